What follows belongs to an exercise in optimizing a design on an open flow for small area, a short achievable clock period and few clock cycles per item; a production flow would make more cautious choices. At most, simulation tests tie the RTL to the original design; equivalence was not proved. Runs are listed by start time; runs that overlapped did not see each other's results, and the first one shown may already differ from the original design. Not every run is shown, and edits may drop behaviour that the tests do not exercise. Function not checked in runs 1 and 3 to 13: the RTL went through the layout flow alone. Power is estimated from default activity; no workload was simulated.

==> design/flow/design.v <==
`timescale 1ns / 1ps
package wwcb_pkg;
   localparam int BUFFER_DEPTH = 32;
   localparam int IDX_W        = (BUFFER_DEPTH > 1) ? $clog2(BUFFER_DEPTH) : 1;
   localparam int CNT_W        = $clog2(BUFFER_DEPTH + 1);
   localparam int ITEM_W       = 16;
   localparam int MODEM_W      = 3;
   localparam int KEY_W        = ITEM_W + MODEM_W;
   localparam int CLASS_W      = 3;
   localparam int WEIGHT_W     = 8;
   localparam int CLIM_W       = 6;
   localparam int CMP_W        = (CNT_W > CLIM_W) ? CNT_W : CLIM_W;
   localparam int SERIAL_W     = 32;
   localparam int CSR_ADDR_W   = 3;
   localparam int CSR_DATA_W   = 32;
   localparam logic [WEIGHT_W-1:0] WEIGHT_LIMIT_RESET = 8'd20;
   localparam logic [CLIM_W-1:0]   COUNT_LIMIT_RESET  = 6'd32;
   localparam logic REG_WEIGHT_LIMIT = 1'b0;
   localparam logic REG_COUNT_LIMIT  = 1'b1;
   localparam logic MODE_ADD   = 1'b0;
   localparam logic MODE_FLUSH = 1'b1;
   typedef enum logic [2:0] {
      ST_IDLE,
      ST_SCAN,
      ST_UPDATE,
      ST_FLUSH_RD,
      ST_FLUSH_OUT
   } ctrl_state_type;
   function automatic logic [WEIGHT_W-1:0] class_weight(input logic [CLASS_W-1:0] wclass);
      logic [WEIGHT_W-1:0] w;
      unique case (wclass)
         3'd0:    w = 8'd20;
         3'd1:    w = 8'd1;
         3'd2:    w = 8'd1;
         3'd3:    w = 8'd1;
         3'd4:    w = 8'd1;
         3'd5:    w = 8'd1;
         default: w = 8'd0;
      endcase
      class_weight = w;
   endfunction
endpackage
`timescale 1ns / 1ps
import wwcb_pkg::*;
module wwcb_csr (
   input  logic                                clock,
   input  logic                                reset,
   input  logic                                csr_psel,
   input  logic                                csr_penable,
   input  logic                                csr_pwrite,
   input  logic [wwcb_pkg::CSR_ADDR_W-1:0]     csr_paddr,
   input  logic [wwcb_pkg::CSR_DATA_W-1:0]     csr_pwdata,
   output logic [wwcb_pkg::CSR_DATA_W-1:0]     csr_prdata,
   output logic                                csr_pready,
   output logic [wwcb_pkg::WEIGHT_W-1:0]       limit_weight,
   output logic [wwcb_pkg::CLIM_W-1:0]         limit_count
);
   logic [WEIGHT_W-1:0] weight_limit_ff, weight_limit_in;
   logic [CLIM_W-1:0]   count_limit_ff, count_limit_in;
   logic                wr_strobe;
   logic                reg_sel;
   assign csr_pready = 1'b1;
   assign wr_strobe  = csr_psel & csr_penable & csr_pwrite & csr_pready;
   assign reg_sel    = csr_paddr[2];
   always_comb begin
      weight_limit_in = weight_limit_ff;
      count_limit_in  = count_limit_ff;
      if (wr_strobe) begin
         unique case (reg_sel)
            REG_WEIGHT_LIMIT: weight_limit_in = csr_pwdata[WEIGHT_W-1:0];
            REG_COUNT_LIMIT:  count_limit_in  = csr_pwdata[CLIM_W-1:0];
            default:          ;
         endcase
      end
   end
   always_ff @(posedge clock) begin
      if (reset) begin
         weight_limit_ff <= WEIGHT_LIMIT_RESET;
         count_limit_ff  <= COUNT_LIMIT_RESET;
      end else begin
         weight_limit_ff <= weight_limit_in;
         count_limit_ff  <= count_limit_in;
      end
   end
   always_comb begin
      unique case (reg_sel)
         REG_WEIGHT_LIMIT: csr_prdata = {{(CSR_DATA_W-WEIGHT_W){1'b0}}, weight_limit_ff};
         REG_COUNT_LIMIT:  csr_prdata = {{(CSR_DATA_W-CLIM_W){1'b0}}, count_limit_ff};
         default:          csr_prdata = '0;
      endcase
   end
   assign limit_weight = weight_limit_ff;
   assign limit_count  = count_limit_ff;
endmodule
`timescale 1ns / 1ps
import wwcb_pkg::*;
module wwcb_entry_ram (
   input  logic                           clock,
   input  logic                           ram_wr_en,
   input  logic [wwcb_pkg::IDX_W-1:0]     ram_wr_addr,
   input  logic [wwcb_pkg::KEY_W-1:0]     ram_wr_data,
   input  logic                           ram_rd_en,
   input  logic [wwcb_pkg::IDX_W-1:0]     ram_rd_addr,
   output logic [wwcb_pkg::KEY_W-1:0]     ram_rdata
);
   logic [KEY_W-1:0] mem [BUFFER_DEPTH];
   logic [KEY_W-1:0] rdata_ff;
   always_ff @(posedge clock) begin
      if (ram_wr_en) begin
         mem[ram_wr_addr] <= ram_wr_data;
      end
   end
   always_ff @(posedge clock) begin
      if (ram_rd_en) begin
         rdata_ff <= mem[ram_rd_addr];
      end
   end
   assign ram_rdata = rdata_ff;
endmodule
`timescale 1ns / 1ps
import wwcb_pkg::*;
module wwcb_ctrl (
   input  logic                               clock,
   input  logic                               reset,
   input  logic [wwcb_pkg::WEIGHT_W-1:0]      limit_weight,
   input  logic [wwcb_pkg::CLIM_W-1:0]        limit_count,
   input  logic                               req_valid,
   output logic                               req_ready,
   input  logic                               req_mode,
   input  logic [wwcb_pkg::ITEM_W-1:0]        req_item_id,
   input  logic [wwcb_pkg::MODEM_W-1:0]       req_modem_index,
   input  logic [wwcb_pkg::CLASS_W-1:0]       req_weight_class,
   output logic                               rsp_valid,
   input  logic                               rsp_ready,
   output logic [wwcb_pkg::ITEM_W-1:0]        rsp_out_item_id,
   output logic [wwcb_pkg::MODEM_W-1:0]       rsp_out_modem_index,
   output logic [wwcb_pkg::SERIAL_W-1:0]      rsp_batch_serial,
   output logic                               rsp_last,
   output logic                               ram_wr_en,
   output logic [wwcb_pkg::IDX_W-1:0]         ram_wr_addr,
   output logic [wwcb_pkg::KEY_W-1:0]         ram_wr_data,
   output logic                               ram_rd_en,
   output logic [wwcb_pkg::IDX_W-1:0]         ram_rd_addr,
   input  logic [wwcb_pkg::KEY_W-1:0]         ram_rdata
);
   wwcb_pkg::ctrl_state_type       state_ff, state_in;
   logic [KEY_W-1:0]     key_ff, key_in;
   logic [CLASS_W-1:0]   wclass_ff, wclass_in;
   logic [IDX_W-1:0]     scan_idx_ff, scan_idx_in;
   logic                 found_ff, found_in;
   logic [CNT_W-1:0]     count_ff, count_in;
   logic [WEIGHT_W-1:0]  weight_ff, weight_in;
   logic [SERIAL_W-1:0]  serial_ff, serial_in;
   logic [IDX_W-1:0]     emit_idx_ff, emit_idx_in;
   logic                 rsp_valid_ff, rsp_valid_in;
   logic [ITEM_W-1:0]    rsp_item_ff, rsp_item_in;
   logic [MODEM_W-1:0]   rsp_modem_ff, rsp_modem_in;
   logic [SERIAL_W-1:0]  rsp_serial_ff, rsp_serial_in;
   logic                 rsp_last_ff, rsp_last_in;
   logic                 req_fire;
   logic                 key_match;
   logic                 scan_done;
   logic                 emit_done;
   logic                 append;
   logic [CNT_W-1:0]     new_count;
   logic [WEIGHT_W:0]    weight_sum;
   logic [WEIGHT_W-1:0]  new_weight;
   logic                 flush_hit;
   logic                 out_free;
   logic                 out_load;
   assign req_ready = (state_ff == ST_IDLE);
   assign req_fire  = req_valid & req_ready;
   assign key_match = (ram_rdata == key_ff);
   assign scan_done = ((CNT_W'(scan_idx_ff) + CNT_W'(1)) == count_ff);
   assign emit_done = ((CNT_W'(emit_idx_ff) + CNT_W'(1)) == count_ff);
   assign out_free  = ~rsp_valid_ff | rsp_ready;
   assign append     = ~found_ff & (count_ff < CNT_W'(BUFFER_DEPTH));
   assign new_count  = count_ff + CNT_W'(append);
   assign weight_sum = {1'b0, weight_ff} + {1'b0, wwcb_pkg::class_weight(wclass_ff)};
   assign new_weight = weight_sum[WEIGHT_W] ? {WEIGHT_W{1'b1}} : weight_sum[WEIGHT_W-1:0];
   assign flush_hit  = (new_weight >= limit_weight) ||
                       (CMP_W'(new_count) >= CMP_W'(limit_count));
   always_comb begin
      state_in    = state_ff;
      key_in      = key_ff;
      wclass_in   = wclass_ff;
      scan_idx_in = scan_idx_ff;
      found_in    = found_ff;
      count_in    = count_ff;
      weight_in   = weight_ff;
      serial_in   = serial_ff;
      emit_idx_in = emit_idx_ff;
      out_load    = 1'b0;
      ram_wr_en   = 1'b0;
      ram_wr_addr = '0;
      ram_wr_data = '0;
      ram_rd_en   = 1'b0;
      ram_rd_addr = '0;
      unique case (state_ff)
         ST_IDLE: begin
            if (req_fire) begin
               key_in    = {req_item_id, req_modem_index};
               wclass_in = req_weight_class;
               found_in  = 1'b0;
               if (req_mode == MODE_FLUSH) begin
                  serial_in   = serial_ff + SERIAL_W'(1);
                  weight_in   = '0;
                  emit_idx_in = '0;
                  if (count_ff != '0) begin
                     state_in = ST_FLUSH_RD;
                  end
               end else if (count_ff == '0) begin
                  state_in = ST_UPDATE;
               end else begin
                  ram_rd_en = 1'b1;
                  ram_rd_addr = '0;
                  scan_idx_in     = '0;
                  state_in        = ST_SCAN;
               end
            end
         end
         ST_SCAN: begin
            priority if (key_match) begin
               found_in = 1'b1;
               state_in = ST_UPDATE;
            end else if (scan_done) begin
               state_in = ST_UPDATE;
            end else begin
               scan_idx_in     = scan_idx_ff + IDX_W'(1);
               ram_rd_en = 1'b1;
               ram_rd_addr = scan_idx_ff + IDX_W'(1);
            end
         end
         ST_UPDATE: begin
            ram_wr_en = append;
            ram_wr_addr = count_ff[IDX_W-1:0];
            ram_wr_data = key_ff;
            count_in        = new_count;
            if (flush_hit) begin
               serial_in   = serial_ff + SERIAL_W'(1);
               weight_in   = '0;
               emit_idx_in = '0;
               state_in    = (new_count != '0) ? ST_FLUSH_RD : ST_IDLE;
            end else begin
               weight_in = new_weight;
               state_in  = ST_IDLE;
            end
         end
         ST_FLUSH_RD: begin
            ram_rd_en = 1'b1;
            ram_rd_addr = emit_idx_ff;
            state_in        = ST_FLUSH_OUT;
         end
         ST_FLUSH_OUT: begin
            if (out_free) begin
               out_load = 1'b1;
               if (emit_done) begin
                  count_in = '0;
                  state_in = ST_IDLE;
               end else begin
                  emit_idx_in     = emit_idx_ff + IDX_W'(1);
                  ram_rd_en = 1'b1;
                  ram_rd_addr = emit_idx_ff + IDX_W'(1);
               end
            end
         end
         default: state_in = ST_IDLE;
      endcase
   end
   always_comb begin
      rsp_item_in   = rsp_item_ff;
      rsp_modem_in  = rsp_modem_ff;
      rsp_serial_in = rsp_serial_ff;
      rsp_last_in   = rsp_last_ff;
      rsp_valid_in  = rsp_valid_ff & ~rsp_ready;
      if (out_load) begin
         rsp_valid_in  = 1'b1;
         rsp_item_in   = ram_rdata[KEY_W-1:MODEM_W];
         rsp_modem_in  = ram_rdata[MODEM_W-1:0];
         rsp_serial_in = serial_ff;
         rsp_last_in   = emit_done;
      end
   end
   always_ff @(posedge clock) begin
      if (reset) begin
         state_ff     <= ST_IDLE;
         count_ff     <= '0;
         weight_ff    <= '0;
         serial_ff    <= '0;
         rsp_valid_ff <= 1'b0;
      end else begin
         state_ff     <= state_in;
         count_ff     <= count_in;
         weight_ff    <= weight_in;
         serial_ff    <= serial_in;
         rsp_valid_ff <= rsp_valid_in;
      end
   end
   always_ff @(posedge clock) begin
      key_ff        <= key_in;
      wclass_ff     <= wclass_in;
      scan_idx_ff   <= scan_idx_in;
      found_ff      <= found_in;
      emit_idx_ff   <= emit_idx_in;
      rsp_item_ff   <= rsp_item_in;
      rsp_modem_ff  <= rsp_modem_in;
      rsp_serial_ff <= rsp_serial_in;
      rsp_last_ff   <= rsp_last_in;
   end
   assign rsp_valid           = rsp_valid_ff;
   assign rsp_out_item_id     = rsp_item_ff;
   assign rsp_out_modem_index = rsp_modem_ff;
   assign rsp_batch_serial    = rsp_serial_ff;
   assign rsp_last            = rsp_last_ff;
endmodule
`timescale 1ns / 1ps
import wwcb_pkg::*;
module weighted_write_coalescing_buffer_unit (
   input  logic                               clock,
   input  logic                               reset,
   input  logic                               req_valid,
   output logic                               req_ready,
   input  logic                               req_mode,
   input  logic [wwcb_pkg::ITEM_W-1:0]        req_item_id,
   input  logic [wwcb_pkg::MODEM_W-1:0]       req_modem_index,
   input  logic [wwcb_pkg::CLASS_W-1:0]       req_weight_class,
   output logic                               rsp_valid,
   input  logic                               rsp_ready,
   output logic [wwcb_pkg::ITEM_W-1:0]        rsp_out_item_id,
   output logic [wwcb_pkg::MODEM_W-1:0]       rsp_out_modem_index,
   output logic [wwcb_pkg::SERIAL_W-1:0]      rsp_batch_serial,
   output logic                               rsp_last,
   input  logic                               csr_psel,
   input  logic                               csr_penable,
   input  logic                               csr_pwrite,
   input  logic [wwcb_pkg::CSR_ADDR_W-1:0]    csr_paddr,
   input  logic [wwcb_pkg::CSR_DATA_W-1:0]    csr_pwdata,
   output logic [wwcb_pkg::CSR_DATA_W-1:0]    csr_prdata,
   output logic                               csr_pready
);
   logic [WEIGHT_W-1:0] limit_weight;
   logic [CLIM_W-1:0]   limit_count;
   logic                ram_wr_en;
   logic [IDX_W-1:0]    ram_wr_addr;
   logic [KEY_W-1:0]    ram_wr_data;
   logic                ram_rd_en;
   logic [IDX_W-1:0]    ram_rd_addr;
   logic [KEY_W-1:0]  ram_rdata;
   wwcb_csr u_csr (
      .clock       (clock),
      .reset       (reset),
      .csr_psel    (csr_psel),
      .csr_penable (csr_penable),
      .csr_pwrite  (csr_pwrite),
      .csr_paddr   (csr_paddr),
      .csr_pwdata  (csr_pwdata),
      .csr_prdata  (csr_prdata),
      .csr_pready  (csr_pready),
      .limit_weight (limit_weight),
      .limit_count  (limit_count)
   );
   wwcb_entry_ram u_entry_ram (
      .clock     (clock),
      .ram_wr_en   (ram_wr_en),
      .ram_wr_addr (ram_wr_addr),
      .ram_wr_data (ram_wr_data),
      .ram_rd_en   (ram_rd_en),
      .ram_rd_addr (ram_rd_addr),
      .ram_rdata (ram_rdata)
   );
   wwcb_ctrl u_ctrl (
      .clock               (clock),
      .reset               (reset),
      .limit_weight        (limit_weight),
      .limit_count         (limit_count),
      .req_valid           (req_valid),
      .req_ready           (req_ready),
      .req_mode            (req_mode),
      .req_item_id         (req_item_id),
      .req_modem_index     (req_modem_index),
      .req_weight_class    (req_weight_class),
      .rsp_valid           (rsp_valid),
      .rsp_ready           (rsp_ready),
      .rsp_out_item_id     (rsp_out_item_id),
      .rsp_out_modem_index (rsp_out_modem_index),
      .rsp_batch_serial    (rsp_batch_serial),
      .rsp_last            (rsp_last),
      .ram_wr_en           (ram_wr_en),
      .ram_wr_addr         (ram_wr_addr),
      .ram_wr_data         (ram_wr_data),
      .ram_rd_en           (ram_rd_en),
      .ram_rd_addr         (ram_rd_addr),
      .ram_rdata           (ram_rdata)
   );
endmodule
==> design/flow/run.sh <==
#!/bin/bash
# synth_recipe.tcl (not shown) runs the flow's synth.tcl, then flattens the netlist and writes it again
# the make line also repeats each setting of config.mk as NAME=value (left out here)
make -C /OpenROAD-flow-scripts/flow DESIGN_CONFIG=/design/flow/config.mk WORK_HOME=/design/flow/orfs CLKGATE_MAP_FILE= SYNTH_SCRIPT=/design/flow/synth_recipe.tcl finish
==> design/flow/config.mk <==
export PLATFORM = sky130hd
export DESIGN_NAME = weighted_write_coalescing_buffer_unit
export DESIGN_NICKNAME = weighted_write_coalescing_buffer_unit
export VERILOG_FILES = /design/flow/design.v
export SDC_FILE = /design/flow/constraint.sdc
export NUM_CORES = 4
export LEC_CHECK = 0
export CAP_MARGIN = 20
export CORE_MARGIN = 2
export CORE_UTILIZATION = 40
export SLEW_MARGIN = 20
==> design/flow/constraint.sdc <==
create_clock -name core_clock -period 6.0 [get_ports {clock}]
set_input_delay 1.2000 -clock core_clock [delete_from_list [all_inputs] [get_ports {clock}]]
set_output_delay 1.2000 -clock core_clock [all_outputs]
set_load 0.01 [all_outputs]
==> run notes, run 1 <==
- The detailed-route via count is 19847.
- The average via count per standard cell is 5.555.
- The average wire length per cell after detail routing is 22.61 um.
- The post-layout minimum cycle time is 4726 ps.
- The number of routed nets with antenna violations is 0.
- The number of diodes added for antenna fixing is 0.
- Measured along the y axis, the die boundary spans 286.2 um.
- For the final routed database, the setup TNS stands at 0 ps.
- A synthesized cell averages 13.54 sq um.
- The data arrival time of the critical path is 5210 ps.
- Synthesis produced 2353 cells.
- Along the worst path, the maximum fanout reaches 56.
- Of all flip-flops after synthesis, the portion carrying an async set or reset was 0%.
- For the pin with the worst max-slew slack, the measured transition is 1283 ps.
- The worst-case IR drop observed on VDD is 182.0 uV.
- The classification of the worst-slack hold path is flop to flop.
- The floorplan has 103 rows.
- The critical path endpoint category is a flop.
- For this design the ratio of total power to cell area is 332.1 nW/um^2.
- From synthesis to final layout, the design area changed by 15.40%.
- The most used flip-flop cell after synthesis is edfxtp_1.
- The net count of the finished layout is 2546.
- The post-placement cell count is 3425.
- The global router's overall resource usage is 19.44%.
- Once the clock tree was built, the resizer swapped 0 gates to a different size.
- The DRC violation count after routing is 0.
- The number of levels the H-tree was split into is 3.
- The standby leakage power is 12.38 nW.
- The number of antenna violations at the first check in global routing came to 1.
- On the worst path, the slowest cell contributes a delay of 1110 ps.
- The count of routing violations after the opening detailed-route iteration is 1973.
- The flow ran to the end and the layout has no timing, DRC or antenna violations.
- Counting distinct cell types in the post-synthesis netlist gives 72.
- Clock-pin slew was measured on the worst setup and hold paths at 60 ps.
- The count of filler cells inserted in the layout is 6808.
- The insertion delay of the later-clocked pin in the worst-skew pair is 620 ps.
- The number of hold buffers added after CTS was 0.
- The critical path data required time is 6480 ps.
- Yosys mapped a number of flops with a built-in enable equal to 712.
- The number of synthesized register bits is 776.
- The number of CTS-inserted buffers is 80.
- After detailed routing, the total wire length is 80.78 mm.
- The initial cell density of the core is 40.39%.
- The number of clock sinks seen by CTS is 776.
- The startpoint-to-endpoint class of the critical path is flop to flop.
- Setup violations remaining at the end of the flow were counted as 0.
- The count of buffers from port buffering is 100.
- The number of iterations in the first detailed-routing pass is 5.
- The maximum frequency from static timing analysis is 211.6 MHz.
- The worst setup path is launched from a flop.
- The number of warnings reported in the yosys synthesis log is 3.
- The maximum number of pins on one net before global-route repair is 160.
- The clock passes through at most 3 buffers.
- The part of the cycle the worst path needs is 78.77%.
- The ratio of cells with drive above 1 in the final layout is 9.631%.
- The global-route congestion overflow total is 0.
- The placeable core region is 78870 sq um.
- Excluding fillers, the count of instances in the completed layout stands at 3573.
- The clock skew is 27.53 ps.
- The die area is 81910 sq um.
- In this run the count of I/O pins placed on the die edge is 152.
- The total count of max-transition violations in the final report was 0.
- The HPWL after detailed placement is 50.01 mm.
- The number of global-route vias before repair is 19088.
- The first global-routing pass estimated 120.8 mm of wire.
- The clock tree from TritonCTS is done.
- The sequential element share of the synthesized area is 71.14%.
- Among all stages on the critical path, the largest delay is contributed by a2111oi_0.
- The signal on the critical path passes through ha_1 -> nand2_1 -> or4_1 -> nand4_1 -> or3_1 -> a31o_4 -> buf_4 -> nor2_1 -> a2111oi_0 -> a311oi_1 -> nand3_1.
- Setup repair after global routing left no endpoint under its margin.
- At the end of routability-driven placement, the weighted congestion stood at 0.8798.
- The post-CTS setup repair buffer count is 0.
- From left edge to right edge, the die measures 286.2 um.
- The number of maximum-capacitance violations is 0.
- CTS placed an instance of clkbuf_16 at the clock tree root.
- The final count of hold timing violations is 0.
- The max-slew headroom at the worst pin is 12.26%.
- In this run the cell area of the synthesized design comes to 31850 sq um.
-- cell type report --
type                            count  area, sq um  area share, %
Sequential cell                   776        22660          61.65
Clock inverter                     40        417.9          1.137
Tap cell                         1050         1314          3.574
Clock buffer                      107         2186          5.946
Inverter                           44        165.2         0.4493
Multi-Input combinational cell   1398         8504          23.14
Timing Repair Buffer              158         1510          4.108
-- cells in the final DEF (no fill, tap or decap), types with 43 or more instances in the layout --
cell,synthesis,final
edfxtp_1,712,712
nand2_1,333,333
nand3_1,175,175
nor2_1,144,115
mux2i_1,100,100
clkdlybuf4s50_1,0,99
a21oi_1,95,94
clkbuf_16,0,82
dfxtp_1,64,64
buf_4,36,51
inv_1,44,43
-- sequential cells by signal, summed over array words and instances, names as in the netlist --
name	count
u_ctrl.found_ff	1
u_entry_ram.rdata_ff	19
u_ctrl.scan_idx_ff	5
u_ctrl.rsp_item_ff	16
u_ctrl.wclass_ff	3
u_ctrl.rsp_last_ff	1
u_ctrl.state_ff	3
u_csr.count_limit_ff	6
u_ctrl.emit_idx_ff	5
u_ctrl.rsp_serial_ff	32
u_ctrl.rsp_valid_ff	1
u_entry_ram.mem	608
u_ctrl.serial_ff	32
u_ctrl.rsp_modem_ff	3
u_csr.weight_limit_ff	8
u_ctrl.count_ff	6
u_ctrl.weight_ff	8
u_ctrl.key_ff	19
-- worst max-delay path: cells and delay by family, from the launching register on --
kind,cells,cell delay [ps]
AO/OA/AOI/OAI,3,1770
AND/OR/NAND/NOR,6,1320
buffers and inverters,1,630
flip-flops,1,470
adder cells (fa/ha/maj),1,340
-- Yosys cell counts, types with 3 or more instances --
library cell,instances,share of area (%)
xor2_1,41,1.1
a21o_1,26,0.61
dfxtp_1,64,4.0
edfxtp_1,712,67
nand4_1,36,0.71
a211o_1,5,0.14
nor3_1,14,0.22
buf_1,6,0.071
nand3_1,175,2.7
mux2i_1,100,3.1
o211ai_1,20,0.47
a211oi_1,37,0.87
or4_1,4,0.094
a32oi_1,16,0.44
and3_1,29,0.57
and2_1,9,0.18
nor2_2,3,0.059
or3_1,6,0.12
o21ai_1,4,0.063
a31oi_1,42,0.82
or2_2,4,0.079
ha_1,23,0.90
o21ai_0,37,0.58
a22oi_1,14,0.33
nand2_1,333,3.9
nor2_1,144,1.7
xnor2_1,24,0.66
mux2_1,11,0.39
buf_2,47,0.74
a221oi_1,38,1.0
nor2b_1,4,0.079
buf_4,36,0.85
nand3b_1,6,0.14
inv_1,44,0.52
nand2b_1,12,0.24
a21oi_1,95,1.5
a2111oi_0,3,0.083
clkbuf_1,66,0.78
mux2_2,13,0.46
nor4_1,12,0.24
-- cell families (layout without fill, tap and decap cells) --
group                      count (synthesis)  in the layout  share of synthesized area [%]
and+or+nand+nor                          804            804                          11.43
DFF                                      776            776                          71.14
AOI/OAI and AO/OA                        355            355                          7.526
buffers and inverters                    202            349                          3.048
muxes                                    124            124                          3.991
xor gates and xnor gates                  67             67                          1.932
adders and majority gates                 23             23                         0.9034
other                                      2             25                        0.02358
-- through the flow --
step | utilization, % | hold WS, ps | cell area, sq um | power [mW] | setup WS (ps)
final | 46.61 | 443.3 | 36760 | 12.21 | 1274
after global routing | 46.61 | 457.9 | 36760 | 12.60 | 856.5
after CTS | 46.57 | 439.0 | 36730 | 12.28 | 1351
after detailed placement | 43.27 | 424.5 | 34130 | 7.403 | 1011
after global placement | 43.23 | 420.6 | 34090 | 7.369 | 1073
after floorplan | - | 408.2 | 31940 | 6.967 | 1463
-- final timing paths --
kind / from / end / slack [ps] / cells past startpoint
worst min register to register: u_ctrl.serial_ff[21] / u_ctrl.rsp_serial_ff[21] / 440 / 0
worst max-delay path: u_ctrl.scan_idx_ff[0] / u_entry_ram.rdata_ff[17] / 1270 / 11
worst max register to register: u_ctrl.scan_idx_ff[0] / u_entry_ram.rdata_ff[17] / 1270 / 11
worst min-delay path: u_ctrl.serial_ff[21] / u_ctrl.rsp_serial_ff[21] / 440 / 0
-- layer usage --
| metal | up-vias | wire (um) | track usage, % |
|---|---|---|---|
| met2 | 761 | 38790 | 32.31 |
| li1 | 8991 | - | - |
| met5 | - | 0 | 0 |
| met1 | 9962 | 34420 | 26.68 |
| met4 | 0 | 1842 | 5.445 |
| met3 | 133 | 5739 | 2.838 |
-- power by group --
part           internal (mW)  switching [mW]  total (mW)
clock                   2.87            2.03        4.91
sequential              6.10          0.0659        6.16
combinational          0.330           0.807        1.14
total                   9.30            2.91        12.2
==> run 2: changes to the inputs <==
==> design/flow/design.v (replaced) <==
`timescale 1ns / 1ps
package wwcb_pkg;
   localparam int BUFFER_DEPTH = 32;
   localparam int IDX_W        = 5;
   localparam int CNT_W        = 6;
   localparam int ITEM_W       = 16;
   localparam int MODEM_W      = 3;
   localparam int KEY_W        = ITEM_W + MODEM_W;
   localparam int CLASS_W      = 3;
   localparam int WEIGHT_W     = 8;
   localparam int CLIM_W       = 6;
   localparam int SERIAL_W     = 32;
   localparam int CSR_ADDR_W   = 3;
   localparam int CSR_DATA_W   = 32;
   localparam logic [WEIGHT_W-1:0] WEIGHT_LIMIT_RESET = 8'd20;
   localparam logic [CLIM_W-1:0]   COUNT_LIMIT_RESET  = 6'd32;
   localparam logic REG_WEIGHT_LIMIT = 1'b0;
   localparam logic REG_COUNT_LIMIT  = 1'b1;
   localparam logic MODE_ADD   = 1'b0;
   localparam logic MODE_FLUSH = 1'b1;
   function automatic logic [WEIGHT_W-1:0] class_weight(input logic [CLASS_W-1:0] wclass);
      logic [WEIGHT_W-1:0] w;
      unique case (wclass)
         3'd0:    w = 8'd20;
         3'd1:    w = 8'd1;
         3'd2:    w = 8'd1;
         3'd3:    w = 8'd1;
         3'd4:    w = 8'd1;
         3'd5:    w = 8'd1;
         default: w = 8'd0;
      endcase
      class_weight = w;
   endfunction
endpackage
`timescale 1ns / 1ps
import wwcb_pkg::*;
module wwcb_csr (
   input  logic                                clock,
   input  logic                                reset,
   input  logic                                csr_psel,
   input  logic                                csr_penable,
   input  logic                                csr_pwrite,
   input  logic [wwcb_pkg::CSR_ADDR_W-1:0]     csr_paddr,
   input  logic [wwcb_pkg::CSR_DATA_W-1:0]     csr_pwdata,
   output logic [wwcb_pkg::CSR_DATA_W-1:0]     csr_prdata,
   output logic                                csr_pready,
   output logic [wwcb_pkg::WEIGHT_W-1:0]       limit_weight,
   output logic [wwcb_pkg::CLIM_W-1:0]         limit_count
);
   logic [WEIGHT_W-1:0] weight_limit_ff, weight_limit_in;
   logic [CLIM_W-1:0]   count_limit_ff, count_limit_in;
   logic                wr_strobe;
   logic                reg_sel;
   assign csr_pready = 1'b1;
   assign wr_strobe  = csr_psel & csr_penable & csr_pwrite & csr_pready;
   assign reg_sel    = csr_paddr[2];
   always_comb begin
      weight_limit_in = weight_limit_ff;
      count_limit_in  = count_limit_ff;
      if (wr_strobe) begin
         unique case (reg_sel)
            REG_WEIGHT_LIMIT: weight_limit_in = csr_pwdata[WEIGHT_W-1:0];
            REG_COUNT_LIMIT:  count_limit_in  = csr_pwdata[CLIM_W-1:0];
            default:          ;
         endcase
      end
   end
   always_ff @(posedge clock) begin
      if (reset) begin
         weight_limit_ff <= WEIGHT_LIMIT_RESET;
         count_limit_ff  <= COUNT_LIMIT_RESET;
      end else begin
         weight_limit_ff <= weight_limit_in;
         count_limit_ff  <= count_limit_in;
      end
   end
   always_comb begin
      unique case (reg_sel)
         REG_WEIGHT_LIMIT: csr_prdata = {{(CSR_DATA_W-WEIGHT_W){1'b0}}, weight_limit_ff};
         REG_COUNT_LIMIT:  csr_prdata = {{(CSR_DATA_W-CLIM_W){1'b0}}, count_limit_ff};
         default:          csr_prdata = '0;
      endcase
   end
   assign limit_weight = weight_limit_ff;
   assign limit_count  = count_limit_ff;
endmodule
`timescale 1ns / 1ps
import wwcb_pkg::*;
module wwcb_entry_ram (
   input  logic                           clock,
   input  logic                           reset,
   input  logic                           wr_en,
   input  logic [wwcb_pkg::IDX_W-1:0]     wr_addr,
   input  logic [wwcb_pkg::KEY_W-1:0]     wr_data,
   input  logic                           act_set,
   input  logic                           act_clr,
   input  logic [wwcb_pkg::KEY_W-1:0]     cmp_key,
   output logic                           match,
   input  logic [wwcb_pkg::IDX_W-1:0]     rd_addr,
   output logic [wwcb_pkg::KEY_W-1:0]     rdata
);
   logic [KEY_W-1:0]        mem [BUFFER_DEPTH];
   logic [BUFFER_DEPTH-1:0] act;
   logic [BUFFER_DEPTH-1:0] hit;
   always_ff @(posedge clock) begin
      if (wr_en) begin
         mem[wr_addr] <= wr_data;
      end
   end
   always_ff @(posedge clock) begin
      for (int i = 0; i < BUFFER_DEPTH; i++) begin
         if (reset || act_clr) begin
            act[i] <= 1'b0;
         end else if (act_set && (wr_addr == IDX_W'(i))) begin
            act[i] <= 1'b1;
         end
      end
   end
   always_comb begin
      for (int i = 0; i < BUFFER_DEPTH; i++) begin
         hit[i] = act[i] & (mem[i] == cmp_key);
      end
   end
   assign match = |hit;
   assign rdata = mem[rd_addr];
endmodule
`timescale 1ns / 1ps
import wwcb_pkg::*;
module wwcb_ctrl #(
   parameter bit TWO_BATCH = 1'b1
) (
   input  logic                               clock,
   input  logic                               reset,
   input  logic [wwcb_pkg::WEIGHT_W-1:0]      limit_weight,
   input  logic [wwcb_pkg::CLIM_W-1:0]        limit_count,
   input  logic                               req_valid,
   output logic                               req_ready,
   input  logic                               req_mode,
   input  logic [wwcb_pkg::ITEM_W-1:0]        req_item_id,
   input  logic [wwcb_pkg::MODEM_W-1:0]       req_modem_index,
   input  logic [wwcb_pkg::CLASS_W-1:0]       req_weight_class,
   output logic                               rsp_valid,
   input  logic                               rsp_ready,
   output logic [wwcb_pkg::ITEM_W-1:0]        rsp_out_item_id,
   output logic [wwcb_pkg::MODEM_W-1:0]       rsp_out_modem_index,
   output logic [wwcb_pkg::SERIAL_W-1:0]      rsp_batch_serial,
   output logic                               rsp_last,
   output logic                               ram_wr_en,
   output logic [wwcb_pkg::IDX_W-1:0]         ram_wr_addr,
   output logic [wwcb_pkg::KEY_W-1:0]         ram_wr_data,
   output logic                               ram_act_set,
   output logic                               ram_act_clr,
   output logic [wwcb_pkg::KEY_W-1:0]         ram_cmp_key,
   input  logic                               ram_match,
   output logic [wwcb_pkg::IDX_W-1:0]         ram_rd_addr,
   input  logic [wwcb_pkg::KEY_W-1:0]         ram_rdata
);
   logic                 s_valid;
   logic                 s_mode;
   logic [KEY_W-1:0]     s_key;
   logic [CLASS_W-1:0]   s_cls;
   logic [CNT_W-1:0]     act_cnt;      
   logic [WEIGHT_W-1:0]  weight;
   logic [SERIAL_W-1:0]  serial;       
   logic [SERIAL_W-1:0]  head_serial;  
   logic [CNT_W-1:0]     rem1;         
   logic [CNT_W-1:0]     n2;           
   logic [IDX_W-1:0]     head;
   logic [IDX_W-1:0]     tail;
   logic [CNT_W-1:0]     occ;          
   logic                 s_add;
   logic [WEIGHT_W:0]    wsum;
   logic [WEIGHT_W-1:0]  new_w;
   logic                 w_hit;
   logic                 can_app;
   logic                 append;
   logic [CNT_W:0]       cnt_p1;
   logic                 c_hit_app;
   logic                 c_hit_no;
   logic                 rel_need;
   logic                 maybe_rel;
   logic                 rel_busy;
   logic                 full;
   logic                 stall;
   logic                 fire;
   logic                 release_b;
   logic [CNT_W-1:0]     new_cnt;
   logic [CNT_W-1:0]     rel_n;
   logic                 pop;
   logic                 pop_last;
   logic [CNT_W-1:0]     rem1_after;
   assign s_add     = ~s_mode;
   assign wsum      = {1'b0, weight} + {1'b0, wwcb_pkg::class_weight(s_cls)};
   assign new_w     = wsum[WEIGHT_W] ? {WEIGHT_W{1'b1}} : wsum[WEIGHT_W-1:0];
   assign w_hit     = (new_w >= limit_weight);
   assign can_app   = ~act_cnt[CNT_W-1];
   assign append    = s_add & ~ram_match & can_app;
   assign new_cnt   = act_cnt + CNT_W'(append);
   assign cnt_p1    = {1'b0, act_cnt} + 7'd1;
   assign c_hit_app = (cnt_p1 >= {1'b0, limit_count});
   assign c_hit_no  = (act_cnt >= limit_count);
   assign rel_need  = s_mode | w_hit | (append ? c_hit_app : c_hit_no);
   assign maybe_rel = s_mode | w_hit | c_hit_app;
   assign rel_busy  = TWO_BATCH ? (n2 != '0) : (rem1 != '0);
   assign full      = occ[CNT_W-1];
   assign stall     = (maybe_rel & rel_busy) | (s_add & full & can_app);
   assign fire      = s_valid & ~stall;
   assign release_b = fire & rel_need;
   assign rel_n     = s_add ? new_cnt : act_cnt;
   assign req_ready = ~s_valid | ~stall;
   assign rsp_valid  = (rem1 != '0);
   assign pop        = rsp_valid & rsp_ready;
   assign pop_last   = pop & (rem1 == CNT_W'(1));
   assign rem1_after = rem1 - CNT_W'(pop);
   assign ram_wr_en   = fire & s_add & ~full;
   assign ram_wr_addr = tail;
   assign ram_wr_data = s_key;
   assign ram_act_set = fire & append;
   assign ram_act_clr = release_b;
   assign ram_cmp_key = s_key;
   assign ram_rd_addr = head;
   always_ff @(posedge clock) begin
      if (req_valid & req_ready) begin
         s_mode <= req_mode;
         s_key  <= {req_item_id, req_modem_index};
         s_cls  <= req_weight_class;
      end
   end
   always_ff @(posedge clock) begin
      if (reset) begin
         s_valid <= 1'b0;
         act_cnt <= '0;
         weight  <= '0;
         serial  <= '0;
         rem1    <= '0;
         n2      <= '0;
         head    <= '0;
         tail    <= '0;
         occ     <= '0;
      end else begin
         if (req_valid & req_ready) begin
            s_valid <= 1'b1;
         end else if (fire) begin
            s_valid <= 1'b0;
         end
         if (fire) begin
            if (release_b) begin
               act_cnt <= '0;
               weight  <= '0;
               serial  <= serial + SERIAL_W'(1);
            end else begin
               act_cnt <= new_cnt;
               weight  <= new_w;
            end
         end
         tail <= tail + IDX_W'(fire & append);
         head <= head + IDX_W'(pop);
         occ  <= occ + CNT_W'(fire & append) - CNT_W'(pop);
         if (release_b && rel_n != '0) begin
            if (rem1_after == '0) begin
               rem1 <= rel_n;
            end else begin
               rem1 <= rem1_after;
               n2   <= rel_n;
            end
         end else if (TWO_BATCH && pop_last) begin
            rem1 <= n2;
            n2   <= '0;
         end else begin
            rem1 <= rem1_after;
         end
      end
   end
   always_ff @(posedge clock) begin
      if (release_b && rel_n != '0 && rem1_after == '0) begin
         head_serial <= serial + SERIAL_W'(1);
      end else if (pop_last) begin
         head_serial <= serial;
      end
   end
   assign rsp_out_item_id     = ram_rdata[KEY_W-1:MODEM_W];
   assign rsp_out_modem_index = ram_rdata[MODEM_W-1:0];
   assign rsp_batch_serial    = TWO_BATCH ? head_serial : serial;
   assign rsp_last            = (rem1 == CNT_W'(1));
endmodule
`timescale 1ns / 1ps
import wwcb_pkg::*;
module weighted_write_coalescing_buffer_unit (
   input  logic                               clock,
   input  logic                               reset,
   input  logic                               req_valid,
   output logic                               req_ready,
   input  logic                               req_mode,
   input  logic [wwcb_pkg::ITEM_W-1:0]        req_item_id,
   input  logic [wwcb_pkg::MODEM_W-1:0]       req_modem_index,
   input  logic [wwcb_pkg::CLASS_W-1:0]       req_weight_class,
   output logic                               rsp_valid,
   input  logic                               rsp_ready,
   output logic [wwcb_pkg::ITEM_W-1:0]        rsp_out_item_id,
   output logic [wwcb_pkg::MODEM_W-1:0]       rsp_out_modem_index,
   output logic [wwcb_pkg::SERIAL_W-1:0]      rsp_batch_serial,
   output logic                               rsp_last,
   input  logic                               csr_psel,
   input  logic                               csr_penable,
   input  logic                               csr_pwrite,
   input  logic [wwcb_pkg::CSR_ADDR_W-1:0]    csr_paddr,
   input  logic [wwcb_pkg::CSR_DATA_W-1:0]    csr_pwdata,
   output logic [wwcb_pkg::CSR_DATA_W-1:0]    csr_prdata,
   output logic                               csr_pready
);
   logic [WEIGHT_W-1:0] limit_weight;
   logic [CLIM_W-1:0]   limit_count;
   logic                ram_wr_en;
   logic [IDX_W-1:0]    ram_wr_addr;
   logic [KEY_W-1:0]    ram_wr_data;
   logic                ram_act_set;
   logic                ram_act_clr;
   logic [KEY_W-1:0]    ram_cmp_key;
   logic                ram_match;
   logic [IDX_W-1:0]    ram_rd_addr;
   logic [KEY_W-1:0]    ram_rdata;
   wwcb_csr u_csr (
      .clock       (clock),
      .reset       (reset),
      .csr_psel    (csr_psel),
      .csr_penable (csr_penable),
      .csr_pwrite  (csr_pwrite),
      .csr_paddr   (csr_paddr),
      .csr_pwdata  (csr_pwdata),
      .csr_prdata  (csr_prdata),
      .csr_pready  (csr_pready),
      .limit_weight (limit_weight),
      .limit_count  (limit_count)
   );
   wwcb_entry_ram u_entry_ram (
      .clock       (clock),
      .reset       (reset),
      .wr_en       (ram_wr_en),
      .wr_addr     (ram_wr_addr),
      .wr_data     (ram_wr_data),
      .act_set     (ram_act_set),
      .act_clr     (ram_act_clr),
      .cmp_key     (ram_cmp_key),
      .match       (ram_match),
      .rd_addr     (ram_rd_addr),
      .rdata       (ram_rdata)
   );
   wwcb_ctrl u_ctrl (
      .clock               (clock),
      .reset               (reset),
      .limit_weight        (limit_weight),
      .limit_count         (limit_count),
      .req_valid           (req_valid),
      .req_ready           (req_ready),
      .req_mode            (req_mode),
      .req_item_id         (req_item_id),
      .req_modem_index     (req_modem_index),
      .req_weight_class    (req_weight_class),
      .rsp_valid           (rsp_valid),
      .rsp_ready           (rsp_ready),
      .rsp_out_item_id     (rsp_out_item_id),
      .rsp_out_modem_index (rsp_out_modem_index),
      .rsp_batch_serial    (rsp_batch_serial),
      .rsp_last            (rsp_last),
      .ram_wr_en           (ram_wr_en),
      .ram_wr_addr         (ram_wr_addr),
      .ram_wr_data         (ram_wr_data),
      .ram_act_set         (ram_act_set),
      .ram_act_clr         (ram_act_clr),
      .ram_cmp_key         (ram_cmp_key),
      .ram_match           (ram_match),
      .ram_rd_addr         (ram_rd_addr),
      .ram_rdata           (ram_rdata)
   );
endmodule
==> run 2 against run 1 <==
  * Synthesized cell count increased by 16%
  * Final cell count grew 18%
  * Still clean
  * Sequential share of layout area down 12 points
  * Highest routed layer unchanged
  * Clock skew is 1.6 ps higher
  * Register-to-register slack got worse by 840 ps
==> run notes, run 2 <==
- The buffer levels on the longest clock path was 3 (unchanged).
- The startpoint-to-endpoint class of the critical path is flop to flop.
- The sequential element share of the synthesized area came to 57.41% (-14 points).
- The total power consumption of the routed design was 14.61 mW (+20%).
- The die area is 99750 sq um (+22%).
- The final standard cell count with taps included and fillers excluded is 4212 (+18%).
- The post-placement cell count was 4043 (+18%).
- The total count of max-transition violations in the final report was 0 (unchanged).
- The count of routing violations after the opening detailed-route iteration is 2730 (+38%).
- The top cell type's share of synthesized area came to 51.19% (-16 points).
- The sum of routed wire length over all layers is 112.5 mm (+39%).
- The flip-flop count of the largest register, all copies and words added came to 608 (unchanged).
- The count of flip-flops with a built-in enable after synthesis is 663 (-6.9%).
- The per-instance average area after synthesis is 14.30 sq um (+5.6%).
- The average wire length per cell after detail routing is 26.71 um (+18%).
- Ranked by total cell area, the synthesized netlist is headed by edfxtp_1 (51%), xor2_1 (12%), mux4_2 (11%), dfxtp_1 (6.2%), xnor2_1 (3.7%).
- The count of cell types in the netlist is 58 (-19%).
- The global-route congestion overflow total came to 0 (unchanged).
- The global router's overall resource usage is 22.47% (+3.0 points).
- The data arrival time of the critical path is 6070 ps (+860 ps).
- The detailed-route via count came to 23762 (+20%).
- The number of synthesized register bits was 784 (+1.0%).
- The logic depth of the worst register-to-register path is 19 (+8).
- The final count of negative-setup-slack endpoints is 0 (unchanged).
- The final HPWL from detailed placement is 78.60 mm (+57%).
- The clock slew seen by the registers of the worst setup and hold paths was 60 ps (about the same).
- The DRC violation count after routing is 0 (unchanged).
- u_entry_ram.mem holds more flip-flops than any other register.
- The number of warnings reported in the yosys synthesis log is 3 (unchanged).
- The number of levels the H-tree was split into is 3 (unchanged).
- The insertion delay of the later-clocked pin in the worst-skew pair was 670 ps (+50 ps).
- Setup repair after global routing left no endpoint under its margin.
- The library cells used most frequently in the layout, excluding fill and tap cells, are edfxtp_1 (663), xor2_1 (525), mux4_2 (190).
- The number of cells on the worst hold path was 2 (+2).
- The number of global-route vias before repair is 23599 (+24%).
- The summed instance area of the synthesized netlist came to 38890 sq um (+22%).
- The most repeated cell in the gate-level netlist after synthesis is edfxtp_1.
- The highest net fanout along the worst path is 64 (+14%).
- The part of the cycle the worst path needs is 92.82% (+14 points).
- The cell taking the most area after synthesis is edfxtp_1.
- Among all flip-flop cells after synthesis, the most frequent one is edfxtp_1.
- The number of maximum-capacitance violations is 0 (unchanged).
- The number of CTS-inserted buffers is 88 (+10%).
- The first-pass GRT wire length is 163.9 mm (+36%).
- The average via count per standard cell is 5.642 (+1.6%).
- The tree is rooted in a clkbuf_16.
- The summed negative setup slack over all endpoints is 0 ps (unchanged).
- The post-layout minimum cycle time is 5569 ps (+842.9 ps).
- The peak supply drop is 228.9 uV (+26%).
- The areal power density over the cells is 326.7 nW/um^2 (-1.6%).
- The ratio of cells with drive above 1 in the final layout came to 17.38% (+7.7 points).
- The maximum number of pins on one net before global-route repair was 65 (-59%).
- The last weighted congestion value of the routability-driven placer came to 0.9121 (+3.7%).
- The maximum frequency from static timing analysis is 179.6 MHz (-15%).
- The final cell area excluding filler cells came to 44720 sq um (+22%).
- The critical path data required time is 6500 ps (+20 ps).
- The transition time at the pin with the least slew margin is 987.8 ps (-295.1 ps).
- The standby leakage power is 14.81 nW (+20%).
- The clock tree from TritonCTS is done.
- Sorting the synthesized cells by how often they occur yields edfxtp_1 (663), xor2_1 (525), mux4_2 (190), nor2_1 (167), xnor2_1 (166).
- The placement row count is 114 (+11%).
- The final worst-path setup slack is 430.7 ps (-842.9 ps).
- The number of clock sinks seen by CTS is 784 (+1.0%).
- The layout overhead on the synthesized area is 14.97%.
- The number of top-level design ports came to 152 (unchanged).
- The startpoint kind of the worst setup timing path is a flop.
- The flow ran to the end and the layout has no timing, DRC or antenna violations.
- The reg2reg setup slack is 430 ps (-840 ps).
- The final count of hold timing violations is 0 (unchanged).
- STA classifies the critical path endpoint as a flop.
- The vertical extent of the die is 315.8 um (+10%).
- The count of buffers from port buffering was 100 (unchanged).
- The placeable core region was 96570 sq um (+22%).
- The clock skew came to 29.11 ps (+1.578 ps).
- The initial cell density of the core is 40.28% (-0.11 points).
- The number of antenna violations at the first check in global routing is 8 (+7).
- The number of iterations in the first detailed-routing pass is 7 (+2).
- The max-slew headroom at the worst pin was 33.91% (+22 points).
- The placement-stage cell area is 41720 sq um (+22%).
- In this run the worst hold path is classified as flop to flop.
- The number of instances in the synthesized netlist is 2720 (+16%).
- The final-stage net count is 2968 (+17%).
- The post-synthesis async set-or-reset flop share came to 0% (unchanged).
- The number of routed nets with antenna violations was 0 (unchanged).
- The die outline width is 315.8 um (+10%).
- The most frequent standard cell in the layout excluding fill and tap cells is edfxtp_1.
- The post-cts hold buffer count was 0 (unchanged).
- The pre-CTS setup slack came to 230.2 ps (-781.0 ps).
-- run 2: cell types whose count changed in the layout (fill, tap and decap cells not counted), sizes merged, moves of 34 or more --
cell	before	now
a211oi	37	1
a21oi	95	39
a221oi	39	0
buf	59	126
dfxtp	64	121
edfxtp	712	663
mux2i	100	12
mux4	0	190
nand2	334	92
nand3	176	72
nand4	37	71
nor4	12	117
xnor2	24	166
xor2	41	525
-- run 2: final timing paths --
kind / start / endpoint
worst max-delay path: u_ctrl.s_key[5] / u_ctrl.rem1[0]
worst max register to register: u_ctrl.s_key[5] / u_ctrl.rem1[0]
worst min register to register: u_ctrl.weight[4] / u_ctrl.weight[4]
worst min-delay path: u_ctrl.weight[4] / u_ctrl.weight[4]
-- run 2: per-stage QoR --
step | hold WS, ps | utilization, %
2_1_floorplan | 436.2 | -
3_3_place_gp | 446.8 | 43.20
3_5_place_dp | 456.7 | 43.20
4_1_cts | 465.3 | 46.25
5_1_grt | 496.5 | 46.30
6_report | 461.9 | 46.31
-- run 2: area by class of cell --
class / instances / area (sq um)
Clock buffer: 115 / 2385
Tap cell: 1276 / 1597
Clock inverter: 48 / 531.8
Sequential cell: 784 / 22340
Timing Repair Buffer: 225 / 2327
Antenna cell: 1 / 2.502
Multi-Input combinational cell: 1732 / 15410
Inverter: 31 / 116.4
Fill cell: 8364 / 51850
-- run 2: logic make-up (layout without fill, tap and decap cells) --
kind of cell,Yosys count,after routing,share of synthesized area [%]
other cells,2,26,0.01931
buf+inv,227,419,3.403
mux,225,225,11.98
simple gates,618,618,8.074
fa+ha+maj,41,41,1.338
flops,784,784,57.41
compound gates,132,132,2.213
xor+xnor,691,691,15.56
-- run 2: metal layers --
| metal | routed length, um | GRT usage (%) | up-vias |
|---|---|---|---|
| met5 | 0 | 0 | - |
| met4 | 2297 | 5.321 | 0 |
| met3 | 9206 | 4.185 | 133 |
| met2 | 53430 | 36.23 | 1019 |
| met1 | 47550 | 31.56 | 12261 |
| li1 | - | - | 10349 |
-- run 2: report_power, final --
| part | switching [mW] | leakage (nW) | total [mW] | internal, mW |
|---|---|---|---|---|
| Clock | 2.23 | 1.43 | 5.48 | 3.24 |
| Combinational | 1.65 | 6.42 | 2.96 | 1.31 |
| Sequential | 0.144 | 6.97 | 6.18 | 6.03 |
-- run 2: critical path, stage by stage, from the launching register on --
cell and delay [ps]:
edfxtp_1 380, buf_12 330, xor2_1 240, nor4_1 100
nand4_1 170, o22ai_1 120, or4_1 580, nor4_4 440
nand2_1 150, inv_1 160, ha_1 200, ha_1 250
mux2_2 310, or3_1 310, or4_1 540, nor2b_1 160
and2_1 440, buf_4 290, nand2_1 70, a21oi_1 60
-- run 2: timing repair --
item	CTS	global route
gates resized for setup	4	5
pin swaps	2	1
setup endpoints to repair	1	15
setup buffers	2	3
Testbench counts for the RTL of run 2, summed over its fixed seeds: cycles 12,575, items 12,000.
==> run 3: changes to the inputs <==
--- a/design/flow/design.v
+++ b/design/flow/design.v
@@ -94,6 +94,7 @@
    input  logic [wwcb_pkg::KEY_W-1:0]     wr_data,
    input  logic                           act_set,
    input  logic                           act_clr,
+   input  logic                           cmp_en,
    input  logic [wwcb_pkg::KEY_W-1:0]     cmp_key,
    output logic                           match,
    input  logic [wwcb_pkg::IDX_W-1:0]     rd_addr,
@@ -101,7 +102,9 @@
 );
    logic [KEY_W-1:0]        mem [BUFFER_DEPTH];
    logic [BUFFER_DEPTH-1:0] act;
-   logic [BUFFER_DEPTH-1:0] hit;
+   logic [BUFFER_DEPTH-1:0] eqv;
+   logic [BUFFER_DEPTH-1:0] eqv_in;
+   logic                    eq_wr;
    always_ff @(posedge clock) begin
       if (wr_en) begin
          mem[wr_addr] <= wr_data;
@@ -116,19 +119,23 @@
          end
       end
    end
+   assign eq_wr = (wr_data == cmp_key);
    always_comb begin
       for (int i = 0; i < BUFFER_DEPTH; i++) begin
-         hit[i] = act[i] & (mem[i] == cmp_key);
+         eqv_in[i] = (wr_en && (wr_addr == IDX_W'(i))) ? eq_wr : (mem[i] == cmp_key);
       end
    end
-   assign match = |hit;
+   always_ff @(posedge clock) begin
+      if (cmp_en) begin
+         eqv <= eqv_in;
+      end
+   end
+   assign match = |(eqv & act);
    assign rdata = mem[rd_addr];
 endmodule
 `timescale 1ns / 1ps
 import wwcb_pkg::*;
-module wwcb_ctrl #(
-   parameter bit TWO_BATCH = 1'b1
-) (
+module wwcb_ctrl (
    input  logic                               clock,
    input  logic                               reset,
    input  logic [wwcb_pkg::WEIGHT_W-1:0]      limit_weight,
@@ -150,6 +157,7 @@
    output logic [wwcb_pkg::KEY_W-1:0]         ram_wr_data,
    output logic                               ram_act_set,
    output logic                               ram_act_clr,
+   output logic                               ram_cmp_en,
    output logic [wwcb_pkg::KEY_W-1:0]         ram_cmp_key,
    input  logic                               ram_match,
    output logic [wwcb_pkg::IDX_W-1:0]         ram_rd_addr,
@@ -161,13 +169,14 @@
    logic [CLASS_W-1:0]   s_cls;
    logic [CNT_W-1:0]     act_cnt;      
    logic [WEIGHT_W-1:0]  weight;
-   logic [SERIAL_W-1:0]  serial;       
-   logic [SERIAL_W-1:0]  head_serial;  
+   logic [SERIAL_W-1:0]  hs;           
+   logic [1:0]           dser;         
    logic [CNT_W-1:0]     rem1;         
    logic [CNT_W-1:0]     n2;           
    logic [IDX_W-1:0]     head;
    logic [IDX_W-1:0]     tail;
    logic [CNT_W-1:0]     occ;          
+   logic                 accept;
    logic                 s_add;
    logic [WEIGHT_W:0]    wsum;
    logic [WEIGHT_W-1:0]  new_w;
@@ -179,7 +188,6 @@
    logic                 c_hit_no;
    logic                 rel_need;
    logic                 maybe_rel;
-   logic                 rel_busy;
    logic                 full;
    logic                 stall;
    logic                 fire;
@@ -189,38 +197,56 @@
    logic                 pop;
    logic                 pop_last;
    logic [CNT_W-1:0]     rem1_after;
+   logic                 n2_busy;
+   logic                 hs_cin;
+   logic [SERIAL_W-1:0]  hs_sum;
+   logic [SERIAL_W-1:0]  hs_sum0;
+   logic [SERIAL_W-1:0]  hs_sum1;
+   logic [IDX_W-1:0]     tail_p1;
+   logic [CNT_W-1:0]     occ_p1;
+   logic [CNT_W-1:0]     occ_m1;
    assign s_add     = ~s_mode;
    assign wsum      = {1'b0, weight} + {1'b0, wwcb_pkg::class_weight(s_cls)};
    assign new_w     = wsum[WEIGHT_W] ? {WEIGHT_W{1'b1}} : wsum[WEIGHT_W-1:0];
    assign w_hit     = (new_w >= limit_weight);
    assign can_app   = ~act_cnt[CNT_W-1];
    assign append    = s_add & ~ram_match & can_app;
-   assign new_cnt   = act_cnt + CNT_W'(append);
+   assign new_cnt   = append ? cnt_p1[CNT_W-1:0] : act_cnt;
    assign cnt_p1    = {1'b0, act_cnt} + 7'd1;
    assign c_hit_app = (cnt_p1 >= {1'b0, limit_count});
    assign c_hit_no  = (act_cnt >= limit_count);
    assign rel_need  = s_mode | w_hit | (append ? c_hit_app : c_hit_no);
    assign maybe_rel = s_mode | w_hit | c_hit_app;
-   assign rel_busy  = TWO_BATCH ? (n2 != '0) : (rem1 != '0);
+   assign n2_busy   = (n2 != '0);
    assign full      = occ[CNT_W-1];
-   assign stall     = (maybe_rel & rel_busy) | (s_add & full & can_app);
+   assign stall     = (maybe_rel & (n2_busy | (dser == 2'd3))) |
+                      (s_add & full & can_app);
    assign fire      = s_valid & ~stall;
    assign release_b = fire & rel_need;
-   assign rel_n     = s_add ? new_cnt : act_cnt;
+   assign rel_n     = new_cnt;
    assign req_ready = ~s_valid | ~stall;
+   assign accept    = req_valid & req_ready;
    assign rsp_valid  = (rem1 != '0);
    assign pop        = rsp_valid & rsp_ready;
    assign pop_last   = pop & (rem1 == CNT_W'(1));
    assign rem1_after = rem1 - CNT_W'(pop);
+   assign hs_cin     = release_b;
+   assign hs_sum0    = hs + SERIAL_W'(dser);
+   assign hs_sum1    = hs + SERIAL_W'(dser) + SERIAL_W'(1);
+   assign hs_sum     = hs_cin ? hs_sum1 : hs_sum0;
+   assign tail_p1    = tail + IDX_W'(1);
+   assign occ_p1     = occ + CNT_W'(1);
+   assign occ_m1     = occ - CNT_W'(1);
    assign ram_wr_en   = fire & s_add & ~full;
    assign ram_wr_addr = tail;
    assign ram_wr_data = s_key;
    assign ram_act_set = fire & append;
    assign ram_act_clr = release_b;
-   assign ram_cmp_key = s_key;
+   assign ram_cmp_en  = accept;
+   assign ram_cmp_key = {req_item_id, req_modem_index};
    assign ram_rd_addr = head;
    always_ff @(posedge clock) begin
-      if (req_valid & req_ready) begin
+      if (accept) begin
          s_mode <= req_mode;
          s_key  <= {req_item_id, req_modem_index};
          s_cls  <= req_weight_class;
@@ -231,14 +257,15 @@
          s_valid <= 1'b0;
          act_cnt <= '0;
          weight  <= '0;
-         serial  <= '0;
+         hs      <= '0;
+         dser    <= '0;
          rem1    <= '0;
          n2      <= '0;
          head    <= '0;
          tail    <= '0;
          occ     <= '0;
       end else begin
-         if (req_valid & req_ready) begin
+         if (accept) begin
             s_valid <= 1'b1;
          end else if (fire) begin
             s_valid <= 1'b0;
@@ -247,23 +274,33 @@
             if (release_b) begin
                act_cnt <= '0;
                weight  <= '0;
-               serial  <= serial + SERIAL_W'(1);
             end else begin
                act_cnt <= new_cnt;
                weight  <= new_w;
             end
          end
-         tail <= tail + IDX_W'(fire & append);
+         if (fire & append) begin
+            tail <= tail_p1;
+            if (!pop) begin
+               occ <= occ_p1;
+            end
+         end else if (pop) begin
+            occ <= occ_m1;
+         end
          head <= head + IDX_W'(pop);
-         occ  <= occ + CNT_W'(fire & append) - CNT_W'(pop);
-         if (release_b && rel_n != '0) begin
+         if (release_b) begin
             if (rem1_after == '0) begin
+               hs   <= hs_sum;
+               dser <= '0;
                rem1 <= rel_n;
             end else begin
+               dser <= dser + 2'd1;
                rem1 <= rem1_after;
                n2   <= rel_n;
             end
-         end else if (TWO_BATCH && pop_last) begin
+         end else if (pop_last) begin
+            hs   <= hs_sum;
+            dser <= '0;
             rem1 <= n2;
             n2   <= '0;
          end else begin
@@ -271,16 +308,9 @@
          end
       end
    end
-   always_ff @(posedge clock) begin
-      if (release_b && rel_n != '0 && rem1_after == '0) begin
-         head_serial <= serial + SERIAL_W'(1);
-      end else if (pop_last) begin
-         head_serial <= serial;
-      end
-   end
    assign rsp_out_item_id     = ram_rdata[KEY_W-1:MODEM_W];
    assign rsp_out_modem_index = ram_rdata[MODEM_W-1:0];
-   assign rsp_batch_serial    = TWO_BATCH ? head_serial : serial;
+   assign rsp_batch_serial    = hs;
    assign rsp_last            = (rem1 == CNT_W'(1));
 endmodule
 `timescale 1ns / 1ps
@@ -315,6 +345,7 @@
    logic [KEY_W-1:0]    ram_wr_data;
    logic                ram_act_set;
    logic                ram_act_clr;
+   logic                ram_cmp_en;
    logic [KEY_W-1:0]    ram_cmp_key;
    logic                ram_match;
    logic [IDX_W-1:0]    ram_rd_addr;
@@ -340,6 +371,7 @@
       .wr_data     (ram_wr_data),
       .act_set     (ram_act_set),
       .act_clr     (ram_act_clr),
+      .cmp_en      (ram_cmp_en),
       .cmp_key     (ram_cmp_key),
       .match       (ram_match),
       .rd_addr     (ram_rd_addr),
@@ -367,6 +399,7 @@
       .ram_wr_data         (ram_wr_data),
       .ram_act_set         (ram_act_set),
       .ram_act_clr         (ram_act_clr),
+      .ram_cmp_en          (ram_cmp_en),
       .ram_cmp_key         (ram_cmp_key),
       .ram_match           (ram_match),
       .ram_rd_addr         (ram_rd_addr),
==> run 3 against run 2 <==
  * Combinational power grew 16%
  * Power grew 3.6%
  * Global-route usage grew 2.6 points
  * Sequential share of layout area shrank 0.62 points
  * Sequential power grew 1%
  * Critical path type is now flop to primary output
  * Largest cell class unchanged
  * Largest power group unchanged
  * Highest routed layer is now met5
==> run notes, run 3 <==
- The final-stage net count is 3067 (+3.3%).
- The sequential element share of the synthesized area is 56.56% (-0.85 points).
- The data arrival time of the critical path is 4440 ps (-1630 ps).
- The placeable core region came to 98130 sq um (+1.6%).
- The areal power density over the cells is 333.7 nW/um^2 (+2.1%).
- In this run the worst setup path terminates at req_ready.
- The highest net fanout along the worst path was 6 (-91%).
- The startpoint of the most critical register-to-register path is u_ctrl.s_cls[2].
- The clock skew is 59.72 ps (+30.61 ps).
- The DRC violation count after routing came to 0 (unchanged).
- The post-synthesis async set-or-reset flop share is 0% (unchanged).
- The share of power burned in the clock network is 36.1% (-1.4 points).
- The die outline width is 318.5 um (+0.83%).
- The reg2reg setup slack came to 530 ps (+100 ps).
- The placement row count is 115 (+0.88%).
- The summed instance area of the synthesized netlist is 39550 sq um (+1.7%).
- The top cell types in the final layout, fill and taps aside, are edfxtp_1 (663), xor2_1 (361), xnor2_1 (316).
- The peak supply drop is 258.2 uV (+13%).
- The number of antenna violations at the first check in global routing is 8 (unchanged).
- The total count of max-transition violations in the final report is 0 (unchanged).
- The cell taking the most area after synthesis is edfxtp_1.
- The count of buffers from port buffering came to 100 (unchanged).
- The maximum number of pins on one net before global-route repair was 81 (+25%).
- The number of clock sinks seen by CTS is 786 (+0.26%).
- The detailed-route via count is 25869 (+8.9%).
- The part of the cycle the worst path needs is 94.03% (+1.2 points).
- The die area was 101400 sq um (+1.7%).
- The number of top-level design ports is 152 (unchanged).
- The maximum frequency from static timing analysis was 177.2 MHz (-1.3%).
- The transition time at the pin with the least slew margin was 1158 ps (+170.7 ps).
- The number of CTS-inserted buffers is 89 (+1.1%).
- The min-delay analysis places its worst path in the category flop to flop.
- The end-of-flow core utilization is 46.22% (-0.088 points).
- The buffer levels on the longest clock path is 3 (unchanged).
- The share of power burned in combinational logic is 22.6% (+2.4 points).
- The critical path endpoint category is a primary output.
- The global router's overall resource usage came to 25.03% (+2.6 points).
- The vertical extent of the die is 318.5 um (+0.83%).
- By count the netlist is led by edfxtp_1 (663), xor2_1 (361), xnor2_1 (316), mux4_2 (190), nor2_1 (151).
- The number of cells on the worst hold path is 2 (unchanged).
- The flip-flop count of the largest register, all copies and words added is 608 (unchanged).
- The top cell type's share of synthesized area was 50.34% (-0.85 points).
- The count of cell types in the netlist is 73 (+26%).
- The final count of hold timing violations is 0 (unchanged).
- The ratio of cells with drive above 1 in the final layout is 17.61% (+0.24 points).
- Setup repair after global routing left no endpoint under its margin.
- The root buffer cell chosen for the clock tree is clkbuf_16.
- The last weighted congestion value of the routability-driven placer came to 0.9012 (-1.2%).
- The standby leakage power is 14.57 nW (-1.6%).
- The first-pass GRT wire length is 184.3 mm (+12%).
- The final HPWL from detailed placement is 87.62 mm (+11%).
- Compared with the post-synthesis result, the final layout area differs by 14.67%.
- The clock slew seen by the registers of the worst setup and hold paths was 60 ps (about the same).
- The critical path data required time is 4800 ps (-1700 ps).
- The number of levels the H-tree was split into is 3 (unchanged).
- The initial cell density of the core is 40.31% (about the same).
- The number of synthesized register bits came to 786 (+0.26%).
- The per-instance average area after synthesis is 14.02 sq um (-2.0%).
- The startpoint kind of the worst setup timing path is a flop.
- By area the synthesized netlist is led by edfxtp_1 (50%), mux4_2 (11%), xor2_1 (8.0%), xnor2_1 (7.0%), dfxtp_1 (6.2%).
- The number of routed nets with antenna violations came to 0 (unchanged).
- The post-layout minimum cycle time is 5642 ps (+72.58 ps).
- Tracing the worst setup path back leads to its startpoint at u_ctrl.s_cls[2].
- The number of iterations in the first detailed-routing pass is 6 (-1).
- The final count of negative-setup-slack endpoints is 0 (unchanged).
- The register containing the most flip-flops in the final layout is u_entry_ram.mem.
- In this run the critical register-to-register path is captured at u_entry_ram.mem[21][7].
- The number of global-route vias before repair is 25477 (+8.0%).
- The average via count per standard cell is 5.983 (+6.0%).
- The count of routing violations after the opening detailed-route iteration is 3036 (+11%).
- The most common cell in the synthesized netlist is edfxtp_1.
- The worst setup path is of the flop to primary output kind.
- The number of instances in the synthesized netlist is 2822 (+3.8%).
- The final worst-path setup slack is 358.1 ps (-72.58 ps).
- The internal power of the cells is 10.71 mW (+1.2%).
- The pre-CTS setup slack was 261.8 ps (+31.59 ps).
- The max-slew headroom at the worst pin was 22.77% (-11 points).
- The insertion delay of the later-clocked pin in the worst-skew pair is 680 ps (about the same).
- The count of flip-flops with a built-in enable after synthesis is 663 (unchanged).
- The average wire length per cell after detail routing is 29.72 um (+11%).
- The switching power of the nets came to 4.426 mW (+9.9%).
- The clock tree from TritonCTS is done.
- The sum of routed wire length over all layers came to 128.5 mm (+14%).
- The number of maximum-capacitance violations came to 0 (unchanged).
- The logic depth of the worst register-to-register path came to 22 (+3).
- The part of the total power dissipated in sequential elements is 41.3% (-1.0 points).
- The run finished with no timing, DRC or antenna violations.
- The global-route congestion overflow total was 0 (unchanged).
- The switching share of total power is 29.24% (+1.7 points).
- The most used flip-flop cell after synthesis is edfxtp_1.
- The post-cts hold buffer count is 0 (unchanged).
- The number of warnings reported in the yosys synthesis log came to 3 (unchanged).
- The summed negative setup slack over all endpoints is 0 ps (unchanged).
- The most frequent standard cell in the layout excluding fill and tap cells is edfxtp_1.
run 3: cell count changes in the layout (fill, tap and decap cells not counted), moves of 20 or more:
cell and delta:
and2_1 +20, buf_12 -20, buf_2 +20, nand2_1 -29, nand3_1 -29, nand4_1 +29, o21ai_0 +34, xnor2_1 +150
xor2_1 -164
run 3: logic make-up (layout without fill, tap and decap cells):
kind of cell / Yosys count / count (layout) / share of synthesized area, %
flops: 786 / 786 / 56.56
xor+xnor: 677 / 677 / 14.99
simple gates: 606 / 606 / 8.241
mux: 250 / 250 / 12.50
buf+inv: 232 / 419 / 2.464
compound gates: 223 / 223 / 3.730
fa+ha+maj: 46 / 46 / 1.493
other cells: 2 / 30 / 0.01899
run 3: timing repair:
| action | CTS | global route |
|---|---|---|
| hold endpoints to repair | 0 | 0 |
| setup endpoints to repair | 1 | 160 |
| gates resized for setup | 0 | 4 |
| setup buffers | 1 | 0 |
| pin swaps | 1 | 1 |
run 3: metrics by stage:
step / cells / area, sq um / total power, mW / hold slack [ps]
after floorplan: 2845 / 39640 / 8.398 / 435.7
after global placement: 4151 / 42380 / 9.714 / 448.6
after detailed placement: 4151 / 42380 / 9.748 / 456.3
after CTS: 4319 / 45320 / 15.19 / 469.2
after global routing: 4319 / 45340 / 15.59 / 495.9
final: 4324 / 45360 / 15.14 / 470.0
run 3: area by class of cell:
class | count | area, sq um
diodes | 5 | 12.51
clock buffers | 128 | 2537
clock inverters | 39 | 395.4
fillers | 8666 | 52780
inverters | 36 | 135.1
multi-input cells | 1827 | 16370
flip-flops and latches | 786 | 22380
well taps | 1287 | 1610
repair buffers | 216 | 1909
run 3: worst max-delay path: stages, from the launching register on:
cell and delay [ps]:
edfxtp_1 410, nor3_2 220, a21oi_1 70, ha_1 210, ha_1 220, a21oi_1 200
nor2_1 100, o21ai_2 140, inv_1 90, nand3_1 180, nand2_1 90, ha_1 290
a21oi_1 150, o21ai_0 120, a211oi_2 270, o211ai_1 190, a21o_1 250, nand2_1 80
clkdlybuf4s50_1 540
run 3: worst min path at each step:
stage | slack, ps | start | endpoint
after floorplan | 440 | u_entry_ram.act[7] | u_entry_ram.act[7]
after global placement | 450 | u_entry_ram.act[23] | u_entry_ram.act[23]
after detailed placement | 460 | u_entry_ram.act[23] | u_entry_ram.act[23]
after CTS | 470 | u_entry_ram.act[23] | u_entry_ram.act[23]
after global routing | 500 | u_entry_ram.act[28] | u_entry_ram.act[28]
final | 470 | u_entry_ram.act[23] | u_entry_ram.act[23]
run 3: power groups by stage:
stage / Clock, mW / Combinational (mW) / Sequential, mW
after floorplan: 0 / 2.13 / 6.27
after global placement: 0 / 3.35 / 6.36
after detailed placement: 0 / 3.38 / 6.37
after CTS: 5.54 / 3.41 / 6.25
after global routing: 5.76 / 3.57 / 6.26
final: 5.46 / 3.42 / 6.25
run 3: layer usage:
layer	routed length [um]	up-vias	track usage, %
met5	15	-	0
met4	3163	2	6.319
met3	11880	174	4.782
met2	61060	1314	40.71
met1	52400	13459	34.55
li1	-	10920	-
==> run 4: changes to the inputs <==
--- a/design/flow/config.mk
+++ b/design/flow/config.mk
@@ -5,7 +5,8 @@
 export SDC_FILE = /design/flow/constraint.sdc
 export NUM_CORES = 4
 export LEC_CHECK = 0
+export ABC_CLOCK_PERIOD_IN_PS = 3000
 export CAP_MARGIN = 20
 export CORE_MARGIN = 2
-export CORE_UTILIZATION = 40
+export CORE_UTILIZATION = 60
 export SLEW_MARGIN = 20
==> run 4 against run 3 <==
  * Sequential power hardly changed
  * Non-clock buffer count fell by 7
  * Clock skew decreased by 25 ps
  * Routed wire length shrank 5.6%
  * Die area decreased by 33%
  * Final area down 1.4%
  * Flip-flop and latch count is the same
  * Still clean on timing, DRC and antenna
  * Hold slack got worse by 1.7 ps
  * Utilization grew 22 points
  * Sequential share of layout area up 0.70 points
==> run notes, run 4 <==
- The post-cts hold buffer count is 0 (unchanged).
- The insertion delay of the later-clocked pin in the worst-skew pair was 650 ps (-30 ps).
- The combinational family with the most area after synthesis is XOR/XNOR gates.
- The average via count per standard cell is 6.657 (+11%).
- The standard cell with the maximum stage delay on the critical path is clkdlybuf4s50_1.
- The initial cell density of the core is 60.38% (+20 points).
- The critical path endpoint category is a primary output.
- The maximum number of pins on one net before global-route repair is 56 (-31%).
- The number of maximum-capacitance violations is 0 (unchanged).
- Among all flip-flop cells after synthesis, the most frequent one is edfxtp_1.
- The placement row count came to 94 (-18%).
- The flip-flop count of the largest register, all copies and words added is 608 (unchanged).
- The area share of fa/ha/maj cells after synthesis is 1.493% (unchanged).
- The average wire length per cell after detail routing is 31.25 um (+5.1%).
- The post-synthesis async set-or-reset flop share came to 0% (unchanged).
- The signal on the critical path passes through nor3_2 -> a21oi_1 -> ha_1 -> ha_1 -> a21oi_1 -> nor2_1 -> o21ai_1 -> inv_1 -> nand3b_1 -> o21a_1 -> ha_1 -> a21o_1 -> a211oi_2 -> and2_1 -> o211ai_1 -> a21o_1 -> nand2_1 -> clkdlybuf4s50_1.
- By area the synthesized netlist is led by edfxtp_1 (50%), mux4_2 (11%), xor2_1 (8.0%), xnor2_1 (7.0%), dfxtp_1 (6.2%).
- The classification of the worst-slack hold path is flop to flop.
- The global router's overall resource usage came to 35.86% (+11 points).
- Among all cell types in the netlist, the one instantiated most often is edfxtp_1.
- The delay of the slowest cell on the worst path is 530 ps (about the same).
- The number of antenna violations at the first check in global routing is 5 (-3).
- The startpoint-to-endpoint class of the critical path is flop to primary output.
- The final standard cell count with taps included and fillers excluded came to 3881 (-10%).
- The vertical extent of the die is 260.8 um (-18%).
- In this run the critical register-to-register path is launched from u_ctrl.s_cls[2].
- The count of routing violations after the opening detailed-route iteration is 3272 (+7.8%).
- The source of the worst hold timing path is u_entry_ram.act[19].
- The number of warnings reported in the yosys synthesis log is 3 (unchanged).
- The number of iterations in the first detailed-routing pass came to 5 (-1).
- The xor and xnor area share after synthesis is 14.99% (unchanged).
- The area share of and/or/nand/nor cells after synthesis was 8.241% (unchanged).
- The number of routed nets with antenna violations is 0 (unchanged).
- The maximum frequency from static timing analysis is 176.0 MHz (-0.72%).
- The global-route congestion overflow total is 0 (unchanged).
- The most frequent cell on the critical path is ha_1.
- In the layout the commonest cells are edfxtp_1 (663), xor2_1 (361), xnor2_1 (316).
- The ratio of cells with drive above 1 in the final layout is 17.31% (-0.30 points).
- The DRC violation count after routing is 0 (unchanged).
- The clock tree from TritonCTS is done.
- The final count of negative-setup-slack endpoints was 0 (unchanged).
- The post-layout minimum cycle time came to 5683 ps (+41.15 ps).
- The buffer levels on the longest clock path is 3 (unchanged).
- The startpoint kind of the worst setup timing path is a flop.
- The final-stage net count is 3056 (-0.36%).
- The total power consumption of the routed design was 14.84 mW (-1.9%).
- The number of clock sinks seen by CTS is 786 (unchanged).
- The summed instance area of the synthesized netlist is 39550 sq um (unchanged).
- The highest net fanout along the worst path is 4 (-2).
- The post-synthesis mux area share is 12.50% (unchanged).
- The sequential element share of the synthesized area is 56.56% (unchanged).
- Setup repair after global routing left no endpoint under its margin.
- The number of synthesized register bits was 786 (unchanged).
- The pre-CTS setup slack is 154.3 ps (-107.6 ps).
- The critical path data required time is 4800 ps (about the same).
- The launching element of the worst setup path is u_ctrl.s_cls[2].
- The clock skew is 34.69 ps (-25.04 ps).
- The cell taking the most area after synthesis is edfxtp_1.
- The number of instances in the synthesized netlist is 2822 (unchanged).
- The last weighted congestion value of the routability-driven placer is 0.9183 (+1.9%).
- The final worst-path setup slack was 316.9 ps (-41.15 ps).
- On the critical path the largest part of the delay comes from compound AO/OA/AOI/OAI gates.
- The data arrival time of the critical path came to 4480 ps (+40 ps).
- The total count of max-transition violations in the final report is 0 (unchanged).
- The post-placement cell count is 3720 (-10%).
- The count of cell types in the netlist is 73 (unchanged).
- The number of buffers and inverters on the critical path came to 2 (unchanged).
- The transition time at the pin with the least slew margin came to 1128 ps (-30.49 ps).
- The count of flip-flops with a built-in enable after synthesis is 663 (unchanged).
- The detailed-route via count is 25836 (-0.13%).
- The top cell type's share of synthesized area came to 50.34% (unchanged).
- The layout overhead on the synthesized area is 13.06%.
- The most frequent standard cell in the layout excluding fill and tap cells is edfxtp_1.
- The first-pass GRT wire length is 173.3 mm (-6.0%).
- The part of the cycle the worst path needs came to 94.72% (+0.69 points).
- The flow ran to the end and the layout has no timing, DRC or antenna violations.
- The sum of routed wire length over all layers is 121.3 mm (-5.6%).
- The die outline width is 260.8 um (-18%).
- The count of buffers from port buffering is 100 (unchanged).
- The number of levels the H-tree was split into came to 3 (unchanged).
- The die area is 67990 sq um (-33%).
- The clock tree root buffer cell is clkbuf_16.
- The peak supply drop is 289.6 uV (+12%).
- Sorting the synthesized cells by how often they occur yields edfxtp_1 (663), xor2_1 (361), xnor2_1 (316), mux4_2 (190), nor2_1 (151).
- Counting flops per register, the top entry is u_entry_ram.mem.
- The standby leakage power was 14.46 nW (-0.74%).
- The post-synthesis compound-gate area fraction came to 3.730% (unchanged).
- The per-instance average area after synthesis is 14.02 sq um (unchanged).
- The clock slew seen by the registers of the worst setup and hold paths is 60 ps (about the same).
- The number of CTS-inserted buffers is 85 (-4.5%).
- The areal power density over the cells is 331.8 nW/um^2 (-0.56%).
- The number of top-level design ports came to 152 (unchanged).
- The summed negative setup slack over all endpoints was 0 ps (unchanged).
- The placeable core region is 65510 sq um (-33%).
- The number of global-route vias before repair was 25154 (-1.3%).
- The final HPWL from detailed placement came to 82.04 mm (-6.4%).
- The end-of-flow core utilization was 68.26% (+22 points).
- The max-slew headroom at the worst pin is 24.80% (+2.0 points).
- The final count of hold timing violations is 0 (unchanged).
[run 4: through the flow]
stage                     area [sq um]  hold slack [ps]
after floorplan                  39640            435.7
after global placement           41950            447.7
after detailed placement         41950            456.7
after CTS                        44690            470.1
after global routing             44720            493.2
final                            44720            468.3
[run 4: power by group]
part | internal (mW) | total [mW] | switching (mW) | leakage, nW
clock | 2.97 | 5.17 | 2.20 | 1.32
sequential | 6.05 | 6.25 | 0.197 | 7.02
combinational | 1.51 | 3.42 | 1.91 | 6.12
total | 10.5 | 14.8 | 4.30 | 14.5
[run 4: area by class of cell]
class	instances	area, sq um
diodes	2	5.005
clock buffers	106	2247
clock inverters	51	485.5
fillers	4623	20790
inverters	36	135.1
multi-input cells	1827	16380
flip-flops and latches	786	22380
well taps	864	1081
repair buffers	209	2004
[run 4: worst paths after layout]
path                                            end  depth (start not counted)  slack, ps
worst max register to register  u_entry_ram.eqv[23]                         23        380
worst min register to register  u_entry_ram.act[19]                          2        470
worst max-delay path                      req_ready                         18        320
worst min-delay path            u_entry_ram.act[19]                          2        470
[run 4: kinds of logic (layout without fill, tap and decap cells)]
logic type	Yosys count	count (layout)
other	2	27
flip-flops	786	786
AO/OA/AOI/OAI	223	223
multiplexers	250	250
adder cells (fa/ha/maj)	46	46
XOR/XNOR	677	677
buffers and inverters	232	402
AND/OR/NAND/NOR	606	606
[run 4: worst reg2reg max path, cell delays in order, from the launching register on]
cell      delay (ps)
edfxtp_1         390
nor3_2           210
a21oi_1           60
ha_1             200
ha_1             210
a21oi_1          210
nor2_1            90
o21ai_1          150
inv_1            110
nand3b_1         100
o21a_1           140
ha_1             250
a21o_1           190
a211oi_2         310
and2_1           180
o211ai_1         180
buf_4            230
a211oi_2         460
buf_4            230
nand3_1          340
nor2_1           520
and2_1           250
buf_12           200
o21ai_0          150
[run 4: what timing repair did]
action / 4_1_cts / 5_1_grt
pin swaps: 1 / 2
resized for setup: 1 / 5
setup endpoints to repair: 1 / 302
setup buffers: 1 / 0
[run 4: layer usage]
| layer | wire length [um] | GRT usage, % | vias up |
|---|---|---|---|
| met5 | 40 | 0 | - |
| met4 | 4854 | 13.32 | 6 |
| met3 | 12950 | 8.061 | 224 |
| met2 | 56420 | 56.17 | 1475 |
| met1 | 47010 | 49.52 | 13239 |
| li1 | - | - | 10892 |
==> run 5: changes to the inputs <==
--- a/design/flow/design.v
+++ b/design/flow/design.v
@@ -45,7 +45,11 @@
    output logic [wwcb_pkg::CSR_DATA_W-1:0]     csr_prdata,
    output logic                                csr_pready,
    output logic [wwcb_pkg::WEIGHT_W-1:0]       limit_weight,
-   output logic [wwcb_pkg::CLIM_W-1:0]         limit_count
+   output logic [wwcb_pkg::CLIM_W-1:0]         limit_count,
+   output logic                                limit_weight_we,
+   output logic [wwcb_pkg::WEIGHT_W-1:0]       limit_weight_wdata,
+   output logic                                limit_count_we,
+   output logic [wwcb_pkg::CLIM_W-1:0]         limit_count_wdata
 );
    logic [WEIGHT_W-1:0] weight_limit_ff, weight_limit_in;
    logic [CLIM_W-1:0]   count_limit_ff, count_limit_in;
@@ -83,6 +87,10 @@
    end
    assign limit_weight = weight_limit_ff;
    assign limit_count  = count_limit_ff;
+   assign limit_weight_we    = wr_strobe & (reg_sel == REG_WEIGHT_LIMIT);
+   assign limit_weight_wdata = csr_pwdata[WEIGHT_W-1:0];
+   assign limit_count_we     = wr_strobe & (reg_sel == REG_COUNT_LIMIT);
+   assign limit_count_wdata  = csr_pwdata[CLIM_W-1:0];
 endmodule
 `timescale 1ns / 1ps
 import wwcb_pkg::*;
@@ -135,11 +143,17 @@
 endmodule
 `timescale 1ns / 1ps
 import wwcb_pkg::*;
-module wwcb_ctrl (
+module wwcb_ctrl #(
+   parameter int QDEPTH = 2
+) (
    input  logic                               clock,
    input  logic                               reset,
    input  logic [wwcb_pkg::WEIGHT_W-1:0]      limit_weight,
    input  logic [wwcb_pkg::CLIM_W-1:0]        limit_count,
+   input  logic                               limit_weight_we,
+   input  logic [wwcb_pkg::WEIGHT_W-1:0]      limit_weight_wdata,
+   input  logic                               limit_count_we,
+   input  logic [wwcb_pkg::CLIM_W-1:0]        limit_count_wdata,
    input  logic                               req_valid,
    output logic                               req_ready,
    input  logic                               req_mode,
@@ -163,27 +177,31 @@
    output logic [wwcb_pkg::IDX_W-1:0]         ram_rd_addr,
    input  logic [wwcb_pkg::KEY_W-1:0]         ram_rdata
 );
+   localparam int QC_W = $clog2(QDEPTH + 1);
    logic                 s_valid;
    logic                 s_mode;
    logic [KEY_W-1:0]     s_key;
    logic [CLASS_W-1:0]   s_cls;
-   logic [CNT_W-1:0]     act_cnt;      
-   logic [WEIGHT_W-1:0]  weight;
+   logic [CNT_W-1:0]         act_cnt;   
+   logic signed [CNT_W:0]    crem;      
+   logic signed [WEIGHT_W:0] wrem;      
    logic [SERIAL_W-1:0]  hs;           
-   logic [1:0]           dser;         
    logic [CNT_W-1:0]     rem1;         
-   logic [CNT_W-1:0]     n2;           
-   logic [IDX_W-1:0]     head;
+   logic [1:0]           emp;          
+   logic [CNT_W-1:0]     qn [QDEPTH];  
+   logic [1:0]           qd [QDEPTH];  
+   logic [QC_W-1:0]      qcnt;
+   logic [IDX_W-1:0]     rd;           
    logic [IDX_W-1:0]     tail;
    logic [CNT_W-1:0]     occ;          
+   logic                 o_valid;
+   logic [KEY_W-1:0]     o_key;
    logic                 accept;
    logic                 s_add;
-   logic [WEIGHT_W:0]    wsum;
-   logic [WEIGHT_W-1:0]  new_w;
+   logic [WEIGHT_W-1:0]  cls_w;
    logic                 w_hit;
    logic                 can_app;
    logic                 append;
-   logic [CNT_W:0]       cnt_p1;
    logic                 c_hit_app;
    logic                 c_hit_no;
    logic                 rel_need;
@@ -193,125 +211,164 @@
    logic                 fire;
    logic                 release_b;
    logic [CNT_W-1:0]     new_cnt;
-   logic [CNT_W-1:0]     rel_n;
    logic                 pop;
    logic                 pop_last;
-   logic [CNT_W-1:0]     rem1_after;
-   logic                 n2_busy;
-   logic                 hs_cin;
-   logic [SERIAL_W-1:0]  hs_sum;
+   logic                 rem1_is0;
+   logic                 rem1_is1;
+   logic                 rem1_after0;
+   logic                 q_empty;
+   logic                 idle_after;
+   logic                 o_load;
+   logic [1:0]           hs_add;
    logic [SERIAL_W-1:0]  hs_sum0;
    logic [SERIAL_W-1:0]  hs_sum1;
-   logic [IDX_W-1:0]     tail_p1;
-   logic [CNT_W-1:0]     occ_p1;
-   logic [CNT_W-1:0]     occ_m1;
    assign s_add     = ~s_mode;
-   assign wsum      = {1'b0, weight} + {1'b0, wwcb_pkg::class_weight(s_cls)};
-   assign new_w     = wsum[WEIGHT_W] ? {WEIGHT_W{1'b1}} : wsum[WEIGHT_W-1:0];
-   assign w_hit     = (new_w >= limit_weight);
+   assign cls_w     = wwcb_pkg::class_weight(s_cls);
+   always_comb begin
+      unique case (s_cls)
+         3'd0:                         w_hit = (wrem <= 9'sd20);
+         3'd1, 3'd2, 3'd3, 3'd4, 3'd5: w_hit = (wrem <= 9'sd1);
+         default:                      w_hit = (wrem <= 9'sd0);
+      endcase
+   end
+   assign c_hit_no  = (crem <= 7'sd0);
+   assign c_hit_app = (crem <= 7'sd1);
    assign can_app   = ~act_cnt[CNT_W-1];
    assign append    = s_add & ~ram_match & can_app;
-   assign new_cnt   = append ? cnt_p1[CNT_W-1:0] : act_cnt;
-   assign cnt_p1    = {1'b0, act_cnt} + 7'd1;
-   assign c_hit_app = (cnt_p1 >= {1'b0, limit_count});
-   assign c_hit_no  = (act_cnt >= limit_count);
+   assign new_cnt   = act_cnt + CNT_W'(append);
    assign rel_need  = s_mode | w_hit | (append ? c_hit_app : c_hit_no);
    assign maybe_rel = s_mode | w_hit | c_hit_app;
-   assign n2_busy   = (n2 != '0);
    assign full      = occ[CNT_W-1];
-   assign stall     = (maybe_rel & (n2_busy | (dser == 2'd3))) |
+   assign stall     = (maybe_rel & ((qcnt == QC_W'(QDEPTH)) | (emp == 2'd3))) |
                       (s_add & full & can_app);
    assign fire      = s_valid & ~stall;
    assign release_b = fire & rel_need;
-   assign rel_n     = new_cnt;
    assign req_ready = ~s_valid | ~stall;
    assign accept    = req_valid & req_ready;
-   assign rsp_valid  = (rem1 != '0);
-   assign pop        = rsp_valid & rsp_ready;
-   assign pop_last   = pop & (rem1 == CNT_W'(1));
-   assign rem1_after = rem1 - CNT_W'(pop);
-   assign hs_cin     = release_b;
-   assign hs_sum0    = hs + SERIAL_W'(dser);
-   assign hs_sum1    = hs + SERIAL_W'(dser) + SERIAL_W'(1);
-   assign hs_sum     = hs_cin ? hs_sum1 : hs_sum0;
-   assign tail_p1    = tail + IDX_W'(1);
-   assign occ_p1     = occ + CNT_W'(1);
-   assign occ_m1     = occ - CNT_W'(1);
-   assign ram_wr_en   = fire & s_add & ~full;
+   assign pop         = o_valid & rsp_ready;
+   assign rem1_is0    = (rem1 == '0);
+   assign rem1_is1    = (rem1 == CNT_W'(1));
+   assign pop_last    = pop & rem1_is1;
+   assign rem1_after0 = rem1_is0 | pop_last;
+   assign q_empty     = (qcnt == '0);
+   assign idle_after  = rem1_after0 & q_empty;
+   assign o_load      = (~o_valid & ~rem1_is0) | (pop & (~rem1_is1 | ~q_empty));
+   assign hs_add  = q_empty ? emp : qd[0];
+   assign hs_sum0 = hs + SERIAL_W'(hs_add);
+   assign hs_sum1 = hs + SERIAL_W'(hs_add) + SERIAL_W'(1);
+   assign ram_wr_en   = s_valid & ~full;
    assign ram_wr_addr = tail;
    assign ram_wr_data = s_key;
    assign ram_act_set = fire & append;
    assign ram_act_clr = release_b;
    assign ram_cmp_en  = accept;
    assign ram_cmp_key = {req_item_id, req_modem_index};
-   assign ram_rd_addr = head;
+   assign ram_rd_addr = rd;
    always_ff @(posedge clock) begin
       if (accept) begin
          s_mode <= req_mode;
          s_key  <= {req_item_id, req_modem_index};
          s_cls  <= req_weight_class;
       end
+      if (o_load) begin
+         o_key <= ram_rdata;
+      end
    end
    always_ff @(posedge clock) begin
       if (reset) begin
          s_valid <= 1'b0;
          act_cnt <= '0;
-         weight  <= '0;
+         crem    <= 7'sd32;
+         wrem    <= 9'sd20;
          hs      <= '0;
-         dser    <= '0;
+         emp     <= '0;
          rem1    <= '0;
-         n2      <= '0;
-         head    <= '0;
+         qcnt    <= '0;
+         rd      <= '0;
          tail    <= '0;
          occ     <= '0;
+         o_valid <= 1'b0;
       end else begin
          if (accept) begin
             s_valid <= 1'b1;
          end else if (fire) begin
             s_valid <= 1'b0;
          end
-         if (fire) begin
-            if (release_b) begin
-               act_cnt <= '0;
-               weight  <= '0;
-            end else begin
-               act_cnt <= new_cnt;
-               weight  <= new_w;
-            end
+         if (release_b) begin
+            act_cnt <= '0;
+         end else if (fire) begin
+            act_cnt <= new_cnt;
+         end
+         if (limit_count_we) begin
+            crem <= crem + $signed({1'b0, limit_count_wdata}) - $signed({1'b0, limit_count});
+         end else if (release_b) begin
+            crem <= $signed({1'b0, limit_count});
+         end else if (fire & append) begin
+            crem <= crem - 7'sd1;
+         end
+         if (limit_weight_we) begin
+            wrem <= wrem + $signed({1'b0, limit_weight_wdata}) - $signed({1'b0, limit_weight});
+         end else if (release_b) begin
+            wrem <= $signed({1'b0, limit_weight});
+         end else if (fire) begin
+            wrem <= wrem - $signed({1'b0, cls_w});
          end
          if (fire & append) begin
-            tail <= tail_p1;
-            if (!pop) begin
-               occ <= occ_p1;
-            end
+            tail <= tail + IDX_W'(1);
+         end
+         if (o_load) begin
+            rd <= rd + IDX_W'(1);
+         end
+         if ((fire & append) & ~o_load) begin
+            occ <= occ + CNT_W'(1);
+         end else if (~(fire & append) & o_load) begin
+            occ <= occ - CNT_W'(1);
+         end
+         if (o_load) begin
+            o_valid <= 1'b1;
          end else if (pop) begin
-            occ <= occ_m1;
+            o_valid <= 1'b0;
          end
-         head <= head + IDX_W'(pop);
-         if (release_b) begin
-            if (rem1_after == '0) begin
-               hs   <= hs_sum;
-               dser <= '0;
-               rem1 <= rel_n;
-            end else begin
-               dser <= dser + 2'd1;
-               rem1 <= rem1_after;
-               n2   <= rel_n;
-            end
-         end else if (pop_last) begin
-            hs   <= hs_sum;
-            dser <= '0;
-            rem1 <= n2;
-            n2   <= '0;
+         if (release_b & idle_after) begin
+            hs   <= hs_sum1;
+            emp  <= '0;
+            rem1 <= new_cnt;
          end else begin
-            rem1 <= rem1_after;
+            if (pop_last) begin
+               hs   <= hs_sum0;
+               rem1 <= q_empty ? '0 : qn[0];
+            end else if (pop) begin
+               rem1 <= rem1 - CNT_W'(1);
+            end
+            if (q_empty & pop_last) begin
+               emp <= '0;
+            end
+            if (release_b) begin
+               emp <= (new_cnt == '0) ? emp + 2'd1 : 2'd0;
+            end
+            if (pop_last & ~q_empty) begin
+               for (int j = 0; j < QDEPTH - 1; j++) begin
+                  qn[j] <= qn[j + 1];
+                  qd[j] <= qd[j + 1];
+               end
+            end
+            if (release_b && new_cnt != '0) begin
+               for (int j = 0; j < QDEPTH; j++) begin
+                  if (QC_W'(j) == qcnt - QC_W'(pop_last & ~q_empty)) begin
+                     qn[j] <= new_cnt;
+                     qd[j] <= emp + 2'd1;
+                  end
+               end
+            end
+            qcnt <= qcnt - QC_W'(pop_last & ~q_empty) + QC_W'(release_b && new_cnt != '0);
          end
       end
    end
-   assign rsp_out_item_id     = ram_rdata[KEY_W-1:MODEM_W];
-   assign rsp_out_modem_index = ram_rdata[MODEM_W-1:0];
+   assign rsp_valid           = o_valid;
+   assign rsp_out_item_id     = o_key[KEY_W-1:MODEM_W];
+   assign rsp_out_modem_index = o_key[MODEM_W-1:0];
    assign rsp_batch_serial    = hs;
-   assign rsp_last            = (rem1 == CNT_W'(1));
+   assign rsp_last            = rem1_is1;
 endmodule
 `timescale 1ns / 1ps
 import wwcb_pkg::*;
@@ -340,6 +397,10 @@
 );
    logic [WEIGHT_W-1:0] limit_weight;
    logic [CLIM_W-1:0]   limit_count;
+   logic                limit_weight_we;
+   logic [WEIGHT_W-1:0] limit_weight_wdata;
+   logic                limit_count_we;
+   logic [CLIM_W-1:0]   limit_count_wdata;
    logic                ram_wr_en;
    logic [IDX_W-1:0]    ram_wr_addr;
    logic [KEY_W-1:0]    ram_wr_data;
@@ -361,7 +422,11 @@
       .csr_prdata  (csr_prdata),
       .csr_pready  (csr_pready),
       .limit_weight (limit_weight),
-      .limit_count  (limit_count)
+      .limit_count  (limit_count),
+      .limit_weight_we    (limit_weight_we),
+      .limit_weight_wdata (limit_weight_wdata),
+      .limit_count_we     (limit_count_we),
+      .limit_count_wdata  (limit_count_wdata)
    );
    wwcb_entry_ram u_entry_ram (
       .clock       (clock),
@@ -382,6 +447,10 @@
       .reset               (reset),
       .limit_weight        (limit_weight),
       .limit_count         (limit_count),
+      .limit_weight_we     (limit_weight_we),
+      .limit_weight_wdata  (limit_weight_wdata),
+      .limit_count_we      (limit_count_we),
+      .limit_count_wdata   (limit_count_wdata),
       .req_valid           (req_valid),
       .req_ready           (req_ready),
       .req_mode            (req_mode),
--- a/design/flow/config.mk
+++ b/design/flow/config.mk
@@ -5,8 +5,8 @@
 export SDC_FILE = /design/flow/constraint.sdc
 export NUM_CORES = 4
 export LEC_CHECK = 0
-export ABC_CLOCK_PERIOD_IN_PS = 3000
 export CAP_MARGIN = 20
 export CORE_MARGIN = 2
-export CORE_UTILIZATION = 60
+export CORE_UTILIZATION = 40
+export SETUP_SLACK_MARGIN = 2.5
 export SLEW_MARGIN = 20
==> run 5 against run 4 <==
  * Via count up 7.6%
  * Routed wire length up 12%
  * Die area up 59%
  * Highest routed layer unchanged
  * Largest power group unchanged
  * Largest cell class unchanged
==> run notes, run 5 <==
- The flow ran to the end and the layout has no timing, DRC or antenna violations.
- The sum of routed wire length over all layers is 135.6 mm (+12%).
- Ranked by instance count, the synthesized netlist is headed by edfxtp_1 (698), xnor2_1 (631), mux4_2 (190), nand4_1 (183), nor2_1 (181).
- The final count of negative-setup-slack endpoints is 0 (unchanged).
- The placement-stage cell area is 44940 sq um (+7.1%).
- The number of buffers and inverters on the critical path is 1 (-1).
- The tree is rooted in a clkbuf_16.
- The flip-flop count of the largest register, all copies and words added is 608 (unchanged).
- The number of global-route vias before repair is 26969 (+7.2%).
- The most frequent standard cell in the layout excluding fill and tap cells is edfxtp_1.
- The top cell type's share of synthesized area is 49.70% (-0.64 points).
- The number of clock sinks seen by CTS is 826 (+5.1%).
- The transition time at the pin with the least slew margin is 1086 ps (-42.09 ps).
- The last weighted congestion value of the routability-driven placer was 0.9099 (-0.91%).
- The number of routed nets with antenna violations is 0 (unchanged).
- The placeable core region is 105000 sq um (+60%).
- The sequential element share of the synthesized area is 55.77% (-0.79 points).
- The maximum number of pins on one net before global-route repair came to 82 (+46%).
- The peak supply drop is 291.3 uV (+0.59%).
- The startpoint identified for the worst register-to-register timing path is u_ctrl.qcnt[0].
- The number of top-level design ports is 152 (unchanged).
- The number of instances in the synthesized netlist is 3100 (+9.9%).
- The number of levels the H-tree was split into was 3 (unchanged).
- The number of cells on the critical path is 14 (-4).
- The sum of met3 wire segment lengths after detailed routing is 14.09 mm (+8.8%).
- The reg2reg setup slack is 2420 ps (+2040 ps).
- The startpoint-to-endpoint class of the critical path is flop to flop.
- The areal power density over the cells came to 340.6 nW/um^2 (+2.6%).
- The launching element of the worst setup path is u_ctrl.qcnt[0].
- The placement row count was 119 (+27%).
- The average via count per standard cell is 5.882 (-12%).
- The data arrival time of the critical path is 4150 ps (-330 ps).
- The count of routing violations after the opening detailed-route iteration came to 3350 (+2.4%).
- The final cell area excluding filler cells is 48840 sq um (+9.2%).
- The end-of-flow core utilization is 46.53% (-22 points).
- The library cells used most frequently in the layout, excluding fill and tap cells, are edfxtp_1 (698), xnor2_1 (627), mux4_2 (190).
- The last element of the critical path is u_ctrl.hs[25].
- After synthesis, the cell types taking the most area are edfxtp_1 (50%), xnor2_1 (13%), mux4_2 (10%), dfxtp_1 (6.1%), nand4_1 (2.7%).
- The number of maximum-capacitance violations was 0 (unchanged).
- The part of the cycle the worst path needs is 59.61% (-35 points).
- The first-pass GRT wire length is 194.6 mm (+12%).
- STA classifies the critical path endpoint as a flop.
- The post-synthesis async set-or-reset flop share came to 0% (unchanged).
- The number of warnings reported in the yosys synthesis log is 5 (+2).
- The die outline width is 328.7 um (+26%).
- Compared with the post-synthesis result, the final layout area differs by 15.80%.
- The ratio of cells with drive above 1 in the final layout is 20.05% (+2.7 points).
- The DRC violation count after routing is 0 (unchanged).
- The routed wire length on met2 is 60.65 mm (+7.5%).
- The summed instance area of the synthesized netlist is 42180 sq um (+6.6%).
- The total count of max-transition violations in the final report is 0 (unchanged).
- The final-stage net count was 3380 (+11%).
- The maximum frequency from static timing analysis is 279.6 MHz (+59%).
- The clock skew is 63.75 ps (+29.06 ps).
- The logic depth of the worst register-to-register path is 14 (-39%).
- The critical path data required time is 6580 ps (+1780 ps).
- The register containing the most flip-flops in the final layout is u_entry_ram.mem.
- After detailed routing, no signal wire sits above met5.
- The delay of the slowest cell on the worst path is 450 ps (-80 ps).
- The buffer levels on the longest clock path came to 3 (unchanged).
- The detailed-route via count is 27792 (+7.6%).
- The max-slew headroom at the worst pin came to 27.51% (+2.7 points).
- The standard cell with the maximum stage delay on the critical path is o41a_1.
- The clock slew seen by the registers of the worst setup and hold paths is 60 ps (about the same).
- The initial cell density of the core was 40.18% (-20 points).
- The global router's overall resource usage is 24.89% (-11 points).
- The vertical extent of the die is 328.7 um (+26%).
- The end of the worst register-to-register path is u_ctrl.hs[25].
- The worst setup path is launched from a flop.
- The per-instance average area after synthesis is 13.61 sq um (-2.9%).
- The count of buffers from port buffering is 100 (unchanged).
- The cell family with the largest share of critical-path delay is simple AND/OR/NAND/NOR gates.
- Among all flip-flop cells after synthesis, the most frequent one is edfxtp_1.
- Setup repair after global routing could not meet its margin everywhere.
- The number of synthesized register bits came to 826 (+5.1%).
- The count of cell types in the netlist was 85 (+16%).
- The clock tree from TritonCTS is done.
- The highest net fanout along the worst path is 7 (+3).
- The number of CTS-inserted buffers is 92 (+8.2%).
- By instance count, the leading cell after synthesis is edfxtp_1.
- The count of flip-flops with a built-in enable after synthesis is 698 (+5.3%).
- In this run the worst hold path is classified as flop to flop.
- The average wire length per cell after detail routing came to 28.70 um (-8.2%).
- The final count of hold timing violations is 0 (unchanged).
- The wire length on met1 is 55.94 mm (+19%).
- The number of antenna violations at the first check in global routing came to 16 (+11).
- The post-layout minimum cycle time was 3577 ps (-2106 ps).
- The final HPWL from detailed placement is 90.48 mm (+10%).
- The global-route congestion overflow total is 0 (unchanged).
- The summed negative setup slack over all endpoints came to 0 ps (unchanged).
- The die area is 108100 sq um (+59%).
- Walking the worst path, the cells encountered are or2_4 -> o21ai_2 -> ha_2 -> inv_2 -> fa_2 -> and4b_4 -> a32oi_1 -> o22ai_2 -> and3_4 -> o21a_1 -> nand4_4 -> o41a_1 -> or3_1 -> a21oi_1.
- The standby leakage power is 15.20 nW (+5.1%).
- Summed over all instances, the cell type with the most area after synthesis is edfxtp_1.
- The insertion delay of the later-clocked pin in the worst-skew pair is 690 ps (+40 ps).
- The number of iterations in the first detailed-routing pass is 6 (+1).
run 5: cell count changes in the layout (fill, tap and decap cells not counted), sizes merged, moves of 46 or more:
cell / before / now
inv: 38 / 84
nor4: 116 / 48
xnor2: 316 / 631
nand4: 101 / 185
xor2: 361 / 64
nand2: 63 / 109
run 5: power breakdown:
group | internal [mW] | total [mW] | leakage [nW] | switching, mW
clock network | 3.21 | 5.67 | 1.48 | 2.46
logic | 1.84 | 4.28 | 6.32 | 2.44
registers | 6.48 | 6.68 | 7.41 | 0.202
total | 11.5 | 16.6 | 15.2 | 5.10
run 5: stage by stage:
stage / total power, mW / hold WS, ps / instances / setup WS (ps)
after floorplan: 9.252 / 436.6 / 3123 / 2233
after global placement: 10.80 / 446.7 / 4501 / 1413
after CTS: 16.63 / 471.0 / 4708 / 2400
after detailed placement: 10.80 / 455.6 / 4502 / 1315
after global routing: 17.14 / 484.8 / 4722 / 2273
final: 16.64 / 469.4 / 4725 / 2423
run 5: kinds of logic (layout without fill, tap and decap cells):
family / Yosys count / count (layout) / synth area share (%)
buffers and inverters: 301 / 508 / 2.967
flip-flops: 826 / 826 / 55.77
XOR/XNOR: 695 / 695 / 14.43
adder cells (fa/ha/maj): 61 / 61 / 2.094
AND/OR/NAND/NOR: 665 / 666 / 8.345
other: 2 / 28 / 0.01781
multiplexers: 259 / 259 / 11.86
AO/OA/AOI/OAI: 291 / 291 / 4.509
run 5: repair_timing:
action,CTS,global route
gates cloned,2,0
endpoints found under the setup margin,76,43
hold buffers,0,0
resized for setup,80,49
setup buffers,33,14
pin swaps,39,27
run 5: tightest hold or removal path, delay by kind of cell (launching register included):
family,cells,cell delay (ps)
DFF,1,320
and+or+nand+nor,1,70
AOI/OAI and AO/OA,1,40
run 5: layout make-up:
| cell class | count | area (sq um) |
|---|---|---|
| Clock buffer | 121 | 2576 |
| Antenna cell | 3 | 7.507 |
| Fill cell | 9360 | 56130 |
| Inverter | 82 | 311.5 |
| Timing Repair Buffer | 255 | 2163 |
| Tap cell | 1391 | 1740 |
| Sequential cell | 826 | 23540 |
| Multi-Input combinational cell | 1997 | 18060 |
| Clock inverter | 50 | 439.2 |
run 5: how the worst min path moves through the flow:
stage          cells after the start                from                  to
3_5_place_dp                       2  u_entry_ram.act[3]  u_entry_ram.act[3]
6_report                           2  u_entry_ram.act[6]  u_entry_ram.act[6]
2_1_floorplan                      2  u_entry_ram.act[3]  u_entry_ram.act[3]
3_3_place_gp                       2  u_entry_ram.act[5]  u_entry_ram.act[5]
4_1_cts                            2  u_entry_ram.act[6]  u_entry_ram.act[6]
5_1_grt                            2  u_entry_ram.act[6]  u_entry_ram.act[6]
run 5: layer usage:
metal	track usage, %	vias up
li1	-	11884
met1	35.24	14067
met2	38.13	1577
met3	5.415	254
met4	7.971	10
met5	0	-
==> run 6: changes to the inputs <==
--- a/design/flow/design.v
+++ b/design/flow/design.v
@@ -47,9 +47,7 @@
    output logic [wwcb_pkg::WEIGHT_W-1:0]       limit_weight,
    output logic [wwcb_pkg::CLIM_W-1:0]         limit_count,
    output logic                                limit_weight_we,
-   output logic [wwcb_pkg::WEIGHT_W-1:0]       limit_weight_wdata,
-   output logic                                limit_count_we,
-   output logic [wwcb_pkg::CLIM_W-1:0]         limit_count_wdata
+   output logic [wwcb_pkg::WEIGHT_W-1:0]       limit_weight_wdata
 );
    logic [WEIGHT_W-1:0] weight_limit_ff, weight_limit_in;
    logic [CLIM_W-1:0]   count_limit_ff, count_limit_in;
@@ -89,8 +87,6 @@
    assign limit_count  = count_limit_ff;
    assign limit_weight_we    = wr_strobe & (reg_sel == REG_WEIGHT_LIMIT);
    assign limit_weight_wdata = csr_pwdata[WEIGHT_W-1:0];
-   assign limit_count_we     = wr_strobe & (reg_sel == REG_COUNT_LIMIT);
-   assign limit_count_wdata  = csr_pwdata[CLIM_W-1:0];
 endmodule
 `timescale 1ns / 1ps
 import wwcb_pkg::*;
@@ -143,17 +139,13 @@
 endmodule
 `timescale 1ns / 1ps
 import wwcb_pkg::*;
-module wwcb_ctrl #(
-   parameter int QDEPTH = 2
-) (
+module wwcb_ctrl (
    input  logic                               clock,
    input  logic                               reset,
    input  logic [wwcb_pkg::WEIGHT_W-1:0]      limit_weight,
    input  logic [wwcb_pkg::CLIM_W-1:0]        limit_count,
    input  logic                               limit_weight_we,
    input  logic [wwcb_pkg::WEIGHT_W-1:0]      limit_weight_wdata,
-   input  logic                               limit_count_we,
-   input  logic [wwcb_pkg::CLIM_W-1:0]        limit_count_wdata,
    input  logic                               req_valid,
    output logic                               req_ready,
    input  logic                               req_mode,
@@ -177,31 +169,29 @@
    output logic [wwcb_pkg::IDX_W-1:0]         ram_rd_addr,
    input  logic [wwcb_pkg::KEY_W-1:0]         ram_rdata
 );
-   localparam int QC_W = $clog2(QDEPTH + 1);
    logic                 s_valid;
    logic                 s_mode;
    logic [KEY_W-1:0]     s_key;
    logic [CLASS_W-1:0]   s_cls;
-   logic [CNT_W-1:0]         act_cnt;   
-   logic signed [CNT_W:0]    crem;      
-   logic signed [WEIGHT_W:0] wrem;      
+   logic [CNT_W-1:0]     act_cnt;      
+   logic signed [WEIGHT_W:0] wrem;     
    logic [SERIAL_W-1:0]  hs;           
+   logic [1:0]           dser;         
    logic [CNT_W-1:0]     rem1;         
-   logic [1:0]           emp;          
-   logic [CNT_W-1:0]     qn [QDEPTH];  
-   logic [1:0]           qd [QDEPTH];  
-   logic [QC_W-1:0]      qcnt;
-   logic [IDX_W-1:0]     rd;           
+   logic [CNT_W-1:0]     n2;           
+   logic [IDX_W-1:0]     head;
    logic [IDX_W-1:0]     tail;
    logic [CNT_W-1:0]     occ;          
-   logic                 o_valid;
-   logic [KEY_W-1:0]     o_key;
    logic                 accept;
    logic                 s_add;
    logic [WEIGHT_W-1:0]  cls_w;
    logic                 w_hit;
+   logic                 w_ge0;
+   logic                 w_ge1;
+   logic                 w_ge20;
    logic                 can_app;
    logic                 append;
+   logic [CNT_W:0]       cnt_p1;
    logic                 c_hit_app;
    logic                 c_hit_no;
    logic                 rel_need;
@@ -211,51 +201,58 @@
    logic                 fire;
    logic                 release_b;
    logic [CNT_W-1:0]     new_cnt;
+   logic [CNT_W-1:0]     rel_n;
    logic                 pop;
    logic                 pop_last;
-   logic                 rem1_is0;
-   logic                 rem1_is1;
-   logic                 rem1_after0;
-   logic                 q_empty;
-   logic                 idle_after;
-   logic                 o_load;
-   logic [1:0]           hs_add;
+   logic [CNT_W-1:0]     rem1_after;
+   logic                 n2_busy;
+   logic                 hs_cin;
+   logic [SERIAL_W-1:0]  hs_sum;
    logic [SERIAL_W-1:0]  hs_sum0;
    logic [SERIAL_W-1:0]  hs_sum1;
+   logic [IDX_W-1:0]     tail_p1;
+   logic [CNT_W-1:0]     occ_p1;
+   logic [CNT_W-1:0]     occ_m1;
    assign s_add     = ~s_mode;
    assign cls_w     = wwcb_pkg::class_weight(s_cls);
+   assign w_ge0     = (wrem <= 9'sd0);
+   assign w_ge1     = (wrem <= 9'sd1);
+   assign w_ge20    = (wrem <= 9'sd20);
    always_comb begin
       unique case (s_cls)
-         3'd0:                         w_hit = (wrem <= 9'sd20);
-         3'd1, 3'd2, 3'd3, 3'd4, 3'd5: w_hit = (wrem <= 9'sd1);
-         default:                      w_hit = (wrem <= 9'sd0);
+         3'd0:                         w_hit = w_ge20;
+         3'd1, 3'd2, 3'd3, 3'd4, 3'd5: w_hit = w_ge1;
+         default:                      w_hit = w_ge0;
       endcase
    end
-   assign c_hit_no  = (crem <= 7'sd0);
-   assign c_hit_app = (crem <= 7'sd1);
    assign can_app   = ~act_cnt[CNT_W-1];
    assign append    = s_add & ~ram_match & can_app;
-   assign new_cnt   = act_cnt + CNT_W'(append);
+   assign new_cnt   = append ? cnt_p1[CNT_W-1:0] : act_cnt;
+   assign cnt_p1    = {1'b0, act_cnt} + 7'd1;
+   assign c_hit_app = (cnt_p1 >= {1'b0, limit_count});
+   assign c_hit_no  = (act_cnt >= limit_count);
    assign rel_need  = s_mode | w_hit | (append ? c_hit_app : c_hit_no);
    assign maybe_rel = s_mode | w_hit | c_hit_app;
+   assign n2_busy   = (n2 != '0);
    assign full      = occ[CNT_W-1];
-   assign stall     = (maybe_rel & ((qcnt == QC_W'(QDEPTH)) | (emp == 2'd3))) |
+   assign stall     = (maybe_rel & (n2_busy | (dser == 2'd3))) |
                       (s_add & full & can_app);
    assign fire      = s_valid & ~stall;
    assign release_b = fire & rel_need;
+   assign rel_n     = new_cnt;
    assign req_ready = ~s_valid | ~stall;
    assign accept    = req_valid & req_ready;
-   assign pop         = o_valid & rsp_ready;
-   assign rem1_is0    = (rem1 == '0);
-   assign rem1_is1    = (rem1 == CNT_W'(1));
-   assign pop_last    = pop & rem1_is1;
-   assign rem1_after0 = rem1_is0 | pop_last;
-   assign q_empty     = (qcnt == '0);
-   assign idle_after  = rem1_after0 & q_empty;
-   assign o_load      = (~o_valid & ~rem1_is0) | (pop & (~rem1_is1 | ~q_empty));
-   assign hs_add  = q_empty ? emp : qd[0];
-   assign hs_sum0 = hs + SERIAL_W'(hs_add);
-   assign hs_sum1 = hs + SERIAL_W'(hs_add) + SERIAL_W'(1);
+   assign rsp_valid  = (rem1 != '0);
+   assign pop        = rsp_valid & rsp_ready;
+   assign pop_last   = pop & (rem1 == CNT_W'(1));
+   assign rem1_after = rem1 - CNT_W'(pop);
+   assign hs_cin     = release_b;
+   assign hs_sum0    = hs + SERIAL_W'(dser);
+   assign hs_sum1    = hs + SERIAL_W'(dser) + SERIAL_W'(1);
+   assign hs_sum     = hs_cin ? hs_sum1 : hs_sum0;
+   assign tail_p1    = tail + IDX_W'(1);
+   assign occ_p1     = occ + CNT_W'(1);
+   assign occ_m1     = occ - CNT_W'(1);
    assign ram_wr_en   = s_valid & ~full;
    assign ram_wr_addr = tail;
    assign ram_wr_data = s_key;
@@ -263,48 +260,38 @@
    assign ram_act_clr = release_b;
    assign ram_cmp_en  = accept;
    assign ram_cmp_key = {req_item_id, req_modem_index};
-   assign ram_rd_addr = rd;
+   assign ram_rd_addr = head;
    always_ff @(posedge clock) begin
       if (accept) begin
          s_mode <= req_mode;
          s_key  <= {req_item_id, req_modem_index};
          s_cls  <= req_weight_class;
       end
-      if (o_load) begin
-         o_key <= ram_rdata;
-      end
    end
    always_ff @(posedge clock) begin
       if (reset) begin
          s_valid <= 1'b0;
          act_cnt <= '0;
-         crem    <= 7'sd32;
          wrem    <= 9'sd20;
          hs      <= '0;
-         emp     <= '0;
+         dser    <= '0;
          rem1    <= '0;
-         qcnt    <= '0;
-         rd      <= '0;
+         n2      <= '0;
+         head    <= '0;
          tail    <= '0;
          occ     <= '0;
-         o_valid <= 1'b0;
       end else begin
          if (accept) begin
             s_valid <= 1'b1;
          end else if (fire) begin
             s_valid <= 1'b0;
          end
-         if (release_b) begin
-            act_cnt <= '0;
-         end else if (fire) begin
-            act_cnt <= new_cnt;
-         end
-         if (limit_count_we) begin
-            crem <= crem + $signed({1'b0, limit_count_wdata}) - $signed({1'b0, limit_count});
-         end else if (release_b) begin
-            crem <= $signed({1'b0, limit_count});
-         end else if (fire & append) begin
-            crem <= crem - 7'sd1;
+         if (fire) begin
+            if (release_b) begin
+               act_cnt <= '0;
+            end else begin
+               act_cnt <= new_cnt;
+            end
          end
          if (limit_weight_we) begin
             wrem <= wrem + $signed({1'b0, limit_weight_wdata}) - $signed({1'b0, limit_weight});
@@ -314,61 +301,38 @@
             wrem <= wrem - $signed({1'b0, cls_w});
          end
          if (fire & append) begin
-            tail <= tail + IDX_W'(1);
-         end
-         if (o_load) begin
-            rd <= rd + IDX_W'(1);
-         end
-         if ((fire & append) & ~o_load) begin
-            occ <= occ + CNT_W'(1);
-         end else if (~(fire & append) & o_load) begin
-            occ <= occ - CNT_W'(1);
-         end
-         if (o_load) begin
-            o_valid <= 1'b1;
+            tail <= tail_p1;
+            if (!pop) begin
+               occ <= occ_p1;
+            end
          end else if (pop) begin
-            o_valid <= 1'b0;
+            occ <= occ_m1;
          end
-         if (release_b & idle_after) begin
-            hs   <= hs_sum1;
-            emp  <= '0;
-            rem1 <= new_cnt;
-         end else begin
-            if (pop_last) begin
-               hs   <= hs_sum0;
-               rem1 <= q_empty ? '0 : qn[0];
-            end else if (pop) begin
-               rem1 <= rem1 - CNT_W'(1);
-            end
-            if (q_empty & pop_last) begin
-               emp <= '0;
-            end
-            if (release_b) begin
-               emp <= (new_cnt == '0) ? emp + 2'd1 : 2'd0;
-            end
-            if (pop_last & ~q_empty) begin
-               for (int j = 0; j < QDEPTH - 1; j++) begin
-                  qn[j] <= qn[j + 1];
-                  qd[j] <= qd[j + 1];
-               end
-            end
-            if (release_b && new_cnt != '0) begin
-               for (int j = 0; j < QDEPTH; j++) begin
-                  if (QC_W'(j) == qcnt - QC_W'(pop_last & ~q_empty)) begin
-                     qn[j] <= new_cnt;
-                     qd[j] <= emp + 2'd1;
-                  end
-               end
+         head <= head + IDX_W'(pop);
+         if (release_b) begin
+            if (rem1_after == '0) begin
+               hs   <= hs_sum;
+               dser <= '0;
+               rem1 <= rel_n;
+            end else begin
+               dser <= dser + 2'd1;
+               rem1 <= rem1_after;
+               n2   <= rel_n;
             end
-            qcnt <= qcnt - QC_W'(pop_last & ~q_empty) + QC_W'(release_b && new_cnt != '0);
+         end else if (pop_last) begin
+            hs   <= hs_sum;
+            dser <= '0;
+            rem1 <= n2;
+            n2   <= '0;
+         end else begin
+            rem1 <= rem1_after;
          end
       end
    end
-   assign rsp_valid           = o_valid;
-   assign rsp_out_item_id     = o_key[KEY_W-1:MODEM_W];
-   assign rsp_out_modem_index = o_key[MODEM_W-1:0];
+   assign rsp_out_item_id     = ram_rdata[KEY_W-1:MODEM_W];
+   assign rsp_out_modem_index = ram_rdata[MODEM_W-1:0];
    assign rsp_batch_serial    = hs;
-   assign rsp_last            = rem1_is1;
+   assign rsp_last            = (rem1 == CNT_W'(1));
 endmodule
 `timescale 1ns / 1ps
 import wwcb_pkg::*;
@@ -399,8 +363,6 @@
    logic [CLIM_W-1:0]   limit_count;
    logic                limit_weight_we;
    logic [WEIGHT_W-1:0] limit_weight_wdata;
-   logic                limit_count_we;
-   logic [CLIM_W-1:0]   limit_count_wdata;
    logic                ram_wr_en;
    logic [IDX_W-1:0]    ram_wr_addr;
    logic [KEY_W-1:0]    ram_wr_data;
@@ -424,9 +386,7 @@
       .limit_weight (limit_weight),
       .limit_count  (limit_count),
       .limit_weight_we    (limit_weight_we),
-      .limit_weight_wdata (limit_weight_wdata),
-      .limit_count_we     (limit_count_we),
-      .limit_count_wdata  (limit_count_wdata)
+      .limit_weight_wdata (limit_weight_wdata)
    );
    wwcb_entry_ram u_entry_ram (
       .clock       (clock),
@@ -449,8 +409,6 @@
       .limit_count         (limit_count),
       .limit_weight_we     (limit_weight_we),
       .limit_weight_wdata  (limit_weight_wdata),
-      .limit_count_we      (limit_count_we),
-      .limit_count_wdata   (limit_count_wdata),
       .req_valid           (req_valid),
       .req_ready           (req_ready),
       .req_mode            (req_mode),
==> run 6 against run 5 <==
  * Clock-buffer cell count shrank 5
  * Routed wire length shrank 3.2%
  * Critical path depth shrank 6
  * Via count shrank 4.0%
  * Synthesized cell count shrank 7.0%
  * Clock power is essentially flat
  * Power shrank 5.1%
  * Flip-flop and latch count shrank 39
  * Die area shrank 4.8%
  * Final cell count shrank 4.6%
  * Sequential share of layout area shrank 1.7 points
==> run notes, run 6 <==
- The clock slew seen by the registers of the worst setup and hold paths is 60 ps (about the same).
- The final worst-path setup slack is 1577 ps (-845.9 ps).
- The pre-CTS setup slack is 1175 ps (-141.0 ps).
- The number of clock sinks seen by CTS is 787 (-4.7%).
- Ranked by total cell area, the synthesized netlist is headed by edfxtp_1 (50%), xnor2_1 (14%), mux4_2 (11%), dfxtp_1 (6.2%), nand4_1 (2.6%).
- The ratio of cells with drive above 1 in the final layout was 24.64% (+4.6 points).
- The count of buffers from port buffering is 100 (unchanged).
- The placeable core region was 99710 sq um (-5.0%).
- The number of top-level design ports is 152 (unchanged).
- The clock skew came to 39.74 ps (-24.01 ps).
- The maximum number of pins on one net before global-route repair was 49 (-40%).
- The sum of routed wire length over all layers came to 131.3 mm (-3.2%).
- The number of levels the H-tree was split into came to 3 (unchanged).
- The final count of negative-setup-slack endpoints is 0 (unchanged).
- The worst hold path belongs to the class flop to flop.
- The count of filler cells inserted in the layout is 8436 (-9.9%).
- The global-route congestion overflow total is 0 (unchanged).
- Leaving out fill and tap cells, the most frequent cells in the layout are edfxtp_1 (663), xnor2_1 (633), mux4_2 (190).
- The number of instances in the synthesized netlist came to 2883 (-7.0%).
- The number of cells on the worst hold path is 2 (unchanged).
- The last weighted congestion value of the routability-driven placer is 0.9487 (+4.3%).
- The detailed-route via count is 26689 (-4.0%).
- The flip-flop count of the largest register, all copies and words added was 608 (unchanged).
- The register containing the most flip-flops in the final layout is u_entry_ram.mem.
- The sequential element share of the synthesized area is 55.82% (about the same).
- The max-slew headroom at the worst pin is 25.78% (-1.7 points).
- The number of routed nets with antenna violations is 0 (unchanged).
- The number of antenna violations at the first check in global routing is 5 (-11).
- The number of synthesized register bits is 787 (-4.7%).
- The cell taking the most area after synthesis is edfxtp_1.
- The die area is 102800 sq um (-4.8%).
- The peak supply drop was 271.4 uV (-6.8%).
- The total power consumption of the routed design is 15.80 mW (-5.1%).
- The total count of max-transition violations in the final report was 0 (unchanged).
- The average wire length per cell after detail routing came to 29.12 um (+1.5%).
- The initial cell density of the core is 40.23% (+0.051 points).
- The number of CTS-inserted buffers is 90 (-2.2%).
- The path with the worst hold slack has its endpoint at u_entry_ram.act[4].
- The die outline width is 320.7 um (-2.4%).
- The end-of-flow core utilization came to 48.38% (+1.9 points).
- The vertical extent of the die is 320.7 um (-2.4%).
- The most frequent standard cell in the layout excluding fill and tap cells is edfxtp_1.
- The data arrival time of the critical path is 3220 ps (-930 ps).
- The layer with the highest usage after global routing is met2.
- The insertion delay of the later-clocked pin in the worst-skew pair is 680 ps (about the same).
- The first-pass GRT wire length was 187.4 mm (-3.7%).
- The summed negative setup slack over all endpoints came to 0 ps (unchanged).
- The maximum frequency from static timing analysis is 226.1 MHz (-19%).
- The end of the worst register-to-register path is u_ctrl.occ[5].
- The clock tree root buffer cell is clkbuf_16.
- The standby leakage power is 15.16 nW (-0.24%).
- For this run, the leading register cell type out of synthesis is edfxtp_1.
- The global router's overall resource usage was 25.19% (+0.30 points).
- The logic depth of the worst register-to-register path is 21 (+7).
- The flow ran to the end and the layout has no timing, DRC or antenna violations.
- The most repeated cell in the gate-level netlist after synthesis is edfxtp_1.
- The post-cts hold buffer count was 0 (unchanged).
- Ranked by instance count, the synthesized netlist is headed by edfxtp_1 (663), xnor2_1 (637), mux4_2 (190), nor2_1 (166), nand4_1 (165).
- The top cell type's share of synthesized area is 49.63% (-0.066 points).
- Setup repair after global routing could not meet its margin everywhere.
- The number of warnings reported in the yosys synthesis log is 3 (-2).
- The count of flip-flops with a built-in enable after synthesis is 663 (-5.0%).
- The buffer levels on the longest clock path was 3 (unchanged).
- The worst setup path is captured at a primary output.
- The routing usage on met2 is 39.62% (+1.5 points).
- The met3 track demand over resource is 5.506% (+0.091 points).
- TritonCTS built the clock tree.
- The final HPWL from detailed placement is 86.36 mm (-4.6%).
- The reg2reg setup slack came to 2240 ps (-180 ps).
- The fraction of met1 tracks used by global routing came to 35.18% (-0.060 points).
- The critical path data required time is 4800 ps (-1780 ps).
- The number of global-route vias before repair is 26483 (-1.8%).
- The average via count per standard cell is 5.918 (+0.61%).
- The number of iterations in the first detailed-routing pass is 5 (-1).
- The number of maximum-capacitance violations came to 0 (unchanged).
- The final-stage net count is 3250 (-3.8%).
- The startpoint kind of the worst setup timing path is a flop.
- The count of cell types in the netlist is 85 (unchanged).
- The highest net fanout along the worst path is 8 (+1).
- The placement row count is 116 (-2.5%).
- The post-layout minimum cycle time is 4423 ps (+845.9 ps).
- The worst register-to-register path begins at u_ctrl.act_cnt[0].
- The part of the cycle the worst path needs is 73.71% (+14 points).
- The layout overhead on the synthesized area is 20.26%.
- The DRC violation count after routing is 0 (unchanged).
- The startpoint-to-endpoint class of the critical path is flop to primary output.
- The summed instance area of the synthesized netlist is 40110 sq um (-4.9%).
- The count of routing violations after the opening detailed-route iteration is 3423 (+2.2%).
- The final count of hold timing violations is 0 (unchanged).
- The transition time at the pin with the least slew margin came to 1113 ps (+27.44 ps).
- The areal power density over the cells is 327.4 nW/um^2 (-3.9%).
- The post-synthesis async set-or-reset flop share came to 0% (unchanged).
- The per-instance average area after synthesis was 13.91 sq um (+2.3%).
- The source of the worst hold timing path is u_entry_ram.act[4].
[run 6: metal layers]
layer / part of all wire, % / vias up
met2: 46 / 1363
met5: 0.0099 / -
met1: 41 / 13758
li1: - / 11346
met4: 3.1 / 2
met3: 9.8 / 220
[run 6: area by class of cell]
class,instances,area (sq um),share of cell area (%)
inverters,57,225.2,0.4668
multi-input cells,1865,17530,36.33
repair buffers,329,3395,7.036
diodes,6,15.01,0.03112
clock inverters,52,598.1,1.240
clock buffers,116,2432,5.042
well taps,1298,1624,3.366
flip-flops and latches,787,22430,46.49
[run 6: stage by stage]
step / area (sq um) / instances / hold slack, ps
after floorplan: 40320 / 2906 / 435.7
after global placement: 42820 / 4205 / 447.3
after detailed placement: 42830 / 4205 / 458.5
after CTS: 47560 / 4475 / 477.3
after global routing: 48230 / 4504 / 491.6
final: 48240 / 4510 / 473.0
[run 6: critical path, stage by stage (launching register included)]
cell and delay [ps]:
dfxtp_4 400, buf_12 190, buf_12 130, buf_12 100, buf_16 130, mux4_2 530
mux4_2 580, mux2_4 340, buf_6 140
[run 6: how the worst max path moves through the flow]
stage	start	endpoint
6_report	u_ctrl.head[0]	rsp_out_item_id[15]
5_1_grt	u_ctrl.head[0]	rsp_out_item_id[15]
4_1_cts	u_ctrl.head[0]	rsp_out_modem_index[0]
3_5_place_dp	rsp_ready	u_ctrl.hs[19]
3_3_place_gp	rsp_ready	u_ctrl.hs[21]
2_1_floorplan	rsp_ready	u_ctrl.hs[17]
[run 6: report_power, final]
group	leakage, nW	internal, mW	total, mW	switching, mW
Clock	1.47	3.31	5.64	2.33
Sequential	7.04	6.07	6.18	0.108
Combinational	6.66	1.92	3.97	2.06
Total	15.2	11.3	15.8	4.49
[run 6: logic make-up after synthesis]
kind of cell | after synthesis | share of synthesized area, %
buffers and inverters | 256 | 2.788
XOR/XNOR | 691 | 15.09
other | 2 | 0.01872
AO/OA/AOI/OAI | 231 | 3.877
multiplexers | 257 | 12.43
flip-flops | 787 | 55.82
adder cells (fa/ha/maj) | 55 | 1.903
AND/OR/NAND/NOR | 604 | 8.075
[run 6: repair_timing]
action	CTS	global route
pin swaps	44	41
gates resized for setup	220	86
setup buffers	92	26
endpoints found under the setup margin	180	117
gates cloned	10	3
==> run 7: changes to the inputs <==
--- a/design/flow/design.v
+++ b/design/flow/design.v
@@ -47,12 +47,15 @@
    output logic [wwcb_pkg::WEIGHT_W-1:0]       limit_weight,
    output logic [wwcb_pkg::CLIM_W-1:0]         limit_count,
    output logic                                limit_weight_we,
-   output logic [wwcb_pkg::WEIGHT_W-1:0]       limit_weight_wdata
+   output logic [wwcb_pkg::WEIGHT_W-1:0]       limit_weight_wdata,
+   output logic                                limit_count_we,
+   output logic [wwcb_pkg::CLIM_W-1:0]         limit_count_wdata
 );
    logic [WEIGHT_W-1:0] weight_limit_ff, weight_limit_in;
    logic [CLIM_W-1:0]   count_limit_ff, count_limit_in;
    logic                wr_strobe;
    logic                reg_sel;
+   logic                rd_sel_ff;
    assign csr_pready = 1'b1;
    assign wr_strobe  = csr_psel & csr_penable & csr_pwrite & csr_pready;
    assign reg_sel    = csr_paddr[2];
@@ -76,8 +79,11 @@
          count_limit_ff  <= count_limit_in;
       end
    end
+   always_ff @(posedge clock) begin
+      rd_sel_ff <= reg_sel;
+   end
    always_comb begin
-      unique case (reg_sel)
+      unique case (rd_sel_ff)
          REG_WEIGHT_LIMIT: csr_prdata = {{(CSR_DATA_W-WEIGHT_W){1'b0}}, weight_limit_ff};
          REG_COUNT_LIMIT:  csr_prdata = {{(CSR_DATA_W-CLIM_W){1'b0}}, count_limit_ff};
          default:          csr_prdata = '0;
@@ -87,6 +93,8 @@
    assign limit_count  = count_limit_ff;
    assign limit_weight_we    = wr_strobe & (reg_sel == REG_WEIGHT_LIMIT);
    assign limit_weight_wdata = csr_pwdata[WEIGHT_W-1:0];
+   assign limit_count_we     = wr_strobe & (reg_sel == REG_COUNT_LIMIT);
+   assign limit_count_wdata  = csr_pwdata[CLIM_W-1:0];
 endmodule
 `timescale 1ns / 1ps
 import wwcb_pkg::*;
@@ -139,13 +147,17 @@
 endmodule
 `timescale 1ns / 1ps
 import wwcb_pkg::*;
-module wwcb_ctrl (
+module wwcb_ctrl #(
+   parameter int QDEPTH = 2
+) (
    input  logic                               clock,
    input  logic                               reset,
    input  logic [wwcb_pkg::WEIGHT_W-1:0]      limit_weight,
    input  logic [wwcb_pkg::CLIM_W-1:0]        limit_count,
    input  logic                               limit_weight_we,
    input  logic [wwcb_pkg::WEIGHT_W-1:0]      limit_weight_wdata,
+   input  logic                               limit_count_we,
+   input  logic [wwcb_pkg::CLIM_W-1:0]        limit_count_wdata,
    input  logic                               req_valid,
    output logic                               req_ready,
    input  logic                               req_mode,
@@ -169,29 +181,31 @@
    output logic [wwcb_pkg::IDX_W-1:0]         ram_rd_addr,
    input  logic [wwcb_pkg::KEY_W-1:0]         ram_rdata
 );
+   localparam int QC_W = $clog2(QDEPTH + 1);
    logic                 s_valid;
    logic                 s_mode;
    logic [KEY_W-1:0]     s_key;
    logic [CLASS_W-1:0]   s_cls;
-   logic [CNT_W-1:0]     act_cnt;      
-   logic signed [WEIGHT_W:0] wrem;     
+   logic [CNT_W-1:0]         act_cnt;   
+   logic signed [CNT_W:0]    crem;      
+   logic signed [WEIGHT_W:0] wrem;      
    logic [SERIAL_W-1:0]  hs;           
-   logic [1:0]           dser;         
    logic [CNT_W-1:0]     rem1;         
-   logic [CNT_W-1:0]     n2;           
-   logic [IDX_W-1:0]     head;
+   logic [1:0]           emp;          
+   logic [CNT_W-1:0]     qn [QDEPTH];  
+   logic [1:0]           qd [QDEPTH];  
+   logic [QC_W-1:0]      qcnt;
+   logic [IDX_W-1:0]     rd;           
    logic [IDX_W-1:0]     tail;
    logic [CNT_W-1:0]     occ;          
+   logic                 o_valid;
+   logic [KEY_W-1:0]     o_key;
    logic                 accept;
    logic                 s_add;
    logic [WEIGHT_W-1:0]  cls_w;
    logic                 w_hit;
-   logic                 w_ge0;
-   logic                 w_ge1;
-   logic                 w_ge20;
    logic                 can_app;
    logic                 append;
-   logic [CNT_W:0]       cnt_p1;
    logic                 c_hit_app;
    logic                 c_hit_no;
    logic                 rel_need;
@@ -201,58 +215,65 @@
    logic                 fire;
    logic                 release_b;
    logic [CNT_W-1:0]     new_cnt;
-   logic [CNT_W-1:0]     rel_n;
    logic                 pop;
    logic                 pop_last;
-   logic [CNT_W-1:0]     rem1_after;
-   logic                 n2_busy;
-   logic                 hs_cin;
-   logic [SERIAL_W-1:0]  hs_sum;
+   logic                 rem1_is0;
+   logic                 rem1_is1;
+   logic                 rem1_after0;
+   logic                 q_empty;
+   logic                 idle_after;
+   logic                 o_load;
+   logic [1:0]           hs_add;
    logic [SERIAL_W-1:0]  hs_sum0;
    logic [SERIAL_W-1:0]  hs_sum1;
-   logic [IDX_W-1:0]     tail_p1;
    logic [CNT_W-1:0]     occ_p1;
    logic [CNT_W-1:0]     occ_m1;
+   logic [3:0]           hs_lo0;
+   logic [3:0]           hs_lo1;
+   logic [SERIAL_W-4:0]  hs_hi_inc;
+   logic signed [WEIGHT_W:0] wrem_less_lim;
+   logic signed [CNT_W:0]    crem_less_lim;
    assign s_add     = ~s_mode;
    assign cls_w     = wwcb_pkg::class_weight(s_cls);
-   assign w_ge0     = (wrem <= 9'sd0);
-   assign w_ge1     = (wrem <= 9'sd1);
-   assign w_ge20    = (wrem <= 9'sd20);
    always_comb begin
       unique case (s_cls)
-         3'd0:                         w_hit = w_ge20;
-         3'd1, 3'd2, 3'd3, 3'd4, 3'd5: w_hit = w_ge1;
-         default:                      w_hit = w_ge0;
+         3'd0:                         w_hit = (wrem <= 9'sd20);
+         3'd1, 3'd2, 3'd3, 3'd4, 3'd5: w_hit = (wrem <= 9'sd1);
+         default:                      w_hit = (wrem <= 9'sd0);
       endcase
    end
+   assign c_hit_no  = (crem <= 7'sd0);
+   assign c_hit_app = (crem <= 7'sd1);
    assign can_app   = ~act_cnt[CNT_W-1];
    assign append    = s_add & ~ram_match & can_app;
-   assign new_cnt   = append ? cnt_p1[CNT_W-1:0] : act_cnt;
-   assign cnt_p1    = {1'b0, act_cnt} + 7'd1;
-   assign c_hit_app = (cnt_p1 >= {1'b0, limit_count});
-   assign c_hit_no  = (act_cnt >= limit_count);
+   assign new_cnt   = act_cnt + CNT_W'(append);
    assign rel_need  = s_mode | w_hit | (append ? c_hit_app : c_hit_no);
    assign maybe_rel = s_mode | w_hit | c_hit_app;
-   assign n2_busy   = (n2 != '0);
    assign full      = occ[CNT_W-1];
-   assign stall     = (maybe_rel & (n2_busy | (dser == 2'd3))) |
+   assign stall     = (maybe_rel & ((qcnt == QC_W'(QDEPTH)) | (emp == 2'd3))) |
                       (s_add & full & can_app);
    assign fire      = s_valid & ~stall;
    assign release_b = fire & rel_need;
-   assign rel_n     = new_cnt;
    assign req_ready = ~s_valid | ~stall;
    assign accept    = req_valid & req_ready;
-   assign rsp_valid  = (rem1 != '0);
-   assign pop        = rsp_valid & rsp_ready;
-   assign pop_last   = pop & (rem1 == CNT_W'(1));
-   assign rem1_after = rem1 - CNT_W'(pop);
-   assign hs_cin     = release_b;
-   assign hs_sum0    = hs + SERIAL_W'(dser);
-   assign hs_sum1    = hs + SERIAL_W'(dser) + SERIAL_W'(1);
-   assign hs_sum     = hs_cin ? hs_sum1 : hs_sum0;
-   assign tail_p1    = tail + IDX_W'(1);
-   assign occ_p1     = occ + CNT_W'(1);
-   assign occ_m1     = occ - CNT_W'(1);
+   assign pop         = o_valid & rsp_ready;
+   assign rem1_is0    = (rem1 == '0);
+   assign rem1_is1    = (rem1 == CNT_W'(1));
+   assign pop_last    = pop & rem1_is1;
+   assign rem1_after0 = rem1_is0 | pop_last;
+   assign q_empty     = (qcnt == '0);
+   assign idle_after  = rem1_after0 & q_empty;
+   assign o_load      = (~o_valid & ~rem1_is0) | (pop & (~rem1_is1 | ~q_empty));
+   assign hs_add  = q_empty ? emp : qd[0];
+   assign hs_lo0    = {1'b0, hs[2:0]} + {2'b00, hs_add};
+   assign hs_lo1    = {1'b0, hs[2:0]} + {2'b00, hs_add} + 4'd1;
+   assign hs_hi_inc = hs[SERIAL_W-1:3] + (SERIAL_W-3)'(1);
+   assign hs_sum0   = {hs_lo0[3] ? hs_hi_inc : hs[SERIAL_W-1:3], hs_lo0[2:0]};
+   assign hs_sum1   = {hs_lo1[3] ? hs_hi_inc : hs[SERIAL_W-1:3], hs_lo1[2:0]};
+   assign occ_p1 = occ + CNT_W'(1);
+   assign occ_m1 = occ - CNT_W'(1);
+   assign wrem_less_lim = wrem - $signed({1'b0, limit_weight});
+   assign crem_less_lim = crem - $signed({1'b0, limit_count});
    assign ram_wr_en   = s_valid & ~full;
    assign ram_wr_addr = tail;
    assign ram_wr_data = s_key;
@@ -260,79 +281,112 @@
    assign ram_act_clr = release_b;
    assign ram_cmp_en  = accept;
    assign ram_cmp_key = {req_item_id, req_modem_index};
-   assign ram_rd_addr = head;
+   assign ram_rd_addr = rd;
    always_ff @(posedge clock) begin
       if (accept) begin
          s_mode <= req_mode;
          s_key  <= {req_item_id, req_modem_index};
          s_cls  <= req_weight_class;
       end
+      if (o_load) begin
+         o_key <= ram_rdata;
+      end
    end
    always_ff @(posedge clock) begin
       if (reset) begin
          s_valid <= 1'b0;
          act_cnt <= '0;
+         crem    <= 7'sd32;
          wrem    <= 9'sd20;
          hs      <= '0;
-         dser    <= '0;
+         emp     <= '0;
          rem1    <= '0;
-         n2      <= '0;
-         head    <= '0;
+         qcnt    <= '0;
+         rd      <= '0;
          tail    <= '0;
          occ     <= '0;
+         o_valid <= 1'b0;
       end else begin
          if (accept) begin
             s_valid <= 1'b1;
          end else if (fire) begin
             s_valid <= 1'b0;
          end
-         if (fire) begin
-            if (release_b) begin
-               act_cnt <= '0;
-            end else begin
-               act_cnt <= new_cnt;
-            end
+         if (release_b) begin
+            act_cnt <= '0;
+         end else if (fire) begin
+            act_cnt <= new_cnt;
+         end
+         if (limit_count_we) begin
+            crem <= crem_less_lim + $signed({1'b0, limit_count_wdata});
+         end else if (release_b) begin
+            crem <= $signed({1'b0, limit_count});
+         end else if (fire & append) begin
+            crem <= crem - 7'sd1;
          end
          if (limit_weight_we) begin
-            wrem <= wrem + $signed({1'b0, limit_weight_wdata}) - $signed({1'b0, limit_weight});
+            wrem <= wrem_less_lim + $signed({1'b0, limit_weight_wdata});
          end else if (release_b) begin
             wrem <= $signed({1'b0, limit_weight});
          end else if (fire) begin
             wrem <= wrem - $signed({1'b0, cls_w});
          end
          if (fire & append) begin
-            tail <= tail_p1;
-            if (!pop) begin
-               occ <= occ_p1;
-            end
-         end else if (pop) begin
+            tail <= tail + IDX_W'(1);
+         end
+         if (o_load) begin
+            rd <= rd + IDX_W'(1);
+         end
+         if ((fire & append) & ~o_load) begin
+            occ <= occ_p1;
+         end else if (~(fire & append) & o_load) begin
             occ <= occ_m1;
          end
-         head <= head + IDX_W'(pop);
-         if (release_b) begin
-            if (rem1_after == '0) begin
-               hs   <= hs_sum;
-               dser <= '0;
-               rem1 <= rel_n;
-            end else begin
-               dser <= dser + 2'd1;
-               rem1 <= rem1_after;
-               n2   <= rel_n;
-            end
-         end else if (pop_last) begin
-            hs   <= hs_sum;
-            dser <= '0;
-            rem1 <= n2;
-            n2   <= '0;
+         if (o_load) begin
+            o_valid <= 1'b1;
+         end else if (pop) begin
+            o_valid <= 1'b0;
+         end
+         if (release_b & idle_after) begin
+            hs   <= hs_sum1;
+            emp  <= '0;
+            rem1 <= new_cnt;
          end else begin
-            rem1 <= rem1_after;
+            if (pop_last) begin
+               hs   <= hs_sum0;
+               rem1 <= q_empty ? '0 : qn[0];
+            end else if (pop) begin
+               rem1 <= rem1 - CNT_W'(1);
+            end
+            if (q_empty & pop_last) begin
+               emp <= '0;
+            end
+            if (release_b) begin
+               emp <= (new_cnt == '0) ? emp + 2'd1 : 2'd0;
+            end
+            if (pop_last & ~q_empty) begin
+               for (int j = 0; j < QDEPTH - 1; j++) begin
+                  qn[j] <= qn[j + 1];
+                  qd[j] <= qd[j + 1];
+               end
+            end
+            if (release_b && new_cnt != '0) begin
+               for (int j = 0; j < QDEPTH; j++) begin
+                  if (QC_W'(j) == qcnt - QC_W'(pop_last & ~q_empty)) begin
+                     qn[j] <= new_cnt;
+                     qd[j] <= emp + 2'd1;
+                  end
+               end
+            end
+            qcnt <= qcnt - QC_W'(pop_last & ~q_empty) + QC_W'(release_b && new_cnt != '0);
          end
       end
    end
-   assign rsp_out_item_id     = ram_rdata[KEY_W-1:MODEM_W];
-   assign rsp_out_modem_index = ram_rdata[MODEM_W-1:0];
+   assign rsp_valid           = o_valid;
+   assign rsp_out_item_id     = o_key[KEY_W-1:MODEM_W];
+   assign rsp_out_modem_index = o_key[MODEM_W-1:0];
    assign rsp_batch_serial    = hs;
-   assign rsp_last            = (rem1 == CNT_W'(1));
+   assign rsp_last            = rem1_is1;
 endmodule
 `timescale 1ns / 1ps
 import wwcb_pkg::*;
@@ -363,6 +417,8 @@
    logic [CLIM_W-1:0]   limit_count;
    logic                limit_weight_we;
    logic [WEIGHT_W-1:0] limit_weight_wdata;
+   logic                limit_count_we;
+   logic [CLIM_W-1:0]   limit_count_wdata;
    logic                ram_wr_en;
    logic [IDX_W-1:0]    ram_wr_addr;
    logic [KEY_W-1:0]    ram_wr_data;
@@ -386,7 +442,9 @@
       .limit_weight (limit_weight),
       .limit_count  (limit_count),
       .limit_weight_we    (limit_weight_we),
-      .limit_weight_wdata (limit_weight_wdata)
+      .limit_weight_wdata (limit_weight_wdata),
+      .limit_count_we     (limit_count_we),
+      .limit_count_wdata  (limit_count_wdata)
    );
    wwcb_entry_ram u_entry_ram (
       .clock       (clock),
@@ -409,6 +467,8 @@
       .limit_count         (limit_count),
       .limit_weight_we     (limit_weight_we),
       .limit_weight_wdata  (limit_weight_wdata),
+      .limit_count_we      (limit_count_we),
+      .limit_count_wdata   (limit_count_wdata),
       .req_valid           (req_valid),
       .req_ready           (req_ready),
       .req_mode            (req_mode),
==> run 7 against run 6 <==
  * Non-clock buffer count is 125 lower
  * Critical path type is now flop to flop
  * Clock power increased by 4.6%
  * Still clean on timing, DRC and antenna
  * Final cell count rose by 2.4%
  * Power increased by 4.0%
  * Sequential power rose by 9.4%
  * Routed wire length is 0.24% higher
  * Synthesized cell count up 5.4%
  * Setup slack improved by 750 ps
==> run notes, run 7 <==
- By area the synthesized netlist is led by edfxtp_1 (50%), xnor2_1 (12%), mux4_2 (10%), dfxtp_1 (6.2%), nand4_1 (2.3%).
- The maximum number of pins on one net before global-route repair came to 74 (+51%).
- The number of maximum-capacitance violations is 0 (unchanged).
- The flow ran to the end and the layout has no timing, DRC or antenna violations.
- The insertion delay of the later-clocked pin in the worst-skew pair is 690 ps (about the same).
- The most used flip-flop cell after synthesis is edfxtp_1.
- The routing usage on met2 is 37.29% (-2.3 points).
- The sum of routed wire length over all layers is 131.6 mm (+0.24%).
- The total count of max-transition violations in the final report was 0 (unchanged).
- The number of routed nets with antenna violations came to 0 (unchanged).
- The summed instance area of the synthesized netlist came to 41800 sq um (+4.2%).
- The number of instances in the synthesized netlist was 3039 (+5.4%).
- The die outline width is 327.3 um (+2.1%).
- In this run the worst hold path is classified as flop to flop.
- The global router's overall resource usage is 24.26% (-0.93 points).
- The DRC violation count after routing came to 0 (unchanged).
- The startpoint-to-endpoint class of the critical path is flop to flop.
- The number of levels the H-tree was split into is 3 (unchanged).
- The data arrival time of the critical path is 4090 ps (+870 ps).
- From synthesis to final layout, the design area changed by 14.77%.
- STA classifies the critical path startpoint as a flop.
- The average wire length per cell after detail routing came to 28.50 um (-2.1%).
- The clock tree from TritonCTS is done.
- The met3 track demand over resource came to 4.632% (-0.87 points).
- The final count of negative-setup-slack endpoints came to 0 (unchanged).
- The final-stage net count came to 3290 (+1.2%).
- Ranked by instance count, the synthesized netlist is headed by edfxtp_1 (698), xnor2_1 (570), mux4_2 (190), nand4_1 (157), nor2_1 (154).
- The number of clock sinks seen by CTS is 827 (+5.1%).
- The transition time at the pin with the least slew margin is 1141 ps (+27.53 ps).
- The sequential element share of the synthesized area was 56.33% (+0.51 points).
- The count of flip-flops with a built-in enable after synthesis was 698 (+5.3%).
- The final count of hold timing violations is 0 (unchanged).
- The critical path endpoint category is a flop.
- The global-route congestion overflow total is 0 (unchanged).
- The detailed-route via count is 26874 (+0.69%).
- The average via count per standard cell came to 5.819 (-1.7%).
- The count of cell types in the netlist was 59 (-31%).
- The buffer levels on the longest clock path is 3 (unchanged).
- The top cell types in the final layout, fill and taps aside, are edfxtp_1 (698), xnor2_1 (568), mux4_2 (190).
- The fraction of met1 tracks used by global routing is 34.69% (-0.49 points).
- The vertical extent of the die was 327.3 um (+2.1%).
- edfxtp_1 takes more of the synthesized area than any other cell.
- The register containing the most flip-flops in the final layout is u_entry_ram.mem.
- The placement row count was 118 (+1.7%).
- The critical path data required time was 6410 ps (+1610 ps).
- The ratio of cells with drive above 1 in the final layout was 17.99% (-6.7 points).
- The number of iterations in the first detailed-routing pass is 7 (+2).
- The count of buffers from port buffering is 100 (unchanged).
- The number of global-route vias before repair came to 26099 (-1.4%).
- The clock skew was 44.17 ps (+4.429 ps).
- The number of CTS-inserted buffers is 94 (+4.4%).
- Setup repair after global routing could not meet its margin everywhere.
- The number of warnings reported in the yosys synthesis log is 5 (+2).
- The clock tree root buffer cell is clkbuf_16.
- The last weighted congestion value of the routability-driven placer was 0.8715 (-8.1%).
- The clock slew seen by the registers of the worst setup and hold paths was 60 ps (about the same).
- The final HPWL from detailed placement was 87.29 mm (+1.1%).
- In this run the most used layer during global routing was met2.
- The placeable core region was 103600 sq um (+3.9%).
- The count of routing violations after the opening detailed-route iteration came to 3080 (-10%).
- The summed negative setup slack over all endpoints is 0 ps (unchanged).
- The per-instance average area after synthesis is 13.75 sq um (-1.2%).
- The initial cell density of the core came to 40.33% (+0.097 points).
- The peak supply drop is 292.3 uV (+7.7%).
- The number of synthesized register bits is 827 (+5.1%).
- The post-cts hold buffer count is 0 (unchanged).
- The part of the cycle the worst path needs came to 61.24% (-12 points).
- The die area came to 107100 sq um (+4.1%).
- The first-pass GRT wire length is 188.0 mm (+0.30%).
- The number of antenna violations at the first check in global routing came to 10 (+5).
- The top cell type's share of synthesized area is 50.15% (+0.52 points).
- Leaving out fill and tap cells, the most frequent cell in the layout is edfxtp_1.
- The highest net fanout along the worst path was 8 (unchanged).
- The flip-flop count of the largest register, all copies and words added is 608 (unchanged).
- The maximum frequency from static timing analysis was 272.2 MHz (+20%).
- The post-layout minimum cycle time was 3674 ps (-748.5 ps).
- The worst hold margin is 470.3 ps (-2.755 ps).
- edfxtp_1 is the most common cell in the netlist.
- The areal power density over the cells is 342.4 nW/um^2 (+4.6%).
- The max-slew headroom at the worst pin is 23.94% (-1.8 points).
- The post-synthesis async set-or-reset flop share came to 0% (unchanged).
- The number of top-level design ports is 152 (unchanged).
- The standby leakage power is 15.20 nW (+0.25%).
run 7: path summary, 6_finish.rpt:
path	startpoint	to	slack, ps	depth (start not counted)
hold / removal	u_entry_ram.act[1]	u_entry_ram.act[1]	470	1
hold reg to reg	u_entry_ram.act[1]	u_entry_ram.act[1]	470	1
setup / recovery	u_entry_ram.eqv[13]	u_ctrl.qd[0][1]	2330	14
setup reg to reg	u_entry_ram.eqv[13]	u_ctrl.qd[0][1]	2330	14
run 7: cells by family after synthesis:
kind of cell,Yosys count,share of synthesized area (%)
AOI/OAI and AO/OA,224,3.386
xor gates and xnor gates,668,14.00
adders and majority gates,62,2.143
buffers and inverters,290,2.922
DFF,827,56.33
muxes,308,13.26
other,2,0.01797
and+or+nand+nor,658,7.951
run 7: where the power goes:
group / switching (mW) / internal [mW]
Clock: 2.44 / 3.46
Combinational: 2.11 / 1.65
Sequential: 0.271 / 6.49
run 7: worst max-delay path, stage by stage, from the launching register on:
cell	delay [ps]
edfxtp_1	390
a22oi_2	280
nand2_1	100
or4_4	580
or2_4	270
inv_2	60
ha_4	140
ha_4	160
nand3_4	100
xnor2_4	150
or4_4	430
nor3_4	170
nor2b_2	70
and3_4	220
mux2_2	290
run 7: cell type report:
class,count,area (sq um)
Antenna cell,2,5.005
Timing Repair Buffer,204,1759
Sequential cell,827,23550
Fill cell,9204,55670
Inverter,90,347.8
Multi-Input combinational cell,1946,17460
Clock inverter,58,650.6
Clock buffer,111,2467
Tap cell,1380,1727
run 7: routing by layer:
layer,up-vias,wire length [um]
li1,11525,-
met1,13749,55560
met2,1381,59950
met3,213,11800
met4,6,4283
met5,-,36
run 7: what timing repair did:
item	CTS	global route
gates resized for setup	36	28
endpoints found under the hold margin	0	0
setup endpoints to repair	54	55
setup buffers	11	16
gates cloned	0	1
pin swaps	15	23
run 7: metrics by stage:
stage          total power, mW  cells  area [sq um]  util [%]  worst slack [ps]
3_5_place_dp             10.49   4418         44370     42.81              1619
2_1_floorplan            9.081   3062         41990         -              2459
4_1_cts                  16.42   4598         47710     46.03              2341
3_3_place_gp             10.49   4418         44370     42.81              1644
6_report                 16.42   4618         47970     46.28              2326
5_1_grt                  16.94   4616         47960     46.28              2211
==> run 8: changes to the inputs <==
--- a/design/flow/config.mk
+++ b/design/flow/config.mk
@@ -8,5 +8,5 @@
 export CAP_MARGIN = 20
 export CORE_MARGIN = 2
 export CORE_UTILIZATION = 40
-export SETUP_SLACK_MARGIN = 2.5
+export SETUP_SLACK_MARGIN = 3.0
 export SLEW_MARGIN = 20
==> run 8 against run 7 <==
  * Setup slack got worse by 34 ps
  * Sequential power down 1%
  * Final cell count rose by 1.2%
  * Critical path type unchanged
  * Non-clock buffer count rose by 49
  * Power increased by 2.7%
==> run notes, run 8 <==
- Setup repair after global routing could not meet its margin everywhere.
- The post-placement cell count is 4421 (+0.068%).
- The summed instance area of the synthesized netlist came to 41800 sq um (unchanged).
- The startpoint-to-endpoint class of the critical path is flop to flop.
- The clock tree root buffer cell is clkbuf_16.
- The per-instance average area after synthesis came to 13.75 sq um (unchanged).
- The end-of-flow core utilization is 47.60% (+1.3 points).
- The part of the cycle the worst path needs is 61.80% (+0.56 points).
- The ratio of cells with drive above 1 in the final layout was 22.36% (+4.4 points).
- The sum of routed wire length over all layers was 134.9 mm (+2.5%).
- The flow ran to the end and the layout has no timing, DRC or antenna violations.
- The clock slew seen by the registers of the worst setup and hold paths came to 60 ps (about the same).
- The final standard cell count with taps included and fillers excluded was 4674 (+1.2%).
- The standby leakage power was 15.54 nW (+2.2%).
- The global-route congestion overflow total is 0 (unchanged).
- The first-pass GRT wire length was 191.8 mm (+2.0%).
- The number of iterations in the first detailed-routing pass is 5 (-2).
- The number of CTS-inserted buffers is 94 (unchanged).
- The post-layout minimum cycle time is 3708 ps (+33.61 ps).
- The number of synthesized register bits is 827 (unchanged).
- The transition time at the pin with the least slew margin was 1090 ps (-50.75 ps).
- The layout overhead on the synthesized area is 18.03%.
- The placement row count was 118 (unchanged).
- The register containing the most flip-flops in the final layout is u_entry_ram.mem.
- The average wire length per cell after detail routing is 28.87 um (+1.3%).
- The flip-flop count of the largest register, all copies and words added was 608 (unchanged).
- The sequential element share of the synthesized area is 56.33% (unchanged).
- The footprint of the multi-input gates is 18020 sq um (+3.2%).
- The insertion delay of the later-clocked pin in the worst-skew pair is 700 ps (about the same).
- The sum of met3 wire segment lengths after detailed routing was 12.38 mm (+4.8%).
- The critical path data required time is 6410 ps (about the same).
- The global router's overall resource usage is 24.83% (+0.57 points).
- The count of routing violations after the opening detailed-route iteration is 2992 (-2.9%).
- The wire length on met1 is 56.65 mm (+2.0%).
- The placeable core region is 103600 sq um (unchanged).
- The commonest cells after synthesis are edfxtp_1 (698), xnor2_1 (570), mux4_2 (190), nand4_1 (157), nor2_1 (154).
- The initial cell density of the core is 40.33% (unchanged).
- The count of cell types in the netlist is 59 (unchanged).
- The areal power density over the cells is 341.9 nW/um^2 (-0.15%).
- The number of warnings reported in the yosys synthesis log is 5 (unchanged).
- The clock tree from TritonCTS is done.
- The last weighted congestion value of the routability-driven placer is 0.8796 (+0.93%).
- The final-stage net count is 3342 (+1.6%).
- The post-synthesis async set-or-reset flop share is 0% (unchanged).
- The combined flip-flop and latch cell area is 23570 sq um (about the same).
- The DRC violation count after routing is 0 (unchanged).
- The topmost layer with routed signal wires is met5.
- The number of routed nets with antenna violations was 0 (unchanged).
- In the synthesized netlist the dominant register cell turns out to be edfxtp_1.
- The routed wire length on met2 is 61.44 mm (+2.5%).
- The critical path endpoint category is a flop.
- The number of maximum-capacitance violations is 0 (unchanged).
- The final count of negative-setup-slack endpoints is 0 (unchanged).
- The startpoint kind of the worst setup timing path is a flop.
- After synthesis, the cell types taking the most area are edfxtp_1 (50%), xnor2_1 (12%), mux4_2 (10%), dfxtp_1 (6.2%), nand4_1 (2.3%).
- The peak supply drop is 321.4 uV (+9.9%).
- The data arrival time of the critical path is 4120 ps (+30 ps).
- The average via count per standard cell is 5.820 (about the same).
- The post-cts hold buffer count is 0 (unchanged).
- The number of top-level design ports is 152 (unchanged).
- The count of filler cells inserted in the layout was 9105 (-1.1%).
- The count of flip-flops with a built-in enable after synthesis is 698 (unchanged).
- The number of instances in the synthesized netlist is 3039 (unchanged).
- The final HPWL from detailed placement is 88.48 mm (+1.4%).
- The pre-CTS setup slack is 1694 ps (+75.20 ps).
- The buffer levels on the longest clock path came to 3 (unchanged).
- The number of levels the H-tree was split into came to 3 (unchanged).
- The top cell type's share of synthesized area is 50.15% (unchanged).
- The library cell used most frequently in the layout, excluding fill and tap cells, is edfxtp_1.
- The clock skew is 71.38 ps (+27.21 ps).
- The die area was 107100 sq um (unchanged).
- The classification of the worst-slack hold path is flop to flop.
- Yosys instantiated no cell more often than edfxtp_1.
- The maximum number of pins on one net before global-route repair is 93 (+26%).
- The max-slew headroom at the worst pin is 27.33% (+3.4 points).
- The total count of max-transition violations in the final report is 0 (unchanged).
- The maximum frequency from static timing analysis is 269.7 MHz (-0.91%).
- The worst hold margin came to 471.0 ps (+0.7490 ps).
- The count of buffers from port buffering was 100 (unchanged).
- The highest net fanout along the worst path was 8 (unchanged).
- The final count of hold timing violations is 0 (unchanged).
- The number of antenna violations at the first check in global routing was 8 (-2).
- The cell taking the most area after synthesis is edfxtp_1.
- The vertical extent of the die was 327.3 um (unchanged).
- The detailed-route via count is 27201 (+1.2%).
- The top cell types in the final layout, fill and taps aside, are edfxtp_1 (698), xnor2_1 (567), mux4_2 (190).
- The final worst-path setup slack is 2292 ps (-33.61 ps).
- The die outline width is 327.3 um (unchanged).
- The summed negative setup slack over all endpoints is 0 ps (unchanged).
- The number of global-route vias before repair is 26626 (+2.0%).
- The number of clock sinks seen by CTS is 827 (unchanged).
-- run 8: cell count changes in the layout (fill, tap and decap cells not counted), moves of 13 or more --
cell,previous run,this run
mux2i_1,53,37
inv_1,83,64
mux2_4,0,13
buf_6,2,31
clkdlybuf4s50_1,79,64
clkinvlp_4,4,22
-- run 8: power by group --
group / leakage (nW) / internal [mW] / switching [mW]
Clock: 1.55 / 3.54 / 2.47
Combinational: 6.58 / 1.83 / 2.35
Sequential: 7.41 / 6.49 / 0.179
Total: 15.5 / 11.9 / 5.00
-- run 8: worst paths after layout --
check                                    startpoint                   to  slack [ps]  cells past startpoint
worst max-delay path             u_entry_ram.eqv[9]      u_ctrl.qn[0][2]        2290                     14
worst min-delay path            u_entry_ram.act[15]  u_entry_ram.act[15]         470                      2
worst max register to register   u_entry_ram.eqv[9]      u_ctrl.qn[0][2]        2290                     14
worst min register to register  u_entry_ram.act[15]  u_entry_ram.act[15]         470                      2
-- run 8: cell families after synthesis --
kind of cell	after synthesis	share of synthesized area [%]
muxes	308	13.26
and+or+nand+nor	658	7.951
AOI/OAI and AO/OA	224	3.386
xor gates and xnor gates	668	14.00
DFF	827	56.33
other	2	0.01797
adders and majority gates	62	2.143
buffers and inverters	290	2.922
-- run 8: timing repair --
item | 4_1_cts | 5_1_grt
resized for setup | 137 | 129
setup endpoints to repair | 316 | 424
setup buffers | 44 | 26
cloned | 5 | 3
pin swaps | 24 | 20
-- run 8: cell type report --
| cell class | instances | area share, % |
|---|---|---|
| Antenna cell | 3 | 0.01522 |
| Tap cell | 1380 | 3.500 |
| Multi-Input combinational cell | 1949 | 36.54 |
| Inverter | 90 | 0.8497 |
| Sequential cell | 827 | 47.77 |
| Timing Repair Buffer | 253 | 4.839 |
| Clock buffer | 119 | 5.106 |
| Clock inverter | 53 | 1.385 |
-- run 8: through the flow --
| stage | power [mW] | area, sq um |
|---|---|---|
| 2_1_floorplan | 9.106 | 42070 |
| 4_1_cts | 16.77 | 48600 |
| 5_1_grt | 17.37 | 49320 |
| 3_3_place_gp | 10.52 | 44480 |
| 6_report | 16.87 | 49330 |
| 3_5_place_dp | 10.53 | 44500 |
-- run 8: critical path, cell delays in order, from the launching register on --
cell,delay (ps)
edfxtp_1,360
a22oi_1,360
nand4_1,160
or4_4,470
or2_4,290
inv_2,60
ha_4,130
ha_4,150
nand3_4,100
xnor2_4,160
or4_4,430
nor3_4,170
nor2b_2,90
and3_4,220
mux2_2,280
-- run 8: per-layer routing --
layer / track usage, % / vias to the layer above
li1: - / 11628
met1: 35.34 / 14033
met2: 38.32 / 1322
met3: 5.068 / 216
met4: 7.619 / 2
met5: 0.1331 / -
==> run 9: changes to the inputs <==
==> design/flow/design.v (replaced) <==
`timescale 1ns / 1ps
package wwcb_pkg;
   localparam int BUFFER_DEPTH = 32;
   localparam int IDX_W        = 5;
   localparam int CNT_W        = 6;
   localparam int ITEM_W       = 16;
   localparam int MODEM_W      = 3;
   localparam int KEY_W        = ITEM_W + MODEM_W;
   localparam int CLASS_W      = 3;
   localparam int WEIGHT_W     = 8;
   localparam int CLIM_W       = 6;
   localparam int SERIAL_W     = 32;
   localparam int CSR_ADDR_W   = 3;
   localparam int CSR_DATA_W   = 32;
   localparam logic [WEIGHT_W-1:0] WEIGHT_LIMIT_RESET = 8'd20;
   localparam logic [CLIM_W-1:0]   COUNT_LIMIT_RESET  = 6'd32;
   localparam logic REG_WEIGHT_LIMIT = 1'b0;
   localparam logic REG_COUNT_LIMIT  = 1'b1;
   localparam logic MODE_ADD   = 1'b0;
   localparam logic MODE_FLUSH = 1'b1;
   function automatic logic [WEIGHT_W-1:0] class_weight(input logic [CLASS_W-1:0] wclass);
      logic [WEIGHT_W-1:0] w;
      unique case (wclass)
         3'd0:    w = 8'd20;
         3'd1:    w = 8'd1;
         3'd2:    w = 8'd1;
         3'd3:    w = 8'd1;
         3'd4:    w = 8'd1;
         3'd5:    w = 8'd1;
         default: w = 8'd0;
      endcase
      class_weight = w;
   endfunction
endpackage
`timescale 1ns / 1ps
import wwcb_pkg::*;
module wwcb_csr (
   input  logic                                clock,
   input  logic                                reset,
   input  logic                                csr_psel,
   input  logic                                csr_penable,
   input  logic                                csr_pwrite,
   input  logic [wwcb_pkg::CSR_ADDR_W-1:0]     csr_paddr,
   input  logic [wwcb_pkg::CSR_DATA_W-1:0]     csr_pwdata,
   output logic [wwcb_pkg::CSR_DATA_W-1:0]     csr_prdata,
   output logic                                csr_pready,
   output logic [wwcb_pkg::WEIGHT_W-1:0]       limit_weight,
   output logic [wwcb_pkg::CLIM_W-1:0]         limit_count,
   output logic                                limit_weight_we,
   output logic                                limit_count_we,
   output logic signed [wwcb_pkg::WEIGHT_W:0]  limit_delta     
);
   logic [WEIGHT_W-1:0]        weight_limit_ff;
   logic [CLIM_W-1:0]          count_limit_ff;
   logic                       wr_strobe;
   logic                       reg_sel;
   logic [WEIGHT_W-1:0]        rdata_ff;
   logic signed [WEIGHT_W:0]   delta_ff;
   assign csr_pready = 1'b1;
   assign wr_strobe  = csr_psel & csr_penable & csr_pwrite & csr_pready;
   assign reg_sel    = csr_paddr[2];
   always_ff @(posedge clock) begin
      if (reset) begin
         weight_limit_ff <= WEIGHT_LIMIT_RESET;
         count_limit_ff  <= COUNT_LIMIT_RESET;
      end else if (wr_strobe) begin
         unique case (reg_sel)
            REG_WEIGHT_LIMIT: weight_limit_ff <= csr_pwdata[WEIGHT_W-1:0];
            REG_COUNT_LIMIT:  count_limit_ff  <= csr_pwdata[CLIM_W-1:0];
            default:          ;
         endcase
      end
   end
   always_ff @(posedge clock) begin
      unique case (reg_sel)
         REG_WEIGHT_LIMIT: begin
            rdata_ff <= weight_limit_ff;
            delta_ff <= $signed({1'b0, csr_pwdata[WEIGHT_W-1:0]}) - $signed({1'b0, weight_limit_ff});
         end
         REG_COUNT_LIMIT: begin
            rdata_ff <= WEIGHT_W'(count_limit_ff);
            delta_ff <= $signed({3'b000, csr_pwdata[CLIM_W-1:0]}) - $signed({3'b000, count_limit_ff});
         end
         default: ;
      endcase
   end
   assign csr_prdata      = {{(CSR_DATA_W-WEIGHT_W){1'b0}}, rdata_ff};
   assign limit_weight    = weight_limit_ff;
   assign limit_count     = count_limit_ff;
   assign limit_weight_we = wr_strobe & (reg_sel == REG_WEIGHT_LIMIT);
   assign limit_count_we  = wr_strobe & (reg_sel == REG_COUNT_LIMIT);
   assign limit_delta     = delta_ff;
endmodule
`timescale 1ns / 1ps
import wwcb_pkg::*;
module wwcb_entry_ram (
   input  logic                           clock,
   input  logic                           reset,
   input  logic [wwcb_pkg::IDX_W-1:0]     tail,
   input  logic                           wr_en0,    
   input  logic                           wr_en1,    
   input  logic [wwcb_pkg::KEY_W-1:0]     wr_data,
   input  logic                           act_set,   
   input  logic                           act_clr,
   input  logic                           cmp_en,
   input  logic [wwcb_pkg::KEY_W-1:0]     cmp_key,
   output logic                           match,
   input  logic [wwcb_pkg::IDX_W-1:0]     rd_addr,
   output logic [wwcb_pkg::KEY_W-1:0]     rdata
);
   logic [KEY_W-1:0]        mem [BUFFER_DEPTH];
   logic [BUFFER_DEPTH-1:0] act;
   logic [BUFFER_DEPTH-1:0] eqv;
   logic [BUFFER_DEPTH-1:0] eqv_in;
   logic [BUFFER_DEPTH-1:0] at_tail;
   logic [BUFFER_DEPTH-1:0] after_tail;
   logic [BUFFER_DEPTH-1:0] rd_sel;
   always_comb begin
      for (int i = 0; i < BUFFER_DEPTH; i++) begin
         at_tail[i] = (tail == IDX_W'(i));
         rd_sel[i]  = (rd_addr == IDX_W'(i));
      end
      after_tail = {at_tail[BUFFER_DEPTH-2:0], at_tail[BUFFER_DEPTH-1]};
   end
   always_ff @(posedge clock) begin
      for (int i = 0; i < BUFFER_DEPTH; i++) begin
         if ((wr_en0 & at_tail[i]) | (wr_en1 & after_tail[i])) begin
            mem[i] <= wr_data;
         end
      end
   end
   always_ff @(posedge clock) begin
      for (int i = 0; i < BUFFER_DEPTH; i++) begin
         if (reset || act_clr) begin
            act[i] <= 1'b0;
         end else if (act_set && at_tail[i]) begin
            act[i] <= 1'b1;
         end
      end
   end
   always_comb begin
      for (int i = 0; i < BUFFER_DEPTH; i++) begin
         eqv_in[i] = (mem[i] == cmp_key);
      end
   end
   always_ff @(posedge clock) begin
      if (cmp_en) begin
         eqv <= eqv_in;
      end
   end
   assign match = |(eqv & act);
   always_comb begin
      rdata = '0;
      for (int i = 0; i < BUFFER_DEPTH; i++) begin
         rdata = rdata | (mem[i] & {KEY_W{rd_sel[i]}});
      end
   end
endmodule
`timescale 1ns / 1ps
import wwcb_pkg::*;
module wwcb_ctrl (
   input  logic                               clock,
   input  logic                               reset,
   input  logic [wwcb_pkg::WEIGHT_W-1:0]      limit_weight,
   input  logic [wwcb_pkg::CLIM_W-1:0]        limit_count,
   input  logic                               limit_weight_we,
   input  logic                               limit_count_we,
   input  logic signed [wwcb_pkg::WEIGHT_W:0] limit_delta,
   input  logic                               req_valid,
   output logic                               req_ready,
   input  logic                               req_mode,
   input  logic [wwcb_pkg::ITEM_W-1:0]        req_item_id,
   input  logic [wwcb_pkg::MODEM_W-1:0]       req_modem_index,
   input  logic [wwcb_pkg::CLASS_W-1:0]       req_weight_class,
   output logic                               rsp_valid,
   input  logic                               rsp_ready,
   output logic [wwcb_pkg::ITEM_W-1:0]        rsp_out_item_id,
   output logic [wwcb_pkg::MODEM_W-1:0]       rsp_out_modem_index,
   output logic [wwcb_pkg::SERIAL_W-1:0]      rsp_batch_serial,
   output logic                               rsp_last,
   output logic [wwcb_pkg::IDX_W-1:0]         ram_tail,
   output logic                               ram_wr_en0,
   output logic                               ram_wr_en1,
   output logic [wwcb_pkg::KEY_W-1:0]         ram_wr_data,
   output logic                               ram_act_set,
   output logic                               ram_act_clr,
   output logic                               ram_cmp_en,
   output logic [wwcb_pkg::KEY_W-1:0]         ram_cmp_key,
   input  logic                               ram_match,
   output logic [wwcb_pkg::IDX_W-1:0]         ram_rd_addr,
   input  logic [wwcb_pkg::KEY_W-1:0]         ram_rdata
);
   logic                 s_valid;
   logic                 s_mode;
   logic [CLASS_W-1:0]   s_cls;
   logic [CNT_W-1:0]         act_cnt;   
   logic signed [CNT_W:0]    crem;      
   logic signed [WEIGHT_W:0] wrem;      
   logic [SERIAL_W-1:0]  hs;           
   logic [CNT_W-1:0]     rem1;         
   logic                 last_ff;      
   logic [1:0]           emp;          
   logic                 qv0, qv1;     
   logic [CNT_W-1:0]     qn0, qn1;     
   logic [1:0]           qd0, qd1;     
   logic [IDX_W-1:0]     rd;           
   logic [IDX_W-1:0]     tail;
   logic [CNT_W-1:0]     occ;          
   logic                 o_valid;
   logic [KEY_W-1:0]     o_key;
   logic                 accept;
   logic                 s_add;
   logic [WEIGHT_W-1:0]  cls_w;
   logic                 w_hit;
   logic                 can_app;
   logic                 pre_app;
   logic                 append;
   logic                 c_hit_app;
   logic                 c_hit_no;
   logic                 rel_base;
   logic                 rel_if_app;
   logic                 rel_if_not;
   logic                 rel_need;
   logic                 maybe_rel;
   logic                 stall;
   logic                 fire;
   logic                 release_b;
   logic                 fa;
   logic                 may_app;
   logic                 slot_ok;
   logic [CNT_W-1:0]     act_p1;
   logic                 act_nz;
   logic [CNT_W-1:0]     rn;           
   logic                 rn_nz;
   logic                 rn_is1;
   logic                 pop;
   logic                 pop_last;
   logic                 rem1_is0;
   logic                 rem1_is1;
   logic                 rem1_is2;
   logic                 rem1_after0;
   logic                 idle_after;
   logic                 o_load;
   logic                 deq;
   logic                 enq;
   logic [1:0]           emp_p1;
   logic [1:0]           hs_add;
   logic [SERIAL_W-1:0]  hs_sum0;
   logic [SERIAL_W-1:0]  hs_sum1;
   logic [3:0]           hs_lo0;
   logic [3:0]           hs_lo1;
   logic [SERIAL_W-4:0]  hs_hi_inc;
   logic [CNT_W-1:0]     occ_p1;
   logic [CNT_W-1:0]     occ_m1;
   logic [CNT_W-1:0]     rem1_m1;
   logic signed [CNT_W:0]    crem_m1;
   logic signed [WEIGHT_W:0] wrem_mc;
   assign s_add     = ~s_mode;
   assign cls_w     = wwcb_pkg::class_weight(s_cls);
   always_comb begin
      unique case (s_cls)
         3'd0:                         w_hit = (wrem <= 9'sd20);
         3'd1, 3'd2, 3'd3, 3'd4, 3'd5: w_hit = (wrem <= 9'sd1);
         default:                      w_hit = (wrem <= 9'sd0);
      endcase
   end
   assign c_hit_no   = (crem <= 7'sd0);
   assign c_hit_app  = (crem <= 7'sd1);
   assign can_app    = ~act_cnt[CNT_W-1];
   assign pre_app    = s_add & can_app;             
   assign append     = pre_app & ~ram_match;
   assign rel_base   = s_mode | w_hit;
   assign rel_if_app = rel_base | c_hit_app;
   assign rel_if_not = rel_base | c_hit_no;
   assign rel_need   = append ? rel_if_app : rel_if_not;
   assign maybe_rel  = rel_if_app;
   assign stall      = maybe_rel & (qv1 | (emp == 2'd3));
   assign fire       = s_valid & ~stall;
   assign release_b  = fire & rel_need;
   assign fa         = fire & append;
   assign act_p1     = act_cnt + CNT_W'(1);
   assign act_nz     = (act_cnt != '0);
   assign rn         = append ? act_p1 : act_cnt;
   assign rn_nz      = append | act_nz;
   assign rn_is1     = append ? ~act_nz : (act_cnt == CNT_W'(1));
   assign crem_m1    = crem - 7'sd1;
   assign wrem_mc    = wrem - $signed({1'b0, cls_w});
   assign may_app   = s_valid & pre_app;
   assign slot_ok   = may_app ? (occ <= CNT_W'(BUFFER_DEPTH - 2)) : (occ <= CNT_W'(BUFFER_DEPTH - 1));
   assign req_ready = ~(s_valid & stall) & (slot_ok | (~s_valid & act_cnt[CNT_W-1]));
   assign accept    = req_valid & req_ready;
   assign pop         = o_valid & rsp_ready;
   assign rem1_is0    = (rem1 == '0);
   assign rem1_is1    = last_ff;
   assign rem1_is2    = (rem1 == CNT_W'(2));
   assign pop_last    = pop & rem1_is1;
   assign rem1_after0 = rem1_is0 | pop_last;
   assign idle_after  = rem1_after0 & ~qv0;
   assign o_load      = (~o_valid & ~rem1_is0) | (pop & (~rem1_is1 | qv0));
   assign deq         = pop_last & qv0;
   assign enq         = release_b & rn_nz & ~idle_after;
   assign emp_p1      = emp + 2'd1;
   assign rem1_m1     = rem1 - CNT_W'(1);
   assign hs_add    = qv0 ? qd0 : emp;
   assign hs_lo0    = {1'b0, hs[2:0]} + {2'b00, hs_add};
   assign hs_lo1    = {1'b0, hs[2:0]} + {2'b00, hs_add} + 4'd1;
   assign hs_hi_inc = hs[SERIAL_W-1:3] + (SERIAL_W-3)'(1);
   assign hs_sum0   = {hs_lo0[3] ? hs_hi_inc : hs[SERIAL_W-1:3], hs_lo0[2:0]};
   assign hs_sum1   = {hs_lo1[3] ? hs_hi_inc : hs[SERIAL_W-1:3], hs_lo1[2:0]};
   assign occ_p1 = occ + CNT_W'(1);
   assign occ_m1 = occ - CNT_W'(1);
   assign ram_tail    = tail;
   assign ram_wr_en0  = accept & ~fa & (occ != CNT_W'(BUFFER_DEPTH));
   assign ram_wr_en1  = accept & (occ <= CNT_W'(BUFFER_DEPTH - 2));
   assign ram_wr_data = {req_item_id, req_modem_index};
   assign ram_act_set = fa;
   assign ram_act_clr = release_b;
   assign ram_cmp_en  = accept;
   assign ram_cmp_key = {req_item_id, req_modem_index};
   assign ram_rd_addr = rd;
   always_ff @(posedge clock) begin
      if (accept) begin
         s_mode <= req_mode;
         s_cls  <= req_weight_class;
      end
      if (o_load) begin
         o_key <= ram_rdata;
      end
   end
   always_ff @(posedge clock) begin
      if (reset) begin
         s_valid <= 1'b0;
         act_cnt <= '0;
         crem    <= 7'sd32;
         wrem    <= 9'sd20;
         hs      <= '0;
         emp     <= '0;
         rem1    <= '0;
         last_ff <= 1'b0;
         qv0     <= 1'b0;
         qv1     <= 1'b0;
         rd      <= '0;
         tail    <= '0;
         occ     <= '0;
         o_valid <= 1'b0;
      end else begin
         if (accept) begin
            s_valid <= 1'b1;
         end else if (fire) begin
            s_valid <= 1'b0;
         end
         if (release_b) begin
            act_cnt <= '0;
         end else if (fa) begin
            act_cnt <= act_p1;
         end
         if (limit_count_we) begin
            crem <= crem + limit_delta[CNT_W:0];
         end else if (release_b) begin
            crem <= $signed({1'b0, limit_count});
         end else if (fa) begin
            crem <= crem_m1;
         end
         if (limit_weight_we) begin
            wrem <= wrem + limit_delta;
         end else if (release_b) begin
            wrem <= $signed({1'b0, limit_weight});
         end else if (fire) begin
            wrem <= wrem_mc;
         end
         if (fa) begin
            tail <= tail + IDX_W'(1);
         end
         if (o_load) begin
            rd <= rd + IDX_W'(1);
         end
         if (fa & ~o_load) begin
            occ <= occ_p1;
         end else if (~fa & o_load) begin
            occ <= occ_m1;
         end
         if (o_load) begin
            o_valid <= 1'b1;
         end else if (pop) begin
            o_valid <= 1'b0;
         end
         if (release_b & idle_after) begin
            hs      <= hs_sum1;
            emp     <= '0;
            rem1    <= rn;
            last_ff <= rn_is1;
         end else begin
            if (pop_last) begin
               hs      <= hs_sum0;
               rem1    <= qv0 ? qn0 : '0;
               last_ff <= qv0 & (qn0 == CNT_W'(1));
            end else if (pop) begin
               rem1    <= rem1_m1;
               last_ff <= rem1_is2;
            end
            if (release_b) begin
               emp <= rn_nz ? 2'd0 : emp_p1;
            end else if (pop_last & ~qv0) begin
               emp <= '0;
            end
            if (deq) begin
               if (enq & ~qv1) begin
                  qn0 <= rn;
                  qd0 <= emp_p1;
               end else begin
                  qn0 <= qn1;
                  qd0 <= qd1;
               end
               qv0 <= qv1 | enq;
               qv1 <= qv1 & enq;
               if (enq & qv1) begin
                  qn1 <= rn;
                  qd1 <= emp_p1;
               end
            end else if (enq) begin
               if (qv0) begin
                  qn1 <= rn;
                  qd1 <= emp_p1;
                  qv1 <= 1'b1;
               end else begin
                  qn0 <= rn;
                  qd0 <= emp_p1;
                  qv0 <= 1'b1;
               end
            end
         end
      end
   end
   assign rsp_valid           = o_valid;
   assign rsp_out_item_id     = o_key[KEY_W-1:MODEM_W];
   assign rsp_out_modem_index = o_key[MODEM_W-1:0];
   assign rsp_batch_serial    = hs;
   assign rsp_last            = last_ff;
endmodule
`timescale 1ns / 1ps
import wwcb_pkg::*;
module weighted_write_coalescing_buffer_unit (
   input  logic                               clock,
   input  logic                               reset,
   input  logic                               req_valid,
   output logic                               req_ready,
   input  logic                               req_mode,
   input  logic [wwcb_pkg::ITEM_W-1:0]        req_item_id,
   input  logic [wwcb_pkg::MODEM_W-1:0]       req_modem_index,
   input  logic [wwcb_pkg::CLASS_W-1:0]       req_weight_class,
   output logic                               rsp_valid,
   input  logic                               rsp_ready,
   output logic [wwcb_pkg::ITEM_W-1:0]        rsp_out_item_id,
   output logic [wwcb_pkg::MODEM_W-1:0]       rsp_out_modem_index,
   output logic [wwcb_pkg::SERIAL_W-1:0]      rsp_batch_serial,
   output logic                               rsp_last,
   input  logic                               csr_psel,
   input  logic                               csr_penable,
   input  logic                               csr_pwrite,
   input  logic [wwcb_pkg::CSR_ADDR_W-1:0]    csr_paddr,
   input  logic [wwcb_pkg::CSR_DATA_W-1:0]    csr_pwdata,
   output logic [wwcb_pkg::CSR_DATA_W-1:0]    csr_prdata,
   output logic                               csr_pready
);
   logic [WEIGHT_W-1:0] limit_weight;
   logic [CLIM_W-1:0]   limit_count;
   logic                limit_weight_we;
   logic                limit_count_we;
   logic signed [WEIGHT_W:0] limit_delta;
   logic [IDX_W-1:0]    ram_tail;
   logic                ram_wr_en0;
   logic                ram_wr_en1;
   logic [KEY_W-1:0]    ram_wr_data;
   logic                ram_act_set;
   logic                ram_act_clr;
   logic                ram_cmp_en;
   logic [KEY_W-1:0]    ram_cmp_key;
   logic                ram_match;
   logic [IDX_W-1:0]    ram_rd_addr;
   logic [KEY_W-1:0]    ram_rdata;
   wwcb_csr u_csr (
      .clock       (clock),
      .reset       (reset),
      .csr_psel    (csr_psel),
      .csr_penable (csr_penable),
      .csr_pwrite  (csr_pwrite),
      .csr_paddr   (csr_paddr),
      .csr_pwdata  (csr_pwdata),
      .csr_prdata  (csr_prdata),
      .csr_pready  (csr_pready),
      .limit_weight (limit_weight),
      .limit_count  (limit_count),
      .limit_weight_we (limit_weight_we),
      .limit_count_we  (limit_count_we),
      .limit_delta     (limit_delta)
   );
   wwcb_entry_ram u_entry_ram (
      .clock       (clock),
      .reset       (reset),
      .tail        (ram_tail),
      .wr_en0      (ram_wr_en0),
      .wr_en1      (ram_wr_en1),
      .wr_data     (ram_wr_data),
      .act_set     (ram_act_set),
      .act_clr     (ram_act_clr),
      .cmp_en      (ram_cmp_en),
      .cmp_key     (ram_cmp_key),
      .match       (ram_match),
      .rd_addr     (ram_rd_addr),
      .rdata       (ram_rdata)
   );
   wwcb_ctrl u_ctrl (
      .clock               (clock),
      .reset               (reset),
      .limit_weight        (limit_weight),
      .limit_count         (limit_count),
      .limit_weight_we     (limit_weight_we),
      .limit_count_we      (limit_count_we),
      .limit_delta         (limit_delta),
      .req_valid           (req_valid),
      .req_ready           (req_ready),
      .req_mode            (req_mode),
      .req_item_id         (req_item_id),
      .req_modem_index     (req_modem_index),
      .req_weight_class    (req_weight_class),
      .rsp_valid           (rsp_valid),
      .rsp_ready           (rsp_ready),
      .rsp_out_item_id     (rsp_out_item_id),
      .rsp_out_modem_index (rsp_out_modem_index),
      .rsp_batch_serial    (rsp_batch_serial),
      .rsp_last            (rsp_last),
      .ram_tail            (ram_tail),
      .ram_wr_en0          (ram_wr_en0),
      .ram_wr_en1          (ram_wr_en1),
      .ram_wr_data         (ram_wr_data),
      .ram_act_set         (ram_act_set),
      .ram_act_clr         (ram_act_clr),
      .ram_cmp_en          (ram_cmp_en),
      .ram_cmp_key         (ram_cmp_key),
      .ram_match           (ram_match),
      .ram_rd_addr         (ram_rd_addr),
      .ram_rdata           (ram_rdata)
   );
endmodule
--- a/design/flow/config.mk
+++ b/design/flow/config.mk
@@ -8,5 +8,5 @@
 export CAP_MARGIN = 20
 export CORE_MARGIN = 2
 export CORE_UTILIZATION = 40
-export SETUP_SLACK_MARGIN = 3.0
+export SETUP_SLACK_MARGIN = 2.5
 export SLEW_MARGIN = 20
==> run 9 against run 8 <==
  * Via count grew 5.0%
  * Clock skew shrank 36 ps
  * Largest power group unchanged
  * Die area shrank 5.4%
  * Combinational power decreased by about 30%
==> run notes, run 9 <==
- The run finished with no timing, DRC or antenna violations.
- The maximum number of pins on one net before global-route repair is 59 (-37%).
- The highest net fanout along the worst path is 34 (+26).
- The cell taking the most area after synthesis is edfxtp_1.
- The clock slew seen by the registers of the worst setup and hold paths is 50 ps (about the same).
- The buffer levels on the longest clock path is 3 (unchanged).
- The part of the total power dissipated in sequential elements was 44.2% (+4.7 points).
- The global router's overall resource usage is 26.93% (+2.1 points).
- The first-pass GRT wire length was 197.2 mm (+2.8%).
- The number of maximum-capacitance violations is 0 (unchanged).
- The global-route congestion overflow total is 0 (unchanged).
- The final HPWL from detailed placement was 98.81 mm (+12%).
- The number of instances in the synthesized netlist came to 3161 (+4.0%).
- The count of cell types in the netlist is 77 (+31%).
- The placement row count was 115 (-2.5%).
- The number of CTS-inserted buffers came to 93 (-1.1%).
- The final-stage net count was 3439 (+2.9%).
- The areal power density over the cells was 331.9 nW/um^2 (-2.9%).
- The number of top-level design ports is 152 (unchanged).
- The standby leakage power came to 15.68 nW (+0.88%).
- The ratio of cells with drive above 1 in the final layout was 11.47% (-11 points).
- In the synthesized netlist the dominant register cell turns out to be edfxtp_1.
- The number of iterations in the first detailed-routing pass came to 8 (+3).
- The placement-stage cell area is 42370 sq um (-4.8%).
- The transition time at the pin with the least slew margin is 1267 ps (+177.3 ps).
- The register with the most flip-flops in the final layout is u_entry_ram.mem.
- The pre-CTS setup slack is 1806 ps (+112.0 ps).
- The switching power of the nets is 4.558 mW (-8.8%).
- The number of clock sinks seen by CTS is 825 (-0.24%).
- The maximum frequency from static timing analysis was 271.3 MHz (+0.60%).
- The switching share of total power is 29.81% (+0.16 points).
- The die area came to 101300 sq um (-5.4%).
- The summed instance area of the synthesized netlist is 39530 sq um (-5.4%).
- The sum of routed wire length over all layers is 140.7 mm (+4.3%).
- The data arrival time of the critical path is 4010 ps (-110 ps).
- Leaving out fill and tap cells, the most frequent cell in the layout is edfxtp_1.
- The commonest cells after synthesis are edfxtp_1 (679), xor2_1 (627), a22oi_1 (174), nor4_1 (166), nor2_1 (152).
- The startpoint kind of the worst setup timing path is a primary input.
- The reg2reg setup slack came to 2480 ps (+190 ps).
- The insertion delay of the later-clocked pin in the worst-skew pair is 690 ps (about the same).
- The end-of-flow core utilization is 46.95% (-0.65 points).
- In this run the most critical hold path is launched from u_csr.weight_limit_ff[7].
- The peak supply drop is 255.3 uV (-21%).
- The post-layout minimum cycle time was 3686 ps (-22.03 ps).
- The placeable core region is 98130 sq um (-5.3%).
- The number of global-route vias before repair came to 26650 (+0.090%).
- The vertical extent of the die came to 318.3 um (-2.7%).
- The average via count per standard cell is 6.117 (+5.1%).
- The count of flip-flops with a built-in enable after synthesis is 679 (-2.7%).
- The number of warnings reported in the yosys synthesis log is 4 (-1).
- The count of filler cells inserted in the layout is 8831 (-3.0%).
- The critical path data required time is 6320 ps (-90 ps).
- The final standard cell count with taps included and fillers excluded was 4670 (-0.086%).
- The launching element of the worst setup path is req_item_id[15].
- The count of buffers from port buffering is 100 (unchanged).
- The sequential element share of the synthesized area is 58.98% (+2.7 points).
- The number of synthesized register bits came to 825 (-0.24%).
- The number of antenna violations at the first check in global routing is 2 (-6).
- The worst register-to-register path ends at u_ctrl.o_key[0].
- Setup repair after global routing could not meet its margin everywhere.
- The tightest min-delay check is of the flop to flop type.
- The flip-flop count of the largest register, all copies and words added is 608 (unchanged).
- The detailed-route via count is 28567 (+5.0%).
- The average wire length per cell after detail routing is 30.14 um (+4.4%).
- The per-instance average area after synthesis is 12.50 sq um (-9.1%).
- By area the synthesized netlist is led by edfxtp_1 (52%), xor2_1 (14%), dfxtp_1 (7.4%), a22oi_1 (3.3%), nor4_1 (2.6%).
- The initial cell density of the core came to 40.28% (-0.050 points).
- The top cell types in the final layout, fill and taps aside, are edfxtp_1 (679), xor2_1 (627), a22oi_1 (173).
- The summed negative setup slack over all endpoints was 0 ps (unchanged).
- The last weighted congestion value of the routability-driven placer is 0.9734 (+11%).
- The share of power burned in combinational logic is 19.0% (-5.8 points).
- The capture endpoint of the worst hold path is u_csr.weight_limit_ff[7].
- The final cell area excluding filler cells is 46070 sq um (-6.6%).
- The worst setup path is captured at a flop.
- The clock tree root buffer cell is clkbuf_16.
- The die outline width is 318.3 um (-2.7%).
- The final count of negative-setup-slack endpoints was 0 (unchanged).
- The startpoint-to-endpoint class of the critical path is primary input to flop.
- The DRC violation count after routing is 0 (unchanged).
- The logic depth of the worst register-to-register path is 8 (-6).
- The startpoint of the most critical register-to-register path is u_ctrl.rd[2].
- The number of cells on the worst hold path is 2 (unchanged).
- The final worst-path setup slack is 2314 ps (+22.03 ps).
- The post-placement cell count is 4461 (+0.90%).
- The total count of max-transition violations in the final report is 0 (unchanged).
- The clock skew is 35.86 ps (-35.52 ps).
- The number of levels the H-tree was split into is 3 (unchanged).
- The max-slew headroom at the worst pin was 15.50% (-12 points).
- The internal power of the cells is 10.73 mW (-9.5%).
- The count of routing violations after the opening detailed-route iteration is 4484 (+50%).
- The part of the cycle the worst path needs is 61.43% (-0.37 points).
- The number of routed nets with antenna violations was 0 (unchanged).
- Compared with the post-synthesis result, the final layout area differs by 16.55%.
- The final count of hold timing violations is 0 (unchanged).
- The most common cell in the synthesized netlist is edfxtp_1.
- The post-synthesis async set-or-reset flop share is 0% (unchanged).
- TritonCTS built the clock tree.
- The top cell type's share of synthesized area is 51.59% (+1.4 points).
- The share of power burned in the clock network is 36.8% (+1.1 points).
[run 9: cell type report]
type | count | area (sq um) | share of cell area [%]
clock inverter | 46 | 445.4 | 0.9669
inverter | 50 | 187.7 | 0.4074
antenna | 1 | 2.502 | 0.005432
clock buffer | 124 | 2506 | 5.440
tap | 1287 | 1610 | 3.495
sequential | 825 | 23310 | 50.61
multi-input combinational | 2101 | 15650 | 33.97
timing repair buffer | 236 | 2354 | 5.109
[run 9: logic make-up after synthesis]
group                      synth area share [%]
muxes                                    0.8389
buffers and inverters                     2.817
xor gates and xnor gates                  14.40
DFF                                       58.98
other                                   0.01900
AOI/OAI and AO/OA                         10.58
and+or+nand+nor                           10.13
adders and majority gates                 2.235
[run 9: power groups by stage]
stage / Clock, mW / Sequential [mW] / Combinational (mW)
final: 5.62 / 6.76 / 2.91
after global routing: 5.89 / 6.79 / 3.09
after CTS: 5.70 / 6.76 / 2.84
after detailed placement: 0 / 6.88 / 2.81
after global placement: 0 / 6.87 / 2.80
after floorplan: 0 / 6.83 / 1.64
[run 9: through the flow]
stage	hold WS, ps	power (mW)
6_report	455.0	15.29
5_1_grt	480.1	15.78
4_1_cts	455.8	15.30
3_5_place_dp	449.0	9.688
3_3_place_gp	442.1	9.671
2_1_floorplan	435.7	8.472
[run 9: worst max-delay path, stage by stage]
cell	delay (ps)
buf_4	420
buf_4	370
xor2_1	110
nor4_1	890
nand4_1	170
nor4_1	790
[run 9: how the worst max path moves through the flow]
stage | endpoint | cells past startpoint
floorplan | u_entry_ram.mem[12][0] | 5
global placement | u_entry_ram.mem[26][12] | 6
detailed placement | u_ctrl.hs[31] | 8
CTS | u_ctrl.occ[5] | 16
global route | u_ctrl.occ[5] | 16
finish | u_entry_ram.eqv[19] | 6
[run 9: per-layer routing]
layer  part of all wire [%]  global-route usage [%]
met1                     39                   36.02
met4                    6.1                   13.42
met5                      0                       0
met2                     45                   41.84
met3                     10                   5.228
[run 9: timing repair]
action	CTS	global route
hold buffers	0	0
gates resized for setup	9	30
gates cloned	0	2
setup buffers	17	19
setup endpoints to repair	357	383
pin swaps	14	14
==> run 10: changes to the inputs <==
--- a/design/flow/design.v
+++ b/design/flow/design.v
@@ -47,49 +47,54 @@
    output logic [wwcb_pkg::WEIGHT_W-1:0]       limit_weight,
    output logic [wwcb_pkg::CLIM_W-1:0]         limit_count,
    output logic                                limit_weight_we,
+   output logic [wwcb_pkg::WEIGHT_W-1:0]       limit_weight_wdata,
    output logic                                limit_count_we,
-   output logic signed [wwcb_pkg::WEIGHT_W:0]  limit_delta     
+   output logic [wwcb_pkg::CLIM_W-1:0]         limit_count_wdata
 );
-   logic [WEIGHT_W-1:0]        weight_limit_ff;
-   logic [CLIM_W-1:0]          count_limit_ff;
-   logic                       wr_strobe;
-   logic                       reg_sel;
-   logic [WEIGHT_W-1:0]        rdata_ff;
-   logic signed [WEIGHT_W:0]   delta_ff;
+   logic [WEIGHT_W-1:0] weight_limit_ff, weight_limit_in;
+   logic [CLIM_W-1:0]   count_limit_ff, count_limit_in;
+   logic                wr_strobe;
+   logic                reg_sel;
+   logic                rd_sel_ff;
    assign csr_pready = 1'b1;
    assign wr_strobe  = csr_psel & csr_penable & csr_pwrite & csr_pready;
    assign reg_sel    = csr_paddr[2];
+   always_comb begin
+      weight_limit_in = weight_limit_ff;
+      count_limit_in  = count_limit_ff;
+      if (wr_strobe) begin
+         unique case (reg_sel)
+            REG_WEIGHT_LIMIT: weight_limit_in = csr_pwdata[WEIGHT_W-1:0];
+            REG_COUNT_LIMIT:  count_limit_in  = csr_pwdata[CLIM_W-1:0];
+            default:          ;
+         endcase
+      end
+   end
    always_ff @(posedge clock) begin
       if (reset) begin
          weight_limit_ff <= WEIGHT_LIMIT_RESET;
          count_limit_ff  <= COUNT_LIMIT_RESET;
-      end else if (wr_strobe) begin
-         unique case (reg_sel)
-            REG_WEIGHT_LIMIT: weight_limit_ff <= csr_pwdata[WEIGHT_W-1:0];
-            REG_COUNT_LIMIT:  count_limit_ff  <= csr_pwdata[CLIM_W-1:0];
-            default:          ;
-         endcase
+      end else begin
+         weight_limit_ff <= weight_limit_in;
+         count_limit_ff  <= count_limit_in;
       end
    end
    always_ff @(posedge clock) begin
-      unique case (reg_sel)
-         REG_WEIGHT_LIMIT: begin
-            rdata_ff <= weight_limit_ff;
-            delta_ff <= $signed({1'b0, csr_pwdata[WEIGHT_W-1:0]}) - $signed({1'b0, weight_limit_ff});
-         end
-         REG_COUNT_LIMIT: begin
-            rdata_ff <= WEIGHT_W'(count_limit_ff);
-            delta_ff <= $signed({3'b000, csr_pwdata[CLIM_W-1:0]}) - $signed({3'b000, count_limit_ff});
-         end
-         default: ;
+      rd_sel_ff <= reg_sel;
+   end
+   always_comb begin
+      unique case (rd_sel_ff)
+         REG_WEIGHT_LIMIT: csr_prdata = {{(CSR_DATA_W-WEIGHT_W){1'b0}}, weight_limit_ff};
+         REG_COUNT_LIMIT:  csr_prdata = {{(CSR_DATA_W-CLIM_W){1'b0}}, count_limit_ff};
+         default:          csr_prdata = '0;
       endcase
    end
-   assign csr_prdata      = {{(CSR_DATA_W-WEIGHT_W){1'b0}}, rdata_ff};
-   assign limit_weight    = weight_limit_ff;
-   assign limit_count     = count_limit_ff;
-   assign limit_weight_we = wr_strobe & (reg_sel == REG_WEIGHT_LIMIT);
-   assign limit_count_we  = wr_strobe & (reg_sel == REG_COUNT_LIMIT);
-   assign limit_delta     = delta_ff;
+   assign limit_weight = weight_limit_ff;
+   assign limit_count  = count_limit_ff;
+   assign limit_weight_we    = wr_strobe & (reg_sel == REG_WEIGHT_LIMIT);
+   assign limit_weight_wdata = csr_pwdata[WEIGHT_W-1:0];
+   assign limit_count_we     = wr_strobe & (reg_sel == REG_COUNT_LIMIT);
+   assign limit_count_wdata  = csr_pwdata[CLIM_W-1:0];
 endmodule
 `timescale 1ns / 1ps
 import wwcb_pkg::*;
@@ -158,14 +163,17 @@
 endmodule
 `timescale 1ns / 1ps
 import wwcb_pkg::*;
-module wwcb_ctrl (
+module wwcb_ctrl #(
+   parameter int QDEPTH = 2
+) (
    input  logic                               clock,
    input  logic                               reset,
    input  logic [wwcb_pkg::WEIGHT_W-1:0]      limit_weight,
    input  logic [wwcb_pkg::CLIM_W-1:0]        limit_count,
    input  logic                               limit_weight_we,
+   input  logic [wwcb_pkg::WEIGHT_W-1:0]      limit_weight_wdata,
    input  logic                               limit_count_we,
-   input  logic signed [wwcb_pkg::WEIGHT_W:0] limit_delta,
+   input  logic [wwcb_pkg::CLIM_W-1:0]        limit_count_wdata,
    input  logic                               req_valid,
    output logic                               req_ready,
    input  logic                               req_mode,
@@ -190,6 +198,7 @@
    output logic [wwcb_pkg::IDX_W-1:0]         ram_rd_addr,
    input  logic [wwcb_pkg::KEY_W-1:0]         ram_rdata
 );
+   localparam int QC_W = $clog2(QDEPTH + 1);
    logic                 s_valid;
    logic                 s_mode;
    logic [CLASS_W-1:0]   s_cls;
@@ -198,11 +207,10 @@
    logic signed [WEIGHT_W:0] wrem;      
    logic [SERIAL_W-1:0]  hs;           
    logic [CNT_W-1:0]     rem1;         
-   logic                 last_ff;      
    logic [1:0]           emp;          
-   logic                 qv0, qv1;     
-   logic [CNT_W-1:0]     qn0, qn1;     
-   logic [1:0]           qd0, qd1;     
+   logic [CNT_W-1:0]     qn [QDEPTH];  
+   logic [1:0]           qd [QDEPTH];  
+   logic [QC_W-1:0]      qcnt;
    logic [IDX_W-1:0]     rd;           
    logic [IDX_W-1:0]     tail;
    logic [CNT_W-1:0]     occ;          
@@ -213,48 +221,36 @@
    logic [WEIGHT_W-1:0]  cls_w;
    logic                 w_hit;
    logic                 can_app;
-   logic                 pre_app;
    logic                 append;
    logic                 c_hit_app;
    logic                 c_hit_no;
-   logic                 rel_base;
-   logic                 rel_if_app;
-   logic                 rel_if_not;
    logic                 rel_need;
    logic                 maybe_rel;
-   logic                 stall;
-   logic                 fire;
-   logic                 release_b;
    logic                 fa;
    logic                 may_app;
    logic                 slot_ok;
-   logic [CNT_W-1:0]     act_p1;
-   logic                 act_nz;
-   logic [CNT_W-1:0]     rn;           
-   logic                 rn_nz;
-   logic                 rn_is1;
+   logic                 stall;
+   logic                 fire;
+   logic                 release_b;
+   logic [CNT_W-1:0]     new_cnt;
    logic                 pop;
    logic                 pop_last;
    logic                 rem1_is0;
    logic                 rem1_is1;
-   logic                 rem1_is2;
    logic                 rem1_after0;
+   logic                 q_empty;
    logic                 idle_after;
    logic                 o_load;
-   logic                 deq;
-   logic                 enq;
-   logic [1:0]           emp_p1;
    logic [1:0]           hs_add;
    logic [SERIAL_W-1:0]  hs_sum0;
    logic [SERIAL_W-1:0]  hs_sum1;
+   logic [CNT_W-1:0]     occ_p1;
+   logic [CNT_W-1:0]     occ_m1;
    logic [3:0]           hs_lo0;
    logic [3:0]           hs_lo1;
    logic [SERIAL_W-4:0]  hs_hi_inc;
-   logic [CNT_W-1:0]     occ_p1;
-   logic [CNT_W-1:0]     occ_m1;
-   logic [CNT_W-1:0]     rem1_m1;
-   logic signed [CNT_W:0]    crem_m1;
-   logic signed [WEIGHT_W:0] wrem_mc;
+   logic signed [WEIGHT_W:0] wrem_less_lim;
+   logic signed [CNT_W:0]    crem_less_lim;
    assign s_add     = ~s_mode;
    assign cls_w     = wwcb_pkg::class_weight(s_cls);
    always_comb begin
@@ -264,44 +260,30 @@
          default:                      w_hit = (wrem <= 9'sd0);
       endcase
    end
-   assign c_hit_no   = (crem <= 7'sd0);
-   assign c_hit_app  = (crem <= 7'sd1);
-   assign can_app    = ~act_cnt[CNT_W-1];
-   assign pre_app    = s_add & can_app;             
-   assign append     = pre_app & ~ram_match;
-   assign rel_base   = s_mode | w_hit;
-   assign rel_if_app = rel_base | c_hit_app;
-   assign rel_if_not = rel_base | c_hit_no;
-   assign rel_need   = append ? rel_if_app : rel_if_not;
-   assign maybe_rel  = rel_if_app;
-   assign stall      = maybe_rel & (qv1 | (emp == 2'd3));
-   assign fire       = s_valid & ~stall;
-   assign release_b  = fire & rel_need;
-   assign fa         = fire & append;
-   assign act_p1     = act_cnt + CNT_W'(1);
-   assign act_nz     = (act_cnt != '0);
-   assign rn         = append ? act_p1 : act_cnt;
-   assign rn_nz      = append | act_nz;
-   assign rn_is1     = append ? ~act_nz : (act_cnt == CNT_W'(1));
-   assign crem_m1    = crem - 7'sd1;
-   assign wrem_mc    = wrem - $signed({1'b0, cls_w});
-   assign may_app   = s_valid & pre_app;
+   assign c_hit_no  = (crem <= 7'sd0);
+   assign c_hit_app = (crem <= 7'sd1);
+   assign can_app   = ~act_cnt[CNT_W-1];
+   assign append    = s_add & ~ram_match & can_app;
+   assign new_cnt   = act_cnt + CNT_W'(append);
+   assign rel_need  = s_mode | w_hit | (append ? c_hit_app : c_hit_no);
+   assign maybe_rel = s_mode | w_hit | c_hit_app;
+   assign stall     = maybe_rel & ((qcnt == QC_W'(QDEPTH)) | (emp == 2'd3));
+   assign fire      = s_valid & ~stall;
+   assign release_b = fire & rel_need;
+   assign fa        = fire & append;
+   assign may_app   = s_valid & s_add & can_app;
    assign slot_ok   = may_app ? (occ <= CNT_W'(BUFFER_DEPTH - 2)) : (occ <= CNT_W'(BUFFER_DEPTH - 1));
    assign req_ready = ~(s_valid & stall) & (slot_ok | (~s_valid & act_cnt[CNT_W-1]));
    assign accept    = req_valid & req_ready;
    assign pop         = o_valid & rsp_ready;
    assign rem1_is0    = (rem1 == '0);
-   assign rem1_is1    = last_ff;
-   assign rem1_is2    = (rem1 == CNT_W'(2));
+   assign rem1_is1    = (rem1 == CNT_W'(1));
    assign pop_last    = pop & rem1_is1;
    assign rem1_after0 = rem1_is0 | pop_last;
-   assign idle_after  = rem1_after0 & ~qv0;
-   assign o_load      = (~o_valid & ~rem1_is0) | (pop & (~rem1_is1 | qv0));
-   assign deq         = pop_last & qv0;
-   assign enq         = release_b & rn_nz & ~idle_after;
-   assign emp_p1      = emp + 2'd1;
-   assign rem1_m1     = rem1 - CNT_W'(1);
-   assign hs_add    = qv0 ? qd0 : emp;
+   assign q_empty     = (qcnt == '0);
+   assign idle_after  = rem1_after0 & q_empty;
+   assign o_load      = (~o_valid & ~rem1_is0) | (pop & (~rem1_is1 | ~q_empty));
+   assign hs_add  = q_empty ? emp : qd[0];
    assign hs_lo0    = {1'b0, hs[2:0]} + {2'b00, hs_add};
    assign hs_lo1    = {1'b0, hs[2:0]} + {2'b00, hs_add} + 4'd1;
    assign hs_hi_inc = hs[SERIAL_W-1:3] + (SERIAL_W-3)'(1);
@@ -309,6 +291,8 @@
    assign hs_sum1   = {hs_lo1[3] ? hs_hi_inc : hs[SERIAL_W-1:3], hs_lo1[2:0]};
    assign occ_p1 = occ + CNT_W'(1);
    assign occ_m1 = occ - CNT_W'(1);
+   assign wrem_less_lim = wrem - $signed({1'b0, limit_weight});
+   assign crem_less_lim = crem - $signed({1'b0, limit_count});
    assign ram_tail    = tail;
    assign ram_wr_en0  = accept & ~fa & (occ != CNT_W'(BUFFER_DEPTH));
    assign ram_wr_en1  = accept & (occ <= CNT_W'(BUFFER_DEPTH - 2));
@@ -336,9 +320,7 @@
          hs      <= '0;
          emp     <= '0;
          rem1    <= '0;
-         last_ff <= 1'b0;
-         qv0     <= 1'b0;
-         qv1     <= 1'b0;
+         qcnt    <= '0;
          rd      <= '0;
          tail    <= '0;
          occ     <= '0;
@@ -351,32 +333,32 @@
          end
          if (release_b) begin
             act_cnt <= '0;
-         end else if (fa) begin
-            act_cnt <= act_p1;
+         end else if (fire) begin
+            act_cnt <= new_cnt;
          end
          if (limit_count_we) begin
-            crem <= crem + limit_delta[CNT_W:0];
+            crem <= crem_less_lim + $signed({1'b0, limit_count_wdata});
          end else if (release_b) begin
             crem <= $signed({1'b0, limit_count});
-         end else if (fa) begin
-            crem <= crem_m1;
+         end else if (fire & append) begin
+            crem <= crem - 7'sd1;
          end
          if (limit_weight_we) begin
-            wrem <= wrem + limit_delta;
+            wrem <= wrem_less_lim + $signed({1'b0, limit_weight_wdata});
          end else if (release_b) begin
             wrem <= $signed({1'b0, limit_weight});
          end else if (fire) begin
-            wrem <= wrem_mc;
+            wrem <= wrem - $signed({1'b0, cls_w});
          end
-         if (fa) begin
+         if (fire & append) begin
             tail <= tail + IDX_W'(1);
          end
          if (o_load) begin
             rd <= rd + IDX_W'(1);
          end
-         if (fa & ~o_load) begin
+         if ((fire & append) & ~o_load) begin
             occ <= occ_p1;
-         end else if (~fa & o_load) begin
+         end else if (~(fire & append) & o_load) begin
             occ <= occ_m1;
          end
          if (o_load) begin
@@ -385,49 +367,37 @@
             o_valid <= 1'b0;
          end
          if (release_b & idle_after) begin
-            hs      <= hs_sum1;
-            emp     <= '0;
-            rem1    <= rn;
-            last_ff <= rn_is1;
+            hs   <= hs_sum1;
+            emp  <= '0;
+            rem1 <= new_cnt;
          end else begin
             if (pop_last) begin
-               hs      <= hs_sum0;
-               rem1    <= qv0 ? qn0 : '0;
-               last_ff <= qv0 & (qn0 == CNT_W'(1));
+               hs   <= hs_sum0;
+               rem1 <= q_empty ? '0 : qn[0];
             end else if (pop) begin
-               rem1    <= rem1_m1;
-               last_ff <= rem1_is2;
+               rem1 <= rem1 - CNT_W'(1);
             end
-            if (release_b) begin
-               emp <= rn_nz ? 2'd0 : emp_p1;
-            end else if (pop_last & ~qv0) begin
+            if (q_empty & pop_last) begin
                emp <= '0;
             end
-            if (deq) begin
-               if (enq & ~qv1) begin
-                  qn0 <= rn;
-                  qd0 <= emp_p1;
-               end else begin
-                  qn0 <= qn1;
-                  qd0 <= qd1;
-               end
-               qv0 <= qv1 | enq;
-               qv1 <= qv1 & enq;
-               if (enq & qv1) begin
-                  qn1 <= rn;
-                  qd1 <= emp_p1;
+            if (release_b) begin
+               emp <= (new_cnt == '0) ? emp + 2'd1 : 2'd0;
+            end
+            if (pop_last & ~q_empty) begin
+               for (int j = 0; j < QDEPTH - 1; j++) begin
+                  qn[j] <= qn[j + 1];
+                  qd[j] <= qd[j + 1];
                end
-            end else if (enq) begin
-               if (qv0) begin
-                  qn1 <= rn;
-                  qd1 <= emp_p1;
-                  qv1 <= 1'b1;
-               end else begin
-                  qn0 <= rn;
-                  qd0 <= emp_p1;
-                  qv0 <= 1'b1;
+            end
+            if (release_b && new_cnt != '0) begin
+               for (int j = 0; j < QDEPTH; j++) begin
+                  if (QC_W'(j) == qcnt - QC_W'(pop_last & ~q_empty)) begin
+                     qn[j] <= new_cnt;
+                     qd[j] <= emp + 2'd1;
+                  end
                end
             end
+            qcnt <= qcnt - QC_W'(pop_last & ~q_empty) + QC_W'(release_b && new_cnt != '0);
          end
       end
    end
@@ -435,7 +405,7 @@
    assign rsp_out_item_id     = o_key[KEY_W-1:MODEM_W];
    assign rsp_out_modem_index = o_key[MODEM_W-1:0];
    assign rsp_batch_serial    = hs;
-   assign rsp_last            = last_ff;
+   assign rsp_last            = rem1_is1;
 endmodule
 `timescale 1ns / 1ps
 import wwcb_pkg::*;
@@ -465,8 +435,9 @@
    logic [WEIGHT_W-1:0] limit_weight;
    logic [CLIM_W-1:0]   limit_count;
    logic                limit_weight_we;
+   logic [WEIGHT_W-1:0] limit_weight_wdata;
    logic                limit_count_we;
-   logic signed [WEIGHT_W:0] limit_delta;
+   logic [CLIM_W-1:0]   limit_count_wdata;
    logic [IDX_W-1:0]    ram_tail;
    logic                ram_wr_en0;
    logic                ram_wr_en1;
@@ -490,9 +461,10 @@
       .csr_pready  (csr_pready),
       .limit_weight (limit_weight),
       .limit_count  (limit_count),
-      .limit_weight_we (limit_weight_we),
-      .limit_count_we  (limit_count_we),
-      .limit_delta     (limit_delta)
+      .limit_weight_we    (limit_weight_we),
+      .limit_weight_wdata (limit_weight_wdata),
+      .limit_count_we     (limit_count_we),
+      .limit_count_wdata  (limit_count_wdata)
    );
    wwcb_entry_ram u_entry_ram (
       .clock       (clock),
@@ -515,8 +487,9 @@
       .limit_weight        (limit_weight),
       .limit_count         (limit_count),
       .limit_weight_we     (limit_weight_we),
+      .limit_weight_wdata  (limit_weight_wdata),
       .limit_count_we      (limit_count_we),
-      .limit_delta         (limit_delta),
+      .limit_count_wdata   (limit_count_wdata),
       .req_valid           (req_valid),
       .req_ready           (req_ready),
       .req_mode            (req_mode),
==> run 10 against run 9 <==
  * Clock power is 3% lower
  * Routed wire length grew 6.6%
  * Critical path depth shrank 1
  * Final area decreased by 1.6%
  * Flip-flop and latch count down 17
  * First-iteration DRC count up 2.2%
  * Setup slack improved by 56 ps
  * Utilization is essentially flat
  * Power down 2.4%
  * Die area shrank 1.8%
  * Combinational power fell by 2%
  * Area after synthesis is 1.8% lower
  * Largest power group unchanged
==> run notes, run 10 <==
- Clock tree synthesis selected as its root buffer the cell clkbuf_16.
- The die area is 99530 sq um (-1.8%).
- The top cell type's share of synthesized area is 52.54% (+0.95 points).
- The summed instance area of the synthesized netlist is 38810 sq um (-1.8%).
- The count of filler cells inserted in the layout was 8801 (-0.34%).
- The flow ran to the end and the layout has no timing, DRC or antenna violations.
- The average wire length per cell after detail routing is 32.58 um (+8.1%).
- The die outline width is 315.5 um (-0.90%).
- The post-cts hold buffer count came to 0 (unchanged).
- The critical path ends at u_entry_ram.eqv[26].
- The clock skew is 53.06 ps (+17.20 ps).
- Sorting the synthesized cells by how often they occur yields edfxtp_1 (679), xor2_1 (628), a22oi_1 (178), nor2_1 (177), nor4_1 (163).
- The final count of negative-setup-slack endpoints is 0 (unchanged).
- Ranked by total cell area, the synthesized netlist is headed by edfxtp_1 (53%), xor2_1 (14%), dfxtp_1 (6.7%), a22oi_1 (3.4%), nor4_1 (2.6%).
- In this run the worst setup path begins at req_item_id[6].
- The total power consumption of the routed design was 14.92 mW (-2.4%).
- The classification of the worst-slack hold path is flop to flop.
- The DRC violation count after routing is 0 (unchanged).
- The count of buffers from port buffering is 100 (unchanged).
- The standby leakage power is 15.59 nW (-0.56%).
- The clock slew seen by the registers of the worst setup and hold paths is 60 ps (about the same).
- The library cell used most frequently in the layout, excluding fill and tap cells, is edfxtp_1.
- The cell taking the most area after synthesis is edfxtp_1.
- The maximum number of pins on one net before global-route repair is 51 (-14%).
- The post-synthesis async set-or-reset flop share was 0% (unchanged).
- The critical path endpoint category is a flop.
- The number of instances in the synthesized netlist is 3083 (-2.5%).
- The number of clock sinks seen by CTS is 808 (-2.1%).
- The number of routed nets with antenna violations is 0 (unchanged).
- The initial cell density of the core came to 40.25% (about the same).
- The data arrival time of the critical path was 4020 ps (about the same).
- The buffer levels on the longest clock path is 3 (unchanged).
- The reg2reg setup slack is 2430 ps (-50 ps).
- The critical path data required time is 6390 ps (+70 ps).
- The combined flip-flop and latch cell area came to 22980 sq um (-1.4%).
- The number of maximum-capacitance violations was 0 (unchanged).
- Setup repair after global routing could not meet its margin everywhere.
- The vertical extent of the die is 315.5 um (-0.90%).
- The most used flip-flop cell after synthesis is edfxtp_1.
- The transition time at the pin with the least slew margin came to 1235 ps (-32.18 ps).
- The areal power density over the cells is 329.3 nW/um^2 (-0.80%).
- The part of the cycle the worst path needs came to 60.50% (-0.93 points).
- The number of CTS-inserted buffers came to 90 (-3.2%).
- The count of routing violations after the opening detailed-route iteration was 4583 (+2.2%).
- The global router's overall resource usage is 29.55% (+2.6 points).
- The logic depth of the worst register-to-register path is 7 (-1).
- The startpoint kind of the worst setup timing path is a primary input.
- The last weighted congestion value of the routability-driven placer is 1.005 (+3.3%).
- In the layout the commonest cells are edfxtp_1 (679), xor2_1 (626), a22oi_1 (172).
- The number of antenna violations at the first check in global routing is 4 (+2).
- The number of iterations in the first detailed-routing pass was 7 (-1).
- In this run the critical register-to-register path is launched from u_ctrl.rd[0].
- The final count of hold timing violations is 0 (unchanged).
- The placeable core region was 96420 sq um (-1.7%).
- Relative to the synthesized area, the layout overhead comes to 16.75%.
- The sum of routed wire length over all layers was 150.0 mm (+6.6%).
- The number of top-level design ports is 152 (unchanged).
- The final HPWL from detailed placement is 104.7 mm (+6.0%).
- The startpoint-to-endpoint class of the critical path is primary input to flop.
- The flip-flop count of the largest register, all copies and words added is 608 (unchanged).
- The summed negative setup slack over all endpoints was 0 ps (unchanged).
- The count of flip-flops with a built-in enable after synthesis is 679 (unchanged).
- The count of cell types in the netlist is 68 (-12%).
- The global-route congestion overflow total is 0 (unchanged).
- The insertion delay of the later-clocked pin in the worst-skew pair came to 690 ps (about the same).
- The ratio of cells with drive above 1 in the final layout is 13.41% (+1.9 points).
- The sequential element share of the synthesized area is 59.19% (+0.21 points).
- The footprint of the multi-input gates is 15490 sq um (-1.0%).
- The number of warnings reported in the yosys synthesis log is 6 (+2).
- The number of global-route vias before repair is 26990 (+1.3%).
- The peak supply drop is 261.8 uV (+2.5%).
- The post-layout minimum cycle time is 3630 ps (-55.53 ps).
- The placement row count was 114 (-0.87%).
- The register containing the most flip-flops in the final layout is u_entry_ram.mem.
- The average via count per standard cell is 6.246 (+2.1%).
- The end of the worst register-to-register path is u_ctrl.o_key[5].
- The number of synthesized register bits is 808 (-2.1%).
- The number of levels the H-tree was split into was 3 (unchanged).
- The first-pass GRT wire length is 207.2 mm (+5.1%).
- The total count of max-transition violations in the final report is 0 (unchanged).
- The detailed-route via count was 28755 (+0.66%).
- The highest net fanout along the worst path is 29 (-15%).
- The maximum frequency from static timing analysis is 275.5 MHz (+1.5%).
- The max-slew headroom at the worst pin is 17.65% (+2.1 points).
- The final-stage net count came to 3384 (-1.6%).
- The clock tree from TritonCTS is done.
- The per-instance average area after synthesis is 12.59 sq um (+0.68%).
- The most repeated cell in the gate-level netlist after synthesis is edfxtp_1.
run 10: cell types whose count changed after synthesis, moves of 11 or more:
cell	before	now
a21oi_1	108	97
a222oi_1	58	39
a22o_1	25	44
dfxtp_1	146	129
inv_1	50	84
nand2_1	120	102
nand3_1	55	30
nor2_1	152	177
nor3_1	46	23
o31ai_1	26	11
or3_1	14	26
run 10: worst min path at each step:
stage / to / slack (ps) / startpoint / cells after the start
CTS: u_entry_ram.act[18] / 470 / u_entry_ram.act[18] / 2
global route: u_entry_ram.act[8] / 510 / u_entry_ram.act[8] / 2
detailed placement: u_entry_ram.act[18] / 460 / u_entry_ram.act[18] / 2
floorplan: u_entry_ram.act[11] / 440 / u_entry_ram.act[11] / 2
finish: u_entry_ram.act[25] / 470 / u_entry_ram.act[25] / 2
global placement: u_ctrl.act_cnt[0] / 450 / u_ctrl.act_cnt[0] / 2
run 10: metal layers:
metal  up-vias  wire (um)  GRT usage, %
met1     14428      57290         38.55
li1      11965          -             -
met3       373      16440         7.189
met2      1987      66390         45.42
met5         -         13             0
met4         2       9871         16.07
run 10: cell type report:
type,count,area share [%]
Clock inverter,45,0.9637
Tap cell,1276,3.523
Multi-Input combinational cell,2025,34.18
Sequential cell,808,50.72
Inverter,84,0.7041
Antenna cell,3,0.01657
Timing Repair Buffer,243,4.608
Clock buffer,120,5.285
run 10: timing repair:
action / CTS / global route
gates cloned: 0 / 2
hold endpoints to repair: 0 / 0
setup buffers: 19 / 7
gates resized for setup: 50 / 73
pin swaps: 22 / 24
setup endpoints to repair: 616 / 272
run 10: critical path, stage by stage:
cell and delay [ps]:
buf_4 430, xor2_1 250, nor4_1 990, nand4_1 520
nor4_1 600
run 10: cell families (layout without fill, tap and decap cells):
group                      count (synthesis)  after routing  synth area share, %
AOI/OAI and AO/OA                        550            550                10.43
xor gates and xnor gates                 656            656                14.80
adders and majority gates                 67             67                2.469
buffers and inverters                    273            492                2.895
DFF                                      808            808                59.19
muxes                                     28             28               0.7512
other                                      2             28              0.01935
and+or+nand+nor                          699            699                9.446
run 10: through the flow:
step | area, sq um | setup slack, ps | hold WS [ps] | utilization, % | instances
5_1_grt | 45310 | 2399 | 512.2 | 46.99 | 4601
3_3_place_gp | 41760 | 1291 | 446.9 | 43.31 | 4406
4_1_cts | 44950 | 2404 | 474.7 | 46.62 | 4592
6_report | 45310 | 2370 | 474.4 | 46.99 | 4604
3_5_place_dp | 41780 | 1251 | 459.1 | 43.33 | 4408
2_1_floorplan | 39030 | 2247 | 435.7 | - | 3106
run 10: power by group:
part / leakage [nW] / switching (mW) / internal [mW]
combinational: 6.99 / 1.87 / 0.995
sequential: 7.22 / 0.198 / 6.43
clock: 1.38 / 2.39 / 3.04
total: 15.6 / 4.46 / 10.5
==> run 11: changes to the inputs <==
--- a/design/flow/config.mk
+++ b/design/flow/config.mk
@@ -7,6 +7,6 @@
 export LEC_CHECK = 0
 export CAP_MARGIN = 20
 export CORE_MARGIN = 2
-export CORE_UTILIZATION = 40
+export CORE_UTILIZATION = 65
 export SETUP_SLACK_MARGIN = 2.5
 export SLEW_MARGIN = 20
==> run 11 against run 10 <==
  * Still clean on timing, DRC and antenna
  * First-iteration DRC count grew 14%
  * Utilization increased by 29 points
  * Sequential share of layout area is 0.71 points higher
  * Via count increased by 3.9%
  * Sequential power is essentially flat
  * Clock power down 7.2%
  * Final area down 1.4%
  * Global-route usage grew 18 points
  * Register-to-register slack got worse by 100 ps
==> run notes, run 11 <==
- The run finished with no timing, DRC or antenna violations.
- The number of clock sinks seen by CTS is 808 (unchanged).
- The max-slew headroom at the worst pin is 17.06% (-0.59 points).
- The detailed-route via count is 29876 (+3.9%).
- The highest net fanout along the worst path is 5 (-83%).
- The count of flip-flops with a built-in enable after synthesis is 679 (unchanged).
- The switching share of total power is 30.01% (+0.14 points).
- The critical path data required time is 6570 ps (+180 ps).
- The commonest cells after synthesis are edfxtp_1 (679), xor2_1 (628), a22oi_1 (178), nor2_1 (177), nor4_1 (163).
- The count of cell types in the netlist is 68 (unchanged).
- The number of warnings reported in the yosys synthesis log is 6 (unchanged).
- The library cell used most frequently in the layout, excluding fill and tap cells, is edfxtp_1.
- Counting flops per register, the top entry is u_entry_ram.mem.
- Broken down by cell family, the worst path's largest delay share belongs to simple AND/OR/NAND/NOR gates.
- The placement-stage cell area was 40980 sq um (-1.9%).
- The clock tree root buffer cell is clkbuf_16.
- The number of instances in the synthesized netlist was 3083 (unchanged).
- The clock skew was 42.87 ps (-10.19 ps).
- The peak supply drop is 591.3 uV (+130%).
- The DRC violation count after routing is 0 (unchanged).
- The reg2reg setup slack was 2330 ps (-100 ps).
- The placement row count is 89 (-22%).
- The die outline width is 248.4 um (-21%).
- The final cell area excluding filler cells came to 44680 sq um (-1.4%).
- The post-cts hold buffer count is 0 (unchanged).
- The most repeated cell in the gate-level netlist after synthesis is edfxtp_1.
- The average wire length per cell after detail routing was 35.90 um (+10%).
- The summed instance area of the synthesized netlist is 38810 sq um (unchanged).
- The number of routed nets with antenna violations was 0 (unchanged).
- The global-route congestion overflow total is 0 (unchanged).
- In this run the worst hold path is classified as flop to flop.
- STA classifies the critical path endpoint as a flop.
- The most used flip-flop cell after synthesis is edfxtp_1.
- The initial cell density of the core is 65.76% (+26 points).
- The number of levels the H-tree was split into is 3 (unchanged).
- The total count of max-transition violations in the final report is 0 (unchanged).
- The per-instance average area after synthesis is 12.59 sq um (unchanged).
- The maximum number of pins on one net before global-route repair is 55 (+7.8%).
- The summed negative setup slack over all endpoints came to 0 ps (unchanged).
- The library cells used most frequently in the layout, excluding fill and tap cells, are edfxtp_1 (679), xor2_1 (627), a22oi_1 (175).
- The sequential element share of the synthesized area was 59.19% (unchanged).
- The share of power burned in combinational logic is 20.4% (+1.2 points).
- The part of the total power dissipated in sequential elements is 45.2% (+0.8 points).
- The share of power burned in the clock network is 34.4% (-2.0 points).
- The standby leakage power is 15.55 nW (-0.25%).
- The buffer levels on the longest clock path is 3 (unchanged).
- The top cell type's share of synthesized area is 52.54% (unchanged).
- The number of antenna violations at the first check in global routing is 11 (+7).
- The delay of the slowest cell on the worst path came to 550 ps (-440 ps).
- The sum of routed wire length over all layers is 147.2 mm (-1.9%).
- The ratio of cells with drive above 1 in the final layout is 13.15% (-0.27 points).
- The switching power of the nets came to 4.399 mW (-1.3%).
- The most frequent cell on the critical path is buf_6.
- The number of CTS-inserted buffers is 82 (-8.9%).
- The number of iterations in the first detailed-routing pass is 12 (+5).
- The die area was 61680 sq um (-38%).
- The transition time at the pin with the least slew margin was 1244 ps (+8.850 ps).
- The clock tree from TritonCTS is done.
- The final count of negative-setup-slack endpoints is 0 (unchanged).
- The part of the cycle the worst path needs is 61.22% (+0.72 points).
- The final count of hold timing violations is 0 (unchanged).
- The placeable core region is 59020 sq um (-39%).
- The areal power density over the cells is 328.1 nW/um^2 (-0.36%).
- The worst hold margin is 471.3 ps (-3.117 ps).
- The number of synthesized register bits is 808 (unchanged).
- Setup repair after global routing could not meet its margin everywhere.
- The final standard cell count with taps included and fillers excluded was 4100 (-11%).
- The post-layout minimum cycle time is 3673 ps (+43.19 ps).
- The count of filler cells inserted in the layout is 3658 (-58%).
- The last weighted congestion value of the routability-driven placer came to 1.086 (+8.0%).
- The data arrival time of the critical path is 4240 ps (+220 ps).
- The clock slew seen by the registers of the worst setup and hold paths came to 60 ps (about the same).
- The footprint of the multi-input gates is 15520 sq um (+0.19%).
- The number of top-level design ports is 152 (unchanged).
- The insertion delay of the later-clocked pin in the worst-skew pair came to 670 ps (-20 ps).
- The vertical extent of the die is 248.4 um (-21%).
- The combined flip-flop and latch cell area is 22980 sq um (about the same).
- The global router's overall resource usage is 47.51% (+18 points).
- The average via count per standard cell is 7.287 (+17%).
- The internal power of the cells is 10.26 mW (-2.0%).
- The maximum frequency from static timing analysis came to 272.2 MHz (-1.2%).
- The startpoint-to-endpoint class of the critical path is flop to flop.
- The flip-flop count of the largest register, all copies and words added is 608 (unchanged).
- The slowest stage of the critical path belongs to the cell or4_4.
- The count of routing violations after the opening detailed-route iteration was 5240 (+14%).
- The post-placement cell count came to 3895 (-12%).
- The number of global-route vias before repair is 27988 (+3.7%).
- The layout overhead on the synthesized area is 15.12%.
- The cell taking the most area after synthesis is edfxtp_1.
- The startpoint kind of the worst setup timing path is a flop.
- The first-pass GRT wire length is 203.3 mm (-1.9%).
- The count of buffers from port buffering is 100 (unchanged).
- The final HPWL from detailed placement is 100.8 mm (-3.7%).
- The end-of-flow core utilization is 75.70% (+29 points).
- The number of maximum-capacitance violations came to 0 (unchanged).
- The number of buffers and inverters on the critical path is 6 (+5).
- The final-stage net count was 3391 (+0.21%).
- The critical path goes through buf_6 -> a211oi_4 -> nand4_1 -> or4_4 -> nor2_4 -> buf_6 -> nand3b_1 -> inv_1 -> ha_2 -> inv_4 -> buf_4 -> ha_1 -> inv_2 -> o21bai_1 -> a21oi_2 -> xnor2_1 -> or3_1 -> a21oi_1.
- By area the synthesized netlist is led by edfxtp_1 (53%), xor2_1 (14%), dfxtp_1 (6.7%), a22oi_1 (3.4%), nor4_1 (2.6%).
- The post-synthesis async set-or-reset flop share came to 0% (unchanged).
## run 11: cell counts after synthesis
No cell type changed its count.
## run 11: kinds of logic after synthesis
group,synth area share [%]
flip-flops,59.19
AND/OR/NAND/NOR,9.446
XOR/XNOR,14.80
AO/OA/AOI/OAI,10.43
buffers and inverters,2.895
adder cells (fa/ha/maj),2.469
multiplexers,0.7512
other,0.01935
## run 11: area by class of cell
type | count | area share [%]
clock buffer | 108 | 4.867
antenna | 3 | 0.01680
sequential | 808 | 51.43
inverter | 84 | 0.7113
tap | 773 | 2.165
clock inverter | 41 | 0.8934
multi-input combinational | 2026 | 34.73
timing repair buffer | 257 | 5.184
## run 11: power groups by stage
stage	clock, mW	combinational, mW	sequential, mW
floorplan	0	1.48	6.71
global placement	0	2.60	6.70
detailed placement	0	2.64	6.72
CTS	5.02	2.77	6.61
global route	5.24	3.10	6.64
finish	5.04	2.99	6.62
## run 11: path summary, 6_finish.rpt
kind                                            to  cells past startpoint          startpoint
worst max-delay path                 u_ctrl.occ[5]                     18       u_ctrl.s_mode
worst min-delay path            u_entry_ram.act[4]                      2  u_entry_ram.act[4]
worst max register to register       u_ctrl.occ[5]                     18       u_ctrl.s_mode
worst min register to register  u_entry_ram.act[4]                      2  u_entry_ram.act[4]
## run 11: metrics by stage
| step | total power, mW | worst slack (ps) |
|---|---|---|
| 2_1_floorplan | 8.185 | 2247 |
| 3_3_place_gp | 9.299 | 1299 |
| 3_5_place_dp | 9.360 | 1186 |
| 4_1_cts | 14.40 | 2323 |
| 5_1_grt | 14.98 | 2224 |
| 6_report | 14.66 | 2327 |
## run 11: repair_timing
action,4_1_cts,5_1_grt
setup endpoints to repair,605,506
gates resized for setup,80,81
pin swaps,34,26
cloned,1,1
setup buffers,29,20
## run 11: per-layer routing
layer / GRT usage, % / up-vias / wire length, um
li1: - / 11956 / -
met1: 57.28 / 14464 / 47140
met2: 70.13 / 2791 / 63240
met3: 17.05 / 647 / 22660
met4: 35.84 / 18 / 14060
met5: 0 / - / 106
## run 11: worst reg2reg max path, cell delays in order (launching register included)
cell	delay, ps
edfxtp_1	400
buf_6	150
a211oi_4	170
nand4_1	120
or4_4	550
nor2_4	180
buf_6	120
nand3b_1	100
inv_1	80
ha_2	210
inv_4	60
buf_4	140
ha_1	310
inv_2	60
o21bai_1	220
a21oi_2	90
xnor2_1	130
or3_1	360
a21oi_1	140
==> run 12: changes to the inputs <==
--- a/design/flow/config.mk
+++ b/design/flow/config.mk
@@ -7,6 +7,8 @@
 export LEC_CHECK = 0
 export CAP_MARGIN = 20
 export CORE_MARGIN = 2
-export CORE_UTILIZATION = 65
+export CORE_UTILIZATION = 40
+export GPL_TIMING_DRIVEN = 1
 export SETUP_SLACK_MARGIN = 2.5
 export SLEW_MARGIN = 20
+export TNS_END_PERCENT = 100
==> run 12 against run 11 <==
  * Synthesized cell count unchanged
  * Power rose by 1.8%
  * Clock skew rose by 10 ps
  * Largest cell class unchanged
  * Critical path depth down 13
  * Largest power group unchanged
==> run notes, run 12 <==
- The flow ran to the end and the layout has no timing, DRC or antenna violations.
- The peak supply drop came to 261.8 uV (-56%).
- The global-route congestion overflow total is 0 (unchanged).
- From synthesis to final layout, the design area changed by 16.75%.
- The detailed-route via count came to 28755 (-3.8%).
- The ratio of cells with drive above 1 in the final layout is 13.41% (+0.27 points).
- The clock tree root buffer cell is clkbuf_16.
- The initial cell density of the core came to 40.25% (-26 points).
- The routing usage on met2 is 45.42% (-25 points).
- The maximum number of pins on one net before global-route repair is 51 (-7.3%).
- The standby leakage power is 15.59 nW (+0.25%).
- The highest net fanout along the worst path was 29 (+24).
- The vertical extent of the die is 315.5 um (+27%).
- The top cell type's share of synthesized area came to 52.54% (unchanged).
- The post-layout minimum cycle time is 3630 ps (-43.19 ps).
- The library cell used most frequently in the layout, excluding fill and tap cells, is edfxtp_1.
- The number of top-level design ports is 152 (unchanged).
- The global router's overall resource usage is 29.55% (-18 points).
- The number of CTS-inserted buffers is 90 (+9.8%).
- The most critical setup path has its startpoint at req_item_id[6].
- The number of routed nets with antenna violations was 0 (unchanged).
- TritonCTS built the clock tree.
- The number of global-route vias before repair is 26990 (-3.6%).
- The register containing the most flip-flops in the final layout is u_entry_ram.mem.
- The placeable core region is 96420 sq um (+63%).
- The fraction of met1 tracks used by global routing is 38.55% (-19 points).
- The final count of hold timing violations was 0 (unchanged).
- The summed instance area of the synthesized netlist is 38810 sq um (unchanged).
- The part of the cycle the worst path needs is 60.50% (-0.72 points).
- The critical path is of the primary input to flop type.
- The average via count per standard cell is 6.246 (-14%).
- The number of levels the H-tree was split into came to 3 (unchanged).
- The count of cell types in the netlist is 68 (unchanged).
- The commonest cells after synthesis are edfxtp_1 (679), xor2_1 (628), a22oi_1 (178), nor2_1 (177), nor4_1 (163).
- The layer with the highest usage after global routing is met2.
- The worst register-to-register path begins at u_ctrl.rd[0].
- The transition time at the pin with the least slew margin is 1235 ps (-8.850 ps).
- The number of iterations in the first detailed-routing pass was 7 (-5).
- The met3 track demand over resource is 7.189% (-9.9 points).
- The DRC violation count after routing is 0 (unchanged).
- The critical path endpoint category is a flop.
- The logic depth of the worst register-to-register path is 7 (-11).
- The last element of the critical path is u_entry_ram.eqv[26].
- The min-delay analysis places its worst path in the category flop to flop.
- The final-stage net count came to 3384 (-0.21%).
- The reg2reg setup slack is 2430 ps (+100 ps).
- The buffer levels on the longest clock path is 3 (unchanged).
- The die area is 99530 sq um (+61%).
- The post-synthesis async set-or-reset flop share is 0% (unchanged).
- The count of buffers from port buffering is 100 (unchanged).
- The number of synthesized register bits is 808 (unchanged).
- The largest total area in the synthesized netlist belongs to edfxtp_1.
- The count of routing violations after the opening detailed-route iteration is 4583 (-13%).
- The number of instances in the synthesized netlist came to 3083 (unchanged).
- The die outline width came to 315.5 um (+27%).
- The placement row count was 114 (+28%).
- Yosys attributes the largest share of cell area to edfxtp_1 (53%), xor2_1 (14%), dfxtp_1 (6.7%), a22oi_1 (3.4%), nor4_1 (2.6%).
- The first-pass GRT wire length was 207.2 mm (+1.9%).
- The last weighted congestion value of the routability-driven placer is 1.005 (-7.4%).
- The summed negative setup slack over all endpoints came to 0 ps (unchanged).
- The total count of max-transition violations in the final report came to 0 (unchanged).
- The final count of negative-setup-slack endpoints is 0 (unchanged).
- The count of flip-flops with a built-in enable after synthesis came to 679 (unchanged).
- The areal power density over the cells is 329.3 nW/um^2 (+0.36%).
- The per-instance average area after synthesis is 12.59 sq um (unchanged).
- The data arrival time of the critical path was 4020 ps (-220 ps).
- The insertion delay of the later-clocked pin in the worst-skew pair is 690 ps (+20 ps).
- The critical path data required time came to 6390 ps (-180 ps).
- The end of the worst register-to-register path is u_ctrl.o_key[5].
- The number of antenna violations at the first check in global routing came to 4 (-7).
- The number of warnings reported in the yosys synthesis log was 6 (unchanged).
- The clock slew seen by the registers of the worst setup and hold paths was 60 ps (about the same).
- The most common cell in the synthesized netlist is edfxtp_1.
- The number of clock sinks seen by CTS is 808 (unchanged).
- The maximum frequency from static timing analysis is 275.5 MHz (+1.2%).
- The most used flip-flop cell after synthesis is edfxtp_1.
- The post-placement cell count was 4408 (+13%).
- The max-slew headroom at the worst pin came to 17.65% (+0.59 points).
- The average wire length per cell after detail routing was 32.58 um (-9.3%).
- Setup repair after global routing could not meet its margin everywhere.
- The final standard cell count with taps included and fillers excluded was 4604 (+12%).
- The sum of routed wire length over all layers is 150.0 mm (+1.9%).
- Leaving out fill and tap cells, the most frequent cells in the layout are edfxtp_1 (679), xor2_1 (626), a22oi_1 (172).
- The final HPWL from detailed placement came to 104.7 mm (+3.9%).
- The clock skew is 53.06 ps (+10.19 ps).
- The sequential element share of the synthesized area is 59.19% (unchanged).
- The flip-flop count of the largest register, all copies and words added was 608 (unchanged).
- The number of maximum-capacitance violations is 0 (unchanged).
- The startpoint kind of the worst setup timing path is a primary input.
==> run 12: where the power goes <==
group          switching [mW]  internal [mW]
clock                    2.39           3.04
combinational            1.87          0.995
sequential              0.198           6.43
==> run 12: worst min path at each step <==
stage,start,end,slack (ps),depth (start not counted)
after floorplan,u_entry_ram.act[11],u_entry_ram.act[11],440,2
after global placement,u_ctrl.act_cnt[0],u_ctrl.act_cnt[0],450,2
after detailed placement,u_entry_ram.act[18],u_entry_ram.act[18],460,2
after CTS,u_entry_ram.act[18],u_entry_ram.act[18],470,2
after global routing,u_entry_ram.act[8],u_entry_ram.act[8],510,2
final,u_entry_ram.act[25],u_entry_ram.act[25],470,2
==> run 12: kinds of logic after synthesis <==
kind of cell,synth area share (%)
muxes,0.7512
AOI/OAI and AO/OA,10.43
adders and majority gates,2.469
and+or+nand+nor,9.446
buffers and inverters,2.895
other,0.01935
xor gates and xnor gates,14.80
DFF,59.19
==> run 12: routing by layer <==
layer | up-vias | wire (um)
met2 | 1987 | 66390
met4 | 2 | 9871
li1 | 11965 | -
met5 | - | 13
met3 | 373 | 16440
met1 | 14428 | 57290
==> run 12: layout make-up <==
| class | instances | area, sq um |
|---|---|---|
| clock buffer | 120 | 2395 |
| multi-input combinational | 2025 | 15490 |
| inverter | 84 | 319.1 |
| antenna | 3 | 7.507 |
| sequential | 808 | 22980 |
| tap | 1276 | 1597 |
| fill | 8801 | 51110 |
| clock inverter | 45 | 436.7 |
| timing repair buffer | 243 | 2088 |
==> run 12: repair_timing <==
item,4_1_cts,5_1_grt
pin swaps,22,24
endpoints found under the hold margin,0,0
gates cloned,0,2
setup buffers,19,7
gates resized for setup,50,73
setup endpoints to repair,616,272
hold buffers,0,0
==> run 12: through the flow <==
step / hold slack, ps / cell area (sq um) / util (%) / worst slack [ps] / total power [mW]
after CTS: 474.7 / 44950 / 46.62 / 2404 / 14.85
after floorplan: 435.7 / 39030 / - / 2247 / 8.185
final: 474.4 / 45310 / 46.99 / 2370 / 14.92
after detailed placement: 459.1 / 41780 / 43.33 / 1251 / 9.395
after global placement: 446.9 / 41760 / 43.31 / 1291 / 9.384
after global routing: 512.2 / 45310 / 46.99 / 2399 / 15.38
==> run 12: critical path, cell delays in order <==
cell and delay [ps]:
buf_4 430, xor2_1 250, nor4_1 990, nand4_1 520
nor4_1 600
==> run 13: changes to the inputs <==
--- a/design/flow/design.v
+++ b/design/flow/design.v
@@ -31,6 +31,26 @@
       endcase
       class_weight = w;
    endfunction
+   function automatic logic [8:0] inc9(input logic [8:0] x);
+      logic [8:0] y;
+      logic       c;
+      c = 1'b1;
+      for (int i = 0; i < 9; i++) begin
+         y[i] = x[i] ^ c;
+         c    = c & x[i];
+      end
+      inc9 = y;
+   endfunction
+   function automatic logic [8:0] dec9(input logic [8:0] x);
+      logic [8:0] y;
+      logic       b;
+      b = 1'b1;
+      for (int i = 0; i < 9; i++) begin
+         y[i] = x[i] ^ b;
+         b    = b & ~x[i];
+      end
+      dec9 = y;
+   endfunction
 endpackage
 `timescale 1ns / 1ps
 import wwcb_pkg::*;
@@ -47,54 +67,49 @@
    output logic [wwcb_pkg::WEIGHT_W-1:0]       limit_weight,
    output logic [wwcb_pkg::CLIM_W-1:0]         limit_count,
    output logic                                limit_weight_we,
-   output logic [wwcb_pkg::WEIGHT_W-1:0]       limit_weight_wdata,
    output logic                                limit_count_we,
-   output logic [wwcb_pkg::CLIM_W-1:0]         limit_count_wdata
+   output logic signed [wwcb_pkg::WEIGHT_W:0]  limit_delta     
 );
-   logic [WEIGHT_W-1:0] weight_limit_ff, weight_limit_in;
-   logic [CLIM_W-1:0]   count_limit_ff, count_limit_in;
-   logic                wr_strobe;
-   logic                reg_sel;
-   logic                rd_sel_ff;
+   logic [WEIGHT_W-1:0]        weight_limit_ff;
+   logic [CLIM_W-1:0]          count_limit_ff;
+   logic                       wr_strobe;
+   logic                       reg_sel;
+   logic [WEIGHT_W-1:0]        rdata_ff;
+   logic signed [WEIGHT_W:0]   delta_ff;
    assign csr_pready = 1'b1;
    assign wr_strobe  = csr_psel & csr_penable & csr_pwrite & csr_pready;
    assign reg_sel    = csr_paddr[2];
-   always_comb begin
-      weight_limit_in = weight_limit_ff;
-      count_limit_in  = count_limit_ff;
-      if (wr_strobe) begin
-         unique case (reg_sel)
-            REG_WEIGHT_LIMIT: weight_limit_in = csr_pwdata[WEIGHT_W-1:0];
-            REG_COUNT_LIMIT:  count_limit_in  = csr_pwdata[CLIM_W-1:0];
-            default:          ;
-         endcase
-      end
-   end
    always_ff @(posedge clock) begin
       if (reset) begin
          weight_limit_ff <= WEIGHT_LIMIT_RESET;
          count_limit_ff  <= COUNT_LIMIT_RESET;
-      end else begin
-         weight_limit_ff <= weight_limit_in;
-         count_limit_ff  <= count_limit_in;
+      end else if (wr_strobe) begin
+         unique case (reg_sel)
+            REG_WEIGHT_LIMIT: weight_limit_ff <= csr_pwdata[WEIGHT_W-1:0];
+            REG_COUNT_LIMIT:  count_limit_ff  <= csr_pwdata[CLIM_W-1:0];
+            default:          ;
+         endcase
       end
    end
    always_ff @(posedge clock) begin
-      rd_sel_ff <= reg_sel;
-   end
-   always_comb begin
-      unique case (rd_sel_ff)
-         REG_WEIGHT_LIMIT: csr_prdata = {{(CSR_DATA_W-WEIGHT_W){1'b0}}, weight_limit_ff};
-         REG_COUNT_LIMIT:  csr_prdata = {{(CSR_DATA_W-CLIM_W){1'b0}}, count_limit_ff};
-         default:          csr_prdata = '0;
+      unique case (reg_sel)
+         REG_WEIGHT_LIMIT: begin
+            rdata_ff <= weight_limit_ff;
+            delta_ff <= $signed({1'b0, csr_pwdata[WEIGHT_W-1:0]}) - $signed({1'b0, weight_limit_ff});
+         end
+         REG_COUNT_LIMIT: begin
+            rdata_ff <= WEIGHT_W'(count_limit_ff);
+            delta_ff <= $signed({3'b000, csr_pwdata[CLIM_W-1:0]}) - $signed({3'b000, count_limit_ff});
+         end
+         default: ;
       endcase
    end
-   assign limit_weight = weight_limit_ff;
-   assign limit_count  = count_limit_ff;
-   assign limit_weight_we    = wr_strobe & (reg_sel == REG_WEIGHT_LIMIT);
-   assign limit_weight_wdata = csr_pwdata[WEIGHT_W-1:0];
-   assign limit_count_we     = wr_strobe & (reg_sel == REG_COUNT_LIMIT);
-   assign limit_count_wdata  = csr_pwdata[CLIM_W-1:0];
+   assign csr_prdata      = {{(CSR_DATA_W-WEIGHT_W){1'b0}}, rdata_ff};
+   assign limit_weight    = weight_limit_ff;
+   assign limit_count     = count_limit_ff;
+   assign limit_weight_we = wr_strobe & (reg_sel == REG_WEIGHT_LIMIT);
+   assign limit_count_we  = wr_strobe & (reg_sel == REG_COUNT_LIMIT);
+   assign limit_delta     = delta_ff;
 endmodule
 `timescale 1ns / 1ps
 import wwcb_pkg::*;
@@ -115,8 +130,9 @@
 );
    logic [KEY_W-1:0]        mem [BUFFER_DEPTH];
    logic [BUFFER_DEPTH-1:0] act;
-   logic [BUFFER_DEPTH-1:0] eqv;
-   logic [BUFFER_DEPTH-1:0] eqv_in;
+   logic [BUFFER_DEPTH-1:0] act_next;
+   logic [BUFFER_DEPTH-1:0] hit;
+   logic                    match_ff;
    logic [BUFFER_DEPTH-1:0] at_tail;
    logic [BUFFER_DEPTH-1:0] after_tail;
    logic [BUFFER_DEPTH-1:0] rd_sel;
@@ -134,26 +150,25 @@
          end
       end
    end
-   always_ff @(posedge clock) begin
+   always_comb begin
       for (int i = 0; i < BUFFER_DEPTH; i++) begin
-         if (reset || act_clr) begin
-            act[i] <= 1'b0;
-         end else if (act_set && at_tail[i]) begin
-            act[i] <= 1'b1;
-         end
+         act_next[i] = act[i] | (act_set & at_tail[i]);
+         hit[i]      = (mem[i] == cmp_key) & act_next[i];
       end
    end
-   always_comb begin
-      for (int i = 0; i < BUFFER_DEPTH; i++) begin
-         eqv_in[i] = (mem[i] == cmp_key);
+   always_ff @(posedge clock) begin
+      if (reset || act_clr) begin
+         act <= '0;
+      end else begin
+         act <= act_next;
       end
    end
    always_ff @(posedge clock) begin
       if (cmp_en) begin
-         eqv <= eqv_in;
+         match_ff <= ~act_clr & (|hit);
       end
    end
-   assign match = |(eqv & act);
+   assign match = match_ff;
    always_comb begin
       rdata = '0;
       for (int i = 0; i < BUFFER_DEPTH; i++) begin
@@ -164,16 +179,15 @@
 `timescale 1ns / 1ps
 import wwcb_pkg::*;
 module wwcb_ctrl #(
-   parameter int QDEPTH = 2
+   parameter int QDEPTH = 3
 ) (
    input  logic                               clock,
    input  logic                               reset,
    input  logic [wwcb_pkg::WEIGHT_W-1:0]      limit_weight,
    input  logic [wwcb_pkg::CLIM_W-1:0]        limit_count,
    input  logic                               limit_weight_we,
-   input  logic [wwcb_pkg::WEIGHT_W-1:0]      limit_weight_wdata,
    input  logic                               limit_count_we,
-   input  logic [wwcb_pkg::CLIM_W-1:0]        limit_count_wdata,
+   input  logic signed [wwcb_pkg::WEIGHT_W:0] limit_delta,
    input  logic                               req_valid,
    output logic                               req_ready,
    input  logic                               req_mode,
@@ -198,7 +212,10 @@
    output logic [wwcb_pkg::IDX_W-1:0]         ram_rd_addr,
    input  logic [wwcb_pkg::KEY_W-1:0]         ram_rdata
 );
-   localparam int QC_W = $clog2(QDEPTH + 1);
+   logic                 a_valid;
+   logic                 a_mode;
+   logic [KEY_W-1:0]     a_key;
+   logic [CLASS_W-1:0]   a_cls;
    logic                 s_valid;
    logic                 s_mode;
    logic [CLASS_W-1:0]   s_cls;
@@ -207,50 +224,67 @@
    logic signed [WEIGHT_W:0] wrem;      
    logic [SERIAL_W-1:0]  hs;           
    logic [CNT_W-1:0]     rem1;         
+   logic                 last_ff;      
    logic [1:0]           emp;          
-   logic [CNT_W-1:0]     qn [QDEPTH];  
-   logic [1:0]           qd [QDEPTH];  
-   logic [QC_W-1:0]      qcnt;
+   logic [QDEPTH-1:0]    qv;           
+   logic [QDEPTH-1:0][CNT_W-1:0] qn;    
+   logic [QDEPTH-1:0][1:0]       qd;    
+   logic [QDEPTH-1:0]            qv_n;
+   logic [QDEPTH-1:0]            qv_sh;
+   logic [QDEPTH-1:0][CNT_W-1:0] qn_n;
+   logic [QDEPTH-1:0][1:0]       qd_n;
    logic [IDX_W-1:0]     rd;           
    logic [IDX_W-1:0]     tail;
    logic [CNT_W-1:0]     occ;          
    logic                 o_valid;
    logic [KEY_W-1:0]     o_key;
-   logic                 accept;
+   logic                 accept;       
+   logic                 s_take;
    logic                 s_add;
    logic [WEIGHT_W-1:0]  cls_w;
    logic                 w_hit;
    logic                 can_app;
+   logic                 pre_app;
    logic                 append;
    logic                 c_hit_app;
    logic                 c_hit_no;
+   logic                 rel_base;
+   logic                 rel_if_app;
+   logic                 rel_if_not;
    logic                 rel_need;
-   logic                 maybe_rel;
-   logic                 fa;
-   logic                 may_app;
-   logic                 slot_ok;
    logic                 stall;
    logic                 fire;
    logic                 release_b;
-   logic [CNT_W-1:0]     new_cnt;
+   logic                 fa;
+   logic                 may_app;
+   logic                 slot_ok;
+   logic [CNT_W-1:0]     act_p1;
+   logic                 act_nz;
+   logic [CNT_W-1:0]     rn;           
+   logic                 rn_nz;
+   logic                 rn_is1;
    logic                 pop;
    logic                 pop_last;
    logic                 rem1_is0;
    logic                 rem1_is1;
+   logic                 rem1_is2;
    logic                 rem1_after0;
-   logic                 q_empty;
    logic                 idle_after;
    logic                 o_load;
+   logic                 deq;
+   logic                 enq;
+   logic [1:0]           emp_p1;
    logic [1:0]           hs_add;
    logic [SERIAL_W-1:0]  hs_sum0;
    logic [SERIAL_W-1:0]  hs_sum1;
-   logic [CNT_W-1:0]     occ_p1;
-   logic [CNT_W-1:0]     occ_m1;
    logic [3:0]           hs_lo0;
    logic [3:0]           hs_lo1;
    logic [SERIAL_W-4:0]  hs_hi_inc;
-   logic signed [WEIGHT_W:0] wrem_less_lim;
-   logic signed [CNT_W:0]    crem_less_lim;
+   logic [CNT_W-1:0]     occ_p1;
+   logic [CNT_W-1:0]     occ_m1;
+   logic [CNT_W-1:0]     rem1_m1;
+   logic signed [CNT_W:0]    crem_m1;
+   logic signed [WEIGHT_W:0] wrem_mc;
    assign s_add     = ~s_mode;
    assign cls_w     = wwcb_pkg::class_weight(s_cls);
    always_comb begin
@@ -260,59 +294,102 @@
          default:                      w_hit = (wrem <= 9'sd0);
       endcase
    end
-   assign c_hit_no  = (crem <= 7'sd0);
-   assign c_hit_app = (crem <= 7'sd1);
-   assign can_app   = ~act_cnt[CNT_W-1];
-   assign append    = s_add & ~ram_match & can_app;
-   assign new_cnt   = act_cnt + CNT_W'(append);
-   assign rel_need  = s_mode | w_hit | (append ? c_hit_app : c_hit_no);
-   assign maybe_rel = s_mode | w_hit | c_hit_app;
-   assign stall     = maybe_rel & ((qcnt == QC_W'(QDEPTH)) | (emp == 2'd3));
-   assign fire      = s_valid & ~stall;
-   assign release_b = fire & rel_need;
-   assign fa        = fire & append;
-   assign may_app   = s_valid & s_add & can_app;
+   assign c_hit_no   = (crem <= 7'sd0);
+   assign c_hit_app  = (crem <= 7'sd1);
+   assign can_app    = ~act_cnt[CNT_W-1];
+   assign pre_app    = s_add & can_app;             
+   assign append     = pre_app & ~ram_match;
+   assign rel_base   = s_mode | w_hit;
+   assign rel_if_app = rel_base | c_hit_app;
+   assign rel_if_not = rel_base | c_hit_no;
+   assign rel_need   = append ? rel_if_app : rel_if_not;
+   assign stall      = qv[QDEPTH-1] | (emp == 2'd3);
+   assign fire       = s_valid & ~stall;
+   assign release_b  = fire & rel_need;
+   assign fa         = fire & append;
+   assign act_p1     = CNT_W'(wwcb_pkg::inc9(9'(act_cnt)));
+   assign act_nz     = (act_cnt != '0);
+   assign rn         = append ? act_p1 : act_cnt;
+   assign rn_nz      = append | act_nz;
+   assign rn_is1     = append ? ~act_nz : (act_cnt == CNT_W'(1));
+   assign crem_m1    = $signed((CNT_W+1)'(wwcb_pkg::dec9(9'($unsigned(crem)))));
+   assign wrem_mc    = wrem - $signed({1'b0, cls_w});
+   assign may_app   = s_valid & pre_app;
    assign slot_ok   = may_app ? (occ <= CNT_W'(BUFFER_DEPTH - 2)) : (occ <= CNT_W'(BUFFER_DEPTH - 1));
-   assign req_ready = ~(s_valid & stall) & (slot_ok | (~s_valid & act_cnt[CNT_W-1]));
-   assign accept    = req_valid & req_ready;
+   assign s_take    = ~(s_valid & stall) & (slot_ok | (~s_valid & act_cnt[CNT_W-1]));
+   assign accept    = a_valid & s_take;
+   assign req_ready = ~a_valid | s_take;
    assign pop         = o_valid & rsp_ready;
    assign rem1_is0    = (rem1 == '0);
-   assign rem1_is1    = (rem1 == CNT_W'(1));
+   assign rem1_is1    = last_ff;
+   assign rem1_is2    = (rem1 == CNT_W'(2));
    assign pop_last    = pop & rem1_is1;
    assign rem1_after0 = rem1_is0 | pop_last;
-   assign q_empty     = (qcnt == '0);
-   assign idle_after  = rem1_after0 & q_empty;
-   assign o_load      = (~o_valid & ~rem1_is0) | (pop & (~rem1_is1 | ~q_empty));
-   assign hs_add  = q_empty ? emp : qd[0];
+   assign idle_after  = rem1_after0 & ~qv[0];
+   assign o_load      = (~o_valid & ~rem1_is0) | (pop & (~rem1_is1 | qv[0]));
+   assign deq         = pop_last & qv[0];
+   assign enq         = release_b & rn_nz & ~idle_after;
+   assign emp_p1      = 2'(wwcb_pkg::inc9(9'(emp)));
+   assign rem1_m1     = CNT_W'(wwcb_pkg::dec9(9'(rem1)));
+   assign hs_add    = qv[0] ? qd[0] : emp;
    assign hs_lo0    = {1'b0, hs[2:0]} + {2'b00, hs_add};
    assign hs_lo1    = {1'b0, hs[2:0]} + {2'b00, hs_add} + 4'd1;
    assign hs_hi_inc = hs[SERIAL_W-1:3] + (SERIAL_W-3)'(1);
    assign hs_sum0   = {hs_lo0[3] ? hs_hi_inc : hs[SERIAL_W-1:3], hs_lo0[2:0]};
    assign hs_sum1   = {hs_lo1[3] ? hs_hi_inc : hs[SERIAL_W-1:3], hs_lo1[2:0]};
-   assign occ_p1 = occ + CNT_W'(1);
-   assign occ_m1 = occ - CNT_W'(1);
-   assign wrem_less_lim = wrem - $signed({1'b0, limit_weight});
-   assign crem_less_lim = crem - $signed({1'b0, limit_count});
+   assign occ_p1 = CNT_W'(wwcb_pkg::inc9(9'(occ)));
+   assign occ_m1 = CNT_W'(wwcb_pkg::dec9(9'(occ)));
    assign ram_tail    = tail;
    assign ram_wr_en0  = accept & ~fa & (occ != CNT_W'(BUFFER_DEPTH));
    assign ram_wr_en1  = accept & (occ <= CNT_W'(BUFFER_DEPTH - 2));
-   assign ram_wr_data = {req_item_id, req_modem_index};
+   assign ram_wr_data = a_key;
    assign ram_act_set = fa;
    assign ram_act_clr = release_b;
    assign ram_cmp_en  = accept;
-   assign ram_cmp_key = {req_item_id, req_modem_index};
+   assign ram_cmp_key = a_key;
    assign ram_rd_addr = rd;
+   always_comb begin
+      qv_n = qv;
+      qn_n = qn;
+      qd_n = qd;
+      if (deq) begin
+         for (int j = 0; j < QDEPTH - 1; j++) begin
+            qv_n[j] = qv[j + 1];
+            qn_n[j] = qn[j + 1];
+            qd_n[j] = qd[j + 1];
+         end
+         qv_n[QDEPTH-1] = 1'b0;
+      end
+      qv_sh = qv_n;
+      if (enq) begin
+         for (int j = 0; j < QDEPTH; j++) begin
+            if (~qv_sh[j] && (j == 0 || qv_sh[(j > 0) ? j - 1 : 0])) begin
+               qv_n[j] = 1'b1;
+               qn_n[j] = rn;
+               qd_n[j] = emp_p1;
+            end
+         end
+      end
+   end
    always_ff @(posedge clock) begin
+      if (req_valid & req_ready) begin
+         a_mode <= req_mode;
+         a_key  <= {req_item_id, req_modem_index};
+         a_cls  <= req_weight_class;
+      end
       if (accept) begin
-         s_mode <= req_mode;
-         s_cls  <= req_weight_class;
+         s_mode <= a_mode;
+         s_cls  <= a_cls;
       end
+      qn <= qn_n;
+      qd <= qd_n;
       if (o_load) begin
          o_key <= ram_rdata;
       end
    end
    always_ff @(posedge clock) begin
       if (reset) begin
+         a_valid <= 1'b0;
          s_valid <= 1'b0;
          act_cnt <= '0;
          crem    <= 7'sd32;
@@ -320,12 +397,18 @@
          hs      <= '0;
          emp     <= '0;
          rem1    <= '0;
-         qcnt    <= '0;
+         last_ff <= 1'b0;
+         qv      <= '0;
          rd      <= '0;
          tail    <= '0;
          occ     <= '0;
          o_valid <= 1'b0;
       end else begin
+         if (req_valid & req_ready) begin
+            a_valid <= 1'b1;
+         end else if (accept) begin
+            a_valid <= 1'b0;
+         end
          if (accept) begin
             s_valid <= 1'b1;
          end else if (fire) begin
@@ -333,32 +416,32 @@
          end
          if (release_b) begin
             act_cnt <= '0;
-         end else if (fire) begin
-            act_cnt <= new_cnt;
+         end else if (fa) begin
+            act_cnt <= act_p1;
          end
          if (limit_count_we) begin
-            crem <= crem_less_lim + $signed({1'b0, limit_count_wdata});
+            crem <= crem + limit_delta[CNT_W:0];
          end else if (release_b) begin
             crem <= $signed({1'b0, limit_count});
-         end else if (fire & append) begin
-            crem <= crem - 7'sd1;
+         end else if (fa) begin
+            crem <= crem_m1;
          end
          if (limit_weight_we) begin
-            wrem <= wrem_less_lim + $signed({1'b0, limit_weight_wdata});
+            wrem <= wrem + limit_delta;
          end else if (release_b) begin
             wrem <= $signed({1'b0, limit_weight});
          end else if (fire) begin
-            wrem <= wrem - $signed({1'b0, cls_w});
+            wrem <= wrem_mc;
          end
-         if (fire & append) begin
+         if (fa) begin
             tail <= tail + IDX_W'(1);
          end
          if (o_load) begin
             rd <= rd + IDX_W'(1);
          end
-         if ((fire & append) & ~o_load) begin
+         if (fa & ~o_load) begin
             occ <= occ_p1;
-         end else if (~(fire & append) & o_load) begin
+         end else if (~fa & o_load) begin
             occ <= occ_m1;
          end
          if (o_load) begin
@@ -367,37 +450,25 @@
             o_valid <= 1'b0;
          end
          if (release_b & idle_after) begin
-            hs   <= hs_sum1;
-            emp  <= '0;
-            rem1 <= new_cnt;
+            hs      <= hs_sum1;
+            emp     <= '0;
+            rem1    <= rn;
+            last_ff <= rn_is1;
          end else begin
             if (pop_last) begin
-               hs   <= hs_sum0;
-               rem1 <= q_empty ? '0 : qn[0];
+               hs      <= hs_sum0;
+               rem1    <= qv[0] ? qn[0] : '0;
+               last_ff <= qv[0] & (qn[0] == CNT_W'(1));
             end else if (pop) begin
-               rem1 <= rem1 - CNT_W'(1);
-            end
-            if (q_empty & pop_last) begin
-               emp <= '0;
+               rem1    <= rem1_m1;
+               last_ff <= rem1_is2;
             end
             if (release_b) begin
-               emp <= (new_cnt == '0) ? emp + 2'd1 : 2'd0;
-            end
-            if (pop_last & ~q_empty) begin
-               for (int j = 0; j < QDEPTH - 1; j++) begin
-                  qn[j] <= qn[j + 1];
-                  qd[j] <= qd[j + 1];
-               end
-            end
-            if (release_b && new_cnt != '0) begin
-               for (int j = 0; j < QDEPTH; j++) begin
-                  if (QC_W'(j) == qcnt - QC_W'(pop_last & ~q_empty)) begin
-                     qn[j] <= new_cnt;
-                     qd[j] <= emp + 2'd1;
-                  end
-               end
+               emp <= rn_nz ? 2'd0 : emp_p1;
+            end else if (pop_last & ~qv[0]) begin
+               emp <= '0;
             end
-            qcnt <= qcnt - QC_W'(pop_last & ~q_empty) + QC_W'(release_b && new_cnt != '0);
+            qv <= qv_n;
          end
       end
    end
@@ -405,7 +476,7 @@
    assign rsp_out_item_id     = o_key[KEY_W-1:MODEM_W];
    assign rsp_out_modem_index = o_key[MODEM_W-1:0];
    assign rsp_batch_serial    = hs;
-   assign rsp_last            = rem1_is1;
+   assign rsp_last            = last_ff;
 endmodule
 `timescale 1ns / 1ps
 import wwcb_pkg::*;
@@ -435,9 +506,8 @@
    logic [WEIGHT_W-1:0] limit_weight;
    logic [CLIM_W-1:0]   limit_count;
    logic                limit_weight_we;
-   logic [WEIGHT_W-1:0] limit_weight_wdata;
    logic                limit_count_we;
-   logic [CLIM_W-1:0]   limit_count_wdata;
+   logic signed [WEIGHT_W:0] limit_delta;
    logic [IDX_W-1:0]    ram_tail;
    logic                ram_wr_en0;
    logic                ram_wr_en1;
@@ -461,10 +531,9 @@
       .csr_pready  (csr_pready),
       .limit_weight (limit_weight),
       .limit_count  (limit_count),
-      .limit_weight_we    (limit_weight_we),
-      .limit_weight_wdata (limit_weight_wdata),
-      .limit_count_we     (limit_count_we),
-      .limit_count_wdata  (limit_count_wdata)
+      .limit_weight_we (limit_weight_we),
+      .limit_count_we  (limit_count_we),
+      .limit_delta     (limit_delta)
    );
    wwcb_entry_ram u_entry_ram (
       .clock       (clock),
@@ -487,9 +556,8 @@
       .limit_weight        (limit_weight),
       .limit_count         (limit_count),
       .limit_weight_we     (limit_weight_we),
-      .limit_weight_wdata  (limit_weight_wdata),
       .limit_count_we      (limit_count_we),
-      .limit_count_wdata   (limit_count_wdata),
+      .limit_delta         (limit_delta),
       .req_valid           (req_valid),
       .req_ready           (req_ready),
       .req_mode            (req_mode),
--- a/design/flow/config.mk
+++ b/design/flow/config.mk
@@ -8,7 +8,5 @@
 export CAP_MARGIN = 20
 export CORE_MARGIN = 2
 export CORE_UTILIZATION = 40
-export GPL_TIMING_DRIVEN = 1
 export SETUP_SLACK_MARGIN = 2.5
 export SLEW_MARGIN = 20
-export TNS_END_PERCENT = 100
==> run 13 against run 12 <==
  * Setup slack worse by 14 ps
  * First-iteration DRC count rose by 5.4%
  * Die area increased by 1.5%
  * Largest cell class unchanged
  * Power is 2.6% higher
  * Hold slack got worse by 29 ps
  * Non-clock buffer count increased by 32
  * Routed wire length increased by 7.3%
==> run notes, run 13 <==
- STA classifies the critical path endpoint as a flop.
- The post-cts hold buffer count was 0 (unchanged).
- Leaving out fill and tap cells, the most frequent cells in the layout are edfxtp_1 (663), xnor2_1 (338), xor2_1 (304).
- The routed wire length on met2 is 66.07 mm (-0.49%).
- The number of top-level design ports is 152 (unchanged).
- The per-instance average area after synthesis is 12.40 sq um (-1.5%).
- The maximum frequency from static timing analysis is 274.4 MHz (-0.39%).
- The top cell type's share of synthesized area is 50.55% (-2.0 points).
- The number of clock sinks seen by CTS came to 827 (+2.4%).
- The part of the cycle the worst path needs is 60.74% (+0.24 points).
- The cell taking the most area after synthesis is edfxtp_1.
- The count of flip-flops with a built-in enable after synthesis came to 663 (-2.4%).
- The final-stage net count is 3515 (+3.9%).
- The detailed-route via count is 30378 (+5.6%).
- The summed negative setup slack over all endpoints came to 0 ps (unchanged).
- The post-layout minimum cycle time is 3644 ps (+14.17 ps).
- The data arrival time of the critical path is 4030 ps (about the same).
- Setup repair after global routing could not meet its margin everywhere.
- The buffer levels on the longest clock path is 3 (unchanged).
- The clock tree from TritonCTS is done.
- The critical path goes through or2_2 -> nor3_1 -> buf_4 -> a31oi_2 -> nor3_1 -> nor4_1 -> and4_1 -> a41oi_1.
- The maximum number of pins on one net before global-route repair came to 83 (+63%).
- The post-synthesis async set-or-reset flop share is 0% (unchanged).
- The global-route congestion overflow total is 0 (unchanged).
- The number of levels the H-tree was split into was 3 (unchanged).
- The max-slew headroom at the worst pin is 9.739% (-7.9 points).
- The number of antenna violations at the first check in global routing is 15 (+11).
- The peak supply drop is 245.8 uV (-6.1%).
- The placement-stage cell area is 42490 sq um (+1.7%).
- The sum of routed wire length over all layers is 161.0 mm (+7.3%).
- The sequential element share of the synthesized area is 58.89% (-0.30 points).
- The layout overhead on the synthesized area is 18.53%.
- The delay of the slowest cell on the worst path is 670 ps (-320 ps).
- The die outline width came to 317.8 um (+0.72%).
- The initial cell density of the core came to 40.19% (-0.061 points).
- The number of global-route vias before repair is 27395 (+1.5%).
- The run finished with no timing, DRC or antenna violations.
- The number of CTS-inserted buffers is 94 (+4.4%).
- The summed instance area of the synthesized netlist came to 39380 sq um (+1.5%).
- The clock skew is 29.77 ps (-23.29 ps).
- Leaving out fill and tap cells, the most frequent cell in the layout is edfxtp_1.
- The flip-flop count of the largest register, all copies and words added is 608 (unchanged).
- The sum of met3 wire segment lengths after detailed routing came to 21.46 mm (+31%).
- The number of synthesized register bits is 827 (+2.4%).
- The first-pass GRT wire length is 218.5 mm (+5.4%).
- The number of maximum-capacitance violations came to 0 (unchanged).
- The path class of the tightest hold or removal check is flop to flop.
- The areal power density over the cells is 328.0 nW/um^2 (-0.40%).
- The most used flip-flop cell after synthesis is edfxtp_1.
- The number of iterations in the first detailed-routing pass is 9 (+2).
- The ratio of cells with drive above 1 in the final layout is 12.12% (-1.3 points).
- The cell sitting at the root of the clock tree is a clkbuf_16.
- The final count of negative-setup-slack endpoints came to 0 (unchanged).
- Counting flops per register, the top entry is u_entry_ram.mem.
- The average wire length per cell after detail routing was 33.89 um (+4.0%).
- The count of buffers from port buffering is 100 (unchanged).
- The insertion delay of the later-clocked pin in the worst-skew pair came to 700 ps (about the same).
- The count of cell types in the netlist is 69 (+1.5%).
- The final count of hold timing violations is 0 (unchanged).
- The placement row count came to 115 (+0.88%).
- The transition time at the pin with the least slew margin was 1354 ps (+118.7 ps).
- The wire length on met1 came to 59.19 mm (+3.3%).
- The average via count per standard cell is 6.393 (+2.4%).
- The count of routing violations after the opening detailed-route iteration is 4830 (+5.4%).
- The critical path data required time is 6390 ps (about the same).
- The standby leakage power came to 15.49 nW (-0.64%).
- The DRC violation count after routing is 0 (unchanged).
- Among all stages on the critical path, the largest delay is contributed by dfxtp_1.
- The number of warnings reported in the yosys synthesis log was 4 (-2).
- The vertical extent of the die came to 317.8 um (+0.72%).
- The largest registers in the layout are u_entry_ram.mem: 608 flops, u_ctrl.hs: 32 flops, u_entry_ram.act: 32 flops.
- The final HPWL from detailed placement was 112.5 mm (+7.4%).
- The die area is 101000 sq um (+1.5%).
- The global router's overall resource usage is 30.81% (+1.3 points).
- By area the synthesized netlist is led by edfxtp_1 (51%), dfxtp_1 (8.3%), xnor2_1 (7.5%), xor2_1 (6.8%), a22oi_1 (3.1%).
- The total count of max-transition violations in the final report came to 0 (unchanged).
- The last weighted congestion value of the routability-driven placer came to 1.076 (+7.0%).
- The most frequent cell on the critical path is nor3_1.
- The highest layer touched by signal routing is met5.
- The highest net fanout along the worst path came to 12 (-59%).
- The startpoint-to-endpoint class of the critical path is flop to flop.
- The final cell area excluding filler cells was 46680 sq um (+3.0%).
- By count the netlist is led by edfxtp_1 (663), xnor2_1 (338), xor2_1 (304), dfxtp_1 (164), a22oi_1 (161).
- The number of instances in the synthesized netlist is 3176 (+3.0%).
- The most repeated cell in the gate-level netlist after synthesis is edfxtp_1.
- The number of routed nets with antenna violations was 0 (unchanged).
- The startpoint kind of the worst setup timing path is a flop.
- The clock slew seen by the registers of the worst setup and hold paths came to 60 ps (about the same).
- The count of filler cells inserted in the layout is 8729 (-0.82%).
- The placeable core region came to 97990 sq um (+1.6%).
## run 13: cell count changes in the layout (fill, tap and decap cells not counted), sizes merged, moves of 16 or more
| cell | before | now |
|---|---|---|
| dfxtp | 129 | 164 |
| xnor2 | 28 | 338 |
| ha | 51 | 67 |
| nor2 | 177 | 155 |
| edfxtp | 679 | 663 |
| nor3 | 23 | 45 |
| nand4 | 100 | 159 |
| a22oi | 178 | 161 |
| xor2 | 628 | 304 |
| nor4 | 164 | 95 |
| clkdlybuf4s50 | 74 | 98 |
| o21ai | 40 | 68 |
| nand2 | 102 | 120 |
## run 13: layer usage
| layer | vias to the layer above | GRT usage [%] |
|---|---|---|
| met5 | - | 0 |
| li1 | 12429 | - |
| met3 | 568 | 10.93 |
| met2 | 2338 | 43.82 |
| met4 | 18 | 21.80 |
| met1 | 15025 | 38.92 |
## run 13: where the power goes
group	internal [mW]	switching, mW	total [mW]
registers	6.44	0.156	6.59
logic	0.874	1.80	2.67
clock network	3.54	2.50	6.04
## run 13: final cells by class
type	count	area (sq um)	area share (%)
Antenna cell	7	17.52	0.03753
Multi-Input combinational cell	2105	15650	33.53
Inverter	75	281.5	0.6031
Tap cell	1287	1610	3.450
Timing Repair Buffer	275	2713	5.811
Sequential cell	827	23200	49.70
Clock buffer	114	2542	5.447
Clock inverter	62	664.4	1.423
## run 13: path summary, 6_finish.rpt
kind,startpoint,endpoint,slack [ps],cells past startpoint
worst max-delay path,u_ctrl.tail[3],u_entry_ram.match_ff,2360,8
worst min-delay path,u_ctrl.a_cls[1],u_ctrl.s_cls[1],450,0
worst max register to register,u_ctrl.tail[3],u_entry_ram.match_ff,2360,8
worst min register to register,u_ctrl.a_cls[1],u_ctrl.s_cls[1],450,0
## run 13: repair_timing
| item | in CTS | in global routing |
|---|---|---|
| pin swaps | 4 | 21 |
| setup endpoints to repair | 220 | 338 |
| setup buffers | 13 | 35 |
| resized for setup | 25 | 30 |
## run 13: logic make-up (layout without fill, tap and decap cells)
family	Yosys count	count (layout)	share of synthesized area (%)
buffers and inverters	267	526	2.809
other	2	32	0.01907
flip-flops	827	827	58.89
adder cells (fa/ha/maj)	72	72	2.383
XOR/XNOR	642	642	14.28
multiplexers	36	36	0.9277
AND/OR/NAND/NOR	733	733	9.814
AO/OA/AOI/OAI	597	597	10.88
## run 13: through the flow
step           utilization (%)  setup slack [ps]  cells  power [mW]  hold slack [ps]
2_1_floorplan                -              2384   3199       7.908            400.3
3_3_place_gp             43.31              1508   4512       9.109            438.2
3_5_place_dp             43.37              1429   4513       9.121            430.8
4_1_cts                  46.85              2240   4702       15.12            446.0
5_1_grt                  47.62              2236   4745       15.64            457.4
6_report                 47.64              2356   4752       15.31            445.1
## run 13: worst max-delay path, delay by kind of cell (launching register included)
| family | cells | cell delay (ps) |
|---|---|---|
| AOI/OAI and AO/OA | 2 | 660 |
| and+or+nand+nor | 5 | 1820 |
| buffers and inverters | 1 | 190 |
| DFF | 1 | 670 |
==> run 14: changes to the inputs <==
--- a/design/flow/design.v
+++ b/design/flow/design.v
@@ -68,14 +68,14 @@
    output logic [wwcb_pkg::CLIM_W-1:0]         limit_count,
    output logic                                limit_weight_we,
    output logic                                limit_count_we,
-   output logic signed [wwcb_pkg::WEIGHT_W:0]  limit_delta     
+   output logic [wwcb_pkg::WEIGHT_W:0]         limit_delta     
 );
    logic [WEIGHT_W-1:0]        weight_limit_ff;
    logic [CLIM_W-1:0]          count_limit_ff;
    logic                       wr_strobe;
    logic                       reg_sel;
    logic [WEIGHT_W-1:0]        rdata_ff;
-   logic signed [WEIGHT_W:0]   delta_ff;
+   logic [WEIGHT_W:0]          delta_ff;
    assign csr_pready = 1'b1;
    assign wr_strobe  = csr_psel & csr_penable & csr_pwrite & csr_pready;
    assign reg_sel    = csr_paddr[2];
@@ -95,11 +95,11 @@
       unique case (reg_sel)
          REG_WEIGHT_LIMIT: begin
             rdata_ff <= weight_limit_ff;
-            delta_ff <= $signed({1'b0, csr_pwdata[WEIGHT_W-1:0]}) - $signed({1'b0, weight_limit_ff});
+            delta_ff <= {1'b0, csr_pwdata[WEIGHT_W-1:0]} - {1'b0, weight_limit_ff};
          end
          REG_COUNT_LIMIT: begin
             rdata_ff <= WEIGHT_W'(count_limit_ff);
-            delta_ff <= $signed({3'b000, csr_pwdata[CLIM_W-1:0]}) - $signed({3'b000, count_limit_ff});
+            delta_ff <= {3'b000, csr_pwdata[CLIM_W-1:0]} - {3'b000, count_limit_ff};
          end
          default: ;
       endcase
@@ -187,7 +187,7 @@
    input  logic [wwcb_pkg::CLIM_W-1:0]        limit_count,
    input  logic                               limit_weight_we,
    input  logic                               limit_count_we,
-   input  logic signed [wwcb_pkg::WEIGHT_W:0] limit_delta,
+   input  logic [wwcb_pkg::WEIGHT_W:0]        limit_delta,
    input  logic                               req_valid,
    output logic                               req_ready,
    input  logic                               req_mode,
@@ -220,8 +220,8 @@
    logic                 s_mode;
    logic [CLASS_W-1:0]   s_cls;
    logic [CNT_W-1:0]         act_cnt;   
-   logic signed [CNT_W:0]    crem;      
-   logic signed [WEIGHT_W:0] wrem;      
+   logic [CNT_W:0]       crem;         
+   logic [WEIGHT_W:0]    wrem;         
    logic [SERIAL_W-1:0]  hs;           
    logic [CNT_W-1:0]     rem1;         
    logic                 last_ff;      
@@ -283,19 +283,19 @@
    logic [CNT_W-1:0]     occ_p1;
    logic [CNT_W-1:0]     occ_m1;
    logic [CNT_W-1:0]     rem1_m1;
-   logic signed [CNT_W:0]    crem_m1;
-   logic signed [WEIGHT_W:0] wrem_mc;
+   logic [CNT_W:0]       crem_m1;
+   logic [WEIGHT_W:0]    wrem_mc;
    assign s_add     = ~s_mode;
    assign cls_w     = wwcb_pkg::class_weight(s_cls);
    always_comb begin
       unique case (s_cls)
-         3'd0:                         w_hit = (wrem <= 9'sd20);
-         3'd1, 3'd2, 3'd3, 3'd4, 3'd5: w_hit = (wrem <= 9'sd1);
-         default:                      w_hit = (wrem <= 9'sd0);
+         3'd0:                         w_hit = wrem[WEIGHT_W] | (wrem[WEIGHT_W-1:0] <= 8'd20);
+         3'd1, 3'd2, 3'd3, 3'd4, 3'd5: w_hit = wrem[WEIGHT_W] | (wrem[WEIGHT_W-1:0] <= 8'd1);
+         default:                      w_hit = wrem[WEIGHT_W] | (wrem[WEIGHT_W-1:0] == 8'd0);
       endcase
    end
-   assign c_hit_no   = (crem <= 7'sd0);
-   assign c_hit_app  = (crem <= 7'sd1);
+   assign c_hit_no   = crem[CNT_W] | (crem[CNT_W-1:0] == 6'd0);
+   assign c_hit_app  = crem[CNT_W] | (crem[CNT_W-1:0] <= 6'd1);
    assign can_app    = ~act_cnt[CNT_W-1];
    assign pre_app    = s_add & can_app;             
    assign append     = pre_app & ~ram_match;
@@ -312,8 +312,8 @@
    assign rn         = append ? act_p1 : act_cnt;
    assign rn_nz      = append | act_nz;
    assign rn_is1     = append ? ~act_nz : (act_cnt == CNT_W'(1));
-   assign crem_m1    = $signed((CNT_W+1)'(wwcb_pkg::dec9(9'($unsigned(crem)))));
-   assign wrem_mc    = wrem - $signed({1'b0, cls_w});
+   assign crem_m1    = (CNT_W+1)'(wwcb_pkg::dec9(9'(crem)));
+   assign wrem_mc    = wrem - {1'b0, cls_w};
    assign may_app   = s_valid & pre_app;
    assign slot_ok   = may_app ? (occ <= CNT_W'(BUFFER_DEPTH - 2)) : (occ <= CNT_W'(BUFFER_DEPTH - 1));
    assign s_take    = ~(s_valid & stall) & (slot_ok | (~s_valid & act_cnt[CNT_W-1]));
@@ -392,8 +392,8 @@
          a_valid <= 1'b0;
          s_valid <= 1'b0;
          act_cnt <= '0;
-         crem    <= 7'sd32;
-         wrem    <= 9'sd20;
+         crem    <= 7'd32;
+         wrem    <= 9'd20;
          hs      <= '0;
          emp     <= '0;
          rem1    <= '0;
@@ -422,14 +422,14 @@
          if (limit_count_we) begin
             crem <= crem + limit_delta[CNT_W:0];
          end else if (release_b) begin
-            crem <= $signed({1'b0, limit_count});
+            crem <= {1'b0, limit_count};
          end else if (fa) begin
             crem <= crem_m1;
          end
          if (limit_weight_we) begin
             wrem <= wrem + limit_delta;
          end else if (release_b) begin
-            wrem <= $signed({1'b0, limit_weight});
+            wrem <= {1'b0, limit_weight};
          end else if (fire) begin
             wrem <= wrem_mc;
          end
@@ -507,7 +507,7 @@
    logic [CLIM_W-1:0]   limit_count;
    logic                limit_weight_we;
    logic                limit_count_we;
-   logic signed [WEIGHT_W:0] limit_delta;
+   logic [WEIGHT_W:0]   limit_delta;
    logic [IDX_W-1:0]    ram_tail;
    logic                ram_wr_en0;
    logic                ram_wr_en1;
==> run 14 against run 13 <==
  * Final cell count down 0.36%
  * First-iteration DRC count increased by 0.29%
  * Global-route usage fell by 0.39 points
  * Sequential power grew 2%
  * Critical path type unchanged
  * Largest cell class unchanged
  * Largest power group unchanged
  * Highest routed layer unchanged
==> run notes, run 14 <==
- Leaving out fill and tap cells, the most frequent cell in the layout is edfxtp_1.
- The critical path data required time is 6420 ps (+30 ps).
- The post-placement cell count came to 4537 (+0.53%).
- The post-layout minimum cycle time is 3667 ps (+22.62 ps).
- The number of warnings reported in the yosys synthesis log is 4 (unchanged).
- The max-slew headroom at the worst pin came to 4.483% (-5.3 points).
- The end of the worst register-to-register path is u_ctrl.o_key[10].
- The pre-CTS setup slack came to 1706 ps (+276.6 ps).
- The top cell type's share of synthesized area is 50.37% (-0.18 points).
- The count of buffers from port buffering is 100 (unchanged).
- The ratio of cells with drive above 1 in the final layout came to 11.26% (-0.86 points).
- The worst hold path terminates at u_ctrl.s_cls[0].
- The number of routed nets with antenna violations is 0 (unchanged).
- The summed negative setup slack over all endpoints came to 0 ps (unchanged).
- The detailed-route via count is 29612 (-2.5%).
- The reg2reg setup slack is 2330 ps (-20 ps).
- The number of levels the H-tree was split into is 3 (unchanged).
- The global router's overall resource usage came to 30.42% (-0.39 points).
- The source of the worst hold timing path is u_ctrl.a_cls[0].
- The delay of the slowest cell on the worst path came to 1240 ps (+570 ps).
- The standard cell with the maximum stage delay on the critical path is a222oi_1.
- The transition time at the pin with the least slew margin came to 1433 ps (+78.84 ps).
- The startpoint of the most critical register-to-register path is u_ctrl.rd[0].
- The count of cell types in the netlist is 73 (+5.8%).
- The insertion delay of the later-clocked pin in the worst-skew pair is 700 ps (about the same).
- The clock tree from TritonCTS is done.
- The flip-flop count of the largest register, all copies and words added is 608 (unchanged).
- The highest net fanout along the worst path is 19 (+7).
- The per-instance average area after synthesis is 12.37 sq um (-0.20%).
- STA classifies the critical path endpoint as a flop.
- The sum of routed wire length over all layers came to 158.3 mm (-1.7%).
- The part of the cycle the worst path needs is 61.12% (+0.38 points).
- The average via count per standard cell is 6.254 (-2.2%).
- The placement row count is 115 (unchanged).
- The startpoint kind of the worst setup timing path is a flop.
- The die area is 101300 sq um (+0.36%).
- The maximum number of pins on one net before global-route repair came to 65 (-22%).
- The DRC violation count after routing is 0 (unchanged).
- The tightest min-delay check is of the flop to flop type.
- The final worst-path setup slack is 2333 ps (-22.62 ps).
- Setup repair after global routing could not meet its margin everywhere.
- The die outline width was 318.3 um (+0.18%).
- The final standard cell count with taps included and fillers excluded is 4735 (-0.36%).
- The final-stage net count is 3506 (-0.26%).
- The placeable core region was 98130 sq um (+0.15%).
- The final count of hold timing violations is 0 (unchanged).
- The number of clock sinks seen by CTS is 827 (unchanged).
- Sorting the synthesized cells by how often they occur yields edfxtp_1 (663), xor2_1 (462), xnor2_1 (182), dfxtp_1 (164), nor2_1 (163).
- The count of routing violations after the opening detailed-route iteration was 4844 (+0.29%).
- The number of maximum-capacitance violations is 0 (unchanged).
- The post-cts hold buffer count is 0 (unchanged).
- The flow ran to the end and the layout has no timing, DRC or antenna violations.
- The startpoint-to-endpoint class of the critical path is flop to flop.
- The number of CTS-inserted buffers is 94 (unchanged).
- The number of synthesized register bits is 827 (unchanged).
- In this design, the largest share of critical-path delay is due to compound AO/OA/AOI/OAI gates.
- Walking the worst path, the cells encountered are ha_1 -> and3_1 -> ha_1 -> buf_6 -> a222oi_1 -> nand4_1 -> or3_4.
- The count of flip-flops with a built-in enable after synthesis is 663 (unchanged).
- The final count of negative-setup-slack endpoints is 0 (unchanged).
- In the final layout, the registers with the most flip-flops are u_entry_ram.mem: 608 flops, u_ctrl.hs: 32 flops, u_entry_ram.act: 32 flops.
- For this run, the leading register cell type out of synthesis is edfxtp_1.
- The peak supply drop is 303.0 uV (+23%).
- The last weighted congestion value of the routability-driven placer was 1.064 (-1.2%).
- The final HPWL from detailed placement is 111.1 mm (-1.2%).
- The number of global-route vias before repair came to 27570 (+0.64%).
- The post-synthesis async set-or-reset flop share is 0% (unchanged).
- Counting flops per register, the top entry is u_entry_ram.mem.
- The total count of max-transition violations in the final report was 0 (unchanged).
- The sequential element share of the synthesized area was 58.68% (-0.21 points).
- The global-route congestion overflow total is 0 (unchanged).
- The vertical extent of the die is 318.3 um (+0.18%).
- The logic depth of the worst register-to-register path is 7 (-1).
- The number of buffers and inverters on the critical path was 1 (unchanged).
- The clock slew seen by the registers of the worst setup and hold paths is 60 ps (about the same).
- By area the synthesized netlist is led by edfxtp_1 (50%), xor2_1 (10%), dfxtp_1 (8.3%), xnor2_1 (4.0%), a22oi_1 (2.9%).
- The data arrival time of the critical path is 4080 ps (+50 ps).
- The tree is rooted in a clkbuf_16.
- The initial cell density of the core is 40.28% (+0.086 points).
- The layout overhead on the synthesized area is 16.86%.
- The summed instance area of the synthesized netlist is 39520 sq um (+0.36%).
- In the post-synthesis netlist, the cell with the most instances is edfxtp_1.
- The areal power density over the cells is 337.8 nW/um^2 (+3.0%).
- The maximum frequency from static timing analysis is 272.7 MHz (-0.62%).
- The most numerous cell type found on the critical path is ha_1.
- The top cell types in the final layout, fill and taps aside, are edfxtp_1 (663), xor2_1 (462), xnor2_1 (182).
- The average wire length per cell after detail routing is 33.44 um (-1.3%).
- The cell taking the most area after synthesis is edfxtp_1.
- The first-pass GRT wire length is 217.0 mm (-0.69%).
- The number of iterations in the first detailed-routing pass came to 9 (unchanged).
- The number of top-level design ports is 152 (unchanged).
- The standby leakage power is 15.61 nW (+0.78%).
- The clock skew is 42.60 ps (+12.83 ps).
- The buffer levels on the longest clock path came to 3 (unchanged).
- The number of instances in the synthesized netlist came to 3194 (+0.57%).
- The number of antenna violations at the first check in global routing is 9 (-6).
- The number of cells on the worst hold path was 0 (unchanged).
[run 14: cell types whose count changed after synthesis, sizes merged, moves of 11 or more]
cell and delta:
xor2 +158, xnor2 -156, nand4 -44, nor4 +35
clkbuf -16, buf +15, a21oi -12, nor2b +11
o211ai -11
[run 14: worst max-delay path by stage]
| stage | start | slack [ps] | end | cells after the start |
|---|---|---|---|---|
| floorplan | u_ctrl.emp[0] | 2520 | u_entry_ram.mem[20][0] | 7 |
| global placement | rsp_ready | 1770 | u_ctrl.hs[31] | 8 |
| detailed placement | rsp_ready | 1710 | u_ctrl.hs[31] | 8 |
| CTS | u_ctrl.s_mode | 2230 | req_ready | 5 |
| global route | u_ctrl.s_mode | 2470 | req_ready | 5 |
| finish | u_ctrl.rd[0] | 2330 | u_ctrl.o_key[10] | 7 |
[run 14: where the power goes]
part | internal (mW) | switching (mW) | total (mW)
registers | 6.53 | 0.184 | 6.71
clock network | 3.58 | 2.50 | 6.09
logic | 0.945 | 1.86 | 2.81
total | 11.1 | 4.55 | 15.6
[run 14: kinds of logic (layout without fill, tap and decap cells)]
| group | after synthesis | after routing | synth area share [%] |
|---|---|---|---|
| compound gates | 558 | 558 | 10.29 |
| xor+xnor | 644 | 644 | 14.27 |
| fa+ha+maj | 72 | 72 | 2.374 |
| buf+inv | 265 | 494 | 2.789 |
| flops | 827 | 827 | 58.68 |
| mux | 50 | 50 | 1.320 |
| other cells | 2 | 27 | 0.01900 |
| simple gates | 776 | 776 | 10.26 |
[run 14: metrics by stage]
step / total power, mW / hold slack (ps) / utilization (%) / area (sq um)
after global placement: 9.452 / 407.1 / 43.44 / 42630
after CTS: 15.51 / 419.2 / 46.94 / 46060
after detailed placement: 9.471 / 404.5 / 43.45 / 42630
final: 15.60 / 419.0 / 47.07 / 46190
after global routing: 15.99 / 443.6 / 47.06 / 46180
after floorplan: 8.241 / 400.3 / - / 39620
[run 14: cell type report]
type                       count  area (sq um)
fill                        8856         51940
sequential                   827         23200
multi-input combinational   2125         15600
clock buffer                 113          2547
timing repair buffer         247          2296
tap                         1287          1610
clock inverter                60         654.4
inverter                      74         277.8
antenna                        2         5.005
[run 14: worst register-to-register path, delay by kind of cell (launching register included)]
family,cells,cell delay (ps)
fa+ha+maj,2,480
simple gates,3,1100
compound gates,1,1270
flops,1,370
buf+inv,1,200
[run 14: per-layer routing]
layer	GRT usage [%]	vias up	part of all wire, %
li1	-	12347	-
met1	38.68	14538	37
met2	44.85	2213	42
met3	9.673	510	13
met4	19.25	4	8.2
met5	0	-	0.013
[run 14: repair_timing]
action,in CTS,in global routing
resized for setup,11,15
endpoints found under the setup margin,130,250
pin swaps,0,5
setup buffers,17,0
gates cloned,0,0
Testbench counts for the RTL of run 14, summed over its fixed seeds: cycles 12,315, items 12,000.
==> run 15: changes to the inputs <==
==> design/flow/design.v (replaced) <==
`timescale 1ns / 1ps
package wwcb_pkg;
   localparam int BUFFER_DEPTH = 32;
   localparam int IDX_W        = 5;
   localparam int CNT_W        = 6;
   localparam int ITEM_W       = 16;
   localparam int MODEM_W      = 3;
   localparam int KEY_W        = ITEM_W + MODEM_W;
   localparam int CLASS_W      = 3;
   localparam int WEIGHT_W     = 8;
   localparam int CLIM_W       = 6;
   localparam int SERIAL_W     = 32;
   localparam int CSR_ADDR_W   = 3;
   localparam int CSR_DATA_W   = 32;
   localparam logic [WEIGHT_W-1:0] WEIGHT_LIMIT_RESET = 8'd20;
   localparam logic [CLIM_W-1:0]   COUNT_LIMIT_RESET  = 6'd32;
   localparam logic REG_WEIGHT_LIMIT = 1'b0;
   localparam logic REG_COUNT_LIMIT  = 1'b1;
   localparam logic MODE_ADD   = 1'b0;
   localparam logic MODE_FLUSH = 1'b1;
   function automatic logic [WEIGHT_W-1:0] class_weight(input logic [CLASS_W-1:0] wclass);
      logic [WEIGHT_W-1:0] w;
      unique case (wclass)
         3'd0:    w = 8'd20;
         3'd1:    w = 8'd1;
         3'd2:    w = 8'd1;
         3'd3:    w = 8'd1;
         3'd4:    w = 8'd1;
         3'd5:    w = 8'd1;
         default: w = 8'd0;
      endcase
      class_weight = w;
   endfunction
endpackage
`timescale 1ns / 1ps
import wwcb_pkg::*;
module wwcb_csr (
   input  logic                                clock,
   input  logic                                reset,
   input  logic                                csr_psel,
   input  logic                                csr_penable,
   input  logic                                csr_pwrite,
   input  logic [wwcb_pkg::CSR_ADDR_W-1:0]     csr_paddr,
   input  logic [wwcb_pkg::CSR_DATA_W-1:0]     csr_pwdata,
   output logic [wwcb_pkg::CSR_DATA_W-1:0]     csr_prdata,
   output logic                                csr_pready,
   output logic [wwcb_pkg::WEIGHT_W-1:0]       limit_weight,
   output logic [wwcb_pkg::CLIM_W-1:0]         limit_count,
   output logic                                limit_weight_we,
   output logic [wwcb_pkg::WEIGHT_W-1:0]       limit_weight_wdata,
   output logic                                limit_count_we,
   output logic [wwcb_pkg::CLIM_W-1:0]         limit_count_wdata
);
   logic [WEIGHT_W-1:0] weight_limit_ff, weight_limit_in;
   logic [CLIM_W-1:0]   count_limit_ff, count_limit_in;
   logic                wr_strobe;
   logic                reg_sel;
   logic                rd_sel_ff;
   assign csr_pready = 1'b1;
   assign wr_strobe  = csr_psel & csr_penable & csr_pwrite & csr_pready;
   assign reg_sel    = csr_paddr[2];
   always_comb begin
      weight_limit_in = weight_limit_ff;
      count_limit_in  = count_limit_ff;
      if (wr_strobe) begin
         unique case (reg_sel)
            REG_WEIGHT_LIMIT: weight_limit_in = csr_pwdata[WEIGHT_W-1:0];
            REG_COUNT_LIMIT:  count_limit_in  = csr_pwdata[CLIM_W-1:0];
            default:          ;
         endcase
      end
   end
   always_ff @(posedge clock) begin
      if (reset) begin
         weight_limit_ff <= WEIGHT_LIMIT_RESET;
         count_limit_ff  <= COUNT_LIMIT_RESET;
      end else begin
         weight_limit_ff <= weight_limit_in;
         count_limit_ff  <= count_limit_in;
      end
   end
   always_ff @(posedge clock) begin
      rd_sel_ff <= reg_sel;
   end
   always_comb begin
      unique case (rd_sel_ff)
         REG_WEIGHT_LIMIT: csr_prdata = {{(CSR_DATA_W-WEIGHT_W){1'b0}}, weight_limit_ff};
         REG_COUNT_LIMIT:  csr_prdata = {{(CSR_DATA_W-CLIM_W){1'b0}}, count_limit_ff};
         default:          csr_prdata = '0;
      endcase
   end
   assign limit_weight = weight_limit_ff;
   assign limit_count  = count_limit_ff;
   assign limit_weight_we    = wr_strobe & (reg_sel == REG_WEIGHT_LIMIT);
   assign limit_weight_wdata = csr_pwdata[WEIGHT_W-1:0];
   assign limit_count_we     = wr_strobe & (reg_sel == REG_COUNT_LIMIT);
   assign limit_count_wdata  = csr_pwdata[CLIM_W-1:0];
endmodule
`timescale 1ns / 1ps
import wwcb_pkg::*;
module wwcb_entry_ram (
   input  logic                           clock,
   input  logic                           reset,
   input  logic [wwcb_pkg::IDX_W-1:0]     tail,
   input  logic                           wr_en0,    
   input  logic                           wr_en1,    
   input  logic [wwcb_pkg::KEY_W-1:0]     wr_data,
   input  logic                           act_set,   
   input  logic                           act_clr,
   input  logic                           cmp_en,
   input  logic [wwcb_pkg::KEY_W-1:0]     cmp_key,
   output logic                           match,
   input  logic [wwcb_pkg::IDX_W-1:0]     rd_addr,
   output logic [wwcb_pkg::KEY_W-1:0]     rdata
);
   logic [KEY_W-1:0]        mem [BUFFER_DEPTH];
   logic [BUFFER_DEPTH-1:0] act;
   logic [BUFFER_DEPTH-1:0] eqv;
   logic [BUFFER_DEPTH-1:0] eqv_in;
   logic [BUFFER_DEPTH-1:0] at_tail;
   logic [BUFFER_DEPTH-1:0] after_tail;
   logic [BUFFER_DEPTH-1:0] rd_sel;
   always_comb begin
      for (int i = 0; i < BUFFER_DEPTH; i++) begin
         at_tail[i] = (tail == IDX_W'(i));
         rd_sel[i]  = (rd_addr == IDX_W'(i));
      end
      after_tail = {at_tail[BUFFER_DEPTH-2:0], at_tail[BUFFER_DEPTH-1]};
   end
   always_ff @(posedge clock) begin
      for (int i = 0; i < BUFFER_DEPTH; i++) begin
         if ((wr_en0 & at_tail[i]) | (wr_en1 & after_tail[i])) begin
            mem[i] <= wr_data;
         end
      end
   end
   always_ff @(posedge clock) begin
      for (int i = 0; i < BUFFER_DEPTH; i++) begin
         if (reset || act_clr) begin
            act[i] <= 1'b0;
         end else if (act_set && at_tail[i]) begin
            act[i] <= 1'b1;
         end
      end
   end
   always_comb begin
      for (int i = 0; i < BUFFER_DEPTH; i++) begin
         eqv_in[i] = (mem[i] == cmp_key);
      end
   end
   always_ff @(posedge clock) begin
      if (cmp_en) begin
         eqv <= eqv_in;
      end
   end
   assign match = |(eqv & act);
   always_comb begin
      rdata = '0;
      for (int i = 0; i < BUFFER_DEPTH; i++) begin
         rdata = rdata | (mem[i] & {KEY_W{rd_sel[i]}});
      end
   end
endmodule
`timescale 1ns / 1ps
import wwcb_pkg::*;
module wwcb_ctrl #(
   parameter int QDEPTH = 2
) (
   input  logic                               clock,
   input  logic                               reset,
   input  logic [wwcb_pkg::WEIGHT_W-1:0]      limit_weight,
   input  logic [wwcb_pkg::CLIM_W-1:0]        limit_count,
   input  logic                               limit_weight_we,
   input  logic [wwcb_pkg::WEIGHT_W-1:0]      limit_weight_wdata,
   input  logic                               limit_count_we,
   input  logic [wwcb_pkg::CLIM_W-1:0]        limit_count_wdata,
   input  logic                               req_valid,
   output logic                               req_ready,
   input  logic                               req_mode,
   input  logic [wwcb_pkg::ITEM_W-1:0]        req_item_id,
   input  logic [wwcb_pkg::MODEM_W-1:0]       req_modem_index,
   input  logic [wwcb_pkg::CLASS_W-1:0]       req_weight_class,
   output logic                               rsp_valid,
   input  logic                               rsp_ready,
   output logic [wwcb_pkg::ITEM_W-1:0]        rsp_out_item_id,
   output logic [wwcb_pkg::MODEM_W-1:0]       rsp_out_modem_index,
   output logic [wwcb_pkg::SERIAL_W-1:0]      rsp_batch_serial,
   output logic                               rsp_last,
   output logic [wwcb_pkg::IDX_W-1:0]         ram_tail,
   output logic                               ram_wr_en0,
   output logic                               ram_wr_en1,
   output logic [wwcb_pkg::KEY_W-1:0]         ram_wr_data,
   output logic                               ram_act_set,
   output logic                               ram_act_clr,
   output logic                               ram_cmp_en,
   output logic [wwcb_pkg::KEY_W-1:0]         ram_cmp_key,
   input  logic                               ram_match,
   output logic [wwcb_pkg::IDX_W-1:0]         ram_rd_addr,
   input  logic [wwcb_pkg::KEY_W-1:0]         ram_rdata
);
   localparam int QC_W = $clog2(QDEPTH + 1);
   logic                 s_valid;
   logic                 s_mode;
   logic [CLASS_W-1:0]   s_cls;
   logic [CNT_W-1:0]         act_cnt;   
   logic [CNT_W:0]       crem;         
   logic [WEIGHT_W:0]    wrem;         
   logic [SERIAL_W-1:0]  hs;           
   logic [CNT_W-1:0]     rem1;         
   logic [1:0]           emp;          
   logic [CNT_W-1:0]     qn [QDEPTH];  
   logic [1:0]           qd [QDEPTH];  
   logic [QC_W-1:0]      qcnt;
   logic [IDX_W-1:0]     rd;           
   logic [IDX_W-1:0]     tail;
   logic [CNT_W-1:0]     occ;          
   logic                 o_valid;
   logic [KEY_W-1:0]     o_key;
   logic                 accept;
   logic                 s_add;
   logic [WEIGHT_W-1:0]  cls_w;
   logic                 w_hit;
   logic                 can_app;
   logic                 append;
   logic                 c_hit_app;
   logic                 c_hit_no;
   logic                 rel_need;
   logic                 maybe_rel;
   logic                 fa;
   logic                 may_app;
   logic                 slot_ok;
   logic                 stall;
   logic                 fire;
   logic                 release_b;
   logic [CNT_W-1:0]     new_cnt;
   logic                 pop;
   logic                 pop_last;
   logic                 rem1_is0;
   logic                 rem1_is1;
   logic                 rem1_after0;
   logic                 q_empty;
   logic                 idle_after;
   logic                 o_load;
   logic [1:0]           hs_add;
   logic [SERIAL_W-1:0]  hs_sum0;
   logic [SERIAL_W-1:0]  hs_sum1;
   logic [CNT_W-1:0]     occ_p1;
   logic [CNT_W-1:0]     occ_m1;
   logic [3:0]           hs_lo0;
   logic [3:0]           hs_lo1;
   logic [SERIAL_W-4:0]  hs_hi_inc;
   logic [WEIGHT_W:0]    wrem_less_lim;
   logic [CNT_W:0]       crem_less_lim;
   assign s_add     = ~s_mode;
   assign cls_w     = wwcb_pkg::class_weight(s_cls);
   always_comb begin
      unique case (s_cls)
         3'd0:                         w_hit = wrem[WEIGHT_W] | (wrem[WEIGHT_W-1:0] <= 8'd20);
         3'd1, 3'd2, 3'd3, 3'd4, 3'd5: w_hit = wrem[WEIGHT_W] | (wrem[WEIGHT_W-1:0] <= 8'd1);
         default:                      w_hit = wrem[WEIGHT_W] | (wrem[WEIGHT_W-1:0] == 8'd0);
      endcase
   end
   assign c_hit_no  = crem[CNT_W] | (crem[CNT_W-1:0] == 6'd0);
   assign c_hit_app = crem[CNT_W] | (crem[CNT_W-1:0] <= 6'd1);
   assign can_app   = ~act_cnt[CNT_W-1];
   assign append    = s_add & ~ram_match & can_app;
   assign new_cnt   = act_cnt + CNT_W'(append);
   assign rel_need  = s_mode | w_hit | (append ? c_hit_app : c_hit_no);
   assign maybe_rel = s_mode | w_hit | c_hit_app;
   assign stall     = maybe_rel & ((qcnt == QC_W'(QDEPTH)) | (emp == 2'd3));
   assign fire      = s_valid & ~stall;
   assign release_b = fire & rel_need;
   assign fa        = fire & append;
   assign may_app   = s_valid & s_add & can_app;
   assign slot_ok   = may_app ? (occ <= CNT_W'(BUFFER_DEPTH - 2)) : (occ <= CNT_W'(BUFFER_DEPTH - 1));
   assign req_ready = ~(s_valid & stall) & (slot_ok | (~s_valid & act_cnt[CNT_W-1]));
   assign accept    = req_valid & req_ready;
   assign pop         = o_valid & rsp_ready;
   assign rem1_is0    = (rem1 == '0);
   assign rem1_is1    = (rem1 == CNT_W'(1));
   assign pop_last    = pop & rem1_is1;
   assign rem1_after0 = rem1_is0 | pop_last;
   assign q_empty     = (qcnt == '0);
   assign idle_after  = rem1_after0 & q_empty;
   assign o_load      = (~o_valid & ~rem1_is0) | (pop & (~rem1_is1 | ~q_empty));
   assign hs_add  = q_empty ? emp : qd[0];
   assign hs_lo0    = {1'b0, hs[2:0]} + {2'b00, hs_add};
   assign hs_lo1    = {1'b0, hs[2:0]} + {2'b00, hs_add} + 4'd1;
   assign hs_hi_inc = hs[SERIAL_W-1:3] + (SERIAL_W-3)'(1);
   assign hs_sum0   = {hs_lo0[3] ? hs_hi_inc : hs[SERIAL_W-1:3], hs_lo0[2:0]};
   assign hs_sum1   = {hs_lo1[3] ? hs_hi_inc : hs[SERIAL_W-1:3], hs_lo1[2:0]};
   assign occ_p1 = occ + CNT_W'(1);
   assign occ_m1 = occ - CNT_W'(1);
   assign wrem_less_lim = wrem - {1'b0, limit_weight};
   assign crem_less_lim = crem - {1'b0, limit_count};
   assign ram_tail    = tail;
   assign ram_wr_en0  = accept & ~fa & (occ != CNT_W'(BUFFER_DEPTH));
   assign ram_wr_en1  = accept & (occ <= CNT_W'(BUFFER_DEPTH - 2));
   assign ram_wr_data = {req_item_id, req_modem_index};
   assign ram_act_set = fa;
   assign ram_act_clr = release_b;
   assign ram_cmp_en  = accept;
   assign ram_cmp_key = {req_item_id, req_modem_index};
   assign ram_rd_addr = rd;
   always_ff @(posedge clock) begin
      if (accept) begin
         s_mode <= req_mode;
         s_cls  <= req_weight_class;
      end
      if (o_load) begin
         o_key <= ram_rdata;
      end
   end
   always_ff @(posedge clock) begin
      if (reset) begin
         s_valid <= 1'b0;
         act_cnt <= '0;
         crem    <= 7'd32;
         wrem    <= 9'd20;
         hs      <= '0;
         emp     <= '0;
         rem1    <= '0;
         qcnt    <= '0;
         rd      <= '0;
         tail    <= '0;
         occ     <= '0;
         o_valid <= 1'b0;
      end else begin
         if (accept) begin
            s_valid <= 1'b1;
         end else if (fire) begin
            s_valid <= 1'b0;
         end
         if (release_b) begin
            act_cnt <= '0;
         end else if (fire) begin
            act_cnt <= new_cnt;
         end
         if (limit_count_we) begin
            crem <= crem_less_lim + {1'b0, limit_count_wdata};
         end else if (release_b) begin
            crem <= {1'b0, limit_count};
         end else if (fire & append) begin
            crem <= crem - 7'd1;
         end
         if (limit_weight_we) begin
            wrem <= wrem_less_lim + {1'b0, limit_weight_wdata};
         end else if (release_b) begin
            wrem <= {1'b0, limit_weight};
         end else if (fire) begin
            wrem <= wrem - {1'b0, cls_w};
         end
         if (fire & append) begin
            tail <= tail + IDX_W'(1);
         end
         if (o_load) begin
            rd <= rd + IDX_W'(1);
         end
         if ((fire & append) & ~o_load) begin
            occ <= occ_p1;
         end else if (~(fire & append) & o_load) begin
            occ <= occ_m1;
         end
         if (o_load) begin
            o_valid <= 1'b1;
         end else if (pop) begin
            o_valid <= 1'b0;
         end
         if (release_b & idle_after) begin
            hs   <= hs_sum1;
            emp  <= '0;
            rem1 <= new_cnt;
         end else begin
            if (pop_last) begin
               hs   <= hs_sum0;
               rem1 <= q_empty ? '0 : qn[0];
            end else if (pop) begin
               rem1 <= rem1 - CNT_W'(1);
            end
            if (q_empty & pop_last) begin
               emp <= '0;
            end
            if (release_b) begin
               emp <= (new_cnt == '0) ? emp + 2'd1 : 2'd0;
            end
            if (pop_last & ~q_empty) begin
               for (int j = 0; j < QDEPTH - 1; j++) begin
                  qn[j] <= qn[j + 1];
                  qd[j] <= qd[j + 1];
               end
            end
            if (release_b && new_cnt != '0) begin
               for (int j = 0; j < QDEPTH; j++) begin
                  if (QC_W'(j) == qcnt - QC_W'(pop_last & ~q_empty)) begin
                     qn[j] <= new_cnt;
                     qd[j] <= emp + 2'd1;
                  end
               end
            end
            qcnt <= qcnt - QC_W'(pop_last & ~q_empty) + QC_W'(release_b && new_cnt != '0);
         end
      end
   end
   assign rsp_valid           = o_valid;
   assign rsp_out_item_id     = o_key[KEY_W-1:MODEM_W];
   assign rsp_out_modem_index = o_key[MODEM_W-1:0];
   assign rsp_batch_serial    = hs;
   assign rsp_last            = rem1_is1;
endmodule
`timescale 1ns / 1ps
import wwcb_pkg::*;
module weighted_write_coalescing_buffer_unit (
   input  logic                               clock,
   input  logic                               reset,
   input  logic                               req_valid,
   output logic                               req_ready,
   input  logic                               req_mode,
   input  logic [wwcb_pkg::ITEM_W-1:0]        req_item_id,
   input  logic [wwcb_pkg::MODEM_W-1:0]       req_modem_index,
   input  logic [wwcb_pkg::CLASS_W-1:0]       req_weight_class,
   output logic                               rsp_valid,
   input  logic                               rsp_ready,
   output logic [wwcb_pkg::ITEM_W-1:0]        rsp_out_item_id,
   output logic [wwcb_pkg::MODEM_W-1:0]       rsp_out_modem_index,
   output logic [wwcb_pkg::SERIAL_W-1:0]      rsp_batch_serial,
   output logic                               rsp_last,
   input  logic                               csr_psel,
   input  logic                               csr_penable,
   input  logic                               csr_pwrite,
   input  logic [wwcb_pkg::CSR_ADDR_W-1:0]    csr_paddr,
   input  logic [wwcb_pkg::CSR_DATA_W-1:0]    csr_pwdata,
   output logic [wwcb_pkg::CSR_DATA_W-1:0]    csr_prdata,
   output logic                               csr_pready
);
   logic [WEIGHT_W-1:0] limit_weight;
   logic [CLIM_W-1:0]   limit_count;
   logic                limit_weight_we;
   logic [WEIGHT_W-1:0] limit_weight_wdata;
   logic                limit_count_we;
   logic [CLIM_W-1:0]   limit_count_wdata;
   logic [IDX_W-1:0]    ram_tail;
   logic                ram_wr_en0;
   logic                ram_wr_en1;
   logic [KEY_W-1:0]    ram_wr_data;
   logic                ram_act_set;
   logic                ram_act_clr;
   logic                ram_cmp_en;
   logic [KEY_W-1:0]    ram_cmp_key;
   logic                ram_match;
   logic [IDX_W-1:0]    ram_rd_addr;
   logic [KEY_W-1:0]    ram_rdata;
   wwcb_csr u_csr (
      .clock       (clock),
      .reset       (reset),
      .csr_psel    (csr_psel),
      .csr_penable (csr_penable),
      .csr_pwrite  (csr_pwrite),
      .csr_paddr   (csr_paddr),
      .csr_pwdata  (csr_pwdata),
      .csr_prdata  (csr_prdata),
      .csr_pready  (csr_pready),
      .limit_weight (limit_weight),
      .limit_count  (limit_count),
      .limit_weight_we    (limit_weight_we),
      .limit_weight_wdata (limit_weight_wdata),
      .limit_count_we     (limit_count_we),
      .limit_count_wdata  (limit_count_wdata)
   );
   wwcb_entry_ram u_entry_ram (
      .clock       (clock),
      .reset       (reset),
      .tail        (ram_tail),
      .wr_en0      (ram_wr_en0),
      .wr_en1      (ram_wr_en1),
      .wr_data     (ram_wr_data),
      .act_set     (ram_act_set),
      .act_clr     (ram_act_clr),
      .cmp_en      (ram_cmp_en),
      .cmp_key     (ram_cmp_key),
      .match       (ram_match),
      .rd_addr     (ram_rd_addr),
      .rdata       (ram_rdata)
   );
   wwcb_ctrl u_ctrl (
      .clock               (clock),
      .reset               (reset),
      .limit_weight        (limit_weight),
      .limit_count         (limit_count),
      .limit_weight_we     (limit_weight_we),
      .limit_weight_wdata  (limit_weight_wdata),
      .limit_count_we      (limit_count_we),
      .limit_count_wdata   (limit_count_wdata),
      .req_valid           (req_valid),
      .req_ready           (req_ready),
      .req_mode            (req_mode),
      .req_item_id         (req_item_id),
      .req_modem_index     (req_modem_index),
      .req_weight_class    (req_weight_class),
      .rsp_valid           (rsp_valid),
      .rsp_ready           (rsp_ready),
      .rsp_out_item_id     (rsp_out_item_id),
      .rsp_out_modem_index (rsp_out_modem_index),
      .rsp_batch_serial    (rsp_batch_serial),
      .rsp_last            (rsp_last),
      .ram_tail            (ram_tail),
      .ram_wr_en0          (ram_wr_en0),
      .ram_wr_en1          (ram_wr_en1),
      .ram_wr_data         (ram_wr_data),
      .ram_act_set         (ram_act_set),
      .ram_act_clr         (ram_act_clr),
      .ram_cmp_en          (ram_cmp_en),
      .ram_cmp_key         (ram_cmp_key),
      .ram_match           (ram_match),
      .ram_rd_addr         (ram_rd_addr),
      .ram_rdata           (ram_rdata)
   );
endmodule
==> run 15 against run 14 <==
  * Power is 1.8% lower
  * Clock-buffer cell count is 3 lower
  * Critical path type is now primary input to flop
  * Synthesized cell count is 3.2% lower
  * Largest cell class unchanged
==> run notes, run 15 <==
- The share of power burned in the clock network is 36.2% (-2.8 points).
- The final cell area excluding filler cells is 46060 sq um (-0.28%).
- The switching power of the nets came to 4.650 mW (+2.3%).
- The last weighted congestion value of the routability-driven placer is 1.046 (-1.7%).
- The number of warnings reported in the yosys synthesis log is 6 (+2).
- The final count of hold timing violations is 0 (unchanged).
- The DRC violation count after routing came to 0 (unchanged).
- Among all stages on the critical path, the largest delay is contributed by nor4_1.
- The highest net fanout along the worst path came to 35 (+16).
- The flip-flop count of the largest register, all copies and words added came to 608 (unchanged).
- The number of buffers and inverters on the critical path is 2 (+1).
- The peak supply drop came to 259.0 uV (-15%).
- The clock skew was 31.97 ps (-10.64 ps).
- The top cell type's share of synthesized area was 52.49% (+2.1 points).
- Grouping stages by cell kind, the critical path spends the most delay in simple AND/OR/NAND/NOR gates.
- The clock slew seen by the registers of the worst setup and hold paths is 60 ps (about the same).
- The most repeated cell in the gate-level netlist after synthesis is edfxtp_1.
- The die outline width is 315.6 um (-0.85%).
- The total count of max-transition violations in the final report is 0 (unchanged).
- The vertical extent of the die is 315.6 um (-0.85%).
- Leaving out fill and tap cells, the most frequent cells in the layout are edfxtp_1 (679), xor2_1 (621), a22oi_1 (199).
- The worst hold margin was 468.7 ps (+49.69 ps).
- The part of the cycle the worst path needs is 61.37% (+0.26 points).
- The transition time at the pin with the least slew margin came to 1326 ps (-106.9 ps).
- The ratio of cells with drive above 1 in the final layout is 13.24% (+2.0 points).
- The initial cell density of the core is 40.29% (about the same).
- The maximum frequency from static timing analysis is 271.6 MHz (-0.42%).
- The placeable core region came to 96420 sq um (-1.7%).
- The buffer levels on the longest clock path is 3 (unchanged).
- The count of filler cells inserted in the layout came to 8691 (-1.9%).
- Compared with the post-synthesis result, the final layout area differs by 18.56%.
- The detailed-route via count is 29371 (-0.81%).
- The summed negative setup slack over all endpoints came to 0 ps (unchanged).
- The number of instances in the synthesized netlist is 3092 (-3.2%).
- The average via count per standard cell is 6.353 (+1.6%).
- The part of the total power dissipated in sequential elements was 43.6% (+0.6 points).
- The final count of negative-setup-slack endpoints is 0 (unchanged).
- The end-of-flow core utilization came to 47.77% (+0.70 points).
- The final-stage net count is 3406 (-2.9%).
- The placement-stage cell area is 41740 sq um (-2.1%).
- STA classifies the critical path endpoint as a flop.
- The flow ran to the end and the layout has no timing, DRC or antenna violations.
- The post-synthesis async set-or-reset flop share is 0% (unchanged).
- The sequential element share of the synthesized area is 59.13% (+0.46 points).
- The startpoint-to-endpoint class of the critical path is primary input to flop.
- The number of routed nets with antenna violations was 0 (unchanged).
- The most frequent standard cell in the layout excluding fill and tap cells is edfxtp_1.
- In the post-synthesis netlist, the biggest area contributors are edfxtp_1 (52%), xor2_1 (14%), dfxtp_1 (6.6%), a22oi_1 (3.9%), nor4_1 (2.7%).
- The data arrival time of the critical path is 4090 ps (about the same).
- The insertion delay of the later-clocked pin in the worst-skew pair came to 700 ps (about the same).
- The number of global-route vias before repair was 26638 (-3.4%).
- The startpoint of the most critical register-to-register path is u_ctrl.rd[0].
- The final HPWL from detailed placement is 106.8 mm (-3.9%).
- The internal power of the cells was 10.67 mW (-3.5%).
- The most frequent cell on the critical path is nor4_1.
- Setup repair after global routing could not meet its margin everywhere.
- The die area is 99630 sq um (-1.7%).
- Counting flops per register, the top entry is u_entry_ram.mem.
- The classification of the worst-slack hold path is flop to flop.
- The number of iterations in the first detailed-routing pass was 10 (+1).
- The number of synthesized register bits was 808 (-2.3%).
- The max-slew headroom at the worst pin was 10.79% (+6.3 points).
- The number of maximum-capacitance violations is 0 (unchanged).
- The number of antenna violations at the first check in global routing is 5 (-4).
- The number of levels the H-tree was split into is 3 (unchanged).
- The launching element of the worst setup path is req_modem_index[2].
- The commonest cells after synthesis are edfxtp_1 (679), xor2_1 (623), a22oi_1 (201), nor2_1 (170), nor4_1 (165).
- The global router's overall resource usage is 30.11% (-0.31 points).
- The count of cell types in the netlist is 68 (-6.8%).
- The count of buffers from port buffering came to 100 (unchanged).
- The count of routing violations after the opening detailed-route iteration is 4746 (-2.0%).
- The clock tree root buffer cell is clkbuf_16.
- The number of CTS-inserted buffers is 90 (-4.3%).
- The count of flip-flops with a built-in enable after synthesis was 679 (+2.4%).
- The placement row count came to 114 (-0.87%).
- The per-instance average area after synthesis is 12.56 sq um (+1.5%).
- The first-pass GRT wire length is 209.1 mm (-3.6%).
- The areal power density over the cells is 332.7 nW/um^2 (-1.5%).
- The largest total area in the synthesized netlist belongs to edfxtp_1.
- Traced cell by cell, the critical path runs through buf_4 -> buf_12 -> xor2_1 -> nor4_1 -> nand4_1 -> nor4_1.
- The most used flip-flop cell after synthesis is edfxtp_1.
- The source of the worst hold timing path is u_entry_ram.act[8].
- The global-route congestion overflow total is 0 (unchanged).
- TritonCTS built the clock tree.
- The delay of the slowest cell on the worst path is 1010 ps (-230 ps).
- The summed instance area of the synthesized netlist is 38850 sq um (-1.7%).
- The startpoint kind of the worst setup timing path is a primary input.
- The standby leakage power is 15.74 nW (+0.85%).
- The maximum number of pins on one net before global-route repair is 52 (-20%).
- The critical path data required time is 6400 ps (-20 ps).
- The share of power burned in combinational logic came to 20.2% (+2.2 points).
- The number of clock sinks seen by CTS is 808 (-2.3%).
- The post-layout minimum cycle time is 3682 ps (+15.40 ps).
- The number of top-level design ports is 152 (unchanged).
- The post-cts hold buffer count came to 0 (unchanged).
- The switching share of total power is 30.34% (+1.2 points).
- The final worst-path setup slack is 2318 ps (-15.40 ps).
- The sum of routed wire length over all layers is 157.4 mm (-0.62%).
- The pre-CTS setup slack is 1557 ps (-148.5 ps).
- The average wire length per cell after detail routing is 34.04 um (+1.8%).
run 15: changes by cell type after synthesis, moves of 17 or more:
| cell | change |
|---|---|
| a21oi_1 | +21 |
| a221oi_1 | -19 |
| a22oi_1 | +47 |
| dfxtp_1 | -35 |
| ha_1 | -17 |
| mux2i_1 | -20 |
| nand2_1 | -33 |
| nand3_1 | -25 |
| nor3_1 | -23 |
| nor4_1 | +36 |
| o21ai_0 | -27 |
| xnor2_1 | -158 |
| xor2_1 | +161 |
run 15: cell families after synthesis:
kind of cell	count (synthesis)	share of synthesized area (%)
buf+inv	284	3.047
other cells	2	0.01933
fa+ha+maj	66	2.435
flops	808	59.13
mux	21	0.5604
simple gates	704	9.724
xor+xnor	647	14.59
compound gates	560	10.49
run 15: worst min-delay path, cell delays in order (launching register included):
cell and delay [ps]:
dfxtp_1 330, a21oi_1 40, nor2_1 70
run 15: repair_timing:
action | CTS | global route
endpoints found under the hold margin | 0 | 0
pin swaps | 25 | 26
resized for setup | 69 | 84
endpoints found under the setup margin | 667 | 560
setup buffers | 18 | 17
cloned | 1 | 17
run 15: area by class of cell:
class | count | area (sq um) | share of cell area [%]
sequential | 808 | 22980 | 49.88
multi-input combinational | 2026 | 15410 | 33.47
timing repair buffer | 260 | 2820 | 6.123
clock buffer | 110 | 2377 | 5.162
tap | 1276 | 1597 | 3.466
clock inverter | 52 | 524.3 | 1.138
inverter | 89 | 344.1 | 0.7471
antenna | 2 | 5.005 | 0.01087
run 15: power groups by stage:
| stage | registers, mW | logic [mW] | clock network, mW |
|---|---|---|---|
| finish | 6.69 | 3.10 | 5.54 |
| floorplan | 6.74 | 1.58 | 0 |
| CTS | 6.68 | 2.92 | 5.59 |
| global placement | 6.79 | 2.81 | 0 |
| global route | 6.71 | 3.27 | 5.78 |
| detailed placement | 6.79 | 2.81 | 0 |
run 15: worst paths after layout:
check	to	slack [ps]	cells after the start
worst max-delay path	u_entry_ram.eqv[3]	2320	6
worst min-delay path	u_entry_ram.act[8]	470	2
worst max register to register	u_ctrl.o_key[18]	2380	7
worst min register to register	u_entry_ram.act[8]	470	2
run 15: stage by stage:
| stage | cells | total power [mW] |
|---|---|---|
| 6_report | 4623 | 15.32 |
| 3_3_place_gp | 4406 | 9.597 |
| 4_1_cts | 4587 | 15.20 |
| 5_1_grt | 4621 | 15.77 |
| 3_5_place_dp | 4406 | 9.609 |
| 2_1_floorplan | 3115 | 8.322 |
run 15: metal layers:
layer	global-route usage (%)	vias to the layer above	wire, um
li1	-	12056	-
met1	39.34	14581	57280
met2	44.45	2234	66820
met3	7.576	494	19930
met4	19.80	6	13270
met5	0	-	39
Testbench counts for the RTL of run 15, summed over its fixed seeds: cycles 12,318, items 12,000.
==> run 16: changes to the inputs <==
--- a/design/flow/design.v
+++ b/design/flow/design.v
@@ -31,6 +31,26 @@
       endcase
       class_weight = w;
    endfunction
+   function automatic logic [8:0] inc9(input logic [8:0] x);
+      logic [8:0] y;
+      logic       c;
+      c = 1'b1;
+      for (int i = 0; i < 9; i++) begin
+         y[i] = x[i] ^ c;
+         c    = c & x[i];
+      end
+      inc9 = y;
+   endfunction
+   function automatic logic [8:0] dec9(input logic [8:0] x);
+      logic [8:0] y;
+      logic       b;
+      b = 1'b1;
+      for (int i = 0; i < 9; i++) begin
+         y[i] = x[i] ^ b;
+         b    = b & ~x[i];
+      end
+      dec9 = y;
+   endfunction
 endpackage
 `timescale 1ns / 1ps
 import wwcb_pkg::*;
@@ -47,54 +67,49 @@
    output logic [wwcb_pkg::WEIGHT_W-1:0]       limit_weight,
    output logic [wwcb_pkg::CLIM_W-1:0]         limit_count,
    output logic                                limit_weight_we,
-   output logic [wwcb_pkg::WEIGHT_W-1:0]       limit_weight_wdata,
    output logic                                limit_count_we,
-   output logic [wwcb_pkg::CLIM_W-1:0]         limit_count_wdata
+   output logic [wwcb_pkg::WEIGHT_W:0]         limit_delta     
 );
-   logic [WEIGHT_W-1:0] weight_limit_ff, weight_limit_in;
-   logic [CLIM_W-1:0]   count_limit_ff, count_limit_in;
-   logic                wr_strobe;
-   logic                reg_sel;
-   logic                rd_sel_ff;
+   logic [WEIGHT_W-1:0]        weight_limit_ff;
+   logic [CLIM_W-1:0]          count_limit_ff;
+   logic                       wr_strobe;
+   logic                       reg_sel;
+   logic [WEIGHT_W-1:0]        rdata_ff;
+   logic [WEIGHT_W:0]          delta_ff;
    assign csr_pready = 1'b1;
    assign wr_strobe  = csr_psel & csr_penable & csr_pwrite & csr_pready;
    assign reg_sel    = csr_paddr[2];
-   always_comb begin
-      weight_limit_in = weight_limit_ff;
-      count_limit_in  = count_limit_ff;
-      if (wr_strobe) begin
-         unique case (reg_sel)
-            REG_WEIGHT_LIMIT: weight_limit_in = csr_pwdata[WEIGHT_W-1:0];
-            REG_COUNT_LIMIT:  count_limit_in  = csr_pwdata[CLIM_W-1:0];
-            default:          ;
-         endcase
-      end
-   end
    always_ff @(posedge clock) begin
       if (reset) begin
          weight_limit_ff <= WEIGHT_LIMIT_RESET;
          count_limit_ff  <= COUNT_LIMIT_RESET;
-      end else begin
-         weight_limit_ff <= weight_limit_in;
-         count_limit_ff  <= count_limit_in;
+      end else if (wr_strobe) begin
+         unique case (reg_sel)
+            REG_WEIGHT_LIMIT: weight_limit_ff <= csr_pwdata[WEIGHT_W-1:0];
+            REG_COUNT_LIMIT:  count_limit_ff  <= csr_pwdata[CLIM_W-1:0];
+            default:          ;
+         endcase
       end
    end
    always_ff @(posedge clock) begin
-      rd_sel_ff <= reg_sel;
-   end
-   always_comb begin
-      unique case (rd_sel_ff)
-         REG_WEIGHT_LIMIT: csr_prdata = {{(CSR_DATA_W-WEIGHT_W){1'b0}}, weight_limit_ff};
-         REG_COUNT_LIMIT:  csr_prdata = {{(CSR_DATA_W-CLIM_W){1'b0}}, count_limit_ff};
-         default:          csr_prdata = '0;
+      unique case (reg_sel)
+         REG_WEIGHT_LIMIT: begin
+            rdata_ff <= weight_limit_ff;
+            delta_ff <= {1'b0, csr_pwdata[WEIGHT_W-1:0]} - {1'b0, weight_limit_ff};
+         end
+         REG_COUNT_LIMIT: begin
+            rdata_ff <= WEIGHT_W'(count_limit_ff);
+            delta_ff <= {3'b000, csr_pwdata[CLIM_W-1:0]} - {3'b000, count_limit_ff};
+         end
+         default: ;
       endcase
    end
-   assign limit_weight = weight_limit_ff;
-   assign limit_count  = count_limit_ff;
-   assign limit_weight_we    = wr_strobe & (reg_sel == REG_WEIGHT_LIMIT);
-   assign limit_weight_wdata = csr_pwdata[WEIGHT_W-1:0];
-   assign limit_count_we     = wr_strobe & (reg_sel == REG_COUNT_LIMIT);
-   assign limit_count_wdata  = csr_pwdata[CLIM_W-1:0];
+   assign csr_prdata      = {{(CSR_DATA_W-WEIGHT_W){1'b0}}, rdata_ff};
+   assign limit_weight    = weight_limit_ff;
+   assign limit_count     = count_limit_ff;
+   assign limit_weight_we = wr_strobe & (reg_sel == REG_WEIGHT_LIMIT);
+   assign limit_count_we  = wr_strobe & (reg_sel == REG_COUNT_LIMIT);
+   assign limit_delta     = delta_ff;
 endmodule
 `timescale 1ns / 1ps
 import wwcb_pkg::*;
@@ -164,16 +179,15 @@
 `timescale 1ns / 1ps
 import wwcb_pkg::*;
 module wwcb_ctrl #(
-   parameter int QDEPTH = 2
+   parameter int QDEPTH = 3
 ) (
    input  logic                               clock,
    input  logic                               reset,
    input  logic [wwcb_pkg::WEIGHT_W-1:0]      limit_weight,
    input  logic [wwcb_pkg::CLIM_W-1:0]        limit_count,
    input  logic                               limit_weight_we,
-   input  logic [wwcb_pkg::WEIGHT_W-1:0]      limit_weight_wdata,
    input  logic                               limit_count_we,
-   input  logic [wwcb_pkg::CLIM_W-1:0]        limit_count_wdata,
+   input  logic [wwcb_pkg::WEIGHT_W:0]        limit_delta,
    input  logic                               req_valid,
    output logic                               req_ready,
    input  logic                               req_mode,
@@ -198,7 +212,10 @@
    output logic [wwcb_pkg::IDX_W-1:0]         ram_rd_addr,
    input  logic [wwcb_pkg::KEY_W-1:0]         ram_rdata
 );
-   localparam int QC_W = $clog2(QDEPTH + 1);
+   logic                 a_valid;
+   logic                 a_mode;
+   logic [KEY_W-1:0]     a_key;
+   logic [CLASS_W-1:0]   a_cls;
    logic                 s_valid;
    logic                 s_mode;
    logic [CLASS_W-1:0]   s_cls;
@@ -207,50 +224,71 @@
    logic [WEIGHT_W:0]    wrem;         
    logic [SERIAL_W-1:0]  hs;           
    logic [CNT_W-1:0]     rem1;         
+   logic                 last_ff;      
    logic [1:0]           emp;          
-   logic [CNT_W-1:0]     qn [QDEPTH];  
-   logic [1:0]           qd [QDEPTH];  
-   logic [QC_W-1:0]      qcnt;
+   logic [QDEPTH-1:0]    qv;           
+   logic [QDEPTH-1:0][CNT_W-1:0] qn;    
+   logic [QDEPTH-1:0][1:0]       qd;    
+   logic [QDEPTH-1:0]            qv_n;
+   logic [QDEPTH-1:0]            qv_sh;
+   logic [QDEPTH-1:0][CNT_W-1:0] qn_n;
+   logic [QDEPTH-1:0][1:0]       qd_n;
    logic [IDX_W-1:0]     rd;           
    logic [IDX_W-1:0]     tail;
    logic [CNT_W-1:0]     occ;          
+   logic                 occ_le30;     
+   logic                 occ_le31;     
    logic                 o_valid;
    logic [KEY_W-1:0]     o_key;
-   logic                 accept;
+   logic                 accept;       
+   logic                 s_take;
    logic                 s_add;
    logic [WEIGHT_W-1:0]  cls_w;
    logic                 w_hit;
    logic                 can_app;
+   logic                 pre_app;
    logic                 append;
    logic                 c_hit_app;
    logic                 c_hit_no;
+   logic                 rel_base;
+   logic                 rel_if_app;
+   logic                 rel_if_not;
    logic                 rel_need;
-   logic                 maybe_rel;
-   logic                 fa;
-   logic                 may_app;
-   logic                 slot_ok;
    logic                 stall;
    logic                 fire;
    logic                 release_b;
-   logic [CNT_W-1:0]     new_cnt;
+   logic                 fa;
+   logic                 may_app;
+   logic                 slot_ok;
+   logic [CNT_W-1:0]     act_p1;
+   logic                 act_nz;
+   logic [CNT_W-1:0]     rn;           
+   logic                 rn_nz;
+   logic                 rn_is1;
    logic                 pop;
    logic                 pop_last;
    logic                 rem1_is0;
    logic                 rem1_is1;
-   logic                 rem1_after0;
-   logic                 q_empty;
-   logic                 idle_after;
+   logic                 rem1_is2;
+   logic                 idle_now;
+   logic                 pl_nq;
+   logic                 promote;
+   logic [1:0]           qd_new;
    logic                 o_load;
+   logic                 deq;
+   logic                 enq;
+   logic [1:0]           emp_p1;
    logic [1:0]           hs_add;
    logic [SERIAL_W-1:0]  hs_sum0;
    logic [SERIAL_W-1:0]  hs_sum1;
-   logic [CNT_W-1:0]     occ_p1;
-   logic [CNT_W-1:0]     occ_m1;
    logic [3:0]           hs_lo0;
    logic [3:0]           hs_lo1;
    logic [SERIAL_W-4:0]  hs_hi_inc;
-   logic [WEIGHT_W:0]    wrem_less_lim;
-   logic [CNT_W:0]       crem_less_lim;
+   logic [CNT_W-1:0]     occ_p1;
+   logic [CNT_W-1:0]     occ_m1;
+   logic [CNT_W-1:0]     rem1_m1;
+   logic [CNT_W:0]       crem_m1;
+   logic [WEIGHT_W:0]    wrem_mc;
    assign s_add     = ~s_mode;
    assign cls_w     = wwcb_pkg::class_weight(s_cls);
    always_comb begin
@@ -260,59 +298,104 @@
          default:                      w_hit = wrem[WEIGHT_W] | (wrem[WEIGHT_W-1:0] == 8'd0);
       endcase
    end
-   assign c_hit_no  = crem[CNT_W] | (crem[CNT_W-1:0] == 6'd0);
-   assign c_hit_app = crem[CNT_W] | (crem[CNT_W-1:0] <= 6'd1);
-   assign can_app   = ~act_cnt[CNT_W-1];
-   assign append    = s_add & ~ram_match & can_app;
-   assign new_cnt   = act_cnt + CNT_W'(append);
-   assign rel_need  = s_mode | w_hit | (append ? c_hit_app : c_hit_no);
-   assign maybe_rel = s_mode | w_hit | c_hit_app;
-   assign stall     = maybe_rel & ((qcnt == QC_W'(QDEPTH)) | (emp == 2'd3));
-   assign fire      = s_valid & ~stall;
-   assign release_b = fire & rel_need;
-   assign fa        = fire & append;
-   assign may_app   = s_valid & s_add & can_app;
-   assign slot_ok   = may_app ? (occ <= CNT_W'(BUFFER_DEPTH - 2)) : (occ <= CNT_W'(BUFFER_DEPTH - 1));
-   assign req_ready = ~(s_valid & stall) & (slot_ok | (~s_valid & act_cnt[CNT_W-1]));
-   assign accept    = req_valid & req_ready;
+   assign c_hit_no   = crem[CNT_W] | (crem[CNT_W-1:0] == 6'd0);
+   assign c_hit_app  = crem[CNT_W] | (crem[CNT_W-1:0] <= 6'd1);
+   assign can_app    = ~act_cnt[CNT_W-1];
+   assign pre_app    = s_add & can_app;             
+   assign append     = pre_app & ~ram_match;
+   assign rel_base   = s_mode | w_hit;
+   assign rel_if_app = rel_base | c_hit_app;
+   assign rel_if_not = rel_base | c_hit_no;
+   assign rel_need   = append ? rel_if_app : rel_if_not;
+   assign stall      = qv[QDEPTH-1] | (emp == 2'd3);
+   assign fire       = s_valid & ~stall;
+   assign release_b  = fire & rel_need;
+   assign fa         = fire & append;
+   assign act_p1     = CNT_W'(wwcb_pkg::inc9(9'(act_cnt)));
+   assign act_nz     = (act_cnt != '0);
+   assign rn         = append ? act_p1 : act_cnt;
+   assign rn_nz      = append | act_nz;
+   assign rn_is1     = append ? ~act_nz : (act_cnt == CNT_W'(1));
+   assign crem_m1    = (CNT_W+1)'(wwcb_pkg::dec9(9'(crem)));
+   assign wrem_mc    = wrem - {1'b0, cls_w};
+   assign may_app   = s_valid & pre_app;
+   assign slot_ok   = may_app ? occ_le30 : occ_le31;
+   assign s_take    = ~(s_valid & stall) & (slot_ok | (~s_valid & act_cnt[CNT_W-1]));
+   assign accept    = a_valid & s_take;
+   assign req_ready = ~a_valid | s_take;
    assign pop         = o_valid & rsp_ready;
    assign rem1_is0    = (rem1 == '0);
-   assign rem1_is1    = (rem1 == CNT_W'(1));
+   assign rem1_is1    = last_ff;
+   assign rem1_is2    = (rem1 == CNT_W'(2));
    assign pop_last    = pop & rem1_is1;
-   assign rem1_after0 = rem1_is0 | pop_last;
-   assign q_empty     = (qcnt == '0);
-   assign idle_after  = rem1_after0 & q_empty;
-   assign o_load      = (~o_valid & ~rem1_is0) | (pop & (~rem1_is1 | ~q_empty));
-   assign hs_add  = q_empty ? emp : qd[0];
+   assign idle_now    = rem1_is0 & ~qv[0];
+   assign pl_nq       = pop_last & ~qv[0];
+   assign promote     = rem1_is0 & qv[0];
+   assign o_load      = (~o_valid & ~rem1_is0) | (pop & (~rem1_is1 | qv[0]));
+   assign deq         = (pop_last & qv[0]) | promote;
+   assign enq         = release_b & rn_nz & ~idle_now;
+   assign qd_new      = pl_nq ? 2'd1 : emp_p1;
+   assign emp_p1      = 2'(wwcb_pkg::inc9(9'(emp)));
+   assign rem1_m1     = CNT_W'(wwcb_pkg::dec9(9'(rem1)));
+   assign hs_add    = qv[0] ? qd[0] : emp;
    assign hs_lo0    = {1'b0, hs[2:0]} + {2'b00, hs_add};
    assign hs_lo1    = {1'b0, hs[2:0]} + {2'b00, hs_add} + 4'd1;
    assign hs_hi_inc = hs[SERIAL_W-1:3] + (SERIAL_W-3)'(1);
    assign hs_sum0   = {hs_lo0[3] ? hs_hi_inc : hs[SERIAL_W-1:3], hs_lo0[2:0]};
    assign hs_sum1   = {hs_lo1[3] ? hs_hi_inc : hs[SERIAL_W-1:3], hs_lo1[2:0]};
-   assign occ_p1 = occ + CNT_W'(1);
-   assign occ_m1 = occ - CNT_W'(1);
-   assign wrem_less_lim = wrem - {1'b0, limit_weight};
-   assign crem_less_lim = crem - {1'b0, limit_count};
+   assign occ_p1 = CNT_W'(wwcb_pkg::inc9(9'(occ)));
+   assign occ_m1 = CNT_W'(wwcb_pkg::dec9(9'(occ)));
    assign ram_tail    = tail;
-   assign ram_wr_en0  = accept & ~fa & (occ != CNT_W'(BUFFER_DEPTH));
-   assign ram_wr_en1  = accept & (occ <= CNT_W'(BUFFER_DEPTH - 2));
-   assign ram_wr_data = {req_item_id, req_modem_index};
+   assign ram_wr_en0  = accept & ~fa & occ_le31;
+   assign ram_wr_en1  = accept & occ_le30;
+   assign ram_wr_data = a_key;
    assign ram_act_set = fa;
    assign ram_act_clr = release_b;
    assign ram_cmp_en  = accept;
-   assign ram_cmp_key = {req_item_id, req_modem_index};
+   assign ram_cmp_key = a_key;
    assign ram_rd_addr = rd;
+   always_comb begin
+      qv_n = qv;
+      qn_n = qn;
+      qd_n = qd;
+      if (deq) begin
+         for (int j = 0; j < QDEPTH - 1; j++) begin
+            qv_n[j] = qv[j + 1];
+            qn_n[j] = qn[j + 1];
+            qd_n[j] = qd[j + 1];
+         end
+         qv_n[QDEPTH-1] = 1'b0;
+      end
+      qv_sh = qv_n;
+      if (enq) begin
+         for (int j = 0; j < QDEPTH; j++) begin
+            if (~qv_sh[j] && (j == 0 || qv_sh[(j > 0) ? j - 1 : 0])) begin
+               qv_n[j] = 1'b1;
+               qn_n[j] = rn;
+               qd_n[j] = qd_new;
+            end
+         end
+      end
+   end
    always_ff @(posedge clock) begin
+      if (req_valid & req_ready) begin
+         a_mode <= req_mode;
+         a_key  <= {req_item_id, req_modem_index};
+         a_cls  <= req_weight_class;
+      end
       if (accept) begin
-         s_mode <= req_mode;
-         s_cls  <= req_weight_class;
+         s_mode <= a_mode;
+         s_cls  <= a_cls;
       end
+      qn <= qn_n;
+      qd <= qd_n;
       if (o_load) begin
          o_key <= ram_rdata;
       end
    end
    always_ff @(posedge clock) begin
       if (reset) begin
+         a_valid <= 1'b0;
          s_valid <= 1'b0;
          act_cnt <= '0;
          crem    <= 7'd32;
@@ -320,12 +403,20 @@
          hs      <= '0;
          emp     <= '0;
          rem1    <= '0;
-         qcnt    <= '0;
+         last_ff <= 1'b0;
+         qv      <= '0;
          rd      <= '0;
          tail    <= '0;
          occ     <= '0;
+         occ_le30 <= 1'b1;
+         occ_le31 <= 1'b1;
          o_valid <= 1'b0;
       end else begin
+         if (req_valid & req_ready) begin
+            a_valid <= 1'b1;
+         end else if (accept) begin
+            a_valid <= 1'b0;
+         end
          if (accept) begin
             s_valid <= 1'b1;
          end else if (fire) begin
@@ -333,79 +424,74 @@
          end
          if (release_b) begin
             act_cnt <= '0;
-         end else if (fire) begin
-            act_cnt <= new_cnt;
+         end else if (fa) begin
+            act_cnt <= act_p1;
          end
          if (limit_count_we) begin
-            crem <= crem_less_lim + {1'b0, limit_count_wdata};
+            crem <= crem + limit_delta[CNT_W:0];
          end else if (release_b) begin
             crem <= {1'b0, limit_count};
-         end else if (fire & append) begin
-            crem <= crem - 7'd1;
+         end else if (fa) begin
+            crem <= crem_m1;
          end
          if (limit_weight_we) begin
-            wrem <= wrem_less_lim + {1'b0, limit_weight_wdata};
+            wrem <= wrem + limit_delta;
          end else if (release_b) begin
             wrem <= {1'b0, limit_weight};
          end else if (fire) begin
-            wrem <= wrem - {1'b0, cls_w};
+            wrem <= wrem_mc;
          end
-         if (fire & append) begin
+         if (fa) begin
             tail <= tail + IDX_W'(1);
          end
          if (o_load) begin
             rd <= rd + IDX_W'(1);
          end
-         if ((fire & append) & ~o_load) begin
-            occ <= occ_p1;
-         end else if (~(fire & append) & o_load) begin
-            occ <= occ_m1;
+         if (fa & ~o_load) begin
+            occ      <= occ_p1;
+            occ_le30 <= (occ <= CNT_W'(BUFFER_DEPTH - 3));
+            occ_le31 <= (occ <= CNT_W'(BUFFER_DEPTH - 2));
+         end else if (~fa & o_load) begin
+            occ      <= occ_m1;
+            occ_le30 <= (occ <= CNT_W'(BUFFER_DEPTH - 1));
+            occ_le31 <= 1'b1;
          end
          if (o_load) begin
             o_valid <= 1'b1;
          end else if (pop) begin
             o_valid <= 1'b0;
          end
-         if (release_b & idle_after) begin
-            hs   <= hs_sum1;
-            emp  <= '0;
-            rem1 <= new_cnt;
-         end else begin
-            if (pop_last) begin
-               hs   <= hs_sum0;
-               rem1 <= q_empty ? '0 : qn[0];
-            end else if (pop) begin
-               rem1 <= rem1 - CNT_W'(1);
-            end
-            if (q_empty & pop_last) begin
-               emp <= '0;
-            end
-            if (release_b) begin
-               emp <= (new_cnt == '0) ? emp + 2'd1 : 2'd0;
-            end
-            if (pop_last & ~q_empty) begin
-               for (int j = 0; j < QDEPTH - 1; j++) begin
-                  qn[j] <= qn[j + 1];
-                  qd[j] <= qd[j + 1];
-               end
-            end
-            if (release_b && new_cnt != '0) begin
-               for (int j = 0; j < QDEPTH; j++) begin
-                  if (QC_W'(j) == qcnt - QC_W'(pop_last & ~q_empty)) begin
-                     qn[j] <= new_cnt;
-                     qd[j] <= emp + 2'd1;
-                  end
-               end
-            end
-            qcnt <= qcnt - QC_W'(pop_last & ~q_empty) + QC_W'(release_b && new_cnt != '0);
+         if (release_b & idle_now) begin
+            hs      <= hs_sum1;
+            rem1    <= rn;
+            last_ff <= rn_is1;
+         end else if (deq) begin
+            hs      <= hs_sum0;
+            rem1    <= qn[0];
+            last_ff <= (qn[0] == CNT_W'(1));
+         end else if (pl_nq) begin
+            hs      <= hs_sum0;
+            rem1    <= '0;
+            last_ff <= 1'b0;
+         end else if (pop) begin
+            rem1    <= rem1_m1;
+            last_ff <= rem1_is2;
+         end
+         if (release_b & idle_now) begin
+            emp <= '0;
+         end else if (release_b) begin
+            emp <= rn_nz ? 2'd0 : (pl_nq ? 2'd1 : emp_p1);
+         end else if (pl_nq) begin
+            emp <= '0;
          end
+         qv <= qv_n;
       end
    end
    assign rsp_valid           = o_valid;
    assign rsp_out_item_id     = o_key[KEY_W-1:MODEM_W];
    assign rsp_out_modem_index = o_key[MODEM_W-1:0];
    assign rsp_batch_serial    = hs;
-   assign rsp_last            = rem1_is1;
+   assign rsp_last            = last_ff;
 endmodule
 `timescale 1ns / 1ps
 import wwcb_pkg::*;
@@ -435,9 +521,8 @@
    logic [WEIGHT_W-1:0] limit_weight;
    logic [CLIM_W-1:0]   limit_count;
    logic                limit_weight_we;
-   logic [WEIGHT_W-1:0] limit_weight_wdata;
    logic                limit_count_we;
-   logic [CLIM_W-1:0]   limit_count_wdata;
+   logic [WEIGHT_W:0]   limit_delta;
    logic [IDX_W-1:0]    ram_tail;
    logic                ram_wr_en0;
    logic                ram_wr_en1;
@@ -461,10 +546,9 @@
       .csr_pready  (csr_pready),
       .limit_weight (limit_weight),
       .limit_count  (limit_count),
-      .limit_weight_we    (limit_weight_we),
-      .limit_weight_wdata (limit_weight_wdata),
-      .limit_count_we     (limit_count_we),
-      .limit_count_wdata  (limit_count_wdata)
+      .limit_weight_we (limit_weight_we),
+      .limit_count_we  (limit_count_we),
+      .limit_delta     (limit_delta)
    );
    wwcb_entry_ram u_entry_ram (
       .clock       (clock),
@@ -487,9 +571,8 @@
       .limit_weight        (limit_weight),
       .limit_count         (limit_count),
       .limit_weight_we     (limit_weight_we),
-      .limit_weight_wdata  (limit_weight_wdata),
       .limit_count_we      (limit_count_we),
-      .limit_count_wdata   (limit_count_wdata),
+      .limit_delta         (limit_delta),
       .req_valid           (req_valid),
       .req_ready           (req_ready),
       .req_mode            (req_mode),
==> run 16 against run 15 <==
  * Routed wire length decreased by 2.7%
  * Register-to-register slack improved by 50 ps
  * Global-route usage decreased by 1.2 points
  * Sequential power increased by 4.6%
  * Largest power group unchanged
  * Largest cell class unchanged
  * Non-clock buffer count decreased by 47
  * Still clean
  * Final cell count increased by 3.3%
  * Critical path depth increased by 3
  * Die area increased by 4.5%
  * Hold slack improved by 0.89 ps
  * Setup slack improved by 110 ps
  * Critical endpoint is now u_ctrl.o_key[11]
  * Utilization decreased by 0.97 points
==> run notes, run 16 <==
- The flow ran to the end and the layout has no timing, DRC or antenna violations.
- The global router's overall resource usage is 28.91% (-1.2 points).
- The count of cell types in the netlist is 70 (+2.9%).
- The clock slew seen by the registers of the worst setup and hold paths is 60 ps (about the same).
- Ranked by instance count, the synthesized netlist is headed by edfxtp_1 (694), xor2_1 (621), dfxtp_1 (166), nor4_1 (166), a22oi_1 (165).
- The initial cell density of the core is 40.48% (+0.20 points).
- The die area is 104100 sq um (+4.5%).
- The post-layout minimum cycle time came to 3572 ps (-110.6 ps).
- The highest net fanout along the worst path is 19 (-46%).
- The count of routing violations after the opening detailed-route iteration came to 4540 (-4.3%).
- The average via count per standard cell was 6.190 (-2.6%).
- The ratio of cells with drive above 1 in the final layout is 9.748% (-3.5 points).
- The post-placement cell count is 4591 (+4.2%).
- The per-instance average area after synthesis came to 12.64 sq um (+0.61%).
- The sequential element share of the synthesized area came to 59.51% (+0.38 points).
- The flip-flop count of the largest register, all copies and words added was 608 (unchanged).
- The insertion delay of the later-clocked pin in the worst-skew pair is 710 ps (about the same).
- The last weighted congestion value of the routability-driven placer came to 1.029 (-1.6%).
- Setup repair after global routing could not meet its margin everywhere.
- The final-stage net count is 3476 (+2.1%).
- The average wire length per cell after detail routing came to 32.06 um (-5.8%).
- The number of cells on the worst hold path is 2 (unchanged).
- The final HPWL from detailed placement was 106.2 mm (-0.57%).
- The startpoint kind of the worst setup timing path is a flop.
- The first-pass GRT wire length is 211.6 mm (+1.2%).
- The part of the cycle the worst path needs was 59.53% (-1.8 points).
- The total count of max-transition violations in the final report is 0 (unchanged).
- The DRC violation count after routing came to 0 (unchanged).
- The placement row count is 116 (+1.8%).
- The register containing the most flip-flops in the final layout is u_entry_ram.mem.
- The areal power density over the cells came to 329.0 nW/um^2 (-1.1%).
- The number of global-route vias before repair is 27696 (+4.0%).
- The number of top-level design ports is 152 (unchanged).
- The most repeated cell in the gate-level netlist after synthesis is edfxtp_1.
- The end-of-flow core utilization is 46.80% (-0.97 points).
- The worst register-to-register path ends at u_ctrl.o_key[11].
- The worst hold margin is 469.6 ps (+0.8910 ps).
- The number of levels the H-tree was split into was 3 (unchanged).
- The combined flip-flop and latch cell area is 24170 sq um (+5.2%).
- The final standard cell count with taps included and fillers excluded came to 4776 (+3.3%).
- The buffer levels on the longest clock path came to 3 (unchanged).
- The startpoint of the most critical register-to-register path is u_ctrl.rd[0].
- The number of CTS-inserted buffers is 94 (+4.4%).
- The number of routed nets with antenna violations was 0 (unchanged).
- The max-slew headroom at the worst pin is 14.58% (+3.8 points).
- The maximum number of pins on one net before global-route repair is 71 (+37%).
- The summed negative setup slack over all endpoints is 0 ps (unchanged).
- The count of filler cells inserted in the layout is 9015 (+3.7%).
- The cell taking the most area after synthesis is edfxtp_1.
- The placeable core region came to 100300 sq um (+4.0%).
- The number of synthesized register bits is 860 (+6.4%).
- The detailed-route via count came to 29564 (+0.66%).
- The data arrival time of the critical path is 3980 ps (-110 ps).
- The number of iterations in the first detailed-routing pass is 9 (-1).
- The worst hold path terminates at u_entry_ram.act[20].
- The maximum frequency from static timing analysis came to 280.0 MHz (+3.1%).
- The count of buffers from port buffering is 100 (unchanged).
- The number of warnings reported in the yosys synthesis log is 4 (-2).
- TritonCTS built the clock tree.
- The most frequent standard cell in the layout excluding fill and tap cells is edfxtp_1.
- From synthesis to final layout, the design area changed by 15.60%.
- The transition time at the pin with the least slew margin is 1270 ps (-56.26 ps).
- The min-delay analysis places its worst path in the category flop to flop.
- The final count of hold timing violations is 0 (unchanged).
- The global-route congestion overflow total came to 0 (unchanged).
- The footprint of the multi-input gates is 15760 sq um (+2.2%).
- The sum of routed wire length over all layers is 153.1 mm (-2.7%).
- The count of flip-flops with a built-in enable after synthesis is 694 (+2.2%).
- The critical path endpoint category is a flop.
- The vertical extent of the die was 322.6 um (+2.2%).
- The post-synthesis async set-or-reset flop share is 0% (unchanged).
- The clock skew was 47.18 ps (+15.22 ps).
- The final count of negative-setup-slack endpoints is 0 (unchanged).
- The top cell type's share of synthesized area is 51.33% (-1.2 points).
- The peak supply drop is 233.8 uV (-9.8%).
- The critical path data required time is 6410 ps (about the same).
- Yosys attributes the largest share of cell area to edfxtp_1 (51%), xor2_1 (13%), dfxtp_1 (8.2%), a22oi_1 (3.1%), nor4_1 (2.6%).
- The number of instances in the synthesized netlist was 3212 (+3.9%).
- The number of maximum-capacitance violations is 0 (unchanged).
- The source of the worst hold timing path is u_entry_ram.act[20].
- The summed instance area of the synthesized netlist is 40600 sq um (+4.5%).
- The number of antenna violations at the first check in global routing is 4 (-1).
- The reg2reg setup slack is 2430 ps (+50 ps).
- The number of clock sinks seen by CTS is 860 (+6.4%).
- The most used flip-flop cell after synthesis is edfxtp_1.
- The library cells used most frequently in the layout, excluding fill and tap cells, are edfxtp_1 (694), xor2_1 (621), a22oi_1 (165).
- The logic depth of the worst register-to-register path was 9 (+2).
- The die outline width is 322.6 um (+2.2%).
- The standby leakage power is 16.10 nW (+2.2%).
- The startpoint-to-endpoint class of the critical path is flop to flop.
- The root buffer cell chosen for the clock tree is clkbuf_16.
- The post-cts hold buffer count came to 0 (unchanged).
-- run 16: final cells by class --
type                    instances  area share (%)
well taps                    1357           3.617
inverters                      72          0.5758
clock inverters                57           1.136
clock buffers                 116           5.411
flip-flops and latches        860           51.49
diodes                          3         0.01599
multi-input cells            2098           33.57
repair buffers                213           4.180
-- run 16: routing by layer --
metal,GRT usage (%),share of wire (%),up-vias
met2,43.40,43,1928
met3,6.109,11,403
met5,0.2315,0.0098,-
met1,37.94,39,14780
met4,18.59,7.7,2
li1,-,-,12451
-- run 16: critical path: stages (launching register included) --
cell and delay [ps]:
dfxtp_1 430, inv_1 100, ha_1 230, nand2_1 230, nor2_2 70, buf_4 270
a22o_1 380, a221oi_1 660, nand4_1 410, or3_1 510
-- run 16: how the worst max path moves through the flow --
stage / start / endpoint / depth (start not counted)
global route: rsp_ready / u_ctrl.occ[5] / 10
floorplan: rsp_ready / u_ctrl.occ[5] / 10
CTS: u_ctrl.emp[1] / u_ctrl.hs[22] / 8
finish: u_ctrl.rd[0] / u_ctrl.o_key[11] / 9
detailed placement: rsp_ready / u_ctrl.occ[5] / 10
global placement: rsp_ready / u_ctrl.occ[5] / 10
-- run 16: power by group --
part | switching, mW | internal (mW) | total (mW)
Combinational | 1.68 | 0.861 | 2.54
Sequential | 0.203 | 6.80 | 7.00
Clock | 2.54 | 3.36 | 5.91
-- run 16: cell families (layout without fill, tap and decap cells) --
family / after synthesis / count (layout) / share of synthesized area [%]
xor+xnor: 643 / 643 / 13.87
simple gates: 713 / 713 / 9.436
fa+ha+maj: 72 / 72 / 2.311
buf+inv: 278 / 458 / 2.832
flops: 860 / 860 / 59.51
other cells: 2 / 28 / 0.01850
mux: 54 / 55 / 1.362
compound gates: 590 / 590 / 10.66
-- run 16: what timing repair did --
item                       4_1_cts  5_1_grt
setup endpoints to repair      275      305
gates cloned                     1        0
pin swaps                        2        3
setup buffers                    2        6
gates resized for setup         18        7
-- run 16: stage by stage --
step / power, mW / instance area, sq um / worst slack (ps)
after floorplan: 8.461 / 40710 / 2415
after detailed placement: 9.584 / 43660 / 1969
final: 15.44 / 46940 / 2428
after CTS: 15.45 / 46820 / 2369
after global routing: 15.87 / 46930 / 2378
after global placement: 9.562 / 43630 / 2006
Testbench counts for the RTL of run 16, summed over its fixed seeds: cycles 12,315, items 12,000.
==> run 17: changes to the inputs <==
==> design/flow/design.v: back to that of run 14 <==
==> design/flow/flow/run.sh (new file) <==
#!/bin/bash
# Standard layout, with the port buffers made from buf_4 cells instead of the default choice.
cp standard.sh standard_sh_copy.txt
export BUFFER_PORTS_ARGS="-buffer_cell sky130_fd_sc_hd__buf_4"
bash standard.sh > standard_flow.log 2>&1
status=$?
exit $status
==> design/flow/standard.sh (new file) <==
#!/bin/bash
# synth_recipe.tcl (not shown) runs the flow's synth.tcl, then flattens the netlist and writes it again
# the make line also repeats each setting of config.mk as NAME=value (left out here)
make -C /OpenROAD-flow-scripts/flow DESIGN_CONFIG=/design/flow/config.mk WORK_HOME=/design/flow/orfs CLKGATE_MAP_FILE= SYNTH_SCRIPT=/design/flow/synth_recipe.tcl "${@:-finish}"
removed: design/flow/run.sh
==> run 17 against run 16 <==
  * Setup slack worse by 95 ps
  * Combinational power is 7% higher
  * Register-to-register slack worse by 90 ps
  * First-iteration DRC count is 6.3% higher
  * Hold slack worse by 52 ps
  * Flip-flop and latch count is 33 lower
  * Highest routed layer unchanged
==> run notes, run 17 <==
- The critical path goes through buf_4 -> xnor2_1 -> nand4_1 -> nor4_1 -> nand4_1 -> o221ai_1 -> o31a_1.
- The cell family with the largest share of critical-path delay is simple AND/OR/NAND/NOR gates.
- The peak supply drop is 227.3 uV (-2.8%).
- The detailed-route via count came to 29412 (-0.51%).
- The clock skew is 60.33 ps (+13.14 ps).
- The per-instance average area after synthesis was 12.37 sq um (-2.1%).
- After synthesis, the cell types taking the most area are edfxtp_1 (50%), xor2_1 (10%), dfxtp_1 (8.3%), xnor2_1 (4.0%), a22oi_1 (2.9%).
- The critical path data required time is 6520 ps (+110 ps).
- The data arrival time of the critical path is 4190 ps (+210 ps).
- The count of filler cells inserted in the layout is 8853 (-1.8%).
- The part of the cycle the worst path needs is 61.11% (+1.6 points).
- The flip-flop count of the largest register, all copies and words added is 608 (unchanged).
- The number of instances in the synthesized netlist is 3194 (-0.56%).
- In this design, the critical path's most frequently occurring cell is nand4_1.
- The insertion delay of the later-clocked pin in the worst-skew pair is 690 ps (-20 ps).
- The sum of routed wire length over all layers was 156.4 mm (+2.1%).
- The total power consumption of the routed design was 15.47 mW (+0.15%).
- The startpoint-to-endpoint class of the critical path is flop to flop.
- u_entry_ram.mem holds more flip-flops than any other register.
- The placement row count is 115 (-0.86%).
- The last weighted congestion value of the routability-driven placer was 1.070 (+3.9%).
- Compared with the post-synthesis result, the final layout area differs by 16.00%.
- The number of maximum-capacitance violations came to 0 (unchanged).
- The final-stage net count is 3482 (+0.17%).
- The worst hold margin is 417.8 ps (-51.82 ps).
- The number of global-route vias before repair came to 27294 (-1.5%).
- The most used flip-flop cell after synthesis is edfxtp_1.
- The critical path endpoint category is a flop.
- The number of buffers and inverters on the critical path is 1 (-1).
- The reg2reg setup slack is 2330 ps (-90 ps).
- The post-synthesis compound-gate area fraction is 10.29% (-0.37 points).
- The number of clock sinks seen by CTS is 827 (-3.8%).
- The delay of the slowest cell on the worst path is 980 ps (+320 ps).
- The number of routed nets with antenna violations is 0 (unchanged).
- The max-slew headroom at the worst pin came to 18.54% (+4.0 points).
- The most repeated cell in the gate-level netlist after synthesis is edfxtp_1.
- The die outline width is 318.3 um (-1.3%).
- The average wire length per cell after detail routing is 33.19 um (+3.5%).
- The ratio of cells with drive above 1 in the final layout is 13.77% (+4.0 points).
- The classification of the worst-slack hold path is flop to flop.
- The number of antenna violations at the first check in global routing is 9 (+5).
- The count of cell types in the netlist is 73 (+4.3%).
- By area, the combinational part of the netlist is dominated by XOR/XNOR gates.
- The area share of fa/ha/maj cells after synthesis is 2.374% (+0.063 points).
- The number of synthesized register bits is 827 (-3.8%).
- The final count of hold timing violations is 0 (unchanged).
- The global-route congestion overflow total is 0 (unchanged).
- The areal power density over the cells is 337.4 nW/um^2 (+2.5%).
- The count of routing violations after the opening detailed-route iteration is 4827 (+6.3%).
- The post-placement cell count is 4520 (-1.5%).
- The sequential element share of the synthesized area came to 58.68% (-0.83 points).
- The post-synthesis mux area share is 1.320% (-0.042 points).
- The standby leakage power is 15.64 nW (-2.8%).
- The xor and xnor area share after synthesis is 14.27% (+0.40 points).
- The global router's overall resource usage is 30.01% (+1.1 points).
- The summed negative setup slack over all endpoints is 0 ps (unchanged).
- The buffer levels on the longest clock path came to 3 (unchanged).
- Summed over all instances, the cell type with the most area after synthesis is edfxtp_1.
- The final HPWL from detailed placement is 110.1 mm (+3.7%).
- The post-layout minimum cycle time was 3667 ps (+94.86 ps).
- The number of iterations in the first detailed-routing pass is 9 (unchanged).
- The number of warnings reported in the yosys synthesis log was 4 (unchanged).
- The startpoint kind of the worst setup timing path is a flop.
- The post-cts hold buffer count is 0 (unchanged).
- Sorting the synthesized cells by how often they occur yields edfxtp_1 (663), xor2_1 (462), xnor2_1 (182), dfxtp_1 (164), nor2_1 (163).
- The number of top-level design ports is 152 (unchanged).
- TritonCTS built the clock tree.
- The count of buffers from port buffering is 100 (unchanged).
- The post-synthesis async set-or-reset flop share is 0% (unchanged).
- The vertical extent of the die is 318.3 um (-1.3%).
- The count of flip-flops with a built-in enable after synthesis is 663 (-4.5%).
- The placeable core region is 98130 sq um (-2.2%).
- The area share of and/or/nand/nor cells after synthesis is 10.26% (+0.82 points).
- The final standard cell count with taps included and fillers excluded is 4711 (-1.4%).
- Leaving out fill and tap cells, the most frequent cells in the layout are edfxtp_1 (663), xor2_1 (462), buf_4 (205).
- The most frequent standard cell in the layout excluding fill and tap cells is edfxtp_1.
- The transition time at the pin with the least slew margin is 1222 ps (-47.73 ps).
- The number of levels the H-tree was split into is 3 (unchanged).
- The summed instance area of the synthesized netlist is 39520 sq um (-2.7%).
- The top cell type's share of synthesized area is 50.37% (-0.95 points).
- The initial cell density of the core is 40.28% (-0.21 points).
- The final count of negative-setup-slack endpoints is 0 (unchanged).
- The die area is 101300 sq um (-2.6%).
- The standard cell with the maximum stage delay on the critical path is edfxtp_1.
- The total count of max-transition violations in the final report was 0 (unchanged).
- The flow ran to the end and the layout has no timing, DRC or antenna violations.
- The clock slew seen by the registers of the worst setup and hold paths came to 60 ps (about the same).
- The maximum number of pins on one net before global-route repair is 68 (-4.2%).
- Setup repair after global routing could not meet its margin everywhere.
- The clock tree root buffer cell is clkbuf_16.
- The first-pass GRT wire length is 214.2 mm (+1.2%).
- The highest net fanout along the worst path is 25 (+6).
- In the final layout, the registers with the most flip-flops are u_entry_ram.mem: 608 flops, u_ctrl.hs: 32 flops, u_entry_ram.act: 32 flops.
- The average via count per standard cell is 6.243 (+0.86%).
- The maximum frequency from static timing analysis came to 272.7 MHz (-2.6%).
- The DRC violation count after routing is 0 (unchanged).
- The number of CTS-inserted buffers is 91 (-3.2%).
run 17: cell types whose count changed after synthesis, moves of 18 or more:
cell,previous run,this run
xor2_1,621,462
xnor2_1,22,182
nand2_1,102,130
a31oi_1,41,17
clkbuf_1,123,97
nor4_1,166,129
o21ai_0,40,58
nor3_1,15,50
edfxtp_1,694,663
run 17: cells by family after synthesis:
kind of cell / count (synthesis)
flops: 827
simple gates: 776
xor+xnor: 644
compound gates: 558
buf+inv: 265
fa+ha+maj: 72
mux: 50
other cells: 2
run 17: path summary, 6_finish.rpt:
path / cells past startpoint / endpoint / startpoint
max reg2reg: 7 / u_entry_ram.match_ff / u_ctrl.a_key[8]
max: 7 / u_entry_ram.match_ff / u_ctrl.a_key[8]
min: 0 / u_ctrl.s_cls[0] / u_ctrl.a_cls[0]
min reg2reg: 0 / u_ctrl.s_cls[0] / u_ctrl.a_cls[0]
run 17: report_power, final:
group	leakage, nW	internal [mW]	switching (mW)
clock	1.55	3.59	2.42
sequential	7.33	6.53	0.198
combinational	6.76	0.891	1.84
run 17: repair_timing:
item / in CTS / in global routing
endpoints found under the setup margin: 154 / 288
cloned: 0 / 0
resized for setup: 14 / 19
setup buffers: 8 / 11
pin swaps: 0 / 7
run 17: worst reg2reg max path: stages, from the launching register on:
cell	delay, ps
edfxtp_1	980
buf_4	510
xnor2_1	180
nand4_1	120
nor4_1	770
nand4_1	440
o221ai_1	290
o31a_1	230
run 17: area by class of cell:
class,instances,area (sq um),share of cell area (%)
sequential,827,23200,50.59
multi-input combinational,2125,15650,34.14
clock buffer,114,2522,5.502
timing repair buffer,226,1924,4.197
tap,1287,1610,3.512
clock inverter,54,655.6,1.430
inverter,74,277.8,0.6059
antenna,4,10.01,0.02183
run 17: metrics by stage:
step                area, sq um  util, %  setup slack (ps)
global route              45840    46.71              2441
global placement          42270    43.07              2128
finish                    45850    46.72              2333
CTS                       45610    46.47              2458
detailed placement        42280    43.08              2145
floorplan                 39620        -              2518
run 17: routing by layer:
metal  vias to the layer above  share of wire [%]  track usage (%)
li1                      12303                  -                -
met1                     14543                 37            38.20
met2                      2061                 42            43.53
met3                       499                 12            10.03
met4                         6                8.2            19.62
met5                         -              0.029                0
Testbench counts for the RTL of run 17, summed over its fixed seeds: cycles 12,315, items 12,000.
==> run 18: changes to the inputs <==
==> design/flow/run.sh (new file) <==
#!/bin/bash
# synth_recipe.tcl (not shown) runs the flow's synth.tcl, then flattens the netlist and writes it again
# the make line also repeats each setting of config.mk as NAME=value (left out here)
make -C /OpenROAD-flow-scripts/flow DESIGN_CONFIG=/design/flow/config.mk WORK_HOME=/design/flow/orfs CLKGATE_MAP_FILE= SYNTH_SCRIPT=/design/flow/synth_recipe.tcl finish
--- a/design/flow/config.mk
+++ b/design/flow/config.mk
@@ -8,5 +8,5 @@
 export CAP_MARGIN = 20
 export CORE_MARGIN = 2
 export CORE_UTILIZATION = 40
-export SETUP_SLACK_MARGIN = 2.5
+export SETUP_SLACK_MARGIN = 2.2
 export SLEW_MARGIN = 20
removed: design/flow/flow/run.sh
removed: design/flow/standard.sh
==> run 18 against run 17 <==
  * Non-clock buffer count rose by 7
  * Final area rose by 0.27%
  * Die area did not move
  * Synthesized cell count did not move
  * Sequential share of layout area fell by 0.14 points
  * Power rose by 0.61%
  * Clock skew fell by 24 ps
  * Flip-flop and latch count did not move
  * Critical endpoint unchanged
==> run notes, run 18 <==
- The number of antenna violations at the first check in global routing is 13 (+4).
- The number of top-level design ports came to 152 (unchanged).
- Ranked by total cell area, the synthesized netlist is headed by edfxtp_1 (50%), xor2_1 (10%), dfxtp_1 (8.3%), xnor2_1 (4.0%), a22oi_1 (2.9%).
- The count of flip-flops with a built-in enable after synthesis is 663 (unchanged).
- In the final layout, the registers with the most flip-flops are u_entry_ram.mem: 608 flops, u_ctrl.hs: 32 flops, u_entry_ram.act: 32 flops.
- The area share of and/or/nand/nor cells after synthesis is 10.26% (unchanged).
- The DRC violation count after routing is 0 (unchanged).
- More flip-flops sit in one register than any other, and that register is u_entry_ram.mem.
- The transition time at the pin with the least slew margin is 1368 ps (+145.9 ps).
- The number of CTS-inserted buffers is 94 (+3.3%).
- The delay of the slowest cell on the worst path is 950 ps (-30 ps).
- Summed over all instances, the cell type with the most area after synthesis is edfxtp_1.
- The combinational family with the most area after synthesis is XOR/XNOR gates.
- The final cell area excluding filler cells came to 45970 sq um (+0.27%).
- The post-synthesis compound-gate area fraction is 10.29% (unchanged).
- The count of buffers from port buffering was 100 (unchanged).
- The layout overhead on the synthesized area is 16.31%.
- The ratio of cells with drive above 1 in the final layout is 10.69% (-3.1 points).
- The first-pass GRT wire length is 216.4 mm (+1.0%).
- The die outline width came to 318.3 um (unchanged).
- The placement-stage cell area came to 42630 sq um (+0.84%).
- The insertion delay of the later-clocked pin in the worst-skew pair came to 690 ps (about the same).
- The buffer levels on the longest clock path was 3 (unchanged).
- The part of the cycle the worst path needs is 64.38% (+3.3 points).
- The clock slew seen by the registers of the worst setup and hold paths is 60 ps (about the same).
- The routing usage on met2 was 44.56% (+1.0 points).
- The number of warnings reported in the yosys synthesis log was 4 (unchanged).
- The number of routed nets with antenna violations is 0 (unchanged).
- The run finished with no timing, DRC or antenna violations.
- The most repeated cell in the gate-level netlist after synthesis is edfxtp_1.
- The number of global-route vias before repair is 27495 (+0.74%).
- The global-route congestion overflow total is 0 (unchanged).
- The post-layout minimum cycle time was 3863 ps (+195.9 ps).
- The library cells used most frequently in the layout, excluding fill and tap cells, are edfxtp_1 (663), xor2_1 (462), xnor2_1 (182).
- The maximum number of pins on one net before global-route repair was 65 (-4.4%).
- The final count of negative-setup-slack endpoints is 0 (unchanged).
- The post-synthesis mux area share came to 1.320% (unchanged).
- The number of iterations in the first detailed-routing pass is 9 (unchanged).
- The post-synthesis async set-or-reset flop share is 0% (unchanged).
- The initial cell density of the core is 40.28% (unchanged).
- The post-cts hold buffer count came to 0 (unchanged).
- The summed instance area of the synthesized netlist came to 39520 sq um (unchanged).
- The slowest stage of the critical path is the edfxtp_1 cell.
- The average via count per standard cell came to 6.291 (+0.76%).
- The critical path data required time is 6530 ps (about the same).
- The data arrival time of the critical path is 4390 ps (+200 ps).
- The final-stage net count came to 3492 (+0.29%).
- The final count of hold timing violations is 0 (unchanged).
- After global routing, the most crowded layer is met2.
- The startpoint kind of the worst setup timing path is a flop.
- The number of maximum-capacitance violations came to 0 (unchanged).
- The flip-flop count of the largest register, all copies and words added is 608 (unchanged).
- The clock tree root buffer cell is clkbuf_16.
- The fraction of met1 tracks used by global routing came to 38.78% (+0.58 points).
- The peak supply drop is 305.8 uV (+35%).
- The die area is 101300 sq um (unchanged).
- The number of instances in the synthesized netlist came to 3194 (unchanged).
- The min-delay analysis places its worst path in the category flop to flop.
- The number of clock sinks seen by CTS is 827 (unchanged).
- Among all flip-flop cells after synthesis, the most frequent one is edfxtp_1.
- The highest net fanout along the worst path came to 12 (-52%).
- The last weighted congestion value of the routability-driven placer is 1.064 (-0.56%).
- The critical path endpoint category is a flop.
- The sequential element share of the synthesized area is 58.68% (unchanged).
- Setup repair after global routing left no endpoint under its margin.
- The worst hold margin is 419.0 ps (+1.265 ps).
- The most frequent cell on the critical path is nand4_1.
- The areal power density over the cells is 338.5 nW/um^2 (+0.34%).
- The area share of fa/ha/maj cells after synthesis is 2.374% (unchanged).
- The average wire length per cell after detail routing came to 33.46 um (+0.80%).
- The number of levels the H-tree was split into came to 3 (unchanged).
- The standby leakage power was 15.52 nW (-0.78%).
- The met3 track demand over resource is 9.444% (-0.59 points).
- The critical path goes through buf_4 -> xnor2_1 -> nand4_1 -> nor4_1 -> nand4_1 -> o221ai_1 -> o31a_1.
- The most frequent standard cell in the layout excluding fill and tap cells is edfxtp_1.
- The sum of routed wire length over all layers came to 158.0 mm (+1.1%).
- The top cell type's share of synthesized area was 50.37% (unchanged).
- The count of routing violations after the opening detailed-route iteration is 4721 (-2.2%).
- The maximum frequency from static timing analysis is 258.9 MHz (-5.1%).
- The vertical extent of the die is 318.3 um (unchanged).
- The max-slew headroom at the worst pin came to 8.811% (-9.7 points).
- The placement row count is 115 (unchanged).
- The global router's overall resource usage is 30.35% (+0.34 points).
- The number of synthesized register bits is 827 (unchanged).
- The placeable core region is 98130 sq um (unchanged).
- The summed negative setup slack over all endpoints is 0 ps (unchanged).
- The count of cell types in the netlist is 73 (unchanged).
- TritonCTS built the clock tree.
- The final worst-path setup slack was 2137 ps (-195.9 ps).
- The xor and xnor area share after synthesis was 14.27% (unchanged).
- The total count of max-transition violations in the final report is 0 (unchanged).
- The clock skew is 36.39 ps (-23.93 ps).
- The pre-CTS setup slack is 1706 ps (-439.2 ps).
- The final HPWL from detailed placement is 111.1 mm (+0.88%).
- The worst setup path is of the flop to flop kind.
- The per-instance average area after synthesis is 12.37 sq um (unchanged).
- Sorting the synthesized cells by how often they occur yields edfxtp_1 (663), xor2_1 (462), xnor2_1 (182), dfxtp_1 (164), nor2_1 (163).
- The detailed-route via count is 29712 (+1.0%).
## run 18: changes by cell type in the layout (fill, tap and decap cells not counted), moves of 5 or more
cell	before	now
nor2_2	27	32
nor2_4	14	6
clkinv_1	13	20
buf_4	205	114
clkbuf_1	15	10
clkdlybuf4s50_1	0	98
buf_2	0	5
clkbuf_8	1	6
## run 18: final timing paths
path | cells after the start | slack (ps) | start | to
hold / removal | 0 | 420 | u_ctrl.a_cls[0] | u_ctrl.s_cls[0]
setup / recovery | 7 | 2140 | u_ctrl.a_key[15] | u_entry_ram.match_ff
hold reg to reg | 0 | 420 | u_ctrl.a_cls[0] | u_ctrl.s_cls[0]
setup reg to reg | 7 | 2140 | u_ctrl.a_key[15] | u_entry_ram.match_ff
## run 18: cell type report
type	instances	area (sq um)
Fill cell	8862	52160
Sequential cell	827	23190
Multi-Input combinational cell	2125	15520
Clock buffer	113	2547
Timing Repair Buffer	233	2153
Tap cell	1287	1610
Clock inverter	60	654.4
Inverter	74	277.8
Antenna cell	4	10.01
## run 18: critical path, delay by kind of cell, from the launching register on
family / cells / cell delay, ps
AND/OR/NAND/NOR: 3 / 1470
XOR/XNOR: 1 / 140
flip-flops: 1 / 950
buffers and inverters: 1 / 360
AO/OA/AOI/OAI: 2 / 750
## run 18: cells by family (layout without fill, tap and decap cells)
family | count (synthesis) | after routing
compound gates | 558 | 558
xor+xnor | 644 | 644
fa+ha+maj | 72 | 72
buf+inv | 265 | 480
flops | 827 | 827
mux | 50 | 50
other cells | 2 | 29
simple gates | 776 | 776
## run 18: metrics by stage
stage	power [mW]	std cells	utilization, %
detailed placement	9.471	4537	43.45
finish	15.56	4723	46.84
global placement	9.452	4536	43.44
CTS	15.49	4710	46.72
global route	15.95	4719	46.83
floorplan	8.241	3217	-
## run 18: power breakdown
part	internal, mW	switching (mW)	total (mW)
Sequential	6.53	0.197	6.73
Clock	3.58	2.49	6.08
Combinational	0.923	1.83	2.76
Total	11.0	4.52	15.6
## run 18: repair_timing
action / in CTS / in global routing
hold endpoints to repair: 0 / 0
setup endpoints to repair: 2 / 3
cloned: 0 / 0
setup buffers: 0 / 3
resized for setup: 2 / 2
## run 18: metal layers
metal | routed length, um | share of wire (%)
met4 | 12690 | 8.0
met5 | 71 | 0.045
met2 | 66520 | 42
met3 | 19590 | 12
met1 | 59140 | 37
==> run 19: changes to the inputs <==
--- a/design/flow/config.mk
+++ b/design/flow/config.mk
@@ -8,5 +8,6 @@
 export CAP_MARGIN = 20
 export CORE_MARGIN = 2
 export CORE_UTILIZATION = 40
-export SETUP_SLACK_MARGIN = 2.2
+export CTS_BUF_LIST = sky130_fd_sc_hd__clkbuf_4
+export SETUP_SLACK_MARGIN = 2.8
 export SLEW_MARGIN = 20
==> run 19 against run 18 <==
  * Still clean on timing, DRC and antenna
  * Final cell count rose by 5.6%
  * Via count is 3.5% higher
  * Sequential power is essentially flat
  * Clock-buffer cell count is 219 higher
  * Synthesized cell count unchanged
  * Flip-flop and latch count is the same
  * Global-route usage is 1.0 points higher
  * Clock skew grew 67 ps
  * Clock power decreased by 15%
  * Area after synthesis unchanged
  * Final area is 1.4% higher
  * Die area unchanged
  * Highest routed layer unchanged
==> run notes, run 19 <==
- The most used flip-flop cell after synthesis is edfxtp_1.
- The total count of max-transition violations in the final report is 0 (unchanged).
- The share of power burned in the clock network was 35.1% (-4.0 points).
- The standard cell with the maximum stage delay on the critical path is edfxtp_1.
- In the post-synthesis netlist, the biggest area contributors are edfxtp_1 (50%), xor2_1 (10%), dfxtp_1 (8.3%), xnor2_1 (4.0%), a22oi_1 (2.9%).
- The number of top-level design ports is 152 (unchanged).
- The share of power burned in combinational logic came to 19.3% (+1.6 points).
- The sequential element share of the synthesized area was 58.68% (unchanged).
- The number of maximum-capacitance violations is 0 (unchanged).
- Setup repair after global routing could not meet its margin everywhere.
- The buffer levels on the longest clock path is 3 (unchanged).
- The most frequent standard cell in the layout excluding fill and tap cells is edfxtp_1.
- The final count of hold timing violations is 0 (unchanged).
- The maximum frequency from static timing analysis is 273.0 MHz (+5.5%).
- The flip-flop count of the largest register, all copies and words added came to 608 (unchanged).
- In this run the most used layer during global routing was met2.
- The number of levels the H-tree was split into is 4 (+1).
- The max-slew headroom at the worst pin is 21.04% (+12 points).
- In the synthesized netlist, the cells that appear most often are edfxtp_1 (663), xor2_1 (462), xnor2_1 (182), dfxtp_1 (164), nor2_1 (163).
- The total power consumption of the routed design was 14.69 mW (-5.6%).
- The number of antenna violations at the first check in global routing came to 12 (-1).
- The placement row count is 115 (unchanged).
- The startpoint kind of the worst setup timing path is a flop.
- The switching share of total power is 30.95% (+1.9 points).
- The number of iterations in the first detailed-routing pass is 8 (-1).
- The per-instance average area after synthesis is 12.37 sq um (unchanged).
- The final worst-path setup slack is 2337 ps (+199.6 ps).
- The first-pass GRT wire length came to 222.4 mm (+2.8%).
- The count of buffers from port buffering is 100 (unchanged).
- The tightest min-delay check is of the flop to flop type.
- The count of cell types in the netlist is 73 (unchanged).
- The number of synthesized register bits is 827 (unchanged).
- The routing usage on met2 is 45.64% (+1.1 points).
- The highest net fanout along the worst path was 2 (-10).
- The maximum number of pins on one net before global-route repair was 85 (+31%).
- Walking the worst path, the cells encountered are or2_4 -> o31ai_4 -> a22o_1 -> nand2_2 -> buf_6.
- The areal power density over the cells is 315.0 nW/um^2 (-6.9%).
- Relative to the synthesized area, the layout overhead comes to 17.96%.
- edfxtp_1 takes more of the synthesized area than any other cell.
- The number of clock sinks seen by CTS is 827 (unchanged).
- The final HPWL from detailed placement was 113.8 mm (+2.5%).
- The part of the total power dissipated in sequential elements came to 45.6% (+2.4 points).
- The internal power of the cells is 10.14 mW (-8.1%).
- The summed negative setup slack over all endpoints was 0 ps (unchanged).
- The critical path endpoint category is a primary output.
- The startpoint-to-endpoint class of the critical path is flop to primary output.
- The part of the cycle the worst path needs came to 61.05% (-3.3 points).
- The ratio of cells with drive above 1 in the final layout is 18.76% (+8.1 points).
- The summed instance area of the synthesized netlist is 39520 sq um (unchanged).
- The average wire length per cell after detail routing was 32.69 um (-2.3%).
- The last weighted congestion value of the routability-driven placer is 1.053 (-1.0%).
- The largest registers in the layout are u_entry_ram.mem: 608 flops, u_ctrl.hs: 32 flops, u_entry_ram.act: 32 flops.
- TritonCTS built the clock tree.
- The post-cts hold buffer count was 0 (unchanged).
- The placeable core region is 98130 sq um (unchanged).
- The post-layout minimum cycle time is 3663 ps (-199.6 ps).
- The count of flip-flops with a built-in enable after synthesis was 663 (unchanged).
- The number of warnings reported in the yosys synthesis log is 4 (unchanged).
- The run finished with no timing, DRC or antenna violations.
- The clock skew is 103.7 ps (+67.26 ps).
- The fraction of met1 tracks used by global routing was 39.96% (+1.2 points).
- The standby leakage power is 16.24 nW (+4.7%).
- The DRC violation count after routing is 0 (unchanged).
- edfxtp_1 is the most common cell in the netlist.
- The data arrival time of the critical path came to 2460 ps (-1930 ps).
- The worst hold margin is 416.9 ps (-2.163 ps).
- The die area came to 101300 sq um (unchanged).
- The post-synthesis async set-or-reset flop share is 0% (unchanged).
- The number of CTS-inserted buffers is 217 (+130%).
- The peak supply drop is 204.6 uV (-33%).
- The met3 track demand over resource was 9.648% (+0.20 points).
- The count of filler cells inserted in the layout is 9062 (+2.3%).
- The average via count per standard cell is 6.168 (-1.9%).
- The tree is rooted in a clkbuf_4.
- The delay of the slowest cell on the worst path was 460 ps (-490 ps).
- The clock slew seen by the registers of the worst setup and hold paths came to 70 ps (about the same).
- The switching power of the nets came to 4.544 mW (+0.44%).
- The transition time at the pin with the least slew margin came to 1174 ps (-194.3 ps).
- The vertical extent of the die was 318.3 um (unchanged).
- The global-route congestion overflow total is 0 (unchanged).
- The final-stage net count is 3655 (+4.7%).
- The end-of-flow core utilization was 47.51% (+0.67 points).
- The critical path data required time is 4800 ps (-1730 ps).
- The sum of routed wire length over all layers is 163.0 mm (+3.2%).
- The insertion delay of the later-clocked pin in the worst-skew pair is 1160 ps (+470 ps).
- The die outline width is 318.3 um (unchanged).
- The global router's overall resource usage is 31.38% (+1.0 points).
- The number of routed nets with antenna violations is 0 (unchanged).
- The final count of negative-setup-slack endpoints was 0 (unchanged).
- The count of routing violations after the opening detailed-route iteration is 4599 (-2.6%).
- The pre-CTS setup slack is 1711 ps (+4.930 ps).
- The initial cell density of the core is 40.28% (unchanged).
- In the layout the commonest cells are edfxtp_1 (663), xor2_1 (462), clkbuf_4 (332).
- The detailed-route via count is 30762 (+3.5%).
- The number of global-route vias before repair is 28563 (+3.9%).
- The number of instances in the synthesized netlist came to 3194 (unchanged).
- The register with the most flip-flops in the final layout is u_entry_ram.mem.
- The top cell type's share of synthesized area is 50.37% (unchanged).
-- run 19: cell counts after synthesis --
No cell type changed its count.
-- run 19: critical path: cells and delay by family, from the launching register on --
family | cells | cell delay, ps
buffers and inverters | 1 | 130
AND/OR/NAND/NOR | 2 | 380
flip-flops | 1 | 460
AO/OA/AOI/OAI | 2 | 390
-- run 19: final cells by class --
cell class / count / area [sq um] / share of cell area [%]
flip-flops and latches: 827 / 23210 / 49.79
multi-input cells: 2128 / 16020 / 34.37
repair buffers: 270 / 2629 / 5.638
clock buffers: 332 / 2492 / 5.346
well taps: 1287 / 1610 / 3.454
clock inverters: 58 / 347.8 / 0.7461
inverters: 74 / 277.8 / 0.5958
diodes: 11 / 27.53 / 0.05904
-- run 19: per-layer routing --
metal	routed length, um	vias up
met1	60590	15093
met3	20440	521
met2	68610	2320
li1	-	12818
met4	13330	10
met5	61	-
-- run 19: kinds of logic (layout without fill, tap and decap cells) --
| group | after synthesis | after routing | synth area share (%) |
|---|---|---|---|
| flip-flops | 827 | 827 | 58.68 |
| AND/OR/NAND/NOR | 776 | 776 | 10.26 |
| multiplexers | 50 | 51 | 1.320 |
| other | 2 | 36 | 0.01900 |
| XOR/XNOR | 644 | 644 | 14.27 |
| buffers and inverters | 265 | 734 | 2.789 |
| AO/OA/AOI/OAI | 558 | 560 | 10.29 |
| adder cells (fa/ha/maj) | 72 | 72 | 2.374 |
-- run 19: worst paths after layout --
check,startpoint,endpoint,slack (ps),depth (start not counted)
max reg2reg,u_ctrl.a_key[4],u_entry_ram.match_ff,2570,8
min reg2reg,u_ctrl.a_cls[2],u_ctrl.s_cls[2],420,0
min,u_ctrl.a_cls[2],u_ctrl.s_cls[2],420,0
max,u_ctrl.s_mode,req_ready,2340,5
-- run 19: repair_timing --
action | in CTS | in global routing
gates resized for setup | 129 | 49
gates cloned | 2 | 1
endpoints found under the setup margin | 643 | 569
setup buffers | 44 | 10
pin swaps | 27 | 23
-- run 19: power by group through the flow --
stage | clock [mW] | combinational [mW] | sequential (mW)
floorplan | 0 | 1.40 | 6.85
global placement | 0 | 2.64 | 6.84
detailed placement | 0 | 2.65 | 6.85
CTS | 5.22 | 2.73 | 6.70
global route | 5.52 | 2.95 | 6.72
finish | 5.15 | 2.83 | 6.70
-- run 19: per-stage QoR --
| stage | cell area [sq um] | cells |
|---|---|---|
| final | 46620 | 4987 |
| after global routing | 46610 | 4983 |
| after CTS | 46280 | 4965 |
| after detailed placement | 42650 | 4529 |
| after global placement | 42640 | 4529 |
| after floorplan | 39670 | 3217 |
==> run 20: changes to the inputs <==
--- a/design/flow/config.mk
+++ b/design/flow/config.mk
@@ -8,6 +8,5 @@
 export CAP_MARGIN = 20
 export CORE_MARGIN = 2
 export CORE_UTILIZATION = 40
-export CTS_BUF_LIST = sky130_fd_sc_hd__clkbuf_4
-export SETUP_SLACK_MARGIN = 2.8
+export SETUP_SLACK_MARGIN = 3.2
 export SLEW_MARGIN = 20
==> run 20 against run 19 <==
  * Critical path type is now flop to flop
  * Largest power group unchanged
  * Critical path depth is 5 higher
  * Sequential share of layout area decreased by 3.2 points
  * Area after synthesis unchanged
  * Highest routed layer unchanged
  * Combinational power up 19%
  * Now fails the layout checks on slew limit
==> run notes, run 20 <==
- The count of buffers from port buffering is 100 (unchanged).
- The placeable core region was 98130 sq um (unchanged).
- The final-stage net count came to 3664 (+0.25%).
- The number of top-level design ports is 152 (unchanged).
- The checks that failed were slew limit.
- The register containing the most flip-flops in the final layout is u_entry_ram.mem.
- The last weighted congestion value of the routability-driven placer is 1.033 (-1.9%).
- The library cell used most frequently in the layout, excluding fill and tap cells, is edfxtp_1.
- The final cell area excluding filler cells was 49940 sq um (+7.1%).
- The post-layout minimum cycle time is 3826 ps (+163.1 ps).
- The number of iterations in the first detailed-routing pass is 8 (unchanged).
- The number of CTS-inserted buffers is 91 (-58%).
- The post-cts hold buffer count was 0 (unchanged).
- The standby leakage power was 17.39 nW (+7.1%).
- The top cell type's share of synthesized area is 50.37% (unchanged).
- The final HPWL from detailed placement was 112.8 mm (-0.90%).
- Counting instances in the post-synthesis netlist gives the leading cell types as edfxtp_1 (663), xor2_1 (462), xnor2_1 (182), dfxtp_1 (164), nor2_1 (163).
- By instance count, the leading cell after synthesis is edfxtp_1.
- The startpoint-to-endpoint class of the critical path is flop to flop.
- The per-instance average area after synthesis is 12.37 sq um (unchanged).
- The count of flip-flops with a built-in enable after synthesis is 663 (unchanged).
- The number of clock sinks seen by CTS was 827 (unchanged).
- The critical path data required time came to 6430 ps (+1630 ps).
- The buffer levels on the longest clock path is 3 (unchanged).
- The die area is 101300 sq um (unchanged).
- The summed negative setup slack over all endpoints is 0 ps (unchanged).
- The number of maximum-capacitance violations was 0 (unchanged).
- The max-slew headroom at the worst pin is -16.20% (-37 points).
- The reg2reg setup slack is 2170 ps (-400 ps).
- The placement row count came to 115 (unchanged).
- The final standard cell count with taps included and fillers excluded came to 4891 (-1.9%).
- The total power consumption of the routed design is 15.63 mW (+6.4%).
- The maximum number of pins on one net before global-route repair is 76 (-11%).
- The placement-stage cell area is 42680 sq um (about the same).
- The pre-CTS setup slack is 1945 ps (+234.5 ps).
- The number of routed nets with antenna violations came to 0 (unchanged).
- The number of global-route vias before repair is 28352 (-0.74%).
- The areal power density over the cells is 312.9 nW/um^2 (-0.66%).
- The transition time at the pin with the least slew margin was 1743 ps (+569.5 ps).
- The count of routing violations after the opening detailed-route iteration is 4775 (+3.8%).
- The routing usage on met2 was 47.60% (+2.0 points).
- The detailed-route via count was 31296 (+1.7%).
- The end-of-flow core utilization is 50.90% (+3.4 points).
- The met3 track demand over resource is 10.07% (+0.42 points).
- The ratio of cells with drive above 1 in the final layout is 21.33% (+2.6 points).
- The fraction of met1 tracks used by global routing came to 40.84% (+0.88 points).
- The data arrival time of the critical path is 4250 ps (+1790 ps).
- The global-route congestion overflow total was 0 (unchanged).
- The average wire length per cell after detail routing is 35.95 um (+10%).
- STA classifies the critical path startpoint as a flop.
- The sum of routed wire length over all layers is 175.8 mm (+7.8%).
- The clock skew came to 47.37 ps (-56.29 ps).
- TritonCTS built the clock tree.
- The final worst-path setup slack came to 2174 ps (-163.1 ps).
- The tree is rooted in a clkbuf_16.
- In the final layout, the registers with the most flip-flops are u_entry_ram.mem: 608 flops, u_ctrl.hs: 32 flops, u_entry_ram.act: 32 flops.
- The average via count per standard cell came to 6.399 (+3.7%).
- The worst setup path is captured at a flop.
- The maximum frequency from static timing analysis is 261.4 MHz (-4.3%).
- The post-placement cell count is 4520 (-0.20%).
- The cell taking the most area after synthesis is edfxtp_1.
- The flip-flop count of the largest register, all copies and words added is 608 (unchanged).
- The part of the cycle the worst path needs is 63.77% (+2.7 points).
- The worst hold margin is 436.9 ps (+20.04 ps).
- The total count of max-transition violations in the final report is 1 (+1).
- met2 is the most crowded layer.
- The first-pass GRT wire length is 230.2 mm (+3.5%).
- The global router's overall resource usage is 32.56% (+1.2 points).
- In this run the worst hold path is classified as flop to flop.
- The vertical extent of the die was 318.3 um (unchanged).
- The final count of hold timing violations came to 0 (unchanged).
- The summed instance area of the synthesized netlist is 39520 sq um (unchanged).
- The number of instances in the synthesized netlist is 3194 (unchanged).
- The DRC violation count after routing was 0 (unchanged).
- The number of antenna violations at the first check in global routing is 8 (-4).
- The peak supply drop was 256.4 uV (+25%).
- Setup repair after global routing could not meet its margin everywhere.
- The number of synthesized register bits is 827 (unchanged).
- The final count of negative-setup-slack endpoints is 0 (unchanged).
- By area the synthesized netlist is led by edfxtp_1 (50%), xor2_1 (10%), dfxtp_1 (8.3%), xnor2_1 (4.0%), a22oi_1 (2.9%).
- The top cell types in the final layout, fill and taps aside, are edfxtp_1 (663), xor2_1 (446), xnor2_1 (175).
- Among all flip-flop cells after synthesis, the most frequent one is edfxtp_1.
- The initial cell density of the core is 40.28% (unchanged).
- The clock slew seen by the registers of the worst setup and hold paths is 60 ps (about the same).
- The area growth from synthesis to layout is 26.36%.
- The count of cell types in the netlist is 73 (unchanged).
- The run finished, with violations left.
- The number of warnings reported in the yosys synthesis log is 4 (unchanged).
- The die outline width was 318.3 um (unchanged).
- The sequential element share of the synthesized area came to 58.68% (unchanged).
- The number of levels the H-tree was split into is 3 (-1).
- The post-synthesis async set-or-reset flop share is 0% (unchanged).
- The insertion delay of the later-clocked pin in the worst-skew pair is 710 ps (-450 ps).
- The highest net fanout along the worst path is 6 (+4).
-- run 20: cell type report --
class | instances | area [sq um]
well taps | 1287 | 1610
fillers | 8490 | 48190
diodes | 3 | 7.507
repair buffers | 405 | 4705
flip-flops and latches | 827 | 23240
multi-input cells | 2128 | 17240
inverters | 74 | 284.0
clock inverters | 54 | 464.2
clock buffers | 113 | 2390
-- run 20: worst max-delay path, stage by stage (launching register included) --
cell and delay, ps:
dfxtp_4 370, buf_6 120, inv_4 50, ha_4 160, nand2_4 60, nor2_2 40, buf_6 150, buf_8 130
a222oi_1 1400, nand4_1 530, or3_4 540
-- run 20: kinds of logic (layout without fill, tap and decap cells) --
kind of cell | Yosys count | after routing | share of synthesized area (%)
xor gates and xnor gates | 644 | 644 | 14.27
DFF | 827 | 827 | 58.68
AOI/OAI and AO/OA | 558 | 561 | 10.29
other | 2 | 28 | 0.01900
buffers and inverters | 265 | 646 | 2.789
adders and majority gates | 72 | 72 | 2.374
and+or+nand+nor | 776 | 776 | 10.26
muxes | 50 | 50 | 1.320
-- run 20: final timing paths --
path,from,end,cells after the start
max,u_ctrl.rd[1],u_ctrl.o_key[11],10
min,u_ctrl.a_cls[0],u_ctrl.s_cls[0],0
max reg2reg,u_ctrl.rd[1],u_ctrl.o_key[11],10
min reg2reg,u_ctrl.a_cls[0],u_ctrl.s_cls[0],0
-- run 20: timing repair --
item,4_1_cts,5_1_grt
endpoints found under the hold margin,0,0
cloned,10,15
pin swaps,89,81
setup buffers,99,76
gates resized for setup,335,189
endpoints found under the setup margin,799,593
-- run 20: layer usage --
layer	vias to the layer above	part of all wire, %
li1	12699	-
met1	15487	36
met2	2455	41
met3	653	13
met4	2	9.4
met5	-	0.0063
-- run 20: where the power goes --
| part | switching (mW) | internal, mW |
|---|---|---|
| logic | 2.10 | 1.26 |
| registers | 0.187 | 6.53 |
| clock network | 2.48 | 3.06 |
==> run 21: changes to the inputs <==
--- a/design/flow/config.mk
+++ b/design/flow/config.mk
@@ -8,5 +8,5 @@
 export CAP_MARGIN = 20
 export CORE_MARGIN = 2
 export CORE_UTILIZATION = 40
-export SETUP_SLACK_MARGIN = 3.2
+export SETUP_SLACK_MARGIN = 2.8
 export SLEW_MARGIN = 20
==> run 21 against run 20 <==
  * The run now finishes clean
  * Clock power up 6.3%
  * Hold slack worse by 13 ps
  * Via count down 4.6%
  * Final area down 6.0%
  * Global-route usage down 1.7 points
==> run notes, run 21 <==
- The worst setup path is of the flop to flop kind.
- The placeable core region is 98130 sq um (unchanged).
- The end of the worst register-to-register path is u_entry_ram.match_ff.
- In the final layout, the registers with the most flip-flops are u_entry_ram.mem: 608 flops, u_ctrl.hs: 32 flops, u_entry_ram.act: 32 flops.
- The initial cell density of the core is 40.28% (unchanged).
- The number of maximum-capacitance violations is 0 (unchanged).
- The placement row count is 115 (unchanged).
- The final worst-path setup slack is 2612 ps (+438.6 ps).
- The data arrival time of the critical path is 3930 ps (-320 ps).
- The number of warnings reported in the yosys synthesis log came to 4 (unchanged).
- The final count of hold timing violations is 0 (unchanged).
- The max-slew headroom at the worst pin is 24.79% (+41 points).
- The peak supply drop was 265.2 uV (+3.4%).
- The global-route congestion overflow total is 0 (unchanged).
- The summed negative setup slack over all endpoints is 0 ps (unchanged).
- The insertion delay of the later-clocked pin in the worst-skew pair is 690 ps (-20 ps).
- The final count of negative-setup-slack endpoints was 0 (unchanged).
- Setup repair after global routing could not meet its margin everywhere.
- The number of synthesized register bits is 827 (unchanged).
- The part of the cycle the worst path needs was 56.46% (-7.3 points).
- The number of levels the H-tree was split into came to 3 (unchanged).
- The number of global-route vias before repair is 27233 (-3.9%).
- STA classifies the critical path startpoint as a flop.
- The source of the worst hold timing path is u_ctrl.a_mode.
- The DRC violation count after routing is 0 (unchanged).
- The count of flip-flops with a built-in enable after synthesis came to 663 (unchanged).
- The final HPWL from detailed placement is 113.8 mm (+0.91%).
- The vertical extent of the die came to 318.3 um (unchanged).
- The ratio of cells with drive above 1 in the final layout was 13.40% (-7.9 points).
- The path with the worst hold slack has its endpoint at u_ctrl.s_mode.
- The number of antenna violations at the first check in global routing is 8 (unchanged).
- The number of instances in the synthesized netlist was 3194 (unchanged).
- The top cell type's share of synthesized area is 50.37% (unchanged).
- The maximum frequency from static timing analysis is 295.2 MHz (+13%).
- The number of clock sinks seen by CTS is 827 (unchanged).
- The post-layout minimum cycle time came to 3388 ps (-438.6 ps).
- In this run the clock root is driven by a clkbuf_16.
- The register with the most flip-flops in the final layout is u_entry_ram.mem.
- The post-synthesis async set-or-reset flop share is 0% (unchanged).
- The number of top-level design ports was 152 (unchanged).
- The clock tree from TritonCTS is done.
- In the post-synthesis netlist, the biggest area contributors are edfxtp_1 (50%), xor2_1 (10%), dfxtp_1 (8.3%), xnor2_1 (4.0%), a22oi_1 (2.9%).
- The transition time at the pin with the least slew margin is 1128 ps (-614.9 ps).
- The clock skew is 34.79 ps (-12.58 ps).
- The summed instance area of the synthesized netlist is 39520 sq um (unchanged).
- The die area came to 101300 sq um (unchanged).
- The average via count per standard cell is 6.275 (-1.9%).
- The logic depth of the worst register-to-register path is 8 (-2).
- The worst hold margin came to 424.3 ps (-12.59 ps).
- The maximum number of pins on one net before global-route repair came to 85 (+12%).
- The flip-flop count of the largest register, all copies and words added came to 608 (unchanged).
- The count of filler cells inserted in the layout is 8820 (+3.9%).
- The sum of routed wire length over all layers came to 161.1 mm (-8.4%).
- The number of iterations in the first detailed-routing pass came to 6 (-2).
- The total count of max-transition violations in the final report came to 0 (-1).
- The areal power density over the cells was 330.7 nW/um^2 (+5.7%).
- The count of buffers from port buffering is 100 (unchanged).
- The most used flip-flop cell after synthesis is edfxtp_1.
- Leaving out fill and tap cells, the most frequent cell in the layout is edfxtp_1.
- The per-instance average area after synthesis was 12.37 sq um (unchanged).
- In the layout the commonest cells are edfxtp_1 (663), xor2_1 (461), xnor2_1 (182).
- The count of routing violations after the opening detailed-route iteration is 4848 (+1.5%).
- The critical path data required time came to 6540 ps (+110 ps).
- The clock slew seen by the registers of the worst setup and hold paths is 60 ps (about the same).
- The sequential element share of the synthesized area is 58.68% (unchanged).
- The layout overhead on the synthesized area is 18.73%.
- The highest net fanout along the worst path came to 64 (+58).
- The detailed-route via count was 29868 (-4.6%).
- The reg2reg setup slack was 2610 ps (+440 ps).
- The count of cell types in the netlist is 73 (unchanged).
- The last weighted congestion value of the routability-driven placer is 1.053 (+1.9%).
- The most repeated cell in the gate-level netlist after synthesis is edfxtp_1.
- The startpoint of the most critical register-to-register path is u_ctrl.a_key[2].
- The critical path endpoint category is a flop.
- The global router's overall resource usage was 30.89% (-1.7 points).
- The buffer levels on the longest clock path is 3 (unchanged).
- edfxtp_1 takes more of the synthesized area than any other cell.
- The number of CTS-inserted buffers is 91 (unchanged).
- The pre-CTS setup slack was 1711 ps (-234.5 ps).
- The standby leakage power came to 15.87 nW (-8.7%).
- Sorting the synthesized cells by how often they occur yields edfxtp_1 (663), xor2_1 (462), xnor2_1 (182), dfxtp_1 (164), nor2_1 (163).
- The average wire length per cell after detail routing is 33.84 um (-5.9%).
- The final-stage net count is 3533 (-3.6%).
- The first-pass GRT wire length was 219.4 mm (-4.7%).
- The die outline width was 318.3 um (unchanged).
- The run finished with no timing, DRC or antenna violations.
- The number of cells on the worst hold path is 0 (unchanged).
- The tightest min-delay check is of the flop to flop type.
- The number of routed nets with antenna violations is 0 (unchanged).
- The post-cts hold buffer count was 0 (unchanged).
==> run 21: worst max-delay path: stages (launching register included) <==
cell,delay [ps]
edfxtp_1,370
buf_12,340
xor2_1,190
nor4_1,690
nand4_1,650
nor3_1,380
nor4_1,110
nand4_1,260
o31a_1,180
==> run 21: routing by layer <==
layer | vias up | wire length, um | GRT usage [%] | part of all wire (%)
met2 | 2180 | 68460 | 45.77 | 42
met3 | 461 | 18630 | 7.517 | 12
met4 | 6 | 12640 | 19.53 | 7.8
met1 | 14802 | 61330 | 40.59 | 38
met5 | - | 39 | 0 | 0.024
li1 | 12419 | - | - | -
==> run 21: final cells by class <==
type	count	area [sq um]	area share, %
well taps	1287	1610	3.431
flip-flops and latches	827	23200	49.44
multi-input cells	2127	15960	34.01
clock buffers	110	2475	5.274
inverters	74	277.8	0.5919
repair buffers	275	2776	5.916
clock inverters	57	619.3	1.320
diodes	3	7.507	0.01600
==> run 21: cells by family (layout without fill, tap and decap cells) <==
family                     Yosys count  count (layout)  share of synthesized area [%]
DFF                                827             827                          58.68
and+or+nand+nor                    776             776                          10.26
xor gates and xnor gates           644             644                          14.27
AOI/OAI and AO/OA                  558             560                          10.29
buffers and inverters              265             516                          2.789
adders and majority gates           72              72                          2.374
muxes                               50              50                          1.320
other                                2              28                        0.01900
==> run 21: where the power goes <==
part	internal [mW]	leakage, nW	switching [mW]
sequential	6.53	7.33	0.184
combinational	1.02	7.02	1.90
clock	3.46	1.52	2.43
==> run 21: worst max-delay path by stage <==
stage / slack, ps / from / end / cells past startpoint
finish: 2610 / u_ctrl.a_key[2] / u_entry_ram.match_ff / 8
CTS: 2730 / u_ctrl.s_mode / req_ready / 5
floorplan: 2520 / u_ctrl.emp[0] / u_entry_ram.mem[20][0] / 7
global route: 2690 / u_ctrl.s_mode / req_ready / 5
global placement: 1740 / rsp_ready / u_ctrl.hs[31] / 8
detailed placement: 1710 / rsp_ready / u_ctrl.hs[31] / 8
==> run 21: per-stage QoR <==
stage	total power [mW]	instances	utilization, %	area [sq um]
floorplan	8.251	3217	-	39670
global placement	9.485	4529	43.45	42640
detailed placement	9.495	4529	43.46	42650
CTS	15.43	4736	47.44	46560
global route	15.94	4757	47.81	46920
finish	15.52	4760	47.82	46930
==> run 21: timing repair <==
action	CTS	global route
cloned	0	2
setup buffers	40	19
setup endpoints to repair	542	351
gates resized for setup	57	48
pin swaps	25	23
==> run 22: changes to the inputs <==
==> design/flow/design.v: back to that of run 16 <==
==> run 22 against run 21 <==
  * Clock power grew 2%
  * Power grew 0.51%
  * Flip-flop and latch count grew 33
  * Die area grew 2.7%
  * Combinational power shrank 11%
  * Largest cell class unchanged
==> run notes, run 22 <==
- The root buffer cell chosen for the clock tree is clkbuf_16.
- The number of synthesized register bits is 860 (+4.0%).
- The average wire length per cell after detail routing is 31.85 um (-5.9%).
- Setup repair after global routing could not meet its margin everywhere.
- The final count of hold timing violations is 0 (unchanged).
- The worst setup path is captured at a flop.
- The global router's overall resource usage is 28.91% (-2.0 points).
- The register containing the most flip-flops in the final layout is u_entry_ram.mem.
- The first-pass GRT wire length came to 211.6 mm (-3.6%).
- The critical path data required time was 6400 ps (-140 ps).
- The number of clock sinks seen by CTS is 860 (+4.0%).
- The buffer levels on the longest clock path came to 3 (unchanged).
- The total count of max-transition violations in the final report was 0 (unchanged).
- The post-cts hold buffer count is 0 (unchanged).
- The final worst-path setup slack is 2655 ps (+42.92 ps).
- The flip-flop count of the largest register, all copies and words added is 608 (unchanged).
- The die area came to 104100 sq um (+2.7%).
- The count of routing violations after the opening detailed-route iteration is 4703 (-3.0%).
- The summed instance area of the synthesized netlist is 40600 sq um (+2.7%).
- The worst setup path is launched from a flop.
- The die outline width is 322.6 um (+1.3%).
- The count of buffers from port buffering is 100 (unchanged).
- The final cell area excluding filler cells was 47410 sq um (+1.0%).
- The number of global-route vias before repair came to 27573 (+1.2%).
- The placement row count is 116 (+0.87%).
- The delay of the slowest cell on the worst path is 840 ps (+150 ps).
- The sequential element share of the synthesized area came to 59.51% (+0.83 points).
- The final-stage net count is 3504 (-0.82%).
- The initial cell density of the core was 40.48% (+0.21 points).
- The vertical extent of the die is 322.6 um (+1.3%).
- The maximum frequency from static timing analysis is 299.0 MHz (+1.3%).
- The maximum number of pins on one net before global-route repair is 65 (-24%).
- The cell family with the largest share of critical-path delay is simple AND/OR/NAND/NOR gates.
- The layout overhead on the synthesized area is 16.76%.
- The pre-CTS setup slack is 2152 ps (+441.3 ps).
- The placeable core region is 100300 sq um (+2.2%).
- The final HPWL from detailed placement came to 104.6 mm (-8.1%).
- Counting stages on the worst path, the most repeated cell is nor4_1.
- The number of buffers and inverters on the critical path came to 1 (unchanged).
- The number of top-level design ports came to 152 (unchanged).
- The classification of the worst-slack hold path is flop to flop.
- The average via count per standard cell was 6.140 (-2.2%).
- The number of diodes added for antenna fixing is 0 (-3).
- The number of instances in the synthesized netlist was 3212 (+0.56%).
- The clock slew seen by the registers of the worst setup and hold paths is 60 ps (about the same).
- The summed negative setup slack over all endpoints is 0 ps (unchanged).
- Leaving out fill and tap cells, the most frequent cells in the layout are edfxtp_1 (694), xor2_1 (621), a22oi_1 (165).
- The max-slew headroom at the worst pin is 19.58% (-5.2 points).
- The standby leakage power is 16.32 nW (+2.8%).
- The number of levels the H-tree was split into is 3 (unchanged).
- TritonCTS built the clock tree.
- The top cell type's share of synthesized area is 51.33% (+0.95 points).
- The global-route congestion overflow total is 0 (unchanged).
- Leaving out fill and tap cells, the most frequent cell in the layout is edfxtp_1.
- The count of cell types in the netlist came to 70 (-4.1%).
- edfxtp_1 takes more of the synthesized area than any other cell.
- The number of antenna violations at the first check in global routing is 6 (-2).
- The peak supply drop is 352.3 uV (+33%).
- The number of CTS-inserted buffers is 94 (+3.3%).
- The placement-stage cell area is 43670 sq um (+2.4%).
- The critical path in this run is classified as flop to flop.
- After synthesis, the most frequently instantiated cells are edfxtp_1 (694), xor2_1 (621), dfxtp_1 (166), nor4_1 (166), a22oi_1 (165).
- The DRC violation count after routing is 0 (unchanged).
- The last weighted congestion value of the routability-driven placer came to 1.033 (-1.8%).
- The number of warnings reported in the yosys synthesis log is 4 (unchanged).
- The transition time at the pin with the least slew margin is 1195 ps (+67.09 ps).
- The data arrival time of the critical path was 3750 ps (-180 ps).
- The post-synthesis async set-or-reset flop share is 0% (unchanged).
- The post-layout minimum cycle time is 3345 ps (-42.92 ps).
- Among all flip-flop cells after synthesis, the most frequent one is edfxtp_1.
- The number of routed nets with antenna violations came to 0 (unchanged).
- The count of flip-flops with a built-in enable after synthesis is 694 (+4.7%).
- The ratio of cells with drive above 1 in the final layout came to 11.35% (-2.0 points).
- The clock skew is 58.27 ps (+23.48 ps).
- After synthesis, the cell types taking the most area are edfxtp_1 (51%), xor2_1 (13%), dfxtp_1 (8.2%), a22oi_1 (3.1%), nor4_1 (2.6%).
- The signal on the critical path passes through buf_4 -> xor2_1 -> nor4_1 -> nand4_1 -> nor4_1.
- The detailed-route via count came to 29476 (-1.3%).
- The number of maximum-capacitance violations is 0 (unchanged).
- The reg2reg setup slack came to 2660 ps (+40 ps).
- The highest net fanout along the worst path is 38 (-41%).
- The per-instance average area after synthesis is 12.64 sq um (+2.2%).
- The flow ran to the end and the layout has no timing, DRC or antenna violations.
- The final count of negative-setup-slack endpoints is 0 (unchanged).
- The part of the cycle the worst path needs came to 55.74% (-0.72 points).
- The number of iterations in the first detailed-routing pass is 6 (unchanged).
- The insertion delay of the later-clocked pin in the worst-skew pair came to 710 ps (+20 ps).
- The standard cell with the maximum stage delay on the critical path is nor4_1.
- The sum of routed wire length over all layers came to 152.9 mm (-5.1%).
- The most repeated cell in the gate-level netlist after synthesis is edfxtp_1.
- The areal power density over the cells is 329.0 nW/um^2 (-0.51%).
==> run 22: cell types whose count changed in the layout (fill, tap and decap cells not counted), moves of 15 or more <==
cell	change
a31oi_1	+23
buf_12	-23
edfxtp_1	+31
nand2_1	-23
nand3_1	-15
nor2_1	-21
nor3_1	-30
nor4_1	+43
o21ai_0	-15
o31ai_1	+15
xnor2_1	-160
xor2_1	+160
==> run 22: final timing paths <==
check	endpoint	from	depth (start not counted)
max	u_entry_ram.eqv[26]	u_ctrl.a_key[9]	5
min	u_ctrl.s_cls[0]	u_ctrl.a_cls[0]	0
max reg2reg	u_entry_ram.eqv[26]	u_ctrl.a_key[9]	5
min reg2reg	u_ctrl.s_cls[0]	u_ctrl.a_cls[0]	0
==> run 22: repair_timing <==
action                                  4_1_cts  5_1_grt
setup buffers                                23        9
pin swaps                                     7       11
resized for setup                            25       30
cloned                                        2        1
endpoints found under the setup margin      308      141
endpoints found under the hold margin         0        0
==> run 22: report_power, final <==
part	total, mW	internal (mW)	switching (mW)	leakage [nW]
Clock	6.01	3.49	2.52	1.55
Combinational	2.60	0.911	1.69	7.11
Sequential	6.99	6.80	0.193	7.66
Total	15.6	11.2	4.40	16.3
==> run 22: per-layer routing <==
metal  up-vias  part of all wire, %  routed length, um  GRT usage (%)
li1      12517                    -                  -              -
met1     14673                   38              58510          37.60
met2      1851                   43              65800          43.11
met3       425                   11              16750          7.057
met4        10                  7.7              11780          18.60
met5         -                0.048                 73              0
==> run 22: metrics by stage <==
stage,instances,util [%],hold slack (ps),power (mW)
after floorplan,3235,-,400.3,8.472
after global placement,4593,43.51,420.0,9.570
after detailed placement,4593,43.54,413.2,9.592
after CTS,4791,47.04,430.9,15.61
after global routing,4801,47.27,444.7,16.03
final,4801,47.27,427.7,15.60
==> run 22: logic make-up after synthesis <==
group                      Yosys count  share of synthesized area, %
xor gates and xnor gates           643                         13.87
muxes                               54                         1.362
buffers and inverters              278                         2.832
and+or+nand+nor                    713                         9.436
adders and majority gates           72                         2.311
DFF                                860                         59.51
other                                2                       0.01850
AOI/OAI and AO/OA                  590                         10.66
==> run 22: final cells by class <==
class	count	area, sq um
Fill cell	8936	52880
Inverter	72	270.3
Clock buffer	113	2496
Clock inverter	60	659.4
Tap cell	1357	1698
Timing Repair Buffer	239	2218
Multi-Input combinational cell	2100	15900
Sequential cell	860	24170
Testbench counts for the RTL of run 22, summed over its fixed seeds: cycles 12,315, items 12,000.
==> run 23: changes to the inputs <==
==> design/flow/design.v: back to that of run 15 <==
==> run 23 against run 22 <==
  * Final area rose by 2.1%
  * Sequential share of layout area is 3.5 points lower
  * Combinational power grew 32%
  * Clock skew fell by 15 ps
  * First-iteration DRC count is 3.2% higher
  * Hold slack better by 42 ps
  * Critical endpoint is now u_entry_ram.mem[14][9]
==> run notes, run 23 <==
- The flow ran to the end and the layout has no timing, DRC or antenna violations.
- In the layout the commonest cells are edfxtp_1 (679), xor2_1 (621), a22oi_1 (195).
- The post-synthesis async set-or-reset flop share is 0% (unchanged).
- The most frequent standard cell in the layout excluding fill and tap cells is edfxtp_1.
- The vertical extent of the die is 315.6 um (-2.2%).
- The number of CTS-inserted buffers is 89 (-5.3%).
- Setup repair after global routing could not meet its margin everywhere.
- The last weighted congestion value of the routability-driven placer is 1.037 (+0.37%).
- The detailed-route via count is 30459 (+3.3%).
- The xor and xnor area share after synthesis came to 14.59% (+0.72 points).
- The flip-flop count of the largest register, all copies and words added is 608 (unchanged).
- The area share of and/or/nand/nor cells after synthesis is 9.724% (+0.29 points).
- The count of filler cells inserted in the layout is 8408 (-5.9%).
- The post-layout minimum cycle time is 3690 ps (+345.1 ps).
- The maximum number of pins on one net before global-route repair is 51 (-22%).
- The post-cts hold buffer count came to 0 (unchanged).
- The most used flip-flop cell after synthesis is edfxtp_1.
- The number of instances in the synthesized netlist is 3092 (-3.7%).
- The die outline width came to 315.6 um (-2.2%).
- The count of routing violations after the opening detailed-route iteration came to 4853 (+3.2%).
- The peak supply drop was 243.9 uV (-31%).
- The startpoint kind of the worst setup timing path is a flop.
- The summed instance area of the synthesized netlist is 38850 sq um (-4.3%).
- The placement row count is 114 (-1.7%).
- The per-instance average area after synthesis is 12.56 sq um (-0.61%).
- The first-pass GRT wire length is 218.1 mm (+3.1%).
- The total count of max-transition violations in the final report was 0 (unchanged).
- The buffer levels on the longest clock path is 3 (unchanged).
- The summed negative setup slack over all endpoints is 0 ps (unchanged).
- The max-slew headroom at the worst pin is 15.02% (-4.6 points).
- The final HPWL from detailed placement is 107.3 mm (+2.6%).
- The number of levels the H-tree was split into is 3 (unchanged).
- The most repeated cell in the gate-level netlist after synthesis is edfxtp_1.
- The insertion delay of the later-clocked pin in the worst-skew pair is 690 ps (-20 ps).
- The number of global-route vias before repair is 27638 (+0.24%).
- The critical path data required time is 6390 ps (about the same).
- The final worst-path setup slack is 2310 ps (-345.1 ps).
- The register containing the most flip-flops in the final layout is u_entry_ram.mem.
- The standard cell with the maximum stage delay on the critical path is a2111o_1.
- The global-route congestion overflow total is 0 (unchanged).
- The clock skew was 43.49 ps (-14.78 ps).
- The area share of fa/ha/maj cells after synthesis is 2.435% (+0.12 points).
- The post-synthesis mux area share is 0.5604% (-0.80 points).
- The logic depth of the worst register-to-register path is 17 (+12).
- The number of synthesized register bits is 808 (-6.0%).
- The setup path with the least slack is of type flop to flop.
- The highest net fanout along the worst path is 9 (-76%).
- The final count of hold timing violations was 0 (unchanged).
- The number of clock sinks seen by CTS is 808 (-6.0%).
- The number of antenna violations at the first check in global routing is 8 (+2).
- The cell taking the most area after synthesis is edfxtp_1.
- The number of top-level design ports came to 152 (unchanged).
- The average via count per standard cell was 6.422 (+4.6%).
- The placeable core region is 96420 sq um (-3.9%).
- The die area was 99630 sq um (-4.3%).
- The average wire length per cell after detail routing was 34.70 um (+8.9%).
- The maximum frequency from static timing analysis came to 271.0 MHz (-9.4%).
- Walking the worst path, the cells encountered are nor3_4 -> o21ai_2 -> a2111o_1 -> buf_6 -> buf_6 -> a41o_4 -> nand2_4 -> clkinv_8 -> a311oi_4 -> buf_12 -> buf_12 -> buf_6 -> a22oi_2 -> buf_12 -> nor3_4 -> buf_12 -> clkbuf_16.
- The critical path endpoint category is a flop.
- The number of routed nets with antenna violations was 0 (unchanged).
- The final count of negative-setup-slack endpoints is 0 (unchanged).
- The count of flip-flops with a built-in enable after synthesis is 679 (-2.2%).
- The final-stage net count is 3519 (+0.43%).
- The post-synthesis compound-gate area fraction is 10.49% (-0.17 points).
- The delay of the slowest cell on the worst path is 470 ps (-370 ps).
- The clock tree root buffer cell is clkbuf_16.
- The number of maximum-capacitance violations is 0 (unchanged).
- The part of the cycle the worst path needs was 61.50% (+5.8 points).
- After synthesis, the largest family of logic cells by area is XOR/XNOR gates.
- The sequential element share of the synthesized area is 59.13% (-0.38 points).
- The classification of the worst-slack hold path is flop to flop.
- The top cell type's share of synthesized area is 52.49% (+1.2 points).
- The count of cell types in the netlist is 68 (-2.9%).
- The transition time at the pin with the least slew margin was 1275 ps (+79.42 ps).
- The pre-CTS setup slack was 1513 ps (-638.7 ps).
- The number of cells on the worst hold path was 2 (+2).
- The standby leakage power is 16.63 nW (+1.9%).
- The sum of routed wire length over all layers is 164.6 mm (+7.6%).
- The count of buffers from port buffering is 100 (unchanged).
- The clock slew seen by the registers of the worst setup and hold paths is 60 ps (about the same).
- Among the stages of the critical path, the cell type that occurs most often is buf_12.
- The DRC violation count after routing is 0 (unchanged).
- The number of iterations in the first detailed-routing pass is 9 (+3).
- The global router's overall resource usage was 31.35% (+2.4 points).
- The number of warnings reported in the yosys synthesis log is 6 (+2).
- The areal power density over the cells is 327.8 nW/um^2 (-0.37%).
- The ratio of cells with drive above 1 in the final layout came to 19.17% (+7.8 points).
- By count the netlist is led by edfxtp_1 (679), xor2_1 (623), a22oi_1 (201), nor2_1 (170), nor4_1 (165).
- TritonCTS built the clock tree.
- The data arrival time of the critical path is 4080 ps (+330 ps).
- The initial cell density of the core is 40.29% (-0.20 points).
- From synthesis to final layout, the design area changed by 24.62%.
- Ranked by total cell area, the synthesized netlist is headed by edfxtp_1 (52%), xor2_1 (14%), dfxtp_1 (6.6%), a22oi_1 (3.9%), nor4_1 (2.7%).
## run 23: cell types whose count changed in the layout (fill, tap and decap cells not counted), moves of 19 or more
cell	change
clkdlybuf4s50_1	-23
buf_4	+33
a22oi_1	+30
dfxtp_1	-41
buf_12	+36
mux2i_1	-32
o21ai_0	-19
ha_1	-26
buf_6	+52
a31oi_1	-23
## run 23: timing repair
item | CTS | global route
cloned | 13 | 23
setup buffers | 101 | 44
pin swaps | 72 | 60
resized for setup | 162 | 123
endpoints found under the setup margin | 706 | 728
endpoints found under the hold margin | 0 | 0
## run 23: layout make-up
cell class,count,area [sq um],share of cell area (%)
well taps,1276,1597,3.298
flip-flops and latches,808,22990,47.48
inverters,89,355.3,0.7340
clock buffers,112,2396,4.949
clock inverters,54,589.3,1.217
diodes,4,10.01,0.02068
repair buffers,370,4268,8.816
multi-input cells,2030,16210,33.49
## run 23: final timing paths
check / to / from / slack [ps]
worst max-delay path: u_entry_ram.mem[14][9] / u_ctrl.s_cls[1] / 2310
worst min-delay path: u_ctrl.hs[31] / u_ctrl.hs[31] / 470
worst max register to register: u_entry_ram.mem[14][9] / u_ctrl.s_cls[1] / 2310
worst min register to register: u_ctrl.hs[31] / u_ctrl.hs[31] / 470
## run 23: worst max-delay path, delay by kind of cell, from the launching register on
kind / cells / cell delay (ps)
buffers and inverters: 9 / 1220
AO/OA/AOI/OAI: 5 / 1170
AND/OR/NAND/NOR: 3 / 570
flip-flops: 1 / 450
## run 23: cell families (layout without fill, tap and decap cells)
kind of cell / after synthesis / in the layout
and+or+nand+nor: 704 / 705
DFF: 808 / 808
xor gates and xnor gates: 647 / 647
buffers and inverters: 284 / 625
adders and majority gates: 66 / 66
other: 2 / 29
muxes: 21 / 21
AOI/OAI and AO/OA: 560 / 566
## run 23: per-stage QoR
step	utilization [%]	std cells	hold slack [ps]	power, mW	cell area [sq um]
3_5_place_dp	43.41	4391	454.4	9.659	41860
4_1_cts	48.69	4671	469.2	15.56	46950
2_1_floorplan	-	3115	435.7	8.388	39330
5_1_grt	50.20	4739	495.0	16.27	48400
3_3_place_gp	43.41	4391	445.2	9.637	41860
6_report	50.21	4743	470.1	15.87	48410
## run 23: where the power goes
part / switching, mW / total (mW) / internal (mW) / leakage, nW
registers: 0.232 / 6.69 / 6.45 / 7.24
logic: 2.17 / 3.44 / 1.27 / 7.94
clock network: 2.42 / 5.74 / 3.32 / 1.46
## run 23: layer usage
metal | vias to the layer above | global-route usage [%] | part of all wire (%)
met3 | 600 | 10.20 | 14
met5 | - | 0 | 0.021
met4 | 6 | 19.85 | 8.7
li1 | 12313 | - | -
met2 | 2461 | 45.97 | 42
met1 | 15079 | 40.03 | 36
Testbench counts for the RTL of run 23, summed over its fixed seeds: cycles 12,318, items 12,000.
==> run 24: changes to the inputs <==
==> design/flow/design.v: back to that of run 14 <==
--- a/design/flow/config.mk
+++ b/design/flow/config.mk
@@ -8,5 +8,5 @@
 export CAP_MARGIN = 20
 export CORE_MARGIN = 2
 export CORE_UTILIZATION = 40
-export SETUP_SLACK_MARGIN = 2.8
+export SETUP_SLACK_MARGIN = 3.0
 export SLEW_MARGIN = 20
==> run 24 against run 23 <==
  * Still clean
  * Synthesized cell count grew 3.3%
  * First-iteration DRC count is 0.64% higher
  * Via count decreased by 1.2%
  * Critical path type unchanged
  * Critical endpoint is now u_ctrl.o_key[8]
==> run notes, run 24 <==
- The count of routing violations after the opening detailed-route iteration is 4884 (+0.64%).
- The number of instances in the synthesized netlist was 3194 (+3.3%).
- The number of top-level design ports is 152 (unchanged).
- The most repeated cell in the gate-level netlist after synthesis is edfxtp_1.
- The worst setup path is captured at a flop.
- Yosys attributes the largest share of cell area to edfxtp_1 (50%), xor2_1 (10%), dfxtp_1 (8.3%), xnor2_1 (4.0%), a22oi_1 (2.9%).
- The clock tree from TritonCTS is done.
- The last weighted congestion value of the routability-driven placer is 1.074 (+3.5%).
- The number of synthesized register bits is 827 (+2.4%).
- The critical path is of the flop to flop type.
- The standby leakage power came to 16.09 nW (-3.3%).
- The ratio of cells with drive above 1 in the final layout is 15.77% (-3.4 points).
- The clock slew seen by the registers of the worst setup and hold paths came to 60 ps (about the same).
- The number of warnings reported in the yosys synthesis log is 4 (-2).
- The number of levels the H-tree was split into was 3 (unchanged).
- The buffer levels on the longest clock path is 3 (unchanged).
- The placement row count is 115 (+0.88%).
- The insertion delay of the later-clocked pin in the worst-skew pair is 680 ps (about the same).
- The first-pass GRT wire length was 218.0 mm (about the same).
- The transition time at the pin with the least slew margin came to 1070 ps (-204.3 ps).
- In the final layout, the registers with the most flip-flops are u_entry_ram.mem: 608 flops, u_ctrl.hs: 32 flops, u_entry_ram.act: 32 flops.
- The DRC violation count after routing came to 0 (unchanged).
- The post-placement cell count is 4529 (+3.1%).
- The total count of max-transition violations in the final report is 0 (unchanged).
- Setup repair after global routing could not meet its margin everywhere.
- The startpoint kind of the worst setup timing path is a flop.
- The part of the cycle the worst path needs came to 54.12% (-7.4 points).
- The vertical extent of the die came to 318.3 um (+0.86%).
- Summed over all instances, the cell type with the most area after synthesis is edfxtp_1.
- The highest net fanout along the worst path is 5 (-4).
- Traced cell by cell, the critical path runs through inv_1 -> ha_2 -> nand2_2 -> nor2_4 -> buf_12 -> a222oi_1 -> nand4_1 -> or3_4.
- The most frequent standard cell in the layout excluding fill and tap cells is edfxtp_1.
- The number of antenna violations at the first check in global routing is 9 (+1).
- The peak supply drop is 268.6 uV (+10%).
- The final HPWL from detailed placement is 109.5 mm (+2.1%).
- The data arrival time of the critical path came to 3630 ps (-450 ps).
- The commonest cells after synthesis are edfxtp_1 (663), xor2_1 (462), xnor2_1 (182), dfxtp_1 (164), nor2_1 (163).
- The cell family with the largest share of critical-path delay is simple AND/OR/NAND/NOR gates.
- The end-of-flow core utilization was 48.41% (-1.8 points).
- The flip-flop count of the largest register, all copies and words added came to 608 (unchanged).
- The die outline width is 318.3 um (+0.86%).
- The final count of hold timing violations is 0 (unchanged).
- The classification of the worst-slack hold path is flop to flop.
- The critical path data required time came to 6380 ps (about the same).
- The root buffer cell chosen for the clock tree is clkbuf_16.
- The global-route congestion overflow total was 0 (unchanged).
- The post-layout minimum cycle time is 3247 ps (-442.3 ps).
- The flow ran to the end and the layout has no timing, DRC or antenna violations.
- The post-synthesis async set-or-reset flop share is 0% (unchanged).
- The count of flip-flops with a built-in enable after synthesis is 663 (-2.4%).
- The top cell type's share of synthesized area is 50.37% (-2.1 points).
- The summed instance area of the synthesized netlist is 39520 sq um (+1.7%).
- The placeable core region is 98130 sq um (+1.8%).
- The area growth from synthesis to layout is 20.19%.
- The maximum number of pins on one net before global-route repair is 65 (+27%).
- The number of CTS-inserted buffers was 90 (+1.1%).
- The number of iterations in the first detailed-routing pass was 9 (unchanged).
- The final standard cell count with taps included and fillers excluded is 4788 (+0.95%).
- The average wire length per cell after detail routing came to 33.27 um (-4.1%).
- The maximum frequency from static timing analysis is 307.9 MHz (+14%).
- The total power consumption of the routed design came to 15.33 mW (-3.4%).
- The global router's overall resource usage is 30.50% (-0.85 points).
- The final count of negative-setup-slack endpoints came to 0 (unchanged).
- The register containing the most flip-flops in the final layout is u_entry_ram.mem.
- The clock skew is 31.84 ps (-11.65 ps).
- The summed negative setup slack over all endpoints was 0 ps (unchanged).
- The areal power density over the cells is 322.7 nW/um^2 (-1.5%).
- The sum of routed wire length over all layers is 159.3 mm (-3.2%).
- The average via count per standard cell was 6.288 (-2.1%).
- The per-instance average area after synthesis was 12.37 sq um (-1.5%).
- The final-stage net count is 3566 (+1.3%).
- The detailed-route via count was 30107 (-1.2%).
- The delay of the slowest cell on the worst path is 830 ps (+360 ps).
- The most used flip-flop cell after synthesis is edfxtp_1.
- The count of cell types in the netlist came to 73 (+7.4%).
- The sequential element share of the synthesized area was 58.68% (-0.46 points).
- The standard cell with the maximum stage delay on the critical path is a222oi_1.
- The initial cell density of the core is 40.28% (about the same).
- The number of maximum-capacitance violations is 0 (unchanged).
- The number of routed nets with antenna violations is 0 (unchanged).
- The die area came to 101300 sq um (+1.7%).
- In the layout the commonest cells are edfxtp_1 (663), xor2_1 (459), xnor2_1 (182).
- The count of buffers from port buffering was 100 (unchanged).
- The max-slew headroom at the worst pin was 28.64% (+14 points).
- The number of buffers and inverters on the critical path is 2 (-7).
- The post-cts hold buffer count is 0 (unchanged).
- The number of clock sinks seen by CTS is 827 (+2.4%).
- The number of global-route vias before repair was 27905 (+0.97%).
[run 24: cell type report]
cell class / count / area, sq um
Sequential cell: 827 / 23220
Clock buffer: 122 / 2550
Inverter: 74 / 285.3
Tap cell: 1287 / 1610
Multi-Input combinational cell: 2128 / 16340
Fill cell: 8668 / 50630
Timing Repair Buffer: 308 / 3192
Clock inverter: 41 / 305.3
Antenna cell: 1 / 2.502
[run 24: metal layers]
metal | part of all wire (%) | track usage, % | wire, um | vias to the layer above
met1 | 36 | 38.65 | 58120 | 14869
li1 | - | - | - | 12466
met5 | 0.12 | 0.8511 | 195 | -
met2 | 42 | 44.59 | 66470 | 2225
met4 | 8.7 | 20.28 | 13820 | 14
met3 | 13 | 9.679 | 20710 | 533
[run 24: power by group]
| part | switching (mW) | total (mW) | internal (mW) |
|---|---|---|---|
| registers | 0.191 | 6.72 | 6.53 |
| clock network | 2.36 | 5.50 | 3.14 |
| logic | 1.99 | 3.10 | 1.12 |
| total | 4.54 | 15.3 | 10.8 |
[run 24: worst paths after layout]
kind                            cells past startpoint              end     startpoint  slack (ps)
worst max-delay path                                8  u_ctrl.o_key[8]   u_ctrl.rd[0]        2750
worst min-delay path                                0    u_ctrl.s_mode  u_ctrl.a_mode         420
worst max register to register                      8  u_ctrl.o_key[8]   u_ctrl.rd[0]        2750
worst min register to register                      0    u_ctrl.s_mode  u_ctrl.a_mode         420
[run 24: kinds of logic after synthesis]
group | after synthesis | synth area share (%)
adder cells (fa/ha/maj) | 72 | 2.374
multiplexers | 50 | 1.320
XOR/XNOR | 644 | 14.27
AND/OR/NAND/NOR | 776 | 10.26
AO/OA/AOI/OAI | 558 | 10.29
buffers and inverters | 265 | 2.789
other | 2 | 0.01900
flip-flops | 827 | 58.68
[run 24: timing repair]
action                                  CTS  global route
setup buffers                            67            22
gates cloned                              2             3
pin swaps                                48            45
endpoints found under the setup margin  701           498
resized for setup                       138           112
[run 24: per-stage QoR]
stage          area, sq um  setup WS, ps  hold WS [ps]
5_1_grt              47500          2748         420.2
3_5_place_dp         42660          1962         404.5
2_1_floorplan        39770          2518         400.3
4_1_cts              46800          2796         418.4
3_3_place_gp         42630          1987         405.2
6_report             47500          2753         419.3
Testbench counts for the RTL of run 24, summed over its fixed seeds: cycles 12,315, items 12,000.
==> run 25: changes to the inputs <==
--- a/design/flow/config.mk
+++ b/design/flow/config.mk
@@ -8,5 +8,5 @@
 export CAP_MARGIN = 20
 export CORE_MARGIN = 2
 export CORE_UTILIZATION = 40
-export SETUP_SLACK_MARGIN = 3.0
+export SETUP_SLACK_MARGIN = 3.1
 export SLEW_MARGIN = 20
==> run 25 against run 24 <==
  * Final cell count up 1.2%
  * Non-clock buffer count is 48 higher
  * Sequential share of layout area shrank 0.95 points
  * Final area grew 2.1%
  * Largest cell class unchanged
==> run notes, run 25 <==
- The number of antenna violations at the first check in global routing is 8 (-1).
- The number of instances in the synthesized netlist is 3194 (unchanged).
- The final worst-path setup slack is 2660 ps (-93.02 ps).
- The part of the cycle the worst path needs is 55.67% (+1.6 points).
- The worst hold margin is 414.8 ps (-4.557 ps).
- The number of clock sinks seen by CTS was 827 (unchanged).
- The insertion delay of the later-clocked pin in the worst-skew pair is 680 ps (about the same).
- The final cell area excluding filler cells was 48480 sq um (+2.1%).
- The placeable core region is 98130 sq um (unchanged).
- The number of levels the H-tree was split into is 3 (unchanged).
- After synthesis, the cell types taking the most area are edfxtp_1 (50%), xor2_1 (10%), dfxtp_1 (8.3%), xnor2_1 (4.0%), a22oi_1 (2.9%).
- The run finished with no timing, DRC or antenna violations.
- The number of CTS-inserted buffers is 93 (+3.3%).
- The average wire length per cell after detail routing came to 34.77 um (+4.5%).
- The clock slew seen by the registers of the worst setup and hold paths is 60 ps (about the same).
- The standby leakage power is 16.49 nW (+2.4%).
- The summed negative setup slack over all endpoints is 0 ps (unchanged).
- The final-stage net count is 3617 (+1.4%).
- The placement-stage cell area is 42800 sq um (+0.34%).
- The most frequent cell on the critical path is nor4_1.
- Among all cell types in the netlist, the one instantiated most often is edfxtp_1.
- The pre-CTS setup slack is 1941 ps (-20.86 ps).
- The flip-flop count of the largest register, all copies and words added is 608 (unchanged).
- The count of routing violations after the opening detailed-route iteration is 4903 (+0.39%).
- The die area is 101300 sq um (unchanged).
- Ranked by instance count, the synthesized netlist is headed by edfxtp_1 (663), xor2_1 (462), xnor2_1 (182), dfxtp_1 (164), nor2_1 (163).
- The combined flip-flop and latch cell area is 23240 sq um (about the same).
- The summed instance area of the synthesized netlist is 39520 sq um (unchanged).
- The delay of the slowest cell on the worst path is 780 ps (-50 ps).
- The die outline width is 318.3 um (unchanged).
- The sum of met3 wire segment lengths after detailed routing is 21.60 mm (+4.3%).
- The number of maximum-capacitance violations was 0 (unchanged).
- Setup repair after global routing could not meet its margin everywhere.
- The vertical extent of the die is 318.3 um (unchanged).
- STA classifies the critical path startpoint as a flop.
- The first-pass GRT wire length is 224.8 mm (+3.1%).
- The clock skew is 24.01 ps (-7.826 ps).
- The top cell type's share of synthesized area is 50.37% (unchanged).
- The layout overhead on the synthesized area is 22.67%.
- The last weighted congestion value of the routability-driven placer is 1.084 (+0.97%).
- The global-route congestion overflow total came to 0 (unchanged).
- The final count of hold timing violations is 0 (unchanged).
- The final HPWL from detailed placement is 117.9 mm (+7.7%).
- The max-slew headroom at the worst pin is 29.77% (+1.1 points).
- The final count of negative-setup-slack endpoints was 0 (unchanged).
- The post-layout minimum cycle time came to 3340 ps (+93.02 ps).
- The total power consumption of the routed design is 15.52 mW (+1.2%).
- The maximum number of pins on one net before global-route repair is 85 (+31%).
- The peak supply drop is 258.5 uV (-3.8%).
- The most used flip-flop cell after synthesis is edfxtp_1.
- The placement row count is 115 (unchanged).
- The data arrival time of the critical path is 3880 ps (+250 ps).
- The sum of routed wire length over all layers is 168.5 mm (+5.8%).
- The critical path endpoint category is a flop.
- The maximum frequency from static timing analysis is 299.4 MHz (-2.8%).
- The average via count per standard cell came to 6.333 (+0.72%).
- The highest layer touched by signal routing is met5.
- The number of routed nets with antenna violations is 0 (unchanged).
- The number of top-level design ports is 152 (unchanged).
- The footprint of the multi-input gates is 16610 sq um (+1.7%).
- The critical path goes through buf_12 -> xor2_1 -> nor4_1 -> nand4_1 -> nor3_1 -> nor4_1 -> o2111ai_1 -> o31a_1.
- The post-cts hold buffer count is 0 (unchanged).
- Of all cell types, the one taking the most synthesized area is edfxtp_1.
- The register containing the most flip-flops in the final layout is u_entry_ram.mem.
- The DRC violation count after routing is 0 (unchanged).
- The critical path data required time is 6540 ps (+160 ps).
- TritonCTS built the clock tree.
- The count of buffers from port buffering came to 100 (unchanged).
- The worst setup path is of the flop to flop kind.
- The number of global-route vias before repair came to 28019 (+0.41%).
- The largest registers in the layout are u_entry_ram.mem: 608 flops, u_ctrl.hs: 32 flops, u_entry_ram.act: 32 flops.
- The count of filler cells inserted in the layout was 8645 (-0.27%).
- The total count of max-transition violations in the final report is 0 (unchanged).
- The ratio of cells with drive above 1 in the final layout is 18.20% (+2.4 points).
- The path class of the tightest hold or removal check is flop to flop.
- The global router's overall resource usage is 31.77% (+1.3 points).
- The count of flip-flops with a built-in enable after synthesis is 663 (unchanged).
- The per-instance average area after synthesis came to 12.37 sq um (unchanged).
- The highest net fanout along the worst path is 64 (+59).
- The library cells used most frequently in the layout, excluding fill and tap cells, are edfxtp_1 (663), xor2_1 (462), xnor2_1 (181).
- The routed wire length on met2 is 70.09 mm (+5.5%).
- The number of warnings reported in the yosys synthesis log is 4 (unchanged).
- For this design, the slowest cell found on the critical path is nor4_1.
- The number of synthesized register bits was 827 (unchanged).
- Clock tree synthesis selected as its root buffer the cell clkbuf_16.
- The buffer levels on the longest clock path came to 3 (unchanged).
- The initial cell density of the core was 40.28% (unchanged).
- The sequential element share of the synthesized area is 58.68% (unchanged).
- The transition time at the pin with the least slew margin came to 1053 ps (-16.93 ps).
- The number of iterations in the first detailed-routing pass is 8 (-1).
- The library cell used most frequently in the layout, excluding fill and tap cells, is edfxtp_1.
- The reg2reg setup slack is 2660 ps (-90 ps).
- The wire length on met1 is 61.38 mm (+5.6%).
- The areal power density over the cells was 320.1 nW/um^2 (-0.82%).
- The post-synthesis async set-or-reset flop share is 0% (unchanged).
- The detailed-route via count came to 30692 (+1.9%).
- The count of cell types in the netlist came to 73 (unchanged).
[run 25: metrics by stage]
step | utilization, % | instances
2_1_floorplan | - | 3217
3_3_place_gp | 43.59 | 4537
3_5_place_dp | 43.62 | 4538
4_1_cts | 48.20 | 4779
5_1_grt | 49.40 | 4842
6_report | 49.41 | 4846
[run 25: report_power, final]
part	switching [mW]	internal (mW)	total, mW	leakage, nW
Combinational	2.06	1.20	3.26	7.75
Clock	2.43	3.10	5.52	1.39
Sequential	0.196	6.53	6.73	7.34
[run 25: area by class of cell]
class | count | share of cell area (%)
Antenna cell | 4 | 0.02065
Clock buffer | 137 | 5.461
Clock inverter | 33 | 0.4413
Inverter | 74 | 0.5936
Multi-Input combinational cell | 2128 | 34.26
Sequential cell | 827 | 47.93
Tap cell | 1287 | 3.321
Timing Repair Buffer | 356 | 7.972
[run 25: worst paths after layout]
path | start | end | cells past startpoint
max | u_ctrl.a_key[8] | u_entry_ram.match_ff | 8
max reg2reg | u_ctrl.a_key[8] | u_entry_ram.match_ff | 8
min reg2reg | u_ctrl.a_cls[2] | u_ctrl.s_cls[2] | 0
min | u_ctrl.a_cls[2] | u_ctrl.s_cls[2] | 0
[run 25: timing repair]
action                                  in CTS  in global routing
gates cloned                                 3                  7
setup buffers                               68                 55
pin swaps                                   61                 57
endpoints found under the setup margin     771                493
gates resized for setup                    187                138
[run 25: critical path: cells and delay by family (launching register included)]
| kind | cells | cell delay [ps] |
|---|---|---|
| XOR/XNOR | 1 | 330 |
| AND/OR/NAND/NOR | 4 | 1650 |
| flip-flops | 1 | 380 |
| buffers and inverters | 1 | 310 |
| AO/OA/AOI/OAI | 2 | 310 |
[run 25: metal layers]
layer  vias up  global-route usage (%)
met4         4                   22.98
li1      12589                       -
met5         -                       0
met3       568                   8.999
met2      2293                   46.34
met1     15238                   40.44
[run 25: kinds of logic (layout without fill, tap and decap cells)]
| kind of cell | count (synthesis) | after routing | synth area share (%) |
|---|---|---|---|
| simple gates | 776 | 776 | 10.26 |
| xor+xnor | 644 | 644 | 14.27 |
| fa+ha+maj | 72 | 72 | 2.374 |
| buf+inv | 265 | 600 | 2.789 |
| other cells | 2 | 29 | 0.01900 |
| flops | 827 | 827 | 58.68 |
| compound gates | 558 | 560 | 10.29 |
| mux | 50 | 51 | 1.320 |
==> run 26: changes to the inputs <==
==> design/flow/design.v: back to that of run 16 <==
--- a/design/flow/config.mk
+++ b/design/flow/config.mk
@@ -8,5 +8,5 @@
 export CAP_MARGIN = 20
 export CORE_MARGIN = 2
 export CORE_UTILIZATION = 40
-export SETUP_SLACK_MARGIN = 3.1
+export SETUP_SLACK_MARGIN = 3.0
 export SLEW_MARGIN = 20
==> run 26 against run 25 <==
  * Still clean
  * Final cell count down 0.21%
  * Die area up 2.7%
  * Hold slack better by 3.8 ps
  * First-iteration DRC count down 6.4%
  * Final area down 0.88%
  * Maximum frequency up 7.6%
  * Critical path type unchanged
  * Largest cell class unchanged
  * Largest power group unchanged
==> run notes, run 26 <==
- The detailed-route via count is 30134 (-1.8%).
- The number of top-level design ports came to 152 (unchanged).
- The worst hold path begins at u_ctrl.a_cls[0].
- The number of levels the H-tree was split into is 3 (unchanged).
- The number of CTS-inserted buffers is 94 (+1.1%).
- The library cell used most frequently in the layout, excluding fill and tap cells, is edfxtp_1.
- The insertion delay of the later-clocked pin in the worst-skew pair was 700 ps (+20 ps).
- The kind of cell with the highest combined delay along the critical path is simple AND/OR/NAND/NOR gates.
- The highest net fanout along the worst path came to 11 (-83%).
- The ratio of cells with drive above 1 in the final layout is 14.38% (-3.8 points).
- The clock slew seen by the registers of the worst setup and hold paths is 60 ps (about the same).
- The top cell types in the final layout, fill and taps aside, are edfxtp_1 (694), xor2_1 (621), a22oi_1 (164).
- The number of instances in the synthesized netlist is 3212 (+0.56%).
- The final HPWL from detailed placement came to 105.1 mm (-11%).
- Setup repair after global routing could not meet its margin everywhere.
- The post-cts hold buffer count is 0 (unchanged).
- The standby leakage power came to 16.50 nW (about the same).
- The launching element of the worst setup path is u_ctrl.rd[0].
- The peak supply drop came to 240.0 uV (-7.2%).
- The placeable core region is 100300 sq um (+2.2%).
- The max-slew headroom at the worst pin came to 25.79% (-4.0 points).
- The sum of routed wire length over all layers was 155.5 mm (-7.7%).
- The number of maximum-capacitance violations is 0 (unchanged).
- The final standard cell count with taps included and fillers excluded came to 4836 (-0.21%).
- The number of buffers and inverters on the critical path was 2 (+1).
- The count of cell types in the netlist is 70 (-4.1%).
- The sequential element share of the synthesized area is 59.51% (+0.83 points).
- Ranked by flip-flop count, first place goes to u_entry_ram.mem.
- The die outline width was 322.6 um (+1.3%).
- The post-placement cell count is 4587 (+1.1%).
- The total count of max-transition violations in the final report is 0 (unchanged).
- The delay of the slowest cell on the worst path is 890 ps (+110 ps).
- The most used flip-flop cell after synthesis is edfxtp_1.
- The summed negative setup slack over all endpoints is 0 ps (unchanged).
- By startpoint and endpoint, the worst setup path is classified as flop to flop.
- The combined flip-flop and latch cell area is 24190 sq um (+4.1%).
- The number of synthesized register bits is 860 (+4.0%).
- The global router's overall resource usage came to 29.23% (-2.5 points).
- The final count of hold timing violations is 0 (unchanged).
- The number of clock sinks seen by CTS is 860 (+4.0%).
- The worst setup path is captured at a flop.
- The placement row count is 116 (+0.87%).
- The global-route congestion overflow total is 0 (unchanged).
- By area the synthesized netlist is led by edfxtp_1 (51%), xor2_1 (13%), dfxtp_1 (8.2%), a22oi_1 (3.1%), nor4_1 (2.6%).
- The vertical extent of the die was 322.6 um (+1.3%).
- The count of filler cells inserted in the layout is 8874 (+2.6%).
- The number of antenna violations at the first check in global routing was 7 (-1).
- The count of flip-flops with a built-in enable after synthesis is 694 (+4.7%).
- The number of routed nets with antenna violations was 0 (unchanged).
- The count of buffers from port buffering was 100 (unchanged).
- The most numerous cell type found on the critical path is ha_4.
- The top cell type's share of synthesized area is 51.33% (+0.95 points).
- The per-instance average area after synthesis was 12.64 sq um (+2.2%).
- The commonest cells after synthesis are edfxtp_1 (694), xor2_1 (621), dfxtp_1 (166), nor4_1 (166), a22oi_1 (165).
- The clock tree from TritonCTS is done.
- The critical path data required time is 6390 ps (-150 ps).
- The final-stage net count is 3534 (-2.3%).
- The final cell area excluding filler cells is 48050 sq um (-0.88%).
- The footprint of the multi-input gates is 16380 sq um (-1.4%).
- The post-layout minimum cycle time is 3105 ps (-235.5 ps).
- The first-pass GRT wire length is 214.1 mm (-4.8%).
- The startpoint of the most critical register-to-register path is u_ctrl.rd[0].
- The most repeated cell in the gate-level netlist after synthesis is edfxtp_1.
- The tree is rooted in a clkbuf_16.
- The synthesized design spends more area on one cell type than any other, namely edfxtp_1.
- The number of warnings reported in the yosys synthesis log is 4 (unchanged).
- The average via count per standard cell is 6.231 (-1.6%).
- The slowest stage of the critical path belongs to the cell a222oi_1.
- The areal power density over the cells is 319.7 nW/um^2 (-0.12%).
- The die area came to 104100 sq um (+2.7%).
- The average wire length per cell after detail routing was 32.16 um (-7.5%).
- The initial cell density of the core came to 40.48% (+0.21 points).
- The count of routing violations after the opening detailed-route iteration came to 4587 (-6.4%).
- The placement-stage cell area is 43670 sq um (+2.0%).
- STA classifies the critical path startpoint as a flop.
- The clock skew came to 58.33 ps (+34.32 ps).
- From synthesis to final layout, the design area changed by 18.35%.
- The flow ran to the end and the layout has no timing, DRC or antenna violations.
- The part of the cycle the worst path needs is 51.75% (-3.9 points).
- The final count of negative-setup-slack endpoints was 0 (unchanged).
- The maximum number of pins on one net before global-route repair is 65 (-24%).
- The last weighted congestion value of the routability-driven placer is 1.041 (-4.0%).
- The buffer levels on the longest clock path is 3 (unchanged).
- The number of iterations in the first detailed-routing pass is 11 (+3).
- The summed instance area of the synthesized netlist is 40600 sq um (+2.7%).
- The number of global-route vias before repair came to 27920 (-0.35%).
- The data arrival time of the critical path is 3500 ps (-380 ps).
- The DRC violation count after routing is 0 (unchanged).
- The post-synthesis async set-or-reset flop share is 0% (unchanged).
- The transition time at the pin with the least slew margin came to 1111 ps (+57.14 ps).
- The flip-flop count of the largest register, all copies and words added is 608 (unchanged).
- The maximum frequency from static timing analysis is 322.1 MHz (+7.6%).
- The signal on the critical path passes through ha_4 -> and3_4 -> ha_4 -> buf_12 -> buf_4 -> a222oi_1 -> nand4_1 -> or3_1.
- In this run the worst hold path is classified as flop to flop.
[run 26: cell types whose count changed in the layout (fill, tap and decap cells not counted), moves of 21 or more]
cell      previous run  this run
nand2_1            116        94
buf_12              57        18
or3_1               17        38
xnor2_1            181        22
nor4_1             118       142
nor3_1              35        14
edfxtp_1           663       694
buf_4              166       133
xor2_1             462       621
a31oi_1             16        39
[run 26: cells by family (layout without fill, tap and decap cells)]
family,Yosys count,count (layout),share of synthesized area (%)
flops,860,860,59.51
simple gates,713,714,9.436
xor+xnor,643,643,13.87
compound gates,590,590,10.66
buf+inv,278,517,2.832
fa+ha+maj,72,72,2.311
mux,54,57,1.362
other cells,2,26,0.01850
[run 26: timing repair]
item / CTS / global route
setup buffers: 24 / 43
gates cloned: 3 / 1
gates resized for setup: 103 / 95
setup endpoints to repair: 455 / 498
pin swaps: 24 / 40
[run 26: layout make-up]
type / instances / share of cell area (%)
Antenna cell: 1 / 0.005207
Clock buffer: 120 / 5.226
Clock inverter: 57 / 0.9087
Inverter: 72 / 0.5702
Multi-Input combinational cell: 2101 / 34.09
Sequential cell: 860 / 50.33
Tap cell: 1357 / 3.533
Timing Repair Buffer: 268 / 5.332
[run 26: worst register-to-register path: stages, from the launching register on]
cell      delay, ps
dfxtp_4         360
ha_4            180
and3_4          200
ha_4            170
buf_12          140
buf_4           130
a222oi_1        890
nand4_1         220
or3_1           540
[run 26: metal layers]
layer / part of all wire (%) / global-route usage (%) / up-vias
li1: - / - / 12596
met1: 38 / 37.61 / 14931
met2: 43 / 43.00 / 2108
met3: 12 / 8.470 / 491
met4: 7.9 / 18.90 / 8
met5: 0.037 / 0 / -
[run 26: path summary, 6_finish.rpt]
kind	end	slack, ps	cells after the start
worst max register to register	u_ctrl.o_key[4]	2900	8
worst min-delay path	u_ctrl.s_cls[0]	420	0
worst min register to register	u_ctrl.s_cls[0]	420	0
worst max-delay path	u_ctrl.o_key[4]	2900	8
[run 26: where the power goes]
| group | switching (mW) | total [mW] | internal [mW] |
|---|---|---|---|
| Clock | 2.52 | 5.66 | 3.14 |
| Combinational | 1.72 | 2.69 | 0.966 |
| Sequential | 0.214 | 7.02 | 6.80 |
[run 26: stage by stage]
stage	hold WS, ps	setup WS, ps	total power, mW	utilization (%)
2_1_floorplan	400.3	2632	8.476	-
6_report	418.6	2895	15.36	47.92
3_5_place_dp	404.5	2103	9.585	43.54
3_3_place_gp	402.8	2178	9.555	43.53
5_1_grt	425.9	2842	15.81	47.91
4_1_cts	419.8	2917	15.28	47.18
Testbench counts for the RTL of run 26, summed over its fixed seeds: cycles 12,315, items 12,000.

-- afterwards: timing with drivers on the ports --
No port has a modelled driver above. Below, the same layouts with a new extraction and two added sets of constraints.
Step 1 (the two cells are an assumption about what drives the block):
set clk [get_ports {clock}]
set_driving_cell -lib_cell sky130_fd_sc_hd__clkbuf_16 $clk
set_driving_cell -lib_cell sky130_fd_sc_hd__buf_2 [delete_from_list [all_inputs] $clk]
Step 2, shift: input delay + t, output delay - t, t = (earliest + latest rising clock arrival at the registers) / 2. This alone moves slack from input paths to output paths.
Three values: ideal ports, drivers, drivers and shift; two values: the first two.
run | t (ns) | setup WS [ns] | clock arrival spread, ns
run 1 | 0.675 | 1.274 / 1.274 / 0.781 | 0.033 / 0.032
run 2 | 0.716 | 0.431 / 0.431 / 0.431 | 0.029 / 0.029
run 3 | 0.724 | 0.358 / 0.284 / 0.533 | 0.060 / 0.060
run 4 | 0.696 | 0.317 / 0.250 / 0.376 | 0.035 / 0.035
run 5 | 0.732 | 2.423 / 2.423 / 1.902 | 0.065 / 0.065
run 6 | 0.725 | 1.577 / 1.513 / 1.787 | 0.044 / 0.044
run 7 | 0.741 | 2.326 / 2.326 / 1.900 | 0.044 / 0.044
run 8 | 0.736 | 2.292 / 2.292 / 2.099 | 0.072 / 0.071
run 9 | 0.738 | 2.314 / 2.357 / 1.619 | 0.036 / 0.036
run 10 | 0.738 | 2.370 / 2.419 / 1.680 | 0.053 / 0.053
run 11 | 0.713 | 2.327 / 2.327 / 1.693 | 0.044 / 0.044
run 12 | 0.738 | 2.370 / 2.419 / 1.680 | 0.053 / 0.053
run 13 | 0.758 | 2.356 / 2.356 / 1.872 | 0.032 / 0.032
run 14 | 0.750 | 2.333 / 2.333 / 1.910 | 0.045 / 0.045
run 15 | 0.755 | 2.318 / 2.326 / 1.598 | 0.032 / 0.032
run 16 | 0.756 | 2.428 / 2.428 / 1.939 | 0.047 / 0.047
run 17 | 0.731 | 2.333 / 2.333 / 2.333 | 0.060 / 0.060
run 18 | 0.750 | 2.137 / 2.137 / 1.743 | 0.038 / 0.038
run 19 | 1.179 | 2.337 / 2.269 / 1.945 | 0.108 / 0.108
run 20 | 0.761 | 2.174 / 2.174 / 2.174 | 0.050 / 0.050
run 21 | 0.742 | 2.612 / 2.612 / 2.183 | 0.036 / 0.035
run 22 | 0.750 | 2.655 / 2.604 / 2.294 | 0.060 / 0.060
run 23 | 0.740 | 2.310 / 2.300 / 1.751 | 0.045 / 0.045
run 24 | 0.736 | 2.753 / 2.753 / 2.473 | 0.033 / 0.033
run 25 | 0.746 | 2.660 / 2.660 / 2.308 | 0.026 / 0.025
run 26 | 0.749 | 2.895 / 2.871 / 2.436 | 0.062 / 0.062
For run 15, which loses most, drivers alone change the setup slack by +0.008 ns; drivers and shift together by -0.720 ns.
